This design comes from an exercise in tuning for small area and a short achievable clock period on the open sky130 flow, not from production work.
Where RTL was checked, it was by simulation tests only, not by an equivalence proof against the original.
The runs stand in the order in which they began. Some may have run side by side, so a run need not build on the results above it, and the first need not be the original design.
Not every run is shown, and edits may drop behaviour that the tests do not exercise.
For runs 2, 3, 9 to 15, 19 to 24, 26 and 27, only the layout was checked, not whether the RTL still works.

`flow/design.v`:
```
module fir3_top #(
  parameter int W  = 32,
  parameter int XW = 16
) (
  input  logic          CLK,
  input  logic          rst,
  input  logic [XW-1:0] h0,
  input  logic [XW-1:0] h1,
  input  logic [XW-1:0] h2,
  input  logic [XW-1:0] x,
  output logic [W-1:0]  y
);
  localparam int PW = 2 * XW;
  localparam int SW = PW + 2;
  logic [XW-1:0] d0_q, d1_q, d2_q;
  logic [XW-1:0] d0_d, d1_d, d2_d;
  logic [W-1:0]  y_q, y_d;
  logic signed [PW-1:0] p0, p1, p2;
  logic signed [SW-1:0] sum;
  assign p0 = $signed({{XW{h0[XW-1]}}, h0}) * $signed({{XW{d0_q[XW-1]}}, d0_q});
  assign p1 = $signed({{XW{h1[XW-1]}}, h1}) * $signed({{XW{d1_q[XW-1]}}, d1_q});
  assign p2 = $signed({{XW{h2[XW-1]}}, h2}) * $signed({{XW{d2_q[XW-1]}}, d2_q});
  assign sum = SW'(p0) + SW'(p1) + SW'(p2);
  assign y_d  = W'(sum);
  assign d0_d = x;
  assign d1_d = d0_q;
  assign d2_d = d1_q;
  always_ff @(posedge CLK or negedge rst) begin
    if (!rst) begin
      d0_q <= '0;
      d1_q <= '0;
      d2_q <= '0;
      y_q  <= '0;
    end else begin
      d0_q <= d0_d;
      d1_q <= d1_d;
      d2_q <= d2_d;
      y_q  <= y_d;
    end
  end
  assign y = y_q;
endmodule
```
`flow/config.mk`:
```
export PLATFORM = sky130hd
export DESIGN_NAME = fir3_top
export DESIGN_NICKNAME = fir3_top
export VERILOG_FILES = /design/flow/design.v
export SDC_FILE = /design/flow/constraint.sdc
export NUM_CORES = 4
export LEC_CHECK = 0
export CAP_MARGIN = 20
export CORE_MARGIN = 2
export CORE_UTILIZATION = 40
export SLEW_MARGIN = 20
```
`flow/constraint.sdc`:
```
create_clock -name core_clock -period 10.0 [get_ports {CLK}]
set_input_delay 2.0000 -clock core_clock [delete_from_list [all_inputs] [get_ports {CLK}]]
set_output_delay 2.0000 -clock core_clock [all_outputs]
set_load 0.01 [all_outputs]
```
`flow/run.sh`:
```
#!/bin/bash
# synth_recipe.tcl (not shown) runs the flow's synth.tcl, then flattens the netlist and writes it again
# the make line also repeats each setting of config.mk as NAME=value (left out here)
make -C /OpenROAD-flow-scripts/flow DESIGN_CONFIG=/design/flow/config.mk WORK_HOME=/design/flow/orfs CLKGATE_MAP_FILE= SYNTH_SCRIPT=/design/flow/synth_recipe.tcl finish
```
==> results of run 1 <==
registers in the layout, summed over array words and instances (netlist names):
signal / count
d0_q: 16
d1_q: 16
d2_q: 16
y_q: 32
layout make-up:
| class | count | area [um^2] |
|---|---|---|
| Timing Repair Buffer | 200 | 1830 |
| Sequential cell | 80 | 2000 |
| Clock buffer | 10 | 229 |
| Inverter | 1044 | 3920 |
| Clock inverter | 6 | 91.3 |
| Tap cell | 1050 | 1310 |
| Fill cell | 7693 | 44100 |
| Multi-Input combinational cell | 2066 | 25700 |
worst register-to-register path: stages (launching register included):
cell and delay, ps:
dfrtp_1 690, and2_1 350, fa_1 530, inv_1 70, fa_1 470, inv_1 50, fa_1 520, inv_1 60
fa_1 530, inv_1 50, fa_1 600, fa_1 470, fa_1 500, inv_1 50, fa_1 450, fa_1 500
inv_1 40, ha_1 340, o21ai_0 190, nor2_1 100, o31ai_1 370, a31oi_2 230, buf_4 210, o211ai_2 230
and2_4 220, o21ai_1 90, xor2_1 150
logic make-up (layout without fill, tap and decap cells):
logic type | count (synthesis) | count (layout) | synth area share, %
xor gates and xnor gates | 62 | 62 | 1.70
adders and majority gates | 1095 | 1095 | 64.0
AOI/OAI and AO/OA | 71 | 71 | 1.56
muxes | 1 | 1 | 0.0313
DFF | 80 | 80 | 6.26
and+or+nand+nor | 837 | 837 | 13.1
buffers and inverters | 1142 | 1260 | 13.4
per-stage QoR:
stage	cell area, um^2	std cells
final	35100	4456
after global routing	35100	4456
after CTS	35100	4456
after detailed placement	34800	4440
after global placement	34800	4440
after floorplan	32000	3288
metal layers:
metal,GRT usage [%],share of wire [%],vias to the layer above
li1,-,-,9296
met1,31.9,49,10900
met2,32.3,45,423
met3,3.10,5.4,44
met4,3.28,1.2,4
met5,0,0.027,-
how the worst max path moves through the flow:
stage                 from      end  cells after the start
floorplan           h2[15]  y_q[29]                     25
global placement     h1[6]  y_q[29]                     27
detailed placement   h1[6]  y_q[29]                     27
CTS                  h1[6]  y_q[29]                     27
global route         h1[6]  y_q[23]                     27
finish               h1[6]  y_q[29]                     27
cells in the final DEF, fill, tap and decap left out, types with 14 or more instances in the layout:
master	n
nor2_1	34
nand2b_1	31
dfrtp_1	80
clkdlybuf4s50_1	96
nor2b_1	14
buf_4	97
nand2_1	382
fa_1	899
ha_1	196
xnor2_1	52
and2_1	345
a21oi_1	19
inv_1	1044
==> metrics.md, run 1 <==
| Metric | Value |
|---|---|
| Status | `timing/DRC/antenna clean` |
| WL per Instance | `17.8 um` |
| CTS tree | `done` |
| Most used cell, CP | `fa_1` |
| Endpoint, Worst Hold | `d2_q[7]` |
| Core Region | `79100 um^2` |
| Req. time, crit path | `10290 ps` |
| Post-synth top area share | `56.3%` |
| Largest delay share family, worst path | `adder cells` |
| Hold Path Depth | `1` |
| Routability Congestion | `0.846` |
| HP Start | `d1_q[7]` |
| Crit end category | `register` |
| Antenna violations before repair | `4` |
| P&R area growth vs syn | `9.68%` |
| # DRC | `0` |
| Die height | `287 um` |
| Clock-pin slew on the worst setup and hold paths | `80 ps` |
| Layout Utilization | `44.3%` |
| Mapped Cells | `3288` |
| Routed vias/inst | `4.63` |
| Post-route clock period utilization | `96.4%` |
| Unrepaired setup endpoints after global routing | `no` |
| Via Count | `20700` |
| Die area | `82200 um^2` |
| Hpwl dp | `71200 um` |
| Yosys top cell by area | `fa_1` |
| Post-layout minimum cycle time | `9640 ps` |
| Routed WL | `79100 um` |
| Slew headroom | `41.0%` |
| Crit-path max cell delay | `630 ps` |
| Worst skew pair latency | `400 ps` |
| Worst Hold Class | `register to register` |
| Post_cts resized | `0` |
| Max-slew violation count | `0` |
| Row count | `103` |
| Root buf cell | `clkbuf_16` |
| Ys async rst share | `100%` |
| # setup viols final | `0` |
| CP startpoint kind | `input port` |
| Port Buffers | `97` |
| Post-synth EDFFs | `0` |
| Critical path's slowest cell | `clkdlybuf4s50_1` |
| Setup_tns | `0 ps` |
| Synthesized area | `32000 um^2` |
| Largest net degree at the start of global routing | `52` |
| Cells on worst reg2reg path | `26` |
| Post-synth top cells | `1044 x inv_1, 899 x fa_1, 382 x nand2_1, 345 x and2_1, 196 x ha_1` |
| Cts hold-fix bufs | `0` |
| Ranking of synthesized cells by area | `fa_1 56%, inv_1 12%, ha_1 7.7%` |
| CTS Buffer Depth | `2` |
| Fmax | `0.104 GHz` |
| Min Hold Slack | `650 ps` |
| Crit path buffers/inverters | `8` |
| Final WS setup | `360 ps` |
| CTS Sinks | `80` |
| Register area share after synthesis | `6.26%` |
| Post-synth cell types | `48` |
| Initial Util | `40.4%` |
| Avg Synthesized Cell Area | `9.73 um^2` |
| Max-cap viol count | `0` |
| I/O pins | `98` |
| Vias in the first global route | `23200` |
| Reg-to-Reg End | `y_q[29]` |
| #FFs+latches synth | `80` |
| # nets final | `4562` |
| Main flop type after synthesis | `dfrtp_1` |
| FF-to-FF setup slack | `1830 ps` |
| Total track usage | `20.9%` |
| Global-route wire length before repair | `132000 um` |
| RR Startpoint | `d1_q[4]` |
| Slew @ Worst Pin | `885 ps` |
| Synthesis Warnings | `1` |
| Worst Path Max Fanout | `10` |
| Total CTS buffers | `9` |
| H-tree depth | `3` |
| Die Wd | `287 um` |
| Post-CTS setup buffers | `0` |
| DP Worst Slack | `5.23 ps` |
| Critical path class | `input port to register` |
| Antenna-violating nets left | `0` |
| Top-count cell post-synth | `inv_1` |
| Ratio of cells with drive above 1 in the final layout | `3.82%` |
| Drt initial violations | `1080` |
| Hold Vio Cnt, Final | `0` |
| DRT Pass-1 Iters | `5` |
| Gr ovfl total | `0` |
| Antenna Cells | `0` |
| CP arrival | `9930 ps` |
| Setup Skew | `17.0 ps` |
Power of run 1 is left out: the tool's default activity adds up to more than one toggle a clock period on the data nets, which glitch-free logic cannot reach.
## Run 2: large edit since run 1, in outline
flow/design.v: 42 -> 2097 lines; modules unchanged: 0
  fir3_top: edited, 42 -> 2097 lines, shown in part
==> module fir3_top, changes in run 2, first 75 of 2105 lines <==
@@ -10,21 +10,2076 @@
   input  logic [XW-1:0] x,
   output logic [W-1:0]  y
 );
-  localparam int PW = 2 * XW;
-  localparam int SW = PW + 2;
-  logic [XW-1:0] d0_q, d1_q, d2_q;
-  logic [XW-1:0] d0_d, d1_d, d2_d;
-  logic [W-1:0]  y_q, y_d;
-  logic signed [PW-1:0] p0, p1, p2;
-  logic signed [SW-1:0] sum;
-  assign p0 = $signed({{XW{h0[XW-1]}}, h0}) * $signed({{XW{d0_q[XW-1]}}, d0_q});
-  assign p1 = $signed({{XW{h1[XW-1]}}, h1}) * $signed({{XW{d1_q[XW-1]}}, d1_q});
-  assign p2 = $signed({{XW{h2[XW-1]}}, h2}) * $signed({{XW{d2_q[XW-1]}}, d2_q});
-  assign sum = SW'(p0) + SW'(p1) + SW'(p2);
-  assign y_d  = W'(sum);
-  assign d0_d = x;
-  assign d1_d = d0_q;
-  assign d2_d = d1_q;
+  logic [15:0] d0_q, d1_q, d2_q;
+  logic [31:0] y_q, y_d;
+  logic one0_0, two0_0, neg0_0;
+  logic pp0_0_0;
+  logic pp0_0_1;
+  logic pp0_0_2;
+  logic pp0_0_3;
+  logic pp0_0_4;
+  logic pp0_0_5;
+  logic pp0_0_6;
+  logic pp0_0_7;
+  logic pp0_0_8;
+  logic pp0_0_9;
+  logic pp0_0_10;
+  logic pp0_0_11;
+  logic pp0_0_12;
+  logic pp0_0_13;
+  logic pp0_0_14;
+  logic pp0_0_15;
+  logic pp0_0_16;
+  logic one0_1, two0_1, neg0_1;
+  logic pp0_1_0;
+  logic pp0_1_1;
+  logic pp0_1_2;
+  logic pp0_1_3;
+  logic pp0_1_4;
+  logic pp0_1_5;
+  logic pp0_1_6;
+  logic pp0_1_7;
+  logic pp0_1_8;
+  logic pp0_1_9;
+  logic pp0_1_10;
+  logic pp0_1_11;
+  logic pp0_1_12;
+  logic pp0_1_13;
+  logic pp0_1_14;
+  logic pp0_1_15;
+  logic pp0_1_16;
+  logic one0_2, two0_2, neg0_2;
+  logic pp0_2_0;
+  logic pp0_2_1;
+  logic pp0_2_2;
+  logic pp0_2_3;
+  logic pp0_2_4;
+  logic pp0_2_5;
+  logic pp0_2_6;
+  logic pp0_2_7;
+  logic pp0_2_8;
+  logic pp0_2_9;
+  logic pp0_2_10;
+  logic pp0_2_11;
+  logic pp0_2_12;
+  logic pp0_2_13;
+  logic pp0_2_14;
+  logic pp0_2_15;
+  logic pp0_2_16;
--- a/flow/config.mk
+++ b/flow/config.mk
@@ -5,6 +5,7 @@
 export SDC_FILE = /design/flow/constraint.sdc
 export NUM_CORES = 4
 export LEC_CHECK = 0
+export ABC_AREA = 1
 export CAP_MARGIN = 20
 export CORE_MARGIN = 2
 export CORE_UTILIZATION = 40
==> metrics.md, run 2 <==
| Metric | Value |
|---|---|
| Critical path class | `input port to register` |
| Largest family of logic cells by synthesized area | `adder cells` |
| Crit-path max cell delay | `820 ps (+190 ps)` |
| Port Buffers | `97 (unchanged)` |
| CTS Buffer Depth | `2 (unchanged)` |
| Root buf cell | `clkbuf_16` |
| Largest reg by FF count | `y_q` |
| # DRC | `0 (unchanged)` |
| Layout Utilization | `43.5% (-0.82 points)` |
| Critical path's slowest cell | `clkdlybuf4s50_1` |
| Most common cell after layout, fill and taps aside | `inv_1` |
| Number of flip-flops in the largest register | `32 (unchanged)` |
| Req. time, crit path | `10300 ps (about the same)` |
| Total track usage | `27.5% (+6.6 points)` |
| Post-route clock period utilization | `82.4% (-14 points)` |
| Slew @ Worst Pin | `999 ps (+114 ps)` |
| CTS tree | `done` |
| Post-synth EDFFs | `0 (unchanged)` |
| Top-count cell post-synth | `inv_1` |
| Mapped Cells | `2509 (-24%)` |
| Main flop type after synthesis | `dfrtp_1` |
| Global-route wire length before repair | `116000 um (-12%)` |
| Hpwl dp | `62800 um (-12%)` |
| #FFs+latches synth | `80 (unchanged)` |
| WL per Instance | `23.6 um (+33%)` |
| I/O pins | `98 (unchanged)` |
| CP arrival | `8540 ps (-1390 ps)` |
| # setup viols final | `0 (unchanged)` |
| Fmax | `0.121 GHz (+17%)` |
| Worst Path Max Fanout | `15 (+5)` |
| Drt initial violations | `1838 (+70%)` |
| Most used cell, CP | `fa_1` |
| Row count | `85 (-17%)` |
| Post-synthesis xor/xnor area fraction | `15.9% (+14 points)` |
| P&R area growth vs syn | `7.47%` |
| Post_cts resized | `0 (unchanged)` |
| Register area share after synthesis | `9.17% (+2.9 points)` |
| Die area | `56400 um^2 (-31%)` |
| Cts hold-fix bufs | `0 (unchanged)` |
| Setup Skew | `25.9 ps (+8.90 ps)` |
| Complex-gate fraction of the synthesized area | `15.6% (+14 points)` |
| Avg Synthesized Cell Area | `8.70 um^2 (-11%)` |
| H-tree depth | `3 (unchanged)` |
| CTS Sinks | `80 (unchanged)` |
| Min Hold Slack | `392 ps (-258 ps)` |
| Post-synth top area share | `33.8% (-22 points)` |
| Total CTS buffers | `9 (unchanged)` |
| Clock-pin slew on the worst setup and hold paths | `80 ps (about the same)` |
| # nets final | `3000 (-34%)` |
| Worst Hold Class | `register to register` |
| Antenna-violating nets left | `0 (unchanged)` |
| Max-slew violation count | `0 (unchanged)` |
| DP Area | `23200 um^2 (-33%)` |
| DRT Pass-1 Iters | `7 (+2)` |
| Adder-cell share of the synthesized area | `36.5% (-27 points)` |
| Ratio of cells with drive above 1 in the final layout | `9.79% (+6.0 points)` |
| Post-layout minimum cycle time | `8240 ps (-1400 ps)` |
| Vias in the first global route | `18200 (-21%)` |
| Via Count | `17700 (-14%)` |
| Fillers | `5335 (-31%)` |
| Area of the multi-input gates | `17000 um^2 (-34%)` |
| Setup_tns | `0 ps (unchanged)` |
| Post-CTS setup buffers | `0 (unchanged)` |
| Cell Chain, Critical Path | `clkdlybuf4s50_1, clkinv_1, o21ai_0, inv_1, fa_1, inv_1, fa_1, fa_1, fa_1, inv_1, fa_1, fa_1, inv_1, fa_1, ha_1, nand2_1, nor2_1, nand2_1, nor2_1, nand2_1, nand3_1, nand2_1` |
| Synthesis Warnings | `1 (unchanged)` |
| Status | `timing/DRC/antenna clean` |
| Routed WL | `75900 um (-4.1%)` |
| Die Wd | `238 um (-17%)` |
| Finished Cell Area | `23500 um^2 (-33%)` |
| FF+latch area | `2000 um^2 (unchanged)` |
| Crit end category | `register` |
| Gr ovfl total | `0 (unchanged)` |
| Worst skew pair latency | `420 ps (+20 ps)` |
| Initial Util | `40.5% (+0.067 points)` |
| Yosys top cell by area | `fa_1` |
| Synthesized area | `21800 um^2 (-32%)` |
| Post-synth top cells | `540 x inv_1, 394 x xor2_1, 369 x fa_1, 336 x nand2_1, 227 x o22ai_1` |
| Ranking of synthesized cells by area | `fa_1 34%, xor2_1 16%, inv_1 9.3%` |
| Unrepaired setup endpoints after global routing | `no` |
| Hold Vio Cnt, Final | `0 (unchanged)` |
| Largest net degree at the start of global routing | `51 (-1.9%)` |
| Routed vias/inst | `5.50 (+19%)` |
| Post-synth cell types | `31 (-35%)` |
| Antenna violations before repair | `1 (-3)` |
| Die height | `238 um (-17%)` |
| Simple logic cell fraction of the synthesized area | `9.63% (-3.5 points)` |
| CP startpoint kind | `input port` |
| Max-cap viol count | `0 (unchanged)` |
| Ys async rst share | `100% (unchanged)` |
| Slew headroom | `33.4% (-7.6 points)` |
| Core Region | `53900 um^2 (-32%)` |
| Routability Congestion | `1.00 (+18%)` |
| Multiplexer area fraction after synthesis | `0% (-0.031 points)` |
| Most frequent cells in the layout | `540 x inv_1, 394 x xor2_1, 369 x fa_1` |
## run 2: cell types whose count changed in the layout (fill, tap and decap cells not counted), sizes merged, moves of 50 or more
| cell | before | now |
|---|---|---|
| xnor2 | 52 | 2 |
| fa | 899 | 369 |
| o22ai | 1 | 357 |
| and2 | 346 | 0 |
| buf | 104 | 38 |
| inv | 1045 | 560 |
| xor2 | 10 | 394 |
| ha | 196 | 47 |
## run 2: critical path, delay by kind of cell
family	cells	cell delay [ps]
fa+ha+maj	8	3930
simple gates	7	840
compound gates	1	250
buf+inv	6	1500
## run 2: worst paths after layout
| path | depth (start not counted) | start | endpoint | slack [ps] |
|---|---|---|---|---|
| setup / recovery | 22 | h2[15] | y_q[27] | 1760 |
| hold / removal | 0 | d0_q[8] | d1_q[8] | 390 |
| setup reg to reg | 24 | d0_q[13] | y_q[29] | 2700 |
| hold reg to reg | 0 | d0_q[8] | d1_q[8] | 390 |
| max in group asynchronous | 2 | rst | d2_q[10] | 7290 |
| min in group asynchronous | 1 | rst | y_q[1] | 1530 |
## run 2: per-layer routing
layer,up-vias,track usage [%],wire length (um)
met3,150,6.07,6520
met1,8914,36.9,32200
met4,0,9.57,2750
met2,861,44.0,34500
li1,7781,-,-
met5,-,0,0
## run 2: metrics by stage
| stage | instances | setup slack, ps |
|---|---|---|
| CTS | 3219 | 1780 |
| floorplan | 2509 | 2520 |
| global route | 3220 | 1350 |
| global placement | 3203 | 1340 |
| finish | 3220 | 1760 |
| detailed placement | 3203 | 1360 |
## run 2: cells by family (layout without fill, tap and decap cells)
| logic type | count (synthesis) | count (layout) |
|---|---|---|
| buf+inv | 694 | 708 |
| simple gates | 500 | 500 |
| compound gates | 423 | 423 |
| fa+ha+maj | 416 | 416 |
| xor+xnor | 396 | 396 |
| flops | 80 | 80 |
| other cells | 0 | 1 |
## run 2: area by class of cell
class,count,area share (%)
sequential,80,8.53
antenna,1,0.0107
multi-input combinational,1735,72.3
clock inverter,7,0.261
timing repair buffer,134,5.31
inverter,558,8.93
tap,696,3.71
clock buffer,9,0.960
Power of run 2 is left out for the same reason.
==> run 3, diff against run 2 <==
--- a/flow/config.mk
+++ b/flow/config.mk
@@ -5,7 +5,6 @@
 export SDC_FILE = /design/flow/constraint.sdc
 export NUM_CORES = 4
 export LEC_CHECK = 0
-export ABC_AREA = 1
 export CAP_MARGIN = 20
 export CORE_MARGIN = 2
 export CORE_UTILIZATION = 40
==> metrics.md, run 3 <==
| Metric | Value |
|---|---|
| Fillers | `6722 (+26%)` |
| Number of flip-flops in the largest register | `32 (unchanged)` |
| Mapped Cells | `3579 (+43%)` |
| Register area share after synthesis | `7.62% (-1.6 points)` |
| Critical path origin | `h0[3]` |
| Post_cts resized | `0 (unchanged)` |
| Post-CTS setup buffers | `0 (unchanged)` |
| Ys async rst share | `100% (unchanged)` |
| Most common cell after layout, fill and taps aside | `nand2_1` |
| Worst skew pair latency | `400 ps (-20 ps)` |
| I/O pins | `98 (unchanged)` |
| Routed vias/inst | `6.09 (+11%)` |
| Main flop type after synthesis | `dfrtp_1` |
| Crit end category | `register` |
| Total track usage | `29.6% (+2.1 points)` |
| Drt initial violations | `3512 (+91%)` |
| Antenna Cells | `0 (-1)` |
| Clock-pin slew on the worst setup and hold paths | `80 ps (about the same)` |
| Post-synth EDFFs | `0 (unchanged)` |
| H-tree depth | `3 (unchanged)` |
| # DRC | `0 (unchanged)` |
| P&R area growth vs syn | `6.18%` |
| Routed WL | `100000 um (+32%)` |
| Req. time, crit path | `10300 ps (about the same)` |
| Gr ovfl total | `0 (unchanged)` |
| Fmax | `0.112 GHz (-7.9%)` |
| Avg Synthesized Cell Area | `7.34 um^2 (-16%)` |
| Global-route wire length before repair | `152000 um (+31%)` |
| Post-layout minimum cycle time | `8950 ps (+710 ps)` |
| Max-slew violation count | `0 (unchanged)` |
| Slew headroom | `19.4% (-14 points)` |
| Largest reg by FF count | `y_q` |
| Worst Hold Class | `register to register` |
| Synthesized area | `26300 um^2 (+20%)` |
| Unrepaired setup endpoints after global routing | `no` |
| Antenna violations before repair | `0 (-1)` |
| Core Region | `64700 um^2 (+20%)` |
| Die height | `260 um (+9.6%)` |
| Reg-to-Reg End | `y_q[30]` |
| Row count | `93 (+9.4%)` |
| Post-synth top cells | `472 x nand2_1, 377 x inv_1, 375 x a21oi_1, 369 x fa_1, 341 x clkbuf_1` |
| Critical Path End | `y_q[30]` |
| Status | `timing/DRC/antenna clean` |
| Routability Congestion | `0.989 (-1.1%)` |
| Die Wd | `260 um (+9.6%)` |
| Ratio of cells with drive above 1 in the final layout | `5.11% (-4.7 points)` |
| #FFs+latches synth | `80 (unchanged)` |
| # nets final | `3860 (+29%)` |
| Critical path class | `input port to register` |
| Vias in the first global route | `23400 (+28%)` |
| Yosys top cell by area | `fa_1` |
| Setup Skew | `12.3 ps (-13.6 ps)` |
| Most frequent cells in the layout | `472 x nand2_1, 377 x inv_1, 375 x a21oi_1` |
| Hold Vio Cnt, Final | `0 (unchanged)` |
| Slew @ Worst Pin | `1210 ps (+210 ps)` |
| CTS Sinks | `80 (unchanged)` |
| Post-route clock period utilization | `89.5% (+7.1 points)` |
| Die area | `67800 um^2 (+20%)` |
| Cells on worst reg2reg path | `21 (-13%)` |
| Via Count | `25800 (+46%)` |
| Setup_tns | `0 ps (unchanged)` |
| CTS Buffer Depth | `2 (unchanged)` |
| Top-count cell post-synth | `nand2_1` |
| Hpwl dp | `77200 um (+23%)` |
| # setup viols final | `0 (unchanged)` |
| Ranking of synthesized cells by area | `fa_1 28%, dfrtp_1 7.6%, a21oi_1 7.1%` |
| CP arrival | `9260 ps (+720 ps)` |
| FF-to-FF setup slack | `1770 ps (-930 ps)` |
| Post-synth cell types | `75 (+140%)` |
| CTS tree | `done` |
| CP startpoint kind | `input port` |
| Synthesis Warnings | `1 (unchanged)` |
| DRT Pass-1 Iters | `6 (-1)` |
| Cts hold-fix bufs | `0 (unchanged)` |
| Post-synth top area share | `28.1% (-5.7 points)` |
| RR Startpoint | `d1_q[2]` |
| WL per Instance | `23.6 um (about the same)` |
| Port Buffers | `97 (unchanged)` |
| Antenna-violating nets left | `0 (unchanged)` |
| Total CTS buffers | `9 (unchanged)` |
| Largest net degree at the start of global routing | `61 (+20%)` |
| Initial Util | `40.6% (+0.13 points)` |
| Root buf cell | `clkbuf_16` |
| Worst Path Max Fanout | `12 (-3)` |
| Max-cap viol count | `0 (unchanged)` |
-- run 3: per-stage QoR --
stage | setup WS [ps] | cell area, um^2 | instances | util [%] | hold slack, ps
detailed placement | 785 | 27600 | 4222 | 42.6 | 560
global route | 709 | 27900 | 4238 | 43.1 | 593
global placement | 850 | 27600 | 4222 | 42.6 | 557
CTS | 1230 | 27900 | 4238 | 43.1 | 576
finish | 1050 | 27900 | 4238 | 43.1 | 586
floorplan | 1920 | 26300 | 3579 | - | 349
-- run 3: critical path: stages --
cell             delay, ps
clkdlybuf4s50_1        790
o22ai_1                140
nor2_1                 130
nor2_1                  40
a221oi_1               660
fa_1                   570
fa_1                   470
fa_1                   480
fa_1                   520
inv_1                   60
fa_1                   440
fa_1                   530
fa_1                   550
inv_1                   40
ha_1                   460
nand2_1                190
or3_1                  400
nor3_1                 370
o21ai_0                130
a221oi_1               260
-- run 3: metal layers --
layer	track usage [%]	share of wire [%]	vias to the layer above
li1	-	-	11800
met1	43.1	43	12500
met2	42.2	42	1334
met3	4.58	9.6	163
met4	15.3	6.0	0
met5	0	0	-
-- run 3: final cells by class --
type                    count  area, um^2  share of cell area [%]
clock buffers              10         239                   0.857
clock inverters             6        73.8                   0.265
inverters                 383        1440                    5.15
multi-input cells        2687       21200                    76.0
flip-flops and latches     80        2010                    7.21
well taps                 855        1070                    3.83
repair buffers            217        1870                    6.70
-- run 3: cells by family after synthesis --
kind of cell	synth area share (%)
adder cells (fa/ha/maj)	33.5
AO/OA/AOI/OAI	27.7
XOR/XNOR	2.37
flip-flops	7.62
buffers and inverters	11.7
multiplexers	1.77
AND/OR/NAND/NOR	15.2
-- run 3: worst min path at each step --
stage	depth (start not counted)	slack, ps	startpoint	end
2_1_floorplan	0	350	d0_q[14]	d1_q[14]
3_3_place_gp	0	560	d0_q[4]	d1_q[4]
3_5_place_dp	0	560	d0_q[4]	d1_q[4]
4_1_cts	0	580	d0_q[4]	d1_q[4]
5_1_grt	0	590	d0_q[4]	d1_q[4]
6_report	0	590	d0_q[12]	d1_q[12]
Power of run 3 is left out for the same reason.
==> run 4, diff against run 3 <==
--- a/flow/design.v
+++ b/flow/design.v
@@ -829,6 +829,63 @@
   logic s765, c766;
   logic s767, c768;
   logic [31:0] opa, opb;
+  logic gu1_1, pu1_1;
+  logic gu1_3, pu1_3;
+  logic gu1_5, pu1_5;
+  logic gu1_7, pu1_7;
+  logic gu1_9, pu1_9;
+  logic gu1_11, pu1_11;
+  logic gu1_13, pu1_13;
+  logic gu1_15, pu1_15;
+  logic gu1_17, pu1_17;
+  logic gu1_19, pu1_19;
+  logic gu1_21, pu1_21;
+  logic gu1_23, pu1_23;
+  logic gu1_25, pu1_25;
+  logic gu1_27, pu1_27;
+  logic gu1_29, pu1_29;
+  logic gu1_31, pu1_31;
+  logic gu2_3, pu2_3;
+  logic gu2_7, pu2_7;
+  logic gu2_11, pu2_11;
+  logic gu2_15, pu2_15;
+  logic gu2_19, pu2_19;
+  logic gu2_23, pu2_23;
+  logic gu2_27, pu2_27;
+  logic gu2_31, pu2_31;
+  logic gu3_7, pu3_7;
+  logic gu3_15, pu3_15;
+  logic gu3_23, pu3_23;
+  logic gu3_31, pu3_31;
+  logic gu4_15, pu4_15;
+  logic gu4_31, pu4_31;
+  logic gu5_31, pu5_31;
+  logic gd6_23, pd6_23;
+  logic gd7_11, pd7_11;
+  logic gd7_19, pd7_19;
+  logic gd7_27, pd7_27;
+  logic gd8_5, pd8_5;
+  logic gd8_9, pd8_9;
+  logic gd8_13, pd8_13;
+  logic gd8_17, pd8_17;
+  logic gd8_21, pd8_21;
+  logic gd8_25, pd8_25;
+  logic gd8_29, pd8_29;
+  logic gd9_2, pd9_2;
+  logic gd9_4, pd9_4;
+  logic gd9_6, pd9_6;
+  logic gd9_8, pd9_8;
+  logic gd9_10, pd9_10;
+  logic gd9_12, pd9_12;
+  logic gd9_14, pd9_14;
+  logic gd9_16, pd9_16;
+  logic gd9_18, pd9_18;
+  logic gd9_20, pd9_20;
+  logic gd9_22, pd9_22;
+  logic gd9_24, pd9_24;
+  logic gd9_26, pd9_26;
+  logic gd9_28, pd9_28;
+  logic gd9_30, pd9_30;
   assign one0_0 = d0_q[0] ^ 1'b0;
   assign two0_0 = (d0_q[1] & ~d0_q[0] & ~1'b0) | (~d0_q[1] & d0_q[0] & 1'b0);
   assign neg0_0 = d0_q[1];
@@ -2079,7 +2136,155 @@
   assign c768 = (c760 & s765) | (c762 & (c760 ^ s765));
   assign opa = {c766, c764, c758, c748, c736, c720, c702, c680, c656, c628, c598, c564, c528, c488, c446, c400, s397, c308, c268, c228, c194, s191, c132, c104, s101, s79, s57, s41, s25, s15, s5, s1};
   assign opb = {c768, s767, s763, s757, s747, s735, s719, s701, s679, s655, s627, s597, s563, s527, s487, s445, s399, s353, s307, s267, s227, s193, s159, s131, s103, s81, s59, s43, s27, s17, s7, s3};
-  assign y_d = opa + opb;
+  logic [31:0] g0, p0;
+  assign g0 = opa & opb;
+  assign p0 = opa ^ opb;
+  assign gu1_1 = g0[1] | (p0[1] & g0[0]);
+  assign pu1_1 = p0[1] & p0[0];
+  assign gu1_3 = g0[3] | (p0[3] & g0[2]);
+  assign pu1_3 = p0[3] & p0[2];
+  assign gu1_5 = g0[5] | (p0[5] & g0[4]);
+  assign pu1_5 = p0[5] & p0[4];
+  assign gu1_7 = g0[7] | (p0[7] & g0[6]);
+  assign pu1_7 = p0[7] & p0[6];
+  assign gu1_9 = g0[9] | (p0[9] & g0[8]);
+  assign pu1_9 = p0[9] & p0[8];
+  assign gu1_11 = g0[11] | (p0[11] & g0[10]);
+  assign pu1_11 = p0[11] & p0[10];
+  assign gu1_13 = g0[13] | (p0[13] & g0[12]);
+  assign pu1_13 = p0[13] & p0[12];
+  assign gu1_15 = g0[15] | (p0[15] & g0[14]);
+  assign pu1_15 = p0[15] & p0[14];
+  assign gu1_17 = g0[17] | (p0[17] & g0[16]);
+  assign pu1_17 = p0[17] & p0[16];
+  assign gu1_19 = g0[19] | (p0[19] & g0[18]);
+  assign pu1_19 = p0[19] & p0[18];
+  assign gu1_21 = g0[21] | (p0[21] & g0[20]);
+  assign pu1_21 = p0[21] & p0[20];
+  assign gu1_23 = g0[23] | (p0[23] & g0[22]);
+  assign pu1_23 = p0[23] & p0[22];
+  assign gu1_25 = g0[25] | (p0[25] & g0[24]);
+  assign pu1_25 = p0[25] & p0[24];
+  assign gu1_27 = g0[27] | (p0[27] & g0[26]);
+  assign pu1_27 = p0[27] & p0[26];
+  assign gu1_29 = g0[29] | (p0[29] & g0[28]);
+  assign pu1_29 = p0[29] & p0[28];
+  assign gu1_31 = g0[31] | (p0[31] & g0[30]);
+  assign pu1_31 = p0[31] & p0[30];
+  assign gu2_3 = gu1_3 | (pu1_3 & gu1_1);
+  assign pu2_3 = pu1_3 & pu1_1;
+  assign gu2_7 = gu1_7 | (pu1_7 & gu1_5);
+  assign pu2_7 = pu1_7 & pu1_5;
+  assign gu2_11 = gu1_11 | (pu1_11 & gu1_9);
+  assign pu2_11 = pu1_11 & pu1_9;
+  assign gu2_15 = gu1_15 | (pu1_15 & gu1_13);
+  assign pu2_15 = pu1_15 & pu1_13;
+  assign gu2_19 = gu1_19 | (pu1_19 & gu1_17);
+  assign pu2_19 = pu1_19 & pu1_17;
+  assign gu2_23 = gu1_23 | (pu1_23 & gu1_21);
+  assign pu2_23 = pu1_23 & pu1_21;
+  assign gu2_27 = gu1_27 | (pu1_27 & gu1_25);
+  assign pu2_27 = pu1_27 & pu1_25;
+  assign gu2_31 = gu1_31 | (pu1_31 & gu1_29);
+  assign pu2_31 = pu1_31 & pu1_29;
+  assign gu3_7 = gu2_7 | (pu2_7 & gu2_3);
+  assign pu3_7 = pu2_7 & pu2_3;
+  assign gu3_15 = gu2_15 | (pu2_15 & gu2_11);
+  assign pu3_15 = pu2_15 & pu2_11;
+  assign gu3_23 = gu2_23 | (pu2_23 & gu2_19);
+  assign pu3_23 = pu2_23 & pu2_19;
+  assign gu3_31 = gu2_31 | (pu2_31 & gu2_27);
+  assign pu3_31 = pu2_31 & pu2_27;
+  assign gu4_15 = gu3_15 | (pu3_15 & gu3_7);
+  assign pu4_15 = pu3_15 & pu3_7;
+  assign gu4_31 = gu3_31 | (pu3_31 & gu3_23);
+  assign pu4_31 = pu3_31 & pu3_23;
+  assign gu5_31 = gu4_31 | (pu4_31 & gu4_15);
+  assign pu5_31 = pu4_31 & pu4_15;
+  assign gd6_23 = gu3_23 | (pu3_23 & gu4_15);
+  assign pd6_23 = pu3_23 & pu4_15;
+  assign gd7_11 = gu2_11 | (pu2_11 & gu3_7);
+  assign pd7_11 = pu2_11 & pu3_7;
+  assign gd7_19 = gu2_19 | (pu2_19 & gu4_15);
+  assign pd7_19 = pu2_19 & pu4_15;
+  assign gd7_27 = gu2_27 | (pu2_27 & gd6_23);
+  assign pd7_27 = pu2_27 & pd6_23;
+  assign gd8_5 = gu1_5 | (pu1_5 & gu2_3);
+  assign pd8_5 = pu1_5 & pu2_3;
+  assign gd8_9 = gu1_9 | (pu1_9 & gu3_7);
+  assign pd8_9 = pu1_9 & pu3_7;
+  assign gd8_13 = gu1_13 | (pu1_13 & gd7_11);
+  assign pd8_13 = pu1_13 & pd7_11;
+  assign gd8_17 = gu1_17 | (pu1_17 & gu4_15);
+  assign pd8_17 = pu1_17 & pu4_15;
+  assign gd8_21 = gu1_21 | (pu1_21 & gd7_19);
+  assign pd8_21 = pu1_21 & pd7_19;
+  assign gd8_25 = gu1_25 | (pu1_25 & gd6_23);
+  assign pd8_25 = pu1_25 & pd6_23;
+  assign gd8_29 = gu1_29 | (pu1_29 & gd7_27);
+  assign pd8_29 = pu1_29 & pd7_27;
+  assign gd9_2 = g0[2] | (p0[2] & gu1_1);
+  assign pd9_2 = p0[2] & pu1_1;
+  assign gd9_4 = g0[4] | (p0[4] & gu2_3);
+  assign pd9_4 = p0[4] & pu2_3;
+  assign gd9_6 = g0[6] | (p0[6] & gd8_5);
+  assign pd9_6 = p0[6] & pd8_5;
+  assign gd9_8 = g0[8] | (p0[8] & gu3_7);
+  assign pd9_8 = p0[8] & pu3_7;
+  assign gd9_10 = g0[10] | (p0[10] & gd8_9);
+  assign pd9_10 = p0[10] & pd8_9;
+  assign gd9_12 = g0[12] | (p0[12] & gd7_11);
+  assign pd9_12 = p0[12] & pd7_11;
+  assign gd9_14 = g0[14] | (p0[14] & gd8_13);
+  assign pd9_14 = p0[14] & pd8_13;
+  assign gd9_16 = g0[16] | (p0[16] & gu4_15);
+  assign pd9_16 = p0[16] & pu4_15;
+  assign gd9_18 = g0[18] | (p0[18] & gd8_17);
+  assign pd9_18 = p0[18] & pd8_17;
+  assign gd9_20 = g0[20] | (p0[20] & gd7_19);
+  assign pd9_20 = p0[20] & pd7_19;
+  assign gd9_22 = g0[22] | (p0[22] & gd8_21);
+  assign pd9_22 = p0[22] & pd8_21;
+  assign gd9_24 = g0[24] | (p0[24] & gd6_23);
+  assign pd9_24 = p0[24] & pd6_23;
+  assign gd9_26 = g0[26] | (p0[26] & gd8_25);
+  assign pd9_26 = p0[26] & pd8_25;
+  assign gd9_28 = g0[28] | (p0[28] & gd7_27);
+  assign pd9_28 = p0[28] & pd7_27;
+  assign gd9_30 = g0[30] | (p0[30] & gd8_29);
+  assign pd9_30 = p0[30] & pd8_29;
+  assign y_d[0] = p0[0];
+  assign y_d[1] = p0[1] ^ g0[0];
+  assign y_d[2] = p0[2] ^ gu1_1;
+  assign y_d[3] = p0[3] ^ gd9_2;
+  assign y_d[4] = p0[4] ^ gu2_3;
+  assign y_d[5] = p0[5] ^ gd9_4;
+  assign y_d[6] = p0[6] ^ gd8_5;
+  assign y_d[7] = p0[7] ^ gd9_6;
+  assign y_d[8] = p0[8] ^ gu3_7;
+  assign y_d[9] = p0[9] ^ gd9_8;
+  assign y_d[10] = p0[10] ^ gd8_9;
+  assign y_d[11] = p0[11] ^ gd9_10;
+  assign y_d[12] = p0[12] ^ gd7_11;
+  assign y_d[13] = p0[13] ^ gd9_12;
+  assign y_d[14] = p0[14] ^ gd8_13;
+  assign y_d[15] = p0[15] ^ gd9_14;
+  assign y_d[16] = p0[16] ^ gu4_15;
+  assign y_d[17] = p0[17] ^ gd9_16;
+  assign y_d[18] = p0[18] ^ gd8_17;
+  assign y_d[19] = p0[19] ^ gd9_18;
+  assign y_d[20] = p0[20] ^ gd7_19;
+  assign y_d[21] = p0[21] ^ gd9_20;
+  assign y_d[22] = p0[22] ^ gd8_21;
+  assign y_d[23] = p0[23] ^ gd9_22;
+  assign y_d[24] = p0[24] ^ gd6_23;
+  assign y_d[25] = p0[25] ^ gd9_24;
+  assign y_d[26] = p0[26] ^ gd8_25;
+  assign y_d[27] = p0[27] ^ gd9_26;
+  assign y_d[28] = p0[28] ^ gd7_27;
+  assign y_d[29] = p0[29] ^ gd9_28;
+  assign y_d[30] = p0[30] ^ gd8_29;
+  assign y_d[31] = p0[31] ^ gd9_30;
   always_ff @(posedge CLK or negedge rst) begin
     if (!rst) begin
       d0_q <= '0;
--- a/flow/config.mk
+++ b/flow/config.mk
@@ -5,6 +5,7 @@
 export SDC_FILE = /design/flow/constraint.sdc
 export NUM_CORES = 4
 export LEC_CHECK = 0
+export ABC_AREA = 1
 export CAP_MARGIN = 20
 export CORE_MARGIN = 2
 export CORE_UTILIZATION = 40
==> metrics.md, run 4 <==
| Metric | Value |
|---|---|
| Status | `timing/DRC/antenna clean` |
| Vias in the first global route | `15600 (-33%)` |
| Yosys top cell by area | `fa_1` |
| Top-count cell post-synth | `xor2_1` |
| I/O pins | `98 (unchanged)` |
| CTS Sinks | `80 (unchanged)` |
| Core Region | `46500 um^2 (-28%)` |
| Critical path's slowest cell | `fa_1` |
| Worst skew pair latency | `410 ps (about the same)` |
| Post-CTS setup buffers | `0 (unchanged)` |
| Register area share after synthesis | `10.7% (+3.1 points)` |
| Post-synth EDFFs | `0 (unchanged)` |
| Avg Synthesized Cell Area | `9.73 um^2 (+33%)` |
| Critical path class | `input port to register` |
| Ranking of synthesized cells by area | `fa_1 41%, xor2_1 18%, dfrtp_1 11%` |
| Antenna Cells | `0 (unchanged)` |
| Antenna-violating nets left | `0 (unchanged)` |
| WL met3 | `3880 um (-59%)` |
| Largest family of logic cells by synthesized area | `adder cells` |
| Post_cts resized | `0 (unchanged)` |
| Die Wd | `221 um (-15%)` |
| Post-synth top cells | `392 x xor2_1, 384 x fa_1, 315 x o22ai_1, 192 x inv_1, 168 x nand2_1` |
| Setup_tns | `0 ps (unchanged)` |
| H-tree depth | `3 (unchanged)` |
| Synthesized area | `18800 um^2 (-29%)` |
| Most common cell after layout, fill and taps aside | `xor2_1` |
| Post-synth cell types | `29 (-61%)` |
| Crit-path max cell delay | `670 ps (-120 ps)` |
| CP startpoint kind | `input port` |
| Initial Util | `40.4% (-0.25 points)` |
| CP arrival | `9110 ps (-150 ps)` |
| Total CTS buffers | `9 (unchanged)` |
| Max-cap viol count | `0 (unchanged)` |
| Cts hold-fix bufs | `0 (unchanged)` |
| Drt initial violations | `1428 (-59%)` |
| Post-route clock period utilization | `88.3% (-1.3 points)` |
| Clock-pin slew on the worst setup and hold paths | `90 ps (about the same)` |
| Port Buffers | `97 (unchanged)` |
| Adder-cell share of the synthesized area | `44.0% (+10 points)` |
| Routed WL | `66400 um (-34%)` |
| Req. time, crit path | `10280 ps (-20 ps)` |
| WL met2 | `32100 um (-23%)` |
| Global-route wire length before repair | `100000 um (-34%)` |
| Ratio of cells with drive above 1 in the final layout | `5.05% (-0.060 points)` |
| Most frequent cells in the layout | `392 x xor2_1, 384 x fa_1, 315 x o22ai_1` |
| Simple logic cell fraction of the synthesized area | `5.08% (-10 points)` |
| Antenna violations before repair | `0 (unchanged)` |
| Total track usage | `28.4% (-1.2 points)` |
| Multiplexer area fraction after synthesis | `0% (-1.8 points)` |
| Complex-gate fraction of the synthesized area | `14.3% (-13 points)` |
| Largest reg by FF count | `y_q` |
| Post-layout minimum cycle time | `8830 ps (-126 ps)` |
| #FFs+latches synth | `80 (unchanged)` |
| # nets final | `2429 (-37%)` |
| Synthesis Warnings | `1 (unchanged)` |
| Crit end category | `register` |
| Setup Skew | `23.9 ps (+11.6 ps)` |
| Hold Vio Cnt, Final | `0 (unchanged)` |
| Number of flip-flops in the largest register | `32 (unchanged)` |
| Row count | `79 (-15%)` |
| WL per Instance | `26.1 um (+10%)` |
| Worst Path Max Fanout | `15 (+3)` |
| Hpwl dp | `53500 um (-31%)` |
| # DRC | `0 (unchanged)` |
| Slew headroom | `40.1% (+21 points)` |
| Root buf cell | `clkbuf_16` |
| Min Hold Slack | `403 ps (-183 ps)` |
| Routability Congestion | `0.945 (-4.5%)` |
| Wl on met1 | `26100 um (-39%)` |
| Die area | `48600 um^2 (-28%)` |
| Fillers | `4548 (-32%)` |
| Fmax | `0.113 GHz (+1.4%)` |
| Slew @ Worst Pin | `899 ps (-310 ps)` |
| # setup viols final | `0 (unchanged)` |
| Gr ovfl total | `0 (unchanged)` |
| Largest net degree at the start of global routing | `56 (-8.2%)` |
| Worst Hold Class | `register to register` |
| Ys async rst share | `100% (unchanged)` |
| CTS Buffer Depth | `2 (unchanged)` |
| DRT Pass-1 Iters | `5 (-1)` |
| Routed vias/inst | `5.83 (-4.4%)` |
| Post-synth top area share | `41.0% (+13 points)` |
| Top sig layer | `met4` |
| Max-slew violation count | `0 (unchanged)` |
| Main flop type after synthesis | `dfrtp_1` |
| Unrepaired setup endpoints after global routing | `no` |
| Mapped Cells | `1927 (-46%)` |
| Placed Cells | `2530 (-40%)` |
| P&R area growth vs syn | `9.01%` |
| Die height | `221 um (-15%)` |
| Most used cell, CP | `fa_1` |
| Via Count | `14800 (-43%)` |
| CTS tree | `done` |
| Post-synthesis xor/xnor area fraction | `18.5% (+16 points)` |
| Non-Filler Instances | `2546 (-40%)` |
## run 4: metrics by stage
step	worst slack (ps)	instance area [um^2]	utilization (%)
2_1_floorplan	2050	18800	-
3_3_place_gp	835	20100	43.3
3_5_place_dp	823	20100	43.3
4_1_cts	1240	20400	44.0
5_1_grt	901	20400	44.0
6_report	1170	20400	44.0
## run 4: cell type report
type | count | area (um^2) | area share, %
clock buffers | 9 | 225 | 1.10
clock inverters | 7 | 108 | 0.526
inverters | 218 | 818 | 4.00
multi-input cells | 1500 | 15400 | 75.1
flip-flops and latches | 80 | 2000 | 9.79
well taps | 607 | 759 | 3.72
repair buffers | 125 | 1180 | 5.77
## run 4: layer usage
layer  track usage, %  vias to the layer above
met5                0                        -
met1             36.5                     7676
li1                 -                     6345
met4             15.9                        0
met2             47.0                      664
met3             3.18                      146
## run 4: final timing paths
kind                            depth (start not counted)        to     start  slack [ps]
worst max register to register                         25   y_q[22]   d2_q[3]        1990
max in group asynchronous                               2   d0_q[9]       rst        7310
min in group asynchronous                               1    y_q[9]       rst        1540
worst max-delay path                                   25   y_q[22]     h2[8]        1170
worst min register to register                          0  d1_q[12]  d0_q[12]         400
worst min-delay path                                    0  d1_q[12]  d0_q[12]         400
## run 4: worst max-delay path: cells and delay by family
family	cells	cell delay, ps
buffers and inverters	5	1150
xor gates and xnor gates	1	210
and+or+nand+nor	7	830
adders and majority gates	10	4390
AOI/OAI and AO/OA	2	520
## run 4: cells by family after synthesis
family                     Yosys count
xor gates and xnor gates           396
DFF                                 80
adders and majority gates          429
AOI/OAI and AO/OA                  433
buffers and inverters              347
and+or+nand+nor                    242
Power of run 4 is left out for the same reason.
==> run 5, diff against run 4 <==
--- a/flow/config.mk
+++ b/flow/config.mk
@@ -9,4 +9,5 @@
 export CAP_MARGIN = 20
 export CORE_MARGIN = 2
 export CORE_UTILIZATION = 40
+export SETUP_SLACK_MARGIN = 3
 export SLEW_MARGIN = 20
==> metrics.md, run 5 <==
| Metric | Value |
|---|---|
| Total CTS buffers | `9 (unchanged)` |
| Core Region | `46500 um^2 (unchanged)` |
| Ranking of synthesized cells by area | `fa_1 41%, xor2_1 18%, dfrtp_1 11%` |
| P&R area growth vs syn | `25.0%` |
| Port Buffers | `97 (unchanged)` |
| Antenna-violating nets left | `0 (unchanged)` |
| CTS tree | `done` |
| Ratio of cells with drive above 1 in the final layout | `29.9% (+25 points)` |
| Setup Skew | `12.2 ps (-11.7 ps)` |
| Max-slew violation count | `0 (unchanged)` |
| Total track usage | `29.8% (+1.3 points)` |
| WL per Instance | `25.8 um (-0.91%)` |
| Hold Vio Cnt, Final | `0 (unchanged)` |
| Post-layout minimum cycle time | `7590 ps (-1240 ps)` |
| Most common cell after layout, fill and taps aside | `xor2_1` |
| Routability Congestion | `0.950 (+0.53%)` |
| Avg Synthesized Cell Area | `9.73 um^2 (unchanged)` |
| Via Count | `15900 (+7.1%)` |
| Fmax | `0.132 GHz (+16%)` |
| Main flop type after synthesis | `dfrtp_1` |
| Slew headroom | `27.8% (-12 points)` |
| Slew @ Worst Pin | `1080 ps (+184 ps)` |
| CTS Sinks | `80 (unchanged)` |
| Critical path class | `input port to register` |
| H-tree depth | `3 (unchanged)` |
| Post-synth cell types | `29 (unchanged)` |
| Layout Utilization | `50.5% (+6.5 points)` |
| Worst Path Max Fanout | `5 (-10)` |
| # DRC | `0 (unchanged)` |
| CP arrival | `7860 ps (-1250 ps)` |
| Unrepaired setup endpoints after global routing | `yes` |
| #FFs+latches synth | `80 (unchanged)` |
| Hold Path Depth | `0 (unchanged)` |
| Setup_tns | `0 ps (unchanged)` |
| Largest reg by FF count | `y_q` |
| Non-Filler Instances | `2706 (+6.3%)` |
| Largest net degree at the start of global routing | `53 (-5.4%)` |
| Mapped Cells | `1927 (unchanged)` |
| Gr ovfl total | `0 (unchanged)` |
| Post-synth EDFFs | `0 (unchanged)` |
| # nets final | `2589 (+6.6%)` |
| Synthesis Warnings | `1 (unchanged)` |
| CTS Buffer Depth | `2 (unchanged)` |
| Worst skew pair latency | `400 ps (about the same)` |
| Row count | `79 (unchanged)` |
| Worst Hold Class | `register to register` |
| Global-route wire length before repair | `105000 um (+4.9%)` |
| Fillers | `4192 (-7.8%)` |
| Yosys top cell by area | `fa_1` |
| Most frequent cells in the layout | `358 x xor2_1, 266 x fa_1, 248 x o22ai_1` |
| Finished Cell Area | `23400 um^2 (+15%)` |
| Placed Cells | `2514 (-0.63%)` |
| Post-synth top cells | `392 x xor2_1, 384 x fa_1, 315 x o22ai_1, 192 x inv_1, 168 x nand2_1` |
| Status | `timing/DRC/antenna clean` |
| DRT Pass-1 Iters | `6 (+1)` |
| Root buf cell | `clkbuf_16` |
| I/O pins | `98 (unchanged)` |
| Ys async rst share | `100% (unchanged)` |
| Clock-pin slew on the worst setup and hold paths | `70 ps (-20 ps)` |
| Routed vias/inst | `5.87 (+0.81%)` |
| # setup viols final | `0 (unchanged)` |
| Post-route clock period utilization | `75.9% (-12 points)` |
| Initial Util | `40.4% (unchanged)` |
| Number of flip-flops in the largest register | `32 (unchanged)` |
| Crit end category | `register` |
| Die area | `48600 um^2 (unchanged)` |
| Drt initial violations | `1700 (+19%)` |
| Post-synth top area share | `41.0% (unchanged)` |
| Req. time, crit path | `10270 ps (about the same)` |
| Max-cap viol count | `0 (unchanged)` |
| Antenna Cells | `0 (unchanged)` |
| Antenna violations before repair | `0 (unchanged)` |
| Synthesized area | `18800 um^2 (unchanged)` |
| DP Area | `20200 um^2 (+0.55%)` |
| Die height | `221 um (unchanged)` |
| Cts hold-fix bufs | `0 (unchanged)` |
| Hpwl dp | `52900 um (-1.0%)` |
| CP startpoint kind | `input port` |
| Top-count cell post-synth | `xor2_1` |
| Routed WL | `69900 um (+5.3%)` |
| Die Wd | `221 um (unchanged)` |
| Cells on worst reg2reg path | `25 (unchanged)` |
| Vias in the first global route | `16700 (+6.8%)` |
| Register area share after synthesis | `10.7% (unchanged)` |
run 5: logic make-up (layout without fill, tap and decap cells):
group	Yosys count	after routing	share of synthesized area, %
flip-flops	80	80	10.7
buffers and inverters	347	519	7.46
AO/OA/AOI/OAI	433	433	14.3
AND/OR/NAND/NOR	242	242	5.08
XOR/XNOR	396	396	18.5
adder cells (fa/ha/maj)	429	429	44.0
run 5: timing repair:
action	in CTS	in global routing
resized for setup	416	110
cloned	2	0
endpoints found under the setup margin	24	23
pin swaps	147	99
setup buffers	156	18
run 5: final timing paths:
check	start	slack [ps]	to
hold reg to reg	d0_q[4]	400	d1_q[4]
setup / recovery	h0[1]	2410	y_q[26]
min in group asynchronous	rst	1570	y_q[6]
max in group asynchronous	rst	7320	y_q[28]
setup reg to reg	d1_q[5]	2550	y_q[26]
hold / removal	d0_q[4]	400	d1_q[4]
run 5: critical path: stages:
cell and delay (ps):
buf_8 80, clkinvlp_4 170, buf_6 170, buf_4 130, buf_4 130, o22ai_2 160
xor2_2 200, fa_1 480, fa_2 430, fa_2 430, fa_2 410, fa_1 410
fa_1 480, inv_1 60, fa_1 500, ha_4 300, nand4_1 230, nor2_2 260
nand2_4 70, nand2_4 100, inv_1 90, o21ai_2 130, fa_2 440
run 5: layer usage:
| layer | global-route usage, % | wire length, um | up-vias |
|---|---|---|---|
| met4 | 21.0 | 5770 | 0 |
| met1 | 37.0 | 25600 | 8155 |
| met3 | 2.72 | 4860 | 212 |
| met5 | 0 | 0 | - |
| li1 | - | - | 6621 |
| met2 | 49.0 | 33700 | 902 |
run 5: layout make-up:
class / count / area, um^2 / share of cell area (%)
multi-input combinational: 1500 / 16800 / 71.6
timing repair buffer: 284 / 2570 / 11.0
sequential: 80 / 2000 / 8.54
inverter: 218 / 1000 / 4.27
tap: 607 / 759 / 3.24
clock buffer: 9 / 225 / 0.961
clock inverter: 7 / 85.1 / 0.363
timing repair inverter: 1 / 7.51 / 0.0320
run 5: stage by stage:
step	setup WS, ps	hold WS, ps
after floorplan	2570	352
after global placement	1030	384
after detailed placement	1040	387
after CTS	2390	403
after global routing	2250	415
final	2410	402
Power of run 5 is left out for the same reason.
==> run 6, diff against run 5 <==
--- a/flow/config.mk
+++ b/flow/config.mk
@@ -8,6 +8,6 @@
 export ABC_AREA = 1
 export CAP_MARGIN = 20
 export CORE_MARGIN = 2
-export CORE_UTILIZATION = 40
-export SETUP_SLACK_MARGIN = 3
+export CORE_UTILIZATION = 65
+export PLACE_DENSITY = 0.75
 export SLEW_MARGIN = 20
==> metrics.md, run 6 <==
| Metric | Value |
|---|---|
| WL per Instance | `28.2 um (+9.1%)` |
| RR Startpoint | `d0_q[3]` |
| #FFs+latches synth | `80 (unchanged)` |
| Routability Congestion | `1.03 (+8.4%)` |
| Largest net degree at the start of global routing | `58 (+9.4%)` |
| HP Start | `d0_q[6]` |
| Synthesized area | `18800 um^2 (unchanged)` |
| Post-CTS setup buffers | `0 (-100%)` |
| Avg Synthesized Cell Area | `9.73 um^2 (unchanged)` |
| Fmax | `0.115 GHz (-13%)` |
| Global-route wire length before repair | `98600 um (-6.3%)` |
| Mapped Cells | `1927 (unchanged)` |
| Drt initial violations | `2173 (+28%)` |
| Number of flip-flops in the largest register | `32 (unchanged)` |
| Crit-path max cell delay | `650 ps (+150 ps)` |
| Ratio of cells with drive above 1 in the final layout | `4.46% (-25 points)` |
| Most frequent cells in the layout | `392 x xor2_1, 384 x fa_1, 315 x o22ai_1` |
| CP startpoint kind | `input port` |
| Hold Vio Cnt, Final | `0 (unchanged)` |
| Multiplexer area fraction after synthesis | `0% (unchanged)` |
| Antenna-violating nets left | `0 (unchanged)` |
| Non-Filler Instances | `2311 (-15%)` |
| Max-cap viol count | `0 (unchanged)` |
| Ys async rst share | `100% (unchanged)` |
| Slew @ Worst Pin | `927 ps (-156 ps)` |
| Simple logic cell fraction of the synthesized area | `5.08% (unchanged)` |
| Worst skew pair latency | `420 ps (+20 ps)` |
| Total track usage | `44.6% (+15 points)` |
| H-tree depth | `3 (unchanged)` |
| Antenna Cells | `0 (unchanged)` |
| FF+latch area | `2000 um^2 (unchanged)` |
| DRT Pass-1 Iters | `8 (+2)` |
| Crit end category | `register` |
| Worst Path Max Fanout | `15 (+10)` |
| Fillers | `2199 (-48%)` |
| Status | `timing/DRC/antenna clean` |
| Largest reg by FF count | `y_q` |
| Cells on worst reg2reg path | `25 (unchanged)` |
| Endpoint, Worst Hold | `d1_q[6]` |
| Initial Util | `65.7% (+25 points)` |
| Port Buffers | `97 (unchanged)` |
| Clock-pin slew on the worst setup and hold paths | `80 ps (about the same)` |
| Setup Skew | `30.9 ps (+18.7 ps)` |
| Total CTS buffers | `9 (unchanged)` |
| Die Wd | `174 um (-21%)` |
| Post-synth top cells | `392 x xor2_1, 384 x fa_1, 315 x o22ai_1, 192 x inv_1, 168 x nand2_1` |
| CP arrival | `8990 ps (+1130 ps)` |
| Hpwl dp | `51500 um (-2.7%)` |
| FF-to-FF setup slack | `2020 ps (-530 ps)` |
| Top-count cell post-synth | `xor2_1` |
| # setup viols final | `0 (unchanged)` |
| Post-layout minimum cycle time | `8720 ps (+1130 ps)` |
| Slew headroom | `38.2% (+10 points)` |
| Row count | `62 (-22%)` |
| Critical path class | `input port to register` |
| Setup_tns | `0 ps (unchanged)` |
| CTS Sinks | `80 (unchanged)` |
| Gr ovfl total | `0 (unchanged)` |
| CTS tree | `done` |
| Synthesis Warnings | `1 (unchanged)` |
| Most common cell after layout, fill and taps aside | `xor2_1` |
| Post-synth EDFFs | `0 (unchanged)` |
| Cts hold-fix bufs | `0 (unchanged)` |
| Routed WL | `65100 um (-6.8%)` |
| Ranking of synthesized cells by area | `fa_1 41%, xor2_1 18%, dfrtp_1 11%` |
| Largest family of logic cells by synthesized area | `adder cells` |
| Worst Hold Class | `register to register` |
| Vias in the first global route | `16000 (-4.1%)` |
| Adder-cell share of the synthesized area | `44.0% (unchanged)` |
| Critical path origin | `h0[10]` |
| Complex-gate fraction of the synthesized area | `14.3% (unchanged)` |
| Register area share after synthesis | `10.7% (unchanged)` |
| Antenna violations before repair | `0 (unchanged)` |
| Post-synthesis xor/xnor area fraction | `18.5% (unchanged)` |
| # nets final | `2417 (-6.6%)` |
| Final WS setup | `1280 ps (-1130 ps)` |
| Post-route clock period utilization | `87.2% (+11 points)` |
| Unrepaired setup endpoints after global routing | `no` |
| Routed vias/inst | `6.68 (+14%)` |
| Post_cts resized | `0 (-100%)` |
| Die area | `30200 um^2 (-38%)` |
| Most used cell, CP | `fa_1` |
| Yosys top cell by area | `fa_1` |
| Placed Cells | `2295 (-8.7%)` |
| Reg-to-Reg End | `y_q[26]` |
| Die height | `174 um (-21%)` |
| I/O pins | `98 (unchanged)` |
| Max-slew violation count | `0 (unchanged)` |
| Area of the multi-input gates | `15400 um^2 (-8.6%)` |
| Critical path's slowest cell | `fa_1` |
| Main flop type after synthesis | `dfrtp_1` |
| P&R area growth vs syn | `7.05%` |
| Core Region | `28500 um^2 (-39%)` |
| Hold Path Depth | `0 (unchanged)` |
| Post-synth cell types | `29 (unchanged)` |
| # DRC | `0 (unchanged)` |
| Req. time, crit path | `10270 ps (about the same)` |
| Root buf cell | `clkbuf_16` |
| Via Count | `15400 (-2.8%)` |
| DP Worst Slack | `923 ps (-120 ps)` |
| CTS Buffer Depth | `2 (unchanged)` |
| Post-synth top area share | `41.0% (unchanged)` |
run 6: cell type report:
cell class	count	share of cell area, %
Multi-Input combinational cell	1500	76.5
Sequential cell	80	9.97
Clock inverter	7	0.536
Timing Repair Buffer	113	5.42
Tap cell	384	2.39
Inverter	218	4.08
Clock buffer	9	1.12
run 6: kinds of logic (layout without fill, tap and decap cells):
family | count (synthesis) | count (layout)
buf+inv | 347 | 347
xor+xnor | 396 | 396
compound gates | 433 | 433
flops | 80 | 80
simple gates | 242 | 242
fa+ha+maj | 429 | 429
run 6: metrics by stage:
stage / cell area (um^2) / hold slack, ps / utilization (%)
2_1_floorplan: 18800 / 352 / -
3_3_place_gp: 19700 / 382 / 69.1
3_5_place_dp: 19700 / 384 / 69.1
4_1_cts: 20100 / 393 / 70.3
5_1_grt: 20100 / 417 / 70.3
6_report: 20100 / 389 / 70.3
run 6: worst max-delay path by stage:
stage	slack, ps	to
after global placement	1090	y_q[31]
after detailed placement	920	y_q[26]
final	1280	y_q[26]
after floorplan	2050	y_q[31]
after CTS	1340	y_q[26]
after global routing	990	y_q[26]
run 6: critical path, delay by kind of cell:
family                     cells  cell delay [ps]
AOI/OAI and AO/OA              2              450
xor gates and xnor gates       1              230
buffers and inverters          5             1000
and+or+nand+nor                7              880
adders and majority gates     10             4430
run 6: layer usage:
layer,up-vias,global-route usage [%],routed length (um)
li1,6314,-,-
met5,-,0,0
met1,7729,57.0,23100
met3,288,10.5,7000
met2,1115,67.4,29300
met4,0,31.3,5740
Power of run 6 is left out for the same reason.
==> run 7, diff against run 6 <==
--- a/flow/config.mk
+++ b/flow/config.mk
@@ -8,6 +8,6 @@
 export ABC_AREA = 1
 export CAP_MARGIN = 20
 export CORE_MARGIN = 2
-export CORE_UTILIZATION = 65
-export PLACE_DENSITY = 0.75
+export CORE_UTILIZATION = 40
+export SETUP_SLACK_MARGIN = 1.5
 export SLEW_MARGIN = 20
==> metrics.md, run 7 <==
| Metric | Value |
|---|---|
| Reg-to-Reg End | `y_q[26]` |
| Global-route wire length before repair | `102000 um (+3.2%)` |
| Slew @ Worst Pin | `928 ps (+1.28 ps)` |
| Routability Congestion | `0.945 (-8.2%)` |
| Most frequent cells in the layout | `379 x xor2_1, 362 x fa_1, 299 x o22ai_1` |
| H-tree depth | `3 (unchanged)` |
| Largest delay share family, worst path | `adder cells` |
| Worst skew pair latency | `410 ps (about the same)` |
| Crit path buffers/inverters | `6 (+1)` |
| Initial Util | `40.4% (-25 points)` |
| FF-to-FF setup slack | `2200 ps (+180 ps)` |
| Avg Synthesized Cell Area | `9.73 um^2 (unchanged)` |
| CTS tree | `done` |
| Die height | `221 um (+27%)` |
| Setup Skew | `23.7 ps (-7.21 ps)` |
| Synthesis Warnings | `1 (unchanged)` |
| Main flop type after synthesis | `dfrtp_1` |
| Post-synth EDFFs | `0 (unchanged)` |
| Row count | `79 (+27%)` |
| Post-synth top cells | `392 x xor2_1, 384 x fa_1, 315 x o22ai_1, 192 x inv_1, 168 x nand2_1` |
| Drt initial violations | `1445 (-34%)` |
| Clock-pin slew on the worst setup and hold paths | `80 ps (about the same)` |
| CP arrival | `8610 ps (-380 ps)` |
| Post-route clock period utilization | `83.3% (-4.0 points)` |
| Post-layout minimum cycle time | `8330 ps (-399 ps)` |
| # nets final | `2547 (+5.4%)` |
| Routed WL | `68700 um (+5.5%)` |
| #FFs+latches synth | `80 (unchanged)` |
| Unrepaired setup endpoints after global routing | `no` |
| Gr ovfl total | `0 (unchanged)` |
| # DRC | `0 (unchanged)` |
| Register area share after synthesis | `10.7% (unchanged)` |
| WL per Instance | `25.8 um (-8.5%)` |
| Cells on worst reg2reg path | `25 (unchanged)` |
| Antenna violations before repair | `0 (unchanged)` |
| Synthesized area | `18800 um^2 (unchanged)` |
| Cts hold-fix bufs | `0 (unchanged)` |
| Worst Path Max Fanout | `8 (-7)` |
| Routed vias/inst | `5.79 (-13%)` |
| Cell depth of the worst setup path | `26 (+4.0%)` |
| Most common cell after layout, fill and taps aside | `xor2_1` |
| Ranking of synthesized cells by area | `fa_1 41%, xor2_1 18%, dfrtp_1 11%` |
| Status | `timing/DRC/antenna clean` |
| Core Region | `46500 um^2 (+63%)` |
| Min Hold Slack | `403 ps (+14.2 ps)` |
| Most used cell, CP | `fa_1` |
| Top-count cell post-synth | `xor2_1` |
| Largest net degree at the start of global routing | `56 (-3.4%)` |
| Antenna-violating nets left | `0 (unchanged)` |
| Fmax | `0.120 GHz (+4.8%)` |
| Ys async rst share | `100% (unchanged)` |
| CP startpoint kind | `input port` |
| Yosys top cell by area | `fa_1` |
| Critical path's slowest cell | `clkdlybuf4s50_1` |
| I/O pins | `98 (unchanged)` |
| Worst Hold Class | `register to register` |
| Setup_tns | `0 ps (unchanged)` |
| CTS Sinks | `80 (unchanged)` |
| Hold Vio Cnt, Final | `0 (unchanged)` |
| Via Count | `15400 (-0.16%)` |
| Die area | `48600 um^2 (+61%)` |
| Ratio of cells with drive above 1 in the final layout | `15.4% (+11 points)` |
| Root buf cell | `clkbuf_16` |
| Port Buffers | `97 (unchanged)` |
| Crit-path max cell delay | `540 ps (-110 ps)` |
| Req. time, crit path | `10290 ps (+20 ps)` |
| # setup viols final | `0 (unchanged)` |
| P&R area growth vs syn | `16.7%` |
| Hpwl dp | `53500 um (+3.8%)` |
| Critical path origin | `h1[2]` |
| Max-cap viol count | `0 (unchanged)` |
| Antenna Cells | `0 (unchanged)` |
| Total CTS buffers | `9 (unchanged)` |
| Critical path class | `input port to register` |
| Vias in the first global route | `16000 (+0.025%)` |
| Critical Path End | `y_q[31]` |
| Post-synth cell types | `29 (unchanged)` |
| Number of flip-flops in the largest register | `32 (unchanged)` |
| Max-slew violation count | `0 (unchanged)` |
| Crit end category | `register` |
| DRT Pass-1 Iters | `5 (-3)` |
| RR Startpoint | `d2_q[3]` |
| Post-synth top area share | `41.0% (unchanged)` |
| Die Wd | `221 um (+27%)` |
| Mapped Cells | `1927 (unchanged)` |
| CTS Buffer Depth | `2 (unchanged)` |
| Total track usage | `28.9% (-16 points)` |
| Slew headroom | `38.1% (-0.085 points)` |
| Largest reg by FF count | `y_q` |
[run 7: cell families (layout without fill, tap and decap cells)]
| family | after synthesis | count (layout) | synth area share [%] |
|---|---|---|---|
| and+or+nand+nor | 242 | 242 | 5.08 |
| AOI/OAI and AO/OA | 433 | 433 | 14.3 |
| xor gates and xnor gates | 396 | 396 | 18.5 |
| DFF | 80 | 80 | 10.7 |
| adders and majority gates | 429 | 429 | 44.0 |
| buffers and inverters | 347 | 477 | 7.46 |
[run 7: worst min path at each step]
stage | start | to | slack, ps | cells past startpoint
after floorplan | d0_q[0] | d1_q[0] | 350 | 0
after global placement | d0_q[10] | d1_q[10] | 390 | 0
after detailed placement | d0_q[12] | d1_q[12] | 390 | 0
after CTS | d0_q[12] | d1_q[12] | 400 | 0
after global routing | d1_q[14] | d2_q[14] | 420 | 0
final | d0_q[12] | d1_q[12] | 400 | 0
[run 7: final cells by class]
cell class | count | area [um^2]
fillers | 4455 | 24600
multi-input cells | 1500 | 15700
repair buffers | 239 | 2120
flip-flops and latches | 80 | 2000
inverters | 218 | 957
well taps | 607 | 759
clock buffers | 9 | 225
clock inverters | 7 | 108
repair inverters | 4 | 20.0
[run 7: what timing repair did]
| item | 4_1_cts | 5_1_grt |
|---|---|---|
| pin swaps | 1 | 24 |
| cloned | 0 | 4 |
| setup endpoints to repair | 12 | 14 |
| resized for setup | 31 | 95 |
| setup buffers | 60 | 54 |
[run 7: worst register-to-register path: stages, from the launching register on]
cell,delay [ps]
dfrtp_1,620
inv_2,360
o21ai_2,810
o22ai_1,180
xor2_1,210
fa_1,630
fa_1,470
fa_1,520
fa_1,450
fa_1,510
inv_1,50
fa_1,470
ha_1,230
ha_1,320
ha_4,320
nand2_1,90
nor2_2,150
inv_1,60
nor2_1,90
nand2_1,100
nand2_4,120
nand2_1,70
nand2_2,120
inv_1,80
o21ai_0,190
fa_1,450
[run 7: stage by stage]
step	instance area, um^2	worst slack [ps]	util, %	std cells
after floorplan	18800	2050	-	1927
after global placement	20100	835	43.3	2530
after detailed placement	20100	823	43.3	2530
after CTS	21000	1500	45.2	2606
after global routing	21900	1460	47.1	2664
final	21900	1670	47.1	2664
[run 7: layer usage]
layer  track usage (%)  wire length (um)  part of all wire (%)  vias to the layer above
met4              17.1              4840                   7.0                        0
met3              3.40              4450                   6.5                      168
met5                 0                 0                     0                        -
met2              47.7             33200                    48                      757
met1              36.7             26200                    38                     7937
li1                  -                 -                     -                     6559
Power of run 7 is left out for the same reason.
==> run 8, diff against run 7 <==
==> flow/flow/run.sh (new file) <==
#!/bin/bash
# Standard ORFS layout, except that the ports are buffered by flow/ports.tcl
# (small buffers on the outputs, stronger ones on the inputs) instead of by
# the default buffer_ports call.
set -euo pipefail
here=$(pwd)
bash standard.sh \
  DONT_BUFFER_PORTS=1 \
  PRE_GLOBAL_PLACE_TCL="$here/flow/ports.tcl" \
  finish > "$here/standard_finish.log" 2>&1
==> flow/flow/ports.tcl (new file) <==
# Buffer every input and output port (the clock port excepted, as buffer_ports does).
buffer_ports -inputs -buffer_cell sky130_fd_sc_hd__buf_2
buffer_ports -outputs -buffer_cell sky130_fd_sc_hd__buf_1
==> flow/standard.sh (new file) <==
#!/bin/bash
# synth_recipe.tcl (not shown) runs the flow's synth.tcl, then flattens the netlist and writes it again
# the make line also repeats each setting of config.mk as NAME=value (left out here)
make -C /OpenROAD-flow-scripts/flow DESIGN_CONFIG=/design/flow/config.mk WORK_HOME=/design/flow/orfs CLKGATE_MAP_FILE= SYNTH_SCRIPT=/design/flow/synth_recipe.tcl "${@:-finish}"
--- a/flow/config.mk
+++ b/flow/config.mk
@@ -9,5 +9,4 @@
 export CAP_MARGIN = 20
 export CORE_MARGIN = 2
 export CORE_UTILIZATION = 40
-export SETUP_SLACK_MARGIN = 1.5
 export SLEW_MARGIN = 20
removed: flow/run.sh
==> metrics.md, run 8 <==
| Metric | Value |
|---|---|
| Status | `timing/DRC/antenna clean` |
| CP arrival | `8560 ps (-50 ps)` |
| Cells on worst reg2reg path | `25 (unchanged)` |
| Largest delay share family, worst path | `adder cells` |
| Multiplexer area fraction after synthesis | `0% (unchanged)` |
| Core Region | `46500 um^2 (unchanged)` |
| Cell Chain, Critical Path | `inv_1, o21ai_1, xor2_1, fa_1, fa_1, fa_1, fa_1, fa_1, inv_1, fa_1, ha_1, ha_1, ha_1, nand2_1, nor2_1, inv_1, nor2_1, nand2_1, nand2_1, nand2_1, nand2_1, inv_1, o21ai_0, fa_1` |
| Unrepaired setup endpoints after global routing | `no` |
| Area of the multi-input gates | `15400 um^2 (-2.2%)` |
| Register area share after synthesis | `10.7% (unchanged)` |
| Setup Skew | `26.4 ps (+2.72 ps)` |
| Vias in the first global route | `15200 (-5.1%)` |
| Crit-path max cell delay | `590 ps (+50 ps)` |
| Drt initial violations | `1679 (+16%)` |
| Die area | `48600 um^2 (unchanged)` |
| Adder-cell share of the synthesized area | `44.0% (unchanged)` |
| # setup viols final | `0 (unchanged)` |
| Most common cell after layout, fill and taps aside | `xor2_1` |
| Gr ovfl total | `0 (unchanged)` |
| # nets final | `2321 (-8.9%)` |
| Hpwl dp | `53700 um (+0.47%)` |
| Yosys top cell by area | `fa_1` |
| Worst Hold Class | `register to register` |
| Post-CTS setup buffers | `0 (-100%)` |
| Antenna Cells | `0 (unchanged)` |
| Post-synth cell types | `29 (unchanged)` |
| Fillers | `4571 (+2.6%)` |
| Routed vias/inst | `5.92 (+2.2%)` |
| Largest family of logic cells by synthesized area | `adder cells` |
| Crit path buffers/inverters | `4 (-2)` |
| Row count | `79 (unchanged)` |
| Clock-pin slew on the worst setup and hold paths | `90 ps (about the same)` |
| Global-route wire length before repair | `100000 um (-1.4%)` |
| Critical path's slowest cell | `fa_1` |
| Die Wd | `221 um (unchanged)` |
| CTS Sinks | `80 (unchanged)` |
| Total CTS buffers | `9 (unchanged)` |
| Antenna violations before repair | `0 (unchanged)` |
| Req. time, crit path | `10290 ps (about the same)` |
| DRT Pass-1 Iters | `5 (unchanged)` |
| Mapped Cells | `1927 (unchanged)` |
| Ratio of cells with drive above 1 in the final layout | `4.70% (-11 points)` |
| Number of flip-flops in the largest register | `32 (unchanged)` |
| # DRC | `0 (unchanged)` |
| Most frequent cells in the layout | `392 x xor2_1, 384 x fa_1, 315 x o22ai_1` |
| H-tree depth | `3 (unchanged)` |
| Post-synth EDFFs | `0 (unchanged)` |
| Avg Synthesized Cell Area | `9.73 um^2 (unchanged)` |
| Largest net degree at the start of global routing | `81 (+45%)` |
| Placed Cells | `2422 (-4.3%)` |
| Synthesis Warnings | `1 (unchanged)` |
| Die height | `221 um (unchanged)` |
| CTS tree | `done` |
| Max-slew violation count | `0 (unchanged)` |
| Routed WL | `66800 um (-2.8%)` |
| Root buf cell | `clkbuf_16` |
| I/O pins | `98 (unchanged)` |
| #FFs+latches synth | `80 (unchanged)` |
| Initial Util | `40.4% (unchanged)` |
| Antenna-violating nets left | `0 (unchanged)` |
| Main flop type after synthesis | `dfrtp_1` |
| Ranking of synthesized cells by area | `fa_1 41%, xor2_1 18%, dfrtp_1 11%` |
| Worst Path Max Fanout | `15 (+7)` |
| CP startpoint kind | `input port` |
| Cell depth of the worst setup path | `24 (-7.7%)` |
| Top-count cell post-synth | `xor2_1` |
| Routability Congestion | `0.961 (+1.8%)` |
| Worst skew pair latency | `410 ps (about the same)` |
| Complex-gate fraction of the synthesized area | `14.3% (unchanged)` |
| Post-synth top cells | `392 x xor2_1, 384 x fa_1, 315 x o22ai_1, 192 x inv_1, 168 x nand2_1` |
| Post-route clock period utilization | `82.8% (-0.49 points)` |
| CTS Buffer Depth | `2 (unchanged)` |
| Non-Filler Instances | `2438 (-8.5%)` |
| Port Buffers | `96 (-1.0%)` |
| Synthesized area | `18800 um^2 (unchanged)` |
| Crit end category | `register` |
| Post_cts resized | `0 (-100%)` |
| Total track usage | `28.7% (-0.26 points)` |
| Slew headroom | `36.5% (-1.6 points)` |
| FF+latch area | `2000 um^2 (unchanged)` |
| Cts hold-fix bufs | `0 (unchanged)` |
| Fmax | `0.121 GHz (+0.59%)` |
| WL per Instance | `27.4 um (+6.2%)` |
| Post-synthesis xor/xnor area fraction | `18.5% (unchanged)` |
| Max-cap viol count | `0 (unchanged)` |
| Setup_tns | `0 ps (unchanged)` |
| Hold Vio Cnt, Final | `0 (unchanged)` |
| Simple logic cell fraction of the synthesized area | `5.08% (unchanged)` |
| Min Hold Slack | `388 ps (-15.1 ps)` |
| Most used cell, CP | `fa_1` |
| Via Count | `14400 (-6.5%)` |
| Hold Path Depth | `0 (unchanged)` |
| Largest reg by FF count | `y_q` |
| Post-synth top area share | `41.0% (unchanged)` |
| Critical path class | `input port to register` |
| Post-layout minimum cycle time | `8280 ps (-49.2 ps)` |
| Slew @ Worst Pin | `952 ps (+24.7 ps)` |
| P&R area growth vs syn | `3.30%` |
| Ys async rst share | `100% (unchanged)` |
[run 8: cell counts after synthesis]
No cell type changed its count.
[run 8: worst register-to-register path: stages, from the launching register on]
cell	delay (ps)
dfrtp_1	540
inv_2	320
o21ai_2	850
o22ai_1	190
xor2_1	210
fa_1	660
fa_1	470
fa_1	520
fa_1	450
fa_1	510
inv_1	50
fa_1	480
ha_1	210
ha_1	270
ha_1	330
nand2_1	80
nor2_1	150
inv_1	50
nor2_1	90
nand2_1	60
nand2_1	230
nand2_1	90
nand2_1	190
inv_1	110
o21ai_0	210
fa_1	440
[run 8: area by class of cell]
class / count / share of cell area (%)
clock inverter: 7 / 0.446
multi-input combinational: 1500 / 79.3
inverter: 218 / 4.22
timing repair buffer: 17 / 0.659
tap: 607 / 3.92
clock buffer: 9 / 1.16
sequential: 80 / 10.3
[run 8: stage by stage]
step	cell area, um^2	setup WS [ps]	utilization [%]
after CTS	19400	1780	41.7
after global routing	19400	1460	41.7
after global placement	19100	1370	41.0
after detailed placement	19100	1350	41.0
final	19400	1720	41.7
after floorplan	18800	2050	-
[run 8: kinds of logic after synthesis]
group	Yosys count
AOI/OAI and AO/OA	433
buffers and inverters	347
xor gates and xnor gates	396
adders and majority gates	429
and+or+nand+nor	242
DFF	80
[run 8: layer usage]
layer | share of wire [%] | track usage, %
met3 | 6.3 | 3.41
met5 | 0 | 0
met1 | 40 | 37.0
met4 | 5.5 | 14.1
met2 | 49 | 47.9
[run 8: path summary, 6_finish.rpt]
kind	from	to	slack, ps
max in group asynchronous	rst	d1_q[11]	8490
min in group asynchronous	rst	y_q[10]	1290
hold / removal	d1_q[10]	d2_q[10]	390
setup / recovery	h0[12]	y_q[26]	1720
setup reg to reg	d2_q[5]	y_q[26]	2090
hold reg to reg	d1_q[10]	d2_q[10]	390
Power of run 8 is left out for the same reason.
--- run 9: outline of the changes from run 8 ---
flow/design.v: 2302 -> 2751 lines; modules unchanged: 0
  fir3_fa: new, 4 lines
  fir3_ha: new, 4 lines
  fir3_sel: new, 3 lines
  fir3_xnor: new, 3 lines
  fir3_xor: new, 3 lines
  fir3_top: edited, 2302 -> 2734 lines, shown in part
==> module fir3_fa as of run 9 <==
module fir3_fa (input logic a, b, c, output logic s, co);
  assign s  = a ^ b ^ c;
  assign co = (a & b) | (c & (a ^ b));
endmodule
==> module fir3_ha as of run 9 <==
module fir3_ha (input logic a, b, output logic s, co);
  assign s  = a ^ b;
  assign co = a & b;
endmodule
==> module fir3_sel as of run 9 <==
module fir3_sel (input logic one, two, hi, hm, output logic mn);
  assign mn = ~((one & hi) | (two & hm));
endmodule
==> module fir3_xnor as of run 9 <==
module fir3_xnor (input logic a, b, output logic y);
  assign y = ~(a ^ b);
endmodule
==> module fir3_xor as of run 9 <==
module fir3_xor (input logic a, b, output logic y);
  assign y = a ^ b;
endmodule
==> module fir3_top, changes in run 9, first 95 of 3533 lines <==
@@ -14,436 +14,844 @@
   logic [31:0] y_q, y_d;
   logic one0_0, two0_0, neg0_0;
   logic pp0_0_0;
+  logic mn0_0_0;
   logic pp0_0_1;
+  logic mn0_0_1;
   logic pp0_0_2;
+  logic mn0_0_2;
   logic pp0_0_3;
+  logic mn0_0_3;
   logic pp0_0_4;
+  logic mn0_0_4;
   logic pp0_0_5;
+  logic mn0_0_5;
   logic pp0_0_6;
+  logic mn0_0_6;
   logic pp0_0_7;
+  logic mn0_0_7;
   logic pp0_0_8;
+  logic mn0_0_8;
   logic pp0_0_9;
+  logic mn0_0_9;
   logic pp0_0_10;
+  logic mn0_0_10;
   logic pp0_0_11;
+  logic mn0_0_11;
   logic pp0_0_12;
+  logic mn0_0_12;
   logic pp0_0_13;
+  logic mn0_0_13;
   logic pp0_0_14;
+  logic mn0_0_14;
   logic pp0_0_15;
+  logic mn0_0_15;
   logic pp0_0_16;
+  logic mn0_0_16;
   logic one0_1, two0_1, neg0_1;
   logic pp0_1_0;
+  logic mn0_1_0;
   logic pp0_1_1;
+  logic mn0_1_1;
   logic pp0_1_2;
+  logic mn0_1_2;
   logic pp0_1_3;
+  logic mn0_1_3;
   logic pp0_1_4;
+  logic mn0_1_4;
   logic pp0_1_5;
+  logic mn0_1_5;
   logic pp0_1_6;
+  logic mn0_1_6;
   logic pp0_1_7;
+  logic mn0_1_7;
   logic pp0_1_8;
+  logic mn0_1_8;
   logic pp0_1_9;
+  logic mn0_1_9;
   logic pp0_1_10;
+  logic mn0_1_10;
   logic pp0_1_11;
+  logic mn0_1_11;
   logic pp0_1_12;
+  logic mn0_1_12;
   logic pp0_1_13;
+  logic mn0_1_13;
   logic pp0_1_14;
+  logic mn0_1_14;
   logic pp0_1_15;
+  logic mn0_1_15;
   logic pp0_1_16;
+  logic mn0_1_16;
   logic one0_2, two0_2, neg0_2;
   logic pp0_2_0;
+  logic mn0_2_0;
   logic pp0_2_1;
+  logic mn0_2_1;
   logic pp0_2_2;
+  logic mn0_2_2;
   logic pp0_2_3;
+  logic mn0_2_3;
   logic pp0_2_4;
+  logic mn0_2_4;
   logic pp0_2_5;
+  logic mn0_2_5;
   logic pp0_2_6;
+  logic mn0_2_6;
   logic pp0_2_7;
+  logic mn0_2_7;
   logic pp0_2_8;
+  logic mn0_2_8;
   logic pp0_2_9;
+  logic mn0_2_9;
   logic pp0_2_10;
+  logic mn0_2_10;
==> flow/flow/run.sh (replaced) <==
#!/bin/bash
set -euo pipefail
here=$(pwd)
F=$here/flow
sed "s#^hierarchy -check -top \$::env(DESIGN_NAME)\$#&\ntechmap -map $F/leafmap.v#" \
  "$FLOW_HOME/scripts/synth.tcl" > "$here/synth_leaf.tcl"
grep -q "^techmap -map $F/leafmap.v" "$here/synth_leaf.tcl"
sed "s#source \$::env(SCRIPTS_DIR)/synth.tcl#source $here/synth_leaf.tcl#" \
  "$here/synth_recipe.tcl" > "$here/synth_own.tcl"
grep -q "source $here/synth_leaf.tcl" "$here/synth_own.tcl"
bash standard.sh \
  SYNTH_SCRIPT="$here/synth_own.tcl" \
  DONT_BUFFER_PORTS=1 \
  PRE_GLOBAL_PLACE_TCL="$F/ports.tcl" \
  finish > "$here/standard_finish.log" 2>&1
==> flow/flow/leafmap.v (new file) <==
// Maps the design's leaf modules one-to-one onto library cells.
module fir3_fa (input a, b, c, output s, co);
  sky130_fd_sc_hd__fa_1 _TECHMAP_REPLACE_ (.A(a), .B(b), .CIN(c), .SUM(s), .COUT(co));
endmodule

module fir3_ha (input a, b, output s, co);
  sky130_fd_sc_hd__ha_1 _TECHMAP_REPLACE_ (.A(a), .B(b), .SUM(s), .COUT(co));
endmodule

module fir3_sel (input one, two, hi, hm, output mn);
  sky130_fd_sc_hd__a22oi_1 _TECHMAP_REPLACE_ (.A1(one), .A2(hi), .B1(two), .B2(hm), .Y(mn));
endmodule

module fir3_xnor (input a, b, output y);
  sky130_fd_sc_hd__xnor2_1 _TECHMAP_REPLACE_ (.A(a), .B(b), .Y(y));
endmodule

module fir3_xor (input a, b, output y);
  sky130_fd_sc_hd__xor2_1 _TECHMAP_REPLACE_ (.A(a), .B(b), .X(y));
endmodule
==> metrics.md, run 9 <==
| Metric | Value |
|---|---|
| Ratio of cells with drive above 1 in the final layout | `5.85% (+1.1 points)` |
| Worst skew pair latency | `400 ps (about the same)` |
| Yosys top cell by area | `fa_1` |
| I/O pins | `98 (unchanged)` |
| # setup viols final | `0 (unchanged)` |
| Slew headroom | `39.8% (+3.3 points)` |
| Most used cell, CP | `fa_1` |
| Max-cap viol count | `0 (unchanged)` |
| Reg-to-Reg End | `y_q[31]` |
| H-tree depth | `3 (unchanged)` |
| Most common cell after layout, fill and taps aside | `a22oi_1` |
| Row count | `77 (-2.5%)` |
| # DRC | `0 (unchanged)` |
| CP startpoint kind | `input port` |
| Cts hold-fix bufs | `0 (unchanged)` |
| WL per Instance | `27.7 um (+1.1%)` |
| Post-synth EDFFs | `0 (unchanged)` |
| Post-route clock period utilization | `73.5% (-9.3 points)` |
| Crit end category | `register` |
| Synthesized area | `18100 um^2 (-3.6%)` |
| Most frequent cells in the layout | `408 x a22oi_1, 391 x xnor2_1, 385 x fa_1` |
| Post_cts resized | `0 (unchanged)` |
| # nets final | `2132 (-8.1%)` |
| Port Buffers | `97 (+1.0%)` |
| Cell depth of the worst setup path | `22 (-8.3%)` |
| Fmax | `0.136 GHz (+13%)` |
| Die Wd | `217 um (-1.8%)` |
| Crit path buffers/inverters | `0 (-4)` |
| Post-synth cell types | `21 (-28%)` |
| Core Region | `44400 um^2 (-4.4%)` |
| Routability Congestion | `0.908 (-5.6%)` |
| Unrepaired setup endpoints after global routing | `no` |
| Mapped Cells | `1555 (-19%)` |
| Largest reg by FF count | `y_q` |
| Critical path class | `input port to register` |
| CTS Sinks | `80 (unchanged)` |
| #FFs+latches synth | `80 (unchanged)` |
| Worst Path Max Fanout | `16 (+1)` |
| Total track usage | `27.2% (-1.5 points)` |
| Die area | `46900 um^2 (-3.5%)` |
| Routed vias/inst | `6.17 (+4.2%)` |
| Routed WL | `61900 um (-7.4%)` |
| Setup Skew | `17.0 ps (-9.41 ps)` |
| CTS tree | `done` |
| Max-slew violation count | `0 (unchanged)` |
| Ys async rst share | `100% (unchanged)` |
| Total CTS buffers | `9 (unchanged)` |
| Largest delay share family, worst path | `adder cells` |
| Post-CTS setup buffers | `0 (unchanged)` |
| Worst Hold Class | `register to register` |
| Hpwl dp | `48000 um (-11%)` |
| Antenna-violating nets left | `0 (unchanged)` |
| Drt initial violations | `1608 (-4.2%)` |
| Req. time, crit path | `10270 ps (-20 ps)` |
| Post-synth top area share | `42.6% (+1.6 points)` |
| Global-route wire length before repair | `94200 um (-6.1%)` |
| Antenna Cells | `0 (unchanged)` |
| Critical Path End | `y_q[31]` |
| Main flop type after synthesis | `dfrtp_1` |
| Clock-pin slew on the worst setup and hold paths | `60 ps (-30 ps)` |
| Cells on worst reg2reg path | `26 (+4.0%)` |
| Fillers | `4139 (-9.5%)` |
| Status | `timing/DRC/antenna clean` |
| DRT Pass-1 Iters | `10 (+5)` |
| Critical path origin | `h1[11]` |
| Via Count | `13800 (-4.5%)` |
| Synthesis Warnings | `1 (unchanged)` |
| Setup_tns | `0 ps (unchanged)` |
| Die height | `217 um (-1.8%)` |
| Vias in the first global route | `14700 (-3.4%)` |
| Root buf cell | `clkbuf_16` |
| Critical path's slowest cell | `fa_1` |
| Number of flip-flops in the largest register | `32 (unchanged)` |
| Largest net degree at the start of global routing | `81 (unchanged)` |
| P&R area growth vs syn | `8.34%` |
| Antenna violations before repair | `0 (unchanged)` |
| Gr ovfl total | `0 (unchanged)` |
| FF-to-FF setup slack | `2730 ps (+640 ps)` |
| Ranking of synthesized cells by area | `fa_1 43%, xnor2_1 19%, a22oi_1 17%` |
| Slew @ Worst Pin | `903 ps (-49.7 ps)` |
| Crit-path max cell delay | `510 ps (-80 ps)` |
| Post-layout minimum cycle time | `7350 ps (-929 ps)` |
| Post-synth top cells | `408 x a22oi_1, 391 x xnor2_1, 385 x fa_1, 80 x dfrtp_1, 58 x inv_1` |
| CP arrival | `7620 ps (-940 ps)` |
| Avg Synthesized Cell Area | `11.6 um^2 (+19%)` |
| CTS Buffer Depth | `2 (unchanged)` |
| RR Startpoint | `d1_q[7]` |
| Hold Vio Cnt, Final | `0 (unchanged)` |
| Cell Chain, Critical Path | `a22oi_1, xnor2_1, fa_1, fa_1, fa_1, fa_1, fa_1, fa_1, fa_1, fa_1, ha_1, a21o_1, nand3_1, nand2_1, a21oi_1, nand2_2, nand2_2, nand2_2, nand2_2, nand2_2, fa_1, xnor2_1` |
| Initial Util | `40.7% (+0.35 points)` |
| Top-count cell post-synth | `a22oi_1` |
| Register area share after synthesis | `11.1% (+0.40 points)` |
## run 9: worst min-delay path by stage
stage	start	end	depth (start not counted)	slack, ps
after floorplan	d0_q[2]	d1_q[2]	0	370
after global placement	d0_q[8]	d1_q[8]	0	390
after detailed placement	d0_q[8]	d1_q[8]	0	390
after CTS	d0_q[4]	d1_q[4]	0	410
after global routing	d0_q[8]	d1_q[8]	0	420
final	d0_q[4]	d1_q[4]	0	400
## run 9: final cells by class
type | instances | area, um^2 | area share, %
sequential | 80 | 2000 | 10.2
clock inverter | 6 | 91.3 | 0.466
tap | 592 | 741 | 3.78
timing repair buffer | 48 | 360 | 1.84
inverter | 58 | 218 | 1.11
multi-input combinational | 1440 | 15900 | 81.4
clock buffer | 10 | 229 | 1.17
## run 9: per-layer routing
metal | vias up | GRT usage (%) | share of wire, %
met5 | - | 0 | 0
met4 | 0 | 16.3 | 6.9
met3 | 162 | 3.65 | 6.2
met2 | 747 | 47.1 | 52
met1 | 7186 | 32.2 | 35
li1 | 5683 | - | -
## run 9: cell families after synthesis
kind of cell | after synthesis | synth area share [%]
AO/OA/AOI/OAI | 429 | 17.7
XOR/XNOR | 424 | 20.5
adder cells (fa/ha/maj) | 429 | 45.7
buffers and inverters | 58 | 1.20
flip-flops | 80 | 11.1
multiplexers | 21 | 1.31
other | 2 | 0.0415
AND/OR/NAND/NOR | 112 | 2.50
## run 9: stage by stage
stage          worst slack (ps)  util (%)  std cells  hold WS (ps)  cell area, um^2
3_5_place_dp               2230      43.4       2218           391            19300
4_1_cts                    2660      44.1       2234           406            19600
6_report                   2650      44.1       2234           405            19600
5_1_grt                    2340      44.1       2234           419            19600
3_3_place_gp               2280      43.4       2218           386            19300
2_1_floorplan              2630         -       1578           374            18200
Power of run 9 is left out for the same reason.
==> run 10, diff against run 9 <==
==> flow/flow/ports.tcl (replaced) <==
# Sourced before global placement (PRE_GLOBAL_PLACE_TCL, with DONT_BUFFER_PORTS=1).
# Buffers every input and output port (the clock port excepted, as buffer_ports
# does) at the same point of the flow as the standard port buffering, right after
# remove_buffers, but with small buffers on the outputs and stronger ones on the
# inputs.
proc my_buffer_ports {} {
  buffer_ports -inputs -buffer_cell sky130_fd_sc_hd__buf_2
  buffer_ports -outputs -buffer_cell sky130_fd_sc_hd__buf_1
}
if { $::env(GPL_TIMING_DRIVEN) } {
  rename remove_buffers my_orig_remove_buffers
  proc remove_buffers {args} {
    my_orig_remove_buffers {*}$args
    my_buffer_ports
  }
} else {
  my_buffer_ports
}
==> metrics.md, run 10 <==
| Metric | Value |
|---|---|
| Die height | `217 um (unchanged)` |
| Fmax | `0.130 GHz (-4.6%)` |
| Fillers | `4154 (+0.36%)` |
| Max-cap viol count | `0 (unchanged)` |
| Synthesized area | `18100 um^2 (unchanged)` |
| CTS Buffer Depth | `2 (unchanged)` |
| Post-synth cell types | `21 (unchanged)` |
| Req. time, crit path | `10270 ps (about the same)` |
| Root buf cell | `clkbuf_16` |
| Final WS setup | `2300 ps (-356 ps)` |
| Cells on worst reg2reg path | `27 (+3.8%)` |
| HP Start | `d0_q[10]` |
| Slew @ Worst Pin | `873 ps (-30.1 ps)` |
| Cell depth of the worst setup path | `26 (+18%)` |
| DP Worst Slack | `1890 ps (-336 ps)` |
| Core Region | `44400 um^2 (unchanged)` |
| # nets final | `2232 (+4.7%)` |
| Most frequent cells in the layout | `408 x a22oi_1, 391 x xnor2_1, 385 x fa_1` |
| Slew headroom | `41.6% (+1.8 points)` |
| DRT Pass-1 Iters | `6 (-4)` |
| Ratio of cells with drive above 1 in the final layout | `9.47% (+3.6 points)` |
| # DRC | `0 (unchanged)` |
| #FFs+latches synth | `80 (unchanged)` |
| Routed vias/inst | `5.97 (-3.2%)` |
| Hpwl dp | `47400 um (-1.1%)` |
| Avg Synthesized Cell Area | `11.6 um^2 (unchanged)` |
| Hold Vio Cnt, Final | `0 (unchanged)` |
| Row count | `77 (unchanged)` |
| Routability Congestion | `0.933 (+2.8%)` |
| Endpoint, Worst Hold | `d1_q[10]` |
| Vias in the first global route | `14800 (+1.1%)` |
| Worst skew pair latency | `390 ps (about the same)` |
| Crit end category | `register` |
| Synthesis Warnings | `1 (unchanged)` |
| P&R area growth vs syn | `11.0%` |
| Routed WL | `59300 um (-4.2%)` |
| Die Wd | `217 um (unchanged)` |
| Post-CTS setup buffers | `0 (unchanged)` |
| Worst Hold Class | `register to register` |
| Most common cell after layout, fill and taps aside | `a22oi_1` |
| Hold Path Depth | `0 (unchanged)` |
| Ranking of synthesized cells by area | `fa_1 43%, xnor2_1 19%, a22oi_1 17%` |
| Post-route clock period utilization | `77.0% (+3.6 points)` |
| Global-route wire length before repair | `91000 um (-3.4%)` |
| Critical path class | `input port to register` |
| Setup Skew | `19.7 ps (+2.72 ps)` |
| Cts hold-fix bufs | `0 (unchanged)` |
| # setup viols final | `0 (unchanged)` |
| Number of flip-flops in the largest register | `32 (unchanged)` |
| Mapped Cells | `1555 (unchanged)` |
| Setup_tns | `0 ps (unchanged)` |
| Port Buffers | `97 (unchanged)` |
| RR Startpoint | `d2_q[7]` |
| H-tree depth | `3 (unchanged)` |
| FF-to-FF setup slack | `2660 ps (-70 ps)` |
| Antenna violations before repair | `0 (unchanged)` |
| Total track usage | `26.1% (-1.1 points)` |
| WL per Instance | `25.4 um (-8.3%)` |
| Area of the multi-input gates | `15900 um^2 (unchanged)` |
| Post-layout minimum cycle time | `7700 ps (+356 ps)` |
| Main flop type after synthesis | `dfrtp_1` |
| CTS Sinks | `80 (unchanged)` |
| Largest net degree at the start of global routing | `45 (-44%)` |
| Gr ovfl total | `0 (unchanged)` |
| CP startpoint kind | `input port` |
| Post-synth top cells | `408 x a22oi_1, 391 x xnor2_1, 385 x fa_1, 80 x dfrtp_1, 58 x inv_1` |
| I/O pins | `98 (unchanged)` |
| Unrepaired setup endpoints after global routing | `no` |
| CP arrival | `7970 ps (+350 ps)` |
| Register area share after synthesis | `11.1% (unchanged)` |
| Largest delay share family, worst path | `adder cells` |
| FF+latch area | `2000 um^2 (unchanged)` |
| Worst Path Max Fanout | `16 (unchanged)` |
| Max-slew violation count | `0 (unchanged)` |
| Antenna Cells | `0 (unchanged)` |
| Critical path's slowest cell | `fa_1` |
| Post-synth top area share | `42.6% (unchanged)` |
| Critical path origin | `h0[11]` |
| Largest reg by FF count | `y_q` |
| Reg-to-Reg End | `y_q[31]` |
| Antenna-violating nets left | `0 (unchanged)` |
| Die area | `46900 um^2 (unchanged)` |
| Total CTS buffers | `9 (unchanged)` |
| Yosys top cell by area | `fa_1` |
| Post_cts resized | `0 (unchanged)` |
| Drt initial violations | `1426 (-11%)` |
| Crit-path max cell delay | `520 ps (about the same)` |
| Ys async rst share | `100% (unchanged)` |
| Post-synth EDFFs | `0 (unchanged)` |
| Status | `timing/DRC/antenna clean` |
| Crit path buffers/inverters | `2 (+2)` |
| Top-count cell post-synth | `a22oi_1` |
| Initial Util | `40.7% (unchanged)` |
| CTS tree | `done` |
| Via Count | `13900 (+1.1%)` |
| Clock-pin slew on the worst setup and hold paths | `70 ps (about the same)` |
run 10: per-stage QoR:
stage | std cells | instance area (um^2) | hold slack [ps] | util, %
3_3_place_gp | 2317 | 19700 | 388 | 44.4
2_1_floorplan | 1578 | 18200 | 374 | -
4_1_cts | 2333 | 20100 | 407 | 45.2
5_1_grt | 2334 | 20100 | 421 | 45.2
3_5_place_dp | 2317 | 19700 | 388 | 44.4
6_report | 2334 | 20100 | 407 | 45.2
run 10: worst max path at each step:
stage / to / slack, ps
after global routing: y_q[31] / 1980
after detailed placement: y_q[31] / 1890
after CTS: y_q[31] / 2280
final: y_q[31] / 2300
after global placement: y_q[31] / 1950
after floorplan: y_q[31] / 2630
run 10: cell families (layout without fill, tap and decap cells):
family	Yosys count	in the layout	synth area share (%)
XOR/XNOR	424	424	20.5
adder cells (fa/ha/maj)	429	429	45.7
AND/OR/NAND/NOR	112	112	2.50
other	2	25	0.0415
flip-flops	80	80	11.1
AO/OA/AOI/OAI	429	429	17.7
buffers and inverters	58	222	1.20
multiplexers	21	21	1.31
run 10: routing by layer:
| layer | wire [um] | share of wire, % | track usage [%] |
|---|---|---|---|
| met5 | 0 | 0 | 0 |
| met4 | 4910 | 8.3 | 18.2 |
| met3 | 2950 | 5.0 | 2.68 |
| met2 | 29700 | 50 | 43.7 |
| met1 | 21700 | 37 | 31.8 |
run 10: layout make-up:
class / count / share of cell area, %
Multi-Input combinational cell: 1440 / 79.5
Sequential cell: 80 / 9.98
Timing Repair Buffer: 148 / 4.14
Tap cell: 592 / 3.69
Clock buffer: 10 / 1.19
Inverter: 58 / 1.08
Clock inverter: 6 / 0.449
Power of run 10 is left out for the same reason.
==> run 11, diff against run 10 <==
--- a/flow/design.v
+++ b/flow/design.v
@@ -2155,7 +2155,7 @@
   fir3_fa u_s21 (.a(pp1_1_1), .b(pp2_0_3), .c(pp2_1_1), .s(s21), .co(c22));
   fir3_fa u_s23 (.a(c10), .b(c12), .c(c14), .s(s23), .co(c24));
   fir3_fa u_s25 (.a(s19), .b(s21), .c(c16), .s(s25), .co(c26));
-  fir3_ha u_s27 (.a(c18), .b(s23), .s(s27), .co(c28));
+  fir3_ha u_s27 (.a(s23), .b(c18), .s(s27), .co(c28));
   fir3_fa u_s29 (.a(neg0_2), .b(neg1_2), .c(neg2_2), .s(s29), .co(c30));
   fir3_fa u_s31 (.a(pp0_0_4), .b(pp0_1_2), .c(pp0_2_0), .s(s31), .co(c32));
   fir3_fa u_s33 (.a(pp1_0_4), .b(pp1_1_2), .c(pp1_2_0), .s(s33), .co(c34));
@@ -2182,7 +2182,7 @@
   fir3_fa u_s75 (.a(s67), .b(s69), .c(c52), .s(s75), .co(c76));
   fir3_fa u_s77 (.a(c54), .b(s71), .c(s73), .s(s77), .co(c78));
   fir3_fa u_s79 (.a(c56), .b(s75), .c(s77), .s(s79), .co(c80));
-  fir3_ha u_s81 (.a(c60), .b(c58), .s(s81), .co(c82));
+  fir3_ha u_s81 (.a(c58), .b(c60), .s(s81), .co(c82));
   fir3_fa u_s83 (.a(pp0_0_7), .b(pp0_1_5), .c(pp0_2_3), .s(s83), .co(c84));
   fir3_fa u_s85 (.a(pp0_3_1), .b(pp1_0_7), .c(pp1_1_5), .s(s85), .co(c86));
   fir3_fa u_s87 (.a(pp1_2_3), .b(pp1_3_1), .c(pp2_0_7), .s(s87), .co(c88));
@@ -2237,8 +2237,8 @@
   fir3_fa u_s185 (.a(c148), .b(s177), .c(s179), .s(s185), .co(c186));
   fir3_fa u_s187 (.a(s181), .b(c150), .c(c152), .s(s187), .co(c188));
   fir3_fa u_s189 (.a(s183), .b(s185), .c(c154), .s(s189), .co(c190));
-  fir3_fa u_s191 (.a(c156), .b(s187), .c(s189), .s(s191), .co(c192));
-  fir3_ha u_s193 (.a(c158), .b(s191), .s(s193), .co(c194));
+  fir3_fa u_s191 (.a(s187), .b(c156), .c(s189), .s(s191), .co(c192));
+  fir3_ha u_s193 (.a(c158), .b(c160), .s(s193), .co(c194));
   fir3_fa u_s195 (.a(pp0_0_11), .b(pp0_1_9), .c(pp0_2_7), .s(s195), .co(c196));
   fir3_fa u_s197 (.a(pp0_3_5), .b(pp0_4_3), .c(pp0_5_1), .s(s197), .co(c198));
   fir3_fa u_s199 (.a(pp1_0_11), .b(pp1_1_9), .c(pp1_2_7), .s(s199), .co(c200));
@@ -2272,7 +2272,7 @@
   fir3_fa u_s255 (.a(c210), .b(c212), .c(s245), .s(s255), .co(c256));
   fir3_fa u_s257 (.a(c214), .b(s247), .c(s249), .s(s257), .co(c258));
   fir3_fa u_s259 (.a(s251), .b(c216), .c(s253), .s(s259), .co(c260));
-  fir3_fa u_s261 (.a(c218), .b(s255), .c(c220), .s(s261), .co(c262));
+  fir3_fa u_s261 (.a(c218), .b(c220), .c(s255), .s(s261), .co(c262));
   fir3_fa u_s263 (.a(s257), .b(s259), .c(c222), .s(s263), .co(c264));
   fir3_fa u_s265 (.a(s261), .b(c224), .c(s263), .s(s265), .co(c266));
   fir3_ha u_s267 (.a(c226), .b(s265), .s(s267), .co(c268));
@@ -2315,8 +2315,8 @@
   fir3_fa u_s341 (.a(c292), .b(s329), .c(s331), .s(s341), .co(c342));
   fir3_fa u_s343 (.a(s333), .b(s335), .c(c294), .s(s343), .co(c344));
   fir3_fa u_s345 (.a(s337), .b(c296), .c(s339), .s(s345), .co(c346));
-  fir3_fa u_s347 (.a(c298), .b(s341), .c(c300), .s(s347), .co(c348));
-  fir3_fa u_s349 (.a(s343), .b(s345), .c(c302), .s(s349), .co(c350));
+  fir3_fa u_s347 (.a(c298), .b(s341), .c(s343), .s(s347), .co(c348));
+  fir3_fa u_s349 (.a(c300), .b(s345), .c(c302), .s(s349), .co(c350));
   fir3_fa u_s351 (.a(s347), .b(c304), .c(s349), .s(s351), .co(c352));
   fir3_ha u_s353 (.a(c306), .b(s351), .s(s353), .co(c354));
   fir3_fa u_s355 (.a(pp0_0_15), .b(pp0_1_13), .c(pp0_2_11), .s(s355), .co(c356));
@@ -2338,10 +2338,10 @@
   fir3_fa u_s387 (.a(s375), .b(s377), .c(s379), .s(s387), .co(c388));
   fir3_fa u_s389 (.a(c338), .b(s381), .c(c340), .s(s389), .co(c390));
   fir3_fa u_s391 (.a(c342), .b(s383), .c(s385), .s(s391), .co(c392));
-  fir3_fa u_s393 (.a(s387), .b(c344), .c(c346), .s(s393), .co(c394));
-  fir3_fa u_s395 (.a(s389), .b(s391), .c(c348), .s(s395), .co(c396));
+  fir3_fa u_s393 (.a(s387), .b(c344), .c(s389), .s(s393), .co(c394));
+  fir3_fa u_s395 (.a(c346), .b(s391), .c(c348), .s(s395), .co(c396));
   fir3_fa u_s397 (.a(s393), .b(c350), .c(s395), .s(s397), .co(c398));
-  fir3_ha u_s399 (.a(c352), .b(s397), .s(s399), .co(c400));
+  fir3_ha u_s399 (.a(c352), .b(c354), .s(s399), .co(c400));
   fir3_fa u_s401 (.a(1'b1), .b(pp0_0_16), .c(pp0_1_14), .s(s401), .co(c402));
   fir3_fa u_s403 (.a(pp0_2_12), .b(pp0_3_10), .c(pp0_4_8), .s(s403), .co(c404));
   fir3_fa u_s405 (.a(pp0_5_6), .b(pp0_6_4), .c(pp0_7_2), .s(s405), .co(c406));
@@ -2359,7 +2359,7 @@
   fir3_fa u_s429 (.a(c374), .b(c376), .c(s417), .s(s429), .co(c430));
   fir3_fa u_s431 (.a(c378), .b(c380), .c(s419), .s(s431), .co(c432));
   fir3_fa u_s433 (.a(s421), .b(s423), .c(s425), .s(s433), .co(c434));
-  fir3_fa u_s435 (.a(c382), .b(c384), .c(s427), .s(s435), .co(c436));
+  fir3_fa u_s435 (.a(c382), .b(s427), .c(c384), .s(s435), .co(c436));
   fir3_fa u_s437 (.a(c386), .b(s429), .c(c388), .s(s437), .co(c438));
   fir3_fa u_s439 (.a(s431), .b(s433), .c(c390), .s(s439), .co(c440));
   fir3_fa u_s441 (.a(s435), .b(c392), .c(s437), .s(s441), .co(c442));
@@ -2400,8 +2400,8 @@
   fir3_fa u_s511 (.a(s499), .b(s501), .c(c462), .s(s511), .co(c512));
   fir3_fa u_s513 (.a(c464), .b(c466), .c(c468), .s(s513), .co(c514));
   fir3_fa u_s515 (.a(c470), .b(s503), .c(s505), .s(s515), .co(c516));
-  fir3_fa u_s517 (.a(s507), .b(s509), .c(c472), .s(s517), .co(c518));
-  fir3_fa u_s519 (.a(s511), .b(c474), .c(c476), .s(s519), .co(c520));
+  fir3_fa u_s517 (.a(s507), .b(s509), .c(s511), .s(s517), .co(c518));
+  fir3_fa u_s519 (.a(c472), .b(c474), .c(c476), .s(s519), .co(c520));
   fir3_fa u_s521 (.a(s513), .b(s515), .c(c478), .s(s521), .co(c522));
   fir3_fa u_s523 (.a(s517), .b(c480), .c(s519), .s(s523), .co(c524));
   fir3_fa u_s525 (.a(c482), .b(s521), .c(c484), .s(s525), .co(c526));
@@ -2422,7 +2422,7 @@
   fir3_fa u_s555 (.a(c512), .b(c514), .c(s549), .s(s555), .co(c556));
   fir3_fa u_s557 (.a(c516), .b(s551), .c(s553), .s(s557), .co(c558));
   fir3_fa u_s559 (.a(c518), .b(c520), .c(s555), .s(s559), .co(c560));
-  fir3_fa u_s561 (.a(c522), .b(s557), .c(c524), .s(s561), .co(c562));
+  fir3_fa u_s561 (.a(s557), .b(c522), .c(c524), .s(s561), .co(c562));
   fir3_fa u_s563 (.a(s559), .b(c526), .c(s561), .s(s563), .co(c564));
   fir3_fa u_s565 (.a(pp0_2_16), .b(pp0_3_14), .c(pp0_4_12), .s(s565), .co(c566));
   fir3_fa u_s567 (.a(pp0_5_10), .b(pp0_6_8), .c(pp0_7_6), .s(s567), .co(c568));
@@ -2437,8 +2437,8 @@
   fir3_fa u_s585 (.a(c542), .b(c544), .c(c546), .s(s585), .co(c586));
   fir3_fa u_s587 (.a(c548), .b(s577), .c(s579), .s(s587), .co(c588));
   fir3_fa u_s589 (.a(s581), .b(s583), .c(c550), .s(s589), .co(c590));
-  fir3_fa u_s591 (.a(c552), .b(s585), .c(c554), .s(s591), .co(c592));
-  fir3_fa u_s593 (.a(s587), .b(c556), .c(s589), .s(s593), .co(c594));
+  fir3_fa u_s591 (.a(c552), .b(c554), .c(s585), .s(s591), .co(c592));
+  fir3_fa u_s593 (.a(s587), .b(s589), .c(c556), .s(s593), .co(c594));
   fir3_fa u_s595 (.a(c558), .b(s591), .c(c560), .s(s595), .co(c596));
   fir3_fa u_s597 (.a(s593), .b(c562), .c(s595), .s(s597), .co(c598));
   fir3_fa u_s599 (.a(pp0_3_15), .b(pp0_4_13), .c(pp0_5_11), .s(s599), .co(c600));
@@ -2452,10 +2452,10 @@
   fir3_fa u_s615 (.a(s605), .b(s607), .c(c578), .s(s615), .co(c616));
   fir3_fa u_s617 (.a(c580), .b(c582), .c(c584), .s(s617), .co(c618));
   fir3_fa u_s619 (.a(s609), .b(s611), .c(s613), .s(s619), .co(c620));
-  fir3_fa u_s621 (.a(c586), .b(s615), .c(c588), .s(s621), .co(c622));
+  fir3_fa u_s621 (.a(s615), .b(c586), .c(c588), .s(s621), .co(c622));
   fir3_fa u_s623 (.a(s617), .b(s619), .c(c590), .s(s623), .co(c624));
   fir3_fa u_s625 (.a(c592), .b(s621), .c(s623), .s(s625), .co(c626));
-  fir3_fa u_s627 (.a(c594), .b(c596), .c(s625), .s(s627), .co(c628));
+  fir3_fa u_s627 (.a(c594), .b(s625), .c(c596), .s(s627), .co(c628));
   fir3_fa u_s629 (.a(pp0_3_16), .b(pp0_4_14), .c(pp0_5_12), .s(s629), .co(c630));
   fir3_fa u_s631 (.a(pp0_6_10), .b(pp0_7_8), .c(pp1_3_16), .s(s631), .co(c632));
   fir3_fa u_s633 (.a(pp1_4_14), .b(pp1_5_12), .c(pp1_6_10), .s(s633), .co(c634));
@@ -2490,9 +2490,9 @@
   fir3_fa u_s691 (.a(c664), .b(s681), .c(s683), .s(s691), .co(c692));
   fir3_fa u_s693 (.a(s685), .b(s687), .c(c666), .s(s693), .co(c694));
   fir3_fa u_s695 (.a(c668), .b(c670), .c(s689), .s(s695), .co(c696));
-  fir3_fa u_s697 (.a(s691), .b(c672), .c(s693), .s(s697), .co(c698));
-  fir3_fa u_s699 (.a(c674), .b(s695), .c(c676), .s(s699), .co(c700));
-  fir3_fa u_s701 (.a(s697), .b(c678), .c(s699), .s(s701), .co(c702));
+  fir3_fa u_s697 (.a(s691), .b(s693), .c(c672), .s(s697), .co(c698));
+  fir3_fa u_s699 (.a(c674), .b(s695), .c(s697), .s(s699), .co(c700));
+  fir3_fa u_s701 (.a(c676), .b(c678), .c(s699), .s(s701), .co(c702));
   fir3_fa u_s703 (.a(pp0_5_15), .b(pp0_6_13), .c(pp0_7_11), .s(s703), .co(c704));
   fir3_fa u_s705 (.a(pp1_5_15), .b(pp1_6_13), .c(pp1_7_11), .s(s705), .co(c706));
   fir3_fa u_s707 (.a(pp2_5_15), .b(pp2_6_13), .c(pp2_7_11), .s(s707), .co(c708));
@@ -2515,7 +2515,7 @@
   fir3_fa u_s741 (.a(c722), .b(c724), .c(c726), .s(s741), .co(c742));
   fir3_fa u_s743 (.a(s737), .b(s739), .c(c728), .s(s743), .co(c744));
   fir3_fa u_s745 (.a(c730), .b(s741), .c(s743), .s(s745), .co(c746));
-  fir3_fa u_s747 (.a(c732), .b(s745), .c(c734), .s(s747), .co(c748));
+  fir3_fa u_s747 (.a(c732), .b(c734), .c(s745), .s(s747), .co(c748));
   fir3_fa u_s749 (.a(pp0_6_16), .b(pp0_7_14), .c(pp1_6_16), .s(s749), .co(c750));
   fir3_fa u_s751 (.a(pp1_7_14), .b(pp2_6_16), .c(pp2_7_14), .s(s751), .co(c752));
   fir3_fa u_s753 (.a(c738), .b(c740), .c(s749), .s(s753), .co(c754));
@@ -2526,214 +2526,283 @@
   fir3_fa u_s763 (.a(c754), .b(s761), .c(c756), .s(s763), .co(c764));
   fir3_fa u_s765 (.a(pp0_7_16), .b(pp1_7_16), .c(pp2_7_16), .s(s765), .co(c766));
   fir3_fa u_s767 (.a(c760), .b(s765), .c(c762), .s(s767), .co(c768));
-  assign opa = {c766, s767, s763, s757, s747, s735, c702, c680, c656, s655, c598, c564, c528, c488, s487, c400, c354, c308, c268, c228, c194, c160, c132, s129, s101, s79, s59, s41, s27, s17, s5, s1};
-  assign opb = {c768, c764, c758, c748, c736, c720, s719, s701, s679, c628, s627, s597, s563, s527, c446, s445, s399, s353, s307, s267, s227, s193, s159, s131, s103, s81, s57, s43, s25, s15, s7, s3};
+  assign opa = {c766, s767, s763, s757, s747, s735, s719, c680, s679, s655, s627, c564, c528, c488, s487, c400, s397, c308, c268, c228, c194, s191, c132, s129, s101, s79, s57, s41, s27, s15, s5, s1};
+  assign opb = {c768, c764, c758, c748, c736, c720, c702, s701, c656, c628, c598, s597, s563, s527, c446, s445, s399, s353, s307, s267, s227, s193, s159, s131, s103, s81, s59, s43, s25, s17, s7, s3};
   logic [31:0] g0, p0;
   assign g0 = opa & opb;
   assign p0 = opa ^ opb;
-  logic gu1_1, pu1_1;
-  assign gu1_1 = g0[1] | (p0[1] & g0[0]);
-  assign pu1_1 = p0[1] & p0[0];
-  logic gu1_3, pu1_3;
-  assign gu1_3 = g0[3] | (p0[3] & g0[2]);
-  assign pu1_3 = p0[3] & p0[2];
-  logic gu1_5, pu1_5;
-  assign gu1_5 = g0[5] | (p0[5] & g0[4]);
-  assign pu1_5 = p0[5] & p0[4];
-  logic gu1_7, pu1_7;
-  assign gu1_7 = g0[7] | (p0[7] & g0[6]);
-  assign pu1_7 = p0[7] & p0[6];
-  logic gu1_9, pu1_9;
-  assign gu1_9 = g0[9] | (p0[9] & g0[8]);
-  assign pu1_9 = p0[9] & p0[8];
-  logic gu1_11, pu1_11;
-  assign gu1_11 = g0[11] | (p0[11] & g0[10]);
-  assign pu1_11 = p0[11] & p0[10];
-  logic gu1_13, pu1_13;
-  assign gu1_13 = g0[13] | (p0[13] & g0[12]);
-  assign pu1_13 = p0[13] & p0[12];
-  logic gu1_15, pu1_15;
-  assign gu1_15 = g0[15] | (p0[15] & g0[14]);
-  assign pu1_15 = p0[15] & p0[14];
-  logic gu1_17, pu1_17;
-  assign gu1_17 = g0[17] | (p0[17] & g0[16]);
-  assign pu1_17 = p0[17] & p0[16];
-  logic gu1_19, pu1_19;
-  assign gu1_19 = g0[19] | (p0[19] & g0[18]);
-  assign pu1_19 = p0[19] & p0[18];
-  logic gu1_21, pu1_21;
-  assign gu1_21 = g0[21] | (p0[21] & g0[20]);
-  assign pu1_21 = p0[21] & p0[20];
-  logic gu1_23, pu1_23;
-  assign gu1_23 = g0[23] | (p0[23] & g0[22]);
-  assign pu1_23 = p0[23] & p0[22];
-  logic gu1_25, pu1_25;
-  assign gu1_25 = g0[25] | (p0[25] & g0[24]);
-  assign pu1_25 = p0[25] & p0[24];
-  logic gu1_27, pu1_27;
-  assign gu1_27 = g0[27] | (p0[27] & g0[26]);
-  assign pu1_27 = p0[27] & p0[26];
-  logic gu1_29, pu1_29;
-  assign gu1_29 = g0[29] | (p0[29] & g0[28]);
-  assign pu1_29 = p0[29] & p0[28];
-  logic gu1_31, pu1_31;
-  assign gu1_31 = g0[31] | (p0[31] & g0[30]);
-  assign pu1_31 = p0[31] & p0[30];
-  logic gu2_3, pu2_3;
-  assign gu2_3 = gu1_3 | (pu1_3 & gu1_1);
-  assign pu2_3 = pu1_3 & pu1_1;
-  logic gu2_7, pu2_7;
-  assign gu2_7 = gu1_7 | (pu1_7 & gu1_5);
-  assign pu2_7 = pu1_7 & pu1_5;
-  logic gu2_11, pu2_11;
-  assign gu2_11 = gu1_11 | (pu1_11 & gu1_9);
-  assign pu2_11 = pu1_11 & pu1_9;
-  logic gu2_15, pu2_15;
-  assign gu2_15 = gu1_15 | (pu1_15 & gu1_13);
-  assign pu2_15 = pu1_15 & pu1_13;
-  logic gu2_19, pu2_19;
-  assign gu2_19 = gu1_19 | (pu1_19 & gu1_17);
-  assign pu2_19 = pu1_19 & pu1_17;
-  logic gu2_23, pu2_23;
-  assign gu2_23 = gu1_23 | (pu1_23 & gu1_21);
-  assign pu2_23 = pu1_23 & pu1_21;
-  logic gu2_27, pu2_27;
-  assign gu2_27 = gu1_27 | (pu1_27 & gu1_25);
-  assign pu2_27 = pu1_27 & pu1_25;
-  logic gu2_31, pu2_31;
-  assign gu2_31 = gu1_31 | (pu1_31 & gu1_29);
-  assign pu2_31 = pu1_31 & pu1_29;
-  logic gu3_7, pu3_7;
-  assign gu3_7 = gu2_7 | (pu2_7 & gu2_3);
-  assign pu3_7 = pu2_7 & pu2_3;
-  logic gu3_15, pu3_15;
-  assign gu3_15 = gu2_15 | (pu2_15 & gu2_11);
-  assign pu3_15 = pu2_15 & pu2_11;
-  logic gu3_23, pu3_23;
-  assign gu3_23 = gu2_23 | (pu2_23 & gu2_19);
-  assign pu3_23 = pu2_23 & pu2_19;
-  logic gu3_31, pu3_31;
-  assign gu3_31 = gu2_31 | (pu2_31 & gu2_27);
-  assign pu3_31 = pu2_31 & pu2_27;
-  logic gu4_15, pu4_15;
-  assign gu4_15 = gu3_15 | (pu3_15 & gu3_7);
-  assign pu4_15 = pu3_15 & pu3_7;
-  logic gu4_31, pu4_31;
-  assign gu4_31 = gu3_31 | (pu3_31 & gu3_23);
-  assign pu4_31 = pu3_31 & pu3_23;
-  logic gu5_31, pu5_31;
-  assign gu5_31 = gu4_31 | (pu4_31 & gu4_15);
-  assign pu5_31 = pu4_31 & pu4_15;
-  logic gd6_23, pd6_23;
-  assign gd6_23 = gu3_23 | (pu3_23 & gu4_15);
-  assign pd6_23 = pu3_23 & pu4_15;
-  logic gd7_11, pd7_11;
-  assign gd7_11 = gu2_11 | (pu2_11 & gu3_7);
-  assign pd7_11 = pu2_11 & pu3_7;
-  logic gd7_19, pd7_19;
-  assign gd7_19 = gu2_19 | (pu2_19 & gu4_15);
-  assign pd7_19 = pu2_19 & pu4_15;
-  logic gd7_27, pd7_27;
-  assign gd7_27 = gu2_27 | (pu2_27 & gd6_23);
-  assign pd7_27 = pu2_27 & pd6_23;
-  logic gd8_5, pd8_5;
-  assign gd8_5 = gu1_5 | (pu1_5 & gu2_3);
-  assign pd8_5 = pu1_5 & pu2_3;
-  logic gd8_9, pd8_9;
-  assign gd8_9 = gu1_9 | (pu1_9 & gu3_7);
-  assign pd8_9 = pu1_9 & pu3_7;
-  logic gd8_13, pd8_13;
-  assign gd8_13 = gu1_13 | (pu1_13 & gd7_11);
-  assign pd8_13 = pu1_13 & pd7_11;
-  logic gd8_17, pd8_17;
-  assign gd8_17 = gu1_17 | (pu1_17 & gu4_15);
-  assign pd8_17 = pu1_17 & pu4_15;
-  logic gd8_21, pd8_21;
-  assign gd8_21 = gu1_21 | (pu1_21 & gd7_19);
-  assign pd8_21 = pu1_21 & pd7_19;
-  logic gd8_25, pd8_25;
-  assign gd8_25 = gu1_25 | (pu1_25 & gd6_23);
-  assign pd8_25 = pu1_25 & pd6_23;
-  logic gd8_29, pd8_29;
-  assign gd8_29 = gu1_29 | (pu1_29 & gd7_27);
-  assign pd8_29 = pu1_29 & pd7_27;
-  logic gd9_2, pd9_2;
-  assign gd9_2 = g0[2] | (p0[2] & gu1_1);
-  assign pd9_2 = p0[2] & pu1_1;
-  logic gd9_4, pd9_4;
-  assign gd9_4 = g0[4] | (p0[4] & gu2_3);
-  assign pd9_4 = p0[4] & pu2_3;
-  logic gd9_6, pd9_6;
-  assign gd9_6 = g0[6] | (p0[6] & gd8_5);
-  assign pd9_6 = p0[6] & pd8_5;
-  logic gd9_8, pd9_8;
-  assign gd9_8 = g0[8] | (p0[8] & gu3_7);
-  assign pd9_8 = p0[8] & pu3_7;
-  logic gd9_10, pd9_10;
-  assign gd9_10 = g0[10] | (p0[10] & gd8_9);
-  assign pd9_10 = p0[10] & pd8_9;
-  logic gd9_12, pd9_12;
-  assign gd9_12 = g0[12] | (p0[12] & gd7_11);
-  assign pd9_12 = p0[12] & pd7_11;
-  logic gd9_14, pd9_14;
-  assign gd9_14 = g0[14] | (p0[14] & gd8_13);
-  assign pd9_14 = p0[14] & pd8_13;
-  logic gd9_16, pd9_16;
-  assign gd9_16 = g0[16] | (p0[16] & gu4_15);
-  assign pd9_16 = p0[16] & pu4_15;
-  logic gd9_18, pd9_18;
-  assign gd9_18 = g0[18] | (p0[18] & gd8_17);
-  assign pd9_18 = p0[18] & pd8_17;
-  logic gd9_20, pd9_20;
-  assign gd9_20 = g0[20] | (p0[20] & gd7_19);
-  assign pd9_20 = p0[20] & pd7_19;
-  logic gd9_22, pd9_22;
-  assign gd9_22 = g0[22] | (p0[22] & gd8_21);
-  assign pd9_22 = p0[22] & pd8_21;
-  logic gd9_24, pd9_24;
-  assign gd9_24 = g0[24] | (p0[24] & gd6_23);
-  assign pd9_24 = p0[24] & pd6_23;
-  logic gd9_26, pd9_26;
-  assign gd9_26 = g0[26] | (p0[26] & gd8_25);
-  assign pd9_26 = p0[26] & pd8_25;
-  logic gd9_28, pd9_28;
-  assign gd9_28 = g0[28] | (p0[28] & gd7_27);
-  assign pd9_28 = p0[28] & pd7_27;
-  logic gd9_30, pd9_30;
-  assign gd9_30 = g0[30] | (p0[30] & gd8_29);
-  assign pd9_30 = p0[30] & pd8_29;
+  logic gs1_1, ps1_1;
+  assign gs1_1 = g0[1] | (p0[1] & g0[0]);
+  assign ps1_1 = p0[1] & p0[0];
+  logic gs1_3, ps1_3;
+  assign gs1_3 = g0[3] | (p0[3] & g0[2]);
+  assign ps1_3 = p0[3] & p0[2];
+  logic gs1_5, ps1_5;
+  assign gs1_5 = g0[5] | (p0[5] & g0[4]);
+  assign ps1_5 = p0[5] & p0[4];
+  logic gs1_7, ps1_7;
+  assign gs1_7 = g0[7] | (p0[7] & g0[6]);
+  assign ps1_7 = p0[7] & p0[6];
+  logic gs1_9, ps1_9;
+  assign gs1_9 = g0[9] | (p0[9] & g0[8]);
+  assign ps1_9 = p0[9] & p0[8];
+  logic gs1_11, ps1_11;
+  assign gs1_11 = g0[11] | (p0[11] & g0[10]);
+  assign ps1_11 = p0[11] & p0[10];
+  logic gs1_13, ps1_13;
+  assign gs1_13 = g0[13] | (p0[13] & g0[12]);
+  assign ps1_13 = p0[13] & p0[12];
+  logic gs1_15, ps1_15;
+  assign gs1_15 = g0[15] | (p0[15] & g0[14]);
+  assign ps1_15 = p0[15] & p0[14];
+  logic gs1_17, ps1_17;
+  assign gs1_17 = g0[17] | (p0[17] & g0[16]);
+  assign ps1_17 = p0[17] & p0[16];
+  logic gs1_19, ps1_19;
+  assign gs1_19 = g0[19] | (p0[19] & g0[18]);
+  assign ps1_19 = p0[19] & p0[18];
+  logic gs1_21, ps1_21;
+  assign gs1_21 = g0[21] | (p0[21] & g0[20]);
+  assign ps1_21 = p0[21] & p0[20];
+  logic gs1_23, ps1_23;
+  assign gs1_23 = g0[23] | (p0[23] & g0[22]);
+  assign ps1_23 = p0[23] & p0[22];
+  logic gs1_25, ps1_25;
+  assign gs1_25 = g0[25] | (p0[25] & g0[24]);
+  assign ps1_25 = p0[25] & p0[24];
+  logic gs1_27, ps1_27;
+  assign gs1_27 = g0[27] | (p0[27] & g0[26]);
+  assign ps1_27 = p0[27] & p0[26];
+  logic gs1_29, ps1_29;
+  assign gs1_29 = g0[29] | (p0[29] & g0[28]);
+  assign ps1_29 = p0[29] & p0[28];
+  logic gs1_31, ps1_31;
+  assign gs1_31 = g0[31] | (p0[31] & g0[30]);
+  assign ps1_31 = p0[31] & p0[30];
+  logic gs2_2, ps2_2;
+  assign gs2_2 = g0[2] | (p0[2] & gs1_1);
+  assign ps2_2 = p0[2] & ps1_1;
+  logic gs2_3, ps2_3;
+  assign gs2_3 = gs1_3 | (ps1_3 & gs1_1);
+  assign ps2_3 = ps1_3 & ps1_1;
+  logic gs2_6, ps2_6;
+  assign gs2_6 = g0[6] | (p0[6] & gs1_5);
+  assign ps2_6 = p0[6] & ps1_5;
+  logic gs2_7, ps2_7;
+  assign gs2_7 = gs1_7 | (ps1_7 & gs1_5);
+  assign ps2_7 = ps1_7 & ps1_5;
+  logic gs2_10, ps2_10;
+  assign gs2_10 = g0[10] | (p0[10] & gs1_9);
+  assign ps2_10 = p0[10] & ps1_9;
+  logic gs2_11, ps2_11;
+  assign gs2_11 = gs1_11 | (ps1_11 & gs1_9);
+  assign ps2_11 = ps1_11 & ps1_9;
+  logic gs2_14, ps2_14;
+  assign gs2_14 = g0[14] | (p0[14] & gs1_13);
+  assign ps2_14 = p0[14] & ps1_13;
+  logic gs2_15, ps2_15;
+  assign gs2_15 = gs1_15 | (ps1_15 & gs1_13);
+  assign ps2_15 = ps1_15 & ps1_13;
+  logic gs2_18, ps2_18;
+  assign gs2_18 = g0[18] | (p0[18] & gs1_17);
+  assign ps2_18 = p0[18] & ps1_17;
+  logic gs2_19, ps2_19;
+  assign gs2_19 = gs1_19 | (ps1_19 & gs1_17);
+  assign ps2_19 = ps1_19 & ps1_17;
+  logic gs2_22, ps2_22;
+  assign gs2_22 = g0[22] | (p0[22] & gs1_21);
+  assign ps2_22 = p0[22] & ps1_21;
+  logic gs2_23, ps2_23;
+  assign gs2_23 = gs1_23 | (ps1_23 & gs1_21);
+  assign ps2_23 = ps1_23 & ps1_21;
+  logic gs2_26, ps2_26;
+  assign gs2_26 = g0[26] | (p0[26] & gs1_25);
+  assign ps2_26 = p0[26] & ps1_25;
+  logic gs2_27, ps2_27;
+  assign gs2_27 = gs1_27 | (ps1_27 & gs1_25);
+  assign ps2_27 = ps1_27 & ps1_25;
+  logic gs2_30, ps2_30;
+  assign gs2_30 = g0[30] | (p0[30] & gs1_29);
+  assign ps2_30 = p0[30] & ps1_29;
+  logic gs2_31, ps2_31;
+  assign gs2_31 = gs1_31 | (ps1_31 & gs1_29);
+  assign ps2_31 = ps1_31 & ps1_29;
+  logic gs3_4, ps3_4;
+  assign gs3_4 = g0[4] | (p0[4] & gs2_3);
+  assign ps3_4 = p0[4] & ps2_3;
+  logic gs3_5, ps3_5;
+  assign gs3_5 = gs1_5 | (ps1_5 & gs2_3);
+  assign ps3_5 = ps1_5 & ps2_3;
+  logic gs3_6, ps3_6;
+  assign gs3_6 = gs2_6 | (ps2_6 & gs2_3);
+  assign ps3_6 = ps2_6 & ps2_3;
+  logic gs3_7, ps3_7;
+  assign gs3_7 = gs2_7 | (ps2_7 & gs2_3);
+  assign ps3_7 = ps2_7 & ps2_3;
+  logic gs3_12, ps3_12;
+  assign gs3_12 = g0[12] | (p0[12] & gs2_11);
+  assign ps3_12 = p0[12] & ps2_11;
+  logic gs3_13, ps3_13;
+  assign gs3_13 = gs1_13 | (ps1_13 & gs2_11);
+  assign ps3_13 = ps1_13 & ps2_11;
+  logic gs3_14, ps3_14;
+  assign gs3_14 = gs2_14 | (ps2_14 & gs2_11);
+  assign ps3_14 = ps2_14 & ps2_11;
+  logic gs3_15, ps3_15;
+  assign gs3_15 = gs2_15 | (ps2_15 & gs2_11);
+  assign ps3_15 = ps2_15 & ps2_11;
+  logic gs3_20, ps3_20;
+  assign gs3_20 = g0[20] | (p0[20] & gs2_19);
+  assign ps3_20 = p0[20] & ps2_19;
+  logic gs3_21, ps3_21;
+  assign gs3_21 = gs1_21 | (ps1_21 & gs2_19);
+  assign ps3_21 = ps1_21 & ps2_19;
+  logic gs3_22, ps3_22;
+  assign gs3_22 = gs2_22 | (ps2_22 & gs2_19);
+  assign ps3_22 = ps2_22 & ps2_19;
+  logic gs3_23, ps3_23;
+  assign gs3_23 = gs2_23 | (ps2_23 & gs2_19);
+  assign ps3_23 = ps2_23 & ps2_19;
+  logic gs3_28, ps3_28;
+  assign gs3_28 = g0[28] | (p0[28] & gs2_27);
+  assign ps3_28 = p0[28] & ps2_27;
+  logic gs3_29, ps3_29;
+  assign gs3_29 = gs1_29 | (ps1_29 & gs2_27);
+  assign ps3_29 = ps1_29 & ps2_27;
+  logic gs3_30, ps3_30;
+  assign gs3_30 = gs2_30 | (ps2_30 & gs2_27);
+  assign ps3_30 = ps2_30 & ps2_27;
+  logic gs3_31, ps3_31;
+  assign gs3_31 = gs2_31 | (ps2_31 & gs2_27);
+  assign ps3_31 = ps2_31 & ps2_27;
+  logic gs4_8, ps4_8;
+  assign gs4_8 = g0[8] | (p0[8] & gs3_7);
+  assign ps4_8 = p0[8] & ps3_7;
+  logic gs4_9, ps4_9;
+  assign gs4_9 = gs1_9 | (ps1_9 & gs3_7);
+  assign ps4_9 = ps1_9 & ps3_7;
+  logic gs4_10, ps4_10;
+  assign gs4_10 = gs2_10 | (ps2_10 & gs3_7);
+  assign ps4_10 = ps2_10 & ps3_7;
+  logic gs4_11, ps4_11;
+  assign gs4_11 = gs2_11 | (ps2_11 & gs3_7);
+  assign ps4_11 = ps2_11 & ps3_7;
+  logic gs4_12, ps4_12;
+  assign gs4_12 = gs3_12 | (ps3_12 & gs3_7);
+  assign ps4_12 = ps3_12 & ps3_7;
+  logic gs4_13, ps4_13;
+  assign gs4_13 = gs3_13 | (ps3_13 & gs3_7);
+  assign ps4_13 = ps3_13 & ps3_7;
+  logic gs4_14, ps4_14;
+  assign gs4_14 = gs3_14 | (ps3_14 & gs3_7);
+  assign ps4_14 = ps3_14 & ps3_7;
+  logic gs4_15, ps4_15;
+  assign gs4_15 = gs3_15 | (ps3_15 & gs3_7);
+  assign ps4_15 = ps3_15 & ps3_7;
+  logic gs4_24, ps4_24;
+  assign gs4_24 = g0[24] | (p0[24] & gs3_23);
+  assign ps4_24 = p0[24] & ps3_23;
+  logic gs4_25, ps4_25;
+  assign gs4_25 = gs1_25 | (ps1_25 & gs3_23);
+  assign ps4_25 = ps1_25 & ps3_23;
+  logic gs4_26, ps4_26;
+  assign gs4_26 = gs2_26 | (ps2_26 & gs3_23);
+  assign ps4_26 = ps2_26 & ps3_23;
+  logic gs4_27, ps4_27;
+  assign gs4_27 = gs2_27 | (ps2_27 & gs3_23);
+  assign ps4_27 = ps2_27 & ps3_23;
+  logic gs4_28, ps4_28;
+  assign gs4_28 = gs3_28 | (ps3_28 & gs3_23);
+  assign ps4_28 = ps3_28 & ps3_23;
+  logic gs4_29, ps4_29;
+  assign gs4_29 = gs3_29 | (ps3_29 & gs3_23);
+  assign ps4_29 = ps3_29 & ps3_23;
+  logic gs4_30, ps4_30;
+  assign gs4_30 = gs3_30 | (ps3_30 & gs3_23);
+  assign ps4_30 = ps3_30 & ps3_23;
+  logic gs4_31, ps4_31;
+  assign gs4_31 = gs3_31 | (ps3_31 & gs3_23);
+  assign ps4_31 = ps3_31 & ps3_23;
+  logic gs5_16, ps5_16;
+  assign gs5_16 = g0[16] | (p0[16] & gs4_15);
+  assign ps5_16 = p0[16] & ps4_15;
+  logic gs5_17, ps5_17;
+  assign gs5_17 = gs1_17 | (ps1_17 & gs4_15);
+  assign ps5_17 = ps1_17 & ps4_15;
+  logic gs5_18, ps5_18;
+  assign gs5_18 = gs2_18 | (ps2_18 & gs4_15);
+  assign ps5_18 = ps2_18 & ps4_15;
+  logic gs5_19, ps5_19;
+  assign gs5_19 = gs2_19 | (ps2_19 & gs4_15);
+  assign ps5_19 = ps2_19 & ps4_15;
+  logic gs5_20, ps5_20;
+  assign gs5_20 = gs3_20 | (ps3_20 & gs4_15);
+  assign ps5_20 = ps3_20 & ps4_15;
+  logic gs5_21, ps5_21;
+  assign gs5_21 = gs3_21 | (ps3_21 & gs4_15);
+  assign ps5_21 = ps3_21 & ps4_15;
+  logic gs5_22, ps5_22;
+  assign gs5_22 = gs3_22 | (ps3_22 & gs4_15);
+  assign ps5_22 = ps3_22 & ps4_15;
+  logic gs5_23, ps5_23;
+  assign gs5_23 = gs3_23 | (ps3_23 & gs4_15);
+  assign ps5_23 = ps3_23 & ps4_15;
+  logic gs5_24, ps5_24;
+  assign gs5_24 = gs4_24 | (ps4_24 & gs4_15);
+  assign ps5_24 = ps4_24 & ps4_15;
+  logic gs5_25, ps5_25;
+  assign gs5_25 = gs4_25 | (ps4_25 & gs4_15);
+  assign ps5_25 = ps4_25 & ps4_15;
+  logic gs5_26, ps5_26;
+  assign gs5_26 = gs4_26 | (ps4_26 & gs4_15);
+  assign ps5_26 = ps4_26 & ps4_15;
+  logic gs5_27, ps5_27;
+  assign gs5_27 = gs4_27 | (ps4_27 & gs4_15);
+  assign ps5_27 = ps4_27 & ps4_15;
+  logic gs5_28, ps5_28;
+  assign gs5_28 = gs4_28 | (ps4_28 & gs4_15);
+  assign ps5_28 = ps4_28 & ps4_15;
+  logic gs5_29, ps5_29;
+  assign gs5_29 = gs4_29 | (ps4_29 & gs4_15);
+  assign ps5_29 = ps4_29 & ps4_15;
+  logic gs5_30, ps5_30;
+  assign gs5_30 = gs4_30 | (ps4_30 & gs4_15);
+  assign ps5_30 = ps4_30 & ps4_15;
+  logic gs5_31, ps5_31;
+  assign gs5_31 = gs4_31 | (ps4_31 & gs4_15);
+  assign ps5_31 = ps4_31 & ps4_15;
   assign y_d[0] = p0[0];
   assign y_d[1] = p0[1] ^ g0[0];
-  assign y_d[2] = p0[2] ^ gu1_1;
-  assign y_d[3] = p0[3] ^ gd9_2;
-  assign y_d[4] = p0[4] ^ gu2_3;
-  assign y_d[5] = p0[5] ^ gd9_4;
-  assign y_d[6] = p0[6] ^ gd8_5;
-  assign y_d[7] = p0[7] ^ gd9_6;
-  assign y_d[8] = p0[8] ^ gu3_7;
-  assign y_d[9] = p0[9] ^ gd9_8;
-  assign y_d[10] = p0[10] ^ gd8_9;
-  assign y_d[11] = p0[11] ^ gd9_10;
-  assign y_d[12] = p0[12] ^ gd7_11;
-  assign y_d[13] = p0[13] ^ gd9_12;
-  assign y_d[14] = p0[14] ^ gd8_13;
-  assign y_d[15] = p0[15] ^ gd9_14;
-  assign y_d[16] = p0[16] ^ gu4_15;
-  assign y_d[17] = p0[17] ^ gd9_16;
-  assign y_d[18] = p0[18] ^ gd8_17;
-  assign y_d[19] = p0[19] ^ gd9_18;
-  assign y_d[20] = p0[20] ^ gd7_19;
-  assign y_d[21] = p0[21] ^ gd9_20;
-  assign y_d[22] = p0[22] ^ gd8_21;
-  assign y_d[23] = p0[23] ^ gd9_22;
-  assign y_d[24] = p0[24] ^ gd6_23;
-  assign y_d[25] = p0[25] ^ gd9_24;
-  assign y_d[26] = p0[26] ^ gd8_25;
-  assign y_d[27] = p0[27] ^ gd9_26;
-  assign y_d[28] = p0[28] ^ gd7_27;
-  assign y_d[29] = p0[29] ^ gd9_28;
-  assign y_d[30] = p0[30] ^ gd8_29;
-  assign y_d[31] = p0[31] ^ gd9_30;
+  assign y_d[2] = p0[2] ^ gs1_1;
+  assign y_d[3] = p0[3] ^ gs2_2;
+  assign y_d[4] = p0[4] ^ gs2_3;
+  assign y_d[5] = p0[5] ^ gs3_4;
+  assign y_d[6] = p0[6] ^ gs3_5;
+  assign y_d[7] = p0[7] ^ gs3_6;
+  assign y_d[8] = p0[8] ^ gs3_7;
+  assign y_d[9] = p0[9] ^ gs4_8;
+  assign y_d[10] = p0[10] ^ gs4_9;
+  assign y_d[11] = p0[11] ^ gs4_10;
+  assign y_d[12] = p0[12] ^ gs4_11;
+  assign y_d[13] = p0[13] ^ gs4_12;
+  assign y_d[14] = p0[14] ^ gs4_13;
+  assign y_d[15] = p0[15] ^ gs4_14;
+  assign y_d[16] = p0[16] ^ gs4_15;
+  assign y_d[17] = p0[17] ^ gs5_16;
+  assign y_d[18] = p0[18] ^ gs5_17;
+  assign y_d[19] = p0[19] ^ gs5_18;
+  assign y_d[20] = p0[20] ^ gs5_19;
+  assign y_d[21] = p0[21] ^ gs5_20;
+  assign y_d[22] = p0[22] ^ gs5_21;
+  assign y_d[23] = p0[23] ^ gs5_22;
+  assign y_d[24] = p0[24] ^ gs5_23;
+  assign y_d[25] = p0[25] ^ gs5_24;
+  assign y_d[26] = p0[26] ^ gs5_25;
+  assign y_d[27] = p0[27] ^ gs5_26;
+  assign y_d[28] = p0[28] ^ gs5_27;
+  assign y_d[29] = p0[29] ^ gs5_28;
+  assign y_d[30] = p0[30] ^ gs5_29;
+  assign y_d[31] = p0[31] ^ gs5_30;
   always_ff @(posedge CLK or negedge rst) begin
     if (!rst) begin
       d0_q <= '0;
==> metrics.md, run 11 <==
| Metric | Value |
|---|---|
| Die Wd | `219 um (+1.1%)` |
| Post-synth top area share | `40.5% (-2.1 points)` |
| Setup Skew | `7.42 ps (-12.3 ps)` |
| CTS tree | `done` |
| P&R area growth vs syn | `10.5%` |
| Setup_tns | `0 ps (unchanged)` |
| Hold Vio Cnt, Final | `0 (unchanged)` |
| #FFs+latches synth | `80 (unchanged)` |
| Die area | `47900 um^2 (+2.2%)` |
| Final WS setup | `2470 ps (+174 ps)` |
| Port Buffers | `97 (unchanged)` |
| CTS Sinks | `80 (unchanged)` |
| Root buf cell | `clkbuf_16` |
| DP Worst Slack | `2100 ps (+210 ps)` |
| Yosys top cell by area | `fa_1` |
| Vias in the first global route | `15900 (+7.0%)` |
| Most used cell, CP | `fa_1` |
| Row count | `78 (+1.3%)` |
| Fmax | `0.133 GHz (+2.3%)` |
| Number of flip-flops in the largest register | `32 (unchanged)` |
| Largest delay share family, worst path | `adder cells` |
| CP arrival | `7800 ps (-170 ps)` |
| Crit end category | `register` |
| Post_cts resized | `0 (unchanged)` |
| Slew @ Worst Pin | `1030 ps (+155 ps)` |
| Worst Hold Class | `register to register` |
| Slew headroom | `31.5% (-10 points)` |
| WL per Instance | `25.3 um (-0.37%)` |
| Routed vias/inst | `5.96 (about the same)` |
| Post-route clock period utilization | `75.3% (-1.7 points)` |
| Hpwl dp | `48300 um (+1.8%)` |
| Top-count cell post-synth | `a22oi_1` |
| Register area share after synthesis | `10.8% (-0.24 points)` |
| Total track usage | `27.2% (+1.1 points)` |
| Drt initial violations | `1512 (+6.0%)` |
| Critical path class | `input port to register` |
| Status | `timing/DRC/antenna clean` |
| Finished Cell Area | `20400 um^2 (+1.7%)` |
| Synthesis Warnings | `1 (unchanged)` |
| Worst skew pair latency | `380 ps (about the same)` |
| Post-synth top cells | `408 x a22oi_1, 390 x xnor2_1, 374 x fa_1, 129 x nand2_1, 91 x inv_1` |
| Antenna violations before repair | `0 (unchanged)` |
| Post-layout minimum cycle time | `7530 ps (-174 ps)` |
| Post-synth cell types | `23 (+9.5%)` |
| Critical path's slowest cell | `fa_1` |
| Ratio of cells with drive above 1 in the final layout | `8.59% (-0.88 points)` |
| Via Count | `14800 (+6.4%)` |
| Req. time, crit path | `10270 ps (about the same)` |
| Largest net degree at the start of global routing | `42 (-6.7%)` |
| DP Area | `20100 um^2 (+2.0%)` |
| Placed Cells | `2469 (+6.6%)` |
| Post-synth EDFFs | `0 (unchanged)` |
| Antenna-violating nets left | `0 (unchanged)` |
| Avg Synthesized Cell Area | `10.9 um^2 (-6.6%)` |
| Non-Filler Instances | `2485 (+6.5%)` |
| I/O pins | `98 (unchanged)` |
| Crit-path max cell delay | `530 ps (about the same)` |
| Gr ovfl total | `0 (unchanged)` |
| # nets final | `2365 (+6.0%)` |
| Crit path buffers/inverters | `1 (-1)` |
| Largest reg by FF count | `y_q` |
| CP startpoint kind | `input port` |
| Ranking of synthesized cells by area | `fa_1 41%, xnor2_1 18%, a22oi_1 17%` |
| Most common cell after layout, fill and taps aside | `a22oi_1` |
| Routability Congestion | `0.902 (-3.3%)` |
| Core Region | `45500 um^2 (+2.4%)` |
| Unrepaired setup endpoints after global routing | `no` |
| Fillers | `4342 (+4.5%)` |
| Mapped Cells | `1701 (+9.4%)` |
| # DRC | `0 (unchanged)` |
| Global-route wire length before repair | `96500 um (+6.1%)` |
| Total CTS buffers | `9 (unchanged)` |
| Antenna Cells | `0 (unchanged)` |
| Post-CTS setup buffers | `0 (unchanged)` |
| Worst Path Max Fanout | `16 (unchanged)` |
| CTS Buffer Depth | `2 (unchanged)` |
| Die height | `219 um (+1.1%)` |
| Main flop type after synthesis | `dfrtp_1` |
| Ys async rst share | `100% (unchanged)` |
| # setup viols final | `0 (unchanged)` |
| H-tree depth | `3 (unchanged)` |
| DRT Pass-1 Iters | `6 (unchanged)` |
| Routed WL | `62800 um (+6.1%)` |
| Most frequent cells in the layout | `408 x a22oi_1, 390 x xnor2_1, 374 x fa_1` |
| Max-cap viol count | `0 (unchanged)` |
| Initial Util | `40.6% (-0.081 points)` |
| Cts hold-fix bufs | `0 (unchanged)` |
| Max-slew violation count | `0 (unchanged)` |
| Clock-pin slew on the worst setup and hold paths | `70 ps (about the same)` |
| Synthesized area | `18500 um^2 (+2.2%)` |
| Cell Chain, Critical Path | `buf_2, a22oi_1, xnor2_1, fa_1, fa_1, fa_1, fa_1, fa_1, fa_1, fa_1, fa_1, ha_1, nand2_1, nor2_1, nand2_1, nor3_1, nand2_2, nand3_1, nand2_1` |
-- run 11: cell type report --
cell class / instances / area, um^2 / area share [%]
clock inverter: 6 / 42.5 / 0.208
clock buffer: 10 / 239 / 1.17
sequential: 80 / 2000 / 9.80
inverter: 91 / 342 / 1.67
timing repair buffer: 146 / 836 / 4.09
multi-input combinational: 1552 / 16200 / 79.4
tap: 600 / 751 / 3.68
-- run 11: worst paths after layout --
kind | from | endpoint | slack (ps) | cells past startpoint
max | h0[10] | y_q[30] | 2470 | 19
min | d0_q[10] | d1_q[10] | 400 | 0
max reg2reg | d2_q[1] | y_q[30] | 2820 | 21
min reg2reg | d0_q[10] | d1_q[10] | 400 | 0
max in group asynchronous | rst | d2_q[9] | 7380 | 2
min in group asynchronous | rst | d0_q[2] | 1600 | 1
-- run 11: logic make-up after synthesis --
logic type	synth area share, %
xor+xnor	19.9
buf+inv	1.93
other cells	0.0406
mux	1.28
simple gates	5.02
fa+ha+maj	43.6
compound gates	17.4
flops	10.8
-- run 11: per-layer routing --
metal	share of wire, %	wire length [um]	track usage [%]
met4	7.5	4680	17.5
met2	51	31900	46.5
met1	36	22400	32.5
met3	6.1	3850	3.30
met5	0	0	0
-- run 11: per-stage QoR --
step,hold slack [ps],utilization (%)
after CTS,406,44.9
final,405,44.9
after global placement,388,44.2
after detailed placement,390,44.3
after floorplan,374,-
after global routing,427,44.9
Power of run 11 is left out for the same reason.
## Run 12: large edit since run 11, in outline
flow/design.v: 2820 -> 3452 lines; modules unchanged: 3
  fir3_xnor2: new, 3 lines
  fir3_xor2: new, 3 lines
  fir3_nand2: new, 3 lines
  fir3_nor2: new, 3 lines
  fir3_inv: new, 3 lines
  fir3_a21oi: new, 3 lines
  fir3_o21ai: new, 3 lines
  fir3_top: edited, 2803 -> 3420 lines, not shown
  removed: fir3_xnor, fir3_xor
==> module fir3_xnor2 as of run 12 <==
module fir3_xnor2 (input logic a, b, output logic y);
  assign y = ~(a ^ b);
endmodule
==> module fir3_xor2 as of run 12 <==
module fir3_xor2 (input logic a, b, output logic y);
  assign y = a ^ b;
endmodule
==> module fir3_nand2 as of run 12 <==
module fir3_nand2 (input logic a, b, output logic y);
  assign y = ~(a & b);
endmodule
==> module fir3_nor2 as of run 12 <==
module fir3_nor2 (input logic a, b, output logic y);
  assign y = ~(a | b);
endmodule
==> module fir3_inv as of run 12 <==
module fir3_inv (input logic a, output logic y);
  assign y = ~a;
endmodule
==> module fir3_a21oi as of run 12 <==
module fir3_a21oi (input logic a1, a2, b1, output logic y);
  assign y = ~((a1 & a2) | b1);
endmodule
==> module fir3_o21ai as of run 12 <==
module fir3_o21ai (input logic a1, a2, b1, output logic y);
  assign y = ~((a1 | a2) & b1);
endmodule
--- a/flow/flow/leafmap.v
+++ b/flow/flow/leafmap.v
@@ -11,10 +11,30 @@
   sky130_fd_sc_hd__a22oi_1 _TECHMAP_REPLACE_ (.A1(one), .A2(hi), .B1(two), .B2(hm), .Y(mn));
 endmodule
 
-module fir3_xnor (input a, b, output y);
+module fir3_xnor2 (input a, b, output y);
   sky130_fd_sc_hd__xnor2_1 _TECHMAP_REPLACE_ (.A(a), .B(b), .Y(y));
 endmodule
 
-module fir3_xor (input a, b, output y);
+module fir3_xor2 (input a, b, output y);
   sky130_fd_sc_hd__xor2_1 _TECHMAP_REPLACE_ (.A(a), .B(b), .X(y));
 endmodule
+
+module fir3_nand2 (input a, b, output y);
+  sky130_fd_sc_hd__nand2_1 _TECHMAP_REPLACE_ (.A(a), .B(b), .Y(y));
+endmodule
+
+module fir3_nor2 (input a, b, output y);
+  sky130_fd_sc_hd__nor2_1 _TECHMAP_REPLACE_ (.A(a), .B(b), .Y(y));
+endmodule
+
+module fir3_inv (input a, output y);
+  sky130_fd_sc_hd__inv_1 _TECHMAP_REPLACE_ (.A(a), .Y(y));
+endmodule
+
+module fir3_a21oi (input a1, a2, b1, output y);
+  sky130_fd_sc_hd__a21oi_1 _TECHMAP_REPLACE_ (.A1(a1), .A2(a2), .B1(b1), .Y(y));
+endmodule
+
+module fir3_o21ai (input a1, a2, b1, output y);
+  sky130_fd_sc_hd__o21ai_1 _TECHMAP_REPLACE_ (.A1(a1), .A2(a2), .B1(b1), .Y(y));
+endmodule
--- a/flow/flow/ports.tcl
+++ b/flow/flow/ports.tcl
@@ -4,7 +4,7 @@
 # remove_buffers, but with small buffers on the outputs and stronger ones on the
 # inputs.
 proc my_buffer_ports {} {
-  buffer_ports -inputs -buffer_cell sky130_fd_sc_hd__buf_2
+  buffer_ports -inputs -buffer_cell sky130_fd_sc_hd__buf_4
   buffer_ports -outputs -buffer_cell sky130_fd_sc_hd__buf_1
 }
 if { $::env(GPL_TIMING_DRIVEN) } {
==> metrics.md, run 12 <==
| Metric | Value |
|---|---|
| Status | `timing/DRC/antenna clean` |
| Routed vias/inst | `6.13 (+2.8%)` |
| Most frequent cells in the layout | `390 x xnor2_1, 384 x a22oi_1, 369 x fa_1` |
| Setup_tns | `0 ps (unchanged)` |
| Cts hold-fix bufs | `0 (unchanged)` |
| Ys async rst share | `100% (unchanged)` |
| Port Buffers | `97 (unchanged)` |
| Post-synth top area share | `40.7% (+0.19 points)` |
| Global-route wire length before repair | `99500 um (+3.1%)` |
| Hold Vio Cnt, Final | `0 (unchanged)` |
| Crit path buffers/inverters | `2 (+1)` |
| DRT Pass-1 Iters | `7 (+1)` |
| Top-count cell post-synth | `xnor2_1` |
| I/O pins | `98 (unchanged)` |
| Most common cell after layout, fill and taps aside | `xnor2_1` |
| #FFs+latches synth | `80 (unchanged)` |
| Post-layout minimum cycle time | `7490 ps (-42.7 ps)` |
| Slew @ Worst Pin | `848 ps (-179 ps)` |
| Root buf cell | `clkbuf_16` |
| Gr ovfl total | `0 (unchanged)` |
| CTS Buffer Depth | `2 (unchanged)` |
| Mapped Cells | `1668 (-1.9%)` |
| WL per Instance | `27.1 um (+7.3%)` |
| Synthesis Warnings | `1 (unchanged)` |
| Hpwl dp | `52900 um (+9.6%)` |
| Most used cell, CP | `fa_1` |
| CP startpoint kind | `input port` |
| Crit end category | `register` |
| Ratio of cells with drive above 1 in the final layout | `7.10% (-1.5 points)` |
| CTS Sinks | `80 (unchanged)` |
| Worst Path Max Fanout | `16 (unchanged)` |
| # DRC | `0 (unchanged)` |
| Worst skew pair latency | `380 ps (about the same)` |
| # setup viols final | `0 (unchanged)` |
| Max-slew violation count | `0 (unchanged)` |
| Post-synth EDFFs | `0 (unchanged)` |
| Initial Util | `40.2% (-0.39 points)` |
| Main flop type after synthesis | `dfrtp_1` |
| Post-CTS setup buffers | `0 (unchanged)` |
| Vias in the first global route | `15800 (-0.32%)` |
| Cell Chain, Critical Path | `buf_4, a22oi_1, xnor2_1, fa_1, fa_1, fa_1, fa_1, fa_1, fa_1, fa_1, fa_1, nor2_1, nor2_1, nand2_1, nor2_1, nand2_1, o21ai_1, inv_1, o21ai_1, xor2_1` |
| Routability Congestion | `0.945 (+4.8%)` |
| Max-cap viol count | `0 (unchanged)` |
| H-tree depth | `3 (unchanged)` |
| Core Region | `45100 um^2 (-0.86%)` |
| CTS tree | `done` |
| Avg Synthesized Cell Area | `10.9 um^2 (+0.14%)` |
| Crit-path max cell delay | `570 ps (+40 ps)` |
| Post_cts resized | `0 (unchanged)` |
| Yosys top cell by area | `fa_1` |
| FF+latch area | `2000 um^2 (unchanged)` |
| Antenna Cells | `0 (unchanged)` |
| Routed WL | `65900 um (+4.9%)` |
| Antenna violations before repair | `0 (unchanged)` |
| Ranking of synthesized cells by area | `fa_1 41%, xnor2_1 19%, a22oi_1 16%` |
| P&R area growth vs syn | `11.1%` |
| Post-synth cell types | `13 (-43%)` |
| Total CTS buffers | `9 (unchanged)` |
| Final WS setup | `2510 ps (+42.7 ps)` |
| Setup Skew | `9.51 ps (+2.09 ps)` |
| Largest net degree at the start of global routing | `64 (+52%)` |
| Register area share after synthesis | `11.0% (+0.20 points)` |
| # nets final | `2275 (-3.8%)` |
| Antenna-violating nets left | `0 (unchanged)` |
| Largest delay share family, worst path | `adder cells` |
| Die height | `217 um (-0.89%)` |
| Total track usage | `28.7% (+1.5 points)` |
| Critical path's slowest cell | `fa_1` |
| Post-route clock period utilization | `74.9% (-0.43 points)` |
| Worst Hold Class | `register to register` |
| Drt initial violations | `1706 (+13%)` |
| CP arrival | `7790 ps (about the same)` |
| Fmax | `0.134 GHz (+0.57%)` |
| Clock-pin slew on the worst setup and hold paths | `70 ps (about the same)` |
| Die Wd | `217 um (-0.89%)` |
| Die area | `47100 um^2 (-1.8%)` |
| Non-Filler Instances | `2430 (-2.2%)` |
| Unrepaired setup endpoints after global routing | `no` |
| Req. time, crit path | `10300 ps (+30 ps)` |
| Area of the multi-input gates | `15900 um^2 (-1.7%)` |
| Synthesized area | `18100 um^2 (-1.8%)` |
| Number of flip-flops in the largest register | `32 (unchanged)` |
| DP Worst Slack | `2120 ps (+17.5 ps)` |
| Slew headroom | `43.4% (+12 points)` |
| Row count | `78 (unchanged)` |
| Fillers | `4324 (-0.41%)` |
| Critical path class | `input port to register` |
| Placed Cells | `2414 (-2.2%)` |
| Via Count | `14900 (+0.49%)` |
| Largest reg by FF count | `y_q` |
| Post-synth top cells | `390 x xnor2_1, 384 x a22oi_1, 369 x fa_1, 102 x xor2_1, 96 x nand2_1` |
## run 12: cell types whose count changed in the layout (fill, tap and decap cells not counted), moves of 21 or more
cell     delta
a22oi_1    -24
inv_1      -35
conb_1     -24
o21ai_1    +50
nand3_1    +23
buf_2      -64
nand2_1    -33
ha_1       -30
mux2_2     -21
buf_4      +65
xor2_1     +72
## run 12: per-stage QoR
stage / instance area [um^2] / hold slack (ps) / utilization, %
2_1_floorplan: 18100 / 411 / -
3_3_place_gp: 19900 / 412 / 44.1
3_5_place_dp: 19900 / 416 / 44.1
4_1_cts: 20200 / 431 / 44.7
5_1_grt: 20200 / 463 / 44.7
6_report: 20200 / 435 / 44.7
## run 12: final cells by class
class                   count  area share [%]
multi-input cells        1532            79.0
flip-flops and latches     80            9.93
repair buffers            146            4.84
clock inverters             6           0.254
clock buffers              10            1.19
well taps                 600            3.72
inverters                  56            1.04
## run 12: path summary, 6_finish.rpt
path                       startpoint       to  slack [ps]  depth (start not counted)
hold reg to reg               d1_q[1]  d2_q[1]         430                          0
hold / removal                d1_q[1]  d2_q[1]         430                          0
setup reg to reg              d0_q[7]  y_q[29]        2700                         23
min in group asynchronous         rst   y_q[2]        1490                          1
setup / recovery               h1[11]  y_q[29]        2510                         20
max in group asynchronous         rst  d2_q[9]        7370                          2
## run 12: logic make-up after synthesis
logic type                 count (synthesis)  share of synthesized area [%]
AOI/OAI and AO/OA                        459                           18.0
xor gates and xnor gates                 492                           23.7
adders and majority gates                384                           41.7
buffers and inverters                     56                           1.16
DFF                                       80                           11.0
other                                      1                         0.0207
and+or+nand+nor                          196                           4.34
## run 12: worst reg2reg max path, stage by stage, from the launching register on
cell	delay [ps]
dfrtp_1	320
buf_4	380
inv_1	290
nand3_1	130
nand2_1	480
a22oi_1	390
xnor2_1	140
fa_1	530
fa_1	400
fa_1	390
fa_1	460
fa_1	390
fa_1	460
fa_1	390
fa_1	570
nor2_1	80
nor2_1	180
nand2_1	120
nor2_1	250
nand2_1	90
o21ai_1	360
inv_1	90
o21ai_1	170
xor2_1	150
## run 12: metal layers
metal | wire length (um) | vias to the layer above | track usage [%]
li1 | - | 6189 | -
met1 | 24300 | 7679 | 35.5
met2 | 32100 | 846 | 47.6
met3 | 4770 | 181 | 4.07
met4 | 4780 | 0 | 17.9
met5 | 0 | - | 0
Power of run 12 is left out for the same reason.
--- run 13: outline of the changes from run 12 ---
flow/design.v: 3452 -> 3642 lines; modules unchanged: 10
  fir3_top: edited, 3420 -> 3610 lines, shown in part
==> module fir3_top, changes in run 13, first 108 of 1131 lines <==
@@ -1632,176 +1632,176 @@
   logic x2803;
   logic gn2805;
   logic tn2807;
-  logic iv2809;
-  logic g2811;
-  logic sum2813;
-  logic x2815;
-  logic gn2817;
-  logic tn2819;
-  logic g2821;
-  logic p2823;
+  logic g2809;
+  logic p2811;
+  logic iv2813;
+  logic g2815;
+  logic sum2817;
+  logic x2819;
+  logic gn2821;
+  logic tn2823;
   logic g2825;
-  logic sum2827;
-  logic x2829;
-  logic gn2831;
-  logic tn2833;
-  logic g2835;
-  logic sum2837;
-  logic x2839;
-  logic gn2841;
-  logic tn2843;
-  logic g2845;
-  logic p2847;
-  logic g2849;
-  logic p2851;
-  logic g2853;
-  logic sum2855;
-  logic x2857;
-  logic gn2859;
-  logic tn2861;
-  logic iv2863;
-  logic g2865;
-  logic sum2867;
-  logic x2869;
-  logic gn2871;
-  logic tn2873;
-  logic g2875;
-  logic p2877;
-  logic g2879;
-  logic p2881;
-  logic g2883;
-  logic sum2885;
-  logic x2887;
-  logic gn2889;
-  logic tn2891;
-  logic iv2893;
+  logic p2827;
+  logic g2829;
+  logic sum2831;
+  logic x2833;
+  logic gn2835;
+  logic tn2837;
+  logic g2839;
+  logic p2841;
+  logic g2843;
+  logic p2845;
+  logic g2847;
+  logic sum2849;
+  logic x2851;
+  logic gn2853;
+  logic tn2855;
+  logic g2857;
+  logic p2859;
+  logic g2861;
+  logic p2863;
+  logic iv2865;
+  logic g2867;
+  logic sum2869;
+  logic x2871;
+  logic gn2873;
+  logic tn2875;
+  logic g2877;
+  logic p2879;
+  logic g2881;
+  logic p2883;
+  logic g2885;
+  logic sum2887;
+  logic x2889;
+  logic gn2891;
+  logic tn2893;
   logic g2895;
-  logic sum2897;
-  logic x2899;
-  logic gn2901;
-  logic tn2903;
-  logic g2905;
-  logic p2907;
-  logic g2909;
-  logic p2911;
+  logic p2897;
+  logic g2899;
+  logic p2901;
+  logic g2903;
+  logic sum2905;
+  logic x2907;
+  logic gn2909;
+  logic tn2911;
   logic g2913;
   logic p2915;
==> metrics.md, run 13 <==
| Metric | Value |
|---|---|
| CTS Buffer Depth | `2 (unchanged)` |
| #FFs+latches synth | `80 (unchanged)` |
| Gr ovfl total | `0 (unchanged)` |
| Most common cell after layout, fill and taps aside | `xnor2_1` |
| Number of flip-flops in the largest register | `32 (unchanged)` |
| WL per Instance | `27.2 um (+0.28%)` |
| Hold Path Depth | `0 (unchanged)` |
| Total track usage | `29.2% (+0.45 points)` |
| CP startpoint kind | `input port` |
| Drt initial violations | `1930 (+13%)` |
| Main flop type after synthesis | `dfrtp_1` |
| Post-layout minimum cycle time | `7280 ps (-206 ps)` |
| Endpoint, Worst Hold | `d2_q[12]` |
| Via Count | `15400 (+3.4%)` |
| Routability Congestion | `1.01 (+6.4%)` |
| Worst Path Max Fanout | `16 (unchanged)` |
| Clock-pin slew on the worst setup and hold paths | `60 ps (about the same)` |
| Setup Skew | `11.6 ps (+2.10 ps)` |
| Synthesis Warnings | `1 (unchanged)` |
| Die height | `219 um (+1.1%)` |
| Worst skew pair latency | `390 ps (about the same)` |
| Critical path's slowest cell | `fa_1` |
| Core Region | `45600 um^2 (+1.1%)` |
| FF+latch area | `2000 um^2 (about the same)` |
| CTS tree | `done` |
| Initial Util | `40.7% (+0.49 points)` |
| Yosys top cell by area | `fa_1` |
| Routed vias/inst | `6.10 (-0.43%)` |
| Post-synth top area share | `39.8% (-0.92 points)` |
| Worst Hold Class | `register to register` |
| Crit path buffers/inverters | `1 (-1)` |
| Ranking of synthesized cells by area | `fa_1 40%, xnor2_1 19%, a22oi_1 16%` |
| Vias in the first global route | `15800 (-0.28%)` |
| Crit-path max cell delay | `550 ps (-20 ps)` |
| P&R area growth vs syn | `10.9%` |
| Largest delay share family, worst path | `adder cells` |
| Crit end category | `register` |
| Ys async rst share | `100% (unchanged)` |
| I/O pins | `98 (unchanged)` |
| FF-to-FF setup slack | `2930 ps (+230 ps)` |
| Cell depth of the worst setup path | `18 (-10%)` |
| Largest net degree at the start of global routing | `59 (-7.8%)` |
| Port Buffers | `97 (unchanged)` |
| Most used cell, CP | `fa_1` |
| Largest reg by FF count | `y_q` |
| HP Start | `d1_q[12]` |
| Row count | `78 (unchanged)` |
| RR Startpoint | `d0_q[9]` |
| Area of the multi-input gates | `16400 um^2 (+2.7%)` |
| Max-cap viol count | `0 (unchanged)` |
| Fmax | `0.137 GHz (+2.8%)` |
| Critical path class | `input port to register` |
| CP arrival | `7590 ps (-200 ps)` |
| Post-synth cell types | `13 (unchanged)` |
| Synthesized area | `18600 um^2 (+2.3%)` |
| Routed WL | `68700 um (+4.2%)` |
| H-tree depth | `3 (unchanged)` |
| Ratio of cells with drive above 1 in the final layout | `6.76% (-0.35 points)` |
| Post-CTS setup buffers | `0 (unchanged)` |
| Slew @ Worst Pin | `833 ps (-15.2 ps)` |
| CTS Sinks | `80 (unchanged)` |
| Cells on worst reg2reg path | `21 (-8.7%)` |
| Mapped Cells | `1763 (+5.7%)` |
| Antenna violations before repair | `2 (+2)` |
| Antenna Cells | `0 (unchanged)` |
| Cell Chain, Critical Path | `buf_4, a22oi_1, xnor2_1, fa_1, fa_1, fa_1, fa_1, fa_1, fa_1, fa_1, fa_1, nor2_1, nor2_1, nand2_1, nor2_1, nand2_1, o21ai_1, xor2_1` |
| Register area share after synthesis | `10.8% (-0.25 points)` |
| # nets final | `2369 (+4.1%)` |
| Post_cts resized | `0 (unchanged)` |
| Post-synth top cells | `395 x xnor2_1, 384 x a22oi_1, 369 x fa_1, 118 x nand2_1, 97 x xor2_1` |
| Status | `timing/DRC/antenna clean` |
| Global-route wire length before repair | `104000 um (+4.2%)` |
| Avg Synthesized Cell Area | `10.5 um^2 (-3.2%)` |
| Top-count cell post-synth | `xnor2_1` |
| # DRC | `0 (unchanged)` |
| Hpwl dp | `54200 um (+2.4%)` |
| Post-synth EDFFs | `0 (unchanged)` |
| Max-slew violation count | `0 (unchanged)` |
| Fillers | `4313 (-0.25%)` |
| # setup viols final | `0 (unchanged)` |
| Die Wd | `219 um (+1.1%)` |
| Hold Vio Cnt, Final | `0 (unchanged)` |
| Setup_tns | `0 ps (unchanged)` |
| Most frequent cells in the layout | `395 x xnor2_1, 384 x a22oi_1, 369 x fa_1` |
| Slew headroom | `44.5% (+1.0 points)` |
| Req. time, crit path | `10310 ps (about the same)` |
| Die area | `48100 um^2 (+2.3%)` |
| Unrepaired setup endpoints after global routing | `no` |
| DRT Pass-1 Iters | `7 (unchanged)` |
| Antenna-violating nets left | `0 (unchanged)` |
| Root buf cell | `clkbuf_16` |
| Post-route clock period utilization | `72.8% (-2.1 points)` |
| Total CTS buffers | `9 (unchanged)` |
| Reg-to-Reg End | `y_q[21]` |
| Cts hold-fix bufs | `0 (unchanged)` |
## run 13: changes by cell type after synthesis, sizes merged
| cell | change |
|---|---|
| a21oi | +27 |
| inv | -3 |
| nand2 | +22 |
| nor2 | +27 |
| o21ai | +22 |
| xnor2 | +5 |
| xor2 | -5 |
## run 13: cell type report
class	count	area share (%)
clock inverter	7	0.413
multi-input combinational	1630	79.5
clock buffer	9	1.09
timing repair buffer	145	4.70
tap	600	3.65
inverter	53	0.966
sequential	80	9.73
## run 13: how the worst max path moves through the flow
stage,startpoint,endpoint
finish,h0[8],y_q[21]
global route,h0[2],y_q[21]
CTS,h0[12],y_q[21]
detailed placement,h0[12],y_q[21]
global placement,h0[10],y_q[21]
floorplan,h0[11],y_q[27]
## run 13: per-layer routing
metal	vias up	wire (um)	global-route usage, %
met5	-	0	0
met4	0	1640	7.79
met1	7843	29200	41.7
met3	91	6910	5.97
li1	6529	-	-
met2	941	30900	45.1
## run 13: metrics by stage
stage                     utilization [%]  area [um^2]  instances  setup WS (ps)  hold WS (ps)
after floorplan                         -        18600       1763           3220           411
after global placement               44.5        20300       2508           2440           429
after detailed placement             44.5        20300       2508           2420           428
after CTS                            45.2        20600       2524           2820           442
after global routing                 45.2        20600       2524           2530           462
final                                45.2        20600       2524           2720           444
## run 13: logic make-up after synthesis
kind of cell	share of synthesized area (%)
compound gates	18.9
xor+xnor	23.2
fa+ha+maj	40.8
simple gates	5.24
flops	10.8
buf+inv	1.07
other cells	0.0202
## run 13: worst reg2reg max path, delay by kind of cell, from the launching register on
kind	cells	cell delay (ps)
fa+ha+maj	8	3730
simple gates	7	1300
buf+inv	2	650
compound gates	2	590
xor+xnor	2	360
flops	1	340
Power of run 13 is left out for the same reason.
==> run 14, diff against run 13 <==
--- a/flow/config.mk
+++ b/flow/config.mk
@@ -8,5 +8,7 @@
 export ABC_AREA = 1
 export CAP_MARGIN = 20
 export CORE_MARGIN = 2
-export CORE_UTILIZATION = 40
+export CORE_UTILIZATION = 65
+export CTS_BUF_LIST = sky130_fd_sc_hd__clkbuf_4 sky130_fd_sc_hd__clkbuf_8
+export PLACE_DENSITY = 0.75
 export SLEW_MARGIN = 20
==> metrics.md, run 14 <==
| Metric | Value |
|---|---|
| # setup viols final | `0 (unchanged)` |
| Routability Congestion | `1.04 (+2.9%)` |
| Hold Path Depth | `0 (unchanged)` |
| RR Startpoint | `d2_q[3]` |
| Post-synth EDFFs | `0 (unchanged)` |
| Row count | `61 (-22%)` |
| Routed vias/inst | `7.01 (+15%)` |
| Global-route wire length before repair | `98000 um (-5.5%)` |
| Gr ovfl total | `0 (unchanged)` |
| Die Wd | `173 um (-21%)` |
| Crit end category | `register` |
| # nets final | `2366 (-0.13%)` |
| Largest net degree at the start of global routing | `56 (-5.1%)` |
| Avg Synthesized Cell Area | `10.5 um^2 (unchanged)` |
| Via Count | `16100 (+4.6%)` |
| Fillers | `2085 (-52%)` |
| Antenna violations before repair | `0 (-2)` |
| Crit path buffers/inverters | `1 (unchanged)` |
| Status | `timing/DRC/antenna clean` |
| Total track usage | `43.1% (+14 points)` |
| Fmax | `0.133 GHz (-3.3%)` |
| Hpwl dp | `50400 um (-7.0%)` |
| Max-cap viol count | `0 (unchanged)` |
| Largest reg by FF count | `y_q` |
| Largest delay share family, worst path | `adder cells` |
| Req. time, crit path | `10320 ps (about the same)` |
| Die area | `29900 um^2 (-38%)` |
| Slew headroom | `24.1% (-20 points)` |
| WL per Instance | `27.8 um (+2.0%)` |
| CTS tree | `done` |
| Most used cell, CP | `fa_1` |
| HP Start | `d0_q[8]` |
| Cells on worst reg2reg path | `20 (-4.8%)` |
| DRT Pass-1 Iters | `7 (unchanged)` |
| Hold Vio Cnt, Final | `0 (unchanged)` |
| Clock-pin slew on the worst setup and hold paths | `100 ps (+40 ps)` |
| Worst skew pair latency | `410 ps (+20 ps)` |
| Initial Util | `66.5% (+26 points)` |
| Ys async rst share | `100% (unchanged)` |
| FF-to-FF setup slack | `2470 ps (-460 ps)` |
| Total CTS buffers | `9 (unchanged)` |
| CP startpoint kind | `register` |
| H-tree depth | `3 (unchanged)` |
| FF+latch area | `2000 um^2 (about the same)` |
| Post-synth cell types | `13 (unchanged)` |
| Most frequent cells in the layout | `395 x xnor2_1, 384 x a22oi_1, 369 x fa_1` |
| Slew @ Worst Pin | `1140 ps (+305 ps)` |
| Max-slew violation count | `0 (unchanged)` |
| I/O pins | `98 (unchanged)` |
| Antenna Cells | `0 (unchanged)` |
| CP arrival | `7850 ps (+260 ps)` |
| Main flop type after synthesis | `dfrtp_1` |
| Die height | `173 um (-21%)` |
| Ranking of synthesized cells by area | `fa_1 40%, xnor2_1 19%, a22oi_1 16%` |
| Mapped Cells | `1763 (unchanged)` |
| Top-count cell post-synth | `xnor2_1` |
| Area of the multi-input gates | `16400 um^2 (about the same)` |
| Core Region | `27900 um^2 (-39%)` |
| Unrepaired setup endpoints after global routing | `no` |
| Register area share after synthesis | `10.8% (unchanged)` |
| Post-route clock period utilization | `75.3% (+2.5 points)` |
| Worst Hold Class | `register to register` |
| Endpoint, Worst Hold | `d1_q[8]` |
| Critical path origin | `d2_q[3]` |
| Reg-to-Reg End | `y_q[25]` |
| Post-CTS setup buffers | `0 (unchanged)` |
| CTS Sinks | `80 (unchanged)` |
| Cts hold-fix bufs | `0 (unchanged)` |
| Synthesis Warnings | `1 (unchanged)` |
| Setup Skew | `15.9 ps (+4.29 ps)` |
| Routed WL | `63800 um (-7.0%)` |
| Port Buffers | `97 (unchanged)` |
| Post-layout minimum cycle time | `7530 ps (+245 ps)` |
| Worst Path Max Fanout | `22 (+6)` |
| Root buf cell | `clkbuf_8` |
| Post_cts resized | `0 (unchanged)` |
| Number of flip-flops in the largest register | `32 (unchanged)` |
| Setup_tns | `0 ps (unchanged)` |
| #FFs+latches synth | `80 (unchanged)` |
| Synthesized area | `18600 um^2 (unchanged)` |
| Antenna-violating nets left | `0 (unchanged)` |
| Post-synth top cells | `395 x xnor2_1, 384 x a22oi_1, 369 x fa_1, 118 x nand2_1, 97 x xor2_1` |
| Post-synth top area share | `39.8% (unchanged)` |
| Most common cell after layout, fill and taps aside | `xnor2_1` |
| Cell Chain, Critical Path | `inv_1, nand3_1, nand2_1, a22oi_1, xnor2_1, fa_1, fa_1, fa_1, fa_1, fa_1, fa_1, fa_1, fa_1, nor2_1, nor2_1, nand2_1, nor2_1, nand2_1, o21ai_1, xor2_1` |
| Ratio of cells with drive above 1 in the final layout | `6.72% (-0.042 points)` |
| P&R area growth vs syn | `8.76%` |
| Critical path's slowest cell | `dfrtp_1` |
| CTS Buffer Depth | `2 (unchanged)` |
| Critical path class | `register to register` |
| Crit-path max cell delay | `1110 ps (+560 ps)` |
| Yosys top cell by area | `fa_1` |
| # DRC | `0 (unchanged)` |
| Vias in the first global route | `16200 (+3.0%)` |
| Drt initial violations | `2694 (+40%)` |
==> run 14: cell count changes in the layout (fill, tap and decap cells not counted) <==
| cell | delta |
|---|---|
| clkbuf_16 | -9 |
| clkbuf_8 | +9 |
| buf_4 | -3 |
| inv_8 | -2 |
| clkinv_2 | +1 |
| clkinv_4 | +1 |
| clkinvlp_4 | -1 |
| dfrtp_1 | -1 |
| dfrtp_2 | +1 |
| inv_6 | +1 |
| nor2_1 | -1 |
| nor2_2 | +1 |
==> run 14: worst max path at each step <==
stage,end,slack (ps),depth (start not counted)
2_1_floorplan,y_q[27],3220,17
3_3_place_gp,y_q[25],2260,18
3_5_place_dp,y_q[25],2260,18
4_1_cts,y_q[25],2460,20
5_1_grt,y_q[25],2310,20
6_report,y_q[25],2470,20
==> run 14: metal layers <==
layer	wire length (um)	track usage, %	vias up
met4	2200	12.1	0
met1	22800	57.6	7937
li1	-	-	6516
met5	0	0	-
met2	28600	66.8	1458
met3	10200	15.7	199
==> run 14: final cells by class <==
class	count	area share, %
inverter	53	0.985
tap	378	2.34
timing repair buffer	142	4.69
multi-input combinational	1630	81.1
clock inverter	7	0.384
clock buffer	9	0.614
sequential	80	9.93
==> run 14: kinds of logic (layout without fill, tap and decap cells) <==
family | Yosys count | in the layout | share of synthesized area, %
compound gates | 508 | 508 | 18.9
xor+xnor | 492 | 492 | 23.2
buf+inv | 53 | 211 | 1.07
fa+ha+maj | 384 | 384 | 40.8
flops | 80 | 80 | 10.8
simple gates | 245 | 245 | 5.24
other cells | 1 | 1 | 0.0202
==> run 14: stage by stage <==
step / util [%] / hold slack [ps] / cells / cell area (um^2) / setup slack (ps)
4_1_cts: 72.3 / 452 / 2299 / 20200 / 2460
2_1_floorplan: - / 411 / 1763 / 18600 / 3220
5_1_grt: 72.3 / 473 / 2299 / 20200 / 2310
3_5_place_dp: 71.5 / 431 / 2283 / 20000 / 2260
6_report: 72.3 / 452 / 2299 / 20200 / 2470
3_3_place_gp: 71.5 / 423 / 2283 / 20000 / 2260
Power of run 14 is left out for the same reason.
==> run 15, diff against run 14 <==
--- a/flow/flow/leafmap.v
+++ b/flow/flow/leafmap.v
@@ -1,6 +1,6 @@
 // Maps the design's leaf modules one-to-one onto library cells.
 module fir3_fa (input a, b, c, output s, co);
-  sky130_fd_sc_hd__fa_1 _TECHMAP_REPLACE_ (.A(a), .B(b), .CIN(c), .SUM(s), .COUT(co));
+  sky130_fd_sc_hd__fa_2 _TECHMAP_REPLACE_ (.A(a), .B(b), .CIN(c), .SUM(s), .COUT(co));
 endmodule
 
 module fir3_ha (input a, b, output s, co);
--- a/flow/config.mk
+++ b/flow/config.mk
@@ -8,7 +8,5 @@
 export ABC_AREA = 1
 export CAP_MARGIN = 20
 export CORE_MARGIN = 2
-export CORE_UTILIZATION = 65
-export CTS_BUF_LIST = sky130_fd_sc_hd__clkbuf_4 sky130_fd_sc_hd__clkbuf_8
-export PLACE_DENSITY = 0.75
+export CORE_UTILIZATION = 40
 export SLEW_MARGIN = 20
==> metrics.md, run 15 <==
| Metric | Value |
|---|---|
| Post-layout minimum cycle time | `7220 ps (-304 ps)` |
| Routability Congestion | `0.977 (-5.7%)` |
| Largest reg by FF count | `y_q` |
| I/O pins | `98 (unchanged)` |
| Clock-pin slew on the worst setup and hold paths | `90 ps (about the same)` |
| Port Buffers | `97 (unchanged)` |
| # nets final | `2368 (+0.085%)` |
| Antenna-violating nets left | `0 (unchanged)` |
| Post-synth top cells | `395 x xnor2_1, 384 x a22oi_1, 369 x fa_2, 118 x nand2_1, 97 x xor2_1` |
| Max-cap viol count | `0 (unchanged)` |
| H-tree depth | `3 (unchanged)` |
| CP startpoint kind | `input port` |
| Die area | `50500 um^2 (+69%)` |
| Worst Hold Class | `register to register` |
| Post-synth EDFFs | `0 (unchanged)` |
| Register area share after synthesis | `10.3% (-0.51 points)` |
| Max-slew violation count | `0 (unchanged)` |
| Gr ovfl total | `0 (unchanged)` |
| Slew headroom | `27.6% (+3.5 points)` |
| Hpwl dp | `55900 um (+11%)` |
| Post-route clock period utilization | `72.2% (-3.0 points)` |
| Total CTS buffers | `9 (unchanged)` |
| Ratio of cells with drive above 1 in the final layout | `26.1% (+19 points)` |
| Largest net degree at the start of global routing | `61 (+8.9%)` |
| Ys async rst share | `100% (unchanged)` |
| P&R area growth vs syn | `10.8%` |
| Antenna violations before repair | `0 (unchanged)` |
| Die height | `225 um (+30%)` |
| Worst skew pair latency | `410 ps (about the same)` |
| Via Count | `15300 (-5.2%)` |
| Unrepaired setup endpoints after global routing | `no` |
| Number of flip-flops in the largest register | `32 (unchanged)` |
| Vias in the first global route | `15800 (-2.5%)` |
| # setup viols final | `0 (unchanged)` |
| Post-CTS setup buffers | `0 (unchanged)` |
| Synthesized area | `19500 um^2 (+5.0%)` |
| Worst Path Max Fanout | `16 (-27%)` |
| Cts hold-fix bufs | `0 (unchanged)` |
| Status | `timing/DRC/antenna clean` |
| Root buf cell | `clkbuf_16` |
| DRT Pass-1 Iters | `6 (-1)` |
| Setup_tns | `0 ps (unchanged)` |
| Avg Synthesized Cell Area | `11.1 um^2 (+5.0%)` |
| Top-count cell post-synth | `xnor2_1` |
| Yosys top cell by area | `fa_2` |
| Routed WL | `70200 um (+9.9%)` |
| Hold Vio Cnt, Final | `0 (unchanged)` |
| Req. time, crit path | `10260 ps (-60 ps)` |
| Fmax | `0.138 GHz (+4.2%)` |
| Drt initial violations | `1931 (-28%)` |
| CTS tree | `done` |
| CTS Buffer Depth | `2 (unchanged)` |
| Global-route wire length before repair | `106000 um (+8.4%)` |
| Ranking of synthesized cells by area | `fa_2 43%, xnor2_1 18%, a22oi_1 15%` |
| Most common cell after layout, fill and taps aside | `xnor2_1` |
| Synthesis Warnings | `1 (unchanged)` |
| Core Region | `47900 um^2 (+72%)` |
| WL per Instance | `27.7 um (-0.41%)` |
| Row count | `80 (+31%)` |
| Post-synth cell types | `13 (unchanged)` |
| Most frequent cells in the layout | `395 x xnor2_1, 384 x a22oi_1, 369 x fa_2` |
| CP arrival | `7490 ps (-360 ps)` |
| Post_cts resized | `0 (unchanged)` |
| Routed vias/inst | `6.02 (-14%)` |
| #FFs+latches synth | `80 (unchanged)` |
| Antenna Cells | `0 (unchanged)` |
| Initial Util | `40.6% (-26 points)` |
| Critical path class | `input port to register` |
| # DRC | `0 (unchanged)` |
| Slew @ Worst Pin | `1090 ps (-53.2 ps)` |
| Main flop type after synthesis | `dfrtp_1` |
| Post-synth top area share | `42.6% (+2.9 points)` |
| Mapped Cells | `1763 (unchanged)` |
| Setup Skew | `24.3 ps (+8.42 ps)` |
| Die Wd | `225 um (+30%)` |
| Total track usage | `28.5% (-15 points)` |
| CTS Sinks | `80 (unchanged)` |
| Crit end category | `register` |
[run 15: cell types whose count changed after synthesis]
cell and change:
fa_1 -369, fa_2 +369
[run 15: area by class of cell]
class                           count  area (um^2)
Multi-Input combinational cell   1630        17300
Clock buffer                        9          225
Fill cell                        4492        26400
Inverter                           53          199
Tap cell                          615          769
Timing Repair Buffer              144          961
Sequential cell                    80         2000
Clock inverter                      7          110
[run 15: metrics by stage]
step | utilization, % | area [um^2] | instances | hold slack, ps | setup slack, ps
2_1_floorplan | - | 19500 | 1763 | 411 | 3300
3_3_place_gp | 44.3 | 21300 | 2522 | 420 | 2430
3_5_place_dp | 44.3 | 21300 | 2522 | 430 | 2450
4_1_cts | 45.0 | 21600 | 2538 | 436 | 2850
5_1_grt | 45.0 | 21600 | 2538 | 452 | 2630
6_report | 45.0 | 21600 | 2538 | 429 | 2780
[run 15: kinds of logic (layout without fill, tap and decap cells)]
kind of cell,count (synthesis),after routing,synth area share [%]
compound gates,508,508,18.0
xor+xnor,492,492,22.1
fa+ha+maj,384,384,43.6
simple gates,245,245,4.99
flops,80,80,10.3
buf+inv,53,213,1.02
other cells,1,1,0.0192
[run 15: per-layer routing]
metal	global-route usage, %	wire length (um)
met1	40.2	30100
met2	45.5	32300
met3	5.72	6390
met4	6.49	1400
met5	0	0
[run 15: path summary, 6_finish.rpt]
check,startpoint,end,slack [ps],cells past startpoint
min in group asynchronous,rst,d0_q[1],1480,1
worst min register to register,d1_q[11],d2_q[11],430,0
worst max register to register,d0_q[9],y_q[18],2920,20
worst max-delay path,h1[11],y_q[27],2780,17
max in group asynchronous,rst,d2_q[10],7280,2
worst min-delay path,d1_q[11],d2_q[11],430,0
[run 15: critical path: stages]
cell and delay [ps]:
buf_4 240, a22oi_1 130, xnor2_1 420, fa_2 520, fa_2 380, fa_2 410, fa_2 610, fa_2 450
fa_2 550, fa_2 480, nor2_1 200, o21ai_1 140, a21oi_1 320, o21ai_1 190, a21oi_1 170, o21ai_1 100
xor2_1 160
Power of run 15 is left out for the same reason.
--- run 16: outline of the changes from run 15 ---
flow/design.v: 3642 -> 3628 lines; modules unchanged: 10
  fir3_invd: new, 3 lines
  fir3_nor2d: new, 3 lines
  fir3_top: edited, 3610 -> 3590 lines, shown in part
==> module fir3_invd as of run 16 <==
module fir3_invd (input logic a, output logic y);
  assign y = ~a;
endmodule
==> module fir3_nor2d as of run 16 <==
module fir3_nor2d (input logic a, b, output logic y);
  assign y = ~(a | b);
endmodule
==> module fir3_top, changes in run 16, first 112 of 5062 lines <==
@@ -13,47 +13,45 @@
   logic [15:0] d0_q, d1_q, d2_q;
   logic [31:0] y_q, y_d;
   logic one0_0, two0_0, neg0_0;
-  logic mn1;
-  logic pp2;
-  logic mn5;
-  logic pp6;
-  logic mn9;
-  logic pp10;
-  logic mn13;
-  logic pp14;
-  logic mn17;
-  logic pp18;
-  logic mn21;
-  logic pp22;
-  logic mn25;
-  logic pp26;
-  logic mn29;
-  logic pp30;
-  logic mn33;
-  logic pp34;
-  logic mn37;
-  logic pp38;
-  logic mn41;
-  logic pp42;
-  logic mn45;
-  logic pp46;
-  logic mn49;
-  logic pp50;
-  logic mn53;
-  logic pp54;
-  logic mn57;
-  logic pp58;
-  logic mn61;
-  logic pp62;
-  logic mn65;
-  logic pp66;
+  logic e11;
+  logic e22;
+  logic mn7;
+  logic pp8;
+  logic mn11;
+  logic pp12;
+  logic mn15;
+  logic pp16;
+  logic mn19;
+  logic pp20;
+  logic mn23;
+  logic pp24;
+  logic mn27;
+  logic pp28;
+  logic mn31;
+  logic pp32;
+  logic mn35;
+  logic pp36;
+  logic mn39;
+  logic pp40;
+  logic mn43;
+  logic pp44;
+  logic mn47;
+  logic pp48;
+  logic mn51;
+  logic pp52;
+  logic mn55;
+  logic pp56;
+  logic mn59;
+  logic pp60;
+  logic mn63;
+  logic pp64;
+  logic mn67;
+  logic pp68;
+  logic mn71;
+  logic pp72;
   logic one0_1, two0_1, neg0_1;
-  logic mn69;
-  logic pp70;
-  logic mn73;
-  logic pp74;
-  logic mn77;
-  logic pp78;
+  logic e175;
+  logic e276;
   logic mn81;
   logic pp82;
   logic mn85;
@@ -82,54 +80,52 @@
   logic pp130;
   logic mn133;
   logic pp134;
-  logic one0_2, two0_2, neg0_2;
   logic mn137;
   logic pp138;
   logic mn141;
   logic pp142;
   logic mn145;
   logic pp146;
-  logic mn149;
-  logic pp150;
-  logic mn153;
-  logic pp154;
-  logic mn157;
-  logic pp158;
-  logic mn161;
-  logic pp162;
-  logic mn165;
-  logic pp166;
-  logic mn169;
-  logic pp170;
-  logic mn173;
-  logic pp174;
-  logic mn177;
--- a/flow/flow/leafmap.v
+++ b/flow/flow/leafmap.v
@@ -1,6 +1,6 @@
 // Maps the design's leaf modules one-to-one onto library cells.
 module fir3_fa (input a, b, c, output s, co);
-  sky130_fd_sc_hd__fa_2 _TECHMAP_REPLACE_ (.A(a), .B(b), .CIN(c), .SUM(s), .COUT(co));
+  sky130_fd_sc_hd__fa_1 _TECHMAP_REPLACE_ (.A(a), .B(b), .CIN(c), .SUM(s), .COUT(co));
 endmodule
 
 module fir3_ha (input a, b, output s, co);
@@ -38,3 +38,11 @@
 module fir3_o21ai (input a1, a2, b1, output y);
   sky130_fd_sc_hd__o21ai_1 _TECHMAP_REPLACE_ (.A1(a1), .A2(a2), .B1(b1), .Y(y));
 endmodule
+
+module fir3_invd (input a, output y);
+  sky130_fd_sc_hd__inv_2 _TECHMAP_REPLACE_ (.A(a), .Y(y));
+endmodule
+
+module fir3_nor2d (input a, b, output y);
+  sky130_fd_sc_hd__nor2_2 _TECHMAP_REPLACE_ (.A(a), .B(b), .Y(y));
+endmodule
==> flow/flow/ports.tcl (replaced) <==
# Sourced before global placement (PRE_GLOBAL_PLACE_TCL, with DONT_BUFFER_PORTS=1).
# Buffers every input and output port (the clock port excepted, as buffer_ports
# does) at the same point of the flow as the standard port buffering, right after
# remove_buffers: buf_4 on the inputs (the coefficient bits each drive 16 cells),
# then buf_1 for the sample inputs x, which drive one register each, and buf_1 on
# the outputs.
proc my_buffer_ports {} {
  buffer_ports -inputs -buffer_cell sky130_fd_sc_hd__buf_4
  buffer_ports -outputs -buffer_cell sky130_fd_sc_hd__buf_1
  foreach bterm [[ord::get_db_block] getBTerms] {
    if { ![string match {x\[*\]} [$bterm getName]] } {
      continue
    }
    foreach iterm [[$bterm getNet] getITerms] {
      set inst [$iterm getInst]
      if { [[$inst getMaster] getName] == "sky130_fd_sc_hd__buf_4" } {
        replace_cell [get_cells [$inst getName]] sky130_fd_sc_hd__buf_1
      }
    }
  }
}
if { $::env(GPL_TIMING_DRIVEN) } {
  rename remove_buffers my_orig_remove_buffers
  proc remove_buffers {args} {
    my_orig_remove_buffers {*}$args
    my_buffer_ports
  }
} else {
  my_buffer_ports
}
--- a/flow/config.mk
+++ b/flow/config.mk
@@ -9,4 +9,5 @@
 export CAP_MARGIN = 20
 export CORE_MARGIN = 2
 export CORE_UTILIZATION = 40
+export CTS_BUF_LIST = sky130_fd_sc_hd__clkbuf_4 sky130_fd_sc_hd__clkbuf_8
 export SLEW_MARGIN = 20
==> metrics.md, run 16 <==
| Metric | Value |
|---|---|
| Status | `timing/DRC/antenna clean` |
| Reg-to-Reg End | `y_q[27]` |
| Synthesis Warnings | `1 (unchanged)` |
| FF-to-FF setup slack | `2770 ps (-150 ps)` |
| # nets final | `2258 (-4.6%)` |
| Die Wd | `218 um (-3.0%)` |
| Largest delay share family, worst path | `adder cells` |
| Routability Congestion | `0.968 (-0.86%)` |
| Routed WL | `62800 um (-11%)` |
| CP arrival | `7550 ps (+60 ps)` |
| Req. time, crit path | `10330 ps (+70 ps)` |
| Die height | `218 um (-3.0%)` |
| Post_cts resized | `0 (unchanged)` |
| Setup_tns | `0 ps (unchanged)` |
| Post-layout minimum cycle time | `7230 ps (+3.24 ps)` |
| Cts hold-fix bufs | `0 (unchanged)` |
| HP Start | `d1_q[13]` |
| Port Buffers | `97 (unchanged)` |
| # DRC | `0 (unchanged)` |
| Hold Path Depth | `0 (unchanged)` |
| Post-synth top cells | `440 x xnor2_1, 384 x a22oi_1, 369 x fa_1, 81 x nand2_1, 80 x dfrtp_1` |
| Max-slew violation count | `0 (unchanged)` |
| Slew @ Worst Pin | `991 ps (-94.3 ps)` |
| Endpoint, Worst Hold | `d2_q[13]` |
| I/O pins | `98 (unchanged)` |
| Row count | `78 (-2.5%)` |
| Worst Hold Class | `register to register` |
| Antenna violations before repair | `1 (+1)` |
| Total track usage | `27.0% (-1.6 points)` |
| Register area share after synthesis | `10.9% (+0.67 points)` |
| Largest net degree at the start of global routing | `46 (-25%)` |
| Antenna-violating nets left | `0 (unchanged)` |
| Post-route clock period utilization | `72.3% (about the same)` |
| Post-synth cell types | `14 (+1)` |
| Root buf cell | `clkbuf_8` |
| Setup Skew | `13.0 ps (-11.3 ps)` |
| Initial Util | `40.4% (-0.24 points)` |
| Yosys top cell by area | `fa_1` |
| Crit-path max cell delay | `710 ps (+100 ps)` |
| WL per Instance | `26.0 um (-5.9%)` |
| Most common cell after layout, fill and taps aside | `xnor2_1` |
| Critical path's slowest cell | `nor2_2` |
| Top-count cell post-synth | `xnor2_1` |
| Ratio of cells with drive above 1 in the final layout | `7.94% (-18 points)` |
| Core Region | `45300 um^2 (-5.6%)` |
| Total CTS buffers | `9 (unchanged)` |
| Die area | `47500 um^2 (-6.0%)` |
| Routed vias/inst | `6.03 (+0.11%)` |
| Fmax | `0.138 GHz (about the same)` |
| H-tree depth | `3 (unchanged)` |
| Avg Synthesized Cell Area | `11.0 um^2 (-0.81%)` |
| Gr ovfl total | `0 (unchanged)` |
| Slew headroom | `33.9% (+6.3 points)` |
| Critical path class | `register to register` |
| Post-CTS setup buffers | `0 (unchanged)` |
| Synthesized area | `18300 um^2 (-6.1%)` |
| Ranking of synthesized cells by area | `fa_1 40%, xnor2_1 21%, a22oi_1 16%` |
| Ys async rst share | `100% (unchanged)` |
| Vias in the first global route | `14900 (-5.9%)` |
| Cells on worst reg2reg path | `21 (+5.0%)` |
| Post-synth top area share | `40.4% (-2.3 points)` |
| #FFs+latches synth | `80 (unchanged)` |
| P&R area growth vs syn | `9.36%` |
| CTS Buffer Depth | `2 (unchanged)` |
| Crit path buffers/inverters | `2 (+1)` |
| Clock-pin slew on the worst setup and hold paths | `100 ps (about the same)` |
| # setup viols final | `0 (unchanged)` |
| CTS tree | `done` |
| Worst skew pair latency | `450 ps (+40 ps)` |
| Drt initial violations | `1839 (-4.8%)` |
| Most frequent cells in the layout | `440 x xnor2_1, 384 x a22oi_1, 369 x fa_1` |
| Post-synth EDFFs | `0 (unchanged)` |
| Unrepaired setup endpoints after global routing | `no` |
| Max-cap viol count | `0 (unchanged)` |
| CP startpoint kind | `register` |
| Via Count | `14500 (-4.8%)` |
| Largest reg by FF count | `y_q` |
| Most used cell, CP | `fa_1` |
| Cell Chain, Critical Path | `buf_4, xnor2_1, inv_2, nor2_2, a22oi_1, xnor2_1, fa_1, fa_1, fa_1, fa_1, fa_1, fa_1, fa_1, fa_1, nor2_1, o21ai_1, a21oi_1, o21ai_1, a21oi_1, o21ai_1, xor2_1` |
| Hold Vio Cnt, Final | `0 (unchanged)` |
| Mapped Cells | `1669 (-5.3%)` |
| DRT Pass-1 Iters | `7 (+1)` |
| Worst Path Max Fanout | `21 (+5)` |
| RR Startpoint | `d0_q[7]` |
| Fillers | `4377 (-2.6%)` |
| Global-route wire length before repair | `96100 um (-9.6%)` |
| Main flop type after synthesis | `dfrtp_1` |
| Hpwl dp | `49900 um (-11%)` |
| CTS Sinks | `80 (unchanged)` |
| Crit end category | `register` |
| Number of flip-flops in the largest register | `32 (unchanged)` |
[run 16: changes by cell type after synthesis]
cell	change
nand3_1	-42
fa_1	+369
fa_2	-369
xnor2_1	+45
inv_2	+24
xor2_1	-21
o21ai_1	-16
nand2_1	-37
inv_1	-36
nor2_1	-19
nor2_2	+24
a21oi_1	-16
[run 16: per-stage QoR]
| stage | area (um^2) | instances | setup WS (ps) | utilization (%) | hold slack (ps) |
|---|---|---|---|---|---|
| detailed placement | 19800 | 2397 | 2350 | 43.8 | 378 |
| global route | 20000 | 2414 | 2340 | 44.2 | 415 |
| floorplan | 18300 | 1669 | 3220 | - | 393 |
| CTS | 20000 | 2413 | 2820 | 44.2 | 390 |
| global placement | 19800 | 2397 | 2330 | 43.8 | 361 |
| finish | 20000 | 2414 | 2770 | 44.2 | 399 |
[run 16: logic make-up (layout without fill, tap and decap cells)]
logic type	Yosys count	after routing	share of synthesized area [%]
compound gates	476	476	18.3
other cells	1	2	0.0205
flops	80	80	10.9
xor+xnor	516	516	24.7
fa+ha+maj	384	384	41.4
simple gates	171	171	3.84
buf+inv	41	185	0.841
[run 16: metal layers]
layer,part of all wire (%),vias to the layer above,track usage [%]
met1,43,7540,38.2
li1,-,6135,-
met2,45,793,41.0
met4,1.6,0,5.08
met5,0,-,0
met3,11,77,8.23
[run 16: worst register-to-register path, stage by stage, from the launching register on]
cell and delay [ps]:
dfrtp_1 330, buf_4 370, xnor2_1 200, inv_2 200
nor2_2 710, a22oi_1 200, xnor2_1 270, fa_1 530
fa_1 420, fa_1 460, fa_1 470, fa_1 390
fa_1 460, fa_1 400, fa_1 490, nor2_1 200
o21ai_1 140, a21oi_1 300, o21ai_1 140, a21oi_1 160
o21ai_1 90, xor2_1 160
[run 16: layout make-up]
class / count / area (um^2) / share of cell area, %
clock buffer: 9 / 124 / 0.619
antenna: 1 / 2.50 / 0.0125
sequential: 80 / 2000 / 10.0
timing repair buffer: 128 / 781 / 3.90
clock inverter: 7 / 55.1 / 0.275
tap: 600 / 751 / 3.75
multi-input combinational: 1548 / 16100 / 80.7
inverter: 41 / 154 / 0.769
[run 16: worst max path at each step]
stage            start       to  cells past startpoint
2_1_floorplan   h0[11]  y_q[27]                     17
3_3_place_gp     h0[4]  y_q[24]                     21
3_5_place_dp     h0[4]  y_q[24]                     21
4_1_cts          h0[4]  y_q[24]                     21
5_1_grt          h0[2]  y_q[24]                     24
6_report       d0_q[7]  y_q[27]                     21
Power of run 16 is left out for the same reason.
==> run 17, diff against run 16 <==
--- a/flow/config.mk
+++ b/flow/config.mk
@@ -8,6 +8,7 @@
 export ABC_AREA = 1
 export CAP_MARGIN = 20
 export CORE_MARGIN = 2
-export CORE_UTILIZATION = 40
+export CORE_UTILIZATION = 55
 export CTS_BUF_LIST = sky130_fd_sc_hd__clkbuf_4 sky130_fd_sc_hd__clkbuf_8
+export PLACE_DENSITY = 0.65
 export SLEW_MARGIN = 20
==> metrics.md, run 17 <==
| Metric | Value |
|---|---|
| Max-slew violation count | `0 (unchanged)` |
| Total track usage | `35.2% (+8.3 points)` |
| Total CTS buffers | `9 (unchanged)` |
| Simple logic cell fraction of the synthesized area | `3.84% (unchanged)` |
| WL per Instance | `26.7 um (+2.7%)` |
| Antenna violations before repair | `0 (-1)` |
| H-tree depth | `3 (unchanged)` |
| Antenna-violating nets left | `0 (unchanged)` |
| Via Count | `14500 (-0.12%)` |
| Main flop type after synthesis | `dfrtp_1` |
| Hpwl dp | `47800 um (-4.2%)` |
| Post-synth top cells | `440 x xnor2_1, 384 x a22oi_1, 369 x fa_1, 81 x nand2_1, 80 x dfrtp_1` |
| Largest family of logic cells by synthesized area | `adder cells` |
| Crit end category | `register` |
| Ratio of cells with drive above 1 in the final layout | `7.85% (-0.093 points)` |
| Post-synth EDFFs | `0 (unchanged)` |
| Fmax | `0.137 GHz (-1.0%)` |
| Worst Path Max Fanout | `18 (-14%)` |
| P&R area growth vs syn | `8.28%` |
| Number of flip-flops in the largest register | `32 (unchanged)` |
| Most frequent cells in the layout | `440 x xnor2_1, 384 x a22oi_1, 369 x fa_1` |
| Routed WL | `60200 um (-4.2%)` |
| Worst Hold Class | `register to register` |
| Req. time, crit path | `10360 ps (+30 ps)` |
| Critical path class | `register to register` |
| # nets final | `2254 (-0.18%)` |
| Slew headroom | `36.4% (+2.5 points)` |
| I/O pins | `98 (unchanged)` |
| Routability Congestion | `0.960 (-0.84%)` |
| Cts hold-fix bufs | `0 (unchanged)` |
| Adder-cell share of the synthesized area | `41.4% (unchanged)` |
| Post-synth top area share | `40.4% (unchanged)` |
| Row count | `66 (-15%)` |
| Multiplexer area fraction after synthesis | `0% (unchanged)` |
| #FFs+latches synth | `80 (unchanged)` |
| CTS tree | `done` |
| Yosys top cell by area | `fa_1` |
| Routed vias/inst | `6.45 (+7.1%)` |
| Post_cts resized | `0 (unchanged)` |
| Status | `timing/DRC/antenna clean` |
| Area of the multi-input gates | `16100 um^2 (unchanged)` |
| Die Wd | `186 um (-14%)` |
| Setup_tns | `0 ps (unchanged)` |
| Root buf cell | `clkbuf_8` |
| Gr ovfl total | `0 (unchanged)` |
| Max-cap viol count | `0 (unchanged)` |
| CP startpoint kind | `register` |
| Worst skew pair latency | `440 ps (about the same)` |
| Synthesis Warnings | `1 (unchanged)` |
| Drt initial violations | `1558 (-15%)` |
| Largest net degree at the start of global routing | `55 (+20%)` |
| Setup Skew | `23.6 ps (+10.6 ps)` |
| DRT Pass-1 Iters | `7 (unchanged)` |
| # DRC | `0 (unchanged)` |
| Complex-gate fraction of the synthesized area | `18.3% (unchanged)` |
| CTS Buffer Depth | `2 (unchanged)` |
| Top-count cell post-synth | `xnor2_1` |
| Clock-pin slew on the worst setup and hold paths | `110 ps (about the same)` |
| Largest reg by FF count | `y_q` |
| Post-synthesis xor/xnor area fraction | `24.7% (unchanged)` |
| Post-route clock period utilization | `73.0% (+0.76 points)` |
| Ranking of synthesized cells by area | `fa_1 40%, xnor2_1 21%, a22oi_1 16%` |
| # setup viols final | `0 (unchanged)` |
| Antenna Cells | `0 (-1)` |
| Vias in the first global route | `14900 (-0.36%)` |
| Unrepaired setup endpoints after global routing | `no` |
| CTS Sinks | `80 (unchanged)` |
| Most common cell after layout, fill and taps aside | `xnor2_1` |
| Slew @ Worst Pin | `953 ps (-38.2 ps)` |
| Post-CTS setup buffers | `0 (unchanged)` |
| Ys async rst share | `100% (unchanged)` |
| Post-layout minimum cycle time | `7300 ps (+75.7 ps)` |
| Post-synth cell types | `14 (unchanged)` |
| Mapped Cells | `1669 (unchanged)` |
| Register area share after synthesis | `10.9% (unchanged)` |
| Die height | `186 um (-14%)` |
| Initial Util | `56.1% (+16 points)` |
| Synthesized area | `18300 um^2 (unchanged)` |
| Hold Vio Cnt, Final | `0 (unchanged)` |
| FF+latch area | `2000 um^2 (+0.12%)` |
| Core Region | `32600 um^2 (-28%)` |
| Avg Synthesized Cell Area | `11.0 um^2 (unchanged)` |
| Port Buffers | `97 (unchanged)` |
| Fillers | `2802 (-36%)` |
| CP arrival | `7660 ps (+110 ps)` |
| Die area | `34700 um^2 (-27%)` |
| Global-route wire length before repair | `92300 um (-4.0%)` |
==> run 17: cell counts after synthesis <==
No cell type changed its count.
==> run 17: through the flow <==
stage,setup slack [ps],cell area (um^2),util (%),std cells,hold slack [ps]
2_1_floorplan,3220,18300,-,1669,393
3_3_place_gp,2400,19600,60.1,2235,398
3_5_place_dp,2400,19600,60.1,2235,413
4_1_cts,2490,19800,60.7,2251,439
5_1_grt,2410,19800,60.7,2251,458
6_report,2700,19800,60.7,2251,433
==> run 17: kinds of logic (layout without fill, tap and decap cells) <==
kind of cell,count (synthesis),in the layout
compound gates,476,476
fa+ha+maj,384,384
other cells,1,1
simple gates,171,171
flops,80,80
buf+inv,41,181
xor+xnor,516,516
==> run 17: final timing paths <==
check / slack [ps] / startpoint / endpoint / cells after the start
worst max-delay path: 2700 / d2_q[7] / y_q[27] / 21
worst min-delay path: 430 / d0_q[0] / d1_q[0] / 0
worst max register to register: 2700 / d2_q[7] / y_q[27] / 21
worst min register to register: 430 / d0_q[0] / d1_q[0] / 0
max in group asynchronous: 7370 / rst / d1_q[5] / 2
min in group asynchronous: 1470 / rst / d2_q[11] / 1
==> run 17: metal layers <==
layer	wire length, um	vias up	track usage, %
li1	-	6127	-
met2	25400	993	50.3
met4	1170	0	7.38
met5	0	-	0
met3	9190	70	15.0
met1	24400	7337	50.0
==> run 17: layout make-up <==
class                   instances  area share [%]
multi-input cells            1548            81.5
flip-flops and latches         80            10.1
repair buffers                124            3.79
well taps                     442            2.79
inverters                      41           0.777
clock buffers                   9           0.625
clock inverters                 7           0.429
==> run 17: critical path, stage by stage (launching register included) <==
cell     delay, ps
dfrtp_1        430
buf_4          360
xnor2_1        180
inv_2          200
nor2_2         750
a22oi_1        180
xnor2_1        210
fa_1           490
fa_1           460
fa_1           510
fa_1           480
fa_1           390
fa_1           460
fa_1           390
fa_1           540
nor2_1          80
nor2_1         220
nand2_1        180
nor2_1         280
nand2_1         90
o21ai_1        160
xor2_1         150
Power of run 17 is left out for the same reason.
==> run 18, diff against run 17 <==
--- a/flow/flow/leafmap.v
+++ b/flow/flow/leafmap.v
@@ -46,3 +46,15 @@
 module fir3_nor2d (input a, b, output y);
   sky130_fd_sc_hd__nor2_2 _TECHMAP_REPLACE_ (.A(a), .B(b), .Y(y));
 endmodule
+
+module fir3_nand2d (input a, b, output y);
+  sky130_fd_sc_hd__nand2_2 _TECHMAP_REPLACE_ (.A(a), .B(b), .Y(y));
+endmodule
+
+module fir3_a21oid (input a1, a2, b1, output y);
+  sky130_fd_sc_hd__a21oi_2 _TECHMAP_REPLACE_ (.A1(a1), .A2(a2), .B1(b1), .Y(y));
+endmodule
+
+module fir3_o21aid (input a1, a2, b1, output y);
+  sky130_fd_sc_hd__o21ai_2 _TECHMAP_REPLACE_ (.A1(a1), .A2(a2), .B1(b1), .Y(y));
+endmodule
--- a/flow/config.mk
+++ b/flow/config.mk
@@ -8,7 +8,6 @@
 export ABC_AREA = 1
 export CAP_MARGIN = 20
 export CORE_MARGIN = 2
-export CORE_UTILIZATION = 55
+export CORE_UTILIZATION = 40
 export CTS_BUF_LIST = sky130_fd_sc_hd__clkbuf_4 sky130_fd_sc_hd__clkbuf_8
-export PLACE_DENSITY = 0.65
 export SLEW_MARGIN = 20
==> metrics.md, run 18 <==
| Metric | Value |
|---|---|
| Row count | `78 (+18%)` |
| Reg-to-Reg End | `y_q[27]` |
| Clock-pin slew on the worst setup and hold paths | `100 ps (about the same)` |
| Placed Cells | `2397 (+7.2%)` |
| RR Startpoint | `d0_q[7]` |
| Cells on worst reg2reg path | `21 (unchanged)` |
| # nets final | `2258 (+0.18%)` |
| Max-cap viol count | `0 (unchanged)` |
| Hpwl dp | `49900 um (+4.4%)` |
| Gr ovfl total | `0 (unchanged)` |
| Status | `timing/DRC/antenna clean` |
| Global-route wire length before repair | `96100 um (+4.1%)` |
| Post-route clock period utilization | `72.3% (-0.76 points)` |
| Root buf cell | `clkbuf_8` |
| CTS tree | `done` |
| Setup Skew | `13.0 ps (-10.6 ps)` |
| Top-count cell post-synth | `xnor2_1` |
| Routability Congestion | `0.968 (+0.84%)` |
| Worst Path Max Fanout | `21 (+3)` |
| Post_cts resized | `0 (unchanged)` |
| Drt initial violations | `1839 (+18%)` |
| Worst skew pair latency | `450 ps (about the same)` |
| P&R area growth vs syn | `9.36%` |
| Req. time, crit path | `10330 ps (-30 ps)` |
| Main flop type after synthesis | `dfrtp_1` |
| Synthesis Warnings | `1 (unchanged)` |
| Core Region | `45300 um^2 (+39%)` |
| Number of flip-flops in the largest register | `32 (unchanged)` |
| Largest reg by FF count | `y_q` |
| Max-slew violation count | `0 (unchanged)` |
| Total track usage | `27.0% (-8.3 points)` |
| Worst Hold Class | `register to register` |
| Die height | `218 um (+17%)` |
| # setup viols final | `0 (unchanged)` |
| Cts hold-fix bufs | `0 (unchanged)` |
| Critical path origin | `d0_q[7]` |
| Slew @ Worst Pin | `991 ps (+38.2 ps)` |
| Post-synth EDFFs | `0 (unchanged)` |
| Die area | `47500 um^2 (+37%)` |
| Post-CTS setup buffers | `0 (unchanged)` |
| Vias in the first global route | `14900 (+0.36%)` |
| Fmax | `0.138 GHz (+1.0%)` |
| Largest net degree at the start of global routing | `46 (-16%)` |
| Critical Path End | `y_q[27]` |
| Slew headroom | `33.9% (-2.5 points)` |
| Post-synth top cells | `440 x xnor2_1, 384 x a22oi_1, 369 x fa_1, 81 x nand2_1, 80 x dfrtp_1` |
| DP Area | `19800 um^2 (+1.2%)` |
| Routed WL | `62800 um (+4.4%)` |
| CTS Sinks | `80 (unchanged)` |
| Fillers | `4377 (+56%)` |
| Antenna violations before repair | `1 (+1)` |
| Post-layout minimum cycle time | `7230 ps (-75.7 ps)` |
| Synthesized area | `18300 um^2 (unchanged)` |
| Crit end category | `register` |
| Total CTS buffers | `9 (unchanged)` |
| CP startpoint kind | `register` |
| Post-synth cell types | `14 (unchanged)` |
| FF-to-FF setup slack | `2770 ps (+80 ps)` |
| Unrepaired setup endpoints after global routing | `no` |
| Via Count | `14500 (+0.12%)` |
| Ratio of cells with drive above 1 in the final layout | `7.94% (+0.093 points)` |
| Finished Cell Area | `20000 um^2 (+1.0%)` |
| Avg Synthesized Cell Area | `11.0 um^2 (unchanged)` |
| Antenna-violating nets left | `0 (unchanged)` |
| Port Buffers | `97 (unchanged)` |
| Initial Util | `40.4% (-16 points)` |
| Hold Vio Cnt, Final | `0 (unchanged)` |
| #FFs+latches synth | `80 (unchanged)` |
| CTS Buffer Depth | `2 (unchanged)` |
| Die Wd | `218 um (+17%)` |
| Ranking of synthesized cells by area | `fa_1 40%, xnor2_1 21%, a22oi_1 16%` |
| DRT Pass-1 Iters | `7 (unchanged)` |
| Post-synth top area share | `40.4% (unchanged)` |
| WL per Instance | `26.0 um (-2.6%)` |
| Ys async rst share | `100% (unchanged)` |
| Min Hold Slack | `399 ps (-33.7 ps)` |
| H-tree depth | `3 (unchanged)` |
| Mapped Cells | `1669 (unchanged)` |
| Most frequent cells in the layout | `440 x xnor2_1, 384 x a22oi_1, 369 x fa_1` |
| Yosys top cell by area | `fa_1` |
| Setup_tns | `0 ps (unchanged)` |
| Register area share after synthesis | `10.9% (unchanged)` |
| I/O pins | `98 (unchanged)` |
| CP arrival | `7550 ps (-110 ps)` |
| Non-Filler Instances | `2414 (+7.2%)` |
| Routed vias/inst | `6.03 (-6.6%)` |
| Critical path class | `register to register` |
| Most common cell after layout, fill and taps aside | `xnor2_1` |
| # DRC | `0 (unchanged)` |
run 18: worst min path at each step:
stage,from,to,slack (ps),depth (start not counted)
4_1_cts,d1_q[13],d2_q[13],390,0
3_3_place_gp,d1_q[13],d2_q[13],360,0
2_1_floorplan,d0_q[0],d1_q[0],390,0
3_5_place_dp,d1_q[13],d2_q[13],380,0
6_report,d1_q[13],d2_q[13],400,0
5_1_grt,d1_q[13],d2_q[13],420,0
run 18: layer usage:
| metal | share of wire (%) | up-vias | global-route usage (%) |
|---|---|---|---|
| met3 | 11 | 77 | 8.23 |
| met2 | 45 | 793 | 41.0 |
| met1 | 43 | 7540 | 38.2 |
| met4 | 1.6 | 0 | 5.08 |
| met5 | 0 | - | 0 |
| li1 | - | 6135 | - |
run 18: kinds of logic (layout without fill, tap and decap cells):
family	count (synthesis)	in the layout	share of synthesized area [%]
buffers and inverters	41	185	0.841
AOI/OAI and AO/OA	476	476	18.3
DFF	80	80	10.9
other	1	2	0.0205
and+or+nand+nor	171	171	3.84
xor gates and xnor gates	516	516	24.7
adders and majority gates	384	384	41.4
run 18: final cells by class:
| class | instances | area (um^2) | share of cell area, % |
|---|---|---|---|
| diodes | 1 | 2.50 | 0.0125 |
| clock buffers | 9 | 124 | 0.619 |
| clock inverters | 7 | 55.1 | 0.275 |
| inverters | 41 | 154 | 0.769 |
| multi-input cells | 1548 | 16100 | 80.7 |
| flip-flops and latches | 80 | 2000 | 10.0 |
| well taps | 600 | 751 | 3.75 |
| repair buffers | 128 | 781 | 3.90 |
run 18: metrics by stage:
stage / utilization (%) / setup WS (ps)
CTS: 44.2 / 2820
detailed placement: 43.8 / 2350
global placement: 43.8 / 2330
finish: 44.2 / 2770
floorplan: - / 3220
global route: 44.2 / 2340
run 18: critical path: stages, from the launching register on:
cell and delay [ps]:
dfrtp_1 330, buf_4 370, xnor2_1 190, inv_2 200, nor2_2 710, a22oi_1 200, xnor2_1 270, fa_1 530
fa_1 420, fa_1 460, fa_1 470, fa_1 390, fa_1 460, fa_1 400, fa_1 490, nor2_1 200
o21ai_1 140, a21oi_1 300, o21ai_1 140, a21oi_1 160, o21ai_1 90, xor2_1 160
Power of run 18 is left out for the same reason.
==> run 19, diff against run 18 <==
--- a/flow/design.v
+++ b/flow/design.v
@@ -30,6 +30,15 @@
 module fir3_nor2d (input logic a, b, output logic y);
   assign y = ~(a | b);
 endmodule
+module fir3_nand2d (input logic a, b, output logic y);
+  assign y = ~(a & b);
+endmodule
+module fir3_a21oid (input logic a1, a2, b1, output logic y);
+  assign y = ~((a1 & a2) | b1);
+endmodule
+module fir3_o21aid (input logic a1, a2, b1, output logic y);
+  assign y = ~((a1 | a2) & b1);
+endmodule
 module fir3_a21oi (input logic a1, a2, b1, output logic y);
   assign y = ~((a1 & a2) | b1);
 endmodule
@@ -3325,290 +3334,290 @@
   fir3_xor2 u2937_xor2 (.a(s1798), .b(s1801), .y(x2937));
   fir3_nand2 u2939_nand2 (.a(s1783), .b(s1786), .y(gn2939));
   fir3_nor2 u2941_nor2 (.a(s1783), .b(s1786), .y(tn2941));
-  fir3_o21ai u2943_o21ai (.a1(tn2941), .a2(gn2933), .b1(gn2939), .y(g2943));
+  fir3_o21aid u2943_o21aid (.a1(tn2941), .a2(gn2933), .b1(gn2939), .y(g2943));
   fir3_xor2 u2945_xor2 (.a(x2937), .b(g2943), .y(sum2945));
   fir3_xor2 u2947_xor2 (.a(s1816), .b(s1813), .y(x2947));
   fir3_nand2 u2949_nand2 (.a(s1798), .b(s1801), .y(gn2949));
   fir3_nor2 u2951_nor2 (.a(s1798), .b(s1801), .y(tn2951));
   fir3_inv u2953_inv (.a(g2943), .y(iv2953));
-  fir3_o21ai u2955_o21ai (.a1(tn2951), .a2(iv2953), .b1(gn2949), .y(g2955));
+  fir3_o21aid u2955_o21aid (.a1(tn2951), .a2(iv2953), .b1(gn2949), .y(g2955));
   fir3_xor2 u2957_xor2 (.a(x2947), .b(g2955), .y(sum2957));
   fir3_xor2 u2959_xor2 (.a(s1837), .b(s1840), .y(x2959));
   fir3_nand2 u2961_nand2 (.a(s1816), .b(s1813), .y(gn2961));
   fir3_nor2 u2963_nor2 (.a(s1816), .b(s1813), .y(tn2963));
   fir3_inv u2965_inv (.a(g2955), .y(iv2965));
-  fir3_o21ai u2967_o21ai (.a1(tn2963), .a2(iv2965), .b1(gn2961), .y(g2967));
+  fir3_o21aid u2967_o21aid (.a1(tn2963), .a2(iv2965), .b1(gn2961), .y(g2967));
   fir3_xor2 u2969_xor2 (.a(x2959), .b(g2967), .y(sum2969));
   fir3_xor2 u2971_xor2 (.a(s1861), .b(s1864), .y(x2971));
   fir3_nand2 u2973_nand2 (.a(s1837), .b(s1840), .y(gn2973));
   fir3_nor2 u2975_nor2 (.a(s1837), .b(s1840), .y(tn2975));
   fir3_inv u2977_inv (.a(g2967), .y(iv2977));
-  fir3_o21ai u2979_o21ai (.a1(tn2975), .a2(iv2977), .b1(gn2973), .y(g2979));
+  fir3_o21aid u2979_o21aid (.a1(tn2975), .a2(iv2977), .b1(gn2973), .y(g2979));
   fir3_xor2 u2981_xor2 (.a(x2971), .b(g2979), .y(sum2981));
   fir3_xor2 u2983_xor2 (.a(s1894), .b(s1897), .y(x2983));
   fir3_nand2 u2985_nand2 (.a(s1861), .b(s1864), .y(gn2985));
   fir3_nor2 u2987_nor2 (.a(s1861), .b(s1864), .y(tn2987));
   fir3_inv u2989_inv (.a(g2979), .y(iv2989));
-  fir3_o21ai u2991_o21ai (.a1(tn2987), .a2(iv2989), .b1(gn2985), .y(g2991));
+  fir3_o21aid u2991_o21aid (.a1(tn2987), .a2(iv2989), .b1(gn2985), .y(g2991));
   fir3_xor2 u2993_xor2 (.a(x2983), .b(g2991), .y(sum2993));
   fir3_xor2 u2995_xor2 (.a(s1927), .b(s1930), .y(x2995));
   fir3_nand2 u2997_nand2 (.a(s1894), .b(s1897), .y(gn2997));
   fir3_nor2 u2999_nor2 (.a(s1894), .b(s1897), .y(tn2999));
   fir3_inv u3001_inv (.a(g2991), .y(iv3001));
-  fir3_o21ai u3003_o21ai (.a1(tn2999), .a2(iv3001), .b1(gn2997), .y(g3003));
+  fir3_o21aid u3003_o21aid (.a1(tn2999), .a2(iv3001), .b1(gn2997), .y(g3003));
   fir3_xor2 u3005_xor2 (.a(x2995), .b(g3003), .y(sum3005));
   fir3_xor2 u3007_xor2 (.a(s1969), .b(s1972), .y(x3007));
   fir3_nand2 u3009_nand2 (.a(s1927), .b(s1930), .y(gn3009));
   fir3_nor2 u3011_nor2 (.a(s1927), .b(s1930), .y(tn3011));
   fir3_inv u3013_inv (.a(g3003), .y(iv3013));
-  fir3_o21ai u3015_o21ai (.a1(tn3011), .a2(iv3013), .b1(gn3009), .y(g3015));
+  fir3_o21aid u3015_o21aid (.a1(tn3011), .a2(iv3013), .b1(gn3009), .y(g3015));
   fir3_xor2 u3017_xor2 (.a(x3007), .b(g3015), .y(sum3017));
   fir3_xor2 u3019_xor2 (.a(c1973), .b(s2014), .y(x3019));
   fir3_nand2 u3021_nand2 (.a(s1969), .b(s1972), .y(gn3021));
   fir3_nor2 u3023_nor2 (.a(s1969), .b(s1972), .y(tn3023));
   fir3_inv u3025_inv (.a(g3015), .y(iv3025));
-  fir3_o21ai u3027_o21ai (.a1(tn3023), .a2(iv3025), .b1(gn3021), .y(g3027));
+  fir3_o21aid u3027_o21aid (.a1(tn3023), .a2(iv3025), .b1(gn3021), .y(g3027));
   fir3_xor2 u3029_xor2 (.a(x3019), .b(g3027), .y(sum3029));
   fir3_xor2 u3031_xor2 (.a(s2062), .b(s2065), .y(x3031));
   fir3_nand2 u3033_nand2 (.a(c1973), .b(s2014), .y(gn3033));
   fir3_nor2 u3035_nor2 (.a(c1973), .b(s2014), .y(tn3035));
   fir3_inv u3037_inv (.a(g3027), .y(iv3037));
-  fir3_o21ai u3039_o21ai (.a1(tn3035), .a2(iv3037), .b1(gn3033), .y(g3039));
+  fir3_o21aid u3039_o21aid (.a1(tn3035), .a2(iv3037), .b1(gn3033), .y(g3039));
   fir3_xor2 u3041_xor2 (.a(x3031), .b(g3039), .y(sum3041));
   fir3_xor2 u3043_xor2 (.a(c2066), .b(s2116), .y(x3043));
   fir3_nand2 u3045_nand2 (.a(s2062), .b(s2065), .y(gn3045));
   fir3_nor2 u3047_nor2 (.a(s2062), .b(s2065), .y(tn3047));
-  fir3_o21ai u3049_o21ai (.a1(tn3047), .a2(gn3033), .b1(gn3045), .y(g3049));
-  fir3_nor2 u3051_nor2 (.a(tn3047), .b(tn3035), .y(p3051));
-  fir3_a21oi u3053_a21oi (.a1(p3051), .a2(g3027), .b1(g3049), .y(g3053));
+  fir3_o21aid u3049_o21aid (.a1(tn3047), .a2(gn3033), .b1(gn3045), .y(g3049));
+  fir3_nor2d u3051_nor2d (.a(tn3047), .b(tn3035), .y(p3051));
+  fir3_a21oid u3053_a21oid (.a1(p3051), .a2(g3027), .b1(g3049), .y(g3053));
   fir3_xnor2 u3055_xnor2 (.a(x3043), .b(g3053), .y(sum3055));
   fir3_xor2 u3057_xor2 (.a(c2117), .b(s2176), .y(x3057));
   fir3_nand2 u3059_nand2 (.a(c2066), .b(s2116), .y(gn3059));
   fir3_nor2 u3061_nor2 (.a(c2066), .b(s2116), .y(tn3061));
-  fir3_o21ai u3063_o21ai (.a1(tn3061), .a2(gn3045), .b1(gn3059), .y(g3063));
-  fir3_nor2 u3065_nor2 (.a(tn3061), .b(tn3047), .y(p3065));
-  fir3_a21oi u3067_a21oi (.a1(p3065), .a2(g3039), .b1(g3063), .y(g3067));
+  fir3_o21aid u3063_o21aid (.a1(tn3061), .a2(gn3045), .b1(gn3059), .y(g3063));
+  fir3_nor2d u3065_nor2d (.a(tn3061), .b(tn3047), .y(p3065));
+  fir3_a21oid u3067_a21oid (.a1(p3065), .a2(g3039), .b1(g3063), .y(g3067));
   fir3_xnor2 u3069_xnor2 (.a(x3057), .b(g3067), .y(sum3069));
   fir3_xor2 u3071_xor2 (.a(c2177), .b(s2236), .y(x3071));
   fir3_nand2 u3073_nand2 (.a(c2117), .b(s2176), .y(gn3073));
   fir3_nor2 u3075_nor2 (.a(c2117), .b(s2176), .y(tn3075));
-  fir3_o21ai u3077_o21ai (.a1(tn3075), .a2(gn3059), .b1(gn3073), .y(g3077));
-  fir3_nor2 u3079_nor2 (.a(tn3075), .b(tn3061), .y(p3079));
-  fir3_a21oi u3081_a21oi (.a1(p3079), .a2(g3049), .b1(g3077), .y(g3081));
-  fir3_nand2 u3083_nand2 (.a(p3079), .b(p3051), .y(p3083));
-  fir3_o21ai u3085_o21ai (.a1(p3083), .a2(iv3037), .b1(g3081), .y(g3085));
+  fir3_o21aid u3077_o21aid (.a1(tn3075), .a2(gn3059), .b1(gn3073), .y(g3077));
+  fir3_nor2d u3079_nor2d (.a(tn3075), .b(tn3061), .y(p3079));
+  fir3_a21oid u3081_a21oid (.a1(p3079), .a2(g3049), .b1(g3077), .y(g3081));
+  fir3_nand2d u3083_nand2d (.a(p3079), .b(p3051), .y(p3083));
+  fir3_o21aid u3085_o21aid (.a1(p3083), .a2(iv3037), .b1(g3081), .y(g3085));
   fir3_xor2 u3087_xor2 (.a(x3071), .b(g3085), .y(sum3087));
   fir3_xor2 u3089_xor2 (.a(c2237), .b(s2305), .y(x3089));
   fir3_nand2 u3091_nand2 (.a(c2177), .b(s2236), .y(gn3091));
   fir3_nor2 u3093_nor2 (.a(c2177), .b(s2236), .y(tn3093));
-  fir3_o21ai u3095_o21ai (.a1(tn3093), .a2(gn3073), .b1(gn3091), .y(g3095));
-  fir3_nor2 u3097_nor2 (.a(tn3093), .b(tn3075), .y(p3097));
-  fir3_a21oi u3099_a21oi (.a1(p3097), .a2(g3063), .b1(g3095), .y(g3099));
-  fir3_nand2 u3101_nand2 (.a(p3097), .b(p3065), .y(p3101));
+  fir3_o21aid u3095_o21aid (.a1(tn3093), .a2(gn3073), .b1(gn3091), .y(g3095));
+  fir3_nor2d u3097_nor2d (.a(tn3093), .b(tn3075), .y(p3097));
+  fir3_a21oid u3099_a21oid (.a1(p3097), .a2(g3063), .b1(g3095), .y(g3099));
+  fir3_nand2d u3101_nand2d (.a(p3097), .b(p3065), .y(p3101));
   fir3_inv u3103_inv (.a(g3039), .y(iv3103));
-  fir3_o21ai u3105_o21ai (.a1(p3101), .a2(iv3103), .b1(g3099), .y(g3105));
+  fir3_o21aid u3105_o21aid (.a1(p3101), .a2(iv3103), .b1(g3099), .y(g3105));
   fir3_xor2 u3107_xor2 (.a(x3089), .b(g3105), .y(sum3107));
   fir3_xor2 u3109_xor2 (.a(s2371), .b(s2374), .y(x3109));
   fir3_nand2 u3111_nand2 (.a(c2237), .b(s2305), .y(gn3111));
   fir3_nor2 u3113_nor2 (.a(c2237), .b(s2305), .y(tn3113));
-  fir3_o21ai u3115_o21ai (.a1(tn3113), .a2(gn3091), .b1(gn3111), .y(g3115));
-  fir3_nor2 u3117_nor2 (.a(tn3113), .b(tn3093), .y(p3117));
-  fir3_a21oi u3119_a21oi (.a1(p3117), .a2(g3077), .b1(g3115), .y(g3119));
-  fir3_nand2 u3121_nand2 (.a(p3117), .b(p3079), .y(p3121));
-  fir3_o21ai u3123_o21ai (.a1(p3121), .a2(g3053), .b1(g3119), .y(g3123));
+  fir3_o21aid u3115_o21aid (.a1(tn3113), .a2(gn3091), .b1(gn3111), .y(g3115));
+  fir3_nor2d u3117_nor2d (.a(tn3113), .b(tn3093), .y(p3117));
+  fir3_a21oid u3119_a21oid (.a1(p3117), .a2(g3077), .b1(g3115), .y(g3119));
+  fir3_nand2d u3121_nand2d (.a(p3117), .b(p3079), .y(p3121));
+  fir3_o21aid u3123_o21aid (.a1(p3121), .a2(g3053), .b1(g3119), .y(g3123));
   fir3_xor2 u3125_xor2 (.a(x3109), .b(g3123), .y(sum3125));
   fir3_xor2 u3127_xor2 (.a(c2375), .b(s2443), .y(x3127));
   fir3_nand2 u3129_nand2 (.a(s2371), .b(s2374), .y(gn3129));
   fir3_nor2 u3131_nor2 (.a(s2371), .b(s2374), .y(tn3131));
-  fir3_o21ai u3133_o21ai (.a1(tn3131), .a2(gn3111), .b1(gn3129), .y(g3133));
-  fir3_nor2 u3135_nor2 (.a(tn3131), .b(tn3113), .y(p3135));
-  fir3_a21oi u3137_a21oi (.a1(p3135), .a2(g3095), .b1(g3133), .y(g3137));
-  fir3_nand2 u3139_nand2 (.a(p3135), .b(p3097), .y(p3139));
-  fir3_o21ai u3141_o21ai (.a1(p3139), .a2(g3067), .b1(g3137), .y(g3141));
+  fir3_o21aid u3133_o21aid (.a1(tn3131), .a2(gn3111), .b1(gn3129), .y(g3133));
+  fir3_nor2d u3135_nor2d (.a(tn3131), .b(tn3113), .y(p3135));
+  fir3_a21oid u3137_a21oid (.a1(p3135), .a2(g3095), .b1(g3133), .y(g3137));
+  fir3_nand2d u3139_nand2d (.a(p3135), .b(p3097), .y(p3139));
+  fir3_o21aid u3141_o21aid (.a1(p3139), .a2(g3067), .b1(g3137), .y(g3141));
   fir3_xor2 u3143_xor2 (.a(x3127), .b(g3141), .y(sum3143));
   fir3_xor2 u3145_xor2 (.a(s2506), .b(c2444), .y(x3145));
   fir3_nand2 u3147_nand2 (.a(c2375), .b(s2443), .y(gn3147));
   fir3_nor2 u3149_nor2 (.a(c2375), .b(s2443), .y(tn3149));
-  fir3_o21ai u3151_o21ai (.a1(tn3149), .a2(gn3129), .b1(gn3147), .y(g3151));
-  fir3_nor2 u3153_nor2 (.a(tn3149), .b(tn3131), .y(p3153));
-  fir3_a21oi u3155_a21oi (.a1(p3153), .a2(g3115), .b1(g3151), .y(g3155));
-  fir3_nand2 u3157_nand2 (.a(p3153), .b(p3117), .y(p3157));
-  fir3_o21ai u3159_o21ai (.a1(p3157), .a2(g3081), .b1(g3155), .y(g3159));
-  fir3_nor2 u3161_nor2 (.a(p3157), .b(p3083), .y(p3161));
-  fir3_a21oi u3163_a21oi (.a1(p3161), .a2(g3027), .b1(g3159), .y(g3163));
+  fir3_o21aid u3151_o21aid (.a1(tn3149), .a2(gn3129), .b1(gn3147), .y(g3151));
+  fir3_nor2d u3153_nor2d (.a(tn3149), .b(tn3131), .y(p3153));
+  fir3_a21oid u3155_a21oid (.a1(p3153), .a2(g3115), .b1(g3151), .y(g3155));
+  fir3_nand2d u3157_nand2d (.a(p3153), .b(p3117), .y(p3157));
+  fir3_o21aid u3159_o21aid (.a1(p3157), .a2(g3081), .b1(g3155), .y(g3159));
+  fir3_nor2d u3161_nor2d (.a(p3157), .b(p3083), .y(p3161));
+  fir3_a21oid u3163_a21oid (.a1(p3161), .a2(g3027), .b1(g3159), .y(g3163));
   fir3_xnor2 u3165_xnor2 (.a(x3145), .b(g3163), .y(sum3165));
   fir3_xor2 u3167_xor2 (.a(c2507), .b(s2566), .y(x3167));
   fir3_nand2 u3169_nand2 (.a(s2506), .b(c2444), .y(gn3169));
   fir3_nor2 u3171_nor2 (.a(s2506), .b(c2444), .y(tn3171));
-  fir3_o21ai u3173_o21ai (.a1(tn3171), .a2(gn3147), .b1(gn3169), .y(g3173));
-  fir3_nor2 u3175_nor2 (.a(tn3171), .b(tn3149), .y(p3175));
-  fir3_a21oi u3177_a21oi (.a1(p3175), .a2(g3133), .b1(g3173), .y(g3177));
-  fir3_nand2 u3179_nand2 (.a(p3175), .b(p3135), .y(p3179));
-  fir3_o21ai u3181_o21ai (.a1(p3179), .a2(g3099), .b1(g3177), .y(g3181));
-  fir3_nor2 u3183_nor2 (.a(p3179), .b(p3101), .y(p3183));
-  fir3_a21oi u3185_a21oi (.a1(p3183), .a2(g3039), .b1(g3181), .y(g3185));
+  fir3_o21aid u3173_o21aid (.a1(tn3171), .a2(gn3147), .b1(gn3169), .y(g3173));
+  fir3_nor2d u3175_nor2d (.a(tn3171), .b(tn3149), .y(p3175));
+  fir3_a21oid u3177_a21oid (.a1(p3175), .a2(g3133), .b1(g3173), .y(g3177));
+  fir3_nand2d u3179_nand2d (.a(p3175), .b(p3135), .y(p3179));
+  fir3_o21aid u3181_o21aid (.a1(p3179), .a2(g3099), .b1(g3177), .y(g3181));
+  fir3_nor2d u3183_nor2d (.a(p3179), .b(p3101), .y(p3183));
+  fir3_a21oid u3185_a21oid (.a1(p3183), .a2(g3039), .b1(g3181), .y(g3185));
   fir3_xnor2 u3187_xnor2 (.a(x3167), .b(g3185), .y(sum3187));
   fir3_xor2 u3189_xor2 (.a(c2567), .b(s2620), .y(x3189));
   fir3_nand2 u3191_nand2 (.a(c2507), .b(s2566), .y(gn3191));
   fir3_nor2 u3193_nor2 (.a(c2507), .b(s2566), .y(tn3193));
-  fir3_o21ai u3195_o21ai (.a1(tn3193), .a2(gn3169), .b1(gn3191), .y(g3195));
-  fir3_nor2 u3197_nor2 (.a(tn3193), .b(tn3171), .y(p3197));
-  fir3_a21oi u3199_a21oi (.a1(p3197), .a2(g3151), .b1(g3195), .y(g3199));
-  fir3_nand2 u3201_nand2 (.a(p3197), .b(p3153), .y(p3201));
-  fir3_o21ai u3203_o21ai (.a1(p3201), .a2(g3119), .b1(g3199), .y(g3203));
-  fir3_nor2 u3205_nor2 (.a(p3201), .b(p3121), .y(p3205));
+  fir3_o21aid u3195_o21aid (.a1(tn3193), .a2(gn3169), .b1(gn3191), .y(g3195));
+  fir3_nor2d u3197_nor2d (.a(tn3193), .b(tn3171), .y(p3197));
+  fir3_a21oid u3199_a21oid (.a1(p3197), .a2(g3151), .b1(g3195), .y(g3199));
+  fir3_nand2d u3201_nand2d (.a(p3197), .b(p3153), .y(p3201));
+  fir3_o21aid u3203_o21aid (.a1(p3201), .a2(g3119), .b1(g3199), .y(g3203));
+  fir3_nor2d u3205_nor2d (.a(p3201), .b(p3121), .y(p3205));
   fir3_inv u3207_inv (.a(g3053), .y(iv3207));
-  fir3_a21oi u3209_a21oi (.a1(p3205), .a2(iv3207), .b1(g3203), .y(g3209));
+  fir3_a21oid u3209_a21oid (.a1(p3205), .a2(iv3207), .b1(g3203), .y(g3209));
   fir3_xnor2 u3211_xnor2 (.a(x3189), .b(g3209), .y(sum3211));
   fir3_xor2 u3213_xor2 (.a(c2621), .b(s2671), .y(x3213));
   fir3_nand2 u3215_nand2 (.a(c2567), .b(s2620), .y(gn3215));
   fir3_nor2 u3217_nor2 (.a(c2567), .b(s2620), .y(tn3217));
-  fir3_o21ai u3219_o21ai (.a1(tn3217), .a2(gn3191), .b1(gn3215), .y(g3219));
-  fir3_nor2 u3221_nor2 (.a(tn3217), .b(tn3193), .y(p3221));
-  fir3_a21oi u3223_a21oi (.a1(p3221), .a2(g3173), .b1(g3219), .y(g3223));
-  fir3_nand2 u3225_nand2 (.a(p3221), .b(p3175), .y(p3225));
-  fir3_o21ai u3227_o21ai (.a1(p3225), .a2(g3137), .b1(g3223), .y(g3227));
-  fir3_nor2 u3229_nor2 (.a(p3225), .b(p3139), .y(p3229));
+  fir3_o21aid u3219_o21aid (.a1(tn3217), .a2(gn3191), .b1(gn3215), .y(g3219));
+  fir3_nor2d u3221_nor2d (.a(tn3217), .b(tn3193), .y(p3221));
+  fir3_a21oid u3223_a21oid (.a1(p3221), .a2(g3173), .b1(g3219), .y(g3223));
+  fir3_nand2d u3225_nand2d (.a(p3221), .b(p3175), .y(p3225));
+  fir3_o21aid u3227_o21aid (.a1(p3225), .a2(g3137), .b1(g3223), .y(g3227));
+  fir3_nor2d u3229_nor2d (.a(p3225), .b(p3139), .y(p3229));
   fir3_inv u3231_inv (.a(g3067), .y(iv3231));
-  fir3_a21oi u3233_a21oi (.a1(p3229), .a2(iv3231), .b1(g3227), .y(g3233));
+  fir3_a21oid u3233_a21oid (.a1(p3229), .a2(iv3231), .b1(g3227), .y(g3233));
   fir3_xnor2 u3235_xnor2 (.a(x3213), .b(g3233), .y(sum3235));
   fir3_xor2 u3237_xor2 (.a(s2716), .b(c2672), .y(x3237));
   fir3_nand2 u3239_nand2 (.a(c2621), .b(s2671), .y(gn3239));
   fir3_nor2 u3241_nor2 (.a(c2621), .b(s2671), .y(tn3241));
-  fir3_o21ai u3243_o21ai (.a1(tn3241), .a2(gn3215), .b1(gn3239), .y(g3243));
-  fir3_nor2 u3245_nor2 (.a(tn3241), .b(tn3217), .y(p3245));
-  fir3_a21oi u3247_a21oi (.a1(p3245), .a2(g3195), .b1(g3243), .y(g3247));
-  fir3_nand2 u3249_nand2 (.a(p3245), .b(p3197), .y(p3249));
-  fir3_o21ai u3251_o21ai (.a1(p3249), .a2(g3155), .b1(g3247), .y(g3251));
-  fir3_nor2 u3253_nor2 (.a(p3249), .b(p3157), .y(p3253));
-  fir3_a21oi u3255_a21oi (.a1(p3253), .a2(g3085), .b1(g3251), .y(g3255));
+  fir3_o21aid u3243_o21aid (.a1(tn3241), .a2(gn3215), .b1(gn3239), .y(g3243));
+  fir3_nor2d u3245_nor2d (.a(tn3241), .b(tn3217), .y(p3245));
+  fir3_a21oid u3247_a21oid (.a1(p3245), .a2(g3195), .b1(g3243), .y(g3247));
+  fir3_nand2d u3249_nand2d (.a(p3245), .b(p3197), .y(p3249));
+  fir3_o21aid u3251_o21aid (.a1(p3249), .a2(g3155), .b1(g3247), .y(g3251));
+  fir3_nor2d u3253_nor2d (.a(p3249), .b(p3157), .y(p3253));
+  fir3_a21oid u3255_a21oid (.a1(p3253), .a2(g3085), .b1(g3251), .y(g3255));
   fir3_xnor2 u3257_xnor2 (.a(x3237), .b(g3255), .y(sum3257));
   fir3_xor2 u3259_xor2 (.a(s2758), .b(c2717), .y(x3259));
   fir3_nand2 u3261_nand2 (.a(s2716), .b(c2672), .y(gn3261));
   fir3_nor2 u3263_nor2 (.a(s2716), .b(c2672), .y(tn3263));
-  fir3_o21ai u3265_o21ai (.a1(tn3263), .a2(gn3239), .b1(gn3261), .y(g3265));
-  fir3_nor2 u3267_nor2 (.a(tn3263), .b(tn3241), .y(p3267));
-  fir3_a21oi u3269_a21oi (.a1(p3267), .a2(g3219), .b1(g3265), .y(g3269));
-  fir3_nand2 u3271_nand2 (.a(p3267), .b(p3221), .y(p3271));
-  fir3_o21ai u3273_o21ai (.a1(p3271), .a2(g3177), .b1(g3269), .y(g3273));
-  fir3_nor2 u3275_nor2 (.a(p3271), .b(p3179), .y(p3275));
-  fir3_a21oi u3277_a21oi (.a1(p3275), .a2(g3105), .b1(g3273), .y(g3277));
+  fir3_o21aid u3265_o21aid (.a1(tn3263), .a2(gn3239), .b1(gn3261), .y(g3265));
+  fir3_nor2d u3267_nor2d (.a(tn3263), .b(tn3241), .y(p3267));
+  fir3_a21oid u3269_a21oid (.a1(p3267), .a2(g3219), .b1(g3265), .y(g3269));
+  fir3_nand2d u3271_nand2d (.a(p3267), .b(p3221), .y(p3271));
+  fir3_o21aid u3273_o21aid (.a1(p3271), .a2(g3177), .b1(g3269), .y(g3273));
+  fir3_nor2d u3275_nor2d (.a(p3271), .b(p3179), .y(p3275));
+  fir3_a21oid u3277_a21oid (.a1(p3275), .a2(g3105), .b1(g3273), .y(g3277));
   fir3_xnor2 u3279_xnor2 (.a(x3259), .b(g3277), .y(sum3279));
   fir3_xor2 u3281_xor2 (.a(s2794), .b(c2759), .y(x3281));
   fir3_nand2 u3283_nand2 (.a(s2758), .b(c2717), .y(gn3283));
   fir3_nor2 u3285_nor2 (.a(s2758), .b(c2717), .y(tn3285));
-  fir3_o21ai u3287_o21ai (.a1(tn3285), .a2(gn3261), .b1(gn3283), .y(g3287));
-  fir3_nor2 u3289_nor2 (.a(tn3285), .b(tn3263), .y(p3289));
-  fir3_a21oi u3291_a21oi (.a1(p3289), .a2(g3243), .b1(g3287), .y(g3291));
-  fir3_nand2 u3293_nand2 (.a(p3289), .b(p3245), .y(p3293));
-  fir3_o21ai u3295_o21ai (.a1(p3293), .a2(g3199), .b1(g3291), .y(g3295));
-  fir3_nor2 u3297_nor2 (.a(p3293), .b(p3201), .y(p3297));
-  fir3_a21oi u3299_a21oi (.a1(p3297), .a2(g3123), .b1(g3295), .y(g3299));
+  fir3_o21aid u3287_o21aid (.a1(tn3285), .a2(gn3261), .b1(gn3283), .y(g3287));
+  fir3_nor2d u3289_nor2d (.a(tn3285), .b(tn3263), .y(p3289));
+  fir3_a21oid u3291_a21oid (.a1(p3289), .a2(g3243), .b1(g3287), .y(g3291));
+  fir3_nand2d u3293_nand2d (.a(p3289), .b(p3245), .y(p3293));
+  fir3_o21aid u3295_o21aid (.a1(p3293), .a2(g3199), .b1(g3291), .y(g3295));
+  fir3_nor2d u3297_nor2d (.a(p3293), .b(p3201), .y(p3297));
+  fir3_a21oid u3299_a21oid (.a1(p3297), .a2(g3123), .b1(g3295), .y(g3299));
   fir3_xnor2 u3301_xnor2 (.a(x3281), .b(g3299), .y(sum3301));
   fir3_xor2 u3303_xor2 (.a(c2795), .b(s2827), .y(x3303));
   fir3_nand2 u3305_nand2 (.a(s2794), .b(c2759), .y(gn3305));
   fir3_nor2 u3307_nor2 (.a(s2794), .b(c2759), .y(tn3307));
-  fir3_o21ai u3309_o21ai (.a1(tn3307), .a2(gn3283), .b1(gn3305), .y(g3309));
-  fir3_nor2 u3311_nor2 (.a(tn3307), .b(tn3285), .y(p3311));
-  fir3_a21oi u3313_a21oi (.a1(p3311), .a2(g3265), .b1(g3309), .y(g3313));
-  fir3_nand2 u3315_nand2 (.a(p3311), .b(p3267), .y(p3315));
-  fir3_o21ai u3317_o21ai (.a1(p3315), .a2(g3223), .b1(g3313), .y(g3317));
-  fir3_nor2 u3319_nor2 (.a(p3315), .b(p3225), .y(p3319));
-  fir3_a21oi u3321_a21oi (.a1(p3319), .a2(g3141), .b1(g3317), .y(g3321));
+  fir3_o21aid u3309_o21aid (.a1(tn3307), .a2(gn3283), .b1(gn3305), .y(g3309));
+  fir3_nor2d u3311_nor2d (.a(tn3307), .b(tn3285), .y(p3311));
+  fir3_a21oid u3313_a21oid (.a1(p3311), .a2(g3265), .b1(g3309), .y(g3313));
+  fir3_nand2d u3315_nand2d (.a(p3311), .b(p3267), .y(p3315));
+  fir3_o21aid u3317_o21aid (.a1(p3315), .a2(g3223), .b1(g3313), .y(g3317));
+  fir3_nor2d u3319_nor2d (.a(p3315), .b(p3225), .y(p3319));
+  fir3_a21oid u3321_a21oid (.a1(p3319), .a2(g3141), .b1(g3317), .y(g3321));
   fir3_xnor2 u3323_xnor2 (.a(x3303), .b(g3321), .y(sum3323));
   fir3_xor2 u3325_xor2 (.a(s2854), .b(c2828), .y(x3325));
   fir3_nand2 u3327_nand2 (.a(c2795), .b(s2827), .y(gn3327));
   fir3_nor2 u3329_nor2 (.a(c2795), .b(s2827), .y(tn3329));
-  fir3_o21ai u3331_o21ai (.a1(tn3329), .a2(gn3305), .b1(gn3327), .y(g3331));
-  fir3_nor2 u3333_nor2 (.a(tn3329), .b(tn3307), .y(p3333));
-  fir3_a21oi u3335_a21oi (.a1(p3333), .a2(g3287), .b1(g3331), .y(g3335));
-  fir3_nand2 u3337_nand2 (.a(p3333), .b(p3289), .y(p3337));
-  fir3_o21ai u3339_o21ai (.a1(p3337), .a2(g3247), .b1(g3335), .y(g3339));
-  fir3_nor2 u3341_nor2 (.a(p3337), .b(p3249), .y(p3341));
-  fir3_a21oi u3343_a21oi (.a1(p3341), .a2(g3159), .b1(g3339), .y(g3343));
-  fir3_nand2 u3345_nand2 (.a(p3341), .b(p3161), .y(p3345));
-  fir3_o21ai u3347_o21ai (.a1(p3345), .a2(iv3037), .b1(g3343), .y(g3347));
+  fir3_o21aid u3331_o21aid (.a1(tn3329), .a2(gn3305), .b1(gn3327), .y(g3331));
+  fir3_nor2d u3333_nor2d (.a(tn3329), .b(tn3307), .y(p3333));
+  fir3_a21oid u3335_a21oid (.a1(p3333), .a2(g3287), .b1(g3331), .y(g3335));
+  fir3_nand2d u3337_nand2d (.a(p3333), .b(p3289), .y(p3337));
+  fir3_o21aid u3339_o21aid (.a1(p3337), .a2(g3247), .b1(g3335), .y(g3339));
+  fir3_nor2d u3341_nor2d (.a(p3337), .b(p3249), .y(p3341));
+  fir3_a21oid u3343_a21oid (.a1(p3341), .a2(g3159), .b1(g3339), .y(g3343));
+  fir3_nand2d u3345_nand2d (.a(p3341), .b(p3161), .y(p3345));
+  fir3_o21aid u3347_o21aid (.a1(p3345), .a2(iv3037), .b1(g3343), .y(g3347));
   fir3_xor2 u3349_xor2 (.a(x3325), .b(g3347), .y(sum3349));
   fir3_xor2 u3351_xor2 (.a(s2878), .b(c2855), .y(x3351));
   fir3_nand2 u3353_nand2 (.a(s2854), .b(c2828), .y(gn3353));
   fir3_nor2 u3355_nor2 (.a(s2854), .b(c2828), .y(tn3355));
-  fir3_o21ai u3357_o21ai (.a1(tn3355), .a2(gn3327), .b1(gn3353), .y(g3357));
-  fir3_nor2 u3359_nor2 (.a(tn3355), .b(tn3329), .y(p3359));
-  fir3_a21oi u3361_a21oi (.a1(p3359), .a2(g3309), .b1(g3357), .y(g3361));
-  fir3_nand2 u3363_nand2 (.a(p3359), .b(p3311), .y(p3363));
-  fir3_o21ai u3365_o21ai (.a1(p3363), .a2(g3269), .b1(g3361), .y(g3365));
-  fir3_nor2 u3367_nor2 (.a(p3363), .b(p3271), .y(p3367));
-  fir3_a21oi u3369_a21oi (.a1(p3367), .a2(g3181), .b1(g3365), .y(g3369));
-  fir3_nand2 u3371_nand2 (.a(p3367), .b(p3183), .y(p3371));
-  fir3_o21ai u3373_o21ai (.a1(p3371), .a2(iv3103), .b1(g3369), .y(g3373));
+  fir3_o21aid u3357_o21aid (.a1(tn3355), .a2(gn3327), .b1(gn3353), .y(g3357));
+  fir3_nor2d u3359_nor2d (.a(tn3355), .b(tn3329), .y(p3359));
+  fir3_a21oid u3361_a21oid (.a1(p3359), .a2(g3309), .b1(g3357), .y(g3361));
+  fir3_nand2d u3363_nand2d (.a(p3359), .b(p3311), .y(p3363));
+  fir3_o21aid u3365_o21aid (.a1(p3363), .a2(g3269), .b1(g3361), .y(g3365));
+  fir3_nor2d u3367_nor2d (.a(p3363), .b(p3271), .y(p3367));
+  fir3_a21oid u3369_a21oid (.a1(p3367), .a2(g3181), .b1(g3365), .y(g3369));
+  fir3_nand2d u3371_nand2d (.a(p3367), .b(p3183), .y(p3371));
+  fir3_o21aid u3373_o21aid (.a1(p3371), .a2(iv3103), .b1(g3369), .y(g3373));
   fir3_xor2 u3375_xor2 (.a(x3351), .b(g3373), .y(sum3375));
   fir3_xor2 u3377_xor2 (.a(s2896), .b(c2879), .y(x3377));
   fir3_nand2 u3379_nand2 (.a(s2878), .b(c2855), .y(gn3379));
   fir3_nor2 u3381_nor2 (.a(s2878), .b(c2855), .y(tn3381));
-  fir3_o21ai u3383_o21ai (.a1(tn3381), .a2(gn3353), .b1(gn3379), .y(g3383));
-  fir3_nor2 u3385_nor2 (.a(tn3381), .b(tn3355), .y(p3385));
-  fir3_a21oi u3387_a21oi (.a1(p3385), .a2(g3331), .b1(g3383), .y(g3387));
-  fir3_nand2 u3389_nand2 (.a(p3385), .b(p3333), .y(p3389));
-  fir3_o21ai u3391_o21ai (.a1(p3389), .a2(g3291), .b1(g3387), .y(g3391));
-  fir3_nor2 u3393_nor2 (.a(p3389), .b(p3293), .y(p3393));
-  fir3_a21oi u3395_a21oi (.a1(p3393), .a2(g3203), .b1(g3391), .y(g3395));
-  fir3_nand2 u3397_nand2 (.a(p3393), .b(p3205), .y(p3397));
-  fir3_o21ai u3399_o21ai (.a1(p3397), .a2(g3053), .b1(g3395), .y(g3399));
+  fir3_o21aid u3383_o21aid (.a1(tn3381), .a2(gn3353), .b1(gn3379), .y(g3383));
+  fir3_nor2d u3385_nor2d (.a(tn3381), .b(tn3355), .y(p3385));
+  fir3_a21oid u3387_a21oid (.a1(p3385), .a2(g3331), .b1(g3383), .y(g3387));
+  fir3_nand2d u3389_nand2d (.a(p3385), .b(p3333), .y(p3389));
+  fir3_o21aid u3391_o21aid (.a1(p3389), .a2(g3291), .b1(g3387), .y(g3391));
+  fir3_nor2d u3393_nor2d (.a(p3389), .b(p3293), .y(p3393));
+  fir3_a21oid u3395_a21oid (.a1(p3393), .a2(g3203), .b1(g3391), .y(g3395));
+  fir3_nand2d u3397_nand2d (.a(p3393), .b(p3205), .y(p3397));
+  fir3_o21aid u3399_o21aid (.a1(p3397), .a2(g3053), .b1(g3395), .y(g3399));
   fir3_xor2 u3401_xor2 (.a(x3377), .b(g3399), .y(sum3401));
   fir3_xor2 u3403_xor2 (.a(s2911), .b(c2897), .y(x3403));
   fir3_nand2 u3405_nand2 (.a(s2896), .b(c2879), .y(gn3405));
   fir3_nor2 u3407_nor2 (.a(s2896), .b(c2879), .y(tn3407));
-  fir3_o21ai u3409_o21ai (.a1(tn3407), .a2(gn3379), .b1(gn3405), .y(g3409));
-  fir3_nor2 u3411_nor2 (.a(tn3407), .b(tn3381), .y(p3411));
-  fir3_a21oi u3413_a21oi (.a1(p3411), .a2(g3357), .b1(g3409), .y(g3413));
-  fir3_nand2 u3415_nand2 (.a(p3411), .b(p3359), .y(p3415));
-  fir3_o21ai u3417_o21ai (.a1(p3415), .a2(g3313), .b1(g3413), .y(g3417));
-  fir3_nor2 u3419_nor2 (.a(p3415), .b(p3315), .y(p3419));
-  fir3_a21oi u3421_a21oi (.a1(p3419), .a2(g3227), .b1(g3417), .y(g3421));
-  fir3_nand2 u3423_nand2 (.a(p3419), .b(p3229), .y(p3423));
-  fir3_o21ai u3425_o21ai (.a1(p3423), .a2(g3067), .b1(g3421), .y(g3425));
+  fir3_o21aid u3409_o21aid (.a1(tn3407), .a2(gn3379), .b1(gn3405), .y(g3409));
+  fir3_nor2d u3411_nor2d (.a(tn3407), .b(tn3381), .y(p3411));
+  fir3_a21oid u3413_a21oid (.a1(p3411), .a2(g3357), .b1(g3409), .y(g3413));
+  fir3_nand2d u3415_nand2d (.a(p3411), .b(p3359), .y(p3415));
+  fir3_o21aid u3417_o21aid (.a1(p3415), .a2(g3313), .b1(g3413), .y(g3417));
+  fir3_nor2d u3419_nor2d (.a(p3415), .b(p3315), .y(p3419));
+  fir3_a21oid u3421_a21oid (.a1(p3419), .a2(g3227), .b1(g3417), .y(g3421));
+  fir3_nand2d u3423_nand2d (.a(p3419), .b(p3229), .y(p3423));
+  fir3_o21aid u3425_o21aid (.a1(p3423), .a2(g3067), .b1(g3421), .y(g3425));
   fir3_xor2 u3427_xor2 (.a(x3403), .b(g3425), .y(sum3427));
   fir3_xor2 u3429_xor2 (.a(s2920), .b(c2912), .y(x3429));
   fir3_nand2 u3431_nand2 (.a(s2911), .b(c2897), .y(gn3431));
   fir3_nor2 u3433_nor2 (.a(s2911), .b(c2897), .y(tn3433));
-  fir3_o21ai u3435_o21ai (.a1(tn3433), .a2(gn3405), .b1(gn3431), .y(g3435));
-  fir3_nor2 u3437_nor2 (.a(tn3433), .b(tn3407), .y(p3437));
-  fir3_a21oi u3439_a21oi (.a1(p3437), .a2(g3383), .b1(g3435), .y(g3439));
-  fir3_nand2 u3441_nand2 (.a(p3437), .b(p3385), .y(p3441));
-  fir3_o21ai u3443_o21ai (.a1(p3441), .a2(g3335), .b1(g3439), .y(g3443));
-  fir3_nor2 u3445_nor2 (.a(p3441), .b(p3337), .y(p3445));
-  fir3_a21oi u3447_a21oi (.a1(p3445), .a2(g3251), .b1(g3443), .y(g3447));
-  fir3_nand2 u3449_nand2 (.a(p3445), .b(p3253), .y(p3449));
+  fir3_o21aid u3435_o21aid (.a1(tn3433), .a2(gn3405), .b1(gn3431), .y(g3435));
+  fir3_nor2d u3437_nor2d (.a(tn3433), .b(tn3407), .y(p3437));
+  fir3_a21oid u3439_a21oid (.a1(p3437), .a2(g3383), .b1(g3435), .y(g3439));
+  fir3_nand2d u3441_nand2d (.a(p3437), .b(p3385), .y(p3441));
+  fir3_o21aid u3443_o21aid (.a1(p3441), .a2(g3335), .b1(g3439), .y(g3443));
+  fir3_nor2d u3445_nor2d (.a(p3441), .b(p3337), .y(p3445));
+  fir3_a21oid u3447_a21oid (.a1(p3445), .a2(g3251), .b1(g3443), .y(g3447));
+  fir3_nand2d u3449_nand2d (.a(p3445), .b(p3253), .y(p3449));
   fir3_inv u3451_inv (.a(g3085), .y(iv3451));
-  fir3_o21ai u3453_o21ai (.a1(p3449), .a2(iv3451), .b1(g3447), .y(g3453));
+  fir3_o21aid u3453_o21aid (.a1(p3449), .a2(iv3451), .b1(g3447), .y(g3453));
   fir3_xor2 u3455_xor2 (.a(x3429), .b(g3453), .y(sum3455));
   fir3_xor2 u3457_xor2 (.a(s2926), .b(c2921), .y(x3457));
   fir3_nand2 u3459_nand2 (.a(s2920), .b(c2912), .y(gn3459));
   fir3_nor2 u3461_nor2 (.a(s2920), .b(c2912), .y(tn3461));
-  fir3_o21ai u3463_o21ai (.a1(tn3461), .a2(gn3431), .b1(gn3459), .y(g3463));
-  fir3_nor2 u3465_nor2 (.a(tn3461), .b(tn3433), .y(p3465));
-  fir3_a21oi u3467_a21oi (.a1(p3465), .a2(g3409), .b1(g3463), .y(g3467));
-  fir3_nand2 u3469_nand2 (.a(p3465), .b(p3411), .y(p3469));
-  fir3_o21ai u3471_o21ai (.a1(p3469), .a2(g3361), .b1(g3467), .y(g3471));
-  fir3_nor2 u3473_nor2 (.a(p3469), .b(p3363), .y(p3473));
-  fir3_a21oi u3475_a21oi (.a1(p3473), .a2(g3273), .b1(g3471), .y(g3475));
-  fir3_nand2 u3477_nand2 (.a(p3473), .b(p3275), .y(p3477));
+  fir3_o21aid u3463_o21aid (.a1(tn3461), .a2(gn3431), .b1(gn3459), .y(g3463));
+  fir3_nor2d u3465_nor2d (.a(tn3461), .b(tn3433), .y(p3465));
+  fir3_a21oid u3467_a21oid (.a1(p3465), .a2(g3409), .b1(g3463), .y(g3467));
+  fir3_nand2d u3469_nand2d (.a(p3465), .b(p3411), .y(p3469));
+  fir3_o21aid u3471_o21aid (.a1(p3469), .a2(g3361), .b1(g3467), .y(g3471));
+  fir3_nor2d u3473_nor2d (.a(p3469), .b(p3363), .y(p3473));
+  fir3_a21oid u3475_a21oid (.a1(p3473), .a2(g3273), .b1(g3471), .y(g3475));
+  fir3_nand2d u3477_nand2d (.a(p3473), .b(p3275), .y(p3477));
   fir3_inv u3479_inv (.a(g3105), .y(iv3479));
-  fir3_o21ai u3481_o21ai (.a1(p3477), .a2(iv3479), .b1(g3475), .y(g3481));
+  fir3_o21aid u3481_o21aid (.a1(p3477), .a2(iv3479), .b1(g3475), .y(g3481));
   fir3_xor2 u3483_xor2 (.a(x3457), .b(g3481), .y(sum3483));
   fir3_xor2 u3485_xor2 (.a(c2924), .b(c2927), .y(x3485));
   fir3_nand2 u3487_nand2 (.a(s2926), .b(c2921), .y(gn3487));
   fir3_nor2 u3489_nor2 (.a(s2926), .b(c2921), .y(tn3489));
-  fir3_o21ai u3491_o21ai (.a1(tn3489), .a2(gn3459), .b1(gn3487), .y(g3491));
-  fir3_nor2 u3493_nor2 (.a(tn3489), .b(tn3461), .y(p3493));
-  fir3_a21oi u3495_a21oi (.a1(p3493), .a2(g3435), .b1(g3491), .y(g3495));
-  fir3_nand2 u3497_nand2 (.a(p3493), .b(p3437), .y(p3497));
-  fir3_o21ai u3499_o21ai (.a1(p3497), .a2(g3387), .b1(g3495), .y(g3499));
-  fir3_nor2 u3501_nor2 (.a(p3497), .b(p3389), .y(p3501));
-  fir3_a21oi u3503_a21oi (.a1(p3501), .a2(g3295), .b1(g3499), .y(g3503));
-  fir3_nand2 u3505_nand2 (.a(p3501), .b(p3297), .y(p3505));
+  fir3_o21aid u3491_o21aid (.a1(tn3489), .a2(gn3459), .b1(gn3487), .y(g3491));
+  fir3_nor2d u3493_nor2d (.a(tn3489), .b(tn3461), .y(p3493));
+  fir3_a21oid u3495_a21oid (.a1(p3493), .a2(g3435), .b1(g3491), .y(g3495));
+  fir3_nand2d u3497_nand2d (.a(p3493), .b(p3437), .y(p3497));
+  fir3_o21aid u3499_o21aid (.a1(p3497), .a2(g3387), .b1(g3495), .y(g3499));
+  fir3_nor2d u3501_nor2d (.a(p3497), .b(p3389), .y(p3501));
+  fir3_a21oid u3503_a21oid (.a1(p3501), .a2(g3295), .b1(g3499), .y(g3503));
+  fir3_nand2d u3505_nand2d (.a(p3501), .b(p3297), .y(p3505));
   fir3_inv u3507_inv (.a(g3123), .y(iv3507));
-  fir3_o21ai u3509_o21ai (.a1(p3505), .a2(iv3507), .b1(g3503), .y(g3509));
+  fir3_o21aid u3509_o21aid (.a1(p3505), .a2(iv3507), .b1(g3503), .y(g3509));
   fir3_xor2 u3511_xor2 (.a(x3485), .b(g3509), .y(sum3511));
   assign y_d = {sum3511, sum3483, sum3455, sum3427, sum3401, sum3375, sum3349, sum3323, sum3301, sum3279, sum3257, sum3235, sum3211, sum3187, sum3165, sum3143, sum3125, sum3107, sum3087, sum3069, sum3055, sum3041, sum3029, sum3017, sum3005, sum2993, sum2981, sum2969, sum2957, sum2945, sum2935, x2929};
   always_ff @(posedge CLK or negedge rst) begin
==> metrics.md, run 19 <==
| Metric | Value |
|---|---|
| CP arrival | `7640 ps (+90 ps)` |
| Total CTS buffers | `9 (unchanged)` |
| Core Region | `46500 um^2 (+2.6%)` |
| Largest net degree at the start of global routing | `51 (+11%)` |
| Ranking of synthesized cells by area | `fa_1 39%, xnor2_1 20%, a22oi_1 15%` |
| Worst skew pair latency | `450 ps (about the same)` |
| H-tree depth | `3 (unchanged)` |
| Number of flip-flops in the largest register | `32 (unchanged)` |
| Post-synth top area share | `39.3% (-1.1 points)` |
| Non-Filler Instances | `2418 (+0.17%)` |
| # DRC | `0 (unchanged)` |
| Max-slew violation count | `0 (unchanged)` |
| Total track usage | `26.9% (-0.045 points)` |
| Cell Chain, Critical Path | `buf_4, xnor2_1, inv_2, nor2_2, a22oi_1, xnor2_1, fa_1, fa_1, fa_1, fa_1, fa_1, fa_1, fa_1, fa_1, nor2_1, o21ai_2, a21oi_2, o21ai_2, a21oi_2, o21ai_2, xor2_1` |
| Hold Vio Cnt, Final | `0 (unchanged)` |
| Unrepaired setup endpoints after global routing | `no` |
| Mapped Cells | `1669 (unchanged)` |
| P&R area growth vs syn | `9.44% (about the same)` |
| Antenna Cells | `0 (-1)` |
| Placed Cells | `2402 (+0.21%)` |
| # setup viols final | `0 (unchanged)` |
| Die area | `48700 um^2 (+2.7%)` |
| Root buf cell | `clkbuf_8` |
| Die height | `221 um (+1.3%)` |
| Status | `timing/DRC/antenna clean` |
| Fillers | `4468 (+2.1%)` |
| Post-synth top cells | `440 x xnor2_1, 384 x a22oi_1, 369 x fa_1, 80 x dfrtp_1, 76 x xor2_1` |
| Worst Hold Class | `register to register` |
| CTS tree | `done` |
| Top-count cell post-synth | `xnor2_1` |
| Crit end category | `register` |
| Synthesis Warnings | `1 (unchanged)` |
| Simple logic cell fraction of the synthesized area | `4.56% (+0.72 points)` |
| CTS Sinks | `80 (unchanged)` |
| Reg-to-Reg End | `y_q[27]` |
| Req. time, crit path | `10330 ps (about the same)` |
| Synthesized area | `18800 um^2 (+2.7%)` |
| I/O pins | `98 (unchanged)` |
| Hpwl dp | `50800 um (+1.7%)` |
| Largest reg by FF count | `y_q` |
| Register area share after synthesis | `10.6% (-0.29 points)` |
| Via Count | `14400 (-1.1%)` |
| Max-cap viol count | `0 (unchanged)` |
| Antenna-violating nets left | `0 (unchanged)` |
| Setup Skew | `20.1 ps (+7.09 ps)` |
| Cells on worst reg2reg path | `21 (unchanged)` |
| RR Startpoint | `d2_q[9]` |
| Slew @ Worst Pin | `1000 ps (+12.0 ps)` |
| Post-CTS setup buffers | `0 (unchanged)` |
| Area of the multi-input gates | `16600 um^2 (+3.1%)` |
| Multiplexer area fraction after synthesis | `0% (unchanged)` |
| Ys async rst share | `100% (unchanged)` |
| Avg Synthesized Cell Area | `11.3 um^2 (+2.7%)` |
| Post-synth cell types | `15 (+1)` |
| Routed WL | `63400 um (+1.0%)` |
| Fmax | `0.137 GHz (-1.2%)` |
| CTS Buffer Depth | `2 (unchanged)` |
| FF-to-FF setup slack | `2690 ps (-90 ps)` |
| HP Start | `d1_q[13]` |
| Clock-pin slew on the worst setup and hold paths | `100 ps (about the same)` |
| Most used cell, CP | `fa_1` |
| Setup_tns | `0 ps (unchanged)` |
| Gr ovfl total | `0 (unchanged)` |
| Antenna violations before repair | `0 (-1)` |
| Critical path class | `register to register` |
| Post-synth EDFFs | `0 (unchanged)` |
| Most frequent cells in the layout | `440 x xnor2_1, 384 x a22oi_1, 369 x fa_1` |
| Most common cell after layout, fill and taps aside | `xnor2_1` |
| Largest family of logic cells by synthesized area | `adder cells` |
| DRT Pass-1 Iters | `6 (-1)` |
| Drt initial violations | `1973 (+7.3%)` |
| Slew headroom | `33.1% (-0.80 points)` |
| Endpoint, Worst Hold | `d2_q[13]` |
| # nets final | `2256 (-0.089%)` |
| Post-route clock period utilization | `73.1% (+0.87 points)` |
| Ratio of cells with drive above 1 in the final layout | `16.3% (+8.4 points)` |
| Layout Utilization | `44.3% (+0.095 points)` |
| Crit-path max cell delay | `760 ps (+50 ps)` |
| Die Wd | `221 um (+1.3%)` |
| Global-route wire length before repair | `96500 um (+0.46%)` |
| Worst Path Max Fanout | `20 (-4.8%)` |
| Row count | `79 (+1.3%)` |
| Yosys top cell by area | `fa_1` |
| Port Buffers | `97 (unchanged)` |
| Routed vias/inst | `5.95 (-1.3%)` |
| Initial Util | `40.5% (+0.056 points)` |
| Main flop type after synthesis | `dfrtp_1` |
| Post-layout minimum cycle time | `7310 ps (+87.2 ps)` |
| Routability Congestion | `0.977 (+0.87%)` |
| Hold Path Depth | `0 (unchanged)` |
| Min Hold Slack | `376 ps (-23.2 ps)` |
| Critical path's slowest cell | `nor2_2` |
| Cts hold-fix bufs | `0 (unchanged)` |
| Complex-gate fraction of the synthesized area | `19.6% (+1.4 points)` |
| Vias in the first global route | `14800 (-1.0%)` |
| CP startpoint kind | `register` |
| Post-synthesis xor/xnor area fraction | `24.0% (-0.66 points)` |
| WL per Instance | `26.2 um (+0.84%)` |
| FF+latch area | `2000 um^2 (unchanged)` |
| Adder-cell share of the synthesized area | `40.3% (-1.1 points)` |
| Post_cts resized | `0 (unchanged)` |
| #FFs+latches synth | `80 (unchanged)` |
[run 19: how the worst max path moves through the flow]
stage | startpoint | endpoint | slack, ps | cells past startpoint
6_report | d2_q[9] | y_q[27] | 2690 | 21
5_1_grt | d2_q[9] | y_q[31] | 2440 | 21
4_1_cts | d2_q[9] | y_q[27] | 2840 | 21
3_5_place_dp | h2[5] | y_q[27] | 2430 | 18
3_3_place_gp | h2[5] | y_q[27] | 2460 | 18
2_1_floorplan | h0[11] | y_q[27] | 3120 | 17
[run 19: final cells by class]
class	count	area share, %
multi-input cells	1548	80.9
flip-flops and latches	80	9.73
well taps	607	3.69
clock inverters	7	0.614
repair buffers	126	3.72
clock buffers	9	0.602
inverters	41	0.748
[run 19: cells by family after synthesis]
group,Yosys count
DFF,80
adders and majority gates,384
other,1
and+or+nand+nor,171
AOI/OAI and AO/OA,476
xor gates and xnor gates,516
buffers and inverters,41
[run 19: per-layer routing]
| metal | up-vias | wire [um] | track usage [%] |
|---|---|---|---|
| li1 | 6148 | - | - |
| met1 | 7344 | 27500 | 39.0 |
| met2 | 815 | 28100 | 40.9 |
| met3 | 76 | 6800 | 7.11 |
| met4 | 0 | 973 | 4.67 |
| met5 | - | 0 | 0 |
[run 19: through the flow]
| stage | worst slack (ps) | area (um^2) |
|---|---|---|
| 2_1_floorplan | 3120 | 18800 |
| 3_3_place_gp | 2460 | 20300 |
| 3_5_place_dp | 2430 | 20300 |
| 4_1_cts | 2840 | 20600 |
| 5_1_grt | 2440 | 20600 |
| 6_report | 2690 | 20600 |
[run 19: worst max-delay path: cells and delay by family, from the launching register on]
kind	cells	cell delay (ps)
buffers and inverters	2	610
and+or+nand+nor	2	1050
xor gates and xnor gates	3	560
AOI/OAI and AO/OA	6	900
adders and majority gates	8	3700
DFF	1	340
Power of run 19 is left out for the same reason.
==> run 20: too many edits to list; what changed since run 19 <==
flow/design.v: 3637 -> 3629 lines; modules unchanged: 15
  fir3_and2: new, 3 lines
  fir3_or2: new, 3 lines
  fir3_top: edited, 3590 -> 3576 lines, shown in part
==> module fir3_and2 as of run 20 <==
module fir3_and2 (input logic a, b, output logic y);
  assign y = a & b;
endmodule
==> module fir3_or2 as of run 20 <==
module fir3_or2 (input logic a, b, output logic y);
  assign y = a | b;
endmodule
==> module fir3_top, changes in run 20, first 106 of 1070 lines <==
@@ -1678,50 +1678,50 @@
   logic g2943;
   logic sum2945;
   logic x2947;
-  logic gn2949;
-  logic tn2951;
-  logic iv2953;
-  logic g2955;
-  logic sum2957;
-  logic x2959;
-  logic gn2961;
-  logic tn2963;
-  logic iv2965;
-  logic g2967;
-  logic sum2969;
-  logic x2971;
-  logic gn2973;
-  logic tn2975;
-  logic iv2977;
-  logic g2979;
-  logic sum2981;
-  logic x2983;
-  logic gn2985;
-  logic tn2987;
-  logic iv2989;
-  logic g2991;
-  logic sum2993;
-  logic x2995;
-  logic gn2997;
-  logic tn2999;
-  logic iv3001;
+  logic g2949;
+  logic t2951;
+  logic g2953;
+  logic sum2955;
+  logic x2957;
+  logic gn2959;
+  logic tn2961;
+  logic g2963;
+  logic sum2965;
+  logic x2967;
+  logic g2969;
+  logic t2971;
+  logic g2973;
+  logic sum2975;
+  logic x2977;
+  logic gn2979;
+  logic tn2981;
+  logic g2983;
+  logic sum2985;
+  logic x2987;
+  logic g2989;
+  logic t2991;
+  logic g2993;
+  logic sum2995;
+  logic x2997;
+  logic gn2999;
+  logic tn3001;
   logic g3003;
   logic sum3005;
   logic x3007;
-  logic gn3009;
-  logic tn3011;
-  logic iv3013;
-  logic g3015;
-  logic sum3017;
-  logic x3019;
-  logic gn3021;
-  logic tn3023;
-  logic iv3025;
-  logic g3027;
-  logic sum3029;
-  logic x3031;
-  logic gn3033;
-  logic tn3035;
+  logic g3009;
+  logic t3011;
+  logic g3013;
+  logic sum3015;
+  logic x3017;
+  logic gn3019;
+  logic tn3021;
+  logic g3023;
+  logic sum3025;
+  logic x3027;
+  logic gn3029;
+  logic tn3031;
+  logic g3033;
+  logic p3035;
   logic iv3037;
   logic g3039;
   logic sum3041;
@@ -1738,228 +1738,221 @@
   logic g3063;
   logic p3065;
   logic g3067;
-  logic sum3069;
-  logic x3071;
-  logic gn3073;
-  logic tn3075;
-  logic g3077;
-  logic p3079;
+  logic p3069;
+  logic g3071;
+  logic sum3073;
+  logic x3075;
--- a/flow/flow/leafmap.v
+++ b/flow/flow/leafmap.v
@@ -58,3 +58,11 @@
 module fir3_o21aid (input a1, a2, b1, output y);
   sky130_fd_sc_hd__o21ai_2 _TECHMAP_REPLACE_ (.A1(a1), .A2(a2), .B1(b1), .Y(y));
 endmodule
+
+module fir3_and2 (input a, b, output y);
+  sky130_fd_sc_hd__and2_1 _TECHMAP_REPLACE_ (.A(a), .B(b), .X(y));
+endmodule
+
+module fir3_or2 (input a, b, output y);
+  sky130_fd_sc_hd__or2_1 _TECHMAP_REPLACE_ (.A(a), .B(b), .X(y));
+endmodule
==> metrics.md, run 20 <==
| Metric | Value |
|---|---|
| Routed WL | `63700 um (+0.38%)` |
| Post-CTS setup buffers | `0 (unchanged)` |
| Setup_tns | `0 ps (unchanged)` |
| Routed vias/inst | `6.05 (+1.8%)` |
| Global-route wire length before repair | `95900 um (-0.63%)` |
| Worst Path Max Fanout | `18 (-10%)` |
| CTS Sinks | `80 (unchanged)` |
| Post-synth top area share | `40.4% (+1.1 points)` |
| # nets final | `2251 (-0.22%)` |
| Root buf cell | `clkbuf_8` |
| Mapped Cells | `1662 (-0.42%)` |
| Hold Vio Cnt, Final | `0 (unchanged)` |
| CTS Buffer Depth | `2 (unchanged)` |
| WL per Instance | `26.4 um (+0.76%)` |
| Unrepaired setup endpoints after global routing | `no` |
| Post-route clock period utilization | `73.4% (+0.31 points)` |
| Main flop type after synthesis | `dfrtp_1` |
| Total track usage | `27.2% (+0.31 points)` |
| Synthesis Warnings | `1 (unchanged)` |
| Max-cap viol count | `0 (unchanged)` |
| Most common cell after layout, fill and taps aside | `xnor2_1` |
| Row count | `78 (-1.3%)` |
| Status | `timing/DRC/antenna clean` |
| Setup Skew | `14.8 ps (-5.31 ps)` |
| Slew headroom | `37.7% (+4.7 points)` |
| # setup viols final | `0 (unchanged)` |
| Die area | `47500 um^2 (-2.6%)` |
| Antenna-violating nets left | `0 (unchanged)` |
| Cell Chain, Critical Path | `buf_4, xnor2_1, inv_2, nor2_2, a22oi_1, xnor2_1, fa_1, fa_1, fa_1, fa_1, fa_1, fa_1, fa_1, fa_1, nor2_1, o21ai_1, a21oi_1, o21ai_1, a21oi_1, o21ai_1, xor2_1` |
| DP Worst Slack | `2430 ps (-1.58 ps)` |
| Critical path class | `register to register` |
| Antenna violations before repair | `2 (+2)` |
| Crit-path max cell delay | `660 ps (-100 ps)` |
| Via Count | `14600 (+1.4%)` |
| Fmax | `0.136 GHz (-0.42%)` |
| Number of flip-flops in the largest register | `32 (unchanged)` |
| Initial Util | `40.4% (-0.070 points)` |
| DP Area | `19800 um^2 (-2.5%)` |
| Max-slew violation count | `0 (unchanged)` |
| Finished Cell Area | `20100 um^2 (-2.5%)` |
| H-tree depth | `3 (unchanged)` |
| Yosys top cell by area | `fa_1` |
| Largest net degree at the start of global routing | `45 (-12%)` |
| Slew @ Worst Pin | `933 ps (-69.8 ps)` |
| Post-synth cell types | `16 (+1)` |
| Die Wd | `218 um (-1.3%)` |
| Register area share after synthesis | `10.9% (+0.29 points)` |
| Ys async rst share | `100% (unchanged)` |
| Die height | `218 um (-1.3%)` |
| Drt initial violations | `1916 (-2.9%)` |
| Req. time, crit path | `10330 ps (about the same)` |
| Post-synth EDFFs | `0 (unchanged)` |
| CTS tree | `done` |
| Vias in the first global route | `14700 (-0.30%)` |
| Synthesized area | `18300 um^2 (-2.7%)` |
| Cts hold-fix bufs | `0 (unchanged)` |
| CP startpoint kind | `register` |
| Post_cts resized | `0 (unchanged)` |
| Top-count cell post-synth | `xnor2_1` |
| P&R area growth vs syn | `9.65%` |
| Worst Hold Class | `register to register` |
| Post-layout minimum cycle time | `7340 ps (+30.7 ps)` |
| DRT Pass-1 Iters | `7 (+1)` |
| Core Region | `45300 um^2 (-2.5%)` |
| I/O pins | `98 (unchanged)` |
| Most used cell, CP | `fa_1` |
| Worst skew pair latency | `450 ps (about the same)` |
| Total CTS buffers | `9 (unchanged)` |
| Crit end category | `register` |
| Largest reg by FF count | `y_q` |
| Ranking of synthesized cells by area | `fa_1 40%, xnor2_1 21%, a22oi_1 16%` |
| Avg Synthesized Cell Area | `11.0 um^2 (-2.3%)` |
| #FFs+latches synth | `80 (unchanged)` |
| Final WS setup | `2660 ps (-30.7 ps)` |
| Critical path's slowest cell | `nor2_2` |
| # DRC | `0 (unchanged)` |
| Post-synth top cells | `444 x xnor2_1, 384 x a22oi_1, 369 x fa_1, 80 x dfrtp_1, 77 x nand2_1` |
| Most frequent cells in the layout | `444 x xnor2_1, 384 x a22oi_1, 369 x fa_1` |
| Clock-pin slew on the worst setup and hold paths | `100 ps (about the same)` |
| Ratio of cells with drive above 1 in the final layout | `7.97% (-8.4 points)` |
| CP arrival | `7670 ps (+30 ps)` |
| Port Buffers | `97 (unchanged)` |
| Hpwl dp | `51100 um (+0.57%)` |
| Routability Congestion | `0.974 (-0.29%)` |
| Gr ovfl total | `0 (unchanged)` |
## run 20: worst max-delay path, delay by kind of cell (launching register included)
family,cells,cell delay [ps]
buffers and inverters,2,580
flip-flops,1,610
AO/OA/AOI/OAI,6,930
AND/OR/NAND/NOR,2,860
XOR/XNOR,3,580
adder cells (fa/ha/maj),8,3610
## run 20: area by class of cell
cell class,instances,area (um^2)
Antenna cell,3,7.51
Inverter,34,128
Sequential cell,80,2000
Tap cell,600,751
Multi-Input combinational cell,1548,16200
Clock inverter,7,103
Clock buffer,9,124
Timing Repair Buffer,128,781
Fill cell,4345,25200
## run 20: logic make-up (layout without fill, tap and decap cells)
family	after synthesis	after routing	share of synthesized area [%]
buffers and inverters	34	178	0.698
DFF	80	80	10.9
adders and majority gates	384	384	41.4
AOI/OAI and AO/OA	476	476	18.3
other	1	4	0.0205
xor gates and xnor gates	516	516	24.7
and+or+nand+nor	171	171	3.95
## run 20: final timing paths
kind | startpoint | end | slack (ps) | cells after the start
setup reg to reg | d0_q[9] | y_q[27] | 2660 | 21
min in group asynchronous | rst | d0_q[14] | 1540 | 1
max in group asynchronous | rst | d1_q[6] | 7400 | 2
hold / removal | d1_q[0] | d2_q[0] | 430 | 0
hold reg to reg | d1_q[0] | d2_q[0] | 430 | 0
setup / recovery | d0_q[9] | y_q[27] | 2660 | 21
## run 20: per-stage QoR
step                      hold slack [ps]  utilization [%]  instances
final                                 431             44.3       2409
after global placement                406             43.8       2390
after CTS                             435             44.3       2406
after floorplan                       393                -       1662
after detailed placement              411             43.8       2390
after global routing                  456             44.3       2408
## run 20: layer usage
| metal | track usage, % | vias up | share of wire (%) |
|---|---|---|---|
| met5 | 0 | - | 0 |
| met4 | 5.19 | 0 | 1.7 |
| met3 | 6.04 | 83 | 11 |
| met2 | 41.8 | 835 | 45 |
| met1 | 39.7 | 7537 | 43 |
| li1 | - | 6131 | - |
Power of run 20 is left out for the same reason.
==> run 21: too many edits to list; what changed since run 20 <==
flow/design.v: 3629 -> 3695 lines; modules unchanged: 17
  fir3_top: edited, 3576 -> 3642 lines, shown in part
==> module fir3_top, changes in run 21, first 108 of 1031 lines <==
@@ -1698,62 +1698,62 @@
   logic g2983;
   logic sum2985;
   logic x2987;
-  logic g2989;
-  logic t2991;
+  logic gn2989;
+  logic tn2991;
   logic g2993;
-  logic sum2995;
-  logic x2997;
-  logic gn2999;
-  logic tn3001;
-  logic g3003;
-  logic sum3005;
-  logic x3007;
+  logic p2995;
+  logic iv2997;
+  logic g2999;
+  logic sum3001;
+  logic x3003;
+  logic gn3005;
+  logic tn3007;
   logic g3009;
-  logic t3011;
+  logic p3011;
   logic g3013;
   logic sum3015;
   logic x3017;
   logic gn3019;
   logic tn3021;
   logic g3023;
-  logic sum3025;
-  logic x3027;
-  logic gn3029;
-  logic tn3031;
-  logic g3033;
-  logic p3035;
-  logic iv3037;
-  logic g3039;
-  logic sum3041;
-  logic x3043;
-  logic gn3045;
-  logic tn3047;
-  logic g3049;
-  logic p3051;
-  logic g3053;
-  logic sum3055;
-  logic x3057;
-  logic gn3059;
-  logic tn3061;
-  logic g3063;
-  logic p3065;
-  logic g3067;
-  logic p3069;
-  logic g3071;
-  logic sum3073;
-  logic x3075;
-  logic gn3077;
-  logic tn3079;
-  logic g3081;
-  logic p3083;
-  logic g3085;
-  logic p3087;
-  logic iv3089;
-  logic g3091;
-  logic sum3093;
-  logic x3095;
-  logic gn3097;
-  logic tn3099;
+  logic p3025;
+  logic g3027;
+  logic p3029;
+  logic g3031;
+  logic sum3033;
+  logic x3035;
+  logic gn3037;
+  logic tn3039;
+  logic g3041;
+  logic p3043;
+  logic g3045;
+  logic p3047;
+  logic iv3049;
+  logic g3051;
+  logic sum3053;
+  logic x3055;
+  logic gn3057;
+  logic tn3059;
+  logic g3061;
+  logic p3063;
+  logic g3065;
+  logic p3067;
+  logic g3069;
+  logic sum3071;
+  logic x3073;
+  logic gn3075;
+  logic tn3077;
+  logic g3079;
+  logic p3081;
+  logic g3083;
+  logic p3085;
+  logic g3087;
+  logic sum3089;
+  logic x3091;
+  logic gn3093;
+  logic tn3095;
+  logic g3097;
+  logic p3099;
==> metrics.md, run 21 <==
| Metric | Value |
|---|---|
| DP Worst Slack | `2240 ps (-191 ps)` |
| Gr busiest metal | `met2` |
| Cts hold-fix bufs | `0 (unchanged)` |
| # setup viols final | `0 (unchanged)` |
| Antenna-violating nets left | `0 (unchanged)` |
| Core Region | `45400 um^2 (+0.22%)` |
| FF+latch area | `2000 um^2 (unchanged)` |
| Mapped Cells | `1695 (+2.0%)` |
| Most frequent cells in the layout | `442 x xnor2_1, 384 x a22oi_1, 369 x fa_1` |
| Port Buffers | `97 (unchanged)` |
| Top-count cell post-synth | `xnor2_1` |
| Post-synth EDFFs | `0 (unchanged)` |
| P&R area growth vs syn | `9.42%` |
| Post-synth top area share | `40.1% (-0.29 points)` |
| CTS Sinks | `80 (unchanged)` |
| Fillers | `4324 (-0.48%)` |
| Avg Synthesized Cell Area | `10.9 um^2 (-1.2%)` |
| Largest net degree at the start of global routing | `44 (-2.2%)` |
| Synthesis Warnings | `1 (unchanged)` |
| Post-route clock period utilization | `75.8% (+2.4 points)` |
| Ranking of synthesized cells by area | `fa_1 40%, xnor2_1 21%, a22oi_1 16%` |
| Post-CTS setup buffers | `0 (unchanged)` |
| CTS tree | `done` |
| Yosys top cell by area | `fa_1` |
| Setup Skew | `20.4 ps (+5.60 ps)` |
| Die height | `219 um (+0.36%)` |
| Area of the multi-input gates | `16300 um^2 (+0.80%)` |
| Clock-pin slew on the worst setup and hold paths | `100 ps (about the same)` |
| Number of flip-flops in the largest register | `32 (unchanged)` |
| Critical path class | `register to register` |
| H-tree depth | `3 (unchanged)` |
| CP startpoint kind | `register` |
| Global-route wire length before repair | `98600 um (+2.8%)` |
| Vias in the first global route | `15200 (+3.0%)` |
| Slew @ Worst Pin | `988 ps (+54.7 ps)` |
| Root buf cell | `clkbuf_8` |
| Worst skew pair latency | `460 ps (about the same)` |
| Register area share after synthesis | `10.9% (-0.080 points)` |
| Final WS setup | `2420 ps (-239 ps)` |
| Total CTS buffers | `9 (unchanged)` |
| Row count | `78 (unchanged)` |
| Req. time, crit path | `10340 ps (about the same)` |
| Post_cts resized | `0 (unchanged)` |
| Met2 Track Usage GR | `42.7% (+0.96 points)` |
| Routed vias/inst | `6.16 (+1.8%)` |
| Hold Vio Cnt, Final | `0 (unchanged)` |
| Max-slew violation count | `0 (unchanged)` |
| Unrepaired setup endpoints after global routing | `no` |
| # nets final | `2283 (+1.4%)` |
| Via Count | `15000 (+3.0%)` |
| DRT Pass-1 Iters | `6 (-1)` |
| # DRC | `0 (unchanged)` |
| Routed WL | `65700 um (+3.2%)` |
| Ratio of cells with drive above 1 in the final layout | `7.78% (-0.19 points)` |
| Crit-path max cell delay | `780 ps (+120 ps)` |
| M1 GR Usage | `40.1% (+0.40 points)` |
| CP arrival | `7920 ps (+250 ps)` |
| Most common cell after layout, fill and taps aside | `xnor2_1` |
| Worst Hold Class | `register to register` |
| Critical path's slowest cell | `nor2_2` |
| Antenna Cells | `0 (-3)` |
| Most used cell, CP | `fa_1` |
| Ys async rst share | `100% (unchanged)` |
| Main flop type after synthesis | `dfrtp_1` |
| Hpwl dp | `51500 um (+0.76%)` |
| Setup_tns | `0 ps (unchanged)` |
| Crit end category | `register` |
| Synthesized area | `18400 um^2 (+0.73%)` |
| Antenna violations before repair | `0 (-2)` |
| #FFs+latches synth | `80 (unchanged)` |
| Met3 usage | `6.39% (+0.35 points)` |
| WL per Instance | `27.0 um (+2.0%)` |
| Die area | `47800 um^2 (+0.72%)` |
| Die Wd | `219 um (+0.36%)` |
| Largest reg by FF count | `y_q` |
| Post-layout minimum cycle time | `7580 ps (+239 ps)` |
| Post-synth top cells | `442 x xnor2_1, 384 x a22oi_1, 369 x fa_1, 87 x nand2_1, 80 x dfrtp_1` |
| Worst Path Max Fanout | `21 (+3)` |
| I/O pins | `98 (unchanged)` |
| Fmax | `0.132 GHz (-3.2%)` |
| Slew headroom | `34.1% (-3.7 points)` |
| Initial Util | `40.6% (+0.21 points)` |
| Max-cap viol count | `0 (unchanged)` |
| Drt initial violations | `2208 (+15%)` |
| Cell Chain, Critical Path | `buf_4, xnor2_1, inv_2, nor2_2, a22oi_1, xnor2_1, fa_1, fa_1, fa_1, fa_1, fa_1, fa_1, fa_1, fa_1, nor2_1, nor2_1, nand2_1, nor2_1, nand2_1, o21ai_1, xor2_1` |
| Status | `timing/DRC/antenna clean` |
| Post-synth cell types | `16 (unchanged)` |
| Total track usage | `27.8% (+0.58 points)` |
| Gr ovfl total | `0 (unchanged)` |
| Routability Congestion | `0.992 (+1.9%)` |
| CTS Buffer Depth | `2 (unchanged)` |
## run 21: final timing paths
| kind | startpoint | to | slack [ps] | depth (start not counted) |
|---|---|---|---|---|
| max reg2reg | d0_q[7] | y_q[21] | 2420 | 21 |
| min reg2reg | d1_q[0] | d2_q[0] | 430 | 0 |
| min | d1_q[0] | d2_q[0] | 430 | 0 |
| min in group asynchronous | rst | d0_q[12] | 1540 | 1 |
| max | d0_q[7] | y_q[21] | 2420 | 21 |
| max in group asynchronous | rst | d0_q[9] | 7430 | 2 |
## run 21: cell families after synthesis
logic type,count (synthesis),share of synthesized area [%]
buf+inv,35,0.713
compound gates,492,18.6
fa+ha+maj,384,41.1
flops,80,10.9
other cells,1,0.0204
simple gates,187,4.19
xor+xnor,516,24.5
## run 21: stage by stage
| step | hold WS, ps | std cells | instance area, um^2 | utilization [%] |
|---|---|---|---|---|
| global route | 448 | 2438 | 20200 | 44.4 |
| floorplan | 393 | 1695 | 18400 | - |
| global placement | 412 | 2422 | 20000 | 44.0 |
| finish | 429 | 2438 | 20200 | 44.4 |
| CTS | 433 | 2438 | 20200 | 44.4 |
| detailed placement | 409 | 2422 | 20000 | 44.0 |
## run 21: final cells by class
cell class	instances	area share, %
clock inverter	7	0.434
sequential	80	9.93
multi-input combinational	1580	80.8
inverter	35	0.652
timing repair buffer	127	3.84
clock buffer	9	0.614
tap	600	3.72
## run 21: critical path, delay by kind of cell (launching register included)
family,cells,cell delay [ps]
fa+ha+maj,8,3700
simple gates,6,1640
xor+xnor,3,750
buf+inv,2,570
compound gates,2,460
flops,1,340
## run 21: layer usage
metal / share of wire (%) / vias to the layer above
met2: 45 / 958
met4: 1.7 / 0
li1: - / 6247
met3: 10 / 84
met5: 0 / -
met1: 43 / 7740
Power of run 21 is left out for the same reason.
## Run 22: large edit since run 21, in outline
flow/design.v: 3695 -> 3267 lines; modules unchanged: 17
  fir3_a22oi: new, 3 lines
  fir3_a222oi: new, 3 lines
  fir3_top: edited, 3642 -> 3208 lines, shown in part
==> module fir3_a22oi as of run 22 <==
module fir3_a22oi (input logic a1, a2, b1, b2, output logic y);
  assign y = ~((a1 & a2) | (b1 & b2));
endmodule
==> module fir3_a222oi as of run 22 <==
module fir3_a222oi (input logic a1, a2, b1, b2, c1, c2, output logic y);
  assign y = ~((a1 & a2) | (b1 & b2) | (c1 & c2));
endmodule
==> module fir3_top, changes in run 22, first 107 of 6465 lines <==
@@ -10,200 +10,198 @@
   input  logic [XW-1:0] x,
   output logic [W-1:0]  y
 );
-  logic [15:0] d0_q, d1_q, d2_q;
+  logic [16:0] d0_q, d1_q, d2_q;
+  logic [16:0] xr;
+  logic [7:0]  xc;
   logic [31:0] y_q, y_d;
-  logic one0_0, two0_0, neg0_0;
-  logic e11;
-  logic e22;
-  logic mn7;
-  logic pp8;
-  logic mn11;
-  logic pp12;
-  logic mn15;
-  logic pp16;
-  logic mn19;
-  logic pp20;
-  logic mn23;
-  logic pp24;
-  logic mn27;
-  logic pp28;
-  logic mn31;
-  logic pp32;
-  logic mn35;
-  logic pp36;
-  logic mn39;
-  logic pp40;
-  logic mn43;
-  logic pp44;
-  logic mn47;
+  logic hn0_1;
+  logic hn0_3;
+  logic hn0_5;
+  logic hn0_7;
+  logic hn0_9;
+  logic hn0_11;
+  logic hn0_13;
+  logic hn0_15;
+  logic hn0_17;
+  logic hn0_19;
+  logic hn0_21;
+  logic hn0_23;
+  logic hn0_25;
+  logic hn0_27;
+  logic hn0_29;
+  logic hn0_31;
+  logic na33;
+  logic nb34;
+  logic p1n37;
+  logic twn38;
+  logic m1n39;
+  logic onep0_0, two0_0, onem0_0;
+  logic pp46;
   logic pp48;
-  logic mn51;
+  logic pp50;
   logic pp52;
-  logic mn55;
+  logic pp54;
   logic pp56;
-  logic mn59;
+  logic pp58;
   logic pp60;
-  logic mn63;
+  logic pp62;
   logic pp64;
-  logic mn67;
+  logic pp66;
   logic pp68;
-  logic mn71;
+  logic pp70;
   logic pp72;
-  logic one0_1, two0_1, neg0_1;
-  logic e175;
-  logic e276;
-  logic mn81;
-  logic pp82;
-  logic mn85;
-  logic pp86;
-  logic mn89;
-  logic pp90;
-  logic mn93;
-  logic pp94;
-  logic mn97;
-  logic pp98;
-  logic mn101;
-  logic pp102;
-  logic mn105;
-  logic pp106;
-  logic mn109;
-  logic pp110;
-  logic mn113;
-  logic pp114;
-  logic mn117;
-  logic pp118;
-  logic mn121;
-  logic pp122;
-  logic mn125;
-  logic pp126;
-  logic mn129;
-  logic pp130;
-  logic mn133;
-  logic pp134;
-  logic mn137;
--- a/flow/flow/leafmap.v
+++ b/flow/flow/leafmap.v
@@ -66,3 +66,11 @@
 module fir3_or2 (input a, b, output y);
   sky130_fd_sc_hd__or2_1 _TECHMAP_REPLACE_ (.A(a), .B(b), .X(y));
 endmodule
+
+module fir3_a22oi (input a1, a2, b1, b2, output y);
+  sky130_fd_sc_hd__a22oi_1 _TECHMAP_REPLACE_ (.A1(a1), .A2(a2), .B1(b1), .B2(b2), .Y(y));
+endmodule
+
+module fir3_a222oi (input a1, a2, b1, b2, c1, c2, output y);
+  sky130_fd_sc_hd__a222oi_1 _TECHMAP_REPLACE_ (.A1(a1), .A2(a2), .B1(b1), .B2(b2), .C1(c1), .C2(c2), .Y(y));
+endmodule
==> metrics.md, run 22 <==
| Metric | Value |
|---|---|
| Setup Skew | `25.1 ps (+4.74 ps)` |
| Core Region | `42000 um^2 (-7.4%)` |
| Post-synth cell types | `16 (unchanged)` |
| Antenna-violating nets left | `0 (unchanged)` |
| Synthesized area | `17100 um^2 (-7.2%)` |
| Largest net degree at the start of global routing | `53 (+20%)` |
| HP Start | `d0_q[14]` |
| Max-slew violation count | `0 (unchanged)` |
| #FFs+latches synth | `83 (+3.8%)` |
| Global-route wire length before repair | `107000 um (+8.2%)` |
| Post-CTS setup buffers | `0 (unchanged)` |
| Die height | `211 um (-3.6%)` |
| Cts hold-fix bufs | `0 (unchanged)` |
| CP startpoint kind | `input port` |
| # setup viols final | `0 (unchanged)` |
| Adder-cell share of the synthesized area | `45.1% (+4.0 points)` |
| Status | `timing/DRC/antenna clean` |
| Antenna violations before repair | `0 (unchanged)` |
| Req. time, crit path | `10330 ps (about the same)` |
| Endpoint, Worst Hold | `d1_q[14]` |
| Fmax | `0.133 GHz (+0.98%)` |
| Root buf cell | `clkbuf_8` |
| Simple logic cell fraction of the synthesized area | `5.68% (+1.5 points)` |
| Worst skew pair latency | `460 ps (about the same)` |
| WL per Instance | `32.6 um (+21%)` |
| CTS tree | `done` |
| CP arrival | `7840 ps (-80 ps)` |
| Number of flip-flops in the largest register | `32 (unchanged)` |
| Post-synth EDFFs | `0 (unchanged)` |
| Min Hold Slack | `404 ps (-25.7 ps)` |
| Reg-to-Reg End | `y_q[25]` |
| DRT Pass-1 Iters | `15 (+9)` |
| Total track usage | `32.7% (+4.9 points)` |
| Port Buffers | `97 (unchanged)` |
| Largest reg by FF count | `y_q` |
| Most frequent cells in the layout | `368 x fa_1, 336 x a222oi_1, 141 x nand2_1` |
| Drt initial violations | `5179 (+130%)` |
| Gr ovfl total | `0 (unchanged)` |
| Complex-gate fraction of the synthesized area | `25.4% (+6.8 points)` |
| Post-synthesis xor/xnor area fraction | `6.96% (-18 points)` |
| Unrepaired setup endpoints after global routing | `no` |
| Synthesis Warnings | `1 (unchanged)` |
| Cells on worst reg2reg path | `18 (-14%)` |
| # DRC | `0 (unchanged)` |
| M1 GR Usage | `43.3% (+3.3 points)` |
| Register area share after synthesis | `12.1% (+1.3 points)` |
| Routed vias/inst | `7.18 (+16%)` |
| Via Count | `15900 (+5.7%)` |
| Gr busiest metal | `met2` |
| Die Wd | `211 um (-3.6%)` |
| Crit end category | `register` |
| Avg Synthesized Cell Area | `11.0 um^2 (+0.91%)` |
| P&R area growth vs syn | `8.35%` |
| Ratio of cells with drive above 1 in the final layout | `12.0% (+4.2 points)` |
| I/O pins | `98 (unchanged)` |
| Post_cts resized | `0 (unchanged)` |
| Routability Congestion | `1.03 (+3.9%)` |
| Slew headroom | `18.3% (-16 points)` |
| RR Startpoint | `d0_q[0]` |
| Yosys top cell by area | `fa_1` |
| FF-to-FF setup slack | `3610 ps (+1190 ps)` |
| Slew @ Worst Pin | `1230 ps (+238 ps)` |
| Hold Path Depth | `0 (unchanged)` |
| Post-route clock period utilization | `75.1% (-0.74 points)` |
| CTS Buffer Depth | `2 (unchanged)` |
| Ranking of synthesized cells by area | `fa_1 43%, a222oi_1 20%, dfrtp_1 12%` |
| Post-synth top area share | `43.1% (+3.0 points)` |
| Met2 Track Usage GR | `50.1% (+7.3 points)` |
| Hpwl dp | `56100 um (+9.0%)` |
| Largest family of logic cells by synthesized area | `adder cells` |
| Critical path class | `input port to register` |
| Post-synth top cells | `368 x fa_1, 336 x a222oi_1, 141 x nand2_1, 130 x inv_2` |
| Routed WL | `72100 um (+9.7%)` |
| Total CTS buffers | `9 (unchanged)` |
| Ys async rst share | `100% (unchanged)` |
| H-tree depth | `3 (unchanged)` |
| Initial Util | `40.7% (+0.078 points)` |
| Main flop type after synthesis | `dfrtp_1` |
| Clock-pin slew on the worst setup and hold paths | `100 ps (about the same)` |
| Setup_tns | `0 ps (unchanged)` |
| Worst Hold Class | `register to register` |
| Post-layout minimum cycle time | `7510 ps (-73.6 ps)` |
| CTS Sinks | `83 (+3.8%)` |
| Hold Vio Cnt, Final | `0 (unchanged)` |
| Worst Path Max Fanout | `17 (-19%)` |
| Die area | `44400 um^2 (-7.1%)` |
| Met3 usage | `13.6% (+7.2 points)` |
| Row count | `75 (-3.8%)` |
| Most common cell after layout, fill and taps aside | `fa_1` |
| Vias in the first global route | `15800 (+4.1%)` |
| Max-cap viol count | `0 (unchanged)` |
| # nets final | `2130 (-6.7%)` |
| Mapped Cells | `1559 (-8.0%)` |
| Multiplexer area fraction after synthesis | `0% (unchanged)` |
| Top-count cell post-synth | `fa_1` |
-- run 22: cell types whose count changed after synthesis, moves of 5 or more --
cell	change
ha_1	+13
a22oi_1	-315
o21ai_1	-10
nor2_2	-24
inv_1	+73
a222oi_1	+336
a21oi_1	-6
xor2_1	-22
nand2_1	+54
nor2_1	-9
xnor2_1	-358
inv_2	+106
nor2_4	+5
or2_1	+18
-- run 22: metal layers --
layer  up-vias  part of all wire, %
li1       6312                    -
met1      7969                   38
met2      1399                   43
met3       200                   16
met4         0                  3.0
met5         -                    0
-- run 22: cell type report --
type	count	area, um^2
diodes	1	2.50
clock buffers	9	124
clock inverters	6	72.6
fillers	4050	23500
inverters	214	803
multi-input cells	1262	14200
flip-flops and latches	83	2080
well taps	539	674
repair buffers	98	556
-- run 22: critical path: stages --
cell and delay [ps]:
buf_4 220, inv_2 120, a222oi_1 440, fa_1 540, fa_1 570, fa_1 490, fa_1 460, fa_1 390
fa_1 460, fa_1 400, fa_1 490, nor2_1 190, o21ai_1 130, a21oi_1 270, o21ai_1 140, a21oi_1 160
o21ai_1 170, xnor2_1 180
-- run 22: worst max path at each step --
stage	start	endpoint
after floorplan	h0[12]	y_q[27]
after global placement	h0[12]	y_q[25]
after detailed placement	h0[12]	y_q[25]
after CTS	h0[12]	y_q[25]
after global routing	h0[12]	y_q[25]
final	h0[12]	y_q[25]
-- run 22: per-stage QoR --
stage | area, um^2 | worst slack (ps) | std cells | utilization, %
3_5_place_dp | 18300 | 2060 | 2196 | 43.6
4_1_cts | 18500 | 2550 | 2211 | 44.1
2_1_floorplan | 17100 | 3140 | 1559 | -
3_3_place_gp | 18300 | 2040 | 2196 | 43.6
5_1_grt | 18500 | 2170 | 2211 | 44.1
6_report | 18500 | 2490 | 2212 | 44.1
-- run 22: logic make-up after synthesis --
logic type,Yosys count
flops,83
compound gates,497
xor+xnor,136
simple gates,233
fa+ha+maj,396
buf+inv,214
Power of run 22 is left out for the same reason.
==> run 23, diff against run 22 <==
--- a/flow/config.mk
+++ b/flow/config.mk
@@ -9,5 +9,4 @@
 export CAP_MARGIN = 20
 export CORE_MARGIN = 2
 export CORE_UTILIZATION = 40
-export CTS_BUF_LIST = sky130_fd_sc_hd__clkbuf_4 sky130_fd_sc_hd__clkbuf_8
 export SLEW_MARGIN = 20
==> metrics.md, run 23 <==
| Metric | Value |
|---|---|
| Port Buffers | `97 (unchanged)` |
| Die Wd | `211 um (unchanged)` |
| Routed WL | `72100 um (about the same)` |
| Number of flip-flops in the largest register | `32 (unchanged)` |
| I/O pins | `98 (unchanged)` |
| Main flop type after synthesis | `dfrtp_1` |
| Fmax | `0.131 GHz (-1.8%)` |
| Global-route wire length before repair | `107000 um (about the same)` |
| Row count | `75 (unchanged)` |
| Hpwl dp | `56100 um (unchanged)` |
| CTS tree | `done` |
| Largest reg by FF count | `y_q` |
| Most frequent cells in the layout | `368 x fa_1, 336 x a222oi_1, 141 x nand2_1` |
| CP startpoint kind | `input port` |
| Max-slew violation count | `0 (unchanged)` |
| Total track usage | `32.7% (about the same)` |
| # DRC | `0 (unchanged)` |
| Initial Util | `40.7% (unchanged)` |
| Max-cap viol count | `0 (unchanged)` |
| Slew @ Worst Pin | `1160 ps (-62.6 ps)` |
| Die area | `44400 um^2 (unchanged)` |
| Ys async rst share | `100% (unchanged)` |
| H-tree depth | `3 (unchanged)` |
| #FFs+latches synth | `83 (unchanged)` |
| Synthesis Warnings | `1 (unchanged)` |
| Gr ovfl total | `0 (unchanged)` |
| Post-layout minimum cycle time | `7640 ps (+135 ps)` |
| Most common cell after layout, fill and taps aside | `fa_1` |
| Hold Vio Cnt, Final | `0 (unchanged)` |
| CTS Buffer Depth | `2 (unchanged)` |
| Antenna Cells | `0 (-1)` |
| Non-Filler Instances | `2211 (-0.045%)` |
| Setup Skew | `18.4 ps (-6.74 ps)` |
| Status | `timing/DRC/antenna clean` |
| Total CTS buffers | `9 (unchanged)` |
| Die height | `211 um (unchanged)` |
| Avg Synthesized Cell Area | `11.0 um^2 (unchanged)` |
| Most used cell, CP | `fa_1` |
| Placed Cells | `2196 (unchanged)` |
| Crit path buffers/inverters | `2 (unchanged)` |
| Register area share after synthesis | `12.1% (unchanged)` |
| Cts hold-fix bufs | `0 (unchanged)` |
| Antenna violations before repair | `0 (unchanged)` |
| Vias in the first global route | `15800 (-0.16%)` |
| Setup_tns | `0 ps (unchanged)` |
| Post-synthesis xor/xnor area fraction | `6.96% (unchanged)` |
| Req. time, crit path | `10270 ps (-60 ps)` |
| Routability Congestion | `1.03 (unchanged)` |
| # nets final | `2130 (unchanged)` |
| Antenna-violating nets left | `0 (unchanged)` |
| Clock-pin slew on the worst setup and hold paths | `70 ps (-30 ps)` |
| Worst Hold Class | `register to register` |
| Simple logic cell fraction of the synthesized area | `5.68% (unchanged)` |
| Cell Chain, Critical Path | `buf_4, inv_2, a222oi_1, fa_1, fa_1, fa_1, fa_1, fa_1, fa_1, fa_1, fa_1, nor2_1, o21ai_1, a21oi_1, o21ai_1, a21oi_1, o21ai_1, xnor2_1` |
| Post-CTS setup buffers | `0 (unchanged)` |
| Post-synth top area share | `43.1% (unchanged)` |
| CP arrival | `7910 ps (+70 ps)` |
| Ranking of synthesized cells by area | `fa_1 43%, a222oi_1 20%, dfrtp_1 12%` |
| Drt initial violations | `4881 (-5.8%)` |
| CTS Sinks | `83 (unchanged)` |
| Post_cts resized | `0 (unchanged)` |
| Adder-cell share of the synthesized area | `45.1% (unchanged)` |
| Largest family of logic cells by synthesized area | `adder cells` |
| Critical path class | `input port to register` |
| Synthesized area | `17100 um^2 (unchanged)` |
| Slew headroom | `22.4% (+4.2 points)` |
| P&R area growth vs syn | `8.93%` |
| WL per Instance | `32.6 um (about the same)` |
| Routed vias/inst | `7.20 (+0.32%)` |
| Crit end category | `register` |
| Core Region | `42000 um^2 (unchanged)` |
| Post-route clock period utilization | `76.4% (+1.3 points)` |
| Multiplexer area fraction after synthesis | `0% (unchanged)` |
| Post-synth top cells | `368 x fa_1, 336 x a222oi_1, 141 x nand2_1, 130 x inv_2` |
| Top-count cell post-synth | `fa_1` |
| Mapped Cells | `1559 (unchanged)` |
| Yosys top cell by area | `fa_1` |
| Largest net degree at the start of global routing | `53 (unchanged)` |
| Via Count | `15900 (+0.27%)` |
| Critical path's slowest cell | `fa_1` |
| Worst Path Max Fanout | `17 (unchanged)` |
| Post-synth cell types | `16 (unchanged)` |
| Worst skew pair latency | `400 ps (-60 ps)` |
| Post-synth EDFFs | `0 (unchanged)` |
| Complex-gate fraction of the synthesized area | `25.4% (unchanged)` |
| Ratio of cells with drive above 1 in the final layout | `12.0% (unchanged)` |
| # setup viols final | `0 (unchanged)` |
| Crit-path max cell delay | `570 ps (about the same)` |
| Largest delay share family, worst path | `adder cells` |
| Unrepaired setup endpoints after global routing | `no` |
| Root buf cell | `clkbuf_16` |
| DRT Pass-1 Iters | `17 (+2)` |
==> run 23: cell counts after synthesis <==
No cell type changed its count.
==> run 23: worst paths after layout <==
check / startpoint / endpoint / slack (ps) / cells after the start
setup / recovery: h0[12] / y_q[25] / 2360 / 18
hold / removal: d0_q[14] / d1_q[14] / 400 / 0
setup reg to reg: d0_q[0] / y_q[25] / 3510 / 18
hold reg to reg: d0_q[14] / d1_q[14] / 400 / 0
max in group asynchronous: rst / d1_q[9] / 7280 / 2
min in group asynchronous: rst / y_q[29] / 1590 / 1
==> run 23: routing by layer <==
metal / track usage (%) / up-vias / wire length (um)
li1: - / 6312 / -
met1: 43.8 / 8024 / 27400
met2: 49.8 / 1380 / 31000
met3: 12.9 / 207 / 11400
met4: 8.33 / 0 / 2200
met5: 0 / - / 0
==> run 23: stage by stage <==
stage | cell area (um^2) | worst slack (ps) | util, % | hold WS [ps]
final | 18600 | 2360 | 44.3 | 397
after global routing | 18600 | 2090 | 44.3 | 416
after CTS | 18600 | 2460 | 44.3 | 398
after detailed placement | 18300 | 2060 | 43.6 | 383
after global placement | 18300 | 2040 | 43.6 | 385
after floorplan | 17100 | 3140 | - | 373
==> run 23: logic make-up (layout without fill, tap and decap cells) <==
| group | Yosys count | after routing |
|---|---|---|
| compound gates | 497 | 497 |
| xor+xnor | 136 | 136 |
| fa+ha+maj | 396 | 396 |
| buf+inv | 214 | 327 |
| flops | 83 | 83 |
| simple gates | 233 | 233 |
==> run 23: layout make-up <==
class	count	area, um^2
fillers	4042	23400
multi-input cells	1262	14200
flip-flops and latches	83	2080
inverters	214	803
well taps	539	674
repair buffers	98	556
clock buffers	9	225
clock inverters	6	72.6
==> run 23: worst register-to-register path: stages, from the launching register on <==
cell and delay (ps):
dfrtp_1 410, nand2_1 190, inv_2 190, a222oi_1 520
fa_1 560, fa_1 570, fa_1 490, fa_1 460
fa_1 390, fa_1 460, fa_1 400, fa_1 490
nor2_1 190, o21ai_1 130, a21oi_1 280, o21ai_1 140
a21oi_1 160, o21ai_1 170, xnor2_1 190
Power of run 23 is left out for the same reason.
==> run 24, diff against run 23 <==
--- a/flow/config.mk
+++ b/flow/config.mk
@@ -7,6 +7,8 @@
 export LEC_CHECK = 0
 export ABC_AREA = 1
 export CAP_MARGIN = 20
+export CELL_PAD_IN_SITES_DETAIL_PLACEMENT = 1
+export CELL_PAD_IN_SITES_GLOBAL_PLACEMENT = 1
 export CORE_MARGIN = 2
 export CORE_UTILIZATION = 40
 export SLEW_MARGIN = 20
==> metrics.md, run 24 <==
| Metric | Value |
|---|---|
| Top-count cell post-synth | `fa_1` |
| Layout Utilization | `44.4% (+0.068 points)` |
| Initial Util | `40.7% (unchanged)` |
| Fmax | `0.133 GHz (+1.5%)` |
| # DRC | `0 (unchanged)` |
| Hpwl dp | `60300 um (+7.5%)` |
| Synthesized area | `17100 um^2 (unchanged)` |
| WL per Instance | `34.7 um (+6.5%)` |
| Die height | `211 um (unchanged)` |
| Critical path's slowest cell | `fa_1` |
| Antenna-violating nets left | `0 (unchanged)` |
| Routed vias/inst | `7.26 (+0.77%)` |
| Largest delay share family, worst path | `adder cells` |
| Mapped Cells | `1559 (unchanged)` |
| Unrepaired setup endpoints after global routing | `no` |
| Global-route wire length before repair | `113000 um (+5.5%)` |
| Post-synth EDFFs | `0 (unchanged)` |
| Post_cts resized | `0 (unchanged)` |
| Vias in the first global route | `16300 (+3.2%)` |
| Post-CTS setup buffers | `0 (unchanged)` |
| Root buf cell | `clkbuf_16` |
| Worst skew pair latency | `410 ps (about the same)` |
| Ranking of synthesized cells by area | `fa_1 43%, a222oi_1 20%, dfrtp_1 12%` |
| CTS tree | `done` |
| Drt initial violations | `4785 (-2.0%)` |
| Req. time, crit path | `10270 ps (about the same)` |
| Ratio of cells with drive above 1 in the final layout | `12.2% (+0.26 points)` |
| Max-cap viol count | `0 (unchanged)` |
| Worst Hold Class | `register to register` |
| Most used cell, CP | `fa_1` |
| Post-synth cell types | `16 (unchanged)` |
| Port Buffers | `97 (unchanged)` |
| Core Region | `42000 um^2 (unchanged)` |
| Max-slew violation count | `0 (unchanged)` |
| Most common cell after layout, fill and taps aside | `fa_1` |
| Register area share after synthesis | `12.1% (unchanged)` |
| Slew @ Worst Pin | `842 ps (-322 ps)` |
| Synthesis Warnings | `1 (unchanged)` |
| Number of flip-flops in the largest register | `32 (unchanged)` |
| Via Count | `16100 (+1.0%)` |
| Main flop type after synthesis | `dfrtp_1` |
| # setup viols final | `0 (unchanged)` |
| Largest reg by FF count | `y_q` |
| Total track usage | `35.0% (+2.2 points)` |
| Post-synth top cells | `368 x fa_1, 336 x a222oi_1, 141 x nand2_1, 130 x inv_2` |
| Crit-path max cell delay | `570 ps (about the same)` |
| Cell Chain, Critical Path | `buf_4, inv_2, a222oi_1, fa_1, fa_1, fa_1, fa_1, fa_1, fa_1, fa_1, fa_1, nor2_1, o21ai_1, a21oi_1, o21ai_1, a21oi_1, o21ai_1, xnor2_1` |
| Ys async rst share | `100% (unchanged)` |
| Status | `timing/DRC/antenna clean` |
| Routability Congestion | `0.954 (-7.4%)` |
| Critical path class | `input port to register` |
| CP startpoint kind | `input port` |
| Crit path buffers/inverters | `2 (unchanged)` |
| Routed WL | `77000 um (+6.8%)` |
| Total CTS buffers | `9 (unchanged)` |
| # nets final | `2134 (+0.19%)` |
| Setup_tns | `0 ps (unchanged)` |
| Row count | `75 (unchanged)` |
| Worst Path Max Fanout | `17 (unchanged)` |
| Crit end category | `register` |
| Yosys top cell by area | `fa_1` |
| I/O pins | `98 (unchanged)` |
| CP arrival | `7800 ps (-110 ps)` |
| Die Wd | `211 um (unchanged)` |
| Setup Skew | `27.9 ps (+9.54 ps)` |
| Post-route clock period utilization | `75.3% (-1.1 points)` |
| Most frequent cells in the layout | `368 x fa_1, 336 x a222oi_1, 141 x nand2_1` |
| H-tree depth | `3 (unchanged)` |
| #FFs+latches synth | `83 (unchanged)` |
| CTS Sinks | `83 (unchanged)` |
| Post-layout minimum cycle time | `7530 ps (-114 ps)` |
| Gr ovfl total | `0 (unchanged)` |
| Post-synth top area share | `43.1% (unchanged)` |
| Cts hold-fix bufs | `0 (unchanged)` |
| Slew headroom | `43.9% (+21 points)` |
| Largest net degree at the start of global routing | `58 (+9.4%)` |
| DRT Pass-1 Iters | `17 (unchanged)` |
| Antenna violations before repair | `1 (+1)` |
| Clock-pin slew on the worst setup and hold paths | `70 ps (about the same)` |
| Avg Synthesized Cell Area | `11.0 um^2 (unchanged)` |
| Die area | `44400 um^2 (unchanged)` |
| P&R area growth vs syn | `9.10%` |
| Hold Vio Cnt, Final | `0 (unchanged)` |
| Antenna Cells | `0 (unchanged)` |
| CTS Buffer Depth | `2 (unchanged)` |
| Min Hold Slack | `389 ps (-8.44 ps)` |
## run 24: cell counts after synthesis
Identical to the previous run, type by type.
## run 24: metrics by stage
stage,area [um^2],cells,setup slack [ps]
3_3_place_gp,18300,2197,2140
3_5_place_dp,18300,2198,2140
4_1_cts,18600,2214,2540
2_1_floorplan,17100,1559,3140
5_1_grt,18700,2216,2190
6_report,18700,2216,2470
## run 24: worst reg2reg max path, cell delays in order (launching register included)
cell	delay, ps
dfrtp_1	410
nand2_1	210
inv_2	210
a222oi_1	430
fa_1	560
fa_1	570
fa_1	500
fa_1	460
fa_1	400
fa_1	460
fa_1	400
fa_1	490
nor2_1	200
o21ai_1	120
a21oi_1	280
o21ai_1	160
a21oi_1	160
o21ai_1	160
xnor2_1	160
## run 24: worst paths after layout
kind	start	endpoint	slack (ps)	cells after the start
min reg2reg	d1_q[14]	d2_q[14]	390	0
min in group asynchronous	rst	y_q[10]	1480	1
max in group asynchronous	rst	d0_q[14]	7360	2
min	d1_q[14]	d2_q[14]	390	0
max	h0[12]	y_q[25]	2470	18
max reg2reg	d0_q[0]	y_q[25]	3520	18
## run 24: layer usage
metal  vias up  share of wire, %  GRT usage, %
met4         0               2.5          8.55
met3       166                15          13.1
met1      8239                39          47.9
met2      1354                43          52.6
li1       6323                 -             -
met5         -                 0             0
## run 24: layout make-up
class	count	area, um^2
well taps	539	674
clock inverters	7	76.3
clock buffers	9	225
repair buffers	102	581
inverters	214	803
flip-flops and latches	83	2080
fillers	4651	23400
multi-input cells	1262	14200
## run 24: logic make-up (layout without fill, tap and decap cells)
| logic type | count (synthesis) | in the layout | synth area share, % |
|---|---|---|---|
| adders and majority gates | 396 | 396 | 45.1 |
| xor gates and xnor gates | 136 | 136 | 6.96 |
| AOI/OAI and AO/OA | 497 | 497 | 25.4 |
| and+or+nand+nor | 233 | 233 | 5.68 |
| DFF | 83 | 83 | 12.1 |
| buffers and inverters | 214 | 332 | 4.70 |
Power of run 24 is left out for the same reason.
==> run 25, diff against run 24 <==
--- a/flow/design.v
+++ b/flow/design.v
@@ -2591,7 +2591,7 @@
   fir3_fa u1494_fa (.a(s1478), .b(s1481), .c(s1484), .s(s1493), .co(c1494));
   fir3_fa u1497_fa (.a(c1454), .b(s1487), .c(c1457), .s(s1496), .co(c1497));
   fir3_fa u1500_fa (.a(s1490), .b(c1460), .c(s1493), .s(s1499), .co(c1500));
-  fir3_fa u1503_fa (.a(s1496), .b(c1463), .c(s1499), .s(s1502), .co(c1503));
+  fir3_fa u1503_fa (.a(c1463), .b(s1496), .c(s1499), .s(s1502), .co(c1503));
   fir3_ha u1506_ha (.a(c1466), .b(c1469), .s(s1505), .co(c1506));
   fir3_xnor2 u1508_xnor2 (.a(c1473), .b(pp60), .y(s1508));
   fir3_or2 u1510_or2 (.a(c1473), .b(pp60), .y(c1510));
@@ -2693,7 +2693,7 @@
   fir3_fa u1788_fa (.a(c1712), .b(s1772), .c(c1715), .s(s1787), .co(c1788));
   fir3_fa u1791_fa (.a(c1718), .b(s1775), .c(c1721), .s(s1790), .co(c1791));
   fir3_fa u1794_fa (.a(s1778), .b(c1724), .c(s1781), .s(s1793), .co(c1794));
-  fir3_fa u1797_fa (.a(s1784), .b(s1787), .c(c1727), .s(s1796), .co(c1797));
+  fir3_fa u1797_fa (.a(s1784), .b(c1727), .c(s1787), .s(s1796), .co(c1797));
   fir3_fa u1800_fa (.a(c1730), .b(s1790), .c(s1793), .s(s1799), .co(c1800));
   fir3_fa u1803_fa (.a(c1733), .b(s1796), .c(c1736), .s(s1802), .co(c1803));
   fir3_fa u1806_fa (.a(s1799), .b(c1739), .c(s1802), .s(s1805), .co(c1806));
@@ -2722,91 +2722,91 @@
   fir3_ha u1873_ha (.a(c1806), .b(s1869), .s(s1872), .co(c1873));
   fir3_xnor2 u1875_xnor2 (.a(negn0_7), .b(negn1_7), .y(s1875));
   fir3_or2 u1877_or2 (.a(negn0_7), .b(negn1_7), .y(c1877));
-  fir3_fa u1880_fa (.a(negn2_7), .b(s1875), .c(pp74), .s(s1879), .co(c1880));
-  fir3_fa u1883_fa (.a(pp119), .b(pp164), .c(pp209), .s(s1882), .co(c1883));
-  fir3_fa u1886_fa (.a(pp254), .b(pp299), .c(pp344), .s(s1885), .co(c1886));
-  fir3_fa u1889_fa (.a(pp386), .b(pp526), .c(pp571), .s(s1888), .co(c1889));
-  fir3_fa u1892_fa (.a(pp616), .b(pp661), .c(pp706), .s(s1891), .co(c1892));
-  fir3_fa u1895_fa (.a(pp751), .b(pp796), .c(pp838), .s(s1894), .co(c1895));
-  fir3_fa u1898_fa (.a(pp978), .b(pp1023), .c(pp1068), .s(s1897), .co(c1898));
-  fir3_fa u1901_fa (.a(pp1113), .b(pp1158), .c(pp1203), .s(s1900), .co(c1901));
-  fir3_fa u1904_fa (.a(pp1248), .b(pp1290), .c(c1813), .s(s1903), .co(c1904));
-  fir3_fa u1907_fa (.a(s1879), .b(c1816), .c(c1819), .s(s1906), .co(c1907));
-  fir3_fa u1910_fa (.a(c1822), .b(c1825), .c(c1828), .s(s1909), .co(c1910));
-  fir3_fa u1913_fa (.a(c1831), .b(s1882), .c(s1885), .s(s1912), .co(c1913));
+  fir3_fa u1880_fa (.a(negn2_7), .b(s1875), .c(pp386), .s(s1879), .co(c1880));
+  fir3_fa u1883_fa (.a(pp838), .b(pp1290), .c(pp74), .s(s1882), .co(c1883));
+  fir3_fa u1886_fa (.a(pp119), .b(pp164), .c(pp209), .s(s1885), .co(c1886));
+  fir3_fa u1889_fa (.a(pp254), .b(pp299), .c(pp344), .s(s1888), .co(c1889));
+  fir3_fa u1892_fa (.a(pp526), .b(pp571), .c(pp616), .s(s1891), .co(c1892));
+  fir3_fa u1895_fa (.a(pp661), .b(pp706), .c(pp751), .s(s1894), .co(c1895));
+  fir3_fa u1898_fa (.a(pp796), .b(pp978), .c(pp1023), .s(s1897), .co(c1898));
+  fir3_fa u1901_fa (.a(pp1068), .b(pp1113), .c(pp1158), .s(s1900), .co(c1901));
+  fir3_fa u1904_fa (.a(pp1203), .b(pp1248), .c(s1879), .s(s1903), .co(c1904));
+  fir3_fa u1907_fa (.a(c1813), .b(s1882), .c(c1816), .s(s1906), .co(c1907));
+  fir3_fa u1910_fa (.a(c1819), .b(c1822), .c(c1825), .s(s1909), .co(c1910));
+  fir3_fa u1913_fa (.a(c1828), .b(c1831), .c(s1885), .s(s1912), .co(c1913));
   fir3_fa u1916_fa (.a(s1888), .b(s1891), .c(s1894), .s(s1915), .co(c1916));
-  fir3_fa u1919_fa (.a(s1897), .b(s1900), .c(c1834), .s(s1918), .co(c1919));
-  fir3_fa u1922_fa (.a(s1903), .b(c1837), .c(c1840), .s(s1921), .co(c1922));
-  fir3_fa u1925_fa (.a(c1843), .b(s1906), .c(c1846), .s(s1924), .co(c1925));
+  fir3_fa u1919_fa (.a(s1897), .b(s1900), .c(s1903), .s(s1918), .co(c1919));
+  fir3_fa u1922_fa (.a(c1834), .b(c1837), .c(s1906), .s(s1921), .co(c1922));
+  fir3_fa u1925_fa (.a(c1840), .b(c1843), .c(c1846), .s(s1924), .co(c1925));
   fir3_fa u1928_fa (.a(s1909), .b(s1912), .c(s1915), .s(s1927), .co(c1928));
-  fir3_fa u1931_fa (.a(c1849), .b(s1918), .c(c1852), .s(s1930), .co(c1931));
+  fir3_fa u1931_fa (.a(s1918), .b(c1849), .c(c1852), .s(s1930), .co(c1931));
   fir3_fa u1934_fa (.a(s1921), .b(c1855), .c(s1924), .s(s1933), .co(c1934));
   fir3_fa u1937_fa (.a(s1927), .b(c1858), .c(s1930), .s(s1936), .co(c1937));
   fir3_fa u1940_fa (.a(c1861), .b(s1933), .c(c1864), .s(s1939), .co(c1940));
   fir3_fa u1943_fa (.a(s1936), .b(c1867), .c(s1939), .s(s1942), .co(c1943));
   fir3_ha u1946_ha (.a(c1870), .b(s1942), .s(s1945), .co(c1946));
-  fir3_xnor2 u1948_xnor2 (.a(c1877), .b(pp76), .y(s1948));
-  fir3_or2 u1950_or2 (.a(c1877), .b(pp76), .y(c1950));
-  fir3_fa u1953_fa (.a(pp121), .b(pp166), .c(pp211), .s(s1952), .co(c1953));
-  fir3_fa u1956_fa (.a(pp256), .b(pp301), .c(pp346), .s(s1955), .co(c1956));
-  fir3_fa u1959_fa (.a(pp390), .b(pp528), .c(pp573), .s(s1958), .co(c1959));
-  fir3_fa u1962_fa (.a(pp618), .b(pp663), .c(pp708), .s(s1961), .co(c1962));
-  fir3_fa u1965_fa (.a(pp753), .b(pp798), .c(pp842), .s(s1964), .co(c1965));
-  fir3_fa u1968_fa (.a(pp980), .b(pp1025), .c(pp1070), .s(s1967), .co(c1968));
-  fir3_fa u1971_fa (.a(pp1115), .b(pp1160), .c(pp1205), .s(s1970), .co(c1971));
-  fir3_fa u1974_fa (.a(pp1250), .b(pp1294), .c(s1948), .s(s1973), .co(c1974));
-  fir3_fa u1977_fa (.a(c1880), .b(c1883), .c(c1886), .s(s1976), .co(c1977));
-  fir3_fa u1980_fa (.a(c1889), .b(c1892), .c(c1895), .s(s1979), .co(c1980));
-  fir3_fa u1983_fa (.a(c1898), .b(c1901), .c(s1952), .s(s1982), .co(c1983));
+  fir3_xnor2 u1948_xnor2 (.a(c1877), .b(pp390), .y(s1948));
+  fir3_or2 u1950_or2 (.a(c1877), .b(pp390), .y(c1950));
+  fir3_fa u1953_fa (.a(pp842), .b(pp1294), .c(pp76), .s(s1952), .co(c1953));
+  fir3_fa u1956_fa (.a(pp121), .b(pp166), .c(pp211), .s(s1955), .co(c1956));
+  fir3_fa u1959_fa (.a(pp256), .b(pp301), .c(pp346), .s(s1958), .co(c1959));
+  fir3_fa u1962_fa (.a(pp528), .b(pp573), .c(pp618), .s(s1961), .co(c1962));
+  fir3_fa u1965_fa (.a(pp663), .b(pp708), .c(pp753), .s(s1964), .co(c1965));
+  fir3_fa u1968_fa (.a(pp798), .b(pp980), .c(pp1025), .s(s1967), .co(c1968));
+  fir3_fa u1971_fa (.a(pp1070), .b(pp1115), .c(pp1160), .s(s1970), .co(c1971));
+  fir3_fa u1974_fa (.a(pp1205), .b(pp1250), .c(s1948), .s(s1973), .co(c1974));
+  fir3_fa u1977_fa (.a(c1880), .b(c1883), .c(s1952), .s(s1976), .co(c1977));
+  fir3_fa u1980_fa (.a(c1886), .b(c1889), .c(c1892), .s(s1979), .co(c1980));
+  fir3_fa u1983_fa (.a(c1895), .b(c1898), .c(c1901), .s(s1982), .co(c1983));
   fir3_fa u1986_fa (.a(s1955), .b(s1958), .c(s1961), .s(s1985), .co(c1986));
   fir3_fa u1989_fa (.a(s1964), .b(s1967), .c(s1970), .s(s1988), .co(c1989));
-  fir3_fa u1992_fa (.a(c1904), .b(s1973), .c(c1907), .s(s1991), .co(c1992));
-  fir3_fa u1995_fa (.a(c1910), .b(c1913), .c(s1976), .s(s1994), .co(c1995));
+  fir3_fa u1992_fa (.a(s1973), .b(c1904), .c(c1907), .s(s1991), .co(c1992));
+  fir3_fa u1995_fa (.a(s1976), .b(c1910), .c(c1913), .s(s1994), .co(c1995));
   fir3_fa u1998_fa (.a(c1916), .b(s1979), .c(s1982), .s(s1997), .co(c1998));
-  fir3_fa u2001_fa (.a(s1985), .b(s1988), .c(c1919), .s(s2000), .co(c2001));
-  fir3_fa u2004_fa (.a(c1922), .b(s1991), .c(c1925), .s(s2003), .co(c2004));
-  fir3_fa u2007_fa (.a(c1928), .b(s1994), .c(s1997), .s(s2006), .co(c2007));
+  fir3_fa u2001_fa (.a(c1919), .b(s1985), .c(s1988), .s(s2000), .co(c2001));
+  fir3_fa u2004_fa (.a(s1991), .b(c1922), .c(c1925), .s(s2003), .co(c2004));
+  fir3_fa u2007_fa (.a(s1994), .b(c1928), .c(s1997), .s(s2006), .co(c2007));
   fir3_fa u2010_fa (.a(s2000), .b(c1931), .c(s2003), .s(s2009), .co(c2010));
   fir3_fa u2013_fa (.a(c1934), .b(s2006), .c(c1937), .s(s2012), .co(c2013));
   fir3_fa u2016_fa (.a(s2009), .b(c1940), .c(s2012), .s(s2015), .co(c2016));
   fir3_ha u2019_ha (.a(c1943), .b(s2015), .s(s2018), .co(c2019));
-  fir3_fa u2022_fa (.a(pp123), .b(pp168), .c(pp213), .s(s2021), .co(c2022));
-  fir3_fa u2025_fa (.a(pp258), .b(pp303), .c(pp348), .s(s2024), .co(c2025));
-  fir3_fa u2028_fa (.a(pp394), .b(pp575), .c(pp620), .s(s2027), .co(c2028));
-  fir3_fa u2031_fa (.a(pp665), .b(pp710), .c(pp755), .s(s2030), .co(c2031));
-  fir3_fa u2034_fa (.a(pp800), .b(pp846), .c(pp1027), .s(s2033), .co(c2034));
-  fir3_fa u2037_fa (.a(pp1072), .b(pp1117), .c(pp1162), .s(s2036), .co(c2037));
-  fir3_fa u2040_fa (.a(pp1207), .b(pp1252), .c(pp1298), .s(s2039), .co(c2040));
-  fir3_fa u2043_fa (.a(pp78), .b(pp530), .c(pp982), .s(s2042), .co(c2043));
-  fir3_fa u2046_fa (.a(c1950), .b(c1953), .c(c1956), .s(s2045), .co(c2046));
-  fir3_fa u2049_fa (.a(c1959), .b(c1962), .c(c1965), .s(s2048), .co(c2049));
-  fir3_fa u2052_fa (.a(c1968), .b(c1971), .c(s2021), .s(s2051), .co(c2052));
-  fir3_fa u2055_fa (.a(s2024), .b(s2027), .c(s2030), .s(s2054), .co(c2055));
-  fir3_fa u2058_fa (.a(s2033), .b(s2036), .c(s2039), .s(s2057), .co(c2058));
-  fir3_fa u2061_fa (.a(s2042), .b(c1974), .c(c1977), .s(s2060), .co(c2061));
-  fir3_fa u2064_fa (.a(c1980), .b(c1983), .c(s2045), .s(s2063), .co(c2064));
+  fir3_fa u2022_fa (.a(pp394), .b(pp846), .c(pp1298), .s(s2021), .co(c2022));
+  fir3_fa u2025_fa (.a(c1950), .b(pp123), .c(pp168), .s(s2024), .co(c2025));
+  fir3_fa u2028_fa (.a(pp213), .b(pp258), .c(pp303), .s(s2027), .co(c2028));
+  fir3_fa u2031_fa (.a(pp348), .b(pp575), .c(pp620), .s(s2030), .co(c2031));
+  fir3_fa u2034_fa (.a(pp665), .b(pp710), .c(pp755), .s(s2033), .co(c2034));
+  fir3_fa u2037_fa (.a(pp800), .b(pp1027), .c(pp1072), .s(s2036), .co(c2037));
+  fir3_fa u2040_fa (.a(pp1117), .b(pp1162), .c(pp1207), .s(s2039), .co(c2040));
+  fir3_fa u2043_fa (.a(pp1252), .b(pp78), .c(pp530), .s(s2042), .co(c2043));
+  fir3_fa u2046_fa (.a(pp982), .b(s2021), .c(c1953), .s(s2045), .co(c2046));
+  fir3_fa u2049_fa (.a(c1956), .b(c1959), .c(c1962), .s(s2048), .co(c2049));
+  fir3_fa u2052_fa (.a(c1965), .b(c1968), .c(c1971), .s(s2051), .co(c2052));
+  fir3_fa u2055_fa (.a(c1974), .b(s2024), .c(s2027), .s(s2054), .co(c2055));
+  fir3_fa u2058_fa (.a(s2030), .b(s2033), .c(s2036), .s(s2057), .co(c2058));
+  fir3_fa u2061_fa (.a(s2039), .b(s2042), .c(c1977), .s(s2060), .co(c2061));
+  fir3_fa u2064_fa (.a(s2045), .b(c1980), .c(c1983), .s(s2063), .co(c2064));
   fir3_fa u2067_fa (.a(c1986), .b(c1989), .c(s2048), .s(s2066), .co(c2067));
   fir3_fa u2070_fa (.a(s2051), .b(s2054), .c(s2057), .s(s2069), .co(c2070));
   fir3_fa u2073_fa (.a(c1992), .b(s2060), .c(c1995), .s(s2072), .co(c2073));
-  fir3_fa u2076_fa (.a(c1998), .b(s2063), .c(c2001), .s(s2075), .co(c2076));
+  fir3_fa u2076_fa (.a(s2063), .b(c1998), .c(c2001), .s(s2075), .co(c2076));
   fir3_fa u2079_fa (.a(s2066), .b(s2069), .c(c2004), .s(s2078), .co(c2079));
   fir3_fa u2082_fa (.a(s2072), .b(c2007), .c(s2075), .s(s2081), .co(c2082));
   fir3_fa u2085_fa (.a(c2010), .b(s2078), .c(s2081), .s(s2084), .co(c2085));
   fir3_fa u2088_fa (.a(c2013), .b(s2084), .c(c2016), .s(s2087), .co(c2088));
-  fir3_fa u2091_fa (.a(pp125), .b(pp170), .c(pp215), .s(s2090), .co(c2091));
-  fir3_fa u2094_fa (.a(pp260), .b(pp305), .c(pp350), .s(s2093), .co(c2094));
-  fir3_fa u2097_fa (.a(pp398), .b(pp577), .c(pp622), .s(s2096), .co(c2097));
-  fir3_fa u2100_fa (.a(pp667), .b(pp712), .c(pp757), .s(s2099), .co(c2100));
-  fir3_fa u2103_fa (.a(pp802), .b(pp850), .c(pp1029), .s(s2102), .co(c2103));
-  fir3_fa u2106_fa (.a(pp1074), .b(pp1119), .c(pp1164), .s(s2105), .co(c2106));
-  fir3_fa u2109_fa (.a(pp1209), .b(pp1254), .c(pp1302), .s(s2108), .co(c2109));
-  fir3_fa u2112_fa (.a(c2022), .b(c2025), .c(c2028), .s(s2111), .co(c2112));
-  fir3_fa u2115_fa (.a(c2031), .b(c2034), .c(c2037), .s(s2114), .co(c2115));
-  fir3_fa u2118_fa (.a(c2040), .b(s2090), .c(s2093), .s(s2117), .co(c2118));
-  fir3_fa u2121_fa (.a(s2096), .b(s2099), .c(s2102), .s(s2120), .co(c2121));
-  fir3_fa u2124_fa (.a(s2105), .b(s2108), .c(c2043), .s(s2123), .co(c2124));
-  fir3_fa u2127_fa (.a(c2046), .b(c2049), .c(c2052), .s(s2126), .co(c2127));
-  fir3_fa u2130_fa (.a(c2055), .b(c2058), .c(s2111), .s(s2129), .co(c2130));
+  fir3_fa u2091_fa (.a(pp398), .b(pp850), .c(pp1302), .s(s2090), .co(c2091));
+  fir3_fa u2094_fa (.a(pp125), .b(pp170), .c(pp215), .s(s2093), .co(c2094));
+  fir3_fa u2097_fa (.a(pp260), .b(pp305), .c(pp350), .s(s2096), .co(c2097));
+  fir3_fa u2100_fa (.a(pp577), .b(pp622), .c(pp667), .s(s2099), .co(c2100));
+  fir3_fa u2103_fa (.a(pp712), .b(pp757), .c(pp802), .s(s2102), .co(c2103));
+  fir3_fa u2106_fa (.a(pp1029), .b(pp1074), .c(pp1119), .s(s2105), .co(c2106));
+  fir3_fa u2109_fa (.a(pp1164), .b(pp1209), .c(pp1254), .s(s2108), .co(c2109));
+  fir3_fa u2112_fa (.a(c2022), .b(s2090), .c(c2025), .s(s2111), .co(c2112));
+  fir3_fa u2115_fa (.a(c2028), .b(c2031), .c(c2034), .s(s2114), .co(c2115));
+  fir3_fa u2118_fa (.a(c2037), .b(c2040), .c(c2043), .s(s2117), .co(c2118));
+  fir3_fa u2121_fa (.a(s2093), .b(s2096), .c(s2099), .s(s2120), .co(c2121));
+  fir3_fa u2124_fa (.a(s2102), .b(s2105), .c(s2108), .s(s2123), .co(c2124));
+  fir3_fa u2127_fa (.a(c2046), .b(s2111), .c(c2049), .s(s2126), .co(c2127));
+  fir3_fa u2130_fa (.a(c2052), .b(c2055), .c(c2058), .s(s2129), .co(c2130));
   fir3_fa u2133_fa (.a(s2114), .b(s2117), .c(s2120), .s(s2132), .co(c2133));
   fir3_fa u2136_fa (.a(s2123), .b(c2061), .c(c2064), .s(s2135), .co(c2136));
   fir3_fa u2139_fa (.a(s2126), .b(c2067), .c(c2070), .s(s2138), .co(c2139));
@@ -2814,139 +2814,139 @@
   fir3_fa u2145_fa (.a(s2135), .b(c2076), .c(s2138), .s(s2144), .co(c2145));
   fir3_fa u2148_fa (.a(c2079), .b(s2141), .c(c2082), .s(s2147), .co(c2148));
   fir3_fa u2151_fa (.a(s2144), .b(c2085), .c(s2147), .s(s2150), .co(c2151));
-  fir3_fa u2154_fa (.a(pp172), .b(pp217), .c(pp262), .s(s2153), .co(c2154));
-  fir3_fa u2157_fa (.a(pp307), .b(pp352), .c(pp402), .s(s2156), .co(c2157));
-  fir3_fa u2160_fa (.a(pp624), .b(pp669), .c(pp714), .s(s2159), .co(c2160));
-  fir3_fa u2163_fa (.a(pp759), .b(pp804), .c(pp854), .s(s2162), .co(c2163));
-  fir3_fa u2166_fa (.a(pp1076), .b(pp1121), .c(pp1166), .s(s2165), .co(c2166));
-  fir3_fa u2169_fa (.a(pp1211), .b(pp1256), .c(pp1306), .s(s2168), .co(c2169));
+  fir3_fa u2154_fa (.a(pp402), .b(pp854), .c(pp1306), .s(s2153), .co(c2154));
+  fir3_fa u2157_fa (.a(pp172), .b(pp217), .c(pp262), .s(s2156), .co(c2157));
+  fir3_fa u2160_fa (.a(pp307), .b(pp352), .c(pp624), .s(s2159), .co(c2160));
+  fir3_fa u2163_fa (.a(pp669), .b(pp714), .c(pp759), .s(s2162), .co(c2163));
+  fir3_fa u2166_fa (.a(pp804), .b(pp1076), .c(pp1121), .s(s2165), .co(c2166));
+  fir3_fa u2169_fa (.a(pp1166), .b(pp1211), .c(pp1256), .s(s2168), .co(c2169));
   fir3_fa u2172_fa (.a(pp127), .b(pp579), .c(pp1031), .s(s2171), .co(c2172));
-  fir3_fa u2175_fa (.a(c2091), .b(c2094), .c(c2097), .s(s2174), .co(c2175));
-  fir3_fa u2178_fa (.a(c2100), .b(c2103), .c(c2106), .s(s2177), .co(c2178));
-  fir3_fa u2181_fa (.a(c2109), .b(s2153), .c(s2156), .s(s2180), .co(c2181));
+  fir3_fa u2175_fa (.a(c2091), .b(s2153), .c(c2094), .s(s2174), .co(c2175));
+  fir3_fa u2178_fa (.a(c2097), .b(c2100), .c(c2103), .s(s2177), .co(c2178));
+  fir3_fa u2181_fa (.a(c2106), .b(c2109), .c(s2156), .s(s2180), .co(c2181));
   fir3_fa u2184_fa (.a(s2159), .b(s2162), .c(s2165), .s(s2183), .co(c2184));
   fir3_fa u2187_fa (.a(s2168), .b(s2171), .c(c2112), .s(s2186), .co(c2187));
-  fir3_fa u2190_fa (.a(c2115), .b(c2118), .c(c2121), .s(s2189), .co(c2190));
-  fir3_fa u2193_fa (.a(c2124), .b(s2174), .c(s2177), .s(s2192), .co(c2193));
-  fir3_fa u2196_fa (.a(s2180), .b(s2183), .c(c2127), .s(s2195), .co(c2196));
-  fir3_fa u2199_fa (.a(s2186), .b(c2130), .c(c2133), .s(s2198), .co(c2199));
-  fir3_fa u2202_fa (.a(s2189), .b(s2192), .c(c2136), .s(s2201), .co(c2202));
-  fir3_fa u2205_fa (.a(s2195), .b(c2139), .c(s2198), .s(s2204), .co(c2205));
+  fir3_fa u2190_fa (.a(s2174), .b(c2115), .c(c2118), .s(s2189), .co(c2190));
+  fir3_fa u2193_fa (.a(c2121), .b(c2124), .c(s2177), .s(s2192), .co(c2193));
+  fir3_fa u2196_fa (.a(s2180), .b(s2183), .c(s2186), .s(s2195), .co(c2196));
+  fir3_fa u2199_fa (.a(c2127), .b(c2130), .c(s2189), .s(s2198), .co(c2199));
+  fir3_fa u2202_fa (.a(c2133), .b(s2192), .c(s2195), .s(s2201), .co(c2202));
+  fir3_fa u2205_fa (.a(c2136), .b(c2139), .c(s2198), .s(s2204), .co(c2205));
   fir3_fa u2208_fa (.a(c2142), .b(s2201), .c(c2145), .s(s2207), .co(c2208));
   fir3_fa u2211_fa (.a(s2204), .b(c2148), .c(s2207), .s(s2210), .co(c2211));
-  fir3_fa u2214_fa (.a(pp174), .b(pp219), .c(pp264), .s(s2213), .co(c2214));
-  fir3_fa u2217_fa (.a(pp309), .b(pp354), .c(pp406), .s(s2216), .co(c2217));
-  fir3_fa u2220_fa (.a(pp626), .b(pp671), .c(pp716), .s(s2219), .co(c2220));
-  fir3_fa u2223_fa (.a(pp761), .b(pp806), .c(pp858), .s(s2222), .co(c2223));
-  fir3_fa u2226_fa (.a(pp1078), .b(pp1123), .c(pp1168), .s(s2225), .co(c2226));
-  fir3_fa u2229_fa (.a(pp1213), .b(pp1258), .c(pp1310), .s(s2228), .co(c2229));
-  fir3_fa u2232_fa (.a(c2154), .b(c2157), .c(c2160), .s(s2231), .co(c2232));
-  fir3_fa u2235_fa (.a(c2163), .b(c2166), .c(c2169), .s(s2234), .co(c2235));
-  fir3_fa u2238_fa (.a(s2213), .b(s2216), .c(s2219), .s(s2237), .co(c2238));
+  fir3_fa u2214_fa (.a(pp406), .b(pp858), .c(pp1310), .s(s2213), .co(c2214));
+  fir3_fa u2217_fa (.a(pp174), .b(pp219), .c(pp264), .s(s2216), .co(c2217));
+  fir3_fa u2220_fa (.a(pp309), .b(pp354), .c(pp626), .s(s2219), .co(c2220));
+  fir3_fa u2223_fa (.a(pp671), .b(pp716), .c(pp761), .s(s2222), .co(c2223));
+  fir3_fa u2226_fa (.a(pp806), .b(pp1078), .c(pp1123), .s(s2225), .co(c2226));
+  fir3_fa u2229_fa (.a(pp1168), .b(pp1213), .c(pp1258), .s(s2228), .co(c2229));
+  fir3_fa u2232_fa (.a(c2154), .b(s2213), .c(c2157), .s(s2231), .co(c2232));
+  fir3_fa u2235_fa (.a(c2160), .b(c2163), .c(c2166), .s(s2234), .co(c2235));
+  fir3_fa u2238_fa (.a(c2169), .b(s2216), .c(s2219), .s(s2237), .co(c2238));
   fir3_fa u2241_fa (.a(s2222), .b(s2225), .c(s2228), .s(s2240), .co(c2241));
-  fir3_fa u2244_fa (.a(c2172), .b(c2175), .c(c2178), .s(s2243), .co(c2244));
-  fir3_fa u2247_fa (.a(c2181), .b(c2184), .c(s2231), .s(s2246), .co(c2247));
+  fir3_fa u2244_fa (.a(c2172), .b(c2175), .c(s2231), .s(s2243), .co(c2244));
+  fir3_fa u2247_fa (.a(c2178), .b(c2181), .c(c2184), .s(s2246), .co(c2247));
   fir3_fa u2250_fa (.a(s2234), .b(s2237), .c(s2240), .s(s2249), .co(c2250));
-  fir3_fa u2253_fa (.a(c2187), .b(c2190), .c(s2243), .s(s2252), .co(c2253));
+  fir3_fa u2253_fa (.a(c2187), .b(s2243), .c(c2190), .s(s2252), .co(c2253));
   fir3_fa u2256_fa (.a(c2193), .b(s2246), .c(s2249), .s(s2255), .co(c2256));
   fir3_fa u2259_fa (.a(c2196), .b(c2199), .c(s2252), .s(s2258), .co(c2259));
   fir3_fa u2262_fa (.a(s2255), .b(c2202), .c(c2205), .s(s2261), .co(c2262));
   fir3_fa u2265_fa (.a(s2258), .b(c2208), .c(s2261), .s(s2264), .co(c2265));
-  fir3_fa u2268_fa (.a(pp221), .b(pp266), .c(pp311), .s(s2267), .co(c2268));
-  fir3_fa u2271_fa (.a(pp356), .b(pp410), .c(pp673), .s(s2270), .co(c2271));
-  fir3_fa u2274_fa (.a(pp718), .b(pp763), .c(pp808), .s(s2273), .co(c2274));
-  fir3_fa u2277_fa (.a(pp862), .b(pp1125), .c(pp1170), .s(s2276), .co(c2277));
-  fir3_fa u2280_fa (.a(pp1215), .b(pp1260), .c(pp1314), .s(s2279), .co(c2280));
+  fir3_fa u2268_fa (.a(pp410), .b(pp862), .c(pp1314), .s(s2267), .co(c2268));
+  fir3_fa u2271_fa (.a(pp221), .b(pp266), .c(pp311), .s(s2270), .co(c2271));
+  fir3_fa u2274_fa (.a(pp356), .b(pp673), .c(pp718), .s(s2273), .co(c2274));
+  fir3_fa u2277_fa (.a(pp763), .b(pp808), .c(pp1125), .s(s2276), .co(c2277));
+  fir3_fa u2280_fa (.a(pp1170), .b(pp1215), .c(pp1260), .s(s2279), .co(c2280));
   fir3_fa u2283_fa (.a(pp176), .b(pp628), .c(pp1080), .s(s2282), .co(c2283));
-  fir3_fa u2286_fa (.a(c2214), .b(c2217), .c(c2220), .s(s2285), .co(c2286));
-  fir3_fa u2289_fa (.a(c2223), .b(c2226), .c(c2229), .s(s2288), .co(c2289));
-  fir3_fa u2292_fa (.a(s2267), .b(s2270), .c(s2273), .s(s2291), .co(c2292));
+  fir3_fa u2286_fa (.a(c2214), .b(s2267), .c(c2217), .s(s2285), .co(c2286));
+  fir3_fa u2289_fa (.a(c2220), .b(c2223), .c(c2226), .s(s2288), .co(c2289));
+  fir3_fa u2292_fa (.a(c2229), .b(s2270), .c(s2273), .s(s2291), .co(c2292));
   fir3_fa u2295_fa (.a(s2276), .b(s2279), .c(s2282), .s(s2294), .co(c2295));
-  fir3_fa u2298_fa (.a(c2232), .b(c2235), .c(c2238), .s(s2297), .co(c2298));
-  fir3_fa u2301_fa (.a(c2241), .b(s2285), .c(s2288), .s(s2300), .co(c2301));
+  fir3_fa u2298_fa (.a(c2232), .b(s2285), .c(c2235), .s(s2297), .co(c2298));
+  fir3_fa u2301_fa (.a(c2238), .b(c2241), .c(s2288), .s(s2300), .co(c2301));
   fir3_fa u2304_fa (.a(s2291), .b(s2294), .c(c2244), .s(s2303), .co(c2304));
-  fir3_fa u2307_fa (.a(c2247), .b(s2297), .c(c2250), .s(s2306), .co(c2307));
+  fir3_fa u2307_fa (.a(s2297), .b(c2247), .c(c2250), .s(s2306), .co(c2307));
   fir3_fa u2310_fa (.a(s2300), .b(s2303), .c(c2253), .s(s2309), .co(c2310));
-  fir3_fa u2313_fa (.a(c2256), .b(s2306), .c(s2309), .s(s2312), .co(c2313));
-  fir3_fa u2316_fa (.a(c2259), .b(c2262), .c(s2312), .s(s2315), .co(c2316));
-  fir3_fa u2319_fa (.a(pp223), .b(pp268), .c(pp313), .s(s2318), .co(c2319));
-  fir3_fa u2322_fa (.a(pp358), .b(pp414), .c(pp675), .s(s2321), .co(c2322));
-  fir3_fa u2325_fa (.a(pp720), .b(pp765), .c(pp810), .s(s2324), .co(c2325));
-  fir3_fa u2328_fa (.a(pp866), .b(pp1127), .c(pp1172), .s(s2327), .co(c2328));
-  fir3_fa u2331_fa (.a(pp1217), .b(pp1262), .c(pp1318), .s(s2330), .co(c2331));
-  fir3_fa u2334_fa (.a(c2268), .b(c2271), .c(c2274), .s(s2333), .co(c2334));
-  fir3_fa u2337_fa (.a(c2277), .b(c2280), .c(s2318), .s(s2336), .co(c2337));
+  fir3_fa u2313_fa (.a(s2306), .b(c2256), .c(s2309), .s(s2312), .co(c2313));
+  fir3_fa u2316_fa (.a(c2259), .b(s2312), .c(c2262), .s(s2315), .co(c2316));
+  fir3_fa u2319_fa (.a(pp414), .b(pp866), .c(pp1318), .s(s2318), .co(c2319));
+  fir3_fa u2322_fa (.a(pp223), .b(pp268), .c(pp313), .s(s2321), .co(c2322));
+  fir3_fa u2325_fa (.a(pp358), .b(pp675), .c(pp720), .s(s2324), .co(c2325));
+  fir3_fa u2328_fa (.a(pp765), .b(pp810), .c(pp1127), .s(s2327), .co(c2328));
+  fir3_fa u2331_fa (.a(pp1172), .b(pp1217), .c(pp1262), .s(s2330), .co(c2331));
+  fir3_fa u2334_fa (.a(c2268), .b(s2318), .c(c2271), .s(s2333), .co(c2334));
+  fir3_fa u2337_fa (.a(c2274), .b(c2277), .c(c2280), .s(s2336), .co(c2337));
   fir3_fa u2340_fa (.a(s2321), .b(s2324), .c(s2327), .s(s2339), .co(c2340));
   fir3_fa u2343_fa (.a(s2330), .b(c2283), .c(c2286), .s(s2342), .co(c2343));
-  fir3_fa u2346_fa (.a(c2289), .b(c2292), .c(s2333), .s(s2345), .co(c2346));
-  fir3_fa u2349_fa (.a(s2336), .b(c2295), .c(s2339), .s(s2348), .co(c2349));
+  fir3_fa u2346_fa (.a(s2333), .b(c2289), .c(c2292), .s(s2345), .co(c2346));
+  fir3_fa u2349_fa (.a(c2295), .b(s2336), .c(s2339), .s(s2348), .co(c2349));
   fir3_fa u2352_fa (.a(s2342), .b(c2298), .c(c2301), .s(s2351), .co(c2352));
   fir3_fa u2355_fa (.a(s2345), .b(s2348), .c(c2304), .s(s2354), .co(c2355));
   fir3_fa u2358_fa (.a(c2307), .b(s2351), .c(s2354), .s(s2357), .co(c2358));
   fir3_fa u2361_fa (.a(c2310), .b(s2357), .c(c2313), .s(s2360), .co(c2361));
-  fir3_fa u2364_fa (.a(pp270), .b(pp315), .c(pp360), .s(s2363), .co(c2364));
-  fir3_fa u2367_fa (.a(pp418), .b(pp722), .c(pp767), .s(s2366), .co(c2367));
-  fir3_fa u2370_fa (.a(pp812), .b(pp870), .c(pp1174), .s(s2369), .co(c2370));
-  fir3_fa u2373_fa (.a(pp1219), .b(pp1264), .c(pp1322), .s(s2372), .co(c2373));
+  fir3_fa u2364_fa (.a(pp418), .b(pp870), .c(pp1322), .s(s2363), .co(c2364));
+  fir3_fa u2367_fa (.a(pp270), .b(pp315), .c(pp360), .s(s2366), .co(c2367));
+  fir3_fa u2370_fa (.a(pp722), .b(pp767), .c(pp812), .s(s2369), .co(c2370));
+  fir3_fa u2373_fa (.a(pp1174), .b(pp1219), .c(pp1264), .s(s2372), .co(c2373));
   fir3_fa u2376_fa (.a(pp225), .b(pp677), .c(pp1129), .s(s2375), .co(c2376));
-  fir3_fa u2379_fa (.a(c2319), .b(c2322), .c(c2325), .s(s2378), .co(c2379));
-  fir3_fa u2382_fa (.a(c2328), .b(c2331), .c(s2363), .s(s2381), .co(c2382));
+  fir3_fa u2379_fa (.a(c2319), .b(s2363), .c(c2322), .s(s2378), .co(c2379));
+  fir3_fa u2382_fa (.a(c2325), .b(c2328), .c(c2331), .s(s2381), .co(c2382));
   fir3_fa u2385_fa (.a(s2366), .b(s2369), .c(s2372), .s(s2384), .co(c2385));
-  fir3_fa u2388_fa (.a(s2375), .b(c2334), .c(c2337), .s(s2387), .co(c2388));
-  fir3_fa u2391_fa (.a(c2340), .b(s2378), .c(s2381), .s(s2390), .co(c2391));
-  fir3_fa u2394_fa (.a(s2384), .b(c2343), .c(c2346), .s(s2393), .co(c2394));
-  fir3_fa u2397_fa (.a(s2387), .b(c2349), .c(s2390), .s(s2396), .co(c2397));
+  fir3_fa u2388_fa (.a(s2375), .b(c2334), .c(s2378), .s(s2387), .co(c2388));
+  fir3_fa u2391_fa (.a(c2337), .b(c2340), .c(s2381), .s(s2390), .co(c2391));
+  fir3_fa u2394_fa (.a(s2384), .b(c2343), .c(s2387), .s(s2393), .co(c2394));
+  fir3_fa u2397_fa (.a(c2346), .b(c2349), .c(s2390), .s(s2396), .co(c2397));
   fir3_fa u2400_fa (.a(c2352), .b(s2393), .c(s2396), .s(s2399), .co(c2400));
   fir3_fa u2403_fa (.a(c2355), .b(s2399), .c(c2358), .s(s2402), .co(c2403));
-  fir3_fa u2406_fa (.a(pp272), .b(pp317), .c(pp362), .s(s2405), .co(c2406));
-  fir3_fa u2409_fa (.a(pp422), .b(pp724), .c(pp769), .s(s2408), .co(c2409));
-  fir3_fa u2412_fa (.a(pp814), .b(pp874), .c(pp1176), .s(s2411), .co(c2412));
-  fir3_fa u2415_fa (.a(pp1221), .b(pp1266), .c(pp1326), .s(s2414), .co(c2415));
-  fir3_fa u2418_fa (.a(c2364), .b(c2367), .c(c2370), .s(s2417), .co(c2418));
-  fir3_fa u2421_fa (.a(c2373), .b(s2405), .c(s2408), .s(s2420), .co(c2421));
+  fir3_fa u2406_fa (.a(pp422), .b(pp874), .c(pp1326), .s(s2405), .co(c2406));
+  fir3_fa u2409_fa (.a(pp272), .b(pp317), .c(pp362), .s(s2408), .co(c2409));
+  fir3_fa u2412_fa (.a(pp724), .b(pp769), .c(pp814), .s(s2411), .co(c2412));
+  fir3_fa u2415_fa (.a(pp1176), .b(pp1221), .c(pp1266), .s(s2414), .co(c2415));
+  fir3_fa u2418_fa (.a(c2364), .b(s2405), .c(c2367), .s(s2417), .co(c2418));
+  fir3_fa u2421_fa (.a(c2370), .b(c2373), .c(s2408), .s(s2420), .co(c2421));
   fir3_fa u2424_fa (.a(s2411), .b(s2414), .c(c2376), .s(s2423), .co(c2424));
-  fir3_fa u2427_fa (.a(c2379), .b(c2382), .c(c2385), .s(s2426), .co(c2427));
-  fir3_fa u2430_fa (.a(s2417), .b(s2420), .c(s2423), .s(s2429), .co(c2430));
-  fir3_fa u2433_fa (.a(c2388), .b(c2391), .c(s2426), .s(s2432), .co(c2433));
-  fir3_fa u2436_fa (.a(s2429), .b(c2394), .c(c2397), .s(s2435), .co(c2436));
-  fir3_fa u2439_fa (.a(s2432), .b(c2400), .c(s2435), .s(s2438), .co(c2439));
-  fir3_fa u2442_fa (.a(pp319), .b(pp364), .c(pp426), .s(s2441), .co(c2442));
-  fir3_fa u2445_fa (.a(pp771), .b(pp816), .c(pp878), .s(s2444), .co(c2445));
-  fir3_fa u2448_fa (.a(pp1223), .b(pp1268), .c(pp1330), .s(s2447), .co(c2448));
+  fir3_fa u2427_fa (.a(c2379), .b(s2417), .c(c2382), .s(s2426), .co(c2427));
+  fir3_fa u2430_fa (.a(c2385), .b(s2420), .c(s2423), .s(s2429), .co(c2430));
+  fir3_fa u2433_fa (.a(c2388), .b(s2426), .c(c2391), .s(s2432), .co(c2433));
+  fir3_fa u2436_fa (.a(s2429), .b(c2394), .c(s2432), .s(s2435), .co(c2436));
+  fir3_fa u2439_fa (.a(c2397), .b(c2400), .c(s2435), .s(s2438), .co(c2439));
+  fir3_fa u2442_fa (.a(pp426), .b(pp878), .c(pp1330), .s(s2441), .co(c2442));
+  fir3_fa u2445_fa (.a(pp319), .b(pp364), .c(pp771), .s(s2444), .co(c2445));
+  fir3_fa u2448_fa (.a(pp816), .b(pp1223), .c(pp1268), .s(s2447), .co(c2448));
   fir3_fa u2451_fa (.a(pp274), .b(pp726), .c(pp1178), .s(s2450), .co(c2451));
-  fir3_fa u2454_fa (.a(c2406), .b(c2409), .c(c2412), .s(s2453), .co(c2454));
-  fir3_fa u2457_fa (.a(c2415), .b(s2441), .c(s2444), .s(s2456), .co(c2457));
+  fir3_fa u2454_fa (.a(c2406), .b(s2441), .c(c2409), .s(s2453), .co(c2454));
+  fir3_fa u2457_fa (.a(c2412), .b(c2415), .c(s2444), .s(s2456), .co(c2457));
   fir3_fa u2460_fa (.a(s2447), .b(s2450), .c(c2418), .s(s2459), .co(c2460));
-  fir3_fa u2463_fa (.a(c2421), .b(c2424), .c(s2453), .s(s2462), .co(c2463));
+  fir3_fa u2463_fa (.a(s2453), .b(c2421), .c(c2424), .s(s2462), .co(c2463));
   fir3_fa u2466_fa (.a(s2456), .b(s2459), .c(c2427), .s(s2465), .co(c2466));
-  fir3_fa u2469_fa (.a(c2430), .b(s2462), .c(s2465), .s(s2468), .co(c2469));
-  fir3_fa u2472_fa (.a(c2433), .b(c2436), .c(s2468), .s(s2471), .co(c2472));
-  fir3_fa u2475_fa (.a(pp321), .b(pp366), .c(pp430), .s(s2474), .co(c2475));
-  fir3_fa u2478_fa (.a(pp773), .b(pp818), .c(pp882), .s(s2477), .co(c2478));
-  fir3_fa u2481_fa (.a(pp1225), .b(pp1270), .c(pp1334), .s(s2480), .co(c2481));
-  fir3_fa u2484_fa (.a(c2442), .b(c2445), .c(c2448), .s(s2483), .co(c2484));
-  fir3_fa u2487_fa (.a(s2474), .b(s2477), .c(s2480), .s(s2486), .co(c2487));
-  fir3_fa u2490_fa (.a(c2451), .b(c2454), .c(c2457), .s(s2489), .co(c2490));
-  fir3_fa u2493_fa (.a(s2483), .b(s2486), .c(c2460), .s(s2492), .co(c2493));
-  fir3_fa u2496_fa (.a(c2463), .b(s2489), .c(s2492), .s(s2495), .co(c2496));
+  fir3_fa u2469_fa (.a(s2462), .b(c2430), .c(s2465), .s(s2468), .co(c2469));
+  fir3_fa u2472_fa (.a(c2433), .b(s2468), .c(c2436), .s(s2471), .co(c2472));
+  fir3_fa u2475_fa (.a(pp430), .b(pp882), .c(pp1334), .s(s2474), .co(c2475));
+  fir3_fa u2478_fa (.a(pp321), .b(pp366), .c(pp773), .s(s2477), .co(c2478));
+  fir3_fa u2481_fa (.a(pp818), .b(pp1225), .c(pp1270), .s(s2480), .co(c2481));
+  fir3_fa u2484_fa (.a(c2442), .b(s2474), .c(c2445), .s(s2483), .co(c2484));
+  fir3_fa u2487_fa (.a(c2448), .b(s2477), .c(s2480), .s(s2486), .co(c2487));
+  fir3_fa u2490_fa (.a(c2451), .b(c2454), .c(s2483), .s(s2489), .co(c2490));
+  fir3_fa u2493_fa (.a(c2457), .b(s2486), .c(c2460), .s(s2492), .co(c2493));
+  fir3_fa u2496_fa (.a(s2489), .b(c2463), .c(s2492), .s(s2495), .co(c2496));
   fir3_fa u2499_fa (.a(c2466), .b(s2495), .c(c2469), .s(s2498), .co(c2499));
-  fir3_fa u2502_fa (.a(pp368), .b(pp434), .c(pp820), .s(s2501), .co(c2502));
-  fir3_fa u2505_fa (.a(pp886), .b(pp1272), .c(pp1338), .s(s2504), .co(c2505));
+  fir3_fa u2502_fa (.a(pp434), .b(pp886), .c(pp1338), .s(s2501), .co(c2502));
+  fir3_fa u2505_fa (.a(pp368), .b(pp820), .c(pp1272), .s(s2504), .co(c2505));
   fir3_fa u2508_fa (.a(pp323), .b(pp775), .c(pp1227), .s(s2507), .co(c2508));
-  fir3_fa u2511_fa (.a(c2475), .b(c2478), .c(c2481), .s(s2510), .co(c2511));
-  fir3_fa u2514_fa (.a(s2501), .b(s2504), .c(s2507), .s(s2513), .co(c2514));
-  fir3_fa u2517_fa (.a(c2484), .b(c2487), .c(s2510), .s(s2516), .co(c2517));
+  fir3_fa u2511_fa (.a(c2475), .b(s2501), .c(c2478), .s(s2510), .co(c2511));
+  fir3_fa u2514_fa (.a(c2481), .b(s2504), .c(s2507), .s(s2513), .co(c2514));
+  fir3_fa u2517_fa (.a(c2484), .b(s2510), .c(c2487), .s(s2516), .co(c2517));
   fir3_fa u2520_fa (.a(s2513), .b(c2490), .c(s2516), .s(s2519), .co(c2520));
   fir3_fa u2523_fa (.a(c2493), .b(s2519), .c(c2496), .s(s2522), .co(c2523));
-  fir3_fa u2526_fa (.a(pp370), .b(pp438), .c(pp822), .s(s2525), .co(c2526));
-  fir3_fa u2529_fa (.a(pp890), .b(pp1274), .c(pp1342), .s(s2528), .co(c2529));
-  fir3_fa u2532_fa (.a(c2502), .b(c2505), .c(s2525), .s(s2531), .co(c2532));
+  fir3_fa u2526_fa (.a(pp438), .b(pp890), .c(pp1342), .s(s2525), .co(c2526));
+  fir3_fa u2529_fa (.a(pp370), .b(pp822), .c(pp1274), .s(s2528), .co(c2529));
+  fir3_fa u2532_fa (.a(c2502), .b(s2525), .c(c2505), .s(s2531), .co(c2532));
   fir3_fa u2535_fa (.a(s2528), .b(c2508), .c(c2511), .s(s2534), .co(c2535));
   fir3_fa u2538_fa (.a(s2531), .b(c2514), .c(s2534), .s(s2537), .co(c2538));
   fir3_fa u2541_fa (.a(c2517), .b(s2537), .c(c2520), .s(s2540), .co(c2541));
   fir3_fa u2544_fa (.a(pp442), .b(pp894), .c(pp1346), .s(s2543), .co(c2544));
   fir3_fa u2547_fa (.a(pp372), .b(pp824), .c(pp1276), .s(s2546), .co(c2547));
-  fir3_fa u2550_fa (.a(c2526), .b(c2529), .c(s2543), .s(s2549), .co(c2550));
+  fir3_fa u2550_fa (.a(c2526), .b(s2543), .c(c2529), .s(s2549), .co(c2550));
   fir3_fa u2553_fa (.a(s2546), .b(c2532), .c(s2549), .s(s2552), .co(c2553));
   fir3_fa u2556_fa (.a(c2535), .b(s2552), .c(c2538), .s(s2555), .co(c2556));
   fir3_fa u2559_fa (.a(pp446), .b(pp898), .c(pp1350), .s(s2558), .co(c2559));
@@ -3143,10 +3143,10 @@
   fir3_o21ai u2945_o21ai (.a1(p2943), .a2(g2851), .b1(g2941), .y(g2945));
   fir3_nor2 u2947_nor2 (.a(p2943), .b(p2853), .y(p2947));
   fir3_a21oi u2949_a21oi (.a1(p2947), .a2(g2769), .b1(g2945), .y(g2949));
-  fir3_xor2 u_cpa_x24 (.a(c2439), .b(s2471), .y(x2951));
+  fir3_xor2 u_cpa_x24 (.a(s2471), .b(c2439), .y(x2951));
   fir3_xor2 u2953_xor2 (.a(x2951), .b(g2949), .y(sum2953));
-  fir3_nand2 u_cpa_gn24 (.a(c2439), .b(s2471), .y(gn2955));
-  fir3_nor2 u_cpa_tn24 (.a(c2439), .b(s2471), .y(tn2957));
+  fir3_nand2 u_cpa_gn24 (.a(s2471), .b(c2439), .y(gn2955));
+  fir3_nor2 u_cpa_tn24 (.a(s2471), .b(c2439), .y(tn2957));
   fir3_o21ai u2959_o21ai (.a1(tn2957), .a2(gn2933), .b1(gn2955), .y(g2959));
   fir3_nor2 u2961_nor2 (.a(tn2957), .b(tn2935), .y(p2961));
   fir3_a21oi u2963_a21oi (.a1(p2961), .a2(g2915), .b1(g2959), .y(g2963));
--- a/flow/config.mk
+++ b/flow/config.mk
@@ -7,8 +7,7 @@
 export LEC_CHECK = 0
 export ABC_AREA = 1
 export CAP_MARGIN = 20
-export CELL_PAD_IN_SITES_DETAIL_PLACEMENT = 1
-export CELL_PAD_IN_SITES_GLOBAL_PLACEMENT = 1
 export CORE_MARGIN = 2
-export CORE_UTILIZATION = 40
+export CORE_UTILIZATION = 35
+export PLACE_DENSITY = 0.5
 export SLEW_MARGIN = 20
==> metrics.md, run 25 <==
| Metric | Value |
|---|---|
| RR Startpoint | `d1_q[16]` |
| Register area share after synthesis | `12.1% (unchanged)` |
| Main flop type after synthesis | `dfrtp_1` |
| Total CTS buffers | `9 (unchanged)` |
| Post-synthesis xor/xnor area fraction | `6.96% (unchanged)` |
| Slew headroom | `31.1% (-13 points)` |
| Req. time, crit path | `10280 ps (about the same)` |
| Hold Path Depth | `0 (unchanged)` |
| Placed Cells | `2279 (+3.7%)` |
| Post-synth top cells | `368 x fa_1, 336 x a222oi_1, 141 x nand2_1, 130 x inv_2` |
| Antenna violations before repair | `0 (-1)` |
| Yosys top cell by area | `fa_1` |
| Critical path's slowest cell | `a222oi_1` |
| Cells on worst reg2reg path | `17 (-1)` |
| CTS tree | `done` |
| Setup_tns | `0 ps (unchanged)` |
| Top-count cell post-synth | `fa_1` |
| Non-Filler Instances | `2296 (+3.6%)` |
| Status | `timing/DRC/antenna clean` |
| DRT Pass-1 Iters | `17 (unchanged)` |
| Routed WL | `76900 um (about the same)` |
| Drt initial violations | `5657 (+18%)` |
| Die Wd | `225 um (+6.8%)` |
| Fillers | `4799 (+3.2%)` |
| Antenna Cells | `0 (unchanged)` |
| Global-route wire length before repair | `111000 um (-1.1%)` |
| Ys async rst share | `100% (unchanged)` |
| Reg-to-Reg End | `y_q[27]` |
| Setup Skew | `26.8 ps (-1.10 ps)` |
| Post-layout minimum cycle time | `7410 ps (-121 ps)` |
| CP startpoint kind | `input port` |
| Max-slew violation count | `0 (unchanged)` |
| CTS Sinks | `83 (unchanged)` |
| Worst Hold Class | `register to register` |
| # nets final | `2131 (-0.14%)` |
| Largest family of logic cells by synthesized area | `adder cells` |
| Row count | `81 (+8.0%)` |
| Synthesized area | `17100 um^2 (unchanged)` |
| Largest reg by FF count | `y_q` |
| Multiplexer area fraction after synthesis | `0% (unchanged)` |
| Most frequent cells in the layout | `368 x fa_1, 336 x a222oi_1, 141 x nand2_1` |
| Adder-cell share of the synthesized area | `45.1% (unchanged)` |
| Post-synth top area share | `43.1% (unchanged)` |
| Post-synth cell types | `16 (unchanged)` |
| Most used cell, CP | `fa_1` |
| Synthesis Warnings | `1 (unchanged)` |
| Crit end category | `register` |
| Gr ovfl total | `0 (unchanged)` |
| Via Count | `16000 (-0.63%)` |
| Slew @ Worst Pin | `1030 ps (+192 ps)` |
| Critical path class | `input port to register` |
| Mapped Cells | `1559 (unchanged)` |
| #FFs+latches synth | `83 (unchanged)` |
| Most common cell after layout, fill and taps aside | `fa_1` |
| Area of the multi-input gates | `14200 um^2 (unchanged)` |
| Die height | `225 um (+6.8%)` |
| Ratio of cells with drive above 1 in the final layout | `12.1% (-0.16 points)` |
| HP Start | `d1_q[14]` |
| Largest net degree at the start of global routing | `61 (+5.2%)` |
| Endpoint, Worst Hold | `d2_q[14]` |
| Vias in the first global route | `15800 (-2.9%)` |
| H-tree depth | `3 (unchanged)` |
| Crit-path max cell delay | `600 ps (+30 ps)` |
| Complex-gate fraction of the synthesized area | `25.4% (unchanged)` |
| Ranking of synthesized cells by area | `fa_1 43%, a222oi_1 20%, dfrtp_1 12%` |
| # setup viols final | `0 (unchanged)` |
| Unrepaired setup endpoints after global routing | `no` |
| Post-synth EDFFs | `0 (unchanged)` |
| Clock-pin slew on the worst setup and hold paths | `70 ps (about the same)` |
| Hold Vio Cnt, Final | `0 (unchanged)` |
| Core Region | `48500 um^2 (+15%)` |
| Fmax | `0.135 GHz (+1.6%)` |
| Port Buffers | `97 (unchanged)` |
| Simple logic cell fraction of the synthesized area | `5.68% (unchanged)` |
| Antenna-violating nets left | `0 (unchanged)` |
| # DRC | `0 (unchanged)` |
| Post-CTS setup buffers | `0 (unchanged)` |
| Max-cap viol count | `0 (unchanged)` |
| Worst Path Max Fanout | `25 (+8)` |
| Post_cts resized | `0 (unchanged)` |
| Cell Chain, Critical Path | `buf_4, inv_2, a222oi_1, fa_1, fa_1, fa_1, fa_1, fa_1, fa_1, fa_1, nor2_1, o21ai_1, a21oi_1, o21ai_1, a21oi_1, o21ai_1, xnor2_1` |
| Avg Synthesized Cell Area | `11.0 um^2 (unchanged)` |
| Routed vias/inst | `6.96 (-4.1%)` |
| I/O pins | `98 (unchanged)` |
| P&R area growth vs syn | `9.59%` |
| CP arrival | `7690 ps (-110 ps)` |
| Post-route clock period utilization | `74.1% (-1.2 points)` |
| Initial Util | `35.2% (-5.5 points)` |
| Worst skew pair latency | `410 ps (about the same)` |
| CTS Buffer Depth | `2 (unchanged)` |
| Root buf cell | `clkbuf_16` |
| Die area | `50600 um^2 (+14%)` |
| WL per Instance | `33.5 um (-3.6%)` |
| Number of flip-flops in the largest register | `32 (unchanged)` |
| FF-to-FF setup slack | `3600 ps (+80 ps)` |
| FF+latch area | `2080 um^2 (unchanged)` |
| Routability Congestion | `0.957 (+0.33%)` |
| Cts hold-fix bufs | `0 (unchanged)` |
| Hpwl dp | `60000 um (-0.61%)` |
| Layout Utilization | `38.6% (-5.8 points)` |
| Total track usage | `30.4% (-4.6 points)` |
run 25: layout make-up:
type                       instances  area share (%)
inverter                         214            4.29
sequential                        83            11.1
clock inverter                     7           0.394
clock buffer                       9            1.20
multi-input combinational       1262            75.9
timing repair buffer              99            3.00
tap                              622            4.15
run 25: logic make-up after synthesis:
kind of cell / after synthesis
simple gates: 233
xor+xnor: 136
fa+ha+maj: 396
compound gates: 497
flops: 83
buf+inv: 214
run 25: layer usage:
metal | routed length, um | track usage (%) | up-vias | share of wire (%)
met3 | 11400 | 11.4 | 187 | 15
met2 | 32300 | 44.7 | 1412 | 42
met1 | 30800 | 41.8 | 8067 | 40
met5 | 72 | 1.08 | - | 0.094
met4 | 2370 | 8.31 | 2 | 3.1
li1 | - | - | 6313 | -
run 25: worst max-delay path, delay by kind of cell:
kind	cells	cell delay, ps
fa+ha+maj	7	3520
compound gates	6	1410
simple gates	1	190
xor+xnor	1	130
buf+inv	2	410
run 25: worst max path at each step:
stage                     startpoint       to  slack, ps  depth (start not counted)
after floorplan               h0[12]  y_q[27]       3140                         16
after global routing          h0[12]  y_q[27]       2250                         18
after global placement        h0[10]  y_q[21]       2340                         16
final                         h0[15]  y_q[27]       2590                         17
after detailed placement      h0[12]  y_q[27]       2260                         18
after CTS                     h0[12]  y_q[27]       2680                         18
run 25: per-stage QoR:
stage          worst slack, ps  hold WS [ps]  area (um^2)
2_1_floorplan             3140           373        17100
3_3_place_gp              2340           390        18400
3_5_place_dp              2260           397        18400
4_1_cts                   2680           414        18700
5_1_grt                   2250           421        18700
6_report                  2590           410        18700
Power of run 25 is left out for the same reason.
==> run 26, diff against run 25 <==
--- a/flow/design.v
+++ b/flow/design.v
@@ -1575,152 +1575,152 @@
   logic sum2639;
   logic gn2641;
   logic tn2643;
-  logic g2645;
-  logic x2647;
-  logic sum2649;
-  logic g2651;
-  logic t2653;
-  logic g2655;
-  logic x2657;
-  logic sum2659;
-  logic gn2661;
-  logic tn2663;
-  logic g2665;
-  logic x2667;
-  logic sum2669;
-  logic gn2671;
-  logic tn2673;
-  logic g2675;
-  logic p2677;
-  logic iv2679;
-  logic g2681;
-  logic x2683;
-  logic sum2685;
-  logic gn2687;
-  logic tn2689;
-  logic g2691;
-  logic p2693;
-  logic g2695;
-  logic x2697;
-  logic sum2699;
-  logic gn2701;
-  logic tn2703;
-  logic g2705;
-  logic p2707;
-  logic g2709;
-  logic p2711;
-  logic g2713;
-  logic x2715;
-  logic sum2717;
-  logic gn2719;
-  logic tn2721;
-  logic g2723;
-  logic p2725;
-  logic g2727;
-  logic p2729;
-  logic iv2731;
-  logic g2733;
-  logic x2735;
-  logic sum2737;
-  logic gn2739;
-  logic tn2741;
+  logic gn2645;
+  logic tn2647;
+  logic g2649;
+  logic p2651;
+  logic g2653;
+  logic x2655;
+  logic sum2657;
+  logic gn2659;
+  logic tn2661;
+  logic g2663;
+  logic p2665;
+  logic iv2667;
+  logic g2669;
+  logic x2671;
+  logic sum2673;
+  logic gn2675;
+  logic tn2677;
+  logic g2679;
+  logic p2681;
+  logic g2683;
+  logic p2685;
+  logic iv2687;
+  logic g2689;
+  logic x2691;
+  logic sum2693;
+  logic gn2695;
+  logic tn2697;
+  logic g2699;
+  logic p2701;
+  logic g2703;
+  logic p2705;
+  logic g2707;
+  logic x2709;
+  logic sum2711;
+  logic gn2713;
+  logic tn2715;
+  logic g2717;
+  logic p2719;
+  logic g2721;
+  logic p2723;
+  logic g2725;
+  logic x2727;
+  logic sum2729;
+  logic gn2731;
+  logic tn2733;
+  logic g2735;
+  logic p2737;
+  logic g2739;
+  logic p2741;
   logic g2743;
-  logic p2745;
-  logic g2747;
-  logic p2749;
-  logic g2751;
-  logic x2753;
-  logic sum2755;
-  logic gn2757;
-  logic tn2759;
+  logic x2745;
+  logic sum2747;
+  logic gn2749;
+  logic tn2751;
+  logic g2753;
+  logic p2755;
+  logic g2757;
+  logic p2759;
   logic g2761;
   logic p2763;
   logic g2765;
-  logic p2767;
-  logic g2769;
-  logic x2771;
-  logic sum2773;
-  logic gn2775;
-  logic tn2777;
+  logic x2767;
+  logic sum2769;
+  logic gn2771;
+  logic tn2773;
+  logic g2775;
+  logic p2777;
   logic g2779;
   logic p2781;
   logic g2783;
   logic p2785;
   logic g2787;
-  logic p2789;
-  logic g2791;
-  logic x2793;
-  logic sum2795;
-  logic gn2797;
-  logic tn2799;
+  logic x2789;
+  logic sum2791;
+  logic gn2793;
+  logic tn2795;
+  logic g2797;
+  logic p2799;
   logic g2801;
   logic p2803;
   logic g2805;
   logic p2807;
-  logic g2809;
-  logic p2811;
-  logic g2813;
-  logic x2815;
-  logic sum2817;
-  logic gn2819;
-  logic tn2821;
-  logic g2823;
-  logic p2825;
-  logic g2827;
-  logic p2829;
-  logic g2831;
-  logic p2833;
-  logic iv2835;
-  logic g2837;
-  logic x2839;
-  logic sum2841;
-  logic gn2843;
-  logic tn2845;
-  logic g2847;
-  logic p2849;
-  logic g2851;
-  logic p2853;
-  logic g2855;
-  logic p2857;
-  logic iv2859;
-  logic g2861;
-  logic x2863;
-  logic sum2865;
-  logic gn2867;
-  logic tn2869;
+  logic iv2809;
+  logic g2811;
+  logic x2813;
+  logic sum2815;
+  logic gn2817;
+  logic tn2819;
+  logic g2821;
+  logic p2823;
+  logic g2825;
+  logic p2827;
+  logic g2829;
+  logic p2831;
+  logic iv2833;
+  logic g2835;
+  logic x2837;
+  logic sum2839;
+  logic gn2841;
+  logic tn2843;
+  logic g2845;
+  logic p2847;
+  logic g2849;
+  logic p2851;
+  logic g2853;
+  logic p2855;
+  logic g2857;
+  logic x2859;
+  logic sum2861;
+  logic gn2863;
+  logic tn2865;
+  logic g2867;
+  logic p2869;
   logic g2871;
   logic p2873;
   logic g2875;
   logic p2877;
   logic g2879;
-  logic p2881;
-  logic g2883;
-  logic x2885;
-  logic sum2887;
-  logic gn2889;
-  logic tn2891;
+  logic x2881;
+  logic sum2883;
+  logic gn2885;
+  logic tn2887;
+  logic g2889;
+  logic p2891;
   logic g2893;
   logic p2895;
   logic g2897;
   logic p2899;
   logic g2901;
-  logic p2903;
-  logic g2905;
-  logic x2907;
-  logic sum2909;
-  logic gn2911;
-  logic tn2913;
+  logic x2903;
+  logic sum2905;
+  logic gn2907;
+  logic tn2909;
+  logic g2911;
+  logic p2913;
   logic g2915;
   logic p2917;
   logic g2919;
   logic p2921;
   logic g2923;
-  logic p2925;
-  logic g2927;
-  logic x2929;
-  logic sum2931;
-  logic gn2933;
-  logic tn2935;
+  logic x2925;
+  logic sum2927;
+  logic gn2929;
+  logic tn2931;
+  logic g2933;
+  logic p2935;
   logic g2937;
   logic p2939;
   logic g2941;
@@ -1779,51 +1779,78 @@
   logic p3047;
   logic g3049;
   logic p3051;
-  logic g3053;
-  logic x3055;
-  logic sum3057;
-  logic gn3059;
-  logic tn3061;
-  logic g3063;
-  logic p3065;
-  logic g3067;
-  logic p3069;
-  logic g3071;
-  logic p3073;
-  logic g3075;
-  logic p3077;
-  logic iv3079;
-  logic g3081;
-  logic x3083;
-  logic sum3085;
-  logic gn3087;
-  logic tn3089;
-  logic g3091;
-  logic p3093;
-  logic g3095;
-  logic p3097;
-  logic g3099;
-  logic p3101;
-  logic g3103;
-  logic p3105;
-  logic iv3107;
-  logic g3109;
-  logic x3111;
-  logic sum3113;
-  logic gn3115;
-  logic tn3117;
-  logic g3119;
-  logic p3121;
-  logic g3123;
-  logic p3125;
-  logic g3127;
-  logic p3129;
-  logic g3131;
-  logic p3133;
-  logic iv3135;
-  logic g3137;
-  logic x3139;
-  logic sum3141;
+  logic iv3053;
+  logic g3055;
+  logic x3057;
+  logic sum3059;
+  logic gn3061;
+  logic tn3063;
+  logic g3065;
+  logic p3067;
+  logic g3069;
+  logic p3071;
+  logic g3073;
+  logic p3075;
+  logic g3077;
+  logic p3079;
+  logic iv3081;
+  logic g3083;
+  logic x3085;
+  logic sum3087;
+  logic gn3089;
+  logic tn3091;
+  logic g3093;
+  logic p3095;
+  logic g3097;
+  logic p3099;
+  logic g3101;
+  logic p3103;
+  logic g3105;
+  logic p3107;
+  logic iv3109;
+  logic g3111;
+  logic x3113;
+  logic sum3115;
+  logic gn3117;
+  logic tn3119;
+  logic g3121;
+  logic p3123;
+  logic g3125;
+  logic p3127;
+  logic g3129;
+  logic p3131;
+  logic g3133;
+  logic p3135;
+  logic iv3137;
+  logic g3139;
+  logic x3141;
+  logic sum3143;
+  logic gn3145;
+  logic tn3147;
+  logic g3149;
+  logic p3151;
+  logic g3153;
+  logic p3155;
+  logic g3157;
+  logic p3159;
+  logic g3161;
+  logic p3163;
+  logic g3165;
+  logic x3167;
+  logic sum3169;
+  logic gn3171;
+  logic tn3173;
+  logic g3175;
+  logic p3177;
+  logic g3179;
+  logic p3181;
+  logic g3183;
+  logic p3185;
+  logic g3187;
+  logic p3189;
+  logic g3191;
+  logic x3193;
+  logic sum3195;
   fir3_invd u1_invd (.a(h0[0]), .y(hn0_1));
   fir3_invd u3_invd (.a(h0[1]), .y(hn0_3));
   fir3_invd u5_invd (.a(h0[2]), .y(hn0_5));
@@ -2990,256 +3017,283 @@
   fir3_xor2 u2639_xor2 (.a(x2637), .b(g2635), .y(sum2639));
   fir3_nand2 u_cpa_gn7 (.a(s1539), .b(s1542), .y(gn2641));
   fir3_nor2 u_cpa_tn7 (.a(s1539), .b(s1542), .y(tn2643));
-  fir3_o21ai u2645_o21ai (.a1(tn2643), .a2(g2635), .b1(gn2641), .y(g2645));
-  fir3_xor2 u_cpa_x8 (.a(s1585), .b(s1588), .y(x2647));
-  fir3_xnor2 u2649_xnor2 (.a(x2647), .b(g2645), .y(sum2649));
-  fir3_and2 u_cpa_g8 (.a(s1585), .b(s1588), .y(g2651));
-  fir3_or2 u_cpa_t8 (.a(s1585), .b(s1588), .y(t2653));
-  fir3_a21oi u2655_a21oi (.a1(t2653), .a2(g2645), .b1(g2651), .y(g2655));
-  fir3_xor2 u_cpa_x9 (.a(c1589), .b(s1634), .y(x2657));
-  fir3_xor2 u2659_xor2 (.a(x2657), .b(g2655), .y(sum2659));
-  fir3_nand2 u_cpa_gn9 (.a(c1589), .b(s1634), .y(gn2661));
-  fir3_nor2 u_cpa_tn9 (.a(c1589), .b(s1634), .y(tn2663));
-  fir3_o21ai u2665_o21ai (.a1(tn2663), .a2(g2655), .b1(gn2661), .y(g2665));
-  fir3_xor2 u_cpa_x10 (.a(c1635), .b(s1689), .y(x2667));
-  fir3_xnor2 u2669_xnor2 (.a(x2667), .b(g2665), .y(sum2669));
-  fir3_nand2 u_cpa_gn10 (.a(c1635), .b(s1689), .y(gn2671));
-  fir3_nor2 u_cpa_tn10 (.a(c1635), .b(s1689), .y(tn2673));
-  fir3_o21ai u2675_o21ai (.a1(tn2673), .a2(gn2661), .b1(gn2671), .y(g2675));
-  fir3_nor2 u2677_nor2 (.a(tn2673), .b(tn2663), .y(p2677));
-  fir3_inv u2679_inv (.a(g2655), .y(iv2679));
-  fir3_a21oi u2681_a21oi (.a1(p2677), .a2(iv2679), .b1(g2675), .y(g2681));
-  fir3_xor2 u_cpa_x11 (.a(c1690), .b(s1744), .y(x2683));
-  fir3_xor2 u2685_xor2 (.a(x2683), .b(g2681), .y(sum2685));
-  fir3_nand2 u_cpa_gn11 (.a(c1690), .b(s1744), .y(gn2687));
-  fir3_nor2 u_cpa_tn11 (.a(c1690), .b(s1744), .y(tn2689));
-  fir3_o21ai u2691_o21ai (.a1(tn2689), .a2(gn2671), .b1(gn2687), .y(g2691));
-  fir3_nor2 u2693_nor2 (.a(tn2689), .b(tn2673), .y(p2693));
-  fir3_a21oi u2695_a21oi (.a1(p2693), .a2(g2665), .b1(g2691), .y(g2695));
-  fir3_xor2 u_cpa_x12 (.a(c1745), .b(s1808), .y(x2697));
-  fir3_xor2 u2699_xor2 (.a(x2697), .b(g2695), .y(sum2699));
-  fir3_nand2 u_cpa_gn12 (.a(c1745), .b(s1808), .y(gn2701));
-  fir3_nor2 u_cpa_tn12 (.a(c1745), .b(s1808), .y(tn2703));
-  fir3_o21ai u2705_o21ai (.a1(tn2703), .a2(gn2687), .b1(gn2701), .y(g2705));
-  fir3_nor2 u2707_nor2 (.a(tn2703), .b(tn2689), .y(p2707));
-  fir3_a21oi u2709_a21oi (.a1(p2707), .a2(g2675), .b1(g2705), .y(g2709));
-  fir3_nand2 u2711_nand2 (.a(p2707), .b(p2677), .y(p2711));
-  fir3_o21ai u2713_o21ai (.a1(p2711), .a2(g2655), .b1(g2709), .y(g2713));
-  fir3_xor2 u_cpa_x13 (.a(c1809), .b(s1872), .y(x2715));
-  fir3_xnor2 u2717_xnor2 (.a(x2715), .b(g2713), .y(sum2717));
-  fir3_nand2 u_cpa_gn13 (.a(c1809), .b(s1872), .y(gn2719));
-  fir3_nor2 u_cpa_tn13 (.a(c1809), .b(s1872), .y(tn2721));
-  fir3_o21ai u2723_o21ai (.a1(tn2721), .a2(gn2701), .b1(gn2719), .y(g2723));
-  fir3_nor2 u2725_nor2 (.a(tn2721), .b(tn2703), .y(p2725));
-  fir3_a21oi u2727_a21oi (.a1(p2725), .a2(g2691), .b1(g2723), .y(g2727));
-  fir3_nand2 u2729_nand2 (.a(p2725), .b(p2693), .y(p2729));
-  fir3_inv u2731_inv (.a(g2665), .y(iv2731));
-  fir3_o21ai u2733_o21ai (.a1(p2729), .a2(iv2731), .b1(g2727), .y(g2733));
-  fir3_xor2 u_cpa_x14 (.a(c1873), .b(s1945), .y(x2735));
-  fir3_xnor2 u2737_xnor2 (.a(x2735), .b(g2733), .y(sum2737));
-  fir3_nand2 u_cpa_gn14 (.a(c1873), .b(s1945), .y(gn2739));
-  fir3_nor2 u_cpa_tn14 (.a(c1873), .b(s1945), .y(tn2741));
-  fir3_o21ai u2743_o21ai (.a1(tn2741), .a2(gn2719), .b1(gn2739), .y(g2743));
-  fir3_nor2 u2745_nor2 (.a(tn2741), .b(tn2721), .y(p2745));
-  fir3_a21oi u2747_a21oi (.a1(p2745), .a2(g2705), .b1(g2743), .y(g2747));
-  fir3_nand2 u2749_nand2 (.a(p2745), .b(p2707), .y(p2749));
-  fir3_o21ai u2751_o21ai (.a1(p2749), .a2(g2681), .b1(g2747), .y(g2751));
-  fir3_xor2 u_cpa_x15 (.a(c1946), .b(s2018), .y(x2753));
-  fir3_xnor2 u2755_xnor2 (.a(x2753), .b(g2751), .y(sum2755));
-  fir3_nand2 u_cpa_gn15 (.a(c1946), .b(s2018), .y(gn2757));
-  fir3_nor2 u_cpa_tn15 (.a(c1946), .b(s2018), .y(tn2759));
-  fir3_o21ai u2761_o21ai (.a1(tn2759), .a2(gn2739), .b1(gn2757), .y(g2761));
-  fir3_nor2 u2763_nor2 (.a(tn2759), .b(tn2741), .y(p2763));
-  fir3_a21oi u2765_a21oi (.a1(p2763), .a2(g2723), .b1(g2761), .y(g2765));
-  fir3_nand2 u2767_nand2 (.a(p2763), .b(p2725), .y(p2767));
-  fir3_o21ai u2769_o21ai (.a1(p2767), .a2(g2695), .b1(g2765), .y(g2769));
-  fir3_xor2 u_cpa_x16 (.a(c2019), .b(s2087), .y(x2771));
-  fir3_xnor2 u2773_xnor2 (.a(x2771), .b(g2769), .y(sum2773));
-  fir3_nand2 u_cpa_gn16 (.a(c2019), .b(s2087), .y(gn2775));
-  fir3_nor2 u_cpa_tn16 (.a(c2019), .b(s2087), .y(tn2777));
-  fir3_o21ai u2779_o21ai (.a1(tn2777), .a2(gn2757), .b1(gn2775), .y(g2779));
-  fir3_nor2 u2781_nor2 (.a(tn2777), .b(tn2759), .y(p2781));
-  fir3_a21oi u2783_a21oi (.a1(p2781), .a2(g2743), .b1(g2779), .y(g2783));
-  fir3_nand2 u2785_nand2 (.a(p2781), .b(p2745), .y(p2785));
-  fir3_o21ai u2787_o21ai (.a1(p2785), .a2(g2709), .b1(g2783), .y(g2787));
-  fir3_nor2 u2789_nor2 (.a(p2785), .b(p2711), .y(p2789));
-  fir3_a21oi u2791_a21oi (.a1(p2789), .a2(iv2679), .b1(g2787), .y(g2791));
-  fir3_xor2 u_cpa_x17 (.a(s2150), .b(c2088), .y(x2793));
-  fir3_xor2 u2795_xor2 (.a(x2793), .b(g2791), .y(sum2795));
-  fir3_nand2 u_cpa_gn17 (.a(s2150), .b(c2088), .y(gn2797));
-  fir3_nor2 u_cpa_tn17 (.a(s2150), .b(c2088), .y(tn2799));
-  fir3_o21ai u2801_o21ai (.a1(tn2799), .a2(gn2775), .b1(gn2797), .y(g2801));
-  fir3_nor2 u2803_nor2 (.a(tn2799), .b(tn2777), .y(p2803));
-  fir3_a21oi u2805_a21oi (.a1(p2803), .a2(g2761), .b1(g2801), .y(g2805));
-  fir3_nand2 u2807_nand2 (.a(p2803), .b(p2763), .y(p2807));
-  fir3_o21ai u2809_o21ai (.a1(p2807), .a2(g2727), .b1(g2805), .y(g2809));
-  fir3_nor2 u2811_nor2 (.a(p2807), .b(p2729), .y(p2811));
-  fir3_a21oi u2813_a21oi (.a1(p2811), .a2(g2665), .b1(g2809), .y(g2813));
-  fir3_xor2 u_cpa_x18 (.a(c2151), .b(s2210), .y(x2815));
-  fir3_xor2 u2817_xor2 (.a(x2815), .b(g2813), .y(sum2817));
-  fir3_nand2 u_cpa_gn18 (.a(c2151), .b(s2210), .y(gn2819));
-  fir3_nor2 u_cpa_tn18 (.a(c2151), .b(s2210), .y(tn2821));
-  fir3_o21ai u2823_o21ai (.a1(tn2821), .a2(gn2797), .b1(gn2819), .y(g2823));
-  fir3_nor2 u2825_nor2 (.a(tn2821), .b(tn2799), .y(p2825));
-  fir3_a21oi u2827_a21oi (.a1(p2825), .a2(g2779), .b1(g2823), .y(g2827));
-  fir3_nand2 u2829_nand2 (.a(p2825), .b(p2781), .y(p2829));
-  fir3_o21ai u2831_o21ai (.a1(p2829), .a2(g2747), .b1(g2827), .y(g2831));
-  fir3_nor2 u2833_nor2 (.a(p2829), .b(p2749), .y(p2833));
-  fir3_inv u2835_inv (.a(g2681), .y(iv2835));
-  fir3_a21oi u2837_a21oi (.a1(p2833), .a2(iv2835), .b1(g2831), .y(g2837));
-  fir3_xor2 u_cpa_x19 (.a(c2211), .b(s2264), .y(x2839));
-  fir3_xor2 u2841_xor2 (.a(x2839), .b(g2837), .y(sum2841));
-  fir3_nand2 u_cpa_gn19 (.a(c2211), .b(s2264), .y(gn2843));
-  fir3_nor2 u_cpa_tn19 (.a(c2211), .b(s2264), .y(tn2845));
-  fir3_o21ai u2847_o21ai (.a1(tn2845), .a2(gn2819), .b1(gn2843), .y(g2847));
-  fir3_nor2 u2849_nor2 (.a(tn2845), .b(tn2821), .y(p2849));
-  fir3_a21oi u2851_a21oi (.a1(p2849), .a2(g2801), .b1(g2847), .y(g2851));
-  fir3_nand2 u2853_nand2 (.a(p2849), .b(p2803), .y(p2853));
-  fir3_o21ai u2855_o21ai (.a1(p2853), .a2(g2765), .b1(g2851), .y(g2855));
-  fir3_nor2 u2857_nor2 (.a(p2853), .b(p2767), .y(p2857));
-  fir3_inv u2859_inv (.a(g2695), .y(iv2859));
-  fir3_a21oi u2861_a21oi (.a1(p2857), .a2(iv2859), .b1(g2855), .y(g2861));
-  fir3_xor2 u_cpa_x20 (.a(c2265), .b(s2315), .y(x2863));
-  fir3_xor2 u2865_xor2 (.a(x2863), .b(g2861), .y(sum2865));
-  fir3_nand2 u_cpa_gn20 (.a(c2265), .b(s2315), .y(gn2867));
-  fir3_nor2 u_cpa_tn20 (.a(c2265), .b(s2315), .y(tn2869));
-  fir3_o21ai u2871_o21ai (.a1(tn2869), .a2(gn2843), .b1(gn2867), .y(g2871));
-  fir3_nor2 u2873_nor2 (.a(tn2869), .b(tn2845), .y(p2873));
-  fir3_a21oi u2875_a21oi (.a1(p2873), .a2(g2823), .b1(g2871), .y(g2875));
-  fir3_nand2 u2877_nand2 (.a(p2873), .b(p2825), .y(p2877));
-  fir3_o21ai u2879_o21ai (.a1(p2877), .a2(g2783), .b1(g2875), .y(g2879));
-  fir3_nor2 u2881_nor2 (.a(p2877), .b(p2785), .y(p2881));
-  fir3_a21oi u2883_a21oi (.a1(p2881), .a2(g2713), .b1(g2879), .y(g2883));
-  fir3_xor2 u_cpa_x21 (.a(s2360), .b(c2316), .y(x2885));
-  fir3_xor2 u2887_xor2 (.a(x2885), .b(g2883), .y(sum2887));
-  fir3_nand2 u_cpa_gn21 (.a(s2360), .b(c2316), .y(gn2889));
-  fir3_nor2 u_cpa_tn21 (.a(s2360), .b(c2316), .y(tn2891));
-  fir3_o21ai u2893_o21ai (.a1(tn2891), .a2(gn2867), .b1(gn2889), .y(g2893));
-  fir3_nor2 u2895_nor2 (.a(tn2891), .b(tn2869), .y(p2895));
-  fir3_a21oi u2897_a21oi (.a1(p2895), .a2(g2847), .b1(g2893), .y(g2897));
-  fir3_nand2 u2899_nand2 (.a(p2895), .b(p2849), .y(p2899));
-  fir3_o21ai u2901_o21ai (.a1(p2899), .a2(g2805), .b1(g2897), .y(g2901));
-  fir3_nor2 u2903_nor2 (.a(p2899), .b(p2807), .y(p2903));
-  fir3_a21oi u2905_a21oi (.a1(p2903), .a2(g2733), .b1(g2901), .y(g2905));
-  fir3_xor2 u_cpa_x22 (.a(s2402), .b(c2361), .y(x2907));
-  fir3_xor2 u2909_xor2 (.a(x2907), .b(g2905), .y(sum2909));
-  fir3_nand2 u_cpa_gn22 (.a(s2402), .b(c2361), .y(gn2911));
-  fir3_nor2 u_cpa_tn22 (.a(s2402), .b(c2361), .y(tn2913));
-  fir3_o21ai u2915_o21ai (.a1(tn2913), .a2(gn2889), .b1(gn2911), .y(g2915));
-  fir3_nor2 u2917_nor2 (.a(tn2913), .b(tn2891), .y(p2917));
-  fir3_a21oi u2919_a21oi (.a1(p2917), .a2(g2871), .b1(g2915), .y(g2919));
-  fir3_nand2 u2921_nand2 (.a(p2917), .b(p2873), .y(p2921));
-  fir3_o21ai u2923_o21ai (.a1(p2921), .a2(g2827), .b1(g2919), .y(g2923));
-  fir3_nor2 u2925_nor2 (.a(p2921), .b(p2829), .y(p2925));
-  fir3_a21oi u2927_a21oi (.a1(p2925), .a2(g2751), .b1(g2923), .y(g2927));
-  fir3_xor2 u_cpa_x23 (.a(s2438), .b(c2403), .y(x2929));
-  fir3_xor2 u2931_xor2 (.a(x2929), .b(g2927), .y(sum2931));
-  fir3_nand2 u_cpa_gn23 (.a(s2438), .b(c2403), .y(gn2933));
-  fir3_nor2 u_cpa_tn23 (.a(s2438), .b(c2403), .y(tn2935));
-  fir3_o21ai u2937_o21ai (.a1(tn2935), .a2(gn2911), .b1(gn2933), .y(g2937));
-  fir3_nor2 u2939_nor2 (.a(tn2935), .b(tn2913), .y(p2939));
-  fir3_a21oi u2941_a21oi (.a1(p2939), .a2(g2893), .b1(g2937), .y(g2941));
-  fir3_nand2 u2943_nand2 (.a(p2939), .b(p2895), .y(p2943));
-  fir3_o21ai u2945_o21ai (.a1(p2943), .a2(g2851), .b1(g2941), .y(g2945));
-  fir3_nor2 u2947_nor2 (.a(p2943), .b(p2853), .y(p2947));
-  fir3_a21oi u2949_a21oi (.a1(p2947), .a2(g2769), .b1(g2945), .y(g2949));
-  fir3_xor2 u_cpa_x24 (.a(s2471), .b(c2439), .y(x2951));
-  fir3_xor2 u2953_xor2 (.a(x2951), .b(g2949), .y(sum2953));
-  fir3_nand2 u_cpa_gn24 (.a(s2471), .b(c2439), .y(gn2955));
-  fir3_nor2 u_cpa_tn24 (.a(s2471), .b(c2439), .y(tn2957));
-  fir3_o21ai u2959_o21ai (.a1(tn2957), .a2(gn2933), .b1(gn2955), .y(g2959));
-  fir3_nor2 u2961_nor2 (.a(tn2957), .b(tn2935), .y(p2961));
-  fir3_a21oi u2963_a21oi (.a1(p2961), .a2(g2915), .b1(g2959), .y(g2963));
-  fir3_nand2 u2965_nand2 (.a(p2961), .b(p2917), .y(p2965));
-  fir3_o21ai u2967_o21ai (.a1(p2965), .a2(g2875), .b1(g2963), .y(g2967));
-  fir3_nor2 u2969_nor2 (.a(p2965), .b(p2877), .y(p2969));
-  fir3_a21oi u2971_a21oi (.a1(p2969), .a2(g2787), .b1(g2967), .y(g2971));
-  fir3_nand2 u2973_nand2 (.a(p2969), .b(p2789), .y(p2973));
-  fir3_o21ai u2975_o21ai (.a1(p2973), .a2(g2655), .b1(g2971), .y(g2975));
-  fir3_xor2 u_cpa_x25 (.a(s2498), .b(c2472), .y(x2977));
+  fir3_nand2 u_cpa_gn6 (.a(s1502), .b(s1505), .y(gn2645));
+  fir3_nor2 u_cpa_tn6 (.a(s1502), .b(s1505), .y(tn2647));
+  fir3_o21ai u2649_o21ai (.a1(tn2643), .a2(gn2645), .b1(gn2641), .y(g2649));
+  fir3_nor2 u2651_nor2 (.a(tn2643), .b(tn2647), .y(p2651));
+  fir3_a21oi u2653_a21oi (.a1(p2651), .a2(g2625), .b1(g2649), .y(g2653));
+  fir3_xor2 u_cpa_x8 (.a(s1585), .b(s1588), .y(x2655));
+  fir3_xor2 u2657_xor2 (.a(x2655), .b(g2653), .y(sum2657));
+  fir3_nand2 u_cpa_gn8 (.a(s1585), .b(s1588), .y(gn2659));
+  fir3_nor2 u_cpa_tn8 (.a(s1585), .b(s1588), .y(tn2661));
+  fir3_o21ai u2663_o21ai (.a1(tn2661), .a2(gn2641), .b1(gn2659), .y(g2663));
+  fir3_nor2 u2665_nor2 (.a(tn2661), .b(tn2643), .y(p2665));
+  fir3_inv u2667_inv (.a(g2635), .y(iv2667));
+  fir3_a21oi u2669_a21oi (.a1(p2665), .a2(iv2667), .b1(g2663), .y(g2669));
+  fir3_xor2 u_cpa_x9 (.a(c1589), .b(s1634), .y(x2671));
+  fir3_xor2 u2673_xor2 (.a(x2671), .b(g2669), .y(sum2673));
+  fir3_nand2 u_cpa_gn9 (.a(c1589), .b(s1634), .y(gn2675));
+  fir3_nor2 u_cpa_tn9 (.a(c1589), .b(s1634), .y(tn2677));
+  fir3_o21ai u2679_o21ai (.a1(tn2677), .a2(gn2659), .b1(gn2675), .y(g2679));
+  fir3_nor2 u2681_nor2 (.a(tn2677), .b(tn2661), .y(p2681));
+  fir3_a21oi u2683_a21oi (.a1(p2681), .a2(g2649), .b1(g2679), .y(g2683));
+  fir3_nand2 u2685_nand2 (.a(p2681), .b(p2651), .y(p2685));
+  fir3_inv u2687_inv (.a(g2625), .y(iv2687));
+  fir3_o21ai u2689_o21ai (.a1(p2685), .a2(iv2687), .b1(g2683), .y(g2689));
+  fir3_xor2 u_cpa_x10 (.a(c1635), .b(s1689), .y(x2691));
+  fir3_xnor2 u2693_xnor2 (.a(x2691), .b(g2689), .y(sum2693));
+  fir3_nand2 u_cpa_gn10 (.a(c1635), .b(s1689), .y(gn2695));
+  fir3_nor2 u_cpa_tn10 (.a(c1635), .b(s1689), .y(tn2697));
+  fir3_o21ai u2699_o21ai (.a1(tn2697), .a2(gn2675), .b1(gn2695), .y(g2699));
+  fir3_nor2 u2701_nor2 (.a(tn2697), .b(tn2677), .y(p2701));
+  fir3_a21oi u2703_a21oi (.a1(p2701), .a2(g2663), .b1(g2699), .y(g2703));
+  fir3_nand2 u2705_nand2 (.a(p2701), .b(p2665), .y(p2705));
+  fir3_o21ai u2707_o21ai (.a1(p2705), .a2(g2635), .b1(g2703), .y(g2707));
+  fir3_xor2 u_cpa_x11 (.a(c1690), .b(s1744), .y(x2709));
+  fir3_xnor2 u2711_xnor2 (.a(x2709), .b(g2707), .y(sum2711));
+  fir3_nand2 u_cpa_gn11 (.a(c1690), .b(s1744), .y(gn2713));
+  fir3_nor2 u_cpa_tn11 (.a(c1690), .b(s1744), .y(tn2715));
+  fir3_o21ai u2717_o21ai (.a1(tn2715), .a2(gn2695), .b1(gn2713), .y(g2717));
+  fir3_nor2 u2719_nor2 (.a(tn2715), .b(tn2697), .y(p2719));
+  fir3_a21oi u2721_a21oi (.a1(p2719), .a2(g2679), .b1(g2717), .y(g2721));
+  fir3_nand2 u2723_nand2 (.a(p2719), .b(p2681), .y(p2723));
+  fir3_o21ai u2725_o21ai (.a1(p2723), .a2(g2653), .b1(g2721), .y(g2725));
+  fir3_xor2 u_cpa_x12 (.a(c1745), .b(s1808), .y(x2727));
+  fir3_xnor2 u2729_xnor2 (.a(x2727), .b(g2725), .y(sum2729));
+  fir3_nand2 u_cpa_gn12 (.a(c1745), .b(s1808), .y(gn2731));
+  fir3_nor2 u_cpa_tn12 (.a(c1745), .b(s1808), .y(tn2733));
+  fir3_o21ai u2735_o21ai (.a1(tn2733), .a2(gn2713), .b1(gn2731), .y(g2735));
+  fir3_nor2 u2737_nor2 (.a(tn2733), .b(tn2715), .y(p2737));
+  fir3_a21oi u2739_a21oi (.a1(p2737), .a2(g2699), .b1(g2735), .y(g2739));
+  fir3_nand2 u2741_nand2 (.a(p2737), .b(p2701), .y(p2741));
+  fir3_o21ai u2743_o21ai (.a1(p2741), .a2(g2669), .b1(g2739), .y(g2743));
+  fir3_xor2 u_cpa_x13 (.a(c1809), .b(s1872), .y(x2745));
+  fir3_xnor2 u2747_xnor2 (.a(x2745), .b(g2743), .y(sum2747));
+  fir3_nand2 u_cpa_gn13 (.a(c1809), .b(s1872), .y(gn2749));
+  fir3_nor2 u_cpa_tn13 (.a(c1809), .b(s1872), .y(tn2751));
+  fir3_o21ai u2753_o21ai (.a1(tn2751), .a2(gn2731), .b1(gn2749), .y(g2753));
+  fir3_nor2 u2755_nor2 (.a(tn2751), .b(tn2733), .y(p2755));
+  fir3_a21oi u2757_a21oi (.a1(p2755), .a2(g2717), .b1(g2753), .y(g2757));
+  fir3_nand2 u2759_nand2 (.a(p2755), .b(p2719), .y(p2759));
+  fir3_o21ai u2761_o21ai (.a1(p2759), .a2(g2683), .b1(g2757), .y(g2761));
+  fir3_nor2 u2763_nor2 (.a(p2759), .b(p2685), .y(p2763));
+  fir3_a21oi u2765_a21oi (.a1(p2763), .a2(g2625), .b1(g2761), .y(g2765));
+  fir3_xor2 u_cpa_x14 (.a(c1873), .b(s1945), .y(x2767));
+  fir3_xor2 u2769_xor2 (.a(x2767), .b(g2765), .y(sum2769));
+  fir3_nand2 u_cpa_gn14 (.a(c1873), .b(s1945), .y(gn2771));
+  fir3_nor2 u_cpa_tn14 (.a(c1873), .b(s1945), .y(tn2773));
+  fir3_o21ai u2775_o21ai (.a1(tn2773), .a2(gn2749), .b1(gn2771), .y(g2775));
+  fir3_nor2 u2777_nor2 (.a(tn2773), .b(tn2751), .y(p2777));
+  fir3_a21oi u2779_a21oi (.a1(p2777), .a2(g2735), .b1(g2775), .y(g2779));
+  fir3_nand2 u2781_nand2 (.a(p2777), .b(p2737), .y(p2781));
+  fir3_o21ai u2783_o21ai (.a1(p2781), .a2(g2703), .b1(g2779), .y(g2783));
+  fir3_nor2 u2785_nor2 (.a(p2781), .b(p2705), .y(p2785));
+  fir3_a21oi u2787_a21oi (.a1(p2785), .a2(iv2667), .b1(g2783), .y(g2787));
+  fir3_xor2 u_cpa_x15 (.a(c1946), .b(s2018), .y(x2789));
+  fir3_xor2 u2791_xor2 (.a(x2789), .b(g2787), .y(sum2791));
+  fir3_nand2 u_cpa_gn15 (.a(c1946), .b(s2018), .y(gn2793));
+  fir3_nor2 u_cpa_tn15 (.a(c1946), .b(s2018), .y(tn2795));
+  fir3_o21ai u2797_o21ai (.a1(tn2795), .a2(gn2771), .b1(gn2793), .y(g2797));
+  fir3_nor2 u2799_nor2 (.a(tn2795), .b(tn2773), .y(p2799));
+  fir3_a21oi u2801_a21oi (.a1(p2799), .a2(g2753), .b1(g2797), .y(g2801));
+  fir3_nand2 u2803_nand2 (.a(p2799), .b(p2755), .y(p2803));
+  fir3_o21ai u2805_o21ai (.a1(p2803), .a2(g2721), .b1(g2801), .y(g2805));
+  fir3_nor2 u2807_nor2 (.a(p2803), .b(p2723), .y(p2807));
+  fir3_inv u2809_inv (.a(g2653), .y(iv2809));
+  fir3_a21oi u2811_a21oi (.a1(p2807), .a2(iv2809), .b1(g2805), .y(g2811));
+  fir3_xor2 u_cpa_x16 (.a(c2019), .b(s2087), .y(x2813));
+  fir3_xor2 u2815_xor2 (.a(x2813), .b(g2811), .y(sum2815));
+  fir3_nand2 u_cpa_gn16 (.a(c2019), .b(s2087), .y(gn2817));
+  fir3_nor2 u_cpa_tn16 (.a(c2019), .b(s2087), .y(tn2819));
+  fir3_o21ai u2821_o21ai (.a1(tn2819), .a2(gn2793), .b1(gn2817), .y(g2821));
+  fir3_nor2 u2823_nor2 (.a(tn2819), .b(tn2795), .y(p2823));
+  fir3_a21oi u2825_a21oi (.a1(p2823), .a2(g2775), .b1(g2821), .y(g2825));
+  fir3_nand2 u2827_nand2 (.a(p2823), .b(p2777), .y(p2827));
+  fir3_o21ai u2829_o21ai (.a1(p2827), .a2(g2739), .b1(g2825), .y(g2829));
+  fir3_nor2 u2831_nor2 (.a(p2827), .b(p2741), .y(p2831));
+  fir3_inv u2833_inv (.a(g2669), .y(iv2833));
+  fir3_a21oi u2835_a21oi (.a1(p2831), .a2(iv2833), .b1(g2829), .y(g2835));
+  fir3_xor2 u_cpa_x17 (.a(s2150), .b(c2088), .y(x2837));
+  fir3_xor2 u2839_xor2 (.a(x2837), .b(g2835), .y(sum2839));
+  fir3_nand2 u_cpa_gn17 (.a(s2150), .b(c2088), .y(gn2841));
+  fir3_nor2 u_cpa_tn17 (.a(s2150), .b(c2088), .y(tn2843));
+  fir3_o21ai u2845_o21ai (.a1(tn2843), .a2(gn2817), .b1(gn2841), .y(g2845));
+  fir3_nor2 u2847_nor2 (.a(tn2843), .b(tn2819), .y(p2847));
+  fir3_a21oi u2849_a21oi (.a1(p2847), .a2(g2797), .b1(g2845), .y(g2849));
+  fir3_nand2 u2851_nand2 (.a(p2847), .b(p2799), .y(p2851));
+  fir3_o21ai u2853_o21ai (.a1(p2851), .a2(g2757), .b1(g2849), .y(g2853));
+  fir3_nor2 u2855_nor2 (.a(p2851), .b(p2759), .y(p2855));
+  fir3_a21oi u2857_a21oi (.a1(p2855), .a2(g2689), .b1(g2853), .y(g2857));
+  fir3_xor2 u_cpa_x18 (.a(c2151), .b(s2210), .y(x2859));
+  fir3_xor2 u2861_xor2 (.a(x2859), .b(g2857), .y(sum2861));
+  fir3_nand2 u_cpa_gn18 (.a(c2151), .b(s2210), .y(gn2863));
+  fir3_nor2 u_cpa_tn18 (.a(c2151), .b(s2210), .y(tn2865));
+  fir3_o21ai u2867_o21ai (.a1(tn2865), .a2(gn2841), .b1(gn2863), .y(g2867));
+  fir3_nor2 u2869_nor2 (.a(tn2865), .b(tn2843), .y(p2869));
+  fir3_a21oi u2871_a21oi (.a1(p2869), .a2(g2821), .b1(g2867), .y(g2871));
+  fir3_nand2 u2873_nand2 (.a(p2869), .b(p2823), .y(p2873));
+  fir3_o21ai u2875_o21ai (.a1(p2873), .a2(g2779), .b1(g2871), .y(g2875));
+  fir3_nor2 u2877_nor2 (.a(p2873), .b(p2781), .y(p2877));
+  fir3_a21oi u2879_a21oi (.a1(p2877), .a2(g2707), .b1(g2875), .y(g2879));
+  fir3_xor2 u_cpa_x19 (.a(c2211), .b(s2264), .y(x2881));
+  fir3_xor2 u2883_xor2 (.a(x2881), .b(g2879), .y(sum2883));
+  fir3_nand2 u_cpa_gn19 (.a(c2211), .b(s2264), .y(gn2885));
+  fir3_nor2 u_cpa_tn19 (.a(c2211), .b(s2264), .y(tn2887));
+  fir3_o21ai u2889_o21ai (.a1(tn2887), .a2(gn2863), .b1(gn2885), .y(g2889));
+  fir3_nor2 u2891_nor2 (.a(tn2887), .b(tn2865), .y(p2891));
+  fir3_a21oi u2893_a21oi (.a1(p2891), .a2(g2845), .b1(g2889), .y(g2893));
+  fir3_nand2 u2895_nand2 (.a(p2891), .b(p2847), .y(p2895));
+  fir3_o21ai u2897_o21ai (.a1(p2895), .a2(g2801), .b1(g2893), .y(g2897));
+  fir3_nor2 u2899_nor2 (.a(p2895), .b(p2803), .y(p2899));
+  fir3_a21oi u2901_a21oi (.a1(p2899), .a2(g2725), .b1(g2897), .y(g2901));
+  fir3_xor2 u_cpa_x20 (.a(c2265), .b(s2315), .y(x2903));
+  fir3_xor2 u2905_xor2 (.a(x2903), .b(g2901), .y(sum2905));
+  fir3_nand2 u_cpa_gn20 (.a(c2265), .b(s2315), .y(gn2907));
+  fir3_nor2 u_cpa_tn20 (.a(c2265), .b(s2315), .y(tn2909));
+  fir3_o21ai u2911_o21ai (.a1(tn2909), .a2(gn2885), .b1(gn2907), .y(g2911));
+  fir3_nor2 u2913_nor2 (.a(tn2909), .b(tn2887), .y(p2913));
+  fir3_a21oi u2915_a21oi (.a1(p2913), .a2(g2867), .b1(g2911), .y(g2915));
+  fir3_nand2 u2917_nand2 (.a(p2913), .b(p2869), .y(p2917));
+  fir3_o21ai u2919_o21ai (.a1(p2917), .a2(g2825), .b1(g2915), .y(g2919));
+  fir3_nor2 u2921_nor2 (.a(p2917), .b(p2827), .y(p2921));
+  fir3_a21oi u2923_a21oi (.a1(p2921), .a2(g2743), .b1(g2919), .y(g2923));
+  fir3_xor2 u_cpa_x21 (.a(s2360), .b(c2316), .y(x2925));
+  fir3_xor2 u2927_xor2 (.a(x2925), .b(g2923), .y(sum2927));
+  fir3_nand2 u_cpa_gn21 (.a(s2360), .b(c2316), .y(gn2929));
+  fir3_nor2 u_cpa_tn21 (.a(s2360), .b(c2316), .y(tn2931));
+  fir3_o21ai u2933_o21ai (.a1(tn2931), .a2(gn2907), .b1(gn2929), .y(g2933));
+  fir3_nor2 u2935_nor2 (.a(tn2931), .b(tn2909), .y(p2935));
+  fir3_a21oi u2937_a21oi (.a1(p2935), .a2(g2889), .b1(g2933), .y(g2937));
+  fir3_nand2 u2939_nand2 (.a(p2935), .b(p2891), .y(p2939));
+  fir3_o21ai u2941_o21ai (.a1(p2939), .a2(g2849), .b1(g2937), .y(g2941));
+  fir3_nor2 u2943_nor2 (.a(p2939), .b(p2851), .y(p2943));
+  fir3_a21oi u2945_a21oi (.a1(p2943), .a2(g2761), .b1(g2941), .y(g2945));
+  fir3_nand2 u2947_nand2 (.a(p2943), .b(p2763), .y(p2947));
+  fir3_o21ai u2949_o21ai (.a1(p2947), .a2(iv2687), .b1(g2945), .y(g2949));
+  fir3_xor2 u_cpa_x22 (.a(s2402), .b(c2361), .y(x2951));
+  fir3_xnor2 u2953_xnor2 (.a(x2951), .b(g2949), .y(sum2953));
+  fir3_nand2 u_cpa_gn22 (.a(s2402), .b(c2361), .y(gn2955));
+  fir3_nor2 u_cpa_tn22 (.a(s2402), .b(c2361), .y(tn2957));
+  fir3_o21ai u2959_o21ai (.a1(tn2957), .a2(gn2929), .b1(gn2955), .y(g2959));
+  fir3_nor2 u2961_nor2 (.a(tn2957), .b(tn2931), .y(p2961));
+  fir3_a21oi u2963_a21oi (.a1(p2961), .a2(g2911), .b1(g2959), .y(g2963));
+  fir3_nand2 u2965_nand2 (.a(p2961), .b(p2913), .y(p2965));
+  fir3_o21ai u2967_o21ai (.a1(p2965), .a2(g2871), .b1(g2963), .y(g2967));
+  fir3_nor2 u2969_nor2 (.a(p2965), .b(p2873), .y(p2969));
+  fir3_a21oi u2971_a21oi (.a1(p2969), .a2(g2783), .b1(g2967), .y(g2971));
+  fir3_nand2 u2973_nand2 (.a(p2969), .b(p2785), .y(p2973));
+  fir3_o21ai u2975_o21ai (.a1(p2973), .a2(g2635), .b1(g2971), .y(g2975));
+  fir3_xor2 u_cpa_x23 (.a(s2438), .b(c2403), .y(x2977));
   fir3_xnor2 u2979_xnor2 (.a(x2977), .b(g2975), .y(sum2979));
-  fir3_nand2 u_cpa_gn25 (.a(s2498), .b(c2472), .y(gn2981));
-  fir3_nor2 u_cpa_tn25 (.a(s2498), .b(c2472), .y(tn2983));
+  fir3_nand2 u_cpa_gn23 (.a(s2438), .b(c2403), .y(gn2981));
+  fir3_nor2 u_cpa_tn23 (.a(s2438), .b(c2403), .y(tn2983));
   fir3_o21ai u2985_o21ai (.a1(tn2983), .a2(gn2955), .b1(gn2981), .y(g2985));
   fir3_nor2 u2987_nor2 (.a(tn2983), .b(tn2957), .y(p2987));
-  fir3_a21oi u2989_a21oi (.a1(p2987), .a2(g2937), .b1(g2985), .y(g2989));
-  fir3_nand2 u2991_nand2 (.a(p2987), .b(p2939), .y(p2991));
-  fir3_o21ai u2993_o21ai (.a1(p2991), .a2(g2897), .b1(g2989), .y(g2993));
-  fir3_nor2 u2995_nor2 (.a(p2991), .b(p2899), .y(p2995));
-  fir3_a21oi u2997_a21oi (.a1(p2995), .a2(g2809), .b1(g2993), .y(g2997));
-  fir3_nand2 u2999_nand2 (.a(p2995), .b(p2811), .y(p2999));
-  fir3_o21ai u3001_o21ai (.a1(p2999), .a2(iv2731), .b1(g2997), .y(g3001));
-  fir3_xor2 u_cpa_x26 (.a(s2522), .b(c2499), .y(x3003));
+  fir3_a21oi u2989_a21oi (.a1(p2987), .a2(g2933), .b1(g2985), .y(g2989));
+  fir3_nand2 u2991_nand2 (.a(p2987), .b(p2935), .y(p2991));
+  fir3_o21ai u2993_o21ai (.a1(p2991), .a2(g2893), .b1(g2989), .y(g2993));
+  fir3_nor2 u2995_nor2 (.a(p2991), .b(p2895), .y(p2995));
+  fir3_a21oi u2997_a21oi (.a1(p2995), .a2(g2805), .b1(g2993), .y(g2997));
+  fir3_nand2 u2999_nand2 (.a(p2995), .b(p2807), .y(p2999));
+  fir3_o21ai u3001_o21ai (.a1(p2999), .a2(g2653), .b1(g2997), .y(g3001));
+  fir3_xor2 u_cpa_x24 (.a(s2471), .b(c2439), .y(x3003));
   fir3_xnor2 u3005_xnor2 (.a(x3003), .b(g3001), .y(sum3005));
-  fir3_nand2 u_cpa_gn26 (.a(s2522), .b(c2499), .y(gn3007));
-  fir3_nor2 u_cpa_tn26 (.a(s2522), .b(c2499), .y(tn3009));
+  fir3_nand2 u_cpa_gn24 (.a(s2471), .b(c2439), .y(gn3007));
+  fir3_nor2 u_cpa_tn24 (.a(s2471), .b(c2439), .y(tn3009));
   fir3_o21ai u3011_o21ai (.a1(tn3009), .a2(gn2981), .b1(gn3007), .y(g3011));
   fir3_nor2 u3013_nor2 (.a(tn3009), .b(tn2983), .y(p3013));
   fir3_a21oi u3015_a21oi (.a1(p3013), .a2(g2959), .b1(g3011), .y(g3015));
   fir3_nand2 u3017_nand2 (.a(p3013), .b(p2961), .y(p3017));
-  fir3_o21ai u3019_o21ai (.a1(p3017), .a2(g2919), .b1(g3015), .y(g3019));
-  fir3_nor2 u3021_nor2 (.a(p3017), .b(p2921), .y(p3021));
-  fir3_a21oi u3023_a21oi (.a1(p3021), .a2(g2831), .b1(g3019), .y(g3023));
-  fir3_nand2 u3025_nand2 (.a(p3021), .b(p2833), .y(p3025));
-  fir3_o21ai u3027_o21ai (.a1(p3025), .a2(g2681), .b1(g3023), .y(g3027));
-  fir3_xor2 u_cpa_x27 (.a(s2540), .b(c2523), .y(x3029));
+  fir3_o21ai u3019_o21ai (.a1(p3017), .a2(g2915), .b1(g3015), .y(g3019));
+  fir3_nor2 u3021_nor2 (.a(p3017), .b(p2917), .y(p3021));
+  fir3_a21oi u3023_a21oi (.a1(p3021), .a2(g2829), .b1(g3019), .y(g3023));
+  fir3_nand2 u3025_nand2 (.a(p3021), .b(p2831), .y(p3025));
+  fir3_o21ai u3027_o21ai (.a1(p3025), .a2(g2669), .b1(g3023), .y(g3027));
+  fir3_xor2 u_cpa_x25 (.a(s2498), .b(c2472), .y(x3029));
   fir3_xnor2 u3031_xnor2 (.a(x3029), .b(g3027), .y(sum3031));
-  fir3_nand2 u_cpa_gn27 (.a(s2540), .b(c2523), .y(gn3033));
-  fir3_nor2 u_cpa_tn27 (.a(s2540), .b(c2523), .y(tn3035));
+  fir3_nand2 u_cpa_gn25 (.a(s2498), .b(c2472), .y(gn3033));
+  fir3_nor2 u_cpa_tn25 (.a(s2498), .b(c2472), .y(tn3035));
   fir3_o21ai u3037_o21ai (.a1(tn3035), .a2(gn3007), .b1(gn3033), .y(g3037));
   fir3_nor2 u3039_nor2 (.a(tn3035), .b(tn3009), .y(p3039));
   fir3_a21oi u3041_a21oi (.a1(p3039), .a2(g2985), .b1(g3037), .y(g3041));
   fir3_nand2 u3043_nand2 (.a(p3039), .b(p2987), .y(p3043));
-  fir3_o21ai u3045_o21ai (.a1(p3043), .a2(g2941), .b1(g3041), .y(g3045));
-  fir3_nor2 u3047_nor2 (.a(p3043), .b(p2943), .y(p3047));
-  fir3_a21oi u3049_a21oi (.a1(p3047), .a2(g2855), .b1(g3045), .y(g3049));
-  fir3_nand2 u3051_nand2 (.a(p3047), .b(p2857), .y(p3051));
-  fir3_o21ai u3053_o21ai (.a1(p3051), .a2(g2695), .b1(g3049), .y(g3053));
-  fir3_xor2 u_cpa_x28 (.a(s2555), .b(c2541), .y(x3055));
-  fir3_xnor2 u3057_xnor2 (.a(x3055), .b(g3053), .y(sum3057));
-  fir3_nand2 u_cpa_gn28 (.a(s2555), .b(c2541), .y(gn3059));
-  fir3_nor2 u_cpa_tn28 (.a(s2555), .b(c2541), .y(tn3061));
-  fir3_o21ai u3063_o21ai (.a1(tn3061), .a2(gn3033), .b1(gn3059), .y(g3063));
-  fir3_nor2 u3065_nor2 (.a(tn3061), .b(tn3035), .y(p3065));
-  fir3_a21oi u3067_a21oi (.a1(p3065), .a2(g3011), .b1(g3063), .y(g3067));
-  fir3_nand2 u3069_nand2 (.a(p3065), .b(p3013), .y(p3069));
-  fir3_o21ai u3071_o21ai (.a1(p3069), .a2(g2963), .b1(g3067), .y(g3071));
-  fir3_nor2 u3073_nor2 (.a(p3069), .b(p2965), .y(p3073));
-  fir3_a21oi u3075_a21oi (.a1(p3073), .a2(g2879), .b1(g3071), .y(g3075));
-  fir3_nand2 u3077_nand2 (.a(p3073), .b(p2881), .y(p3077));
-  fir3_inv u3079_inv (.a(g2713), .y(iv3079));
-  fir3_o21ai u3081_o21ai (.a1(p3077), .a2(iv3079), .b1(g3075), .y(g3081));
-  fir3_xor2 u_cpa_x29 (.a(s2564), .b(c2556), .y(x3083));
-  fir3_xnor2 u3085_xnor2 (.a(x3083), .b(g3081), .y(sum3085));
-  fir3_nand2 u_cpa_gn29 (.a(s2564), .b(c2556), .y(gn3087));
-  fir3_nor2 u_cpa_tn29 (.a(s2564), .b(c2556), .y(tn3089));
-  fir3_o21ai u3091_o21ai (.a1(tn3089), .a2(gn3059), .b1(gn3087), .y(g3091));
-  fir3_nor2 u3093_nor2 (.a(tn3089), .b(tn3061), .y(p3093));
-  fir3_a21oi u3095_a21oi (.a1(p3093), .a2(g3037), .b1(g3091), .y(g3095));
-  fir3_nand2 u3097_nand2 (.a(p3093), .b(p3039), .y(p3097));
-  fir3_o21ai u3099_o21ai (.a1(p3097), .a2(g2989), .b1(g3095), .y(g3099));
-  fir3_nor2 u3101_nor2 (.a(p3097), .b(p2991), .y(p3101));
-  fir3_a21oi u3103_a21oi (.a1(p3101), .a2(g2901), .b1(g3099), .y(g3103));
-  fir3_nand2 u3105_nand2 (.a(p3101), .b(p2903), .y(p3105));
-  fir3_inv u3107_inv (.a(g2733), .y(iv3107));
-  fir3_o21ai u3109_o21ai (.a1(p3105), .a2(iv3107), .b1(g3103), .y(g3109));
-  fir3_xor2 u_cpa_x30 (.a(s2570), .b(c2565), .y(x3111));
-  fir3_xnor2 u3113_xnor2 (.a(x3111), .b(g3109), .y(sum3113));
-  fir3_nand2 u_cpa_gn30 (.a(s2570), .b(c2565), .y(gn3115));
-  fir3_nor2 u_cpa_tn30 (.a(s2570), .b(c2565), .y(tn3117));
-  fir3_o21ai u3119_o21ai (.a1(tn3117), .a2(gn3087), .b1(gn3115), .y(g3119));
-  fir3_nor2 u3121_nor2 (.a(tn3117), .b(tn3089), .y(p3121));
-  fir3_a21oi u3123_a21oi (.a1(p3121), .a2(g3063), .b1(g3119), .y(g3123));
-  fir3_nand2 u3125_nand2 (.a(p3121), .b(p3065), .y(p3125));
-  fir3_o21ai u3127_o21ai (.a1(p3125), .a2(g3015), .b1(g3123), .y(g3127));
-  fir3_nor2 u3129_nor2 (.a(p3125), .b(p3017), .y(p3129));
-  fir3_a21oi u3131_a21oi (.a1(p3129), .a2(g2923), .b1(g3127), .y(g3131));
-  fir3_nand2 u3133_nand2 (.a(p3129), .b(p2925), .y(p3133));
-  fir3_inv u3135_inv (.a(g2751), .y(iv3135));
-  fir3_o21ai u3137_o21ai (.a1(p3133), .a2(iv3135), .b1(g3131), .y(g3137));
-  fir3_xor2 u_cpa_x31 (.a(c2568), .b(c2571), .y(x3139));
-  fir3_xnor2 u3141_xnor2 (.a(x3139), .b(g3137), .y(sum3141));
-  assign y_d = {sum3141, sum3113, sum3085, sum3057, sum3031, sum3005, sum2979, sum2953, sum2931, sum2909, sum2887, sum2865, sum2841, sum2817, sum2795, sum2773, sum2755, sum2737, sum2717, sum2699, sum2685, sum2669, sum2659, sum2649, sum2639, sum2629, sum2619, sum2609, sum2599, sum2589, sum2579, sum2573};
+  fir3_o21ai u3045_o21ai (.a1(p3043), .a2(g2937), .b1(g3041), .y(g3045));
+  fir3_nor2 u3047_nor2 (.a(p3043), .b(p2939), .y(p3047));
+  fir3_a21oi u3049_a21oi (.a1(p3047), .a2(g2853), .b1(g3045), .y(g3049));
+  fir3_nand2 u3051_nand2 (.a(p3047), .b(p2855), .y(p3051));
+  fir3_inv u3053_inv (.a(g2689), .y(iv3053));
+  fir3_o21ai u3055_o21ai (.a1(p3051), .a2(iv3053), .b1(g3049), .y(g3055));
+  fir3_xor2 u_cpa_x26 (.a(s2522), .b(c2499), .y(x3057));
+  fir3_xnor2 u3059_xnor2 (.a(x3057), .b(g3055), .y(sum3059));
+  fir3_nand2 u_cpa_gn26 (.a(s2522), .b(c2499), .y(gn3061));
+  fir3_nor2 u_cpa_tn26 (.a(s2522), .b(c2499), .y(tn3063));
+  fir3_o21ai u3065_o21ai (.a1(tn3063), .a2(gn3033), .b1(gn3061), .y(g3065));
+  fir3_nor2 u3067_nor2 (.a(tn3063), .b(tn3035), .y(p3067));
+  fir3_a21oi u3069_a21oi (.a1(p3067), .a2(g3011), .b1(g3065), .y(g3069));
+  fir3_nand2 u3071_nand2 (.a(p3067), .b(p3013), .y(p3071));
+  fir3_o21ai u3073_o21ai (.a1(p3071), .a2(g2963), .b1(g3069), .y(g3073));
+  fir3_nor2 u3075_nor2 (.a(p3071), .b(p2965), .y(p3075));
+  fir3_a21oi u3077_a21oi (.a1(p3075), .a2(g2875), .b1(g3073), .y(g3077));
+  fir3_nand2 u3079_nand2 (.a(p3075), .b(p2877), .y(p3079));
+  fir3_inv u3081_inv (.a(g2707), .y(iv3081));
+  fir3_o21ai u3083_o21ai (.a1(p3079), .a2(iv3081), .b1(g3077), .y(g3083));
+  fir3_xor2 u_cpa_x27 (.a(s2540), .b(c2523), .y(x3085));
+  fir3_xnor2 u3087_xnor2 (.a(x3085), .b(g3083), .y(sum3087));
+  fir3_nand2 u_cpa_gn27 (.a(s2540), .b(c2523), .y(gn3089));
+  fir3_nor2 u_cpa_tn27 (.a(s2540), .b(c2523), .y(tn3091));
+  fir3_o21ai u3093_o21ai (.a1(tn3091), .a2(gn3061), .b1(gn3089), .y(g3093));
+  fir3_nor2 u3095_nor2 (.a(tn3091), .b(tn3063), .y(p3095));
+  fir3_a21oi u3097_a21oi (.a1(p3095), .a2(g3037), .b1(g3093), .y(g3097));
+  fir3_nand2 u3099_nand2 (.a(p3095), .b(p3039), .y(p3099));
+  fir3_o21ai u3101_o21ai (.a1(p3099), .a2(g2989), .b1(g3097), .y(g3101));
+  fir3_nor2 u3103_nor2 (.a(p3099), .b(p2991), .y(p3103));
+  fir3_a21oi u3105_a21oi (.a1(p3103), .a2(g2897), .b1(g3101), .y(g3105));
+  fir3_nand2 u3107_nand2 (.a(p3103), .b(p2899), .y(p3107));
+  fir3_inv u3109_inv (.a(g2725), .y(iv3109));
+  fir3_o21ai u3111_o21ai (.a1(p3107), .a2(iv3109), .b1(g3105), .y(g3111));
+  fir3_xor2 u_cpa_x28 (.a(s2555), .b(c2541), .y(x3113));
+  fir3_xnor2 u3115_xnor2 (.a(x3113), .b(g3111), .y(sum3115));
+  fir3_nand2 u_cpa_gn28 (.a(s2555), .b(c2541), .y(gn3117));
+  fir3_nor2 u_cpa_tn28 (.a(s2555), .b(c2541), .y(tn3119));
+  fir3_o21ai u3121_o21ai (.a1(tn3119), .a2(gn3089), .b1(gn3117), .y(g3121));
+  fir3_nor2 u3123_nor2 (.a(tn3119), .b(tn3091), .y(p3123));
+  fir3_a21oi u3125_a21oi (.a1(p3123), .a2(g3065), .b1(g3121), .y(g3125));
+  fir3_nand2 u3127_nand2 (.a(p3123), .b(p3067), .y(p3127));
+  fir3_o21ai u3129_o21ai (.a1(p3127), .a2(g3015), .b1(g3125), .y(g3129));
+  fir3_nor2 u3131_nor2 (.a(p3127), .b(p3017), .y(p3131));
+  fir3_a21oi u3133_a21oi (.a1(p3131), .a2(g2919), .b1(g3129), .y(g3133));
+  fir3_nand2 u3135_nand2 (.a(p3131), .b(p2921), .y(p3135));
+  fir3_inv u3137_inv (.a(g2743), .y(iv3137));
+  fir3_o21ai u3139_o21ai (.a1(p3135), .a2(iv3137), .b1(g3133), .y(g3139));
+  fir3_xor2 u_cpa_x29 (.a(s2564), .b(c2556), .y(x3141));
+  fir3_xnor2 u3143_xnor2 (.a(x3141), .b(g3139), .y(sum3143));
+  fir3_nand2 u_cpa_gn29 (.a(s2564), .b(c2556), .y(gn3145));
+  fir3_nor2 u_cpa_tn29 (.a(s2564), .b(c2556), .y(tn3147));
+  fir3_o21ai u3149_o21ai (.a1(tn3147), .a2(gn3117), .b1(gn3145), .y(g3149));
+  fir3_nor2 u3151_nor2 (.a(tn3147), .b(tn3119), .y(p3151));
+  fir3_a21oi u3153_a21oi (.a1(p3151), .a2(g3093), .b1(g3149), .y(g3153));
+  fir3_nand2 u3155_nand2 (.a(p3151), .b(p3095), .y(p3155));
+  fir3_o21ai u3157_o21ai (.a1(p3155), .a2(g3041), .b1(g3153), .y(g3157));
+  fir3_nor2 u3159_nor2 (.a(p3155), .b(p3043), .y(p3159));
+  fir3_a21oi u3161_a21oi (.a1(p3159), .a2(g2941), .b1(g3157), .y(g3161));
+  fir3_nand2 u3163_nand2 (.a(p3159), .b(p2943), .y(p3163));
+  fir3_o21ai u3165_o21ai (.a1(p3163), .a2(g2765), .b1(g3161), .y(g3165));
+  fir3_xor2 u_cpa_x30 (.a(s2570), .b(c2565), .y(x3167));
+  fir3_xnor2 u3169_xnor2 (.a(x3167), .b(g3165), .y(sum3169));
+  fir3_nand2 u_cpa_gn30 (.a(s2570), .b(c2565), .y(gn3171));
+  fir3_nor2 u_cpa_tn30 (.a(s2570), .b(c2565), .y(tn3173));
+  fir3_o21ai u3175_o21ai (.a1(tn3173), .a2(gn3145), .b1(gn3171), .y(g3175));
+  fir3_nor2 u3177_nor2 (.a(tn3173), .b(tn3147), .y(p3177));
+  fir3_a21oi u3179_a21oi (.a1(p3177), .a2(g3121), .b1(g3175), .y(g3179));
+  fir3_nand2 u3181_nand2 (.a(p3177), .b(p3123), .y(p3181));
+  fir3_o21ai u3183_o21ai (.a1(p3181), .a2(g3069), .b1(g3179), .y(g3183));
+  fir3_nor2 u3185_nor2 (.a(p3181), .b(p3071), .y(p3185));
+  fir3_a21oi u3187_a21oi (.a1(p3185), .a2(g2967), .b1(g3183), .y(g3187));
+  fir3_nand2 u3189_nand2 (.a(p3185), .b(p2969), .y(p3189));
+  fir3_o21ai u3191_o21ai (.a1(p3189), .a2(g2787), .b1(g3187), .y(g3191));
+  fir3_xor2 u_cpa_x31 (.a(c2568), .b(c2571), .y(x3193));
+  fir3_xnor2 u3195_xnor2 (.a(x3193), .b(g3191), .y(sum3195));
+  assign y_d = {sum3195, sum3169, sum3143, sum3115, sum3087, sum3059, sum3031, sum3005, sum2979, sum2953, sum2927, sum2905, sum2883, sum2861, sum2839, sum2815, sum2791, sum2769, sum2747, sum2729, sum2711, sum2693, sum2673, sum2657, sum2639, sum2629, sum2619, sum2609, sum2599, sum2589, sum2579, sum2573};
   assign xc[0] = 1'b0;
   genvar gj;
   generate
==> metrics.md, run 26 <==
| Metric | Value |
|---|---|
| Crit-path max cell delay | `780 ps (+180 ps)` |
| Routability Congestion | `0.999 (+4.4%)` |
| Vias in the first global route | `15900 (+0.80%)` |
| Most common cell after layout, fill and taps aside | `fa_1` |
| Post-route clock period utilization | `79.1% (+5.0 points)` |
| Number of flip-flops in the largest register | `32 (unchanged)` |
| Routed vias/inst | `6.78 (-2.6%)` |
| Worst skew pair latency | `410 ps (about the same)` |
| Post-layout minimum cycle time | `7910 ps (+502 ps)` |
| Hpwl dp | `61100 um (+1.9%)` |
| Port Buffers | `97 (unchanged)` |
| Total track usage | `30.5% (+0.14 points)` |
| # DRC | `0 (unchanged)` |
| Drt initial violations | `5225 (-7.6%)` |
| Slew headroom | `22.6% (-8.5 points)` |
| Crit end category | `register` |
| Min Hold Slack | `397 ps (-12.8 ps)` |
| Initial Util | `35.3% (+0.082 points)` |
| Setup_tns | `0 ps (unchanged)` |
| Max-slew violation count | `0 (unchanged)` |
| Post-synth top area share | `42.8% (-0.28 points)` |
| WL per Instance | `32.7 um (-2.4%)` |
| Die height | `226 um (+0.32%)` |
| Post-synth top cells | `368 x fa_1, 336 x a222oi_1, 149 x nand2_1, 130 x inv_2` |
| Ratio of cells with drive above 1 in the final layout | `11.8% (-0.24 points)` |
| Ys async rst share | `100% (unchanged)` |
| Die Wd | `226 um (+0.32%)` |
| Ranking of synthesized cells by area | `fa_1 43%, a222oi_1 20%, dfrtp_1 12%` |
| Core Region | `48700 um^2 (+0.42%)` |
| Worst Hold Class | `register to register` |
| Critical path class | `input port to register` |
| Antenna-violating nets left | `0 (unchanged)` |
| Register area share after synthesis | `12.1% (-0.079 points)` |
| Critical path's slowest cell | `a222oi_1` |
| DRT Pass-1 Iters | `15 (-2)` |
| Yosys top cell by area | `fa_1` |
| Setup Skew | `20.2 ps (-6.62 ps)` |
| Main flop type after synthesis | `dfrtp_1` |
| Post-synth cell types | `16 (unchanged)` |
| Mapped Cells | `1586 (+1.7%)` |
| Max-cap viol count | `0 (unchanged)` |
| Die area | `51000 um^2 (+0.64%)` |
| Total CTS buffers | `9 (unchanged)` |
| Clock-pin slew on the worst setup and hold paths | `70 ps (about the same)` |
| DP Worst Slack | `1820 ps (-435 ps)` |
| Row count | `81 (unchanged)` |
| Most frequent cells in the layout | `368 x fa_1, 336 x a222oi_1, 149 x nand2_1` |
| Root buf cell | `clkbuf_16` |
| Most used cell, CP | `fa_1` |
| # nets final | `2158 (+1.3%)` |
| I/O pins | `98 (unchanged)` |
| # setup viols final | `0 (unchanged)` |
| Final WS setup | `2090 ps (-502 ps)` |
| Synthesized area | `17200 um^2 (+0.65%)` |
| Gr ovfl total | `0 (unchanged)` |
| Cell Chain, Critical Path | `buf_4, inv_2, a222oi_1, fa_1, fa_1, fa_1, fa_1, fa_1, fa_1, fa_1, nor2_1, o21ai_1, a21oi_1, o21ai_1, a21oi_1, o21ai_1, xnor2_1` |
| Unrepaired setup endpoints after global routing | `no` |
| Post-synth EDFFs | `0 (unchanged)` |
| CTS tree | `done` |
| Routed WL | `77300 um (+0.58%)` |
| Global-route wire length before repair | `112000 um (+0.89%)` |
| Largest reg by FF count | `y_q` |
| Via Count | `16000 (+0.33%)` |
| CP startpoint kind | `input port` |
| Synthesis Warnings | `1 (unchanged)` |
| Post_cts resized | `0 (unchanged)` |
| Largest net degree at the start of global routing | `51 (-16%)` |
| Layout Utilization | `38.7% (+0.13 points)` |
| Avg Synthesized Cell Area | `10.9 um^2 (-1.1%)` |
| Worst Path Max Fanout | `25 (unchanged)` |
| Post-CTS setup buffers | `0 (unchanged)` |
| Fmax | `0.126 GHz (-6.3%)` |
| #FFs+latches synth | `83 (unchanged)` |
| Cts hold-fix bufs | `0 (unchanged)` |
| P&R area growth vs syn | `9.70% (about the same)` |
| CP arrival | `8190 ps (+500 ps)` |
| Req. time, crit path | `10280 ps (about the same)` |
| CTS Sinks | `83 (unchanged)` |
| Status | `timing/DRC/antenna clean` |
| Top-count cell post-synth | `fa_1` |
| Hold Vio Cnt, Final | `0 (unchanged)` |
| Slew @ Worst Pin | `1160 ps (+128 ps)` |
| H-tree depth | `3 (unchanged)` |
| Antenna violations before repair | `1 (+1)` |
| CTS Buffer Depth | `2 (unchanged)` |
| Fillers | `4807 (+0.17%)` |
run 26: cell count changes after synthesis, moves of 5 or more:
| cell | delta |
|---|---|
| a21oi_1 | +5 |
| nand2_1 | +8 |
| nor2_1 | +8 |
| o21ai_1 | +7 |
run 26: cell families (layout without fill, tap and decap cells):
logic type,count (synthesis),after routing,synth area share (%)
and+or+nand+nor,247,247,5.92
xor gates and xnor gates,136,136,6.92
adders and majority gates,396,396,44.8
buffers and inverters,215,329,4.69
DFF,83,83,12.1
AOI/OAI and AO/OA,509,509,25.6
other,0,1,0
run 26: final timing paths:
| kind | start | endpoint | slack [ps] | depth (start not counted) |
|---|---|---|---|---|
| setup / recovery | h0[15] | y_q[25] | 2090 | 17 |
| hold / removal | d1_q[14] | d2_q[14] | 400 | 0 |
| setup reg to reg | d0_q[0] | y_q[25] | 3330 | 17 |
| hold reg to reg | d1_q[14] | d2_q[14] | 400 | 0 |
| max in group asynchronous | rst | y_q[26] | 7370 | 2 |
| min in group asynchronous | rst | d0_q[5] | 1550 | 1 |
run 26: final cells by class:
type                            instances  area (um^2)  share of cell area, %
Antenna cell                            1         2.50                 0.0133
Clock buffer                            9          225                   1.19
Clock inverter                          6         50.0                  0.265
Inverter                              215          807                   4.27
Multi-Input combinational cell       1288        14300                   75.9
Sequential cell                        83         2080                   11.0
Tap cell                              664          831                   4.40
Timing Repair Buffer                   99          561                   2.97
run 26: per-layer routing:
layer	vias to the layer above	share of wire [%]	global-route usage, %
met1	8089	39	40.4
met3	186	15	11.2
met4	0	3.3	8.82
li1	6411	-	-
met2	1347	43	46.7
met5	-	0	0
run 26: worst max-delay path: cells and delay by family:
kind	cells	cell delay, ps
AND/OR/NAND/NOR	1	210
XOR/XNOR	1	160
buffers and inverters	2	410
AO/OA/AOI/OAI	6	1800
adder cells (fa/ha/maj)	7	3620
run 26: stage by stage:
stage	cells	cell area [um^2]
floorplan	1586	17200
global placement	2348	18600
detailed placement	2348	18600
CTS	2363	18900
global route	2364	18900
finish	2365	18900
Power of run 26 is left out for the same reason.
## Run 27: large edit since run 26, in outline
flow/design.v: 3321 -> 3225 lines; modules unchanged: 19
  fir3_top: edited, 3262 -> 3166 lines, shown in part
==> module fir3_top, changes in run 27, first 104 of 5110 lines <==
@@ -36,6 +36,7 @@
   logic twn38;
   logic m1n39;
   logic onep0_0, two0_0, onem0_0;
+  logic pp44;
   logic pp46;
   logic pp48;
   logic pp50;
@@ -52,14 +53,15 @@
   logic pp72;
   logic pp74;
   logic pp76;
-  logic pp78;
-  logic ppn79;
-  logic na82;
-  logic nb83;
-  logic p1n86;
-  logic twn87;
-  logic m1n88;
+  logic ppn77;
+  logic na80;
+  logic nb81;
+  logic p1n84;
+  logic twn85;
+  logic m1n86;
   logic onep0_1, two0_1, onem0_1;
+  logic pp91;
+  logic pp93;
   logic pp95;
   logic pp97;
   logic pp99;
@@ -75,15 +77,16 @@
   logic pp119;
   logic pp121;
   logic pp123;
-  logic pp125;
-  logic pp127;
-  logic ppn128;
-  logic na131;
-  logic nb132;
-  logic p1n135;
-  logic twn136;
-  logic m1n137;
+  logic ppn124;
+  logic na127;
+  logic nb128;
+  logic p1n131;
+  logic twn132;
+  logic m1n133;
   logic onep0_2, two0_2, onem0_2;
+  logic pp138;
+  logic pp140;
+  logic pp142;
   logic pp144;
   logic pp146;
   logic pp148;
@@ -98,16 +101,17 @@
   logic pp166;
   logic pp168;
   logic pp170;
-  logic pp172;
-  logic pp174;
-  logic pp176;
-  logic ppn177;
-  logic na180;
-  logic nb181;
-  logic p1n184;
-  logic twn185;
-  logic m1n186;
+  logic ppn171;
+  logic na174;
+  logic nb175;
+  logic p1n178;
+  logic twn179;
+  logic m1n180;
   logic onep0_3, two0_3, onem0_3;
+  logic pp185;
+  logic pp187;
+  logic pp189;
+  logic pp191;
   logic pp193;
   logic pp195;
   logic pp197;
@@ -121,17 +125,18 @@
   logic pp213;
   logic pp215;
   logic pp217;
-  logic pp219;
-  logic pp221;
-  logic pp223;
-  logic pp225;
-  logic ppn226;
-  logic na229;
-  logic nb230;
-  logic p1n233;
-  logic twn234;
-  logic m1n235;
+  logic ppn218;
+  logic na221;
+  logic nb222;
+  logic p1n225;
+  logic twn226;
+  logic m1n227;
   logic onep0_4, two0_4, onem0_4;
==> metrics.md, run 27 <==
| Metric | Value |
|---|---|
| Status | `timing/DRC/antenna clean` |
| Mapped Cells | `1517 (-4.4%)` |
| Crit-path max cell delay | `600 ps (-180 ps)` |
| Post-route clock period utilization | `76.4% (-2.8 points)` |
| Largest net degree at the start of global routing | `59 (+16%)` |
| Most frequent cells in the layout | `368 x fa_1, 336 x a222oi_1, 124 x nor2_1` |
| Hpwl dp | `60500 um (-0.97%)` |
| Total track usage | `31.0% (+0.43 points)` |
| Post-layout minimum cycle time | `7640 ps (-276 ps)` |
| Root buf cell | `clkbuf_16` |
| CTS Buffer Depth | `2 (unchanged)` |
| Crit end category | `register` |
| Yosys top cell by area | `fa_1` |
| Slew headroom | `18.5% (-4.0 points)` |
| Initial Util | `35.5% (+0.18 points)` |
| Slew @ Worst Pin | `1220 ps (+59.1 ps)` |
| Vias in the first global route | `15900 (+0.094%)` |
| Ranking of synthesized cells by area | `fa_1 43%, a222oi_1 20%, dfrtp_1 12%` |
| # setup viols final | `0 (unchanged)` |
| Area of the multi-input gates | `14300 um^2 (-0.17%)` |
| WL per Instance | `33.8 um (+3.4%)` |
| Drt initial violations | `5112 (-2.2%)` |
| #FFs+latches synth | `83 (unchanged)` |
| Largest delay share family, worst path | `adder cells` |
| P&R area growth vs syn | `12.4%` |
| I/O pins | `98 (unchanged)` |
| Max-slew violation count | `0 (unchanged)` |
| CTS tree | `done` |
| Global-route wire length before repair | `113000 um (+0.44%)` |
| Cell Chain, Critical Path | `buf_4, inv_2, a222oi_1, fa_1, fa_1, fa_1, fa_1, fa_1, fa_1, fa_1, fa_1, nor2_1, o21ai_1, a21oi_1, o21ai_1, a21oi_1, o21ai_1, xnor2_1` |
| Die height | `224 um (-0.77%)` |
| Main flop type after synthesis | `dfrtp_1` |
| Clock-pin slew on the worst setup and hold paths | `80 ps (about the same)` |
| H-tree depth | `3 (unchanged)` |
| Setup_tns | `0 ps (unchanged)` |
| Post-synth EDFFs | `0 (unchanged)` |
| Synthesized area | `16900 um^2 (-1.6%)` |
| Cts hold-fix bufs | `0 (unchanged)` |
| Die Wd | `224 um (-0.77%)` |
| Register area share after synthesis | `12.3% (+0.19 points)` |
| CP startpoint kind | `input port` |
| DRT Pass-1 Iters | `17 (+2)` |
| Most common cell after layout, fill and taps aside | `fa_1` |
| Core Region | `47700 um^2 (-2.1%)` |
| FF+latch area | `2080 um^2 (unchanged)` |
| Unrepaired setup endpoints after global routing | `no` |
| Worst Hold Class | `register to register` |
| Most used cell, CP | `fa_1` |
| Setup Skew | `46.1 ps (+25.9 ps)` |
| Largest reg by FF count | `y_q` |
| Post_cts resized | `0 (unchanged)` |
| Number of flip-flops in the largest register | `32 (unchanged)` |
| Hold Vio Cnt, Final | `0 (unchanged)` |
| Worst Path Max Fanout | `17 (-32%)` |
| Die area | `50200 um^2 (-1.5%)` |
| Fillers | `4670 (-2.9%)` |
| Port Buffers | `97 (unchanged)` |
| Post-CTS setup buffers | `0 (unchanged)` |
| Avg Synthesized Cell Area | `11.2 um^2 (+2.9%)` |
| Post-synth top area share | `43.5% (+0.68 points)` |
| Row count | `80 (-1.2%)` |
| Post-synth top cells | `368 x fa_1, 336 x a222oi_1, 126 x nor2_1, 99 x nand2_1` |
| Req. time, crit path | `10270 ps (about the same)` |
| Critical path class | `input port to register` |
| Routability Congestion | `1.00 (+0.56%)` |
| CTS Sinks | `83 (unchanged)` |
| Top-count cell post-synth | `fa_1` |
| CP arrival | `7910 ps (-280 ps)` |
| Post-synth cell types | `16 (unchanged)` |
| Ys async rst share | `100% (unchanged)` |
| Crit path buffers/inverters | `2 (unchanged)` |
| Via Count | `16200 (+1.2%)` |
| Synthesis Warnings | `1 (unchanged)` |
| # nets final | `2149 (-0.42%)` |
| Ratio of cells with drive above 1 in the final layout | `11.9% (+0.056 points)` |
| Routed WL | `78000 um (+0.89%)` |
| Critical path's slowest cell | `fa_1` |
| Worst skew pair latency | `430 ps (+20 ps)` |
| Gr ovfl total | `0 (unchanged)` |
| Antenna violations before repair | `0 (-1)` |
| Antenna-violating nets left | `0 (unchanged)` |
| # DRC | `0 (unchanged)` |
| Total CTS buffers | `9 (unchanged)` |
| Fmax | `0.131 GHz (+3.6%)` |
| Antenna Cells | `0 (-1)` |
| Max-cap viol count | `0 (unchanged)` |
| Routed vias/inst | `7.03 (+3.7%)` |
[run 27: metrics by stage]
stage,setup slack (ps),cell area (um^2),utilization [%],hold slack (ps),instances
6_report,2360,19100,39.9,398,2307
5_1_grt,2120,19100,39.9,413,2307
4_1_cts,2520,19100,39.9,402,2307
3_5_place_dp,2060,18700,39.2,384,2291
3_3_place_gp,2000,18700,39.2,384,2291
2_1_floorplan,3140,16900,-,373,1517
[run 27: path summary, 6_finish.rpt]
kind	startpoint	end	slack (ps)	cells past startpoint
worst max-delay path	h0[12]	y_q[29]	2360	18
worst min-delay path	d0_q[14]	d1_q[14]	400	0
worst max register to register	d0_q[1]	y_q[29]	3250	18
worst min register to register	d0_q[14]	d1_q[14]	400	0
max in group asynchronous	rst	d2_q[15]	7390	2
min in group asynchronous	rst	y_q[20]	1470	1
[run 27: cell families (layout without fill, tap and decap cells)]
| kind of cell | count (synthesis) | after routing | synth area share [%] |
|---|---|---|---|
| compound gates | 497 | 497 | 25.6 |
| fa+ha+maj | 396 | 396 | 45.5 |
| simple gates | 254 | 254 | 6.20 |
| buf+inv | 151 | 326 | 3.34 |
| xor+xnor | 136 | 136 | 7.03 |
| flops | 83 | 83 | 12.3 |
[run 27: final cells by class]
cell class,count,share of cell area [%]
sequential,83,10.9
inverter,151,2.97
tap,615,4.04
clock inverter,7,0.506
timing repair buffer,159,5.32
multi-input combinational,1283,75.1
clock buffer,9,1.18
[run 27: worst reg2reg max path: stages (launching register included)]
cell,delay (ps)
dfrtp_1,410
inv_1,80
nor2_1,710
a222oi_1,390
xnor2_1,640
fa_1,550
fa_1,510
fa_1,430
fa_1,400
fa_1,420
fa_1,430
fa_1,490
nor2_1,180
o21ai_1,120
a21oi_1,270
o21ai_1,170
a21oi_1,170
o21ai_1,130
xnor2_1,140
[run 27: routing by layer]
metal | GRT usage (%) | wire (um) | vias to the layer above
li1 | - | - | 6365
met1 | 42.0 | 30600 | 8213
met2 | 46.2 | 33100 | 1449
met3 | 12.1 | 11900 | 191
met4 | 8.04 | 2420 | 0
met5 | 0 | 0 | -
Power of run 27 is left out for the same reason.
==> run 28, diff against run 27 <==
==> flow/design.v: back to that of run 25 <==
--- a/flow/config.mk
+++ b/flow/config.mk
@@ -8,6 +8,6 @@
 export ABC_AREA = 1
 export CAP_MARGIN = 20
 export CORE_MARGIN = 2
-export CORE_UTILIZATION = 35
-export PLACE_DENSITY = 0.5
+export CORE_UTILIZATION = 30
+export PLACE_DENSITY = 0.45
 export SLEW_MARGIN = 20
==> metrics.md, run 28 <==
| Metric | Value |
|---|---|
| Most common cell after layout, fill and taps aside | `fa_1` |
| Die height | `243 um (+8.4%)` |
| Port Buffers | `97 (unchanged)` |
| Synthesized area | `17100 um^2 (+0.93%)` |
| # setup viols final | `0 (unchanged)` |
| #FFs+latches synth | `83 (unchanged)` |
| Critical path's slowest cell | `fa_1` |
| Core Region | `56400 um^2 (+18%)` |
| Hpwl dp | `61700 um (+2.0%)` |
| Fillers | `5870 (+26%)` |
| Register area share after synthesis | `12.1% (-0.11 points)` |
| P&R area growth vs syn | `10.5%` |
| Via Count | `15900 (-1.8%)` |
| # nets final | `2130 (-0.88%)` |
| Most frequent cells in the layout | `368 x fa_1, 336 x a222oi_1, 141 x nand2_1` |
| Ys async rst share | `100% (unchanged)` |
| Post-synth EDFFs | `0 (unchanged)` |
| Cts hold-fix bufs | `0 (unchanged)` |
| Antenna Cells | `0 (unchanged)` |
| Post_cts resized | `0 (unchanged)` |
| Drt initial violations | `4769 (-6.7%)` |
| Gr ovfl total | `0 (unchanged)` |
| Global-route wire length before repair | `115000 um (+2.1%)` |
| Routed vias/inst | `6.55 (-6.8%)` |
| Max-slew violation count | `0 (unchanged)` |
| Die area | `58900 um^2 (+17%)` |
| Row count | `87 (+8.8%)` |
| Initial Util | `30.3% (-5.2 points)` |
| Post-synth top cells | `368 x fa_1, 336 x a222oi_1, 141 x nand2_1, 130 x inv_2` |
| Layout Utilization | `33.5% (-6.4 points)` |
| Total CTS buffers | `9 (unchanged)` |
| Slew @ Worst Pin | `937 ps (-284 ps)` |
| Slew headroom | `37.5% (+19 points)` |
| Setup Skew | `25.0 ps (-21.1 ps)` |
| CTS tree | `done` |
| Post-CTS setup buffers | `0 (unchanged)` |
| Antenna-violating nets left | `0 (unchanged)` |
| Req. time, crit path | `10280 ps (about the same)` |
| CTS Sinks | `83 (unchanged)` |
| H-tree depth | `3 (unchanged)` |
| Post-route clock period utilization | `76.1% (-0.28 points)` |
| Mapped Cells | `1559 (+2.8%)` |
| Main flop type after synthesis | `dfrtp_1` |
| Avg Synthesized Cell Area | `11.0 um^2 (-1.8%)` |
| Routed WL | `79600 um (+2.0%)` |
| Unrepaired setup endpoints after global routing | `no` |
| Yosys top cell by area | `fa_1` |
| Worst Hold Class | `register to register` |
| Total track usage | `26.7% (-4.3 points)` |
| Routability Congestion | `0.968 (-3.6%)` |
| Number of flip-flops in the largest register | `32 (unchanged)` |
| Largest reg by FF count | `y_q` |
| Top-count cell post-synth | `fa_1` |
| CP arrival | `7880 ps (-30 ps)` |
| Post-synth top area share | `43.1% (-0.40 points)` |
| Clock-pin slew on the worst setup and hold paths | `80 ps (about the same)` |
| CP startpoint kind | `input port` |
| Ranking of synthesized cells by area | `fa_1 43%, a222oi_1 20%, dfrtp_1 12%` |
| # DRC | `0 (unchanged)` |
| Die Wd | `243 um (+8.4%)` |
| Vias in the first global route | `16000 (+0.28%)` |
| Critical path class | `input port to register` |
| Post-layout minimum cycle time | `7610 ps (-27.9 ps)` |
| Setup_tns | `0 ps (unchanged)` |
| Cell Chain, Critical Path | `buf_4, inv_2, a222oi_1, fa_1, fa_1, fa_1, fa_1, fa_1, fa_1, fa_1, fa_1, nor2_1, o21ai_1, a21oi_1, o21ai_1, a21oi_1, o21ai_1, xnor2_1` |
| Fmax | `0.131 GHz (+0.37%)` |
| Crit path buffers/inverters | `2 (unchanged)` |
| Root buf cell | `clkbuf_16` |
| Post-synth cell types | `16 (unchanged)` |
| Most used cell, CP | `fa_1` |
| Max-cap viol count | `0 (unchanged)` |
| Worst skew pair latency | `410 ps (-20 ps)` |
| Worst Path Max Fanout | `17 (unchanged)` |
| Ratio of cells with drive above 1 in the final layout | `12.0% (+0.13 points)` |
| CTS Buffer Depth | `2 (unchanged)` |
| Largest delay share family, worst path | `adder cells` |
| Synthesis Warnings | `1 (unchanged)` |
| DRT Pass-1 Iters | `15 (-2)` |
| WL per Instance | `32.8 um (-3.1%)` |
| I/O pins | `98 (unchanged)` |
| Largest net degree at the start of global routing | `60 (+1.7%)` |
| Status | `timing/DRC/antenna clean` |
| Antenna violations before repair | `2 (+2)` |
| Crit end category | `register` |
| Hold Vio Cnt, Final | `0 (unchanged)` |
| Crit-path max cell delay | `600 ps (about the same)` |
run 28: changes by cell type after synthesis:
cell | previous run | this run
inv_2 | 67 | 130
nand2_1 | 99 | 141
nor2_1 | 126 | 63
run 28: cells by family after synthesis:
| family | count (synthesis) | share of synthesized area, % |
|---|---|---|
| adder cells (fa/ha/maj) | 396 | 45.1 |
| buffers and inverters | 214 | 4.70 |
| XOR/XNOR | 136 | 6.96 |
| AND/OR/NAND/NOR | 233 | 5.68 |
| AO/OA/AOI/OAI | 497 | 25.4 |
| flip-flops | 83 | 12.1 |
run 28: worst paths after layout:
| check | startpoint | to | slack (ps) | cells after the start |
|---|---|---|---|---|
| setup / recovery | h0[12] | y_q[27] | 2390 | 18 |
| hold / removal | d1_q[14] | d2_q[14] | 400 | 0 |
| setup reg to reg | d0_q[0] | y_q[27] | 3530 | 18 |
| hold reg to reg | d1_q[14] | d2_q[14] | 400 | 0 |
| max in group asynchronous | rst | d2_q[13] | 7340 | 2 |
| min in group asynchronous | rst | y_q[8] | 1510 | 1 |
run 28: worst register-to-register path: cells and delay by family, from the launching register on:
| kind | cells | cell delay (ps) |
|---|---|---|
| AOI/OAI and AO/OA | 6 | 1320 |
| xor gates and xnor gates | 1 | 140 |
| adders and majority gates | 8 | 3880 |
| buffers and inverters | 1 | 180 |
| DFF | 1 | 410 |
| and+or+nand+nor | 2 | 420 |
run 28: layer usage:
layer,wire length (um),part of all wire (%),global-route usage (%),vias to the layer above
met5,13,0.016,0,-
met4,1930,2.4,6.41,2
met3,11900,15,10.7,186
met2,34300,43,40.6,1374
met1,31500,40,35.3,8055
li1,-,-,-,6303
run 28: cell type report:
class	count	area (um^2)	area share [%]
clock buffer	9	225	1.19
tap	756	946	5.00
inverter	214	803	4.25
timing repair buffer	98	556	2.94
clock inverter	7	76.3	0.404
sequential	83	2080	11.0
multi-input combinational	1262	14200	75.2
run 28: through the flow:
stage          hold WS, ps  area (um^2)  setup slack, ps  cells
2_1_floorplan          373        17100             3140   1559
3_3_place_gp           380        18600             2330   2413
3_5_place_dp           386        18600             2250   2413
4_1_cts                405        18900             2680   2429
5_1_grt                409        18900             2310   2429
6_report               399        18900             2390   2429
Power of run 28 is left out for the same reason.
==> run 29, diff against run 28 <==
--- a/flow/config.mk
+++ b/flow/config.mk
@@ -7,7 +7,9 @@
 export LEC_CHECK = 0
 export ABC_AREA = 1
 export CAP_MARGIN = 20
+export CELL_PAD_IN_SITES_DETAIL_PLACEMENT = 1
+export CELL_PAD_IN_SITES_GLOBAL_PLACEMENT = 1
 export CORE_MARGIN = 2
-export CORE_UTILIZATION = 30
-export PLACE_DENSITY = 0.45
+export CORE_UTILIZATION = 35
+export PLACE_DENSITY = 0.5
 export SLEW_MARGIN = 20
==> metrics.md, run 29 <==
| Metric | Value |
|---|---|
| WL met3 | `11400 um (-4.2%)` |
| Clock-pin slew on the worst setup and hold paths | `80 ps (about the same)` |
| Most frequent cells in the layout | `368 x fa_1, 336 x a222oi_1, 141 x nand2_1` |
| CTS Sinks | `83 (unchanged)` |
| Post-synth top area share | `43.1% (unchanged)` |
| Setup_tns | `0 ps (unchanged)` |
| Post-synth EDFFs | `0 (unchanged)` |
| Die area | `50600 um^2 (-14%)` |
| Port Buffers | `97 (unchanged)` |
| Main flop type after synthesis | `dfrtp_1` |
| Drt initial violations | `4476 (-6.1%)` |
| HP Start | `d1_q[14]` |
| Cts hold-fix bufs | `0 (unchanged)` |
| Gr ovfl total | `0 (unchanged)` |
| P&R area growth vs syn | `9.62%` |
| Total CTS buffers | `9 (unchanged)` |
| Max-slew violation count | `0 (unchanged)` |
| Antenna-violating nets left | `0 (unchanged)` |
| RR Startpoint | `d0_q[0]` |
| H-tree depth | `3 (unchanged)` |
| # setup viols final | `0 (unchanged)` |
| Wl on met1 | `34300 um (+8.9%)` |
| Routed WL | `82800 um (+4.0%)` |
| Status | `timing/DRC/antenna clean` |
| Worst Path Max Fanout | `17 (unchanged)` |
| Die height | `225 um (-7.3%)` |
| Largest net degree at the start of global routing | `53 (-12%)` |
| Avg Synthesized Cell Area | `11.0 um^2 (unchanged)` |
| Top sig layer | `met4` |
| Ys async rst share | `100% (unchanged)` |
| Endpoint, Worst Hold | `d2_q[14]` |
| Post-layout minimum cycle time | `7770 ps (+160 ps)` |
| WL met2 | `35600 um (+3.8%)` |
| Global-route wire length before repair | `120000 um (+4.0%)` |
| Slew headroom | `21.5% (-16 points)` |
| WL per Instance | `36.0 um (+10%)` |
| Post-CTS setup buffers | `0 (unchanged)` |
| Register area share after synthesis | `12.1% (unchanged)` |
| Req. time, crit path | `10280 ps (about the same)` |
| Mapped Cells | `1559 (unchanged)` |
| Root buf cell | `clkbuf_16` |
| Fmax | `0.129 GHz (-2.1%)` |
| Synthesized area | `17100 um^2 (unchanged)` |
| Initial Util | `35.2% (+4.9 points)` |
| Reg-to-Reg End | `y_q[25]` |
| Max-cap viol count | `0 (unchanged)` |
| Post_cts resized | `0 (unchanged)` |
| #FFs+latches synth | `83 (unchanged)` |
| Die Wd | `225 um (-7.3%)` |
| Setup Skew | `14.1 ps (-10.9 ps)` |
| Routed vias/inst | `6.98 (+6.6%)` |
| Post-synth cell types | `16 (unchanged)` |
| CP startpoint kind | `input port` |
| Hpwl dp | `64800 um (+4.9%)` |
| Cells on worst reg2reg path | `18 (unchanged)` |
| Post-route clock period utilization | `77.7% (+1.6 points)` |
| Synthesis Warnings | `1 (unchanged)` |
| Post-synth top cells | `368 x fa_1, 336 x a222oi_1, 141 x nand2_1, 130 x inv_2` |
| Unrepaired setup endpoints after global routing | `no` |
| Core Region | `48500 um^2 (-14%)` |
| Largest reg by FF count | `y_q` |
| Crit end category | `register` |
| FF-to-FF setup slack | `3300 ps (-230 ps)` |
| Row count | `81 (-6.9%)` |
| Antenna violations before repair | `0 (-2)` |
| Hold Vio Cnt, Final | `0 (unchanged)` |
| # nets final | `2131 (+0.047%)` |
| CP arrival | `8050 ps (+170 ps)` |
| Worst skew pair latency | `410 ps (about the same)` |
| Number of flip-flops in the largest register | `32 (unchanged)` |
| Worst Hold Class | `register to register` |
| Total track usage | `33.0% (+6.3 points)` |
| Vias in the first global route | `16400 (+2.9%)` |
| CTS Buffer Depth | `2 (unchanged)` |
| DRT Pass-1 Iters | `15 (unchanged)` |
| Yosys top cell by area | `fa_1` |
| Routability Congestion | `0.918 (-5.2%)` |
| Via Count | `16000 (+0.78%)` |
| CTS tree | `done` |
| Most common cell after layout, fill and taps aside | `fa_1` |
| Slew @ Worst Pin | `1180 ps (+240 ps)` |
| # DRC | `0 (unchanged)` |
| Ranking of synthesized cells by area | `fa_1 43%, a222oi_1 20%, dfrtp_1 12%` |
| I/O pins | `98 (unchanged)` |
| Hold Path Depth | `0 (unchanged)` |
| Critical path class | `input port to register` |
| Top-count cell post-synth | `fa_1` |
| Ratio of cells with drive above 1 in the final layout | `12.1% (+0.053 points)` |
[run 29: metrics by stage]
stage	worst slack, ps	hold WS (ps)	utilization, %	cell area, um^2	std cells
floorplan	3140	373	-	17100	1559
global placement	1860	400	38.0	18400	2279
detailed placement	1780	398	38.0	18400	2279
CTS	2220	420	38.6	18700	2295
global route	1980	430	38.6	18700	2296
finish	2230	412	38.6	18700	2297
[run 29: how the worst max path moves through the flow]
stage / end / slack [ps] / start / cells past startpoint
after floorplan: y_q[27] / 3140 / h0[12] / 16
after CTS: y_q[25] / 2220 / h0[12] / 18
final: y_q[25] / 2230 / h0[12] / 18
after global routing: y_q[25] / 1980 / h0[12] / 18
after detailed placement: y_q[25] / 1780 / h0[12] / 18
after global placement: y_q[25] / 1860 / h0[12] / 18
[run 29: final cells by class]
| class | instances | area (um^2) |
|---|---|---|
| fill | 5381 | 29800 |
| multi-input combinational | 1262 | 14200 |
| sequential | 83 | 2080 |
| inverter | 214 | 803 |
| tap | 622 | 778 |
| timing repair buffer | 99 | 563 |
| clock buffer | 9 | 225 |
| clock inverter | 7 | 76.3 |
| antenna | 1 | 2.50 |
[run 29: metal layers]
metal  track usage [%]  vias to the layer above
met5                 0                        -
met4              5.62                        0
met3              10.6                      113
met2              50.0                     1215
met1              46.7                     8400
li1                  -                     6316
[run 29: critical path: stages]
cell      delay [ps]
buf_4            220
inv_2            130
a222oi_1         410
fa_1             580
fa_1             590
fa_1             510
fa_1             460
fa_1             390
fa_1             450
fa_1             400
fa_1             500
nor2_1           200
o21ai_1          140
a21oi_1          330
o21ai_1          160
a21oi_1          180
o21ai_1          190
xnor2_1          190
[run 29: kinds of logic after synthesis]
| logic type | synth area share [%] |
|---|---|
| compound gates | 25.4 |
| xor+xnor | 6.96 |
| fa+ha+maj | 45.1 |
| buf+inv | 4.70 |
| flops | 12.1 |
| simple gates | 5.68 |
Power of run 29 is left out for the same reason.

## afterwards: timing with drivers on the ports
The results above use ideal ports. As a check the final layouts listed here were re-extracted and re-timed, cells and wires unchanged. Step 1 (the two cells are an assumption about what drives the block):
set clk [get_ports {CLK}]
set_driving_cell -lib_cell sky130_fd_sc_hd__clkbuf_16 $clk
set_driving_cell -lib_cell sky130_fd_sc_hd__buf_2 [delete_from_list [all_inputs] $clk]
Step 2 times the ports against the registers' clock, not the clock port: input delays grow and output delays shrink by t, the midpoint of the rising clock arrivals with the driver on. Slacks: ideal ports / drivers / drivers and shift; pairs: ideal ports / drivers.
run	t (ns)	setup WS [ns]	latest minus earliest clock arrival (ns)	worst slew at a driven data input, ns	slew violations	capacitance violations
run 1	0.447	0.360 / 0.385 / -0.062	0.017 / 0.017	0.10	0 / 0	0 / 0
run 2	0.460	1.756 / 1.702 / 1.242	0.026 / 0.026	0.11	0 / 0	0 / 0
run 3	0.454	1.046 / 1.085 / 0.632	0.012 / 0.013	0.05	0 / 0	0 / 0
run 4	0.452	1.172 / 1.198 / 0.746	0.026 / 0.026	0.05	0 / 0	0 / 0
run 5	0.456	2.410 / 2.417 / 1.961	0.013 / 0.012	0.06	0 / 0	0 / 0
run 6	0.457	1.276 / 1.312 / 0.855	0.031 / 0.031	0.06	0 / 0	0 / 0
run 7	0.453	1.675 / 1.692 / 1.239	0.026 / 0.026	0.05	0 / 0	0 / 0
run 8	0.452	1.724 / 1.739 / 1.287	0.028 / 0.028	2.04	0 / 81	0 / 1
run 9	0.447	2.652 / 2.404 / 1.958	0.017 / 0.017	1.97	0 / 81	0 / 1
run 10	0.441	2.296 / 2.329 / 1.888	0.020 / 0.020	0.05	0 / 0	0 / 0
run 11	0.430	2.470 / 2.505 / 2.074	0.007 / 0.007	0.05	0 / 0	0 / 0
run 12	0.431	2.513 / 2.538 / 2.107	0.010 / 0.010	0.04	0 / 0	0 / 0
run 13	0.443	2.719 / 2.747 / 2.304	0.013 / 0.013	0.06	0 / 0	0 / 0
run 14	0.451	2.474 / 2.474 / 2.130	0.016 / 0.016	0.06	0 / 0	0 / 0
run 15	0.447	2.778 / 2.797 / 2.351	0.025 / 0.025	0.08	0 / 0	0 / 0
run 16	0.491	2.775 / 2.775 / 2.318	0.015 / 0.016	0.07	0 / 0	0 / 0
run 17	0.484	2.699 / 2.699 / 2.372	0.023 / 0.024	0.06	0 / 0	0 / 0
run 18	0.491	2.775 / 2.775 / 2.318	0.015 / 0.016	0.07	0 / 0	0 / 0
run 19	0.492	2.688 / 2.688 / 2.360	0.021 / 0.020	0.04	0 / 0	0 / 0
run 20	0.489	2.657 / 2.657 / 2.450	0.015 / 0.015	0.07	0 / 0	0 / 0
run 21	0.497	2.417 / 2.417 / 2.044	0.021 / 0.021	0.07	0 / 0	0 / 0
run 22	0.504	2.491 / 2.521 / 2.018	0.025 / 0.025	0.04	0 / 0	0 / 0
run 23	0.449	2.356 / 2.384 / 1.936	0.018 / 0.019	0.04	0 / 0	0 / 0
run 24	0.459	2.470 / 2.499 / 2.041	0.028 / 0.029	0.05	0 / 0	0 / 0
run 25	0.459	2.591 / 2.611 / 2.152	0.026 / 0.027	0.05	0 / 0	0 / 0
run 26	0.459	2.089 / 2.119 / 1.660	0.021 / 0.021	0.06	0 / 0	0 / 0
run 27	0.455	2.364 / 2.389 / 1.934	0.047 / 0.046	0.04	0 / 0	0 / 0
run 28	0.460	2.392 / 2.396 / 1.936	0.025 / 0.025	0.06	0 / 0	0 / 0
run 29	0.462	2.232 / 2.262 / 1.800	0.016 / 0.015	0.06	0 / 0	0 / 0
With both steps, setup timing fails in run 1, where it was met with ideal ports. With drivers on, slew violations rise in run 8 and run 9. With drivers on, capacitance violations rise in run 8 and run 9. The setup slack of run 9, which loses most, moves by -0.248 ns with the drivers and by -0.694 ns with both steps.
